From an optimization exercise on the open Yosys and OpenROAD flow, aimed at small area and a short achievable clock period; shortcuts taken in it are not production practice.
At most, simulation tests tie the RTL to the original design; equivalence was not proved.
Runs are listed by start time; runs that overlapped did not see each other's results, and the first one shown may already differ from the original design.
Not every run is shown, and edits may drop behaviour that the tests do not exercise.
For runs 2 to 4, 9, 11, 13, 16 to 19, 23, 24 and 40 to 42, only the layout was checked, not whether the RTL still works.
Power is estimated from default activity; no workload was simulated.

===== flow/constraint.sdc =====
create_clock -name core_clock -period 5.5 [get_ports {clk}]
set_input_delay 1.1000 -clock core_clock [delete_from_list [all_inputs] [get_ports {clk}]]
set_output_delay 1.1000 -clock core_clock [all_outputs]
set_load 0.01 [all_outputs]

===== flow/run.sh =====
#!/bin/bash
# synth_recipe.tcl (not shown) runs the flow's synth.tcl, then flattens the netlist and writes it again
# the make line also repeats each setting of config.mk as NAME=value (left out here)
make -C /OpenROAD-flow-scripts/flow DESIGN_CONFIG=/design/flow/config.mk WORK_HOME=/design/flow/orfs CLKGATE_MAP_FILE= SYNTH_SCRIPT=/design/flow/synth_recipe.tcl finish

===== flow/design.v =====
package fpalu_pkg;
	typedef logic [5:0] exp_t;	 
	typedef logic [21:0] man_t;	 
	typedef logic [4:0] hexp_t;	 
	typedef logic [22:0] sum_t;
	typedef logic [4:0] shamt_t;
	typedef enum logic {
		OP_ADD = 1'b0,	 
		OP_MUL = 1'b1	 
	} fpalu_op_t;
	localparam int AL_EXP_BIAS = 31;	 
	localparam int ML_EXP_BIAS = 15;	 
	localparam int ML_MAN_BITS = 11;	 
	localparam int PP_BITS = 12;	 
endpackage
module operand_align #(
	parameter int ALIGN_SHIFT_MAX = 32	 
) (
	input  logic                 clk,
	input  logic                 rst,
	input  logic                 in_valid,
	input  fpalu_pkg::fpalu_op_t op,
	input  logic                 a_sgn,
	input  fpalu_pkg::exp_t      a_exp,
	input  fpalu_pkg::man_t      a_man,
	input  logic                 b_sgn,
	input  fpalu_pkg::exp_t      b_exp,
	input  fpalu_pkg::man_t      b_man,
	output logic                 o_valid,
	output fpalu_pkg::fpalu_op_t o_op,
	output logic                 o_skip,
	output fpalu_pkg::sum_t      o_lhs,
	output fpalu_pkg::sum_t      o_rhs,
	output logic                 o_sub,
	output fpalu_pkg::exp_t      o_exp_a,
	output fpalu_pkg::exp_t      o_exp_b,
	output logic                 o_a_ge_b,
	output logic                 o_sign_a,
	output logic                 o_sign_b
);
	localparam int EW = 6;	 
	logic [EW:0]          ediff;	 
	logic                 a_lt_b;
	fpalu_pkg::exp_t      d_abs;
	logic                 v1;
	fpalu_pkg::fpalu_op_t op1;
	logic                 age1;	 
	fpalu_pkg::exp_t      d1;	 
	fpalu_pkg::man_t      lhs1;
	fpalu_pkg::man_t      rhs1;
	logic                 sub1;
	logic                 sa1, sb1;
	fpalu_pkg::exp_t      ea1, eb1;
	fpalu_pkg::man_t      rsh;
	fpalu_pkg::man_t      rsh_g;
	logic                 lhs_zero;
	always_comb begin
		ediff = {1'b0, a_exp} - {1'b0, b_exp};
		a_lt_b = ediff[EW];	 
		d_abs = a_lt_b ? fpalu_pkg::exp_t'(~ediff + 1'b1) : ediff[EW-1:0];
	end
	always_ff @(posedge clk) begin
		if (in_valid) begin
			op1 <= op;
			age1 <= ~a_lt_b;	 
			d1 <= d_abs;
			lhs1 <= a_lt_b ? b_man : a_man;	 
			rhs1 <= a_lt_b ? a_man : b_man;
			sub1 <= a_sgn ^ b_sgn;
			sa1 <= a_sgn;
			sb1 <= b_sgn;
			if (op == fpalu_pkg::OP_MUL) begin
				ea1 <= fpalu_pkg::exp_t'(fpalu_pkg::hexp_t'(a_exp));
				eb1 <= fpalu_pkg::exp_t'(fpalu_pkg::hexp_t'(b_exp));
			end else begin
				ea1 <= a_exp;
				eb1 <= b_exp;
			end
		end
	end
	always_comb begin
		rsh = rhs1 >> fpalu_pkg::shamt_t'(d1);	 
		rsh_g = (d1 >= ALIGN_SHIFT_MAX) ? '0 : rsh;	 
		lhs_zero = (lhs1 == '0);
	end
	always_ff @(posedge clk) begin
		o_op <= op1;
		o_skip <= (op1 == fpalu_pkg::OP_ADD) && lhs_zero;
		o_lhs <= lhs_zero ? {1'b0, rhs1} : {1'b0, lhs1};	 
		o_rhs <= sub1 ? ~{1'b0, rsh_g} : {1'b0, rsh_g};	 
		o_sub <= sub1;
		o_exp_a <= ea1;
		o_exp_b <= eb1;
		o_a_ge_b <= age1;
		o_sign_a <= sa1;
		o_sign_b <= sb1;
	end
	always_ff @(posedge clk) begin
		if (rst) begin
			v1 <= 1'b0;
			o_valid <= 1'b0;
		end else begin
			v1 <= in_valid;
			o_valid <= v1;
		end
	end
endmodule
module booth_mul (
	input  logic                          clk,
	input  logic                          in_valid,
	input  fpalu_pkg::fpalu_op_t          op,
	input  fpalu_pkg::exp_t               a_exp,
	input  fpalu_pkg::man_t               a_man,
	input  fpalu_pkg::exp_t               b_exp,
	input  fpalu_pkg::man_t               b_man,
	output logic [fpalu_pkg::PP_BITS+6:0] ps0,	 
	output logic [fpalu_pkg::PP_BITS+3:0] ps1,	 
	output logic                          s2	 
);
	localparam int ML = fpalu_pkg::ML_MAN_BITS;
	localparam int PP = fpalu_pkg::PP_BITS;
	localparam int NPP = 6;	 
	fpalu_pkg::hexp_t      ha_exp, hb_exp;
	logic [ML-1:0]         sig_a;	 
	logic [ML-1:0]         sig_b;	 
	logic [2*NPP+1:0]      bcode;	 
	logic [NPP-1:0][PP-1:0] pp;
	logic [NPP-1:0]        neg;
	logic [NPP-1:0][PP-1:0] pp_r;
	logic [NPP-1:0]        neg_r;
	logic [PP+6:0]         ps0_c;
	logic [PP+3:0]         ps1_c;
	function automatic logic [PP:0] booth_digit(input logic [ML-1:0] m, input logic [2:0] g);
		logic one;
		logic two;
		logic dneg;
		logic [PP-1:0] mag;
		one = g[0] ^ g[1];	 
		two = (g == 3'b011) || (g == 3'b100);	 
		dneg = g[2] & ~(g[1] & g[0]);	 
		mag = one ? {1'b0, m} : (two ? {m, 1'b0} : '0);
		booth_digit = {dneg, dneg ? ~mag : mag};
	endfunction
	always_comb begin
		ha_exp = fpalu_pkg::hexp_t'(a_exp);
		hb_exp = fpalu_pkg::hexp_t'(b_exp);
		sig_a = (ha_exp == '0) ? {a_man[ML-2:0], 1'b0} : {1'b1, a_man[ML-2:0]};
		sig_b = (hb_exp == '0) ? {b_man[ML-2:0], 1'b0} : {1'b1, b_man[ML-2:0]};
		bcode = {2'b00, sig_b, 1'b0};
	end
	always_comb begin
		for (int k = 0; k < NPP; k++) begin
			{neg[k], pp[k]} = booth_digit(sig_a, bcode[2*k +: 3]);
		end
	end
	always_ff @(posedge clk) begin
		if (in_valid && op == fpalu_pkg::OP_MUL) begin
			pp_r <= pp;
			neg_r <= neg;
		end
	end
	always_comb begin
		ps0_c = {4'b0000, ~neg_r[0], {2{neg_r[0]}}, pp_r[0]};
		ps0_c = ps0_c + {4'b0001, ~neg_r[1], pp_r[1], 1'b0, neg_r[0]};
		ps0_c = ps0_c + {2'b01, ~neg_r[2], pp_r[2], 1'b0, neg_r[1], 2'b00};
		ps1_c = {3'b001, ~neg_r[3], pp_r[3]};
		ps1_c = ps1_c + {1'b1, ~neg_r[4], pp_r[4], 1'b0, neg_r[3]};
		ps1_c = ps1_c + {pp_r[5], 1'b0, neg_r[4], 2'b00};	 
	end
	always_ff @(posedge clk) begin
		ps0 <= ps0_c;
		ps1 <= ps1_c;
		s2 <= neg_r[2];
	end
endmodule
module sum_normalize (
	input  logic                          clk,
	input  logic                          rst,
	input  logic                          i_valid,
	input  fpalu_pkg::fpalu_op_t          i_op,
	input  logic                          i_skip,
	input  fpalu_pkg::sum_t               i_lhs,
	input  fpalu_pkg::sum_t               i_rhs,
	input  logic                          i_sub,
	input  fpalu_pkg::exp_t               i_exp_a,
	input  fpalu_pkg::exp_t               i_exp_b,
	input  logic                          i_a_ge_b,
	input  logic                          i_sign_a,
	input  logic                          i_sign_b,
	input  logic [fpalu_pkg::PP_BITS+6:0] ps0,
	input  logic [fpalu_pkg::PP_BITS+3:0] ps1,
	input  logic                          s2,
	output logic                          out_valid,
	output logic                          y_sgn,
	output fpalu_pkg::exp_t               y_exp,
	output fpalu_pkg::man_t               y_man
);
	localparam int SW = 23;	 
	fpalu_pkg::sum_t      add_l, add_r, add_y;
	logic                 add_c;
	logic                 v3;
	fpalu_pkg::fpalu_op_t op3;
	logic                 skip3, age3, sa3, sb3;
	fpalu_pkg::exp_t      ea3, eb3;
	fpalu_pkg::sum_t      word_r;	 
	fpalu_pkg::man_t      byp_r;	 
	fpalu_pkg::fpalu_op_t op4;
	logic                 skip4, age4, sa4, sb4;
	fpalu_pkg::exp_t      ea4, eb4;
	fpalu_pkg::shamt_t    lzc_r;
	fpalu_pkg::sum_t      word4_r;
	fpalu_pkg::man_t      byp4_r;
	fpalu_pkg::sum_t      norm_w;
	fpalu_pkg::exp_t      l_exp;
	function automatic fpalu_pkg::shamt_t lzc(input fpalu_pkg::sum_t w);
		fpalu_pkg::shamt_t n;
		n = fpalu_pkg::shamt_t'(SW);
		for (int k = 0; k < SW; k++) begin
			if (w[k])
				n = fpalu_pkg::shamt_t'(SW - 1 - k);	 
		end
		lzc = n;
	endfunction
	always_comb begin
		if (i_op == fpalu_pkg::OP_MUL) begin
			add_l = {4'b0000, ps0};
			add_r = {1'b0, ps1, 1'b0, s2, 4'b0000};	 
			add_c = 1'b0;
		end else begin
			add_l = i_lhs;
			add_r = i_rhs;
			add_c = i_sub;	 
		end
		add_y = add_l + add_r + SW'(add_c);
		if (i_op == fpalu_pkg::OP_MUL)
			add_y[SW-1] = 1'b0;	 
	end
	always_ff @(posedge clk) begin
		op3 <= i_op;
		skip3 <= i_skip;
		age3 <= i_a_ge_b;
		sa3 <= i_sign_a;
		sb3 <= i_sign_b;
		ea3 <= i_exp_a;
		eb3 <= i_exp_b;
		if (i_valid && !i_skip)
			word_r <= add_y;
		if (i_valid && i_skip)
			byp_r <= i_lhs[SW-2:0];	 
	end
	always_ff @(posedge clk) begin
		op4 <= op3;
		skip4 <= skip3;
		age4 <= age3;
		sa4 <= sa3;
		sb4 <= sb3;
		ea4 <= ea3;
		eb4 <= eb3;
		lzc_r <= lzc(word_r);	 
		word4_r <= word_r;
		byp4_r <= byp_r;
	end
	always_ff @(posedge clk) begin
		if (rst) begin
			v3 <= 1'b0;
			out_valid <= 1'b0;
		end else begin
			v3 <= i_valid;
			out_valid <= v3;
		end
	end
	always_comb begin
		norm_w = word4_r << lzc_r;
		l_exp = age4 ? ea4 : eb4;
		if (skip4) begin
			y_man = byp4_r;
			y_exp = age4 ? eb4 : ea4;
			y_sgn = age4 ? sb4 : sa4;
		end else if (op4 == fpalu_pkg::OP_MUL) begin
			y_man = norm_w[SW-1:1];
			y_exp = fpalu_pkg::exp_t'(ea4 + eb4 + fpalu_pkg::AL_EXP_BIAS + 2
				- 2 * fpalu_pkg::ML_EXP_BIAS - lzc_r);	 
			y_sgn = sa4 ^ sb4;
		end else begin
			y_man = norm_w[SW-1:1];
			y_exp = fpalu_pkg::exp_t'(l_exp + 1 - lzc_r);	 
			y_sgn = (sa4 ^ sb4) ? (sa4 ^ ~age4) : sa4;	 
		end
	end
endmodule
module fpalu_top #(
	parameter int ALIGN_SHIFT_MAX = 32	 
) (
	input  logic                 clk,
	input  logic                 rst,
	input  logic                 in_valid,	 
	input  fpalu_pkg::fpalu_op_t op,
	input  logic                 a_sgn,
	input  fpalu_pkg::exp_t      a_exp,	 
	input  fpalu_pkg::man_t      a_man,	 
	input  logic                 b_sgn,
	input  fpalu_pkg::exp_t      b_exp,
	input  fpalu_pkg::man_t      b_man,
	output logic                 out_valid,
	output logic                 y_sgn,
	output fpalu_pkg::exp_t      y_exp,
	output fpalu_pkg::man_t      y_man
);
	logic [fpalu_pkg::PP_BITS+6:0] ps0;	 
	logic [fpalu_pkg::PP_BITS+3:0] ps1;	 
	logic                          s2;	 
	logic                 opnd_valid;
	fpalu_pkg::fpalu_op_t opnd_op;
	logic                 opnd_skip;
	fpalu_pkg::sum_t      opnd_lhs;
	fpalu_pkg::sum_t      opnd_rhs;
	logic                 opnd_sub;
	fpalu_pkg::exp_t      opnd_exp_a;
	fpalu_pkg::exp_t      opnd_exp_b;
	logic                 opnd_a_ge_b;
	logic                 opnd_sign_a;
	logic                 opnd_sign_b;
	operand_align #(
		.ALIGN_SHIFT_MAX(ALIGN_SHIFT_MAX)
	) u_align (
		.clk     (clk),
		.rst     (rst),
		.in_valid(in_valid),
		.op      (op),
		.a_sgn   (a_sgn),
		.a_exp   (a_exp),
		.a_man   (a_man),
		.b_sgn   (b_sgn),
		.b_exp   (b_exp),
		.b_man   (b_man),
		.o_valid  (opnd_valid),
		.o_op     (opnd_op),
		.o_skip   (opnd_skip),
		.o_lhs    (opnd_lhs),
		.o_rhs    (opnd_rhs),
		.o_sub    (opnd_sub),
		.o_exp_a  (opnd_exp_a),
		.o_exp_b  (opnd_exp_b),
		.o_a_ge_b (opnd_a_ge_b),
		.o_sign_a (opnd_sign_a),
		.o_sign_b (opnd_sign_b)
	);
	booth_mul u_mul (
		.clk     (clk),
		.in_valid(in_valid),
		.op      (op),
		.a_exp   (a_exp),
		.a_man   (a_man),
		.b_exp   (b_exp),
		.b_man   (b_man),
		.ps0     (ps0),
		.ps1     (ps1),
		.s2      (s2)
	);
	sum_normalize u_norm (
		.clk      (clk),
		.rst      (rst),
		.i_valid  (opnd_valid),
		.i_op     (opnd_op),
		.i_skip   (opnd_skip),
		.i_lhs    (opnd_lhs),
		.i_rhs    (opnd_rhs),
		.i_sub    (opnd_sub),
		.i_exp_a  (opnd_exp_a),
		.i_exp_b  (opnd_exp_b),
		.i_a_ge_b (opnd_a_ge_b),
		.i_sign_a (opnd_sign_a),
		.i_sign_b (opnd_sign_b),
		.ps0      (ps0),
		.ps1      (ps1),
		.s2       (s2),
		.out_valid(out_valid),
		.y_sgn    (y_sgn),
		.y_exp    (y_exp),
		.y_man    (y_man)
	);
endmodule

===== flow/config.mk =====
export PLATFORM = sky130hd
export DESIGN_NAME = fpalu_top
export DESIGN_NICKNAME = fpalu_top
export VERILOG_FILES = /design/flow/design.v
export SDC_FILE = /design/flow/constraint.sdc
export NUM_CORES = 4
export LEC_CHECK = 0
export CAP_MARGIN = 20
export CORE_MARGIN = 2
export CORE_UTILIZATION = 40
export SLEW_MARGIN = 20

==> run_results.csv, run 1 <==
group,metric,value,unit
floorplan,fp-row-count,80,
floorplan,dieHeight,225,um
critical_path,cp_data_arrival_time,3.67,ns
power,cellPowerDensity,431,nW/um2
logic_synthesis,synth-edff-count,189,
final_layout,area_delta_synth_final,14.7,%
critical_path,kind_of_start_point_of_the_critical_path,"flip-flop",
final_layout,ff_latch_area,9420,um2
detailed_routing,routed_via_density,5.42,
placed_design,gpl.final_weighted_congestion,0.876,
detailed_routing,drt_pre_antenna_iters,5,
logic_synthesis,synth_seq_cells,376,
critical_path,endpoint_kind,"output pin",
floorplan,placeableCoreArea,47900,um2
global_route,first_global_vias,13100,
clock_tree,clockRootBuffer,"sky130_fd_sc_hd__clkbuf_16",
hold_path,hold_path.startpoint,"u_norm.eb3[2]",
logic_synthesis,synth_ff_type,"sky130_fd_sc_hd__edfxtp_1",
final_layout,multi_input_area,9450,um2
final_layout,mostFrequentLayoutCell,"sky130_fd_sc_hd__edfxtp_1",
critical_path,worst_path_largest_cell_delay,0.61,ns
power,peakVddDrop,0.000237,V
logic_synthesis,synth_cell_types,75,
clock_tree,ctsHoldBuffers,0,
critical_path,critPathCapture,"y_exp[5]",
detailed_routing,routedLengthMet1,22100,um
detailed_routing,drt-wirelength-per-cell,20.4,um
timing,fin_crit,4.77,ns
critical_path,crit_slowest_cell,"sky130_fd_sc_hd__dfxtp_1",
logic_synthesis,syn_area,19500,um2
detailed_routing,routed-wl-met2,22900,um
placed_design,dpl_cell_area,21000,um2
hold_path,hold-path-cell-count,0,
logic_synthesis,syn_nets,1894,
placed_design,dp.final_hpwl,37800,um
timing,peak_freq,210,MHz
critical_path,timing.critical_path.buf_inv,4,
timing,rsz_0062_raised_after_global_routing,"false",
final_layout,layout.cells.most_common_list,"sky130_fd_sc_hd__edfxtp_1, sky130_fd_sc_hd__dfxtp_1, sky130_fd_sc_hd__nand2_1",
detailed_routing,drt_drc,0,
clock_tree,cts_setup_buffers,0,
logic_synthesis,synth.area.top_cells,"sky130_fd_sc_hd__edfxtp_1, sky130_fd_sc_hd__dfxtp_1, sky130_fd_sc_hd__ha_1",
critical_path,r2r_cells,17,
power,p_total,9630,uW
final_layout,post_route_cells_drive_above_1_share,13.5,%
final_layout,fin_nets,1973,
logic_synthesis,synthArstFlopShare,0,%
critical_path,worst_setup_path_startpoint,"u_norm.age4",
logic_synthesis,yosysTopAreaCell,"sky130_fd_sc_hd__edfxtp_1",
timing,final-hold-violation-count,0,
timing,final-max-slew-violation-count,0,
run,cap_violations,0,
global_route,grt_pass1_wl,76300,um
global_route,globalRouteTotalUtil,19.8,%
timing,worst_pin_slew,1.14,ns
detailed_routing,met3_length,2330,um
clock_tree,clk_pin_slew_worst_paths,0.06,ns
critical_path,cp_num_cells,13,
detailed_routing,initialDrtViolationCount,887,
final_layout,filler_cell_count,4331,
logic_synthesis,synth.avg_cell_area,11.4,um2
clock_tree,clock_sinks,376,
detailed_routing,wire_length_reported_by_the_detailed_router,49800,um
global_route,grt_remaining_overflow,0,
timing,max_slew_margin,23.7,%
clock_tree,cts_tree,"built",
timing,period_share,86.7,%
timing,setup_violations,0,
detailed_routing,highest_metal_layer_with_signal_wires,"met5",
floorplan,i_o_pin_cnt,92,
hold_path,worstHoldPathType,"flip-flop to flip-flop",
critical_path,worst-setup-path-type,"flip-flop to output pin",
logic_synthesis,netlist.area_leader.share,29.1,%
critical_path,critical_path.reg2reg.endpoint,"u_mul.ps0[16]",
power,leakage,0.00874,uW
floorplan,initial_core_util,40.7,%
global_route,pin_count_of_the_biggest_net_entering_global_routing,52,
clock_tree,cts_inserted_buffers,42,
clock_tree,clock_latency,0.56,ns
critical_path,ff2ff_setup_slack,1.08,ns
critical_path,worst_path_dominant_cell_family,"adder cells",
logic_synthesis,syn_inst,1711,
critical_path,cp_cell_sequence,"mux2i_1 > ha_1 > inv_1 > ha_1 > inv_1 > fa_1 > inv_1 > a21o_1 > a21oi_1 > xnor2_1 > o21ai_0 > o21ai_0 > clkdlybuf4s50_1",
detailed_routing,vias,13200,
critical_path,critical_path_peak_fanout,10,
status,result_of_the_run,"finished clean",
clock_tree,ctsResizeCount,0,
logic_synthesis,synthesis.yosys.warnings,3,
global_route,antenna_found_initial,2,
timing,finClkSkew,0.0294,ns
logic_synthesis,yosysSeqAreaShare,48.3,%
floorplan,fp.dieW,225,um
floorplan,die_area,50500,um2
clock_tree,clock_tree.htree_level_count,2,
final_layout,instances_no_fill,2438,
clock_tree,cts_max_path_buffers,3,
detailed_routing,ant_nets,0,
placed_design,portBuffers,91,
critical_path,cp_data_required_time,4.40,ns
placed_design,placed_cell_count,2361,
critical_path,rr_startpoint,"u_mul.neg_r[0]",
critical_path,cp_most_frequent_cell,"sky130_fd_sc_hd__inv_1",
timing,fin_setup_tns,0,ns
final_layout,postLayoutCellArea,22400,um2
[sequential cells by signal (all words and copies together) (netlist names), 16 cells and up]
signal,cells
u_align.o_rhs,23
u_norm.byp4_r,22
u_mul.ps1,16
u_align.lhs1,22
u_align.o_lhs,22
u_norm.word4_r,23
u_norm.byp_r,22
u_mul.ps0,19
u_norm.word_r,23
u_align.rhs1,22
u_mul.pp_r,72
[worst min-delay path by stage]
stage	to	slack [ns]
floorplan	u_norm.age3	0.31
global placement	u_norm.sb3	0.31
detailed placement	u_norm.ea3[2]	0.31
CTS	u_norm.ea3[2]	0.32
global route	u_norm.ea3[2]	0.33
finish	u_norm.eb4[2]	0.32
[Yosys cell counts (14+ instances only)]
cell type and instances:
sky130_fd_sc_hd__edfxtp_1 189, sky130_fd_sc_hd__dfxtp_1 187, sky130_fd_sc_hd__nand2_1 117, sky130_fd_sc_hd__mux2_2 104, sky130_fd_sc_hd__xnor2_1 103, sky130_fd_sc_hd__ha_1 101, sky130_fd_sc_hd__o21ai_0 89, sky130_fd_sc_hd__a21oi_1 87
sky130_fd_sc_hd__inv_1 76, sky130_fd_sc_hd__nor2_1 74, sky130_fd_sc_hd__mux2i_1 69, sky130_fd_sc_hd__clkbuf_1 51, sky130_fd_sc_hd__a21o_1 49, sky130_fd_sc_hd__a22oi_1 44, sky130_fd_sc_hd__xor2_1 34, sky130_fd_sc_hd__nor2b_1 30
sky130_fd_sc_hd__a211oi_1 21, sky130_fd_sc_hd__mux4_2 21, sky130_fd_sc_hd__fa_1 20, sky130_fd_sc_hd__nor3_1 19, sky130_fd_sc_hd__a31oi_1 15, sky130_fd_sc_hd__o211ai_1 15, sky130_fd_sc_hd__o22ai_1 14
[metrics by stage]
stage | hold slack (ns) | utilization, % | setup WS [ns]
3_3_place_gp | 0.311 | 43.8 | 0.857
2_1_floorplan | 0.310 | - | 1.66
5_1_grt | 0.328 | 46.7 | 0.473
3_5_place_dp | 0.312 | 43.8 | 0.734
4_1_cts | 0.323 | 46.6 | 0.635
6_report | 0.324 | 46.7 | 0.731
[routing by layer]
metal  up-vias  GRT usage (%)
met2       362           32.3
met1      6333           25.5
met3       100           3.32
met4         2           9.85
li1       6421              -
met5         -              0
[cell families after synthesis]
logic type / after synthesis / synth area share, %
compound gates: 415 / 14.2
xor+xnor: 137 / 6.15
fa+ha+maj: 121 / 8.53
buf+inv: 159 / 3.35
flops: 376 / 48.3
mux: 195 / 12.0
simple gates: 308 / 7.45
[area by class of cell]
| type | instances | share of cell area (%) |
|---|---|---|
| Clock inverter | 19 | 0.839 |
| Antenna cell | 2 | 0.0224 |
| Sequential cell | 376 | 42.1 |
| Timing Repair Buffer | 114 | 4.83 |
| Tap cell | 615 | 3.44 |
| Inverter | 80 | 1.34 |
| Clock buffer | 56 | 5.17 |
| Multi-Input combinational cell | 1176 | 42.2 |
[power by group]
part / total (uW) / switching (uW) / internal (uW)
Clock: 2740 / 1120 / 1630
Combinational: 3160 / 1700 / 1470
Sequential: 3730 / 276 / 3450
Total: 9630 / 3090 / 6550
==> run 2: changes to the inputs <==
==> flow/design.v (replaced) <==
package fpalu_pkg;
	typedef logic [5:0] exp_t;	 
	typedef logic [21:0] man_t;	 
	typedef logic [4:0] hexp_t;	 
	typedef logic [22:0] sum_t;
	typedef logic [4:0] shamt_t;
	typedef enum logic {
		OP_ADD = 1'b0,	 
		OP_MUL = 1'b1	 
	} fpalu_op_t;
	localparam int AL_EXP_BIAS = 31;	 
	localparam int ML_EXP_BIAS = 15;	 
	localparam int ML_MAN_BITS = 11;	 
	localparam int PP_BITS = 12;	 
endpackage
module operand_align (
	input  logic [21:0] man,
	input  logic [5:0]  d,
	output logic [21:0] sh
);
	always_comb begin
		sh = man;
		if (d[0]) sh = sh >> 1;
		if (d[1]) sh = sh >> 2;
		if (d[2]) sh = sh >> 4;
		if (d[3]) sh = sh >> 8;
		if (d[4]) sh = sh >> 16;
		if (d[5]) sh = '0;
	end
endmodule
module booth_mul (
	input  logic [10:0] m,	 
	input  logic [10:0] y,	 
	output logic [22:0] row_s,
	output logic [22:0] row_c
);
	localparam logic [7:0] K_HI = 8'hD5;
	logic [12:0]       yz;	 
	logic [5:0][11:0]  e;	 
	logic [5:0]        neg;
	logic [5:0][22:0]  r;
	always_comb begin
		yz = {1'b0, y, 1'b0};
		for (int k = 0; k < 6; k++) begin
			logic [2:0] g;
			logic one, two;
			logic [11:0] mag;
			g = (k == 5) ? {1'b0, yz[11:10]} : yz[2*k +: 3];
			one = g[0] ^ g[1];
			two = (g == 3'b011) || (g == 3'b100);
			neg[k] = g[2] & ~(g[1] & g[0]);
			mag = ({12{one}} & {1'b0, m}) | ({12{two}} & {m, 1'b0});
			e[k] = mag ^ {12{neg[k]}};
		end
		r[0] = {K_HI, ~neg[0], neg[0], neg[0], e[0]};
		for (int k = 1; k < 5; k++)
			r[k] = 23'({~neg[k], e[k], 1'b0, neg[k-1]}) << (2 * k - 2);
		r[5] = 23'({e[5], 1'b0, neg[4]}) << 8;
	end
	function automatic logic [45:0] csa(input logic [22:0] a, input logic [22:0] b, input logic [22:0] c);
		logic [22:0] s, cy;
		s = a ^ b ^ c;
		cy = (a & b) | (a & c) | (b & c);
		csa = {s, cy[21:0], 1'b0};
	endfunction
	logic [22:0] s1a, c1a, s1b, c1b, s2, c2;
	always_comb begin
		{s1a, c1a} = csa(r[0], r[1], r[2]);
		{s1b, c1b} = csa(r[3], r[4], r[5]);
		{s2, c2} = csa(s1a, c1a, s1b);
		{row_s, row_c} = csa(s2, c2, c1b);
	end
endmodule
module sum_normalize (
	input  logic [22:0] w,
	input  logic        hold,	 
	output logic [21:0] man,
	output logic [4:0]  z
);
	logic [4:0]  n;
	logic [22:0] sh;
	always_comb begin
		n = 5'd23;
		for (int k = 0; k < 23; k++)
			if (w[k])
				n = 5'(22 - k);
		z = hold ? 5'd0 : n;
		sh = w << z;
		man = sh[22:1];
	end
endmodule
module fpalu_top (
	input  logic                 clk,
	input  logic                 rst,
	input  logic                 in_valid,
	input  fpalu_pkg::fpalu_op_t op,
	input  logic                 a_sgn,
	input  fpalu_pkg::exp_t      a_exp,
	input  fpalu_pkg::man_t      a_man,
	input  logic                 b_sgn,
	input  fpalu_pkg::exp_t      b_exp,
	input  fpalu_pkg::man_t      b_man,
	output logic                 out_valid,
	output logic                 y_sgn,
	output fpalu_pkg::exp_t      y_exp,
	output fpalu_pkg::man_t      y_man
);
	logic        lt;
	logic [6:0]  dab, dba;
	always_comb begin
		dab = {1'b0, a_exp} - {1'b0, b_exp};
		dba = {1'b0, b_exp} - {1'b0, a_exp};
		lt = dab[6] & ~op;	 
	end
	logic        v1, op1, sl1, sr1;
	logic [5:0]  el1, er1, d1;
	logic [21:0] ml1, mr1;
	always_ff @(posedge clk) begin
		v1 <= in_valid & ~rst;
		op1 <= op;
		sl1 <= lt ? b_sgn : a_sgn;
		sr1 <= lt ? a_sgn : b_sgn;
		el1 <= lt ? b_exp : a_exp;
		er1 <= lt ? a_exp : b_exp;
		ml1 <= lt ? b_man : a_man;
		mr1 <= lt ? a_man : b_man;
		d1 <= dab[6] ? dba[5:0] : dab[5:0];
	end
	logic [21:0] rsh;
	logic        lz, sub;
	logic [10:0] sig_l, sig_r;
	logic [22:0] prod_s, prod_c;
	operand_align u_align (
		.man(mr1),
		.d  (d1),
		.sh (rsh)
	);
	always_comb begin
		sig_l = (el1[4:0] == '0) ? {ml1[9:0], 1'b0} : {1'b1, ml1[9:0]};
		sig_r = (er1[4:0] == '0) ? {mr1[9:0], 1'b0} : {1'b1, mr1[9:0]};
	end
	booth_mul u_mul (
		.m    (sig_l),
		.y    (sig_r),
		.row_s(prod_s),
		.row_c(prod_c)
	);
	logic        v2, sg2, byp2, ci2;
	logic [5:0]  e2;
	logic [22:0] x2, y2;
	always_comb begin
		lz = (ml1 == '0);
		sub = sl1 ^ sr1;
	end
	always_ff @(posedge clk) begin
		v2 <= v1 & ~rst;
		if (op1) begin
			x2 <= prod_s;
			y2 <= prod_c;
			ci2 <= 1'b0;
			e2 <= 6'({1'b0, el1[4:0]} + {1'b0, er1[4:0]} + 6'd3);
			sg2 <= sub;
			byp2 <= 1'b0;
		end else if (lz) begin
			x2 <= {mr1, 1'b0};
			y2 <= '0;
			ci2 <= 1'b0;
			e2 <= er1;
			sg2 <= sr1;
			byp2 <= 1'b1;
		end else begin
			x2 <= {1'b0, ml1};
			y2 <= {1'b0, rsh} ^ {23{sub}};
			ci2 <= sub;
			e2 <= el1 + 6'd1;
			sg2 <= sl1;
			byp2 <= 1'b0;
		end
	end
	logic        v3, sg3, byp3;
	logic [5:0]  e3;
	logic [22:0] w3;
	always_ff @(posedge clk) begin
		v3 <= v2 & ~rst;
		w3 <= x2 + y2 + 23'(ci2);
		e3 <= e2;
		sg3 <= sg2;
		byp3 <= byp2;
	end
	logic [21:0] nman;
	logic [4:0]  z;
	sum_normalize u_norm (
		.w   (w3),
		.hold(byp3),
		.man (nman),
		.z   (z)
	);
	always_ff @(posedge clk) begin
		out_valid <= v3 & ~rst;
		y_sgn <= sg3;
		y_exp <= e3 - 6'(z);
		y_man <= nman;
	end
endmodule
==> run_results.csv, run 2 <==
group,metric,value,unit
status,result_of_the_run,"finished clean",
final_layout,layout.cells.most_common_list,"sky130_fd_sc_hd__dfxtp_1, sky130_fd_sc_hd__nand2_1, sky130_fd_sc_hd__inv_1",
logic_synthesis,synthesis.yosys.warnings,4,
logic_synthesis,synth.avg_cell_area,9.19,um2
global_route,grt_remaining_overflow,0,
timing,fin_crit,4.66,ns
clock_tree,clockRootBuffer,"sky130_fd_sc_hd__clkbuf_16",
floorplan,i_o_pin_cnt,92,
placed_design,portBuffers,91,
critical_path,worst-setup-path-type,"flip-flop to flip-flop",
floorplan,die_area,32800,um2
global_route,first_global_vias,9309,
clock_tree,clock_tree.htree_level_count,4,
power,cellPowerDensity,548,nW/um2
floorplan,fp-row-count,64,
critical_path,endpoint_kind,"flip-flop",
critical_path,rr_startpoint,"er1[0]",
placed_design,dpl_cell_area,13800,um2
floorplan,placeableCoreArea,30700,um2
hold_path,hold_path.startpoint,"e2[4]",
detailed_routing,drt-wirelength-per-cell,16.9,um
timing,final-max-slew-violation-count,0,
final_layout,insertedDiodeCount,0,
timing,peak_freq,215,MHz
logic_synthesis,synth_cell_types,84,
detailed_routing,routed_via_density,5.42,
final_layout,area_delta_synth_final,14.2,%
power,peakVddDrop,0.000268,V
timing,period_share,84.7,%
clock_tree,ctsResizeCount,0,
final_layout,postLayoutCellArea,14300,um2
critical_path,cp_data_arrival_time,4.95,ns
logic_synthesis,yosysMostFrequentCell,"sky130_fd_sc_hd__dfxtp_1",
global_route,globalRouteTotalUtil,18.6,%
logic_synthesis,synth_ff_type,"sky130_fd_sc_hd__dfxtp_1",
floorplan,initial_core_util,40.8,%
logic_synthesis,syn_nets,1548,
logic_synthesis,synth-edff-count,0,
global_route,grt_pass1_wl,48800,um
clock_tree,cts_tree,"built",
final_layout,mostFrequentLayoutCell,"sky130_fd_sc_hd__dfxtp_1",
detailed_routing,drt_drc,0,
final_layout,post_route_cells_drive_above_1_share,11.5,%
detailed_routing,ant_nets,0,
detailed_routing,vias,9898,
clock_tree,cts_inserted_buffers,17,
logic_synthesis,netlist.area_leader.share,29.4,%
power,p_total,7840,uW
run,cap_violations,0,
detailed_routing,wire_length_reported_by_the_detailed_router,30800,um
logic_synthesis,netlist_top_cells_count,"sky130_fd_sc_hd__dfxtp_1, sky130_fd_sc_hd__nand2_1, sky130_fd_sc_hd__inv_1",
critical_path,worst_setup_path_startpoint,"er1[0]",
final_layout,instances_no_fill,1826,
placed_design,placed_cell_count,1795,
final_layout,layout_top_registers,"w3 x23, x2 x23, y2 x23",
logic_synthesis,synth.area.top_cells,"sky130_fd_sc_hd__dfxtp_1, sky130_fd_sc_hd__fa_1, sky130_fd_sc_hd__ha_1",
timing,max_slew_margin,45.8,%
floorplan,dieHeight,181,um
timing,finClkSkew,0.0173,ns
timing,final-hold-violation-count,0,
timing,fin_setup_tns,0,ns
clock_tree,clock_sinks,184,
clock_tree,clock_latency,0.44,ns
timing,setup_violations,0,
floorplan,fp.dieW,181,um
detailed_routing,drt_pre_antenna_iters,5,
clock_tree,clk_pin_slew_worst_paths,0.08,ns
detailed_routing,initialDrtViolationCount,721,
clock_tree,ctsHoldBuffers,0,
logic_synthesis,synth_seq_cells,184,
power,leakage,0.00589,uW
placed_design,gpl.final_weighted_congestion,0.915,
timing,rsz_0062_raised_after_global_routing,"false",
placed_design,dp.final_hpwl,24000,um
global_route,antenna_found_initial,1,
timing,worst_pin_slew,0.814,ns
logic_synthesis,synthArstFlopShare,0,%
critical_path,cp_data_required_time,5.79,ns
clock_tree,cts_setup_buffers,0,
hold_path,worstHoldPathType,"flip-flop to flip-flop",
global_route,pin_count_of_the_biggest_net_entering_global_routing,68,
logic_synthesis,syn_inst,1365,
clock_tree,cts_max_path_buffers,2,
logic_synthesis,syn_area,12500,um2
logic_synthesis,yosysTopAreaCell,"sky130_fd_sc_hd__dfxtp_1",
final_layout,fin_nets,1601,
logic_synthesis,yosysSeqAreaShare,29.4,%
critical_path,critical_path_peak_fanout,11,
critical_path,kind_of_start_point_of_the_critical_path,"flip-flop",
-- run 2: cell families after synthesis --
group	share of synthesized area [%]
compound gates	17.5
xor+xnor	7.06
fa+ha+maj	14.9
buf+inv	5.77
flops	29.4
mux	14.1
simple gates	11.3
-- run 2: worst paths after layout --
check,to,slack (ns),cells after the start
worst min register to register,e3[4],0.33,0
worst max register to register,x2[7],0.84,14
worst max-delay path,x2[7],0.84,14
worst min-delay path,e3[4],0.33,0
-- run 2: power breakdown --
| group | switching, uW | leakage [uW] | internal, uW | total [uW] |
|---|---|---|---|---|
| combinational | 2470 | 0.00407 | 2050 | 4520 |
| clock | 585 | 0.000272 | 599 | 1180 |
| sequential | 333 | 0.00155 | 1810 | 2140 |
| total | 3390 | 0.00589 | 4450 | 7840 |
-- run 2: layout make-up --
type / instances / area [um2]
fill: 3034 / 16400
clock buffer: 17 / 425
multi-input combinational: 1008 / 8150
inverter: 100 / 383
clock inverter: 14 / 135
sequential: 184 / 3690
timing repair buffer: 107 / 1040
tap: 396 / 495
-- run 2: metrics by stage --
stage | setup slack, ns | hold slack, ns | utilization (%)
final | 0.841 | 0.328 | 46.6
after global routing | 0.542 | 0.333 | 46.6
after CTS | 0.881 | 0.330 | 46.6
after detailed placement | 0.907 | 0.312 | 44.7
after global placement | 1.01 | 0.311 | 44.7
after floorplan | 1.06 | 0.310 | -
-- run 2: per-layer routing --
layer,GRT usage [%],share of wire [%],vias up
met5,0,0,-
met4,5.43,2.0,0
met3,2.76,5.0,31
met2,30.3,46,284
met1,25.8,47,4698
li1,-,-,4885
-- run 2: critical path: stages (launching register included) --
cell	delay, ns
sky130_fd_sc_hd__dfxtp_1	0.32
sky130_fd_sc_hd__or4_4	0.60
sky130_fd_sc_hd__nor2_4	0.27
sky130_fd_sc_hd__mux2i_1	0.60
sky130_fd_sc_hd__inv_1	0.10
sky130_fd_sc_hd__ha_1	0.23
sky130_fd_sc_hd__mux2_2	0.37
sky130_fd_sc_hd__a22oi_1	0.25
sky130_fd_sc_hd__xor2_1	0.24
sky130_fd_sc_hd__fa_1	0.44
sky130_fd_sc_hd__fa_1	0.49
sky130_fd_sc_hd__inv_1	0.05
sky130_fd_sc_hd__fa_1	0.42
sky130_fd_sc_hd__nand2_1	0.07
sky130_fd_sc_hd__o21ai_0	0.07
==> run 3: changes to the inputs <==
--- a/flow/design.v
+++ b/flow/design.v
@@ -28,34 +28,42 @@
 		if (d[5]) sh = '0;
 	end
 endmodule
-module booth_mul (
-	input  logic [10:0] m,	 
-	input  logic [10:0] y,	 
-	output logic [22:0] row_s,
-	output logic [22:0] row_c
-);
-	localparam logic [7:0] K_HI = 8'hD5;
-	logic [12:0]       yz;	 
-	logic [5:0][11:0]  e;	 
-	logic [5:0]        neg;
-	logic [5:0][22:0]  r;
+module booth_enc (
+	input  logic [10:0] y,
+	output logic [5:0]  one,	 
+	output logic [5:0]  two,	 
+	output logic [5:0]  neg	 
+);
+	logic [12:0] yz;	 
 	always_comb begin
 		yz = {1'b0, y, 1'b0};
 		for (int k = 0; k < 6; k++) begin
 			logic [2:0] g;
-			logic one, two;
-			logic [11:0] mag;
-			g = (k == 5) ? {1'b0, yz[11:10]} : yz[2*k +: 3];
-			one = g[0] ^ g[1];
-			two = (g == 3'b011) || (g == 3'b100);
-			neg[k] = g[2] & ~(g[1] & g[0]);
-			mag = ({12{one}} & {1'b0, m}) | ({12{two}} & {m, 1'b0});
-			e[k] = mag ^ {12{neg[k]}};
+			g = yz[2*k +: 3];
+			one[k] = g[0] ^ g[1];
+			two[k] = (g == 3'b011) || (g == 3'b100);
+			neg[k] = g[2] & ~(g[1] & g[0]);	 
 		end
+	end
+endmodule
+module booth_mul (
+	input  logic [10:0] m,	 
+	input  logic [5:0]  one,
+	input  logic [5:0]  two,
+	input  logic [5:0]  neg,
+	output logic [22:0] row_s,
+	output logic [22:0] row_c
+);
+	localparam logic [7:0] K_HI = 8'hD5;
+	logic [5:0][11:0]  e;	 
+	logic [5:0][22:0]  r;
+	always_comb begin
+		for (int k = 0; k < 6; k++)
+			e[k] = (({12{one[k]}} & {1'b0, m}) | ({12{two[k]}} & {m, 1'b0})) ^ {12{neg[k]}};
 		r[0] = {K_HI, ~neg[0], neg[0], neg[0], e[0]};
 		for (int k = 1; k < 5; k++)
 			r[k] = 23'({~neg[k], e[k], 1'b0, neg[k-1]}) << (2 * k - 2);
-		r[5] = 23'({e[5], 1'b0, neg[4]}) << 8;
+		r[5] = 23'({e[5], 1'b0, neg[4]}) << 8;	 
 	end
 	function automatic logic [45:0] csa(input logic [22:0] a, input logic [22:0] b, input logic [22:0] c);
 		logic [22:0] s, cy;
@@ -71,21 +79,30 @@
 		{row_s, row_c} = csa(s2, c2, c1b);
 	end
 endmodule
-module sum_normalize (
+module lzc23 (
 	input  logic [22:0] w,
-	input  logic        hold,	 
-	output logic [21:0] man,
-	output logic [4:0]  z
-);
-	logic [4:0]  n;
-	logic [22:0] sh;
+	output logic [4:0]  n
+);
 	always_comb begin
 		n = 5'd23;
 		for (int k = 0; k < 23; k++)
 			if (w[k])
 				n = 5'(22 - k);
-		z = hold ? 5'd0 : n;
-		sh = w << z;
+	end
+endmodule
+module sum_normalize (
+	input  logic [22:0] w,
+	input  logic [4:0]  z,
+	output logic [21:0] man
+);
+	logic [22:0] sh;
+	always_comb begin
+		sh = w;
+		if (z[4]) sh = sh << 16;
+		if (z[3]) sh = sh << 8;
+		if (z[2]) sh = sh << 4;
+		if (z[1]) sh = sh << 2;
+		if (z[0]) sh = sh << 1;
 		man = sh[22:1];
 	end
 endmodule
@@ -107,11 +124,20 @@
 );
 	logic        lt;
 	logic [6:0]  dab, dba;
+	logic        nz_b;
+	logic [5:0]  one, two, neg;
 	always_comb begin
 		dab = {1'b0, a_exp} - {1'b0, b_exp};
 		dba = {1'b0, b_exp} - {1'b0, a_exp};
-		lt = dab[6] & ~op;	 
-	end
+		lt = dab[6] & ~op;
+		nz_b = (b_exp[4:0] != '0);
+	end
+	booth_enc u_enc (
+		.y  ({nz_b, b_man[9:0]}),
+		.one(one),
+		.two(two),
+		.neg(neg)
+	);
 	logic        v1, op1, sl1, sr1;
 	logic [5:0]  el1, er1, d1;
 	logic [21:0] ml1, mr1;
@@ -122,26 +148,37 @@
 		sr1 <= lt ? a_sgn : b_sgn;
 		el1 <= lt ? b_exp : a_exp;
 		er1 <= lt ? a_exp : b_exp;
-		ml1 <= lt ? b_man : a_man;
-		mr1 <= lt ? a_man : b_man;
+		if (op == fpalu_pkg::OP_MUL) begin
+			ml1 <= {12'b0, a_man[9:0]};
+			mr1 <= {4'b0, neg, two, one};
+		end else begin
+			ml1 <= lt ? b_man : a_man;
+			mr1 <= lt ? a_man : b_man;
+		end
 		d1 <= dab[6] ? dba[5:0] : dab[5:0];
 	end
 	logic [21:0] rsh;
 	logic        lz, sub;
-	logic [10:0] sig_l, sig_r;
 	logic [22:0] prod_s, prod_c;
+	logic        nz_a, nz_r, pz;
+	logic [5:0]  pexp;
+	always_comb begin
+		nz_a = (el1[4:0] != '0);
+		nz_r = (er1[4:0] != '0);
+		pz = (!nz_a && ml1[9:0] == '0) || (mr1[11:0] == '0);	 
+		pexp = 6'({1'b0, el1[4:0]} + {1'b0, er1[4:0]} + 6'd3
+			+ (pz ? 6'd0 : 6'(!nz_a) + 6'(!nz_r)));
+	end
 	operand_align u_align (
 		.man(mr1),
 		.d  (d1),
 		.sh (rsh)
 	);
-	always_comb begin
-		sig_l = (el1[4:0] == '0) ? {ml1[9:0], 1'b0} : {1'b1, ml1[9:0]};
-		sig_r = (er1[4:0] == '0) ? {mr1[9:0], 1'b0} : {1'b1, mr1[9:0]};
-	end
 	booth_mul u_mul (
-		.m    (sig_l),
-		.y    (sig_r),
+		.m    ({nz_a, ml1[9:0]}),
+		.one  (mr1[5:0]),
+		.two  (mr1[11:6]),
+		.neg  (mr1[17:12]),
 		.row_s(prod_s),
 		.row_c(prod_c)
 	);
@@ -154,11 +191,11 @@
 	end
 	always_ff @(posedge clk) begin
 		v2 <= v1 & ~rst;
-		if (op1) begin
+		if (op1 == fpalu_pkg::OP_MUL) begin
 			x2 <= prod_s;
 			y2 <= prod_c;
 			ci2 <= 1'b0;
-			e2 <= 6'({1'b0, el1[4:0]} + {1'b0, er1[4:0]} + 6'd3);
+			e2 <= pexp;
 			sg2 <= sub;
 			byp2 <= 1'b0;
 		end else if (lz) begin
@@ -177,28 +214,34 @@
 			byp2 <= 1'b0;
 		end
 	end
-	logic        v3, sg3, byp3;
+	logic [22:0] w;
+	logic [4:0]  n;
+	always_comb w = x2 + y2 + 23'(ci2);
+	lzc23 u_lzc (
+		.w(w),
+		.n(n)
+	);
+	logic        v3, sg3;
 	logic [5:0]  e3;
+	logic [4:0]  z3;
 	logic [22:0] w3;
 	always_ff @(posedge clk) begin
 		v3 <= v2 & ~rst;
-		w3 <= x2 + y2 + 23'(ci2);
+		w3 <= w;
+		z3 <= byp2 ? 5'd0 : n;
 		e3 <= e2;
 		sg3 <= sg2;
-		byp3 <= byp2;
 	end
 	logic [21:0] nman;
-	logic [4:0]  z;
 	sum_normalize u_norm (
-		.w   (w3),
-		.hold(byp3),
-		.man (nman),
-		.z   (z)
+		.w  (w3),
+		.z  (z3),
+		.man(nman)
 	);
 	always_ff @(posedge clk) begin
 		out_valid <= v3 & ~rst;
 		y_sgn <= sg3;
-		y_exp <= e3 - 6'(z);
+		y_exp <= e3 - 6'(z3);
 		y_man <= nman;
 	end
 endmodule
--- a/flow/config.mk
+++ b/flow/config.mk
@@ -8,4 +8,5 @@
 export CAP_MARGIN = 20
 export CORE_MARGIN = 2
 export CORE_UTILIZATION = 40
+export SETUP_SLACK_MARGIN = 2.5
 export SLEW_MARGIN = 20
==> run_results.csv, run 3 <==
group,metric,value,unit
logic_synthesis,syn_area,12800,um2
detailed_routing,drt_drc,0,
critical_path,kind_of_start_point_of_the_critical_path,"flip-flop",
timing,finClkSkew,0.0165,ns
logic_synthesis,netlist_top_cells_count,"sky130_fd_sc_hd__nand2_1, sky130_fd_sc_hd__dfxtp_1, sky130_fd_sc_hd__a21oi_1",
final_layout,ff_latch_area,3800,um2
final_layout,insertedDiodeCount,0,
clock_tree,cts_inserted_buffers,17,
critical_path,worst_path_dominant_cell_family,"adder cells",
global_route,globalRouteTotalUtil,20.5,%
placed_design,dpl_cell_area,14100,um2
logic_synthesis,yosysMostFrequentCell,"sky130_fd_sc_hd__nand2_1",
hold_path,worstHoldPathType,"flip-flop to flip-flop",
placed_design,dp.final_hpwl,25000,um
timing,worst_pin_slew,0.994,ns
timing,final-max-slew-violation-count,0,
critical_path,cp_data_required_time,5.86,ns
final_layout,layout_top_registers,"w3 x23, x2 x23, y2 x23",
timing,final-hold-violation-count,0,
global_route,antenna_found_initial,0,
logic_synthesis,synth_cell_types,73,
floorplan,fp-row-count,65,
detailed_routing,ant_nets,0,
timing,rsz_0062_raised_after_global_routing,"true",
placed_design,placed_cell_count,1924,
logic_synthesis,synthArstFlopShare,0,%
placed_design,portBuffers,91,
critical_path,cp_num_cells,15,
clock_tree,cts_tree,"built",
critical_path,r2r_cells,15,
logic_synthesis,syn_nets,1697,
final_layout,instances_no_fill,1987,
floorplan,placeableCoreArea,31600,um2
logic_synthesis,synth.avg_cell_area,8.52,um2
logic_synthesis,synth_seq_cells,188,
power,cellPowerDensity,540,nW/um2
timing,fin_crit,3.42,ns
timing,fin_setup_tns,0,ns
detailed_routing,wire_length_reported_by_the_detailed_router,34900,um
critical_path,timing.critical_path.buf_inv,3,
logic_synthesis,synthesis.yosys.warnings,6,
final_layout,post-route-util,48.7,%
logic_synthesis,netlist.area_leader.share,29.3,%
clock_tree,cts_max_path_buffers,2,
critical_path,worst-setup-path-type,"flip-flop to flip-flop",
global_route,pin_count_of_the_biggest_net_entering_global_routing,81,
critical_path,cp_data_arrival_time,3.78,ns
timing,max_slew_margin,33.6,%
final_layout,post_route_cells_drive_above_1_share,15.3,%
power,peakVddDrop,0.000282,V
final_layout,multi_input_area,8740,um2
detailed_routing,initialDrtViolationCount,763,
logic_synthesis,synth_ff_type,"sky130_fd_sc_hd__dfxtp_1",
critical_path,cp_cell_sequence,"nor4_1 > a31oi_2 > nand2_4 > ha_4 > inv_2 > fa_1 > ha_2 > inv_2 > fa_2 > inv_2 > a21o_1 > a21oi_2 > xnor2_1 > nand2_1 > o21ai_1",
logic_synthesis,yosysTopAreaCell,"sky130_fd_sc_hd__dfxtp_1",
global_route,first_global_vias,10300,
logic_synthesis,yosysSeqAreaShare,29.3,%
detailed_routing,routed_via_density,5.39,
detailed_routing,drt-wirelength-per-cell,17.6,um
global_route,grt_pass1_wl,54700,um
critical_path,endpoint_kind,"flip-flop",
power,leakage,0.00640,uW
clock_tree,clk_pin_slew_worst_paths,0.08,ns
clock_tree,clock_tree.htree_level_count,4,
critical_path,crit_slowest_cell,"sky130_fd_sc_hd__dfxtp_1",
timing,setup_violations,0,
clock_tree,clockRootBuffer,"sky130_fd_sc_hd__clkbuf_16",
final_layout,mostFrequentLayoutCell,"sky130_fd_sc_hd__nand2_1",
final_layout,postLayoutCellArea,15400,um2
final_layout,layout.cells.most_common_list,"sky130_fd_sc_hd__nand2_1, sky130_fd_sc_hd__dfxtp_1, sky130_fd_sc_hd__a21oi_1",
logic_synthesis,syn_inst,1508,
logic_synthesis,synth-edff-count,0,
critical_path,cp_most_frequent_cell,"sky130_fd_sc_hd__inv_2",
detailed_routing,vias,10700,
run,cap_violations,0,
final_layout,filler_cell_count,3076,
detailed_routing,drt_pre_antenna_iters,5,
timing,period_share,62.2,%
critical_path,worst_path_largest_cell_delay,0.79,ns
placed_design,gpl.final_weighted_congestion,0.921,
floorplan,i_o_pin_cnt,92,
global_route,grt_remaining_overflow,0,
floorplan,dieHeight,183,um
hold_path,hold-path-cell-count,0,
clock_tree,clock_sinks,188,
final_layout,fin_nets,1762,
floorplan,fp.dieW,183,um
clock_tree,ctsHoldBuffers,0,
timing,peak_freq,292,MHz
critical_path,critical_path_peak_fanout,15,
status,result_of_the_run,"finished clean",
floorplan,initial_core_util,40.7,%
final_layout,area_delta_synth_final,19.6,%
floorplan,die_area,33600,um2
clock_tree,clock_latency,0.43,ns
logic_synthesis,synth.area.top_cells,"sky130_fd_sc_hd__dfxtp_1, sky130_fd_sc_hd__fa_1, sky130_fd_sc_hd__ha_1",
-- run 3: layer usage --
| metal | GRT usage, % | share of wire [%] | vias up |
|---|---|---|---|
| met2 | 33.4 | 47 | 308 |
| met1 | 28.2 | 46 | 5056 |
| met5 | 0 | 0 | - |
| met3 | 2.62 | 4.7 | 32 |
| li1 | - | - | 5308 |
| met4 | 7.04 | 2.2 | 0 |
-- run 3: power by group --
part	total, uW	internal [uW]	leakage [uW]	switching, uW
Sequential	2210	1850	0.00158	363
Clock	1230	651	0.000275	577
Combinational	4850	2200	0.00455	2660
Total	8300	4700	0.00640	3600
-- run 3: layout make-up --
class | count | area share [%]
flip-flops and latches | 188 | 24.7
clock buffers | 19 | 2.88
multi-input cells | 1121 | 56.9
repair buffers | 137 | 8.58
clock inverters | 12 | 0.871
inverters | 108 | 2.75
well taps | 402 | 3.27
-- run 3: metrics by stage --
step                total power, uW  setup slack, ns  hold WS, ns
detailed placement             6680             1.37        0.312
floorplan                      5400             2.16        0.310
global route                   8990             1.95        0.341
global placement               6650             1.38        0.310
finish                         8300             2.08        0.328
CTS                            8090             2.12        0.330
-- run 3: kinds of logic after synthesis --
logic type                 synth area share, %
DFF                                       29.3
adders and majority gates                 15.4
AOI/OAI and AO/OA                         18.7
buffers and inverters                     5.85
muxes                                     9.16
and+or+nand+nor                           13.1
xor gates and xnor gates                  8.59
-- run 3: worst paths after layout --
| path | slack (ns) | from | endpoint |
|---|---|---|---|
| setup / recovery | 2.08 | mr1[3] | e2[5] |
| hold / removal | 0.33 | e2[3] | e3[3] |
| setup reg to reg | 2.08 | mr1[3] | e2[5] |
| hold reg to reg | 0.33 | e2[3] | e3[3] |
-- run 3: timing repair --
action | CTS | global route
endpoints found under the setup margin | 91 | 73
gates resized for setup | 73 | 62
pin swaps | 24 | 24
gates cloned | 2 | 0
setup buffers | 22 | 8
==> run 4: changes to the inputs <==
--- a/flow/config.mk
+++ b/flow/config.mk
@@ -8,5 +8,4 @@
 export CAP_MARGIN = 20
 export CORE_MARGIN = 2
 export CORE_UTILIZATION = 40
-export SETUP_SLACK_MARGIN = 2.5
 export SLEW_MARGIN = 20
==> run_results.csv, run 4 <==
group,metric,value,unit
timing,period_share,71.1,%
logic_synthesis,synthesis.yosys.warnings,6,
logic_synthesis,synth_seq_cells,188,
global_route,grt_pass1_wl,53200,um
status,result_of_the_run,"finished clean",
final_layout,filler_cell_count,3073,
detailed_routing,wire_length_reported_by_the_detailed_router,33400,um
logic_synthesis,netlist.area_leader.share,29.3,%
hold_path,worstHoldPathType,"flip-flop to flip-flop",
global_route,antenna_found_initial,0,
timing,final-max-slew-violation-count,0,
final_layout,post_route_cells_drive_above_1_share,7.08,%
final_layout,mostFrequentLayoutCell,"sky130_fd_sc_hd__nand2_1",
detailed_routing,routed_via_density,5.41,
final_layout,area_delta_synth_final,13.7,%
floorplan,fp-row-count,65,
floorplan,placeableCoreArea,31600,um2
logic_synthesis,netlist_top_cells_count,"sky130_fd_sc_hd__nand2_1, sky130_fd_sc_hd__dfxtp_1, sky130_fd_sc_hd__a21oi_1",
timing,fin_crit,3.91,ns
logic_synthesis,synth-edff-count,0,
floorplan,initial_core_util,40.7,%
timing,finClkSkew,0.0118,ns
final_layout,fin_nets,1731,
power,power_frac_clock,15.1,%
clock_tree,clockRootBuffer,"sky130_fd_sc_hd__clkbuf_16",
timing,worst_pin_slew,0.948,ns
logic_synthesis,synth_cell_types,73,
power,combinational_group_share_of_total_power,56.9,%
clock_tree,cts_tree,"built",
global_route,first_global_vias,10000,
timing,final-hold-violation-count,0,
final_layout,insertedDiodeCount,0,
critical_path,critical_path_peak_fanout,4,
critical_path,cp_data_arrival_time,4.24,ns
logic_synthesis,syn_area,12800,um2
clock_tree,clock_sinks,188,
clock_tree,clock_latency,0.44,ns
floorplan,dieHeight,183,um
timing,rsz_0062_raised_after_global_routing,"false",
logic_synthesis,yosysTopAreaCell,"sky130_fd_sc_hd__dfxtp_1",
placed_design,dp.final_hpwl,25200,um
critical_path,kind_of_start_point_of_the_critical_path,"input port",
logic_synthesis,syn_nets,1697,
logic_synthesis,synth_ff_type,"sky130_fd_sc_hd__dfxtp_1",
clock_tree,cts_inserted_buffers,17,
detailed_routing,ant_nets,0,
detailed_routing,drt_drc,0,
critical_path,endpoint_kind,"flip-flop",
placed_design,gpl.final_weighted_congestion,0.884,
logic_synthesis,synth.avg_cell_area,8.52,um2
logic_synthesis,synthArstFlopShare,0,%
logic_synthesis,synth.area.top_cells,"sky130_fd_sc_hd__dfxtp_1, sky130_fd_sc_hd__fa_1, sky130_fd_sc_hd__ha_1",
final_layout,layout_top_registers,"w3 x23, x2 x23, y2 x23",
detailed_routing,drt-wirelength-per-cell,17.1,um
detailed_routing,initialDrtViolationCount,784,
power,power.switching,3400,uW
power,cellPowerDensity,539,nW/um2
run,cap_violations,0,
clock_tree,ctsHoldBuffers,0,
timing,setup_violations,0,
power,leakage,0.00614,uW
clock_tree,cts_setup_buffers,0,
clock_tree,ctsResizeCount,0,
floorplan,i_o_pin_cnt,92,
logic_synthesis,yosysMostFrequentCell,"sky130_fd_sc_hd__nand2_1",
final_layout,layout.cells.most_common_list,"sky130_fd_sc_hd__nand2_1, sky130_fd_sc_hd__dfxtp_1, sky130_fd_sc_hd__a21oi_1",
power,cellInternalPower,4460,uW
critical_path,worst-setup-path-type,"input port to flip-flop",
floorplan,fp.dieW,183,um
clock_tree,clock_tree.htree_level_count,4,
logic_synthesis,yosysSeqAreaShare,29.3,%
timing,max_slew_margin,36.7,%
power,sw_frac_of_total,43.3,%
detailed_routing,vias,10600,
power,p_total,7860,uW
critical_path,cp_data_required_time,5.83,ns
floorplan,die_area,33600,um2
power,peakVddDrop,0.000289,V
global_route,pin_count_of_the_biggest_net_entering_global_routing,81,
power,sequentialPowerShare,28.0,%
global_route,grt_remaining_overflow,0,
logic_synthesis,syn_inst,1508,
timing,fin_setup_tns,0,ns
detailed_routing,drt_pre_antenna_iters,5,
clock_tree,clk_pin_slew_worst_paths,0.07,ns
placed_design,portBuffers,91,
timing,peak_freq,256,MHz
clock_tree,cts_max_path_buffers,2,
global_route,globalRouteTotalUtil,20.0,%
==> run 4: metrics by stage <==
stage	utilization [%]	worst slack [ns]	instance area (um2)	std cells	hold slack, ns
3_3_place_gp	44.5	1.25	14000	1925	0.312
2_1_floorplan	-	1.84	12800	1508	0.310
6_report	46.3	1.59	14600	1955	0.330
4_1_cts	46.3	1.64	14600	1955	0.333
3_5_place_dp	44.5	1.17	14000	1925	0.313
5_1_grt	46.3	1.44	14600	1955	0.336
==> run 4: power groups by stage <==
stage                     Combinational (uW)  Sequential, uW  Clock (uW)
after floorplan                         3280            2090           0
after global placement                  4430            2220           0
after detailed placement                4490            2230           0
after CTS                               4510            2200        1210
after global routing                    5020            2250        1270
final                                   4480            2200        1190
==> run 4: final cells by class <==
type                            instances  area, um2  share of cell area (%)
Multi-Input combinational cell       1120       8340                    57.1
Sequential cell                       188       3760                    25.8
Timing Repair Buffer                  107       1030                    7.06
Tap cell                              402        503                    3.45
Clock buffer                           19        443                    3.03
Inverter                              108        405                    2.78
Clock inverter                         11        110                   0.754
==> run 4: critical path, stage by stage <==
cell and delay, ns:
sky130_fd_sc_hd__clkdlybuf4s50_1 0.50, sky130_fd_sc_hd__inv_1 0.06, sky130_fd_sc_hd__ha_1 0.22, sky130_fd_sc_hd__fa_1 0.38, sky130_fd_sc_hd__nor2b_1 0.14, sky130_fd_sc_hd__o21ai_1 0.12, sky130_fd_sc_hd__a21o_1 0.23, sky130_fd_sc_hd__a311oi_1 0.37
sky130_fd_sc_hd__nor2_1 0.09, sky130_fd_sc_hd__a311oi_1 0.42, sky130_fd_sc_hd__and3_1 0.22, sky130_fd_sc_hd__a211oi_1 0.05, sky130_fd_sc_hd__a311o_1 0.32
==> run 4: final timing paths <==
kind,depth (start not counted),slack [ns],end,start
worst max-delay path,13,1.59,d1[5],a_exp[0]
worst min-delay path,0,0.33,e3[2],e2[2]
worst max register to register,18,1.70,e2[5],el1[0]
worst min register to register,0,0.33,e3[2],e2[2]
==> run 4: layer usage <==
metal	track usage, %	share of wire (%)	up-vias
li1	-	-	5232
met3	2.98	4.8	37
met2	33.1	47	295
met4	5.41	1.5	0
met1	27.4	46	5017
met5	0	0	-
==> run 4: kinds of logic after synthesis <==
family | count (synthesis) | synth area share (%)
XOR/XNOR | 126 | 8.59
multiplexers | 106 | 9.16
AO/OA/AOI/OAI | 378 | 18.7
AND/OR/NAND/NOR | 383 | 13.1
adder cells (fa/ha/maj) | 127 | 15.4
buffers and inverters | 200 | 5.85
flip-flops | 188 | 29.3
==> run 5: changes to the inputs <==
--- a/flow/design.v
+++ b/flow/design.v
@@ -13,6 +13,22 @@
 	localparam int ML_MAN_BITS = 11;	 
 	localparam int PP_BITS = 12;	 
 endpackage
+module exp_lt (
+	input  logic [5:0] a,
+	input  logic [5:0] b,
+	output logic       lt	 
+);
+	logic [5:0] g, e;
+	logic       lt1, lt0, eq1, eq0;
+	always_comb begin
+		g = ~a & b;	 
+		e = ~(a ^ b);
+		lt1 = g[5] | (e[5] & g[4]) | (e[5] & e[4] & g[3]);
+		eq1 = e[5] & e[4] & e[3];
+		lt0 = g[2] | (e[2] & g[1]) | (e[2] & e[1] & g[0]);
+		lt = lt1 | (eq1 & lt0);
+	end
+endmodule
 module operand_align (
 	input  logic [21:0] man,
 	input  logic [5:0]  d,
@@ -81,7 +97,7 @@
 endmodule
 module lzc23 (
 	input  logic [22:0] w,
-	output logic [4:0]  n
+	output logic [4:0]  n	 
 );
 	always_comb begin
 		n = 5'd23;
@@ -90,20 +106,50 @@
 				n = 5'(22 - k);
 	end
 endmodule
+module lzc11 (
+	input  logic [10:0] w,
+	output logic [3:0]  n	 
+);
+	always_comb begin
+		n = 4'd11;
+		for (int k = 0; k < 11; k++)
+			if (w[k])
+				n = 4'(10 - k);
+	end
+endmodule
+module lza23 (
+	input  logic [22:0] x,
+	input  logic [22:0] y,
+	input  logic        ci,
+	output logic [4:0]  n
+);
+	logic [22:0] f;
+	logic [22:0] o;	 
+	always_comb begin
+		o = {x[21:0] | y[21:0], ci};
+		f = ~(x ^ y) & o;
+	end
+	lzc23 u_lzc (
+		.w(f),
+		.n(n)
+	);
+endmodule
 module sum_normalize (
 	input  logic [22:0] w,
-	input  logic [4:0]  z,
-	output logic [21:0] man
+	input  logic [3:0]  z,
+	input  logic        nc,	 
+	output logic [21:0] man,
+	output logic        c
 );
 	logic [22:0] sh;
 	always_comb begin
 		sh = w;
-		if (z[4]) sh = sh << 16;
 		if (z[3]) sh = sh << 8;
 		if (z[2]) sh = sh << 4;
 		if (z[1]) sh = sh << 2;
 		if (z[0]) sh = sh << 1;
-		man = sh[22:1];
+		c = ~nc & ~sh[22];
+		man = c ? sh[21:0] : sh[22:1];
 	end
 endmodule
 module fpalu_top (
@@ -122,76 +168,97 @@
 	output fpalu_pkg::exp_t      y_exp,
 	output fpalu_pkg::man_t      y_man
 );
-	logic        lt;
-	logic [6:0]  dab, dba;
-	logic        nz_b;
+	logic        a_lt_b, lt, mul;
+	logic [5:0]  dab, dba;
+	logic        nz_a, nz_b;
+	logic [10:0] sb;
 	logic [5:0]  one, two, neg;
-	always_comb begin
-		dab = {1'b0, a_exp} - {1'b0, b_exp};
-		dba = {1'b0, b_exp} - {1'b0, a_exp};
-		lt = dab[6] & ~op;
+	logic [3:0]  lb;
+	exp_lt u_lt (
+		.a (a_exp),
+		.b (b_exp),
+		.lt(a_lt_b)
+	);
+	always_comb begin
+		mul = (op == fpalu_pkg::OP_MUL);
+		lt = a_lt_b & ~mul;
+		dab = a_exp - b_exp;
+		dba = b_exp - a_exp;
+		nz_a = (a_exp[4:0] != '0);
 		nz_b = (b_exp[4:0] != '0);
+		sb = {nz_b, b_man[9:0]};
 	end
 	booth_enc u_enc (
-		.y  ({nz_b, b_man[9:0]}),
+		.y  (sb),
 		.one(one),
 		.two(two),
 		.neg(neg)
 	);
-	logic        v1, op1, sl1, sr1;
+	lzc11 u_lzb (
+		.w(sb),
+		.n(lb)
+	);
+	logic        v1, mul1, sl1, sr1;
 	logic [5:0]  el1, er1, d1;
 	logic [21:0] ml1, mr1;
 	always_ff @(posedge clk) begin
 		v1 <= in_valid & ~rst;
-		op1 <= op;
+		mul1 <= mul;
 		sl1 <= lt ? b_sgn : a_sgn;
 		sr1 <= lt ? a_sgn : b_sgn;
 		el1 <= lt ? b_exp : a_exp;
 		er1 <= lt ? a_exp : b_exp;
-		if (op == fpalu_pkg::OP_MUL) begin
-			ml1 <= {12'b0, a_man[9:0]};
-			mr1 <= {4'b0, neg, two, one};
+		if (mul) begin
+			ml1 <= {11'b0, nz_a, a_man[9:0]};
+			mr1 <= {lb, neg, two, one};
+			d1 <= 6'({1'b0, a_exp[4:0]} + {1'b0, b_exp[4:0]} + 6'd3);
 		end else begin
 			ml1 <= lt ? b_man : a_man;
 			mr1 <= lt ? a_man : b_man;
+			d1 <= a_lt_b ? dba : dab;
 		end
-		d1 <= dab[6] ? dba[5:0] : dab[5:0];
 	end
 	logic [21:0] rsh;
 	logic        lz, sub;
 	logic [22:0] prod_s, prod_c;
-	logic        nz_a, nz_r, pz;
+	logic [3:0]  la;
+	logic        pz, nz_r;
 	logic [5:0]  pexp;
-	always_comb begin
-		nz_a = (el1[4:0] != '0);
-		nz_r = (er1[4:0] != '0);
-		pz = (!nz_a && ml1[9:0] == '0) || (mr1[11:0] == '0);	 
-		pexp = 6'({1'b0, el1[4:0]} + {1'b0, er1[4:0]} + 6'd3
-			+ (pz ? 6'd0 : 6'(!nz_a) + 6'(!nz_r)));
-	end
+	logic [4:0]  pzc;
 	operand_align u_align (
 		.man(mr1),
 		.d  (d1),
 		.sh (rsh)
 	);
 	booth_mul u_mul (
-		.m    ({nz_a, ml1[9:0]}),
+		.m    (ml1[10:0]),
 		.one  (mr1[5:0]),
 		.two  (mr1[11:6]),
 		.neg  (mr1[17:12]),
 		.row_s(prod_s),
 		.row_c(prod_c)
 	);
-	logic        v2, sg2, byp2, ci2;
-	logic [5:0]  e2;
-	logic [22:0] x2, y2;
+	lzc11 u_lza (
+		.w(ml1[10:0]),
+		.n(la)
+	);
 	always_comb begin
 		lz = (ml1 == '0);
 		sub = sl1 ^ sr1;
-	end
+		nz_r = (er1[4:0] != '0);
+		pz = (la == 4'd11) || (mr1[21:18] == 4'd11);
+		pexp = d1 + (pz ? 6'd0 : 6'(!ml1[10]) + 6'(!nz_r));
+		pzc = pz ? 5'd23 : 5'(5'd1 + la + mr1[21:18]);
+	end
+	logic        v2, sg2, byp2, ci2, mul2;
+	logic [5:0]  e2;
+	logic [4:0]  zm2;
+	logic [22:0] x2, y2;
 	always_ff @(posedge clk) begin
 		v2 <= v1 & ~rst;
-		if (op1 == fpalu_pkg::OP_MUL) begin
+		mul2 <= mul1;
+		zm2 <= pzc;
+		if (mul1) begin
 			x2 <= prod_s;
 			y2 <= prod_c;
 			ci2 <= 1'b0;
@@ -214,34 +281,53 @@
 			byp2 <= 1'b0;
 		end
 	end
+	logic [24:0] sum;
 	logic [22:0] w;
-	logic [4:0]  n;
-	always_comb w = x2 + y2 + 23'(ci2);
-	lzc23 u_lzc (
-		.w(w),
-		.n(n)
-	);
-	logic        v3, sg3;
+	logic        wrap;
+	logic [4:0]  zl, zs, z;
+	lza23 u_lzant (
+		.x (x2),
+		.y (y2),
+		.ci(ci2),
+		.n (zl)
+	);
+	always_comb begin
+		sum = {1'b0, x2, ci2} + {1'b0, y2, ci2};
+		w = sum[23:1];
+		wrap = ci2 & ~sum[24];	 
+		zs = mul2 ? zm2 : (byp2 ? 5'd0 : zl);
+		z = wrap ? 5'd0 : zs;
+	end
+	logic        v3, sg3, nc3;
 	logic [5:0]  e3;
 	logic [4:0]  z3;
 	logic [22:0] w3;
 	always_ff @(posedge clk) begin
 		v3 <= v2 & ~rst;
-		w3 <= w;
-		z3 <= byp2 ? 5'd0 : n;
+		w3 <= z[4] ? {w[6:0], 16'b0} : w;
+		z3 <= z;
+		nc3 <= byp2 | (zs == 5'd23);
 		e3 <= e2;
 		sg3 <= sg2;
 	end
 	logic [21:0] nman;
+	logic        c;
+	logic [5:0]  ez0, ez1;
+	always_comb begin
+		ez0 = e3 - 6'(z3);
+		ez1 = ez0 - 6'd1;
+	end
 	sum_normalize u_norm (
 		.w  (w3),
-		.z  (z3),
-		.man(nman)
+		.z  (z3[3:0]),
+		.nc (nc3),
+		.man(nman),
+		.c  (c)
 	);
 	always_ff @(posedge clk) begin
 		out_valid <= v3 & ~rst;
 		y_sgn <= sg3;
-		y_exp <= e3 - 6'(z3);
+		y_exp <= c ? ez1 : ez0;
 		y_man <= nman;
 	end
 endmodule
--- a/flow/config.mk
+++ b/flow/config.mk
@@ -8,4 +8,5 @@
 export CAP_MARGIN = 20
 export CORE_MARGIN = 2
 export CORE_UTILIZATION = 40
+export SETUP_SLACK_MARGIN = 3.2
 export SLEW_MARGIN = 20
==> run_results.csv, run 5 <==
group,metric,value,unit
status,result_of_the_run,"finished clean",
critical_path,kind_of_start_point_of_the_critical_path,"input port",
logic_synthesis,dominant_combinational_cell_family_by_area_after_synthesis,"compound AO/OA/AOI/OAI gates",
timing,period_share,51.4,%
detailed_routing,routed_via_density,5.52,
clock_tree,cts_max_path_buffers,2,
clock_tree,cts_tree,"built",
logic_synthesis,synth_cell_types,75,
hold_path,worstHoldPathType,"flip-flop to flip-flop",
timing,final-max-slew-violation-count,0,
critical_path,critical_path_peak_fanout,6,
logic_synthesis,synth_ff_type,"sky130_fd_sc_hd__dfxtp_1",
final_layout,filler_cell_count,3051,
timing,finClkSkew,0.0156,ns
timing,max_slew_margin,44.3,%
critical_path,worst-setup-path-type,"input port to flip-flop",
logic_synthesis,netlist.area_leader.share,26.8,%
detailed_routing,ant_nets,0,
global_route,first_global_vias,12900,
logic_synthesis,yosysMostFrequentCell,"sky130_fd_sc_hd__dfxtp_1",
placed_design,gpl.final_weighted_congestion,0.875,
critical_path,endpoint_kind,"flip-flop",
floorplan,placeableCoreArea,35700,um2
detailed_routing,drt_drc,0,
logic_synthesis,synth_compound_area_share,17.3,%
critical_path,ff2ff_setup_slack,2.72,ns
detailed_routing,drt_pre_antenna_iters,5,
clock_tree,clk_pin_slew_worst_paths,0.07,ns
detailed_routing,highest_metal_layer_with_signal_wires,"met4",
logic_synthesis,netlist_top_cells_count,"sky130_fd_sc_hd__dfxtp_1, sky130_fd_sc_hd__nand2_1, sky130_fd_sc_hd__inv_1",
logic_synthesis,syn_nets,1934,
logic_synthesis,yosysTopAreaCell,"sky130_fd_sc_hd__dfxtp_1",
logic_synthesis,synth.area.top_cells,"sky130_fd_sc_hd__dfxtp_1, sky130_fd_sc_hd__ha_1, sky130_fd_sc_hd__fa_1",
logic_synthesis,synth.avg_cell_area,8.48,um2
logic_synthesis,syn_inst,1715,
detailed_routing,met3_length,2370,um
placed_design,dp.final_hpwl,29900,um
logic_synthesis,synth-edff-count,0,
timing,rsz_0062_raised_after_global_routing,"true",
logic_synthesis,yosys.area_share.xor_xnor,8.19,%
floorplan,initial_core_util,40.8,%
logic_synthesis,yosysSeqAreaShare,26.8,%
timing,hold-worst-slack,0.320,ns
final_layout,mostFrequentLayoutCell,"sky130_fd_sc_hd__nand2_1",
floorplan,die_area,37900,um2
timing,final-hold-violation-count,0,
floorplan,i_o_pin_cnt,92,
run,cap_violations,0,
timing,fin_crit,2.83,ns
timing,fin_setup_tns,0,ns
logic_synthesis,synth_adder_area_share,16.1,%
clock_tree,clock_tree.htree_level_count,4,
final_layout,ff_latch_area,4040,um2
logic_synthesis,synth_seq_cells,195,
floorplan,fp-row-count,69,
detailed_routing,wire_length_reported_by_the_detailed_router,45900,um
final_layout,area_delta_synth_final,37.4,%
final_layout,fin_nets,2131,
global_route,grt_remaining_overflow,0,
global_route,antenna_found_initial,0,
power,peakVddDrop,0.000332,V
clock_tree,clockRootBuffer,"sky130_fd_sc_hd__clkbuf_16",
detailed_routing,initialDrtViolationCount,942,
detailed_routing,drt-wirelength-per-cell,19.2,um
critical_path,cp_data_required_time,5.86,ns
final_layout,insertedDiodeCount,0,
critical_path,cp_data_arrival_time,3.19,ns
logic_synthesis,synthesis.yosys.warnings,9,
placed_design,portBuffers,91,
timing,worst_pin_slew,0.836,ns
final_layout,multi_input_area,11300,um2
power,cellPowerDensity,568,nW/um2
logic_synthesis,synthSimpleGateAreaFrac,12.7,%
logic_synthesis,syn_area,14500,um2
global_route,globalRouteTotalUtil,23.3,%
timing,setup_violations,0,
logic_synthesis,synthMuxAreaShare,11.5,%
final_layout,layout_top_registers,"w3 x23, x2 x23, y2 x23",
clock_tree,clock_latency,0.46,ns
floorplan,fp.dieW,195,um
detailed_routing,routedLengthMet1,18500,um
global_route,pin_count_of_the_biggest_net_entering_global_routing,66,
floorplan,dieHeight,195,um
final_layout,post_route_cells_drive_above_1_share,34.3,%
logic_synthesis,synthArstFlopShare,0,%
global_route,grt_pass1_wl,69600,um
timing,peak_freq,354,MHz
final_layout,layout.cells.most_common_list,"sky130_fd_sc_hd__nand2_1, sky130_fd_sc_hd__dfxtp_1, sky130_fd_sc_hd__buf_4",
clock_tree,clock_sinks,195,
clock_tree,cts_inserted_buffers,17,
power,leakage,0.00843,uW
detailed_routing,vias,13200,
detailed_routing,routed-wl-met2,23300,um
run 5: changes by cell type after synthesis, sizes merged, moves of 9 or more:
cell   change
inv       +39
ha        +31
nor2      +27
o21ai     +23
buf       +22
nor3      +19
mux2i     +18
mux4      +10
xnor2     +10
a21o       +9
run 5: cell families (layout without fill, tap and decap cells):
kind of cell	Yosys count	count (layout)
multiplexers	141	141
flip-flops	195	195
AND/OR/NAND/NOR	416	419
adder cells (fa/ha/maj)	157	157
buffers and inverters	265	472
AO/OA/AOI/OAI	405	405
XOR/XNOR	136	136
run 5: stage by stage:
step | area [um2] | utilization (%) | power [uW] | setup slack [ns] | instances
final | 20000 | 56.1 | 11300 | 2.67 | 2386
after global routing | 20000 | 56.1 | 12100 | 2.62 | 2386
after CTS | 18900 | 53.1 | 10400 | 2.74 | 2351
after detailed placement | 16000 | 44.9 | 7950 | 1.15 | 2167
after global placement | 16000 | 44.9 | 7870 | 1.14 | 2167
after floorplan | 15300 | - | 6480 | 2.39 | 1715
run 5: area by class of cell:
cell class | count | area share (%)
inverter | 149 | 2.98
clock buffer | 21 | 2.30
tap | 461 | 2.89
sequential | 195 | 20.2
multi-input combinational | 1258 | 56.6
timing repair buffer | 289 | 14.4
timing repair inverter | 2 | 0.0751
clock inverter | 11 | 0.557
run 5: repair_timing:
item / CTS / global route
setup buffers: 140 / 33
gates resized for setup: 383 / 183
hold buffers: 0 / 0
endpoints found under the setup margin: 206 / 164
pin swaps: 93 / 107
gates cloned: 12 / 2
run 5: worst paths after layout:
check,start,end,cells after the start
setup reg to reg,mr1[11],x2[11],8
hold / removal,e2[4],e3[4],0
setup / recovery,a_exp[1],d1[5],11
hold reg to reg,e2[4],e3[4],0
run 5: per-layer routing:
| metal | vias up | track usage [%] |
|---|---|---|
| met3 | 108 | 3.16 |
| li1 | 6250 | - |
| met5 | - | 0 |
| met1 | 6374 | 28.2 |
| met2 | 447 | 41.5 |
| met4 | 0 | 9.60 |
run 5: critical path, stage by stage:
cell and delay [ns]:
sky130_fd_sc_hd__buf_8 0.08, sky130_fd_sc_hd__clkinvlp_4 0.12, sky130_fd_sc_hd__ha_4 0.29, sky130_fd_sc_hd__nor2b_1 0.04, sky130_fd_sc_hd__o21a_1 0.19, sky130_fd_sc_hd__o21ai_4 0.16
sky130_fd_sc_hd__a21o_4 0.19, sky130_fd_sc_hd__mux2_4 0.35, sky130_fd_sc_hd__a22o_4 0.25, sky130_fd_sc_hd__o31a_1 0.25, sky130_fd_sc_hd__o31ai_2 0.18
run 5: power by group:
part | leakage, uW | internal (uW) | switching, uW
sequential | 0.00165 | 1930 | 359
clock | 0.000280 | 624 | 585
combinational | 0.00649 | 3780 | 4070
==> run 6: changes to the inputs <==
--- a/flow/config.mk
+++ b/flow/config.mk
@@ -8,5 +8,5 @@
 export CAP_MARGIN = 20
 export CORE_MARGIN = 2
 export CORE_UTILIZATION = 40
-export SETUP_SLACK_MARGIN = 3.2
+export SETUP_SLACK_MARGIN = 2.5
 export SLEW_MARGIN = 20
==> run_results.csv, run 6 <==
group,metric,value,unit
logic_synthesis,syn_area,14500,um2
logic_synthesis,netlist.area_leader.share,26.8,%
detailed_routing,wire_length_reported_by_the_detailed_router,39600,um
global_route,global_route.usage.met2,35.5,%
hold_path,hold-path-cell-count,0,
critical_path,r2r_cells,9,
clock_tree,cts_inserted_buffers,17,
detailed_routing,routed_via_density,5.41,
clock_tree,clock_latency,0.45,ns
detailed_routing,drt_pre_antenna_iters,7,
hold_path,worstHoldPathType,"flip-flop to flip-flop",
floorplan,placeableCoreArea,35700,um2
timing,worst_pin_slew,0.801,ns
final_layout,insertedDiodeCount,0,
power,cellPowerDensity,555,nW/um2
logic_synthesis,synthArstFlopShare,0,%
timing,setup_violations,0,
logic_synthesis,synth_cell_types,75,
final_layout,layout_top_registers,"w3 x23, x2 x23, y2 x23",
global_route,grt_remaining_overflow,0,
logic_synthesis,synth_seq_cells,195,
critical_path,worst-setup-path-type,"input port to flip-flop",
detailed_routing,initialDrtViolationCount,863,
critical_path,critical_path_peak_fanout,5,
floorplan,fp.dieW,195,um
logic_synthesis,synth.area.top_cells,"sky130_fd_sc_hd__dfxtp_1, sky130_fd_sc_hd__ha_1, sky130_fd_sc_hd__fa_1",
floorplan,die_area,37900,um2
final_layout,post-route-util,46.9,%
timing,finClkSkew,0.0176,ns
critical_path,rr_startpoint,"ml1[8]",
critical_path,cp_cell_sequence,"clkdlybuf4s50_1 > ha_4 > o21ai_4 > buf_4 > a21oi_4 > o21ai_0 > a2111oi_2 > nor4_1 > o31ai_1",
floorplan,initial_core_util,40.8,%
timing,final-hold-violation-count,0,
final_layout,filler_cell_count,3438,
power,peakVddDrop,0.000256,V
timing,fin_setup_tns,0,ns
clock_tree,cts_max_path_buffers,2,
detailed_routing,drt-wirelength-per-cell,17.8,um
final_layout,postLayoutCellArea,16700,um2
critical_path,cp_data_required_time,5.86,ns
global_route,pin_count_of_the_biggest_net_entering_global_routing,68,
clock_tree,clk_pin_slew_worst_paths,0.08,ns
timing,max_slew_margin,46.6,%
final_layout,fin_nets,1965,
status,result_of_the_run,"finished clean",
global_route,antenna_found_initial,0,
logic_synthesis,syn_inst,1715,
placed_design,portBuffers,91,
critical_path,endpoint_kind,"flip-flop",
final_layout,area_delta_synth_final,14.9,%
logic_synthesis,yosysTopAreaCell,"sky130_fd_sc_hd__dfxtp_1",
critical_path,crit_slowest_cell,"sky130_fd_sc_hd__clkdlybuf4s50_1",
timing,peak_freq,338,MHz
logic_synthesis,synth.avg_cell_area,8.48,um2
final_layout,post_route_cells_drive_above_1_share,11.9,%
placed_design,gpl.final_weighted_congestion,0.892,
global_route,global_route.peak_usage_layer,"met2",
logic_synthesis,synth-edff-count,0,
timing,fin_crit,2.96,ns
timing,period_share,53.9,%
floorplan,i_o_pin_cnt,92,
logic_synthesis,synthesis.yosys.warnings,9,
timing,rsz_0062_raised_after_global_routing,"true",
critical_path,cp_data_arrival_time,3.32,ns
run,cap_violations,0,
timing,final-max-slew-violation-count,0,
critical_path,kind_of_start_point_of_the_critical_path,"input port",
detailed_routing,ant_nets,0,
global_route,grt_util_met3,3.21,%
logic_synthesis,synth_ff_type,"sky130_fd_sc_hd__dfxtp_1",
clock_tree,clock_tree.htree_level_count,4,
final_layout,multi_input_area,9800,um2
critical_path,timing.critical_path.buf_inv,2,
placed_design,dp.final_hpwl,29500,um
hold_path,hold_path.startpoint,"e2[1]",
global_route,grt_pass1_wl,63400,um
power,leakage,0.00714,uW
global_route,globalRouteTotalUtil,20.9,%
logic_synthesis,yosysMostFrequentCell,"sky130_fd_sc_hd__dfxtp_1",
placed_design,dpl_cell_area,15700,um2
clock_tree,clockRootBuffer,"sky130_fd_sc_hd__clkbuf_16",
floorplan,fp-row-count,69,
clock_tree,clock_sinks,195,
global_route,first_global_vias,12000,
final_layout,layout.cells.most_common_list,"sky130_fd_sc_hd__nand2_1, sky130_fd_sc_hd__dfxtp_1, sky130_fd_sc_hd__inv_1",
critical_path,worst_path_dominant_cell_family,"compound AO/OA/AOI/OAI gates",
critical_path,critical_path.reg2reg.endpoint,"x2[11]",
clock_tree,ctsHoldBuffers,0,
floorplan,dieHeight,195,um
critical_path,worst_path_largest_cell_delay,0.52,ns
hold_path,min_to,"e3[1]",
global_route,gr-usage-met1,26.8,%
detailed_routing,drt_drc,0,
logic_synthesis,syn_nets,1934,
clock_tree,cts_tree,"built",
detailed_routing,vias,12000,
critical_path,cp_num_cells,9,
critical_path,ff2ff_setup_slack,2.54,ns
final_layout,ff_latch_area,3970,um2
logic_synthesis,yosysSeqAreaShare,26.8,%
logic_synthesis,netlist_top_cells_count,"sky130_fd_sc_hd__dfxtp_1, sky130_fd_sc_hd__nand2_1, sky130_fd_sc_hd__inv_1",
final_layout,mostFrequentLayoutCell,"sky130_fd_sc_hd__nand2_1",
## run 6: cell counts after synthesis
No cell type changed its count.
## run 6: cell type report
cell class	count	share of cell area [%]
Clock buffer	19	2.65
Clock inverter	13	1.02
Inverter	149	3.40
Multi-Input combinational cell	1259	58.7
Sequential cell	195	23.8
Tap cell	461	3.45
Timing Repair Buffer	122	6.98
Timing Repair inverter	2	0.0898
## run 6: through the flow
step / cells / hold slack, ns / total power (uW) / setup slack, ns
3_5_place_dp: 2165 / 0.315 / 7810 / 0.851
3_3_place_gp: 2165 / 0.313 / 7740 / 0.943
2_1_floorplan: 1715 / 0.310 / 6330 / 2.39
5_1_grt: 2220 / 0.329 / 10100 / 2.39
4_1_cts: 2214 / 0.325 / 9270 / 2.45
6_report: 2220 / 0.322 / 9270 / 2.54
## run 6: power by group
group / switching [uW] / total, uW / internal, uW / leakage [uW]
sequential: 414 / 2330 / 1910 / 0.00164
combinational: 3160 / 5690 / 2520 / 0.00521
clock: 597 / 1260 / 663 / 0.000291
total: 4170 / 9270 / 5100 / 0.00714
## run 6: repair_timing
action / in CTS / in global routing
setup buffers: 12 / 5
pin swaps: 7 / 4
gates cloned: 5 / 1
setup endpoints to repair: 134 / 95
resized for setup: 58 / 31
## run 6: cell families (layout without fill, tap and decap cells)
group	Yosys count	count (layout)	synth area share [%]
flip-flops	195	195	26.8
adder cells (fa/ha/maj)	157	157	16.1
buffers and inverters	265	305	7.36
AO/OA/AOI/OAI	405	407	17.3
AND/OR/NAND/NOR	416	418	12.7
multiplexers	141	141	11.5
XOR/XNOR	136	136	8.19
## run 6: how the worst max path moves through the flow
stage	from	endpoint	slack, ns
3_5_place_dp	a_exp[1]	d1[5]	0.85
6_report	b_exp[3]	d1[5]	2.54
5_1_grt	b_exp[3]	d1[5]	2.39
2_1_floorplan	a_exp[1]	d1[5]	2.39
3_3_place_gp	a_exp[1]	d1[5]	0.94
4_1_cts	b_exp[1]	d1[5]	2.45
## run 6: routing by layer
metal	part of all wire, %	wire [um]	vias to the layer above
met5	0	0	-
met4	2.8	1100	0
met3	4.5	1800	67
met2	48	18900	359
met1	45	17800	5670
li1	-	-	5910
## run 6: worst register-to-register path: stages, from the launching register on
cell and delay (ns):
sky130_fd_sc_hd__dfxtp_2 0.63, sky130_fd_sc_hd__a22oi_1 0.21, sky130_fd_sc_hd__xnor2_1 0.18, sky130_fd_sc_hd__fa_1 0.50, sky130_fd_sc_hd__inv_1 0.05, sky130_fd_sc_hd__fa_1 0.47
sky130_fd_sc_hd__inv_1 0.05, sky130_fd_sc_hd__fa_1 0.44, sky130_fd_sc_hd__nand2_1 0.09, sky130_fd_sc_hd__o21ai_0 0.16
==> run 7: changes to the inputs <==
--- a/flow/config.mk
+++ b/flow/config.mk
@@ -5,6 +5,7 @@
 export SDC_FILE = /design/flow/constraint.sdc
 export NUM_CORES = 4
 export LEC_CHECK = 0
+export ABC_AREA = 1
 export CAP_MARGIN = 20
 export CORE_MARGIN = 2
 export CORE_UTILIZATION = 40
==> run_results.csv, run 7 <==
group,metric,value,unit
critical_path,critPathCapture,"x2[10]",
detailed_routing,initialDrtViolationCount,979,
global_route,antenna_found_initial,0,
final_layout,layout_top_registers,"w3 x23, x2 x23, y2 x23",
floorplan,placeableCoreArea,35300,um2
clock_tree,cts_inserted_buffers,17,
power,leakage,0.00781,uW
floorplan,fp-row-count,69,
logic_synthesis,syn_inst,1921,
logic_synthesis,synthesis.yosys.warnings,9,
timing,peak_freq,335,MHz
critical_path,worst_setup_path_startpoint,"mr1[4]",
clock_tree,cts_max_path_buffers,2,
final_layout,area_delta_synth_final,19.7,%
logic_synthesis,synth_cell_types,63,
timing,fin_ws,2.51,ns
floorplan,i_o_pin_cnt,92,
clock_tree,ctsHoldBuffers,0,
placed_design,gpl.final_weighted_congestion,0.903,
clock_tree,cts_tree,"built",
critical_path,kind_of_start_point_of_the_critical_path,"flip-flop",
detailed_routing,ant_nets,0,
logic_synthesis,yosysMostFrequentCell,"sky130_fd_sc_hd__nand2_1",
clock_tree,clk_pin_slew_worst_paths,0.08,ns
run,cap_violations,0,
logic_synthesis,synth.avg_cell_area,7.40,um2
timing,worst_pin_slew,1.02,ns
hold_path,worstHoldPathType,"flip-flop to flip-flop",
timing,setup_violations,0,
floorplan,die_area,37100,um2
placed_design,portBuffers,91,
global_route,globalRouteTotalUtil,23.1,%
logic_synthesis,netlist_top_cells_count,"sky130_fd_sc_hd__nand2_1, sky130_fd_sc_hd__inv_1, sky130_fd_sc_hd__o21ai_0",
detailed_routing,drt_drc,0,
floorplan,initial_core_util,40.3,%
logic_synthesis,synth_seq_cells,195,
detailed_routing,routed_via_density,5.28,
logic_synthesis,netlist.area_leader.share,27.5,%
status,result_of_the_run,"finished clean",
floorplan,dieHeight,193,um
critical_path,cp_data_required_time,5.78,ns
detailed_routing,wire_length_reported_by_the_detailed_router,43200,um
global_route,grt_remaining_overflow,0,
critical_path,r2r_cells,10,
logic_synthesis,synth.area.top_cells,"sky130_fd_sc_hd__dfxtp_1, sky130_fd_sc_hd__nand2_1, sky130_fd_sc_hd__ha_1",
timing,finClkSkew,0.0126,ns
global_route,grt_pass1_wl,66900,um
placed_design,dp.final_hpwl,32000,um
logic_synthesis,syn_nets,2140,
critical_path,endpoint_kind,"flip-flop",
floorplan,fp.dieW,193,um
critical_path,ff2ff_setup_slack,2.51,ns
timing,rsz_0062_raised_after_global_routing,"true",
detailed_routing,drt_pre_antenna_iters,6,
global_route,pin_count_of_the_biggest_net_entering_global_routing,56,
detailed_routing,vias,13200,
critical_path,cp_data_arrival_time,3.27,ns
critical_path,critical_path.reg2reg.endpoint,"x2[10]",
timing,fin_setup_tns,0,ns
hold_path,hold_path.startpoint,"e2[4]",
critical_path,critical_path_peak_fanout,6,
final_layout,post_route_cells_drive_above_1_share,13.5,%
final_layout,mostFrequentLayoutCell,"sky130_fd_sc_hd__nand2_1",
logic_synthesis,synthArstFlopShare,0,%
clock_tree,clock_latency,0.44,ns
logic_synthesis,syn_area,14200,um2
final_layout,fin_nets,2241,
timing,max_slew_margin,32.3,%
clock_tree,clock_sinks,195,
final_layout,layout.cells.most_common_list,"sky130_fd_sc_hd__nand2_1, sky130_fd_sc_hd__inv_1, sky130_fd_sc_hd__o21ai_0",
placed_design,pre_cts_ws,1.08,ns
detailed_routing,drt-wirelength-per-cell,17.3,um
final_layout,insertedDiodeCount,0,
critical_path,worst-setup-path-type,"flip-flop to flip-flop",
logic_synthesis,yosysTopAreaCell,"sky130_fd_sc_hd__dfxtp_1",
timing,final-hold-violation-count,0,
logic_synthesis,synth_ff_type,"sky130_fd_sc_hd__dfxtp_1",
clock_tree,clock_tree.htree_level_count,4,
power,peakVddDrop,0.000300,V
critical_path,rr_startpoint,"mr1[4]",
clock_tree,clockRootBuffer,"sky130_fd_sc_hd__clkbuf_16",
global_route,first_global_vias,12800,
timing,period_share,54.3,%
power,cellPowerDensity,539,nW/um2
timing,fin_crit,2.99,ns
logic_synthesis,yosysSeqAreaShare,27.5,%
logic_synthesis,synth-edff-count,0,
timing,final-max-slew-violation-count,0,
[run 7: power breakdown]
part | leakage [uW] | switching (uW) | internal (uW) | total, uW
sequential | 0.00164 | 337 | 1920 | 2260
combinational | 0.00587 | 3400 | 2260 | 5660
clock | 0.000292 | 633 | 626 | 1260
total | 0.00781 | 4370 | 4810 | 9180
[run 7: area by class of cell]
cell class              instances  area, um2
fillers                      3478      18300
multi-input cells            1352       9060
flip-flops and latches        195       3960
repair buffers                178       1640
inverters                     274       1150
well taps                     461        577
clock buffers                  19        443
clock inverters                13        159
repair inverters                4       27.5
[run 7: how the worst min path moves through the flow]
stage | endpoint | cells past startpoint
after global placement | y_sgn | 0
after global routing | e3[4] | 0
after detailed placement | y_sgn | 0
after floorplan | e3[0] | 0
after CTS | e3[4] | 0
final | e3[4] | 0
[run 7: layer usage]
layer / track usage [%] / part of all wire, %
met1: 29.6 / 43
met2: 39.3 / 48
met5: 0 / 0
met4: 8.22 / 3.0
met3: 3.56 / 5.9
[run 7: per-stage QoR]
step	utilization [%]	cell area, um2	total power [uW]	std cells	hold slack, ns
finish	48.2	17000	9180	2496	0.324
global route	48.2	17000	10000	2496	0.337
CTS	46.8	16500	9100	2464	0.326
detailed placement	43.4	15300	7710	2381	0.312
global placement	43.4	15300	7620	2381	0.314
floorplan	-	14200	6140	1921	0.310
[run 7: cells by family (layout without fill, tap and decap cells)]
kind of cell / Yosys count / in the layout / share of synthesized area [%]
buffers and inverters: 374 / 488 / 10.4
flip-flops: 195 / 195 / 27.5
AO/OA/AOI/OAI: 452 / 452 / 18.9
multiplexers: 23 / 23 / 1.62
XOR/XNOR: 126 / 126 / 7.76
AND/OR/NAND/NOR: 594 / 594 / 17.4
adder cells (fa/ha/maj): 157 / 157 / 16.5
[run 7: critical path: stages, from the launching register on]
cell and delay [ns]:
sky130_fd_sc_hd__dfxtp_2 0.38, sky130_fd_sc_hd__clkinvlp_4 0.18, sky130_fd_sc_hd__buf_4 0.18, sky130_fd_sc_hd__o22ai_1 0.14, sky130_fd_sc_hd__xor2_1 0.11, sky130_fd_sc_hd__fa_1 0.52
sky130_fd_sc_hd__inv_1 0.07, sky130_fd_sc_hd__fa_1 0.55, sky130_fd_sc_hd__fa_1 0.42, sky130_fd_sc_hd__nand2_1 0.11, sky130_fd_sc_hd__o221ai_1 0.17
[run 7: timing repair]
action | in CTS | in global routing
setup endpoints to repair | 114 | 52
gates resized for setup | 62 | 76
pin swaps | 2 | 11
gates cloned | 3 | 1
setup buffers | 48 | 31
endpoints found under the hold margin | 0 | 0
==> run 8: changes to the inputs <==
--- a/flow/config.mk
+++ b/flow/config.mk
@@ -9,5 +9,5 @@
 export CAP_MARGIN = 20
 export CORE_MARGIN = 2
 export CORE_UTILIZATION = 40
-export SETUP_SLACK_MARGIN = 2.5
+export SETUP_SLACK_MARGIN = 2.8
 export SLEW_MARGIN = 20
==> run_results.csv, run 8 <==
group,metric,value,unit
power,leakage,0.00814,uW
critical_path,cp_cell_sequence,"clkinvlp_4 > buf_6 > o22ai_4 > xor2_2 > fa_1 > fa_1 > inv_2 > fa_1 > nand2_1 > o21ai_2",
logic_synthesis,netlist.area_leader.share,27.5,%
detailed_routing,initialDrtViolationCount,914,
timing,final-max-slew-violation-count,0,
logic_synthesis,syn_area,14200,um2
final_layout,post_route_cells_drive_above_1_share,19.8,%
clock_tree,clock_sinks,195,
placed_design,gpl.final_weighted_congestion,0.914,
logic_synthesis,synth.area.top_cells,"sky130_fd_sc_hd__dfxtp_1, sky130_fd_sc_hd__nand2_1, sky130_fd_sc_hd__ha_1",
logic_synthesis,synth-edff-count,0,
final_layout,insertedDiodeCount,0,
floorplan,die_area,37100,um2
floorplan,i_o_pin_cnt,92,
hold_path,worstHoldPathType,"flip-flop to flip-flop",
timing,final-hold-violation-count,0,
clock_tree,clockRootBuffer,"sky130_fd_sc_hd__clkbuf_16",
critical_path,cp_data_arrival_time,3.37,ns
clock_tree,cts_inserted_buffers,17,
detailed_routing,vias,13600,
logic_synthesis,synth_seq_cells,195,
timing,period_share,54.9,%
critical_path,ff2ff_setup_slack,2.48,ns
critical_path,r2r_cells,10,
global_route,grt_pass1_wl,67700,um
logic_synthesis,syn_inst,1921,
detailed_routing,drt_drc,0,
final_layout,layout.cells.most_common_list,"sky130_fd_sc_hd__nand2_1, sky130_fd_sc_hd__inv_1, sky130_fd_sc_hd__o21ai_0",
final_layout,mostFrequentLayoutCell,"sky130_fd_sc_hd__nand2_1",
logic_synthesis,yosysSeqAreaShare,27.5,%
logic_synthesis,syn_nets,2140,
placed_design,portBuffers,91,
placed_design,dp.final_hpwl,31800,um
clock_tree,clk_pin_slew_worst_paths,0.07,ns
final_layout,post-route-util,51.0,%
global_route,grt_remaining_overflow,0,
critical_path,worst-setup-path-type,"flip-flop to flip-flop",
clock_tree,ctsHoldBuffers,0,
detailed_routing,ant_nets,0,
power,peakVddDrop,0.000317,V
critical_path,cp_most_frequent_cell,"sky130_fd_sc_hd__fa_1",
timing,peak_freq,331,MHz
timing,worst_pin_slew,0.778,ns
timing,finClkSkew,0.0179,ns
final_layout,filler_cell_count,3302,
global_route,globalRouteTotalUtil,23.5,%
critical_path,timing.critical_path.buf_inv,3,
critical_path,critical_path.reg2reg.endpoint,"x2[11]",
hold_path,hold_path.startpoint,"e2[1]",
logic_synthesis,synth_ff_type,"sky130_fd_sc_hd__dfxtp_1",
logic_synthesis,yosysMostFrequentCell,"sky130_fd_sc_hd__nand2_1",
floorplan,placeableCoreArea,35300,um2
critical_path,rr_startpoint,"mr1[10]",
critical_path,crit_slowest_cell,"sky130_fd_sc_hd__fa_1",
logic_synthesis,synth.avg_cell_area,7.40,um2
logic_synthesis,synth_cell_types,63,
critical_path,kind_of_start_point_of_the_critical_path,"flip-flop",
run,cap_violations,0,
clock_tree,cts_max_path_buffers,2,
critical_path,cp_num_cells,10,
logic_synthesis,synthesis.yosys.warnings,9,
global_route,pin_count_of_the_biggest_net_entering_global_routing,56,
logic_synthesis,yosysTopAreaCell,"sky130_fd_sc_hd__dfxtp_1",
detailed_routing,drt_pre_antenna_iters,5,
critical_path,endpoint_kind,"flip-flop",
timing,setup_violations,0,
final_layout,ff_latch_area,3990,um2
clock_tree,cts_tree,"built",
clock_tree,clock_tree.htree_level_count,4,
power,cellPowerDensity,529,nW/um2
detailed_routing,wire_length_reported_by_the_detailed_router,44700,um
status,result_of_the_run,"finished clean",
detailed_routing,routed_via_density,5.31,
timing,fin_setup_tns,0,ns
critical_path,worst_path_dominant_cell_family,"adder cells",
global_route,antenna_found_initial,0,
hold_path,hold-path-cell-count,0,
timing,max_slew_margin,47.6,%
logic_synthesis,synthArstFlopShare,0,%
timing,rsz_0062_raised_after_global_routing,"true",
floorplan,fp.dieW,193,um
clock_tree,clock_latency,0.45,ns
critical_path,critical_path_peak_fanout,5,
logic_synthesis,netlist_top_cells_count,"sky130_fd_sc_hd__nand2_1, sky130_fd_sc_hd__inv_1, sky130_fd_sc_hd__o21ai_0",
floorplan,fp-row-count,69,
floorplan,dieHeight,193,um
detailed_routing,drt-wirelength-per-cell,17.5,um
critical_path,worst_path_largest_cell_delay,0.57,ns
final_layout,multi_input_area,9480,um2
global_route,first_global_vias,12900,
timing,fin_crit,3.02,ns
floorplan,initial_core_util,40.3,%
hold_path,min_to,"e3[1]",
critical_path,cp_data_required_time,5.85,ns
final_layout,layout_top_registers,"w3 x23, x2 x23, y2 x23",
final_layout,fin_nets,2299,
final_layout,area_delta_synth_final,26.5,%
[run 8: repair_timing]
item | CTS | global route
endpoints found under the setup margin | 131 | 123
setup buffers | 95 | 29
resized for setup | 171 | 108
pin swaps | 26 | 31
cloned | 7 | 8
hold endpoints to repair | 0 | 0
[run 8: how the worst max path moves through the flow]
| stage | start | end | slack [ns] |
|---|---|---|---|
| floorplan | mr1[4] | x2[10] | 2.80 |
| global placement | a_exp[1] | el1[5] | 1.34 |
| detailed placement | a_exp[1] | er1[0] | 1.24 |
| CTS | mr1[10] | x2[12] | 2.60 |
| global route | mr1[10] | x2[11] | 2.43 |
| finish | mr1[10] | x2[11] | 2.48 |
[run 8: through the flow]
stage | hold slack, ns | cells | cell area (um2) | total power [uW] | worst slack, ns
2_1_floorplan | 0.310 | 1921 | 14300 | 6150 | 2.80
3_3_place_gp | 0.311 | 2383 | 15400 | 7620 | 1.34
3_5_place_dp | 0.312 | 2383 | 15400 | 7700 | 1.24
4_1_cts | 0.330 | 2517 | 17400 | 9240 | 2.60
5_1_grt | 0.335 | 2554 | 18000 | 10300 | 2.43
6_report | 0.329 | 2554 | 18000 | 9510 | 2.48
[run 8: kinds of logic after synthesis]
logic type      synth area share, %
flops                          27.5
fa+ha+maj                      16.5
xor+xnor                       7.76
compound gates                 18.9
buf+inv                        10.4
simple gates                   17.4
mux                            1.62
[run 8: routing by layer]
layer | vias to the layer above | part of all wire (%) | wire [um] | GRT usage [%]
met5 | - | 0 | 0 | 0
met4 | 0 | 3.9 | 1720 | 10.1
met3 | 123 | 6.1 | 2730 | 4.07
met2 | 512 | 48 | 21300 | 39.7
met1 | 6343 | 42 | 18900 | 29.4
li1 | 6592 | - | - | -
[run 8: area by class of cell]
type	instances	share of cell area, %
repair inverters	8	0.285
flip-flops and latches	195	22.2
inverters	274	6.56
clock buffers	19	2.52
repair buffers	228	11.9
well taps	461	3.21
multi-input cells	1356	52.7
clock inverters	13	0.626
[run 8: report_power, final]
part	internal [uW]	switching (uW)	leakage [uW]	total, uW
Combinational	2470	3540	0.00621	6010
Sequential	1930	337	0.00165	2260
Clock	621	614	0.000281	1240
[run 8: worst register-to-register path: stages, from the launching register on]
cell and delay (ns):
sky130_fd_sc_hd__dfxtp_4 0.37, sky130_fd_sc_hd__clkinvlp_4 0.18, sky130_fd_sc_hd__buf_6 0.18, sky130_fd_sc_hd__o22ai_4 0.18
sky130_fd_sc_hd__xor2_2 0.19, sky130_fd_sc_hd__fa_1 0.50, sky130_fd_sc_hd__fa_1 0.57, sky130_fd_sc_hd__inv_2 0.05
sky130_fd_sc_hd__fa_1 0.52, sky130_fd_sc_hd__nand2_1 0.06, sky130_fd_sc_hd__o21ai_2 0.14
==> run 9: changes to the inputs <==
--- a/flow/design.v
+++ b/flow/design.v
@@ -44,42 +44,41 @@
 		if (d[5]) sh = '0;
 	end
 endmodule
-module booth_enc (
-	input  logic [10:0] y,
-	output logic [5:0]  one,	 
-	output logic [5:0]  two,	 
-	output logic [5:0]  neg	 
+module booth_pp (
+	input  logic [10:0]       m,	 
+	input  logic [10:0]       y,	 
+	output logic [5:0][11:0]  e,	 
+	output logic [4:0]        neg	 
 );
 	logic [12:0] yz;	 
 	always_comb begin
 		yz = {1'b0, y, 1'b0};
 		for (int k = 0; k < 6; k++) begin
 			logic [2:0] g;
+			logic one, two, n;
 			g = yz[2*k +: 3];
-			one[k] = g[0] ^ g[1];
-			two[k] = (g == 3'b011) || (g == 3'b100);
-			neg[k] = g[2] & ~(g[1] & g[0]);	 
+			one = g[0] ^ g[1];	 
+			two = (g == 3'b011) || (g == 3'b100);	 
+			n = g[2] & ~(g[1] & g[0]);	 
+			e[k] = (({12{one}} & {1'b0, m}) | ({12{two}} & {m, 1'b0})) ^ {12{n}};
+			if (k < 5)
+				neg[k] = n;
 		end
 	end
 endmodule
-module booth_mul (
-	input  logic [10:0] m,	 
-	input  logic [5:0]  one,
-	input  logic [5:0]  two,
-	input  logic [5:0]  neg,
-	output logic [22:0] row_s,
-	output logic [22:0] row_c
+module booth_sum (
+	input  logic [5:0][11:0]  e,
+	input  logic [4:0]        neg,
+	output logic [22:0]       row_s,
+	output logic [22:0]       row_c
 );
 	localparam logic [7:0] K_HI = 8'hD5;
-	logic [5:0][11:0]  e;	 
-	logic [5:0][22:0]  r;
+	logic [5:0][22:0] r;
 	always_comb begin
-		for (int k = 0; k < 6; k++)
-			e[k] = (({12{one[k]}} & {1'b0, m}) | ({12{two[k]}} & {m, 1'b0})) ^ {12{neg[k]}};
 		r[0] = {K_HI, ~neg[0], neg[0], neg[0], e[0]};
 		for (int k = 1; k < 5; k++)
 			r[k] = 23'({~neg[k], e[k], 1'b0, neg[k-1]}) << (2 * k - 2);
-		r[5] = 23'({e[5], 1'b0, neg[4]}) << 8;	 
+		r[5] = 23'({e[5], 1'b0, neg[4]}) << 8;
 	end
 	function automatic logic [45:0] csa(input logic [22:0] a, input logic [22:0] b, input logic [22:0] c);
 		logic [22:0] s, cy;
@@ -171,9 +170,10 @@
 	logic        a_lt_b, lt, mul;
 	logic [5:0]  dab, dba;
 	logic        nz_a, nz_b;
-	logic [10:0] sb;
-	logic [5:0]  one, two, neg;
-	logic [3:0]  lb;
+	logic [10:0] sa, sb;
+	logic [5:0][11:0] pe;
+	logic [4:0]  pneg;
+	logic [3:0]  la, lb;
 	exp_lt u_lt (
 		.a (a_exp),
 		.b (b_exp),
@@ -186,13 +186,18 @@
 		dba = b_exp - a_exp;
 		nz_a = (a_exp[4:0] != '0);
 		nz_b = (b_exp[4:0] != '0);
+		sa = {nz_a, a_man[9:0]};
 		sb = {nz_b, b_man[9:0]};
 	end
-	booth_enc u_enc (
+	booth_pp u_pp (
+		.m  (sa),
 		.y  (sb),
-		.one(one),
-		.two(two),
-		.neg(neg)
+		.e  (pe),
+		.neg(pneg)
+	);
+	lzc11 u_lza (
+		.w(sa),
+		.n(la)
 	);
 	lzc11 u_lzb (
 		.w(sb),
@@ -201,18 +206,21 @@
 	logic        v1, mul1, sl1, sr1;
 	logic [5:0]  el1, er1, d1;
 	logic [21:0] ml1, mr1;
+	logic [30:0] xm1;	 
+	logic [86:0] mbus;
+	always_comb mbus = {nz_b, nz_a, lb, la, pneg, pe};
 	always_ff @(posedge clk) begin
 		v1 <= in_valid & ~rst;
 		mul1 <= mul;
 		sl1 <= lt ? b_sgn : a_sgn;
 		sr1 <= lt ? a_sgn : b_sgn;
-		el1 <= lt ? b_exp : a_exp;
-		er1 <= lt ? a_exp : b_exp;
+		xm1 <= mbus[86:56];
 		if (mul) begin
-			ml1 <= {11'b0, nz_a, a_man[9:0]};
-			mr1 <= {lb, neg, two, one};
+			{er1, el1, mr1, ml1} <= mbus[55:0];
 			d1 <= 6'({1'b0, a_exp[4:0]} + {1'b0, b_exp[4:0]} + 6'd3);
 		end else begin
+			el1 <= lt ? b_exp : a_exp;
+			er1 <= lt ? a_exp : b_exp;
 			ml1 <= lt ? b_man : a_man;
 			mr1 <= lt ? a_man : b_man;
 			d1 <= a_lt_b ? dba : dab;
@@ -221,34 +229,31 @@
 	logic [21:0] rsh;
 	logic        lz, sub;
 	logic [22:0] prod_s, prod_c;
-	logic [3:0]  la;
-	logic        pz, nz_r;
+	logic [5:0][11:0] pe1;
+	logic [4:0]  pneg1;
+	logic [3:0]  la1, lb1;
+	logic        nz_a1, nz_b1;
+	logic        pz;
 	logic [5:0]  pexp;
 	logic [4:0]  pzc;
+	always_comb {nz_b1, nz_a1, lb1, la1, pneg1, pe1} = {xm1, er1, el1, mr1, ml1};
 	operand_align u_align (
 		.man(mr1),
 		.d  (d1),
 		.sh (rsh)
 	);
-	booth_mul u_mul (
-		.m    (ml1[10:0]),
-		.one  (mr1[5:0]),
-		.two  (mr1[11:6]),
-		.neg  (mr1[17:12]),
+	booth_sum u_mul (
+		.e    (pe1),
+		.neg  (pneg1),
 		.row_s(prod_s),
 		.row_c(prod_c)
 	);
-	lzc11 u_lza (
-		.w(ml1[10:0]),
-		.n(la)
-	);
 	always_comb begin
 		lz = (ml1 == '0);
 		sub = sl1 ^ sr1;
-		nz_r = (er1[4:0] != '0);
-		pz = (la == 4'd11) || (mr1[21:18] == 4'd11);
-		pexp = d1 + (pz ? 6'd0 : 6'(!ml1[10]) + 6'(!nz_r));
-		pzc = pz ? 5'd23 : 5'(5'd1 + la + mr1[21:18]);
+		pz = (la1 == 4'd11) || (lb1 == 4'd11);
+		pexp = d1 + (pz ? 6'd0 : 6'(!nz_a1) + 6'(!nz_b1));
+		pzc = pz ? 5'd23 : 5'(5'd1 + la1 + lb1);
 	end
 	logic        v2, sg2, byp2, ci2, mul2;
 	logic [5:0]  e2;
--- a/flow/config.mk
+++ b/flow/config.mk
@@ -5,9 +5,8 @@
 export SDC_FILE = /design/flow/constraint.sdc
 export NUM_CORES = 4
 export LEC_CHECK = 0
-export ABC_AREA = 1
 export CAP_MARGIN = 20
 export CORE_MARGIN = 2
 export CORE_UTILIZATION = 40
-export SETUP_SLACK_MARGIN = 2.8
+export SETUP_SLACK_MARGIN = 2.5
 export SLEW_MARGIN = 20
==> run_results.csv, run 9 <==
group,metric,value,unit
critical_path,worst-setup-path-type,"input port to flip-flop",
global_route,global_route.usage.met2,37.8,%
detailed_routing,drt_pre_antenna_iters,7,
power,cellInternalPower,5060,uW
timing,worst_pin_slew,1.14,ns
clock_tree,ctsHoldBuffers,0,
power,power.switching,3530,uW
logic_synthesis,synth-edff-count,0,
timing,final-hold-violation-count,0,
clock_tree,cts_inserted_buffers,27,
floorplan,die_area,41300,um2
logic_synthesis,synth.avg_cell_area,8.38,um2
final_layout,mostFrequentLayoutCell,"sky130_fd_sc_hd__nand2_1",
critical_path,endpoint_kind,"flip-flop",
run,cap_violations,0,
floorplan,fp-row-count,73,
floorplan,dieHeight,203,um
clock_tree,clockRootBuffer,"sky130_fd_sc_hd__clkbuf_16",
final_layout,max_ffs_per_register,31,
power,power_frac_clock,19.6,%
logic_synthesis,yosysSeqAreaShare,28.5,%
timing,fin_setup_tns,0,ns
power,sequentialPowerShare,29.1,%
detailed_routing,wire_length_reported_by_the_detailed_router,47400,um
power,leakage,0.00795,uW
clock_tree,clock_sinks,226,
detailed_routing,drt-wirelength-per-cell,19.4,um
status,result_of_the_run,"finished clean",
clock_tree,clk_pin_slew_worst_paths,0.06,ns
global_route,pin_count_of_the_biggest_net_entering_global_routing,80,
final_layout,layout.cells.most_common_list,"sky130_fd_sc_hd__nand2_1, sky130_fd_sc_hd__dfxtp_1, sky130_fd_sc_hd__a21oi_1",
logic_synthesis,synth_ff_type,"sky130_fd_sc_hd__dfxtp_1",
global_route,global_route.peak_usage_layer,"met2",
placed_design,gpl.final_weighted_congestion,0.896,
logic_synthesis,syn_area,15900,um2
logic_synthesis,synth.area.top_cells,"sky130_fd_sc_hd__dfxtp_1, sky130_fd_sc_hd__ha_1, sky130_fd_sc_hd__mux2i_1",
clock_tree,cts_tree,"built",
final_layout,post_route_cells_drive_above_1_share,9.83,%
hold_path,worstHoldPathType,"flip-flop to flip-flop",
power,cellPowerDensity,473,nW/um2
final_layout,area_delta_synth_final,14.3,%
floorplan,i_o_pin_cnt,92,
logic_synthesis,netlist.area_leader.share,28.5,%
global_route,gr-usage-met1,28.3,%
logic_synthesis,synth_cell_types,76,
critical_path,ff2ff_setup_slack,2.61,ns
detailed_routing,drt_drc,0,
power,combinational_group_share_of_total_power,51.3,%
placed_design,dp.final_hpwl,36000,um
critical_path,r2r_cells,8,
critical_path,critical_path_peak_fanout,5,
global_route,first_global_vias,13100,
timing,period_share,53.0,%
critical_path,cp_data_required_time,5.97,ns
timing,setup_violations,0,
final_layout,register_with_the_most_flip_flops,"xm1",
floorplan,initial_core_util,40.3,%
detailed_routing,initialDrtViolationCount,1101,
logic_synthesis,syn_inst,1896,
final_layout,post-route-util,46.0,%
timing,max_slew_margin,24.0,%
logic_synthesis,yosysTopAreaCell,"sky130_fd_sc_hd__dfxtp_1",
logic_synthesis,syn_nets,2117,
floorplan,placeableCoreArea,39500,um2
detailed_routing,routed_via_density,5.56,
timing,rsz_0062_raised_after_global_routing,"true",
logic_synthesis,yosysMostFrequentCell,"sky130_fd_sc_hd__nand2_1",
power,sw_frac_of_total,41.1,%
critical_path,critical_path.reg2reg.endpoint,"y_man[1]",
detailed_routing,ant_nets,0,
detailed_routing,vias,13600,
global_route,antenna_found_initial,0,
global_route,globalRouteTotalUtil,22.4,%
timing,final-max-slew-violation-count,0,
timing,finClkSkew,0.0158,ns
critical_path,worst_setup_path_startpoint,"a_exp[5]",
global_route,grt_pass1_wl,73000,um
placed_design,portBuffers,91,
logic_synthesis,synthArstFlopShare,0,%
timing,peak_freq,343,MHz
clock_tree,clock_tree.htree_level_count,1,
global_route,grt_remaining_overflow,0,
logic_synthesis,netlist_top_cells_count,"sky130_fd_sc_hd__nand2_1, sky130_fd_sc_hd__dfxtp_1, sky130_fd_sc_hd__a21oi_1",
final_layout,insertedDiodeCount,0,
final_layout,fin_nets,2124,
hold_path,hold_path.startpoint,"sg2",
timing,fin_crit,2.92,ns
critical_path,cp_data_arrival_time,3.39,ns
critical_path,rr_startpoint,"z3[3]",
floorplan,fp.dieW,203,um
critical_path,critPathCapture,"d1[5]",
global_route,grt_util_met3,2.49,%
power,peakVddDrop,0.000220,V
clock_tree,cts_max_path_buffers,3,
logic_synthesis,synth_seq_cells,226,
clock_tree,clock_latency,0.55,ns
critical_path,kind_of_start_point_of_the_critical_path,"input port",
logic_synthesis,synthesis.yosys.warnings,9,
run 9: cell count changes in the layout (fill, tap and decap cells not counted), sizes merged, moves of 83 or more:
cell   previous run  this run
nand2           393       237
inv             251       131
buf             137        27
mux2i            23       123
a21oi            76       168
xor2            108        25
run 9: worst min-delay path by stage:
stage / end / slack [ns] / cells after the start
final: sg3 / 0.32 / 0
after global routing: e3[4] / 0.33 / 0
after CTS: sg3 / 0.33 / 0
after detailed placement: sg3 / 0.31 / 0
after global placement: e3[2] / 0.31 / 0
after floorplan: e3[0] / 0.31 / 0
run 9: cells by family after synthesis:
logic type               Yosys count  share of synthesized area, %
AO/OA/AOI/OAI                    513                          20.0
XOR/XNOR                          75                          4.13
adder cells (fa/ha/maj)          159                          15.0
buffers and inverters            271                          6.85
flip-flops                       226                          28.5
multiplexers                     168                          12.0
AND/OR/NAND/NOR                  484                          13.6
run 9: cell type report:
type                            count  area [um2]
Sequential cell                   226        4540
Inverter                          132         510
Clock inverter                     13        75.1
Tap cell                          525         657
Clock buffer                       35         766
Multi-Input combinational cell   1399       10500
Timing Repair Buffer              117        1140
Fill cell                        3911       21300
run 9: worst max-delay path, stage by stage:
cell	delay (ns)
sky130_fd_sc_hd__clkdlybuf4s50_1	0.53
sky130_fd_sc_hd__inv_1	0.06
sky130_fd_sc_hd__ha_1	0.25
sky130_fd_sc_hd__nor3_1	0.23
sky130_fd_sc_hd__nor2_2	0.08
sky130_fd_sc_hd__o41ai_4	0.06
sky130_fd_sc_hd__buf_6	0.19
sky130_fd_sc_hd__mux2_4	0.31
sky130_fd_sc_hd__o2111a_1	0.28
sky130_fd_sc_hd__o21bai_1	0.13
sky130_fd_sc_hd__nor3b_2	0.16
run 9: per-layer routing:
layer	up-vias	part of all wire, %
met5	-	0
met4	0	5.7
met3	128	4.8
met2	461	47
met1	6429	43
li1	6576	-
run 9: timing repair:
item,4_1_cts,5_1_grt
pin swaps,3,9
setup buffers,4,8
gates cloned,0,1
endpoints found under the hold margin,0,0
setup endpoints to repair,107,73
gates resized for setup,43,44
run 9: through the flow:
| step | cells | power [uW] | hold WS (ns) | worst slack (ns) | cell area, um2 |
|---|---|---|---|---|---|
| final | 2447 | 8590 | 0.324 | 2.58 | 18200 |
| after global routing | 2447 | 9240 | 0.330 | 2.41 | 18200 |
| after CTS | 2438 | 8540 | 0.327 | 2.50 | 18000 |
| after detailed placement | 2386 | 6820 | 0.314 | 0.993 | 17000 |
| after global placement | 2386 | 6760 | 0.313 | 1.07 | 17000 |
| after floorplan | 1896 | 5640 | 0.310 | 2.27 | 15900 |
run 9: power groups by stage:
stage | Clock [uW] | Sequential [uW] | Combinational, uW
2_1_floorplan | 0 | 2380 | 3260
3_3_place_gp | 0 | 2530 | 4230
3_5_place_dp | 0 | 2540 | 4290
4_1_cts | 1720 | 2500 | 4320
5_1_grt | 1780 | 2550 | 4910
6_report | 1680 | 2500 | 4410
==> run 10: changes to the inputs <==
==> flow/design.v: back to that of run 5 <==
==> flow/flow/run.sh (new file) <==
#!/bin/bash
# Standard layout, with the port buffers made from plain buffers instead of
# the delay cells buffer_ports picks by default.
set -euo pipefail
cd "$(dirname "$0")/.."
bash standard.sh synth > synth.log 2>&1
bash standard.sh "BUFFER_PORTS_ARGS=-buffer_cell sky130_fd_sc_hd__buf_2" finish > layout.log 2>&1
==> flow/standard.sh (new file) <==
#!/bin/bash
# synth_recipe.tcl (not shown) runs the flow's synth.tcl, then flattens the netlist and writes it again
# the make line also repeats each setting of config.mk as NAME=value (left out here)
make -C /OpenROAD-flow-scripts/flow DESIGN_CONFIG=/design/flow/config.mk WORK_HOME=/design/flow/orfs CLKGATE_MAP_FILE= SYNTH_SCRIPT=/design/flow/synth_recipe.tcl "${@:-finish}"
removed: flow/run.sh
==> run_results.csv, run 10 <==
group,metric,value,unit
final_layout,area_delta_synth_final,11.7,%
logic_synthesis,netlist.area_leader.share,26.8,%
run,cap_violations,0,
detailed_routing,initialDrtViolationCount,789,
detailed_routing,drt_drc,0,
timing,fin_setup_tns,0,ns
global_route,pin_count_of_the_biggest_net_entering_global_routing,68,
logic_synthesis,syn_area,14500,um2
final_layout,instances_no_fill,2218,
critical_path,critical_path_peak_fanout,6,
logic_synthesis,yosysTopAreaCell,"sky130_fd_sc_hd__dfxtp_1",
logic_synthesis,syn_inst,1715,
floorplan,initial_core_util,40.8,%
global_route,antenna_found_initial,0,
floorplan,placeableCoreArea,35700,um2
timing,worst_pin_slew,0.880,ns
global_route,first_global_vias,11700,
final_layout,insertedDiodeCount,0,
timing,fin_crit,2.95,ns
logic_synthesis,yosysMostFrequentCell,"sky130_fd_sc_hd__dfxtp_1",
power,cellPowerDensity,558,nW/um2
global_route,globalRouteTotalUtil,20.3,%
status,result_of_the_run,"finished clean",
critical_path,worst-setup-path-type,"input port to flip-flop",
final_layout,post_route_cells_drive_above_1_share,16.7,%
detailed_routing,drt-wirelength-per-cell,17.3,um
power,leakage,0.00714,uW
logic_synthesis,netlist_top_cells_count,"sky130_fd_sc_hd__dfxtp_1, sky130_fd_sc_hd__nand2_1, sky130_fd_sc_hd__inv_1",
clock_tree,cts_max_path_buffers,2,
timing,final-max-slew-violation-count,0,
detailed_routing,vias,12000,
placed_design,dp.final_hpwl,29100,um
clock_tree,clk_pin_slew_worst_paths,0.08,ns
logic_synthesis,synthesis.yosys.warnings,9,
timing,rsz_0062_raised_after_global_routing,"true",
final_layout,fin_nets,1963,
detailed_routing,wire_length_reported_by_the_detailed_router,38400,um
detailed_routing,drt_pre_antenna_iters,5,
hold_path,worstHoldPathType,"flip-flop to flip-flop",
floorplan,i_o_pin_cnt,92,
placed_design,placed_cell_count,2164,
placed_design,gpl.final_weighted_congestion,0.906,
placed_design,portBuffers,91,
logic_synthesis,synth_seq_cells,195,
timing,final-hold-violation-count,0,
logic_synthesis,synth.area.top_cells,"sky130_fd_sc_hd__dfxtp_1, sky130_fd_sc_hd__ha_1, sky130_fd_sc_hd__fa_1",
logic_synthesis,synth.avg_cell_area,8.48,um2
clock_tree,ctsHoldBuffers,0,
logic_synthesis,synthArstFlopShare,0,%
logic_synthesis,yosysSeqAreaShare,26.8,%
logic_synthesis,synth_cell_types,75,
logic_synthesis,synth-edff-count,0,
clock_tree,cts_inserted_buffers,17,
floorplan,fp.dieW,195,um
global_route,grt_remaining_overflow,0,
critical_path,cp_data_arrival_time,3.31,ns
critical_path,endpoint_kind,"flip-flop",
final_layout,mostFrequentLayoutCell,"sky130_fd_sc_hd__nand2_1",
detailed_routing,ant_nets,0,
logic_synthesis,synth_ff_type,"sky130_fd_sc_hd__dfxtp_1",
timing,period_share,53.5,%
clock_tree,cts_tree,"built",
final_layout,layout.cells.most_common_list,"sky130_fd_sc_hd__nand2_1, sky130_fd_sc_hd__dfxtp_1, sky130_fd_sc_hd__inv_1",
timing,setup_violations,0,
floorplan,fp-row-count,69,
global_route,grt_pass1_wl,61300,um
clock_tree,clockRootBuffer,"sky130_fd_sc_hd__clkbuf_16",
floorplan,die_area,37900,um2
clock_tree,clock_tree.htree_level_count,4,
timing,peak_freq,340,MHz
timing,max_slew_margin,41.3,%
critical_path,cp_data_required_time,5.86,ns
detailed_routing,routed_via_density,5.40,
timing,finClkSkew,0.0196,ns
power,peakVddDrop,0.000267,V
final_layout,layout_top_registers,"w3 x23, x2 x23, y2 x23",
floorplan,dieHeight,195,um
clock_tree,clock_latency,0.46,ns
critical_path,ff2ff_setup_slack,2.59,ns
logic_synthesis,syn_nets,1934,
critical_path,kind_of_start_point_of_the_critical_path,"input port",
clock_tree,clock_sinks,195,
run 10: cell types whose count changed after synthesis, sizes merged, moves of 13 or more:
| cell | change |
|---|---|
| a21oi | -59 |
| a22o | -38 |
| a22oi | +45 |
| clkbuf | -25 |
| dfxtp | -31 |
| inv | +14 |
| mux2i | -37 |
| nand2 | -55 |
| o21ai | -43 |
| xnor2 | +48 |
| xor2 | +13 |
run 10: logic make-up after synthesis:
family                   share of synthesized area, %
multiplexers                                     11.5
adder cells (fa/ha/maj)                          16.1
AND/OR/NAND/NOR                                  12.7
buffers and inverters                            7.36
XOR/XNOR                                         8.19
AO/OA/AOI/OAI                                    17.3
flip-flops                                       26.8
run 10: layer usage:
| layer | track usage [%] | part of all wire [%] | vias to the layer above |
|---|---|---|---|
| li1 | - | - | 5891 |
| met1 | 25.9 | 44 | 5619 |
| met2 | 33.7 | 47 | 381 |
| met3 | 3.23 | 5.3 | 81 |
| met4 | 9.74 | 3.8 | 0 |
| met5 | 0 | 0 | - |
run 10: final timing paths:
path             from     to  cells past startpoint
max          a_exp[1]  d1[5]                     11
max reg2reg   mr1[12]  x2[7]                      9
min reg2reg     e2[5]  e3[5]                      0
min             e2[5]  e3[5]                      0
run 10: repair_timing:
action / in CTS / in global routing
gates cloned: 4 / 0
resized for setup: 38 / 46
endpoints found under the setup margin: 101 / 63
pin swaps: 4 / 9
setup buffers: 7 / 11
run 10: power by group:
group | switching, uW | internal (uW) | total, uW
clock network | 630 | 637 | 1270
registers | 406 | 1910 | 2320
logic | 3120 | 2360 | 5480
run 10: layout make-up:
class | count | area (um2)
clock buffers | 19 | 453
clock inverters | 13 | 156
fillers | 3538 | 19400
inverters | 149 | 572
multi-input cells | 1258 | 9760
flip-flops and latches | 195 | 4000
well taps | 461 | 577
repair buffers | 122 | 726
repair inverters | 1 | 7.51
run 10: worst max-delay path, cell delays in order:
cell and delay [ns]:
sky130_fd_sc_hd__buf_6 0.10, sky130_fd_sc_hd__clkinvlp_4 0.11, sky130_fd_sc_hd__buf_4 0.16, sky130_fd_sc_hd__ha_2 0.17, sky130_fd_sc_hd__o21a_1 0.21, sky130_fd_sc_hd__o21ai_4 0.22
sky130_fd_sc_hd__a21o_4 0.20, sky130_fd_sc_hd__mux2_4 0.32, sky130_fd_sc_hd__a22o_1 0.25, sky130_fd_sc_hd__o31a_1 0.24, sky130_fd_sc_hd__o31ai_1 0.22
run 10: through the flow:
| step | hold WS, ns | utilization, % | instance area [um2] | total power, uW | worst slack [ns] |
|---|---|---|---|---|---|
| 6_report | 0.320 | 45.6 | 16300 | 9060 | 2.55 |
| 5_1_grt | 0.320 | 45.6 | 16300 | 9880 | 2.48 |
| 4_1_cts | 0.322 | 45.0 | 16000 | 9020 | 2.48 |
| 3_5_place_dp | 0.312 | 42.8 | 15300 | 7670 | 1.39 |
| 3_3_place_gp | 0.315 | 42.8 | 15300 | 7590 | 1.43 |
| 2_1_floorplan | 0.310 | - | 14600 | 6330 | 2.39 |
==> run 11: changes to the inputs <==
--- a/flow/design.v
+++ b/flow/design.v
@@ -12,6 +12,12 @@
 	localparam int ML_EXP_BIAS = 15;	 
 	localparam int ML_MAN_BITS = 11;	 
 	localparam int PP_BITS = 12;	 
+	function automatic logic [45:0] csa(input logic [22:0] a, input logic [22:0] b, input logic [22:0] c);
+		logic [22:0] s, cy;
+		s = a ^ b ^ c;
+		cy = (a & b) | (a & c) | (b & c);
+		csa = {s, cy[21:0], 1'b0};
+	endfunction
 endpackage
 module exp_lt (
 	input  logic [5:0] a,
@@ -19,20 +25,17 @@
 	output logic       lt	 
 );
 	logic [5:0] g, e;
-	logic       lt1, lt0, eq1, eq0;
 	always_comb begin
 		g = ~a & b;	 
 		e = ~(a ^ b);
-		lt1 = g[5] | (e[5] & g[4]) | (e[5] & e[4] & g[3]);
-		eq1 = e[5] & e[4] & e[3];
-		lt0 = g[2] | (e[2] & g[1]) | (e[2] & e[1] & g[0]);
-		lt = lt1 | (eq1 & lt0);
+		lt = g[5] | (e[5] & g[4]) | (e[5] & e[4] & g[3])
+			| (e[5] & e[4] & e[3] & (g[2] | (e[2] & g[1]) | (e[2] & e[1] & g[0])));
 	end
 endmodule
 module operand_align (
-	input  logic [21:0] man,
+	input  logic [22:0] man,
 	input  logic [5:0]  d,
-	output logic [21:0] sh
+	output logic [22:0] sh
 );
 	always_comb begin
 		sh = man;
@@ -67,7 +70,8 @@
 	input  logic [5:0]  one,
 	input  logic [5:0]  two,
 	input  logic [5:0]  neg,
-	output logic [22:0] row_s,
+	output logic [22:0] row_a,
+	output logic [22:0] row_b,
 	output logic [22:0] row_c
 );
 	localparam logic [7:0] K_HI = 8'hD5;
@@ -81,18 +85,12 @@
 			r[k] = 23'({~neg[k], e[k], 1'b0, neg[k-1]}) << (2 * k - 2);
 		r[5] = 23'({e[5], 1'b0, neg[4]}) << 8;	 
 	end
-	function automatic logic [45:0] csa(input logic [22:0] a, input logic [22:0] b, input logic [22:0] c);
-		logic [22:0] s, cy;
-		s = a ^ b ^ c;
-		cy = (a & b) | (a & c) | (b & c);
-		csa = {s, cy[21:0], 1'b0};
-	endfunction
-	logic [22:0] s1a, c1a, s1b, c1b, s2, c2;
+	logic [22:0] s1a, c1a, s1b, c1b;
 	always_comb begin
-		{s1a, c1a} = csa(r[0], r[1], r[2]);
-		{s1b, c1b} = csa(r[3], r[4], r[5]);
-		{s2, c2} = csa(s1a, c1a, s1b);
-		{row_s, row_c} = csa(s2, c2, c1b);
+		{s1a, c1a} = fpalu_pkg::csa(r[0], r[1], r[2]);
+		{s1b, c1b} = fpalu_pkg::csa(r[3], r[4], r[5]);
+		{row_a, row_b} = fpalu_pkg::csa(s1a, c1a, s1b);
+		row_c = c1b;
 	end
 endmodule
 module lzc23 (
@@ -136,20 +134,19 @@
 endmodule
 module sum_normalize (
 	input  logic [22:0] w,
-	input  logic [3:0]  z,
+	input  logic [4:0]  z,
 	input  logic        nc,	 
-	output logic [21:0] man,
+	output logic [22:0] sh,
 	output logic        c
 );
-	logic [22:0] sh;
 	always_comb begin
 		sh = w;
+		if (z[4]) sh = sh << 16;
 		if (z[3]) sh = sh << 8;
 		if (z[2]) sh = sh << 4;
 		if (z[1]) sh = sh << 2;
 		if (z[0]) sh = sh << 1;
 		c = ~nc & ~sh[22];
-		man = c ? sh[21:0] : sh[22:1];
 	end
 endmodule
 module fpalu_top (
@@ -169,7 +166,7 @@
 	output fpalu_pkg::man_t      y_man
 );
 	logic        a_lt_b, lt, mul;
-	logic [5:0]  dab, dba;
+	logic [5:0]  dab;
 	logic        nz_a, nz_b;
 	logic [10:0] sb;
 	logic [5:0]  one, two, neg;
@@ -183,7 +180,6 @@
 		mul = (op == fpalu_pkg::OP_MUL);
 		lt = a_lt_b & ~mul;
 		dab = a_exp - b_exp;
-		dba = b_exp - a_exp;
 		nz_a = (a_exp[4:0] != '0);
 		nz_b = (b_exp[4:0] != '0);
 		sb = {nz_b, b_man[9:0]};
@@ -198,31 +194,34 @@
 		.w(sb),
 		.n(lb)
 	);
-	logic        v1, mul1, sl1, sr1;
-	logic [5:0]  el1, er1, d1;
-	logic [21:0] ml1, mr1;
+	logic        v1, mul1, lt1, sa1, sb1;
+	logic [5:0]  ea1, eb1, d1;
+	logic [21:0] ml1;
+	logic [22:0] mr1;
 	always_ff @(posedge clk) begin
 		v1 <= in_valid & ~rst;
 		mul1 <= mul;
-		sl1 <= lt ? b_sgn : a_sgn;
-		sr1 <= lt ? a_sgn : b_sgn;
-		el1 <= lt ? b_exp : a_exp;
-		er1 <= lt ? a_exp : b_exp;
+		lt1 <= lt;
+		sa1 <= a_sgn;
+		sb1 <= b_sgn;
+		ea1 <= a_exp;
+		eb1 <= b_exp;
+		d1 <= dab ^ {6{a_lt_b}};
 		if (mul) begin
-			ml1 <= {11'b0, nz_a, a_man[9:0]};
-			mr1 <= {lb, neg, two, one};
-			d1 <= 6'({1'b0, a_exp[4:0]} + {1'b0, b_exp[4:0]} + 6'd3);
+			ml1 <= {6'({1'b0, a_exp[4:0]} + {1'b0, b_exp[4:0]} + 6'd3), 5'b0, nz_a, a_man[9:0]};
+			mr1 <= {5'b0, lb, neg, two, one};
 		end else begin
 			ml1 <= lt ? b_man : a_man;
-			mr1 <= lt ? a_man : b_man;
-			d1 <= a_lt_b ? dba : dab;
+			mr1 <= lt ? {1'b0, a_man} : {b_man, 1'b0};
 		end
 	end
-	logic [21:0] rsh;
-	logic        lz, sub;
-	logic [22:0] prod_s, prod_c;
+	logic [22:0] rsh;
+	logic [21:0] rm;
+	logic        lz, sub, sl, sr;
+	logic [5:0]  el, er;
+	logic [22:0] pa, pb, pc;
 	logic [3:0]  la;
-	logic        pz, nz_r;
+	logic        pz;
 	logic [5:0]  pexp;
 	logic [4:0]  pzc;
 	operand_align u_align (
@@ -235,52 +234,61 @@
 		.one  (mr1[5:0]),
 		.two  (mr1[11:6]),
 		.neg  (mr1[17:12]),
-		.row_s(prod_s),
-		.row_c(prod_c)
+		.row_a(pa),
+		.row_b(pb),
+		.row_c(pc)
 	);
 	lzc11 u_lza (
 		.w(ml1[10:0]),
 		.n(la)
 	);
 	always_comb begin
-		lz = (ml1 == '0);
-		sub = sl1 ^ sr1;
-		nz_r = (er1[4:0] != '0);
+		lz = (ml1 == '0);	 
+		sub = sa1 ^ sb1;
+		rm = lt1 ? mr1[21:0] : mr1[22:1];	 
+		sl = lt1 ? sb1 : sa1;
+		sr = lt1 ? sa1 : sb1;
+		el = lt1 ? eb1 : ea1;
+		er = lt1 ? ea1 : eb1;
 		pz = (la == 4'd11) || (mr1[21:18] == 4'd11);
-		pexp = d1 + (pz ? 6'd0 : 6'(!ml1[10]) + 6'(!nz_r));
+		pexp = ml1[21:16] + (pz ? 6'd0 : 6'(!ml1[10]) + 6'(eb1[4:0] == '0));
 		pzc = pz ? 5'd23 : 5'(5'd1 + la + mr1[21:18]);
 	end
 	logic        v2, sg2, byp2, ci2, mul2;
 	logic [5:0]  e2;
 	logic [4:0]  zm2;
-	logic [22:0] x2, y2;
+	logic [22:0] x2, y2, c2;
 	always_ff @(posedge clk) begin
 		v2 <= v1 & ~rst;
 		mul2 <= mul1;
 		zm2 <= pzc;
 		if (mul1) begin
-			x2 <= prod_s;
-			y2 <= prod_c;
+			x2 <= pa;
+			y2 <= pb;
+			c2 <= pc;
 			ci2 <= 1'b0;
 			e2 <= pexp;
 			sg2 <= sub;
 			byp2 <= 1'b0;
 		end else if (lz) begin
-			x2 <= {mr1, 1'b0};
+			x2 <= {rm, 1'b0};
 			y2 <= '0;
+			c2 <= '0;
 			ci2 <= 1'b0;
-			e2 <= er1;
-			sg2 <= sr1;
+			e2 <= er;
+			sg2 <= sr;
 			byp2 <= 1'b1;
 		end else begin
 			x2 <= {1'b0, ml1};
-			y2 <= {1'b0, rsh} ^ {23{sub}};
+			y2 <= {1'b0, rsh[22:1]} ^ {23{sub}};
+			c2 <= '0;
 			ci2 <= sub;
-			e2 <= el1 + 6'd1;
-			sg2 <= sl1;
+			e2 <= el + 6'd1;
+			sg2 <= sl;
 			byp2 <= 1'b0;
 		end
 	end
+	logic [22:0] s3a, c3a;
 	logic [24:0] sum;
 	logic [22:0] w;
 	logic        wrap;
@@ -292,9 +300,10 @@
 		.n (zl)
 	);
 	always_comb begin
-		sum = {1'b0, x2, ci2} + {1'b0, y2, ci2};
+		{s3a, c3a} = fpalu_pkg::csa(x2, y2, c2);
+		sum = {1'b0, s3a, 1'b0} + {1'b0, c3a[22:1], ci2, 1'b0};
 		w = sum[23:1];
-		wrap = ci2 & ~sum[24];	 
+		wrap = ci2 & ~sum[24];
 		zs = mul2 ? zm2 : (byp2 ? 5'd0 : zl);
 		z = wrap ? 5'd0 : zs;
 	end
@@ -304,30 +313,35 @@
 	logic [22:0] w3;
 	always_ff @(posedge clk) begin
 		v3 <= v2 & ~rst;
-		w3 <= z[4] ? {w[6:0], 16'b0} : w;
+		w3 <= w;
 		z3 <= z;
 		nc3 <= byp2 | (zs == 5'd23);
 		e3 <= e2;
 		sg3 <= sg2;
 	end
-	logic [21:0] nman;
+	logic [22:0] nw;
 	logic        c;
-	logic [5:0]  ez0, ez1;
-	always_comb begin
-		ez0 = e3 - 6'(z3);
-		ez1 = ez0 - 6'd1;
-	end
 	sum_normalize u_norm (
 		.w  (w3),
-		.z  (z3[3:0]),
+		.z  (z3),
 		.nc (nc3),
-		.man(nman),
+		.sh (nw),
 		.c  (c)
 	);
+	logic        c4, sg4;
+	logic [5:0]  ez0, ez1;
+	logic [22:0] w4;
 	always_ff @(posedge clk) begin
 		out_valid <= v3 & ~rst;
-		y_sgn <= sg3;
-		y_exp <= c ? ez1 : ez0;
-		y_man <= nman;
+		sg4 <= sg3;
+		w4 <= nw;
+		c4 <= c;
+		ez0 <= e3 - 6'(z3);
+		ez1 <= e3 - 6'(z3) - 6'd1;
+	end
+	always_comb begin
+		y_sgn = sg4;
+		y_man = c4 ? w4[21:0] : w4[22:1];
+		y_exp = c4 ? ez1 : ez0;
 	end
 endmodule
==> run_results.csv, run 11 <==
group,metric,value,unit
status,result_of_the_run,"finished clean",
timing,fin_setup_tns,0,ns
critical_path,worst_path_dominant_cell_family,"compound AO/OA/AOI/OAI gates",
timing,period_share,53.4,%
critical_path,critical_path.reg2reg.endpoint,"w3[16]",
power,leakage,0.00731,uW
final_layout,multi_input_area,10200,um2
logic_synthesis,synth-edff-count,0,
detailed_routing,routedLengthMet1,19000,um
final_layout,post_route_cells_drive_above_1_share,15.7,%
timing,final-hold-violation-count,0,
final_layout,layout.cells.most_common_list,"sky130_fd_sc_hd__dfxtp_1, sky130_fd_sc_hd__inv_1, sky130_fd_sc_hd__xnor2_1",
logic_synthesis,yosysTopAreaCell,"sky130_fd_sc_hd__dfxtp_1",
global_route,first_global_vias,12300,
logic_synthesis,syn_nets,1941,
logic_synthesis,netlist.area_leader.share,28.6,%
clock_tree,clockRootBuffer,"sky130_fd_sc_hd__clkbuf_16",
clock_tree,clock_tree.htree_level_count,1,
logic_synthesis,synthesis.yosys.warnings,9,
detailed_routing,routed-wl-met2,19400,um
final_layout,insertedDiodeCount,0,
critical_path,worst-setup-path-type,"flip-flop to flip-flop",
clock_tree,clk_pin_slew_worst_paths,0.06,ns
critical_path,cp_data_arrival_time,3.36,ns
global_route,pin_count_of_the_biggest_net_entering_global_routing,78,
critical_path,crit_slowest_cell,"sky130_fd_sc_hd__a2111oi_4",
final_layout,area_delta_synth_final,12.1,%
logic_synthesis,synth.avg_cell_area,8.92,um2
detailed_routing,routed_via_density,5.48,
clock_tree,clock_latency,0.54,ns
placed_design,portBuffers,91,
detailed_routing,drt_drc,0,
logic_synthesis,syn_inst,1721,
hold_path,hold_path.startpoint,"sg3",
final_layout,fin_nets,1981,
critical_path,ff2ff_setup_slack,2.56,ns
clock_tree,cts_inserted_buffers,25,
timing,setup_violations,0,
global_route,grt_pass1_wl,66300,um
floorplan,fp.dieW,200,um
timing,finClkSkew,0.0234,ns
critical_path,critical_path_peak_fanout,3,
power,cellPowerDensity,556,nW/um2
clock_tree,clock_sinks,219,
timing,rsz_0062_raised_after_global_routing,"true",
critical_path,cp_cell_sequence,"inv_2 > ha_4 > ha_4 > fa_2 > a211o_1 > a2111oi_4 > o31a_1 > buf_4 > o21bai_1 > a21o_1 > a311o_1",
logic_synthesis,synth.area.top_cells,"sky130_fd_sc_hd__dfxtp_1, sky130_fd_sc_hd__ha_1, sky130_fd_sc_hd__xnor2_1",
detailed_routing,wire_length_reported_by_the_detailed_router,42000,um
detailed_routing,vias,12500,
floorplan,initial_core_util,40.7,%
timing,peak_freq,341,MHz
power,power_frac_clock,16.7,%
detailed_routing,ant_nets,0,
detailed_routing,initialDrtViolationCount,1095,
placed_design,dp.final_hpwl,31400,um
final_layout,postLayoutCellArea,17200,um2
floorplan,placeableCoreArea,37800,um2
placed_design,gpl.final_weighted_congestion,0.914,
power,sequentialPowerShare,28.3,%
hold_path,min_to,"sg4",
hold_path,hold-path-cell-count,0,
power,peakVddDrop,0.000278,V
power,p_total,9570,uW
timing,fin_crit,2.94,ns
clock_tree,cts_max_path_buffers,3,
critical_path,timing.critical_path.buf_inv,2,
timing,final-max-slew-violation-count,0,
floorplan,i_o_pin_cnt,92,
detailed_routing,drt_pre_antenna_iters,5,
final_layout,filler_cell_count,3659,
final_layout,mostFrequentLayoutCell,"sky130_fd_sc_hd__dfxtp_1",
logic_synthesis,yosysMostFrequentCell,"sky130_fd_sc_hd__dfxtp_1",
final_layout,ff_latch_area,4410,um2
logic_synthesis,synth_seq_cells,219,
hold_path,worstHoldPathType,"flip-flop to flip-flop",
logic_synthesis,synth_cell_types,79,
critical_path,rr_startpoint,"x2[0]",
floorplan,die_area,40000,um2
clock_tree,ctsHoldBuffers,0,
timing,max_slew_margin,30.8,%
critical_path,endpoint_kind,"flip-flop",
logic_synthesis,syn_area,15400,um2
detailed_routing,highest_metal_layer_with_signal_wires,"met4",
logic_synthesis,netlist_top_cells_count,"sky130_fd_sc_hd__dfxtp_1, sky130_fd_sc_hd__inv_1, sky130_fd_sc_hd__xnor2_1",
timing,worst_pin_slew,1.04,ns
logic_synthesis,synthArstFlopShare,0,%
detailed_routing,drt-wirelength-per-cell,18.3,um
global_route,globalRouteTotalUtil,21.0,%
critical_path,worst_path_largest_cell_delay,0.37,ns
floorplan,fp-row-count,71,
global_route,antenna_found_initial,0,
global_route,grt_remaining_overflow,0,
placed_design,dpl_cell_area,16200,um2
critical_path,r2r_cells,11,
detailed_routing,met3_length,1950,um
clock_tree,cts_tree,"built",
critical_path,cp_most_frequent_cell,"sky130_fd_sc_hd__ha_4",
logic_synthesis,synth_ff_type,"sky130_fd_sc_hd__dfxtp_1",
power,power.switching,4040,uW
final_layout,post-route-util,45.6,%
timing,hold-worst-slack,0.326,ns
critical_path,cp_data_required_time,5.92,ns
power,combinational_group_share_of_total_power,55.0,%
run,cap_violations,0,
critical_path,kind_of_start_point_of_the_critical_path,"flip-flop",
logic_synthesis,yosysSeqAreaShare,28.6,%
floorplan,dieHeight,200,um
power,sw_frac_of_total,42.2,%
power,cellInternalPower,5530,uW
run 11: changes by cell type in the layout (fill, tap and decap cells not counted), sizes merged, moves of 11 or more:
cell / before / now
nand2: 182 / 90
nand3: 16 / 58
a21oi: 109 / 74
mux2: 39 / 65
o21ai: 119 / 93
dfxtp: 195 / 219
xor2: 38 / 16
xnor2: 98 / 119
clkbuf: 19 / 36
inv: 151 / 134
a31oi: 5 / 21
nor2b: 16 / 29
nor2: 124 / 113
nor3: 27 / 38
run 11: final cells by class:
| cell class | instances | share of cell area (%) |
|---|---|---|
| tap | 511 | 3.71 |
| clock buffer | 36 | 4.22 |
| multi-input combinational | 1259 | 59.0 |
| inverter | 134 | 2.92 |
| timing repair buffer | 122 | 4.00 |
| sequential | 219 | 25.6 |
| clock inverter | 10 | 0.465 |
run 11: cell families (layout without fill, tap and decap cells):
family	count (synthesis)	after routing	synth area share, %
AO/OA/AOI/OAI	404	404	17.4
multiplexers	165	165	12.3
adder cells (fa/ha/maj)	158	158	15.4
buffers and inverters	243	302	6.18
AND/OR/NAND/NOR	397	397	12.5
flip-flops	219	219	28.6
XOR/XNOR	135	135	7.70
run 11: worst register-to-register path, stage by stage, from the launching register on:
cell,delay [ns]
sky130_fd_sc_hd__dfxtp_2,0.33
sky130_fd_sc_hd__inv_2,0.04
sky130_fd_sc_hd__ha_4,0.24
sky130_fd_sc_hd__ha_4,0.17
sky130_fd_sc_hd__fa_2,0.36
sky130_fd_sc_hd__a211o_1,0.32
sky130_fd_sc_hd__a2111oi_4,0.37
sky130_fd_sc_hd__o31a_1,0.27
sky130_fd_sc_hd__buf_4,0.15
sky130_fd_sc_hd__o21bai_1,0.06
sky130_fd_sc_hd__a21o_1,0.19
sky130_fd_sc_hd__a311o_1,0.32
run 11: worst max path at each step:
| stage | from | to | cells past startpoint |
|---|---|---|---|
| floorplan | y2[0] | w3[22] | 11 |
| global placement | a_exp[1] | ml1[6] | 10 |
| detailed placement | a_exp[1] | ml1[2] | 10 |
| CTS | y2[0] | w3[16] | 11 |
| global route | x2[0] | w3[22] | 11 |
| finish | x2[0] | w3[16] | 11 |
run 11: through the flow:
step	worst slack, ns	instances
after floorplan	2.52	1721
after global placement	1.50	2232
after detailed placement	1.43	2232
after CTS	2.50	2281
after global routing	2.48	2291
final	2.56	2291
run 11: routing by layer:
metal  track usage (%)  vias to the layer above
met5                 0                        -
met4              8.64                        0
met3              2.44                       94
met2              35.1                      380
met1              27.6                     5954
li1                  -                     6118
run 11: power groups by stage:
stage | clock network [uW] | logic (uW) | registers [uW]
after global routing | 1700 | 5860 | 2770
after global placement | 0 | 4930 | 2720
after detailed placement | 0 | 5000 | 2740
final | 1600 | 5260 | 2710
after CTS | 1640 | 5150 | 2710
after floorplan | 0 | 4020 | 2360
run 11: timing repair:
action                     CTS  global route
pin swaps                    5            11
setup buffers                3            10
setup endpoints to repair   55            24
cloned                       0             0
gates resized for setup     22            16
==> run 12: changes to the inputs <==
==> flow/design.v: back to that of run 5 <==
--- a/flow/config.mk
+++ b/flow/config.mk
@@ -8,5 +8,5 @@
 export CAP_MARGIN = 20
 export CORE_MARGIN = 2
 export CORE_UTILIZATION = 40
-export SETUP_SLACK_MARGIN = 2.5
+export SETUP_SLACK_MARGIN = 3.0
 export SLEW_MARGIN = 20
==> run_results.csv, run 12 <==
group,metric,value,unit
detailed_routing,routed_via_density,5.46,
critical_path,endpoint_kind,"flip-flop",
detailed_routing,initialDrtViolationCount,847,
power,peakVddDrop,0.000288,V
status,result_of_the_run,"finished clean",
logic_synthesis,synth_adder_area_share,16.1,%
logic_synthesis,synth.avg_cell_area,8.48,um2
critical_path,critPathCapture,"d1[5]",
final_layout,insertedDiodeCount,0,
timing,period_share,51.3,%
global_route,grt_remaining_overflow,0,
detailed_routing,vias,13000,
global_route,antenna_found_initial,0,
final_layout,layout_top_registers,"w3 x23, x2 x23, y2 x23",
final_layout,filler_cell_count,3150,
critical_path,critical_path.reg2reg.endpoint,"x2[9]",
placed_design,gpl.final_weighted_congestion,0.901,
power,cellInternalPower,5870,uW
logic_synthesis,syn_nets,1934,
logic_synthesis,yosys.area_share.xor_xnor,8.19,%
clock_tree,clock_latency,0.46,ns
hold_path,worstHoldPathType,"flip-flop to flip-flop",
floorplan,placeableCoreArea,35700,um2
clock_tree,cts_max_path_buffers,2,
critical_path,r2r_cells,11,
final_layout,layout.cells.most_common_list,"sky130_fd_sc_hd__nand2_1, sky130_fd_sc_hd__dfxtp_1, sky130_fd_sc_hd__buf_4",
critical_path,worst-setup-path-type,"input port to flip-flop",
floorplan,i_o_pin_cnt,92,
floorplan,fp-row-count,69,
floorplan,die_area,37900,um2
power,sequentialPowerShare,21.3,%
logic_synthesis,synthSimpleGateAreaFrac,12.7,%
power,sw_frac_of_total,44.7,%
final_layout,mostFrequentLayoutCell,"sky130_fd_sc_hd__nand2_1",
timing,final-max-slew-violation-count,0,
timing,finClkSkew,0.0107,ns
floorplan,dieHeight,195,um
critical_path,ff2ff_setup_slack,2.74,ns
final_layout,instances_no_fill,2385,
final_layout,area_delta_synth_final,31.9,%
timing,rsz_0062_raised_after_global_routing,"true",
critical_path,rr_startpoint,"ml1[4]",
clock_tree,clock_tree.htree_level_count,4,
timing,final-hold-violation-count,0,
logic_synthesis,yosysMostFrequentCell,"sky130_fd_sc_hd__dfxtp_1",
placed_design,portBuffers,91,
timing,worst_pin_slew,0.734,ns
detailed_routing,ant_nets,0,
logic_synthesis,synth-edff-count,0,
final_layout,post_route_cells_drive_above_1_share,35.3,%
logic_synthesis,synth_compound_area_share,17.3,%
clock_tree,clk_pin_slew_worst_paths,0.07,ns
global_route,pin_count_of_the_biggest_net_entering_global_routing,68,
logic_synthesis,synth.area.top_cells,"sky130_fd_sc_hd__dfxtp_1, sky130_fd_sc_hd__ha_1, sky130_fd_sc_hd__fa_1",
global_route,globalRouteTotalUtil,22.4,%
logic_synthesis,synth_seq_cells,195,
timing,fin_crit,2.82,ns
logic_synthesis,syn_area,14500,um2
power,leakage,0.00830,uW
global_route,first_global_vias,12600,
logic_synthesis,synth_cell_types,75,
logic_synthesis,synth_ff_type,"sky130_fd_sc_hd__dfxtp_1",
detailed_routing,drt_drc,0,
power,cellPowerDensity,554,nW/um2
power,power.switching,4750,uW
critical_path,kind_of_start_point_of_the_critical_path,"input port",
floorplan,fp.dieW,195,um
timing,fin_setup_tns,0,ns
placed_design,dp.final_hpwl,29200,um
power,power_frac_clock,11.3,%
critical_path,cp_data_arrival_time,3.18,ns
clock_tree,clock_sinks,195,
global_route,grt_pass1_wl,67100,um
clock_tree,clockRootBuffer,"sky130_fd_sc_hd__clkbuf_16",
logic_synthesis,dominant_combinational_cell_family_by_area_after_synthesis,"compound AO/OA/AOI/OAI gates",
detailed_routing,wire_length_reported_by_the_detailed_router,44400,um
power,combinational_group_share_of_total_power,67.4,%
logic_synthesis,syn_inst,1715,
logic_synthesis,synthMuxAreaShare,11.5,%
timing,peak_freq,355,MHz
logic_synthesis,synthesis.yosys.warnings,9,
critical_path,critical_path_peak_fanout,5,
floorplan,initial_core_util,40.8,%
final_layout,fin_nets,2130,
logic_synthesis,yosysSeqAreaShare,26.8,%
detailed_routing,drt-wirelength-per-cell,18.6,um
timing,setup_violations,0,
critical_path,worst_setup_path_startpoint,"a_exp[1]",
logic_synthesis,synthArstFlopShare,0,%
clock_tree,cts_tree,"built",
logic_synthesis,yosysTopAreaCell,"sky130_fd_sc_hd__dfxtp_1",
clock_tree,cts_inserted_buffers,17,
placed_design,placed_cell_count,2164,
run,cap_violations,0,
logic_synthesis,netlist.area_leader.share,26.8,%
timing,max_slew_margin,51.1,%
detailed_routing,drt_pre_antenna_iters,7,
critical_path,cp_data_required_time,5.86,ns
logic_synthesis,netlist_top_cells_count,"sky130_fd_sc_hd__dfxtp_1, sky130_fd_sc_hd__nand2_1, sky130_fd_sc_hd__inv_1",
==> run 12: cell types whose count changed in the layout (fill, tap and decap cells not counted), moves of 40 or more <==
cell                      delta
sky130_fd_sc_hd__dfxtp_1    -57
sky130_fd_sc_hd__nand2_1    +78
sky130_fd_sc_hd__nand3_1    -44
sky130_fd_sc_hd__a22oi_1    -45
sky130_fd_sc_hd__buf_4     +109
sky130_fd_sc_hd__a22oi_2    +40
==> run 12: per-layer routing <==
metal,share of wire [%],GRT usage [%],vias to the layer above
met4,5.3,12.1,0
met2,49,37.8,419
met5,0,0.383,-
met3,4.9,3.23,127
met1,41,27.5,6239
li1,-,-,6241
==> run 12: worst min-delay path by stage <==
stage                from    end  slack, ns  depth (start not counted)
finish              e2[5]  e3[5]       0.32                          0
global route          sg3  y_sgn       0.32                          0
CTS                 e2[5]  e3[5]       0.32                          0
detailed placement    sg2    sg3       0.31                          0
global placement      sg3  y_sgn       0.31                          0
floorplan           e2[0]  e3[0]       0.31                          0
==> run 12: cell families after synthesis <==
group                      Yosys count
AOI/OAI and AO/OA                  405
and+or+nand+nor                    416
adders and majority gates          157
buffers and inverters              265
xor gates and xnor gates           136
muxes                              141
DFF                                195
==> run 12: power groups by stage <==
stage                     clock (uW)  combinational (uW)  sequential, uW
final                           1200                7150            2270
after global routing            1290                7800            2310
after global placement             0                5350            2310
after CTS                       1220                6270            2260
after detailed placement           0                5410            2320
after floorplan                    0                4260            2160
==> run 12: critical path: stages <==
cell	delay, ns
sky130_fd_sc_hd__buf_8	0.08
sky130_fd_sc_hd__clkinvlp_4	0.10
sky130_fd_sc_hd__ha_4	0.28
sky130_fd_sc_hd__nor2b_2	0.04
sky130_fd_sc_hd__o21a_1	0.21
sky130_fd_sc_hd__o21ai_4	0.16
sky130_fd_sc_hd__a21o_4	0.18
sky130_fd_sc_hd__mux2_4	0.34
sky130_fd_sc_hd__a22o_1	0.24
sky130_fd_sc_hd__o31a_1	0.25
sky130_fd_sc_hd__o31ai_1	0.21
==> run 12: per-stage QoR <==
| stage | hold slack (ns) | instance area [um2] | utilization [%] | power (uW) | setup slack (ns) |
|---|---|---|---|---|---|
| detailed placement | 0.312 | 15400 | 43.2 | 7730 | 1.22 |
| global route | 0.323 | 19200 | 53.8 | 11400 | 2.60 |
| floorplan | 0.310 | 15100 | - | 6420 | 2.39 |
| finish | 0.323 | 19200 | 53.8 | 10600 | 2.68 |
| CTS | 0.323 | 18000 | 50.4 | 9750 | 2.69 |
| global placement | 0.312 | 15400 | 43.2 | 7660 | 1.34 |
==> run 12: repair_timing <==
action,CTS,global route
resized for setup,247,192
gates cloned,9,2
endpoints found under the hold margin,0,0
setup endpoints to repair,176,147
setup buffers,130,48
pin swaps,80,97
hold buffers,0,0
==> run 12: final cells by class <==
type | instances | area [um2] | share of cell area [%]
flip-flops and latches | 195 | 4050 | 21.1
clock buffers | 18 | 429 | 2.24
repair buffers | 288 | 2430 | 12.7
well taps | 461 | 577 | 3.01
clock inverters | 14 | 144 | 0.750
repair inverters | 2 | 15.0 | 0.0783
multi-input cells | 1258 | 10900 | 57.1
inverters | 149 | 596 | 3.11
==> run 13: changes to the inputs <==
==> flow/design.v: back to that of run 11 <==
==> run_results.csv, run 13 <==
group,metric,value,unit
run,cap_violations,0,
logic_synthesis,syn_nets,1941,
global_route,pin_count_of_the_biggest_net_entering_global_routing,78,
clock_tree,cts_tree,"built",
clock_tree,clock_sinks,219,
critical_path,kind_of_start_point_of_the_critical_path,"flip-flop",
detailed_routing,highest_metal_layer_with_signal_wires,"met4",
detailed_routing,wire_length_reported_by_the_detailed_router,44700,um
final_layout,post-route-util,49.0,%
placed_design,placed_cell_count,2234,
status,result_of_the_run,"finished clean",
global_route,grt_remaining_overflow,0,
logic_synthesis,yosysTopAreaCell,"sky130_fd_sc_hd__dfxtp_1",
logic_synthesis,synth.avg_cell_area,8.92,um2
logic_synthesis,synth_ff_type,"sky130_fd_sc_hd__dfxtp_1",
global_route,first_global_vias,12700,
global_route,grt_pass1_wl,70400,um
logic_synthesis,yosysMostFrequentCell,"sky130_fd_sc_hd__dfxtp_1",
clock_tree,clk_pin_slew_worst_paths,0.06,ns
clock_tree,clockRootBuffer,"sky130_fd_sc_hd__clkbuf_16",
timing,max_slew_margin,46.0,%
logic_synthesis,synth_seq_cells,219,
logic_synthesis,synthesis.yosys.warnings,9,
timing,fin_setup_tns,0,ns
clock_tree,cts_max_path_buffers,3,
placed_design,gpl.final_weighted_congestion,0.923,
hold_path,worstHoldPathType,"flip-flop to flip-flop",
timing,final-max-slew-violation-count,0,
logic_synthesis,synth-edff-count,0,
detailed_routing,initialDrtViolationCount,1006,
power,p_total,10900,uW
timing,rsz_0062_raised_after_global_routing,"true",
final_layout,multi_input_area,10600,um2
logic_synthesis,synth.area.top_cells,"sky130_fd_sc_hd__dfxtp_1, sky130_fd_sc_hd__ha_1, sky130_fd_sc_hd__xnor2_1",
global_route,globalRouteTotalUtil,22.3,%
placed_design,portBuffers,91,
floorplan,placeableCoreArea,37800,um2
clock_tree,ctsHoldBuffers,0,
critical_path,endpoint_kind,"flip-flop",
detailed_routing,drt_pre_antenna_iters,6,
timing,finClkSkew,0.0128,ns
detailed_routing,routed-wl-met2,21100,um
timing,peak_freq,337,MHz
final_layout,mostFrequentLayoutCell,"sky130_fd_sc_hd__dfxtp_1",
clock_tree,clock_latency,0.55,ns
logic_synthesis,syn_inst,1721,
final_layout,instances_no_fill,2336,
detailed_routing,vias,12900,
floorplan,fp-row-count,71,
floorplan,fp.dieW,200,um
logic_synthesis,syn_area,15400,um2
critical_path,cp_data_required_time,5.93,ns
floorplan,i_o_pin_cnt,92,
logic_synthesis,synthArstFlopShare,0,%
placed_design,dp.final_hpwl,31800,um
timing,fin_crit,2.97,ns
timing,period_share,54.0,%
detailed_routing,routedLengthMet1,19200,um
logic_synthesis,netlist_top_cells_count,"sky130_fd_sc_hd__dfxtp_1, sky130_fd_sc_hd__inv_1, sky130_fd_sc_hd__xnor2_1",
clock_tree,clock_tree.htree_level_count,1,
final_layout,ff_latch_area,4460,um2
timing,worst_pin_slew,0.811,ns
timing,setup_violations,0,
final_layout,post_route_cells_drive_above_1_share,21.7,%
floorplan,die_area,40000,um2
detailed_routing,routed_via_density,5.54,
floorplan,initial_core_util,40.7,%
detailed_routing,ant_nets,0,
final_layout,fin_nets,2025,
detailed_routing,met3_length,2720,um
floorplan,dieHeight,200,um
power,cellPowerDensity,591,nW/um2
logic_synthesis,synth_cell_types,79,
timing,final-hold-violation-count,0,
power,leakage,0.00781,uW
detailed_routing,drt_drc,0,
detailed_routing,drt-wirelength-per-cell,19.1,um
final_layout,insertedDiodeCount,0,
global_route,antenna_found_initial,0,
final_layout,filler_cell_count,3512,
critical_path,worst-setup-path-type,"flip-flop to flip-flop",
power,peakVddDrop,0.000290,V
final_layout,area_delta_synth_final,20.5,%
clock_tree,cts_inserted_buffers,26,
logic_synthesis,netlist.area_leader.share,28.6,%
critical_path,critical_path_peak_fanout,3,
final_layout,layout.cells.most_common_list,"sky130_fd_sc_hd__dfxtp_1, sky130_fd_sc_hd__inv_1, sky130_fd_sc_hd__xnor2_1",
logic_synthesis,yosysSeqAreaShare,28.6,%
critical_path,cp_data_arrival_time,3.40,ns
-- run 13: cells by family after synthesis --
family	after synthesis	share of synthesized area, %
xor gates and xnor gates	135	7.70
buffers and inverters	243	6.18
DFF	219	28.6
AOI/OAI and AO/OA	404	17.4
muxes	165	12.3
adders and majority gates	158	15.4
and+or+nand+nor	397	12.5
-- run 13: metal layers --
| metal | GRT usage (%) | up-vias |
|---|---|---|
| met5 | 0 | - |
| met4 | 8.04 | 0 |
| met3 | 3.02 | 101 |
| met2 | 37.3 | 506 |
| met1 | 29.5 | 6115 |
| li1 | - | 6214 |
-- run 13: worst paths after layout --
path	end	slack [ns]	depth (start not counted)	startpoint
min reg2reg	e3[1]	0.31	0	e2[1]
min	e3[1]	0.31	0	e2[1]
max reg2reg	w3[16]	2.53	12	y2[0]
max	w3[16]	2.53	12	y2[0]
-- run 13: area by class of cell --
class,instances,area share [%]
clock buffers,34,3.90
clock inverters,14,1.08
inverters,134,2.82
multi-input cells,1260,57.5
flip-flops and latches,219,24.1
well taps,511,3.46
repair buffers,163,7.15
repair inverters,1,0.0406
-- run 13: report_power, final --
| group | switching [uW] | internal [uW] | total (uW) |
|---|---|---|---|
| clock | 701 | 1110 | 1820 |
| combinational | 3240 | 3220 | 6460 |
| sequential | 529 | 2130 | 2660 |
| total | 4470 | 6470 | 10900 |
-- run 13: timing repair --
action | in CTS | in global routing
endpoints found under the hold margin | 0 | 0
pin swaps | 25 | 27
gates resized for setup | 145 | 64
setup buffers | 30 | 20
cloned | 4 | 0
setup endpoints to repair | 152 | 114
-- run 13: through the flow --
stage	hold WS, ns	setup WS (ns)	cell area (um2)
after CTS	0.313	2.56	18100
after global placement	0.312	2.00	16200
final	0.313	2.53	18500
after detailed placement	0.312	1.96	16200
after global routing	0.307	2.43	18500
after floorplan	0.310	2.71	15500
-- run 13: critical path, cell delays in order (launching register included) --
cell and delay (ns):
sky130_fd_sc_hd__dfxtp_2 0.33, sky130_fd_sc_hd__inv_2 0.04, sky130_fd_sc_hd__ha_4 0.24, sky130_fd_sc_hd__ha_4 0.16
sky130_fd_sc_hd__fa_2 0.36, sky130_fd_sc_hd__a211o_4 0.36, sky130_fd_sc_hd__a2111oi_4 0.30, sky130_fd_sc_hd__o31a_1 0.30
sky130_fd_sc_hd__buf_4 0.15, sky130_fd_sc_hd__buf_6 0.09, sky130_fd_sc_hd__o21bai_1 0.05, sky130_fd_sc_hd__a21o_1 0.20
sky130_fd_sc_hd__a311o_1 0.28
==> run 14: changes to the inputs <==
==> flow/design.v: back to that of run 5 <==
==> flow/flow/run.sh (replaced) <==
#!/bin/bash
# Standard layout with the extra ORFS settings below
set -euo pipefail
cd "$(dirname "$0")/.."
bash standard.sh synth > synth.log 2>&1
bash standard.sh "BUFFER_PORTS_ARGS=-buffer_cell sky130_fd_sc_hd__buf_2" "CTS_ARGS=-sink_clustering_enable -repair_clock_nets -dont_use_dummy_load -buf_list {sky130_fd_sc_hd__clkbuf_4 sky130_fd_sc_hd__clkbuf_8}" finish > layout.log 2>&1
--- a/flow/config.mk
+++ b/flow/config.mk
@@ -8,5 +8,5 @@
 export CAP_MARGIN = 20
 export CORE_MARGIN = 2
 export CORE_UTILIZATION = 40
-export SETUP_SLACK_MARGIN = 3.0
+export SETUP_SLACK_MARGIN = 2.5
 export SLEW_MARGIN = 20
==> run_results.csv, run 14 <==
group,metric,value,unit
power,cellPowerDensity,538,nW/um2
global_route,grt_util_met3,3.30,%
final_layout,multi_input_area,9740,um2
global_route,global_route.usage.met2,33.6,%
logic_synthesis,yosysMostFrequentCell,"sky130_fd_sc_hd__dfxtp_1",
detailed_routing,routed_via_density,5.39,
logic_synthesis,synthesis.yosys.warnings,9,
clock_tree,clock_sinks,195,
placed_design,portBuffers,91,
logic_synthesis,synth_ff_type,"sky130_fd_sc_hd__dfxtp_1",
final_layout,layout.cells.most_common_list,"sky130_fd_sc_hd__nand2_1, sky130_fd_sc_hd__dfxtp_1, sky130_fd_sc_hd__inv_1",
critical_path,cp_num_cells,11,
global_route,first_global_vias,11600,
timing,max_slew_margin,40.7,%
final_layout,fin_nets,1963,
power,p_total,8520,uW
global_route,gr-usage-met1,25.8,%
final_layout,layout_top_registers,"w3 x23, x2 x23, y2 x23",
hold_path,worstHoldPathType,"flip-flop to flip-flop",
critical_path,worst_path_largest_cell_delay,0.34,ns
final_layout,post_route_cells_drive_above_1_share,15.7,%
logic_synthesis,netlist_top_cells_count,"sky130_fd_sc_hd__dfxtp_1, sky130_fd_sc_hd__nand2_1, sky130_fd_sc_hd__inv_1",
critical_path,kind_of_start_point_of_the_critical_path,"input port",
timing,rsz_0062_raised_after_global_routing,"true",
global_route,globalRouteTotalUtil,20.2,%
detailed_routing,drt-wirelength-per-cell,17.3,um
logic_synthesis,synth-edff-count,0,
run,cap_violations,0,
critical_path,ff2ff_setup_slack,2.61,ns
critical_path,cp_cell_sequence,"clkbuf_4 > clkinvlp_4 > ha_4 > nor2b_1 > o21a_1 > o21ai_4 > a21o_4 > mux2_4 > a22o_1 > o31a_1 > o31ai_1",
critical_path,endpoint_kind,"flip-flop",
power,peakVddDrop,0.000231,V
floorplan,initial_core_util,40.8,%
logic_synthesis,synth_compound_area_share,17.3,%
final_layout,insertedDiodeCount,0,
critical_path,worst-setup-path-type,"input port to flip-flop",
logic_synthesis,yosys.area_share.xor_xnor,8.19,%
critical_path,worst_setup_path_startpoint,"a_exp[1]",
floorplan,dieHeight,195,um
timing,worst_pin_slew,0.889,ns
logic_synthesis,synthSimpleGateAreaFrac,12.7,%
detailed_routing,wire_length_reported_by_the_detailed_router,38200,um
logic_synthesis,yosysSeqAreaShare,26.8,%
timing,fin_crit,3.01,ns
critical_path,cp_data_arrival_time,3.40,ns
timing,period_share,54.7,%
final_layout,ff_latch_area,3990,um2
clock_tree,clock_tree.htree_level_count,4,
detailed_routing,initialDrtViolationCount,787,
critical_path,worst_path_dominant_cell_family,"compound AO/OA/AOI/OAI gates",
floorplan,i_o_pin_cnt,92,
final_layout,area_delta_synth_final,9.01,%
logic_synthesis,synthMuxAreaShare,11.5,%
floorplan,die_area,37900,um2
timing,peak_freq,333,MHz
clock_tree,clk_pin_slew_worst_paths,0.09,ns
power,leakage,0.00697,uW
critical_path,critical_path_peak_fanout,8,
detailed_routing,drt_drc,0,
logic_synthesis,synthArstFlopShare,0,%
placed_design,gpl.final_weighted_congestion,0.906,
floorplan,placeableCoreArea,35700,um2
final_layout,filler_cell_count,3570,
placed_design,dp.final_hpwl,29100,um
logic_synthesis,synth_cell_types,75,
timing,final-hold-violation-count,0,
clock_tree,ctsHoldBuffers,0,
logic_synthesis,synth.avg_cell_area,8.48,um2
critical_path,timing.critical_path.buf_inv,2,
global_route,pin_count_of_the_biggest_net_entering_global_routing,68,
global_route,grt_pass1_wl,60800,um
clock_tree,cts_max_path_buffers,2,
final_layout,post-route-util,44.5,%
final_layout,mostFrequentLayoutCell,"sky130_fd_sc_hd__nand2_1",
logic_synthesis,yosysTopAreaCell,"sky130_fd_sc_hd__dfxtp_1",
placed_design,dpl_cell_area,15300,um2
placed_design,pre_cts_ws,1.39,ns
global_route,antenna_found_initial,0,
timing,finClkSkew,0.0335,ns
detailed_routing,drt_pre_antenna_iters,6,
critical_path,cp_data_required_time,5.89,ns
floorplan,fp-row-count,69,
logic_synthesis,synth.area.top_cells,"sky130_fd_sc_hd__dfxtp_1, sky130_fd_sc_hd__ha_1, sky130_fd_sc_hd__fa_1",
logic_synthesis,synth_seq_cells,195,
critical_path,rr_startpoint,"ml1[7]",
clock_tree,clockRootBuffer,"sky130_fd_sc_hd__clkbuf_8",
timing,final-max-slew-violation-count,0,
logic_synthesis,syn_area,14500,um2
critical_path,crit_slowest_cell,"sky130_fd_sc_hd__mux2_4",
floorplan,fp.dieW,195,um
detailed_routing,vias,11900,
logic_synthesis,netlist.area_leader.share,26.8,%
clock_tree,cts_tree,"built",
critical_path,critical_path.reg2reg.endpoint,"x2[11]",
critical_path,critPathCapture,"d1[5]",
global_route,grt_remaining_overflow,0,
timing,setup_violations,0,
global_route,global_route.peak_usage_layer,"met2",
logic_synthesis,syn_nets,1934,
clock_tree,cts_inserted_buffers,17,
status,result_of_the_run,"finished clean",
critical_path,r2r_cells,9,
logic_synthesis,synth_adder_area_share,16.1,%
detailed_routing,ant_nets,0,
logic_synthesis,dominant_combinational_cell_family_by_area_after_synthesis,"compound AO/OA/AOI/OAI gates",
timing,fin_setup_tns,0,ns
clock_tree,clock_latency,0.49,ns
logic_synthesis,syn_inst,1715,
final_layout,postLayoutCellArea,15900,um2
timing,fin_ws,2.49,ns
run 14: cell types whose count changed in the layout (fill, tap and decap cells not counted), moves of 23 or more:
cell and delta:
sky130_fd_sc_hd__a21oi_1 +39, sky130_fd_sc_hd__buf_2 +29, sky130_fd_sc_hd__buf_4 -26, sky130_fd_sc_hd__buf_6 -40, sky130_fd_sc_hd__clkbuf_16 -26, sky130_fd_sc_hd__dfxtp_1 -24
sky130_fd_sc_hd__nand2_1 +94, sky130_fd_sc_hd__nand3_1 -41, sky130_fd_sc_hd__o21ai_0 +58, sky130_fd_sc_hd__o21ai_1 -29, sky130_fd_sc_hd__xor2_1 +23
run 14: kinds of logic (layout without fill, tap and decap cells):
kind of cell | after synthesis | after routing
compound gates | 405 | 406
xor+xnor | 136 | 136
fa+ha+maj | 157 | 157
buf+inv | 265 | 289
simple gates | 416 | 418
mux | 141 | 141
flops | 195 | 195
run 14: worst min-delay path by stage:
stage               slack, ns  cells after the start  endpoint  start
finish                   0.30                      0     e3[5]  e2[5]
CTS                      0.30                      0     y_sgn    sg3
detailed placement       0.31                      0     e3[4]  e2[4]
global placement         0.31                      0     e3[4]  e2[4]
global route             0.31                      0     y_sgn    sg3
floorplan                0.31                      0     e3[0]  e2[0]
run 14: per-layer routing:
metal / up-vias / wire length (um)
li1: 5872 / -
met3: 73 / 1870
met2: 352 / 17800
met5: - / 0
met1: 5579 / 17100
met4: 0 / 1450
run 14: report_power, final:
group | switching, uW | internal [uW] | leakage [uW] | total, uW
combinational | 3120 | 2370 | 0.00520 | 5490
clock | 448 | 274 | 0.000122 | 722
sequential | 402 | 1910 | 0.00165 | 2320
run 14: per-stage QoR:
stage	std cells	hold WS, ns
after floorplan	1715	0.310
after global placement	2164	0.315
after detailed placement	2164	0.312
after CTS	2187	0.304
after global routing	2203	0.305
final	2203	0.303
run 14: final cells by class:
cell class | count | share of cell area (%)
multi-input combinational | 1258 | 61.4
sequential | 195 | 25.2
timing repair buffer | 123 | 4.66
tap | 461 | 3.64
inverter | 149 | 3.63
clock buffer | 17 | 1.48
run 14: what timing repair did:
action,4_1_cts,5_1_grt
endpoints found under the hold margin,0,0
pin swaps,4,4
gates resized for setup,38,34
setup buffers,3,16
setup endpoints to repair,100,69
cloned,3,0
==> run 15: changes to the inputs <==
==> flow/flow/run.sh (replaced) <==
#!/bin/bash
# Standard layout with the extra ORFS settings below
set -euo pipefail
cd "$(dirname "$0")/.."
bash standard.sh synth > synth.log 2>&1
bash standard.sh "BUFFER_PORTS_ARGS=-buffer_cell sky130_fd_sc_hd__buf_1" finish > layout.log 2>&1
--- a/flow/config.mk
+++ b/flow/config.mk
@@ -7,6 +7,6 @@
 export LEC_CHECK = 0
 export CAP_MARGIN = 20
 export CORE_MARGIN = 2
-export CORE_UTILIZATION = 40
+export CORE_UTILIZATION = 60
 export SETUP_SLACK_MARGIN = 2.5
 export SLEW_MARGIN = 20
==> run_results.csv, run 15 <==
group,metric,value,unit
timing,fin_crit,2.97,ns
global_route,first_global_vias,11500,
logic_synthesis,syn_inst,1715,
critical_path,worst-setup-path-type,"flip-flop to flip-flop",
global_route,globalRouteTotalUtil,30.0,%
global_route,global_route.usage.met2,48.6,%
placed_design,portBuffers,91,
critical_path,cp_data_required_time,5.73,ns
logic_synthesis,netlist.area_leader.share,26.8,%
power,leakage,0.00693,uW
logic_synthesis,syn_area,14500,um2
logic_synthesis,yosysMostFrequentCell,"sky130_fd_sc_hd__dfxtp_1",
run,cap_violations,0,
clock_tree,clock_latency,0.45,ns
global_route,grt_pass1_wl,61000,um
global_route,global_route.peak_usage_layer,"met2",
final_layout,post_route_cells_drive_above_1_share,11.9,%
final_layout,layout_top_registers,"w3 x23, x2 x23, y2 x23",
final_layout,insertedDiodeCount,0,
final_layout,ff_latch_area,3990,um2
detailed_routing,ant_nets,0,
clock_tree,cts_tree,"built",
final_layout,multi_input_area,9770,um2
detailed_routing,initialDrtViolationCount,993,
timing,rsz_0062_raised_after_global_routing,"true",
global_route,grt_util_met3,5.30,%
timing,hold-worst-slack,0.332,ns
clock_tree,clock_tree.htree_level_count,4,
clock_tree,ctsHoldBuffers,0,
logic_synthesis,synth-edff-count,0,
global_route,antenna_found_initial,0,
floorplan,fp-row-count,56,
hold_path,worstHoldPathType,"flip-flop to flip-flop",
detailed_routing,drt-wirelength-per-cell,18.4,um
timing,final-max-slew-violation-count,0,
final_layout,filler_cell_count,1980,
floorplan,placeableCoreArea,23600,um2
detailed_routing,drt_pre_antenna_iters,6,
global_route,gr-usage-met1,41.0,%
critical_path,endpoint_kind,"flip-flop",
timing,final-hold-violation-count,0,
global_route,grt_remaining_overflow,0,
detailed_routing,routed_via_density,5.85,
final_layout,area_delta_synth_final,10.2,%
logic_synthesis,synth_cell_types,75,
timing,setup_violations,0,
final_layout,fin_nets,1966,
detailed_routing,wire_length_reported_by_the_detailed_router,38200,um
timing,finClkSkew,0.0154,ns
timing,period_share,53.9,%
floorplan,fp.dieW,160,um
placed_design,gpl.final_weighted_congestion,0.936,
placed_design,dp.final_hpwl,28300,um
detailed_routing,vias,12200,
critical_path,critical_path_peak_fanout,16,
critical_path,cp_data_arrival_time,3.20,ns
clock_tree,cts_max_path_buffers,2,
detailed_routing,drt_drc,0,
clock_tree,cts_inserted_buffers,17,
global_route,pin_count_of_the_biggest_net_entering_global_routing,68,
final_layout,layout.cells.most_common_list,"sky130_fd_sc_hd__nand2_1, sky130_fd_sc_hd__dfxtp_1, sky130_fd_sc_hd__inv_1",
floorplan,i_o_pin_cnt,92,
logic_synthesis,yosysSeqAreaShare,26.8,%
power,peakVddDrop,0.000440,V
final_layout,mostFrequentLayoutCell,"sky130_fd_sc_hd__nand2_1",
logic_synthesis,synthArstFlopShare,0,%
logic_synthesis,synth_ff_type,"sky130_fd_sc_hd__dfxtp_1",
floorplan,initial_core_util,61.6,%
critical_path,kind_of_start_point_of_the_critical_path,"flip-flop",
floorplan,die_area,25500,um2
logic_synthesis,netlist_top_cells_count,"sky130_fd_sc_hd__dfxtp_1, sky130_fd_sc_hd__nand2_1, sky130_fd_sc_hd__inv_1",
floorplan,dieHeight,160,um
logic_synthesis,syn_nets,1934,
timing,fin_setup_tns,0,ns
logic_synthesis,synthesis.yosys.warnings,9,
clock_tree,clock_sinks,195,
timing,worst_pin_slew,0.961,ns
timing,peak_freq,337,MHz
status,result_of_the_run,"finished clean",
logic_synthesis,synth_seq_cells,195,
timing,max_slew_margin,35.9,%
logic_synthesis,yosysTopAreaCell,"sky130_fd_sc_hd__dfxtp_1",
logic_synthesis,synth.area.top_cells,"sky130_fd_sc_hd__dfxtp_1, sky130_fd_sc_hd__ha_1, sky130_fd_sc_hd__fa_1",
clock_tree,clk_pin_slew_worst_paths,0.09,ns
power,cellPowerDensity,574,nW/um2
logic_synthesis,synth.avg_cell_area,8.48,um2
clock_tree,clockRootBuffer,"sky130_fd_sc_hd__clkbuf_16",
run 15: timing repair:
action | CTS | global route
pin swaps | 4 | 11
setup endpoints to repair | 110 | 62
endpoints found under the hold margin | 0 | 0
setup buffers | 7 | 13
cloned | 3 | 0
resized for setup | 37 | 43
run 15: layout make-up:
cell class	instances	area share [%]
multi-input combinational	1258	60.9
sequential	195	24.9
timing repair buffer	126	3.95
inverter	149	3.57
clock buffer	17	2.65
tap	319	2.49
clock inverter	15	1.57
run 15: worst max-delay path, stage by stage, from the launching register on:
cell and delay [ns]:
sky130_fd_sc_hd__dfxtp_2 0.57, sky130_fd_sc_hd__a22oi_1 0.17, sky130_fd_sc_hd__xor2_1 0.19, sky130_fd_sc_hd__fa_1 0.51, sky130_fd_sc_hd__fa_1 0.49, sky130_fd_sc_hd__inv_1 0.06, sky130_fd_sc_hd__fa_1 0.44, sky130_fd_sc_hd__nand2_1 0.07
sky130_fd_sc_hd__o21ai_0 0.24
run 15: per-stage QoR:
step	cells	instance area [um2]	util (%)	worst slack, ns	total power [uW]
2_1_floorplan	1715	14600	-	2.39	6330
3_3_place_gp	2024	15000	63.4	1.27	7560
3_5_place_dp	2024	15000	63.4	1.18	7640
4_1_cts	2066	15800	67.0	2.42	9150
5_1_grt	2079	16000	67.9	2.43	9960
6_report	2079	16000	67.9	2.53	9200
run 15: cells by family after synthesis:
group                      share of synthesized area, %
and+or+nand+nor                                    12.7
AOI/OAI and AO/OA                                  17.3
buffers and inverters                              7.36
DFF                                                26.8
adders and majority gates                          16.1
muxes                                              11.5
xor gates and xnor gates                           8.19
run 15: routing by layer:
metal	vias to the layer above	wire length [um]
met3	58	2750
met5	-	0
li1	5915	-
met1	5655	16700
met2	537	18000
met4	0	809
run 15: final timing paths:
path	start	slack [ns]	end	depth (start not counted)
max	mr1[8]	2.53	x2[7]	8
min	e2[5]	0.33	e3[5]	0
max reg2reg	mr1[8]	2.53	x2[7]	8
min reg2reg	e2[5]	0.33	e3[5]	0
run 15: power breakdown:
group	switching (uW)	total, uW	internal, uW
combinational	3170	5510	2340
clock	717	1380	660
sequential	400	2310	1910
==> run 16: changes to the inputs <==
--- a/flow/design.v
+++ b/flow/design.v
@@ -199,7 +199,7 @@
 		.n(lb)
 	);
 	logic        v1, mul1, sl1, sr1;
-	logic [5:0]  el1, er1, d1;
+	logic [5:0]  el1, d1;
 	logic [21:0] ml1, mr1;
 	always_ff @(posedge clk) begin
 		v1 <= in_valid & ~rst;
@@ -207,9 +207,8 @@
 		sl1 <= lt ? b_sgn : a_sgn;
 		sr1 <= lt ? a_sgn : b_sgn;
 		el1 <= lt ? b_exp : a_exp;
-		er1 <= lt ? a_exp : b_exp;
 		if (mul) begin
-			ml1 <= {11'b0, nz_a, a_man[9:0]};
+			ml1 <= {10'b0, nz_b, nz_a, a_man[9:0]};
 			mr1 <= {lb, neg, two, one};
 			d1 <= 6'({1'b0, a_exp[4:0]} + {1'b0, b_exp[4:0]} + 6'd3);
 		end else begin
@@ -245,7 +244,7 @@
 	always_comb begin
 		lz = (ml1 == '0);
 		sub = sl1 ^ sr1;
-		nz_r = (er1[4:0] != '0);
+		nz_r = ml1[11];
 		pz = (la == 4'd11) || (mr1[21:18] == 4'd11);
 		pexp = d1 + (pz ? 6'd0 : 6'(!ml1[10]) + 6'(!nz_r));
 		pzc = pz ? 5'd23 : 5'(5'd1 + la + mr1[21:18]);
@@ -269,7 +268,7 @@
 			x2 <= {mr1, 1'b0};
 			y2 <= '0;
 			ci2 <= 1'b0;
-			e2 <= er1;
+			e2 <= el1 - d1;	 
 			sg2 <= sr1;
 			byp2 <= 1'b1;
 		end else begin
==> flow/flow/run.sh (replaced) <==
#!/bin/bash
# Standard layout with the extra ORFS settings below
set -euo pipefail
cd "$(dirname "$0")/.."
bash standard.sh synth > synth.log 2>&1
bash standard.sh "BUFFER_PORTS_ARGS=-buffer_cell sky130_fd_sc_hd__buf_2" MATCH_CELL_FOOTPRINT=0 finish > layout.log 2>&1
--- a/flow/config.mk
+++ b/flow/config.mk
@@ -7,6 +7,6 @@
 export LEC_CHECK = 0
 export CAP_MARGIN = 20
 export CORE_MARGIN = 2
-export CORE_UTILIZATION = 60
+export CORE_UTILIZATION = 40
 export SETUP_SLACK_MARGIN = 2.5
 export SLEW_MARGIN = 20
==> run_results.csv, run 16 <==
group,metric,value,unit
global_route,first_global_vias,11500,
detailed_routing,vias,11800,
logic_synthesis,synth.avg_cell_area,8.66,um2
clock_tree,cts_inserted_buffers,17,
clock_tree,clock_tree.htree_level_count,4,
final_layout,layout_top_registers,"w3 x23, x2 x23, y2 x23",
critical_path,critical_path_peak_fanout,14,
logic_synthesis,synth.area.top_cells,"sky130_fd_sc_hd__dfxtp_1, sky130_fd_sc_hd__ha_1, sky130_fd_sc_hd__mux2i_1",
logic_synthesis,synth-edff-count,0,
detailed_routing,met3_length,1830,um
clock_tree,cts_tree,"built",
logic_synthesis,synthArstFlopShare,0,%
logic_synthesis,yosys.area_share.xor_xnor,8.33,%
critical_path,worst-setup-path-type,"flip-flop to flip-flop",
clock_tree,clockRootBuffer,"sky130_fd_sc_hd__clkbuf_16",
timing,final-hold-violation-count,0,
floorplan,initial_core_util,40.6,%
detailed_routing,drt_pre_antenna_iters,5,
logic_synthesis,yosysMostFrequentCell,"sky130_fd_sc_hd__dfxtp_1",
logic_synthesis,syn_nets,1887,
detailed_routing,routed-wl-met2,18400,um
placed_design,gpl.final_weighted_congestion,0.912,
global_route,globalRouteTotalUtil,19.8,%
global_route,antenna_found_initial,0,
floorplan,dieHeight,194,um
detailed_routing,ant_nets,0,
logic_synthesis,syn_area,14400,um2
placed_design,dpl_cell_area,15100,um2
power,cellPowerDensity,551,nW/um2
placed_design,portBuffers,91,
clock_tree,cts_max_path_buffers,2,
logic_synthesis,syn_inst,1663,
critical_path,kind_of_start_point_of_the_critical_path,"flip-flop",
timing,finClkSkew,0.0179,ns
clock_tree,clock_sinks,189,
power,peakVddDrop,0.000277,V
critical_path,rr_startpoint,"mr1[2]",
hold_path,worstHoldPathType,"flip-flop to flip-flop",
floorplan,fp-row-count,69,
timing,period_share,54.2,%
global_route,grt_pass1_wl,60000,um
timing,max_slew_margin,43.9,%
final_layout,layout.cells.most_common_list,"sky130_fd_sc_hd__dfxtp_1, sky130_fd_sc_hd__nand2_1, sky130_fd_sc_hd__inv_1",
timing,rsz_0062_raised_after_global_routing,"true",
timing,fin_setup_tns,0,ns
detailed_routing,wire_length_reported_by_the_detailed_router,38200,um
logic_synthesis,dominant_combinational_cell_family_by_area_after_synthesis,"adder cells",
final_layout,postLayoutCellArea,16400,um2
logic_synthesis,yosysTopAreaCell,"sky130_fd_sc_hd__dfxtp_1",
clock_tree,clk_pin_slew_worst_paths,0.08,ns
final_layout,mostFrequentLayoutCell,"sky130_fd_sc_hd__dfxtp_1",
logic_synthesis,yosysSeqAreaShare,26.3,%
critical_path,worst_setup_path_startpoint,"mr1[2]",
logic_synthesis,synthSimpleGateAreaFrac,12.0,%
logic_synthesis,synth_compound_area_share,16.0,%
detailed_routing,initialDrtViolationCount,878,
timing,setup_violations,0,
detailed_routing,highest_metal_layer_with_signal_wires,"met4",
detailed_routing,drt_drc,0,
run,cap_violations,0,
floorplan,fp.dieW,194,um
logic_synthesis,synth_seq_cells,189,
placed_design,dp.final_hpwl,28200,um
final_layout,area_delta_synth_final,13.5,%
detailed_routing,routedLengthMet1,17100,um
final_layout,instances_no_fill,2188,
floorplan,placeableCoreArea,35500,um2
final_layout,fin_nets,1937,
logic_synthesis,synth_adder_area_share,16.7,%
timing,worst_pin_slew,0.833,ns
critical_path,cp_data_arrival_time,3.20,ns
timing,final-max-slew-violation-count,0,
clock_tree,clock_latency,0.45,ns
global_route,pin_count_of_the_biggest_net_entering_global_routing,51,
logic_synthesis,synthMuxAreaShare,13.5,%
global_route,grt_remaining_overflow,0,
critical_path,cp_data_required_time,5.73,ns
floorplan,i_o_pin_cnt,92,
critical_path,endpoint_kind,"flip-flop",
detailed_routing,drt-wirelength-per-cell,17.5,um
timing,peak_freq,336,MHz
detailed_routing,routed_via_density,5.38,
logic_synthesis,synth_ff_type,"sky130_fd_sc_hd__dfxtp_1",
final_layout,filler_cell_count,3431,
timing,fin_crit,2.98,ns
power,leakage,0.00727,uW
placed_design,placed_cell_count,2116,
logic_synthesis,synthesis.yosys.warnings,9,
logic_synthesis,netlist_top_cells_count,"sky130_fd_sc_hd__dfxtp_1, sky130_fd_sc_hd__inv_1, sky130_fd_sc_hd__nand2_1",
hold_path,hold_path.startpoint,"sg3",
status,result_of_the_run,"finished clean",
logic_synthesis,synth_cell_types,70,
logic_synthesis,netlist.area_leader.share,26.3,%
final_layout,post_route_cells_drive_above_1_share,17.8,%
floorplan,die_area,37500,um2
[run 16: cell count changes in the layout (fill, tap and decap cells not counted), moves of 10 or more]
cell                      before  now
sky130_fd_sc_hd__a21oi_1     106   74
sky130_fd_sc_hd__buf_1        86    0
sky130_fd_sc_hd__buf_2         1   89
sky130_fd_sc_hd__buf_4        33   47
sky130_fd_sc_hd__mux2_2       32   42
sky130_fd_sc_hd__mux2i_1      86  111
sky130_fd_sc_hd__nand2_1     182  143
sky130_fd_sc_hd__nor2b_1      16   26
sky130_fd_sc_hd__o21ai_0     111   74
sky130_fd_sc_hd__o21ai_1       6   34
[run 16: cells by family (layout without fill, tap and decap cells)]
| logic type | Yosys count | in the layout |
|---|---|---|
| xor+xnor | 137 | 137 |
| other cells | 0 | 1 |
| compound gates | 360 | 360 |
| buf+inv | 263 | 323 |
| simple gates | 381 | 384 |
| flops | 189 | 189 |
| mux | 171 | 171 |
| fa+ha+maj | 162 | 162 |
[run 16: path summary, 6_finish.rpt]
kind              endpoint  depth (start not counted)  slack (ns)
hold reg to reg      y_sgn                          0        0.33
setup reg to reg     x2[9]                          9        2.52
hold / removal       y_sgn                          0        0.33
setup / recovery     x2[9]                          9        2.52
[run 16: layout make-up]
cell class	count	area (um2)	area share, %
clock buffers	17	425	2.60
inverters	149	564	3.45
multi-input cells	1214	9820	60.0
flip-flops and latches	189	3880	23.7
clock inverters	15	171	1.05
repair buffers	142	918	5.62
well taps	461	577	3.53
diodes	1	2.50	0.0153
[run 16: worst max-delay path, stage by stage, from the launching register on]
cell	delay, ns
sky130_fd_sc_hd__dfxtp_2	0.55
sky130_fd_sc_hd__a22oi_1	0.14
sky130_fd_sc_hd__xnor2_1	0.18
sky130_fd_sc_hd__fa_1	0.55
sky130_fd_sc_hd__inv_1	0.05
sky130_fd_sc_hd__fa_1	0.47
sky130_fd_sc_hd__inv_1	0.05
sky130_fd_sc_hd__fa_1	0.43
sky130_fd_sc_hd__nand2_1	0.08
sky130_fd_sc_hd__o21ai_0	0.24
[run 16: per-layer routing]
metal  vias up  global-route usage, %
li1       5770                      -
met2       367                   33.2
met5         -                      0
met4         0                   7.94
met1      5560                   25.5
met3        68                   2.92
[run 16: report_power, final]
part / internal, uW / switching (uW) / total [uW] / leakage (uW)
clock: 652 / 619 / 1270 / 0.000293
sequential: 1860 / 368 / 2230 / 0.00160
combinational: 2410 / 3090 / 5500 / 0.00538
total: 4930 / 4070 / 9000 / 0.00727
[run 16: per-stage QoR]
| stage | power [uW] | util, % | worst slack, ns | hold WS (ns) |
|---|---|---|---|---|
| 2_1_floorplan | 6120 | - | 2.27 | 0.310 |
| 3_3_place_gp | 7410 | 42.6 | 1.51 | 0.314 |
| 3_5_place_dp | 7490 | 42.6 | 1.42 | 0.312 |
| 4_1_cts | 8830 | 44.9 | 2.47 | 0.326 |
| 5_1_grt | 9750 | 46.1 | 2.47 | 0.339 |
| 6_report | 9000 | 46.1 | 2.52 | 0.329 |
[run 16: repair_timing]
item                                    CTS  global route
hold buffers                              0             0
gates cloned                              2             3
endpoints found under the setup margin  111            45
resized for setup                        55            45
setup buffers                             9            25
pin swaps                                 8            11
==> run 17: changes to the inputs <==
--- a/flow/config.mk
+++ b/flow/config.mk
@@ -8,5 +8,5 @@
 export CAP_MARGIN = 20
 export CORE_MARGIN = 2
 export CORE_UTILIZATION = 40
-export SETUP_SLACK_MARGIN = 2.5
+export SETUP_SLACK_MARGIN = 2.8
 export SLEW_MARGIN = 20
==> run_results.csv, run 17 <==
group,metric,value,unit
status,result_of_the_run,"finished clean",
hold_path,worstHoldPathType,"flip-flop to flip-flop",
global_route,antenna_found_initial,0,
logic_synthesis,synth.area.top_cells,"sky130_fd_sc_hd__dfxtp_1, sky130_fd_sc_hd__ha_1, sky130_fd_sc_hd__mux2i_1",
floorplan,initial_core_util,40.6,%
critical_path,cp_cell_sequence,"buf_8 > inv_8 > ha_4 > nor2b_1 > o21ai_1 > a21oi_2 > o41ai_4 > buf_4 > buf_6 > mux2_4 > o2111ai_4 > and4_1 > o31ai_1",
global_route,globalRouteTotalUtil,21.0,%
floorplan,fp-row-count,69,
logic_synthesis,yosysTopAreaCell,"sky130_fd_sc_hd__dfxtp_1",
final_layout,post_route_cells_drive_above_1_share,27.4,%
power,peakVddDrop,0.000304,V
critical_path,worst_path_largest_cell_delay,0.32,ns
logic_synthesis,syn_area,14400,um2
logic_synthesis,yosysSeqAreaShare,26.3,%
logic_synthesis,netlist.area_leader.share,26.3,%
timing,final-hold-violation-count,0,
detailed_routing,ant_nets,0,
critical_path,worst_path_dominant_cell_family,"compound AO/OA/AOI/OAI gates",
critical_path,worst-setup-path-type,"input port to flip-flop",
placed_design,gpl.final_weighted_congestion,0.888,
global_route,pin_count_of_the_biggest_net_entering_global_routing,54,
floorplan,dieHeight,194,um
clock_tree,clock_sinks,189,
logic_synthesis,syn_inst,1663,
detailed_routing,drt-wirelength-per-cell,18.4,um
final_layout,fin_nets,2024,
clock_tree,cts_tree,"built",
critical_path,endpoint_kind,"flip-flop",
logic_synthesis,synth_cell_types,70,
critical_path,cp_data_required_time,5.81,ns
power,cellPowerDensity,530,nW/um2
clock_tree,cts_max_path_buffers,2,
timing,peak_freq,345,MHz
timing,max_slew_margin,46.8,%
logic_synthesis,netlist_top_cells_count,"sky130_fd_sc_hd__dfxtp_1, sky130_fd_sc_hd__inv_1, sky130_fd_sc_hd__nand2_1",
floorplan,i_o_pin_cnt,92,
timing,finClkSkew,0.0120,ns
final_layout,area_delta_synth_final,24.1,%
critical_path,critical_path_peak_fanout,3,
detailed_routing,wire_length_reported_by_the_detailed_router,41900,um
critical_path,timing.critical_path.buf_inv,4,
timing,fin_crit,2.89,ns
logic_synthesis,synth_seq_cells,189,
detailed_routing,vias,12400,
final_layout,mostFrequentLayoutCell,"sky130_fd_sc_hd__dfxtp_1",
detailed_routing,initialDrtViolationCount,842,
timing,setup_violations,0,
placed_design,dp.final_hpwl,28500,um
critical_path,crit_slowest_cell,"sky130_fd_sc_hd__mux2_4",
global_route,first_global_vias,12000,
final_layout,instances_no_fill,2274,
global_route,grt_remaining_overflow,0,
critical_path,kind_of_start_point_of_the_critical_path,"input port",
timing,worst_pin_slew,0.789,ns
logic_synthesis,yosysMostFrequentCell,"sky130_fd_sc_hd__dfxtp_1",
placed_design,placed_cell_count,2118,
timing,final-max-slew-violation-count,0,
final_layout,layout.cells.most_common_list,"sky130_fd_sc_hd__dfxtp_1, sky130_fd_sc_hd__nand2_1, sky130_fd_sc_hd__inv_1",
clock_tree,clock_latency,0.44,ns
logic_synthesis,synth-edff-count,0,
logic_synthesis,syn_nets,1887,
clock_tree,clk_pin_slew_worst_paths,0.07,ns
global_route,grt_pass1_wl,63700,um
final_layout,post-route-util,50.4,%
detailed_routing,drt_pre_antenna_iters,5,
logic_synthesis,synthArstFlopShare,0,%
power,leakage,0.00788,uW
final_layout,filler_cell_count,3232,
clock_tree,clockRootBuffer,"sky130_fd_sc_hd__clkbuf_16",
timing,period_share,52.6,%
detailed_routing,drt_drc,0,
floorplan,die_area,37500,um2
logic_synthesis,synthesis.yosys.warnings,9,
critical_path,cp_data_arrival_time,3.20,ns
timing,rsz_0062_raised_after_global_routing,"true",
logic_synthesis,synth.avg_cell_area,8.66,um2
floorplan,fp.dieW,194,um
detailed_routing,routed_via_density,5.46,
timing,fin_setup_tns,0,ns
placed_design,portBuffers,91,
clock_tree,clock_tree.htree_level_count,4,
power,p_total,9470,uW
final_layout,insertedDiodeCount,0,
run,cap_violations,0,
final_layout,layout_top_registers,"w3 x23, x2 x23, y2 x23",
floorplan,placeableCoreArea,35500,um2
logic_synthesis,synth_ff_type,"sky130_fd_sc_hd__dfxtp_1",
clock_tree,cts_inserted_buffers,17,
[run 17: cell counts after synthesis]
Identical to the previous run, type by type.
[run 17: per-layer routing]
layer  share of wire [%]  wire length [um]  GRT usage [%]  vias to the layer above
met5                   0                 0              0                        -
met4                 3.7              1550           8.17                        0
met3                 4.6              1920           2.90                       94
met2                  49             20500           36.1                      397
met1                  43             17900           26.7                     5976
li1                    -                 -              -                     5951
[run 17: cell families (layout without fill, tap and decap cells)]
group / Yosys count / after routing / synth area share (%)
AND/OR/NAND/NOR: 381 / 383 / 12.0
AO/OA/AOI/OAI: 360 / 360 / 16.0
buffers and inverters: 263 / 411 / 7.16
flip-flops: 189 / 189 / 26.3
multiplexers: 171 / 171 / 13.5
adder cells (fa/ha/maj): 162 / 162 / 16.7
XOR/XNOR: 137 / 137 / 8.33
[run 17: path summary, 6_finish.rpt]
check / startpoint / end / slack, ns / cells past startpoint
max reg2reg: mr1[8] / x2[11] / 2.67 / 9
min reg2reg: sg3 / y_sgn / 0.33 / 0
min: sg3 / y_sgn / 0.33 / 0
max: a_exp[1] / d1[5] / 2.61 / 13
[run 17: stage by stage]
step	area, um2	worst slack (ns)	hold WS (ns)
2_1_floorplan	14500	2.26	0.310
3_3_place_gp	15100	1.85	0.312
3_5_place_dp	15100	1.80	0.312
4_1_cts	16800	2.71	0.330
5_1_grt	17900	2.55	0.332
6_report	17900	2.61	0.329
[run 17: final cells by class]
class	count	area, um2	share of cell area (%)
multi-input combinational	1213	10300	57.7
sequential	189	3890	21.8
timing repair buffer	230	1900	10.6
inverter	149	591	3.31
tap	461	577	3.23
clock buffer	20	447	2.50
clock inverter	12	145	0.812
[run 17: where the power goes]
part	leakage (uW)	total (uW)	internal, uW	switching [uW]
Combinational	0.00599	5980	2660	3310
Sequential	0.00160	2240	1870	371
Clock	0.000287	1260	660	601
Total	0.00788	9470	5190	4280
[run 17: repair_timing]
item	in CTS	in global routing
setup buffers	58	58
cloned	7	1
pin swaps	36	74
endpoints found under the setup margin	151	107
resized for setup	153	116
hold buffers	0	0
==> run 18: changes to the inputs <==
==> flow/flow/run.sh (replaced) <==
#!/bin/bash
# Standard layout, with the port buffers made from plain buffers instead of
# the delay cells buffer_ports picks by default.
set -euo pipefail
cd "$(dirname "$0")/.."
bash standard.sh synth > synth.log 2>&1
bash standard.sh "BUFFER_PORTS_ARGS=-buffer_cell sky130_fd_sc_hd__buf_2" finish > layout.log 2>&1
--- a/flow/config.mk
+++ b/flow/config.mk
@@ -8,5 +8,5 @@
 export CAP_MARGIN = 20
 export CORE_MARGIN = 2
 export CORE_UTILIZATION = 40
-export SETUP_SLACK_MARGIN = 2.8
+export SETUP_SLACK_MARGIN = 2.3
 export SLEW_MARGIN = 20
==> run_results.csv, run 18 <==
group,metric,value,unit
final_layout,layout_top_registers,"w3 x23, x2 x23, y2 x23",
floorplan,i_o_pin_cnt,92,
critical_path,endpoint_kind,"flip-flop",
power,peakVddDrop,0.000310,V
detailed_routing,drt_drc,0,
clock_tree,cts_max_path_buffers,2,
floorplan,fp-row-count,69,
logic_synthesis,syn_inst,1663,
detailed_routing,vias,11600,
logic_synthesis,yosysSeqAreaShare,26.3,%
logic_synthesis,yosysTopAreaCell,"sky130_fd_sc_hd__dfxtp_1",
floorplan,die_area,37500,um2
timing,fin_crit,3.10,ns
logic_synthesis,synthesis.yosys.warnings,9,
timing,peak_freq,323,MHz
placed_design,gpl.final_weighted_congestion,0.915,
global_route,first_global_vias,11200,
clock_tree,clock_sinks,189,
logic_synthesis,synth_seq_cells,189,
critical_path,r2r_cells,8,
hold_path,worstHoldPathType,"flip-flop to flip-flop",
clock_tree,clk_pin_slew_worst_paths,0.08,ns
critical_path,rr_startpoint,"mr1[11]",
clock_tree,cts_inserted_buffers,17,
logic_synthesis,synth_cell_types,70,
logic_synthesis,netlist_top_cells_count,"sky130_fd_sc_hd__dfxtp_1, sky130_fd_sc_hd__inv_1, sky130_fd_sc_hd__nand2_1",
logic_synthesis,yosysMostFrequentCell,"sky130_fd_sc_hd__dfxtp_1",
placed_design,dpl_cell_area,15100,um2
global_route,grt_pass1_wl,58700,um
floorplan,dieHeight,194,um
final_layout,post_route_cells_drive_above_1_share,15.7,%
final_layout,layout.cells.most_common_list,"sky130_fd_sc_hd__dfxtp_1, sky130_fd_sc_hd__nand2_1, sky130_fd_sc_hd__inv_1",
timing,hold-worst-slack,0.328,ns
critical_path,timing.critical_path.buf_inv,1,
critical_path,worst-setup-path-type,"flip-flop to flip-flop",
floorplan,initial_core_util,40.6,%
detailed_routing,initialDrtViolationCount,801,
detailed_routing,ant_nets,0,
critical_path,cp_num_cells,8,
final_layout,postLayoutCellArea,16000,um2
logic_synthesis,yosys.area_share.xor_xnor,8.33,%
detailed_routing,wire_length_reported_by_the_detailed_router,36800,um
final_layout,area_delta_synth_final,10.8,%
critical_path,cp_data_required_time,5.73,ns
logic_synthesis,synthArstFlopShare,0,%
clock_tree,clockRootBuffer,"sky130_fd_sc_hd__clkbuf_16",
critical_path,worst_setup_path_startpoint,"mr1[11]",
global_route,globalRouteTotalUtil,19.3,%
timing,worst_pin_slew,0.857,ns
placed_design,dp.final_hpwl,28100,um
critical_path,cp_data_arrival_time,3.32,ns
critical_path,kind_of_start_point_of_the_critical_path,"flip-flop",
logic_synthesis,synthMuxAreaShare,13.5,%
logic_synthesis,synth_ff_type,"sky130_fd_sc_hd__dfxtp_1",
detailed_routing,routed_via_density,5.38,
timing,finClkSkew,0.0234,ns
critical_path,cp_cell_sequence,"a22oi_1 > xor2_1 > fa_1 > fa_1 > inv_1 > fa_1 > nand2_1 > o21ai_0",
critical_path,crit_slowest_cell,"sky130_fd_sc_hd__dfxtp_2",
clock_tree,ctsHoldBuffers,0,
hold_path,hold-path-cell-count,0,
timing,max_slew_margin,42.3,%
floorplan,placeableCoreArea,35500,um2
run,cap_violations,0,
timing,setup_violations,0,
logic_synthesis,syn_area,14400,um2
final_layout,fin_nets,1907,
critical_path,cp_most_frequent_cell,"sky130_fd_sc_hd__fa_1",
logic_synthesis,synth-edff-count,0,
logic_synthesis,syn_nets,1887,
timing,rsz_0062_raised_after_global_routing,"false",
placed_design,pre_cts_ws,1.68,ns
placed_design,portBuffers,91,
critical_path,worst_path_dominant_cell_family,"adder cells",
timing,fin_ws,2.40,ns
logic_synthesis,synth_compound_area_share,16.0,%
critical_path,worst_path_largest_cell_delay,0.56,ns
status,result_of_the_run,"finished clean",
logic_synthesis,synthSimpleGateAreaFrac,12.0,%
logic_synthesis,synth.area.top_cells,"sky130_fd_sc_hd__dfxtp_1, sky130_fd_sc_hd__ha_1, sky130_fd_sc_hd__mux2i_1",
logic_synthesis,dominant_combinational_cell_family_by_area_after_synthesis,"adder cells",
global_route,pin_count_of_the_biggest_net_entering_global_routing,64,
clock_tree,cts_tree,"built",
power,leakage,0.00708,uW
timing,period_share,56.3,%
logic_synthesis,synth_adder_area_share,16.7,%
global_route,grt_remaining_overflow,0,
power,cellPowerDensity,549,nW/um2
detailed_routing,drt_pre_antenna_iters,5,
clock_tree,clock_tree.htree_level_count,4,
floorplan,fp.dieW,194,um
critical_path,critical_path_peak_fanout,16,
clock_tree,clock_latency,0.45,ns
detailed_routing,drt-wirelength-per-cell,17.1,um
logic_synthesis,synth.avg_cell_area,8.66,um2
global_route,antenna_found_initial,1,
timing,final-hold-violation-count,0,
logic_synthesis,netlist.area_leader.share,26.3,%
timing,final-max-slew-violation-count,0,
hold_path,hold_path.startpoint,"e2[1]",
final_layout,mostFrequentLayoutCell,"sky130_fd_sc_hd__dfxtp_1",
timing,fin_setup_tns,0,ns
run 18: area by class of cell:
| cell class | instances | area [um2] |
|---|---|---|
| fillers | 3453 | 19500 |
| repair buffers | 114 | 644 |
| flip-flops and latches | 189 | 3850 |
| inverters | 149 | 559 |
| clock buffers | 17 | 425 |
| clock inverters | 15 | 184 |
| diodes | 1 | 2.50 |
| multi-input cells | 1212 | 9710 |
| well taps | 461 | 577 |
run 18: cell families after synthesis:
| group | after synthesis |
|---|---|
| DFF | 189 |
| adders and majority gates | 162 |
| AOI/OAI and AO/OA | 360 |
| muxes | 171 |
| and+or+nand+nor | 381 |
| xor gates and xnor gates | 137 |
| buffers and inverters | 263 |
run 18: per-stage QoR:
| step | util [%] | cells | total power, uW |
|---|---|---|---|
| global route | 45.0 | 2157 | 9540 |
| floorplan | - | 1663 | 6110 |
| CTS | 44.5 | 2153 | 8780 |
| global placement | 42.5 | 2116 | 7430 |
| detailed placement | 42.5 | 2116 | 7490 |
| finish | 45.0 | 2158 | 8770 |
run 18: per-layer routing:
| metal | up-vias | GRT usage [%] | part of all wire, % |
|---|---|---|---|
| li1 | 5709 | - | - |
| met1 | 5453 | 24.9 | 45 |
| met2 | 370 | 32.6 | 48 |
| met3 | 68 | 3.36 | 5.0 |
| met4 | 0 | 6.36 | 2.4 |
| met5 | - | 0 | 0 |
run 18: final timing paths:
path	end	slack (ns)
worst min-delay path	e3[1]	0.33
worst max register to register	x2[11]	2.40
worst max-delay path	x2[11]	2.40
worst min register to register	e3[1]	0.33
run 18: where the power goes:
group	leakage (uW)	switching [uW]	internal, uW	total (uW)
Combinational	0.00519	2970	2290	5260
Sequential	0.00159	384	1860	2250
Clock	0.000290	608	650	1260
run 18: what timing repair did:
action / in CTS / in global routing
resized for setup: 29 / 34
setup buffers: 4 / 4
setup endpoints to repair: 78 / 74
pin swaps: 2 / 3
gates cloned: 1 / 0
==> run 19: changes to the inputs <==
--- a/flow/config.mk
+++ b/flow/config.mk
@@ -8,5 +8,5 @@
 export CAP_MARGIN = 20
 export CORE_MARGIN = 2
 export CORE_UTILIZATION = 40
-export SETUP_SLACK_MARGIN = 2.3
+export SETUP_SLACK_MARGIN = 2.0
 export SLEW_MARGIN = 20
==> run_results.csv, run 19 <==
group,metric,value,unit
status,result_of_the_run,"finished clean",
critical_path,endpoint_kind,"flip-flop",
final_layout,insertedDiodeCount,0,
critical_path,cp_most_frequent_cell,"sky130_fd_sc_hd__fa_1",
critical_path,crit_slowest_cell,"sky130_fd_sc_hd__dfxtp_1",
critical_path,r2r_cells,8,
logic_synthesis,synth_ff_type,"sky130_fd_sc_hd__dfxtp_1",
global_route,globalRouteTotalUtil,19.2,%
power,sequentialPowerShare,25.6,%
final_layout,instances_no_fill,2156,
detailed_routing,vias,11500,
logic_synthesis,yosysMostFrequentCell,"sky130_fd_sc_hd__dfxtp_1",
critical_path,rr_startpoint,"mr1[15]",
final_layout,fin_nets,1906,
logic_synthesis,synth_cell_types,70,
hold_path,worstHoldPathType,"flip-flop to flip-flop",
placed_design,placed_cell_count,2117,
global_route,antenna_found_initial,0,
logic_synthesis,yosysTopAreaCell,"sky130_fd_sc_hd__dfxtp_1",
critical_path,cp_data_required_time,5.78,ns
clock_tree,clock_sinks,189,
detailed_routing,wire_length_reported_by_the_detailed_router,36800,um
logic_synthesis,yosysSeqAreaShare,26.3,%
logic_synthesis,synth_seq_cells,189,
power,combinational_group_share_of_total_power,59.5,%
final_layout,filler_cell_count,3481,
detailed_routing,initialDrtViolationCount,775,
final_layout,layout.cells.most_common_list,"sky130_fd_sc_hd__dfxtp_1, sky130_fd_sc_hd__inv_1, sky130_fd_sc_hd__nand2_1",
floorplan,fp.dieW,194,um
power,cellPowerDensity,556,nW/um2
floorplan,placeableCoreArea,35500,um2
logic_synthesis,syn_area,14400,um2
global_route,grt_pass1_wl,58200,um
placed_design,pre_cts_ws,1.73,ns
floorplan,die_area,37500,um2
logic_synthesis,syn_inst,1663,
detailed_routing,routed_via_density,5.35,
logic_synthesis,syn_nets,1887,
final_layout,postLayoutCellArea,15800,um2
clock_tree,clock_latency,0.44,ns
clock_tree,cts_inserted_buffers,17,
power,power.switching,3940,uW
hold_path,hold_path.startpoint,"e2[5]",
critical_path,critPathCapture,"x2[11]",
power,peakVddDrop,0.000329,V
clock_tree,clk_pin_slew_worst_paths,0.07,ns
logic_synthesis,synthesis.yosys.warnings,9,
timing,period_share,62.1,%
placed_design,dp.final_hpwl,28400,um
timing,peak_freq,293,MHz
logic_synthesis,synth.area.top_cells,"sky130_fd_sc_hd__dfxtp_1, sky130_fd_sc_hd__ha_1, sky130_fd_sc_hd__mux2i_1",
power,leakage,0.00707,uW
critical_path,critical_path_peak_fanout,10,
timing,fin_ws,2.08,ns
detailed_routing,drt_pre_antenna_iters,5,
detailed_routing,drt_drc,0,
timing,final-hold-violation-count,0,
logic_synthesis,synthArstFlopShare,0,%
timing,finClkSkew,0.0116,ns
clock_tree,clock_tree.htree_level_count,4,
critical_path,cp_cell_sequence,"inv_2 > xnor2_1 > fa_1 > fa_1 > inv_1 > fa_1 > nand2_1 > o21ai_0",
critical_path,worst-setup-path-type,"flip-flop to flip-flop",
timing,setup_violations,0,
power,power_frac_clock,14.9,%
logic_synthesis,netlist.area_leader.share,26.3,%
global_route,pin_count_of_the_biggest_net_entering_global_routing,53,
timing,max_slew_margin,41.8,%
timing,worst_pin_slew,0.871,ns
floorplan,fp-row-count,69,
clock_tree,cts_max_path_buffers,2,
floorplan,dieHeight,194,um
clock_tree,cts_tree,"built",
floorplan,initial_core_util,40.6,%
power,cellInternalPower,4850,uW
timing,fin_setup_tns,0,ns
critical_path,kind_of_start_point_of_the_critical_path,"flip-flop",
critical_path,worst_path_largest_cell_delay,0.73,ns
floorplan,i_o_pin_cnt,92,
timing,rsz_0062_raised_after_global_routing,"true",
critical_path,cp_data_arrival_time,3.69,ns
clock_tree,ctsHoldBuffers,0,
final_layout,post_route_cells_drive_above_1_share,13.7,%
final_layout,area_delta_synth_final,9.73,%
clock_tree,clockRootBuffer,"sky130_fd_sc_hd__clkbuf_16",
power,p_total,8790,uW
logic_synthesis,netlist_top_cells_count,"sky130_fd_sc_hd__dfxtp_1, sky130_fd_sc_hd__inv_1, sky130_fd_sc_hd__nand2_1",
logic_synthesis,synth.avg_cell_area,8.66,um2
power,sw_frac_of_total,44.8,%
placed_design,portBuffers,91,
run,cap_violations,0,
global_route,grt_remaining_overflow,0,
timing,fin_crit,3.42,ns
critical_path,critical_path.reg2reg.endpoint,"x2[11]",
detailed_routing,ant_nets,0,
timing,final-max-slew-violation-count,0,
final_layout,layout_top_registers,"w3 x23, x2 x23, y2 x23",
detailed_routing,drt-wirelength-per-cell,17.1,um
critical_path,worst_setup_path_startpoint,"mr1[15]",
global_route,first_global_vias,11100,
placed_design,dpl_cell_area,15100,um2
placed_design,gpl.final_weighted_congestion,0.903,
critical_path,ff2ff_setup_slack,2.08,ns
final_layout,mostFrequentLayoutCell,"sky130_fd_sc_hd__dfxtp_1",
logic_synthesis,synth-edff-count,0,
## run 19: repair_timing
item | in CTS | in global routing
endpoints found under the setup margin | 3 | 16
pin swaps | 0 | 2
gates cloned | 0 | 1
gates resized for setup | 2 | 5
setup buffers | 0 | 6
## run 19: cell type report
type	instances	area, um2	area share (%)
multi-input combinational	1212	9620	60.9
timing repair buffer	113	621	3.93
tap	461	577	3.65
clock inverter	14	195	1.24
clock buffer	18	439	2.78
sequential	189	3790	24.0
inverter	149	559	3.54
## run 19: worst min path at each step
stage	to	cells past startpoint
floorplan	e3[0]	0
global placement	e3[3]	0
detailed placement	e3[5]	0
CTS	e3[5]	0
global route	e3[5]	0
finish	e3[5]	0
## run 19: per-stage QoR
step,utilization (%),hold slack (ns)
6_report,44.5,0.327
4_1_cts,44.4,0.318
5_1_grt,44.5,0.321
3_3_place_gp,42.5,0.314
3_5_place_dp,42.5,0.312
2_1_floorplan,-,0.310
## run 19: cells by family after synthesis
| family | share of synthesized area, % |
|---|---|
| flops | 26.3 |
| compound gates | 16.0 |
| simple gates | 12.0 |
| mux | 13.5 |
| buf+inv | 7.16 |
| xor+xnor | 8.33 |
| fa+ha+maj | 16.7 |
## run 19: power by group through the flow
stage	Combinational, uW	Sequential (uW)	Clock [uW]
after floorplan	3990	2120	0
after global placement	5150	2270	0
after detailed placement	5200	2280	0
after CTS	5230	2250	1340
after global routing	5860	2300	1390
final	5230	2250	1310
## run 19: layer usage
layer	vias to the layer above	track usage (%)	wire (um)
li1	5708	-	-
met1	5438	25.2	16600
met2	323	32.0	17400
met3	64	2.56	1640
met4	0	7.46	1090
met5	-	0	0
## run 19: worst max-delay path: cells and delay by family, from the launching register on
family | cells | cell delay, ns
compound gates | 1 | 0.26
xor+xnor | 1 | 0.28
fa+ha+maj | 3 | 1.53
buf+inv | 2 | 0.36
flops | 1 | 0.73
simple gates | 1 | 0.09
==> run 20: changes to the inputs <==
--- a/flow/design.v
+++ b/flow/design.v
@@ -97,7 +97,7 @@
 endmodule
 module lzc23 (
 	input  logic [22:0] w,
-	output logic [4:0]  n	 
+	output logic [4:0]  n
 );
 	always_comb begin
 		n = 5'd23;
@@ -106,50 +106,20 @@
 				n = 5'(22 - k);
 	end
 endmodule
-module lzc11 (
-	input  logic [10:0] w,
-	output logic [3:0]  n	 
-);
-	always_comb begin
-		n = 4'd11;
-		for (int k = 0; k < 11; k++)
-			if (w[k])
-				n = 4'(10 - k);
-	end
-endmodule
-module lza23 (
-	input  logic [22:0] x,
-	input  logic [22:0] y,
-	input  logic        ci,
-	output logic [4:0]  n
-);
-	logic [22:0] f;
-	logic [22:0] o;	 
-	always_comb begin
-		o = {x[21:0] | y[21:0], ci};
-		f = ~(x ^ y) & o;
-	end
-	lzc23 u_lzc (
-		.w(f),
-		.n(n)
-	);
-endmodule
 module sum_normalize (
 	input  logic [22:0] w,
-	input  logic [3:0]  z,
-	input  logic        nc,	 
-	output logic [21:0] man,
-	output logic        c
+	input  logic [4:0]  z,
+	output logic [21:0] man
 );
 	logic [22:0] sh;
 	always_comb begin
 		sh = w;
+		if (z[4]) sh = sh << 16;
 		if (z[3]) sh = sh << 8;
 		if (z[2]) sh = sh << 4;
 		if (z[1]) sh = sh << 2;
 		if (z[0]) sh = sh << 1;
-		c = ~nc & ~sh[22];
-		man = c ? sh[21:0] : sh[22:1];
+		man = sh[22:1];
 	end
 endmodule
 module fpalu_top (
@@ -173,7 +143,6 @@
 	logic        nz_a, nz_b;
 	logic [10:0] sb;
 	logic [5:0]  one, two, neg;
-	logic [3:0]  lb;
 	exp_lt u_lt (
 		.a (a_exp),
 		.b (b_exp),
@@ -194,10 +163,6 @@
 		.two(two),
 		.neg(neg)
 	);
-	lzc11 u_lzb (
-		.w(sb),
-		.n(lb)
-	);
 	logic        v1, mul1, sl1, sr1;
 	logic [5:0]  el1, d1;
 	logic [21:0] ml1, mr1;
@@ -209,7 +174,7 @@
 		el1 <= lt ? b_exp : a_exp;
 		if (mul) begin
 			ml1 <= {10'b0, nz_b, nz_a, a_man[9:0]};
-			mr1 <= {lb, neg, two, one};
+			mr1 <= {4'b0, neg, two, one};
 			d1 <= 6'({1'b0, a_exp[4:0]} + {1'b0, b_exp[4:0]} + 6'd3);
 		end else begin
 			ml1 <= lt ? b_man : a_man;
@@ -220,10 +185,8 @@
 	logic [21:0] rsh;
 	logic        lz, sub;
 	logic [22:0] prod_s, prod_c;
-	logic [3:0]  la;
 	logic        pz, nz_r;
 	logic [5:0]  pexp;
-	logic [4:0]  pzc;
 	operand_align u_align (
 		.man(mr1),
 		.d  (d1),
@@ -237,26 +200,18 @@
 		.row_s(prod_s),
 		.row_c(prod_c)
 	);
-	lzc11 u_lza (
-		.w(ml1[10:0]),
-		.n(la)
-	);
 	always_comb begin
 		lz = (ml1 == '0);
 		sub = sl1 ^ sr1;
 		nz_r = ml1[11];
-		pz = (la == 4'd11) || (mr1[21:18] == 4'd11);
+		pz = (ml1[10:0] == '0) || (mr1[11:0] == '0);	 
 		pexp = d1 + (pz ? 6'd0 : 6'(!ml1[10]) + 6'(!nz_r));
-		pzc = pz ? 5'd23 : 5'(5'd1 + la + mr1[21:18]);
 	end
-	logic        v2, sg2, byp2, ci2, mul2;
+	logic        v2, sg2, byp2, ci2;
 	logic [5:0]  e2;
-	logic [4:0]  zm2;
 	logic [22:0] x2, y2;
 	always_ff @(posedge clk) begin
 		v2 <= v1 & ~rst;
-		mul2 <= mul1;
-		zm2 <= pzc;
 		if (mul1) begin
 			x2 <= prod_s;
 			y2 <= prod_c;
@@ -280,53 +235,34 @@
 			byp2 <= 1'b0;
 		end
 	end
-	logic [24:0] sum;
-	logic [22:0] w;
-	logic        wrap;
-	logic [4:0]  zl, zs, z;
-	lza23 u_lzant (
-		.x (x2),
-		.y (y2),
-		.ci(ci2),
-		.n (zl)
-	);
-	always_comb begin
-		sum = {1'b0, x2, ci2} + {1'b0, y2, ci2};
-		w = sum[23:1];
-		wrap = ci2 & ~sum[24];	 
-		zs = mul2 ? zm2 : (byp2 ? 5'd0 : zl);
-		z = wrap ? 5'd0 : zs;
-	end
-	logic        v3, sg3, nc3;
+	logic [23:0] sum;
+	always_comb sum = {x2, ci2} + {y2, ci2};	 
+	logic        v3, sg3, byp3;
 	logic [5:0]  e3;
-	logic [4:0]  z3;
 	logic [22:0] w3;
 	always_ff @(posedge clk) begin
 		v3 <= v2 & ~rst;
-		w3 <= z[4] ? {w[6:0], 16'b0} : w;
-		z3 <= z;
-		nc3 <= byp2 | (zs == 5'd23);
+		w3 <= sum[23:1];
 		e3 <= e2;
 		sg3 <= sg2;
+		byp3 <= byp2;
 	end
+	logic [4:0]  n, z;
 	logic [21:0] nman;
-	logic        c;
-	logic [5:0]  ez0, ez1;
-	always_comb begin
-		ez0 = e3 - 6'(z3);
-		ez1 = ez0 - 6'd1;
-	end
+	lzc23 u_lzc (
+		.w(w3),
+		.n(n)
+	);
+	always_comb z = byp3 ? 5'd0 : n;	 
 	sum_normalize u_norm (
 		.w  (w3),
-		.z  (z3[3:0]),
-		.nc (nc3),
-		.man(nman),
-		.c  (c)
+		.z  (z),
+		.man(nman)
 	);
 	always_ff @(posedge clk) begin
 		out_valid <= v3 & ~rst;
 		y_sgn <= sg3;
-		y_exp <= c ? ez1 : ez0;
+		y_exp <= e3 - 6'(z);
 		y_man <= nman;
 	end
 endmodule
--- a/flow/config.mk
+++ b/flow/config.mk
@@ -8,5 +8,5 @@
 export CAP_MARGIN = 20
 export CORE_MARGIN = 2
 export CORE_UTILIZATION = 40
-export SETUP_SLACK_MARGIN = 2.0
+export SETUP_SLACK_MARGIN = 2.5
 export SLEW_MARGIN = 20
==> run_results.csv, run 20 <==
group,metric,value,unit
status,result_of_the_run,"finished clean",
final_layout,insertedDiodeCount,0,
logic_synthesis,netlist.area_leader.share,27.8,%
timing,worst_pin_slew,0.812,ns
timing,fin_crit,2.92,ns
final_layout,instances_no_fill,1879,
detailed_routing,highest_metal_layer_with_signal_wires,"met4",
detailed_routing,routed-wl-met2,15400,um
logic_synthesis,syn_area,12800,um2
floorplan,initial_core_util,40.6,%
placed_design,gpl.final_weighted_congestion,0.926,
floorplan,fp.dieW,183,um
timing,period_share,53.0,%
logic_synthesis,synthArstFlopShare,0,%
logic_synthesis,syn_nets,1614,
critical_path,cp_cell_sequence,"inv_2 > xnor2_1 > fa_1 > fa_1 > inv_1 > fa_1 > nand2_1 > o21ai_0",
final_layout,filler_cell_count,3091,
logic_synthesis,yosysMostFrequentCell,"sky130_fd_sc_hd__dfxtp_1",
clock_tree,clk_pin_slew_worst_paths,0.08,ns
critical_path,worst-setup-path-type,"flip-flop to flip-flop",
critical_path,critical_path_peak_fanout,10,
detailed_routing,routedLengthMet1,15000,um
power,peakVddDrop,0.000255,V
detailed_routing,routed_via_density,5.57,
floorplan,die_area,33500,um2
timing,max_slew_margin,45.8,%
final_layout,layout.cells.most_common_list,"sky130_fd_sc_hd__dfxtp_1, sky130_fd_sc_hd__nand2_1, sky130_fd_sc_hd__inv_1",
final_layout,multi_input_area,8540,um2
logic_synthesis,synthesis.yosys.warnings,7,
timing,rsz_0062_raised_after_global_routing,"true",
clock_tree,clockRootBuffer,"sky130_fd_sc_hd__clkbuf_16",
clock_tree,cts_tree,"built",
final_layout,mostFrequentLayoutCell,"sky130_fd_sc_hd__dfxtp_1",
floorplan,fp-row-count,65,
detailed_routing,drt_drc,0,
final_layout,area_delta_synth_final,12.2,%
floorplan,dieHeight,183,um
detailed_routing,ant_nets,0,
clock_tree,clock_tree.htree_level_count,4,
detailed_routing,initialDrtViolationCount,827,
global_route,first_global_vias,10100,
clock_tree,clock_latency,0.44,ns
floorplan,placeableCoreArea,31600,um2
timing,setup_violations,0,
final_layout,layout_top_registers,"w3 x23, x2 x23, y2 x23",
critical_path,worst_path_largest_cell_delay,0.57,ns
logic_synthesis,yosysTopAreaCell,"sky130_fd_sc_hd__dfxtp_1",
critical_path,cp_data_required_time,5.75,ns
logic_synthesis,synth_seq_cells,178,
global_route,globalRouteTotalUtil,20.0,%
timing,peak_freq,343,MHz
detailed_routing,vias,10500,
detailed_routing,drt-wirelength-per-cell,17.8,um
logic_synthesis,netlist_top_cells_count,"sky130_fd_sc_hd__dfxtp_1, sky130_fd_sc_hd__nand2_1, sky130_fd_sc_hd__inv_1",
global_route,grt_remaining_overflow,0,
timing,finClkSkew,0.0101,ns
clock_tree,cts_inserted_buffers,17,
timing,final-max-slew-violation-count,0,
clock_tree,cts_max_path_buffers,2,
hold_path,worstHoldPathType,"flip-flop to flip-flop",
placed_design,dp.final_hpwl,24800,um
logic_synthesis,syn_inst,1421,
logic_synthesis,synth_ff_type,"sky130_fd_sc_hd__dfxtp_1",
timing,fin_setup_tns,0,ns
critical_path,endpoint_kind,"flip-flop",
final_layout,fin_nets,1657,
logic_synthesis,yosysSeqAreaShare,27.8,%
critical_path,cp_data_arrival_time,3.16,ns
final_layout,post_route_cells_drive_above_1_share,18.0,%
logic_synthesis,synth.area.top_cells,"sky130_fd_sc_hd__dfxtp_1, sky130_fd_sc_hd__ha_1, sky130_fd_sc_hd__fa_1",
placed_design,placed_cell_count,1833,
global_route,antenna_found_initial,0,
clock_tree,clock_sinks,178,
detailed_routing,wire_length_reported_by_the_detailed_router,33400,um
detailed_routing,met3_length,2030,um
global_route,pin_count_of_the_biggest_net_entering_global_routing,84,
logic_synthesis,synth.avg_cell_area,9.02,um2
logic_synthesis,synth-edff-count,0,
critical_path,ff2ff_setup_slack,2.58,ns
detailed_routing,drt_pre_antenna_iters,6,
power,leakage,0.00627,uW
final_layout,ff_latch_area,3660,um2
placed_design,portBuffers,91,
global_route,grt_pass1_wl,53700,um
critical_path,kind_of_start_point_of_the_critical_path,"flip-flop",
floorplan,i_o_pin_cnt,92,
critical_path,cp_most_frequent_cell,"sky130_fd_sc_hd__fa_1",
power,cellPowerDensity,528,nW/um2
critical_path,crit_slowest_cell,"sky130_fd_sc_hd__fa_1",
logic_synthesis,synth_cell_types,75,
run,cap_violations,0,
timing,final-hold-violation-count,0,
power,p_total,7590,uW
[run 20: changes by cell type after synthesis, moves of 22 or more]
cell	delta
sky130_fd_sc_hd__mux2_2	-24
sky130_fd_sc_hd__ha_1	-30
sky130_fd_sc_hd__inv_1	-44
sky130_fd_sc_hd__clkbuf_1	-28
sky130_fd_sc_hd__nor2_1	-39
sky130_fd_sc_hd__mux2i_1	-22
[run 20: what timing repair did]
| item | in CTS | in global routing |
|---|---|---|
| pin swaps | 1 | 4 |
| setup buffers | 3 | 11 |
| setup endpoints to repair | 44 | 20 |
| hold buffers | 0 | 0 |
| resized for setup | 35 | 42 |
[run 20: cell families after synthesis]
kind of cell | after synthesis | share of synthesized area, %
muxes | 130 | 12.2
and+or+nand+nor | 318 | 11.6
buffers and inverters | 198 | 6.60
adders and majority gates | 131 | 15.7
xor gates and xnor gates | 118 | 8.07
DFF | 178 | 27.8
AOI/OAI and AO/OA | 348 | 18.0
[run 20: worst max-delay path, delay by kind of cell, from the launching register on]
family	cells	cell delay (ns)
simple gates	1	0.12
compound gates	1	0.17
buf+inv	2	0.25
flops	1	0.47
xor+xnor	1	0.23
fa+ha+maj	3	1.48
[run 20: final timing paths]
| kind | depth (start not counted) | from | to |
|---|---|---|---|
| max | 8 | mr1[15] | x2[12] |
| min | 0 | sg2 | sg3 |
| max reg2reg | 8 | mr1[15] | x2[12] |
| min reg2reg | 0 | sg2 | sg3 |
[run 20: layout make-up]
type | count | area share [%]
Clock buffer | 17 | 2.96
Clock inverter | 15 | 1.27
Inverter | 106 | 2.82
Multi-Input combinational cell | 1045 | 59.4
Sequential cell | 178 | 25.4
Tap cell | 402 | 3.50
Timing Repair Buffer | 116 | 4.60
[run 20: per-stage QoR]
step / util (%) / hold slack [ns] / worst slack [ns] / area (um2)
2_1_floorplan: - / 0.310 / 2.44 / 12900
4_1_cts: 44.9 / 0.325 / 2.34 / 14200
6_report: 45.6 / 0.325 / 2.58 / 14400
3_3_place_gp: 42.7 / 0.313 / 1.86 / 13500
5_1_grt: 45.6 / 0.335 / 2.45 / 14400
3_5_place_dp: 42.7 / 0.313 / 1.84 / 13500
[run 20: report_power, final]
group          switching, uW  leakage [uW]  internal, uW  total [uW]
registers                446       0.00151          1760        2210
logic                   2290       0.00447          1880        4170
clock network            593      0.000291           618        1210
[run 20: metal layers]
layer  GRT usage, %  vias to the layer above
met2           31.7                      358
met3           4.03                       70
met4           7.58                        0
li1               -                     5056
met5              0                        -
met1           27.1                     4975
==> run 21: changes to the inputs <==
--- a/flow/config.mk
+++ b/flow/config.mk
@@ -8,5 +8,5 @@
 export CAP_MARGIN = 20
 export CORE_MARGIN = 2
 export CORE_UTILIZATION = 40
-export SETUP_SLACK_MARGIN = 2.5
+export SETUP_SLACK_MARGIN = 2.7
 export SLEW_MARGIN = 20
==> run_results.csv, run 21 <==
group,metric,value,unit
status,result_of_the_run,"finished clean",
critical_path,critical_path_peak_fanout,9,
timing,worst_pin_slew,0.832,ns
detailed_routing,drt_pre_antenna_iters,5,
power,leakage,0.00654,uW
clock_tree,cts_inserted_buffers,17,
power,power.switching,3400,uW
global_route,antenna_found_initial,0,
logic_synthesis,syn_inst,1421,
detailed_routing,drt-wirelength-per-cell,18.2,um
clock_tree,clockRootBuffer,"sky130_fd_sc_hd__clkbuf_16",
global_route,globalRouteTotalUtil,20.6,%
clock_tree,clk_pin_slew_worst_paths,0.08,ns
logic_synthesis,yosysSeqAreaShare,27.8,%
detailed_routing,vias,10700,
timing,setup_violations,0,
final_layout,post-route-util,47.6,%
power,power_frac_clock,15.5,%
detailed_routing,wire_length_reported_by_the_detailed_router,35000,um
logic_synthesis,yosysTopAreaCell,"sky130_fd_sc_hd__dfxtp_1",
final_layout,area_delta_synth_final,17.3,%
logic_synthesis,synth-edff-count,0,
floorplan,dieHeight,183,um
global_route,first_global_vias,10300,
timing,fin_crit,2.76,ns
final_layout,layout.cells.most_common_list,"sky130_fd_sc_hd__dfxtp_1, sky130_fd_sc_hd__nand2_1, sky130_fd_sc_hd__inv_1",
hold_path,worstHoldPathType,"flip-flop to flip-flop",
placed_design,pre_cts_ws,1.67,ns
timing,finClkSkew,0.0119,ns
floorplan,initial_core_util,40.6,%
power,cellPowerDensity,516,nW/um2
critical_path,worst-setup-path-type,"flip-flop to flip-flop",
power,p_total,7760,uW
logic_synthesis,netlist_top_cells_count,"sky130_fd_sc_hd__dfxtp_1, sky130_fd_sc_hd__nand2_1, sky130_fd_sc_hd__inv_1",
power,sw_frac_of_total,43.9,%
logic_synthesis,yosysMostFrequentCell,"sky130_fd_sc_hd__dfxtp_1",
floorplan,fp.dieW,183,um
placed_design,gpl.final_weighted_congestion,0.895,
logic_synthesis,synth.area.top_cells,"sky130_fd_sc_hd__dfxtp_1, sky130_fd_sc_hd__ha_1, sky130_fd_sc_hd__fa_1",
final_layout,layout_top_registers,"w3 x23, x2 x23, y2 x23",
logic_synthesis,synth_seq_cells,178,
critical_path,ff2ff_setup_slack,2.74,ns
power,combinational_group_share_of_total_power,56.1,%
floorplan,placeableCoreArea,31600,um2
logic_synthesis,synthArstFlopShare,0,%
logic_synthesis,synth_ff_type,"sky130_fd_sc_hd__dfxtp_1",
timing,fin_ws,2.74,ns
detailed_routing,initialDrtViolationCount,904,
critical_path,cp_data_arrival_time,3.05,ns
clock_tree,clock_sinks,178,
final_layout,fin_nets,1704,
critical_path,endpoint_kind,"flip-flop",
run,cap_violations,0,
global_route,pin_count_of_the_biggest_net_entering_global_routing,84,
placed_design,dp.final_hpwl,24800,um
critical_path,kind_of_start_point_of_the_critical_path,"flip-flop",
floorplan,fp-row-count,65,
clock_tree,clock_latency,0.44,ns
timing,final-hold-violation-count,0,
floorplan,die_area,33500,um2
global_route,grt_pass1_wl,54900,um
timing,rsz_0062_raised_after_global_routing,"true",
detailed_routing,drt_drc,0,
timing,final-max-slew-violation-count,0,
logic_synthesis,synth.avg_cell_area,9.02,um2
logic_synthesis,netlist.area_leader.share,27.8,%
clock_tree,cts_max_path_buffers,2,
logic_synthesis,synth_cell_types,75,
global_route,grt_remaining_overflow,0,
timing,fin_setup_tns,0,ns
logic_synthesis,syn_area,12800,um2
critical_path,cp_data_required_time,5.79,ns
power,cellInternalPower,4350,uW
logic_synthesis,synthesis.yosys.warnings,7,
final_layout,post_route_cells_drive_above_1_share,22.7,%
final_layout,mostFrequentLayoutCell,"sky130_fd_sc_hd__dfxtp_1",
placed_design,portBuffers,91,
final_layout,insertedDiodeCount,0,
timing,period_share,50.3,%
power,sequentialPowerShare,28.3,%
clock_tree,clock_tree.htree_level_count,4,
logic_synthesis,syn_nets,1614,
detailed_routing,routed_via_density,5.55,
power,peakVddDrop,0.000340,V
floorplan,i_o_pin_cnt,92,
timing,max_slew_margin,44.5,%
clock_tree,cts_tree,"built",
detailed_routing,ant_nets,0,
timing,peak_freq,362,MHz
-- run 21: worst paths after layout --
kind | cells past startpoint | start | to
setup / recovery | 9 | ml1[5] | x2[11]
hold / removal | 0 | sg2 | sg3
setup reg to reg | 9 | ml1[5] | x2[11]
hold reg to reg | 0 | sg2 | sg3
-- run 21: cells by family after synthesis --
kind of cell             synth area share [%]
adder cells (fa/ha/maj)                  15.7
multiplexers                             12.2
flip-flops                               27.8
XOR/XNOR                                 8.07
AND/OR/NAND/NOR                          11.6
AO/OA/AOI/OAI                            18.0
buffers and inverters                    6.60
-- run 21: final cells by class --
class / instances / area, um2
fillers: 3000 / 16500
multi-input cells: 1046 / 8720
flip-flops and latches: 178 / 3670
repair buffers: 161 / 1110
well taps: 402 / 503
clock buffers: 17 / 425
inverters: 106 / 420
clock inverters: 15 / 171
repair inverters: 1 / 5.00
-- run 21: timing repair --
action / in CTS / in global routing
gates cloned: 0 / 3
hold buffers: 0 / 0
endpoints found under the setup margin: 93 / 21
pin swaps: 8 / 13
resized for setup: 84 / 49
setup buffers: 16 / 43
-- run 21: power groups by stage --
stage / Combinational [uW] / Sequential, uW / Clock, uW
floorplan: 3160 / 2050 / 0
global placement: 4050 / 2230 / 0
detailed placement: 4090 / 2240 / 0
CTS: 4180 / 2200 / 1230
global route: 4830 / 2240 / 1290
finish: 4360 / 2200 / 1200
-- run 21: worst max-delay path, cell delays in order (launching register included) --
cell and delay (ns):
sky130_fd_sc_hd__dfxtp_4 0.40, sky130_fd_sc_hd__buf_4 0.15, sky130_fd_sc_hd__a22oi_2 0.16, sky130_fd_sc_hd__xnor2_1 0.15
sky130_fd_sc_hd__fa_1 0.47, sky130_fd_sc_hd__fa_1 0.55, sky130_fd_sc_hd__inv_1 0.05, sky130_fd_sc_hd__fa_1 0.48
sky130_fd_sc_hd__nand2_1 0.12, sky130_fd_sc_hd__o21ai_2 0.09
-- run 21: stage by stage --
stage	instance area, um2	instances	hold slack (ns)
global route	15000	1926	0.331
global placement	13500	1832	0.314
floorplan	12900	1421	0.310
finish	15000	1926	0.322
detailed placement	13500	1832	0.312
CTS	14400	1880	0.325
-- run 21: routing by layer --
layer | GRT usage [%] | wire length, um | vias up
li1 | - | - | 5153
met1 | 27.7 | 15700 | 5081
met2 | 33.7 | 16500 | 392
met3 | 3.61 | 2070 | 57
met4 | 6.37 | 711 | 0
met5 | 0 | 0 | -
==> run 22: changes to the inputs <==
--- a/flow/config.mk
+++ b/flow/config.mk
@@ -8,5 +8,5 @@
 export CAP_MARGIN = 20
 export CORE_MARGIN = 2
 export CORE_UTILIZATION = 40
-export SETUP_SLACK_MARGIN = 2.7
+export SETUP_SLACK_MARGIN = 2.9
 export SLEW_MARGIN = 20
==> run_results.csv, run 22 <==
group,metric,value,unit
logic_synthesis,synth_ff_type,"sky130_fd_sc_hd__dfxtp_1",
floorplan,initial_core_util,40.6,%
critical_path,worst-setup-path-type,"flip-flop to flip-flop",
clock_tree,clockRootBuffer,"sky130_fd_sc_hd__clkbuf_16",
power,power.switching,3490,uW
timing,max_slew_margin,40.8,%
placed_design,portBuffers,91,
logic_synthesis,synth-edff-count,0,
detailed_routing,met3_length,2320,um
floorplan,dieHeight,183,um
critical_path,cp_data_required_time,5.86,ns
critical_path,worst_path_largest_cell_delay,0.56,ns
final_layout,postLayoutCellArea,15600,um2
critical_path,crit_slowest_cell,"sky130_fd_sc_hd__fa_2",
clock_tree,cts_max_path_buffers,2,
power,sequentialPowerShare,27.2,%
final_layout,layout_top_registers,"w3 x23, x2 x23, y2 x23",
critical_path,endpoint_kind,"flip-flop",
global_route,antenna_found_initial,0,
clock_tree,clock_sinks,178,
global_route,pin_count_of_the_biggest_net_entering_global_routing,84,
clock_tree,clock_tree.htree_level_count,4,
logic_synthesis,syn_inst,1421,
timing,worst_pin_slew,0.888,ns
detailed_routing,initialDrtViolationCount,943,
final_layout,area_delta_synth_final,21.7,%
power,sw_frac_of_total,43.5,%
clock_tree,cts_tree,"built",
timing,setup_violations,0,
logic_synthesis,synth.area.top_cells,"sky130_fd_sc_hd__dfxtp_1, sky130_fd_sc_hd__ha_1, sky130_fd_sc_hd__fa_1",
placed_design,gpl.final_weighted_congestion,0.909,
final_layout,insertedDiodeCount,0,
logic_synthesis,synth_compound_area_share,18.0,%
status,result_of_the_run,"finished clean",
detailed_routing,drt_pre_antenna_iters,7,
detailed_routing,highest_metal_layer_with_signal_wires,"met4",
logic_synthesis,synth_seq_cells,178,
logic_synthesis,yosysSeqAreaShare,27.8,%
logic_synthesis,netlist.area_leader.share,27.8,%
power,cellInternalPower,4540,uW
logic_synthesis,netlist_top_cells_count,"sky130_fd_sc_hd__dfxtp_1, sky130_fd_sc_hd__nand2_1, sky130_fd_sc_hd__inv_1",
timing,fin_setup_tns,0,ns
logic_synthesis,syn_nets,1614,
final_layout,mostFrequentLayoutCell,"sky130_fd_sc_hd__dfxtp_1",
logic_synthesis,dominant_combinational_cell_family_by_area_after_synthesis,"compound AO/OA/AOI/OAI gates",
logic_synthesis,yosys.area_share.xor_xnor,8.07,%
timing,final-hold-violation-count,0,
critical_path,cp_data_arrival_time,3.09,ns
clock_tree,clock_latency,0.45,ns
floorplan,placeableCoreArea,31600,um2
detailed_routing,routedLengthMet1,16300,um
power,combinational_group_share_of_total_power,57.4,%
timing,fin_crit,2.74,ns
timing,period_share,49.8,%
final_layout,post-route-util,49.4,%
logic_synthesis,synthArstFlopShare,0,%
global_route,first_global_vias,10700,
detailed_routing,routed_via_density,5.59,
placed_design,dp.final_hpwl,24800,um
final_layout,post_route_cells_drive_above_1_share,27.7,%
timing,final-max-slew-violation-count,0,
detailed_routing,wire_length_reported_by_the_detailed_router,36900,um
placed_design,dpl_cell_area,13500,um2
logic_synthesis,syn_area,12800,um2
power,leakage,0.00675,uW
clock_tree,cts_inserted_buffers,17,
logic_synthesis,synthesis.yosys.warnings,7,
detailed_routing,ant_nets,0,
floorplan,fp.dieW,183,um
final_layout,fin_nets,1733,
floorplan,die_area,33500,um2
power,peakVddDrop,0.000316,V
detailed_routing,vias,10900,
critical_path,kind_of_start_point_of_the_critical_path,"flip-flop",
logic_synthesis,synth.avg_cell_area,9.02,um2
logic_synthesis,yosysTopAreaCell,"sky130_fd_sc_hd__dfxtp_1",
hold_path,worstHoldPathType,"flip-flop to flip-flop",
global_route,globalRouteTotalUtil,21.9,%
floorplan,fp-row-count,65,
logic_synthesis,yosysMostFrequentCell,"sky130_fd_sc_hd__dfxtp_1",
detailed_routing,routed-wl-met2,17300,um
timing,finClkSkew,0.0185,ns
timing,peak_freq,365,MHz
final_layout,layout.cells.most_common_list,"sky130_fd_sc_hd__dfxtp_1, sky130_fd_sc_hd__nand2_1, sky130_fd_sc_hd__inv_1, sky130_fd_sc_hd__mux2i_1, sky130_fd_sc_hd__buf_2",
power,cellPowerDensity,515,nW/um2
logic_synthesis,synthSimpleGateAreaFrac,11.6,%
timing,rsz_0062_raised_after_global_routing,"true",
logic_synthesis,synth_cell_types,75,
critical_path,cp_cell_sequence,"buf_6 > a22oi_2 > xnor2_1 > fa_1 > inv_2 > fa_2 > inv_2 > fa_2 > nand2_1 > o21ai_2",
global_route,grt_pass1_wl,57800,um
power,power_frac_clock,15.4,%
detailed_routing,drt-wirelength-per-cell,18.9,um
logic_synthesis,synth_adder_area_share,15.7,%
floorplan,i_o_pin_cnt,92,
run,cap_violations,0,
logic_synthesis,synthMuxAreaShare,12.2,%
critical_path,critical_path_peak_fanout,6,
detailed_routing,drt_drc,0,
clock_tree,clk_pin_slew_worst_paths,0.08,ns
global_route,grt_remaining_overflow,0,
-- run 22: final timing paths --
check	from	cells after the start	slack, ns	end
max	mr1[8]	10	2.76	x2[14]
min	e2[1]	0	0.32	e3[1]
max reg2reg	mr1[8]	10	2.76	x2[14]
min reg2reg	e2[1]	0	0.32	e3[1]
-- run 22: routing by layer --
metal  up-vias  GRT usage, %
met5         -             0
met4         0          6.94
met3        59          3.89
met2       411          36.1
met1      5235          29.2
li1       5216             -
-- run 22: what timing repair did --
| action | CTS | global route |
|---|---|---|
| setup endpoints to repair | 122 | 68 |
| setup buffers | 68 | 16 |
| pin swaps | 37 | 27 |
| gates cloned | 4 | 2 |
| hold buffers | 0 | 0 |
| gates resized for setup | 139 | 84 |
-- run 22: logic make-up after synthesis --
logic type                 after synthesis
muxes                                  130
AOI/OAI and AO/OA                      348
and+or+nand+nor                        318
xor gates and xnor gates               118
DFF                                    178
buffers and inverters                  198
adders and majority gates              131
-- run 22: area by class of cell --
cell class              instances  area [um2]
well taps                     402         503
repair buffers                188        1400
clock buffers                  18         429
fillers                      2933       16000
repair inverters                1        5.00
flip-flops and latches        178        3680
multi-input cells            1048        9000
clock inverters                14         166
inverters                     106         423
-- run 22: critical path: cells and delay by family (launching register included) --
| kind | cells | cell delay [ns] |
|---|---|---|
| simple gates | 1 | 0.06 |
| compound gates | 2 | 0.28 |
| fa+ha+maj | 3 | 1.57 |
| buf+inv | 3 | 0.21 |
| xor+xnor | 1 | 0.12 |
| flops | 1 | 0.40 |
-- run 22: per-stage QoR --
stage	setup WS [ns]	std cells	hold WS, ns	power [uW]
floorplan	2.46	1421	0.310	5220
global placement	1.72	1833	0.313	6270
detailed placement	1.67	1833	0.312	6310
CTS	2.79	1937	0.323	7850
global route	2.69	1955	0.338	8650
finish	2.76	1955	0.317	8030
-- run 22: power groups by stage --
stage	Sequential, uW	Combinational [uW]	Clock (uW)
final	2190	4610	1240
after global routing	2240	5090	1320
after CTS	2160	4430	1260
after detailed placement	2230	4080	0
after global placement	2220	4050	0
after floorplan	2050	3170	0
==> run 23: changes to the inputs <==
--- a/flow/design.v
+++ b/flow/design.v
@@ -70,30 +70,125 @@
 	output logic [22:0] row_s,
 	output logic [22:0] row_c
 );
-	localparam logic [7:0] K_HI = 8'hD5;
-	logic [5:0][11:0]  e;	 
-	logic [5:0][22:0]  r;
-	always_comb begin
+	logic [5:0][11:0] e;	 
+	always_comb
 		for (int k = 0; k < 6; k++)
 			e[k] = (({12{one[k]}} & {1'b0, m}) | ({12{two[k]}} & {m, 1'b0})) ^ {12{neg[k]}};
-		r[0] = {K_HI, ~neg[0], neg[0], neg[0], e[0]};
-		for (int k = 1; k < 5; k++)
-			r[k] = 23'({~neg[k], e[k], 1'b0, neg[k-1]}) << (2 * k - 2);
-		r[5] = 23'({e[5], 1'b0, neg[4]}) << 8;	 
-	end
-	function automatic logic [45:0] csa(input logic [22:0] a, input logic [22:0] b, input logic [22:0] c);
-		logic [22:0] s, cy;
-		s = a ^ b ^ c;
-		cy = (a & b) | (a & c) | (b & c);
-		csa = {s, cy[21:0], 1'b0};
-	endfunction
-	logic [22:0] s1a, c1a, s1b, c1b, s2, c2;
-	always_comb begin
-		{s1a, c1a} = csa(r[0], r[1], r[2]);
-		{s1b, c1b} = csa(r[3], r[4], r[5]);
-		{s2, c2} = csa(s1a, c1a, s1b);
-		{row_s, row_c} = csa(s2, c2, c1b);
-	end
+	logic s1, c2, s3, c4, s5, c6, s7, c8, s9, c10, s11, c12, s13, c14, s15, c16, s17, c18, s19, c20, s21, c22, s23, c24, s25, c26, s27, c28, s29, c30, s31, c32, s33, c34, s35, c36, s37, c38, s39, c40, s41, c42, s43, c44, s45, c46, s47, c48, s49, c50, s51, c52, s53, c54, s55, c56, s57, c58, s59, c60, s61, c62, s63, c64, s65, c66, s67, c68, s69, c70, s71, c72, s73, c74, s75, c76, s77, c78, s79, c80, s81, c82, s83, c84, s85, c86, s87, c88, s89, c90, s91, c92, s93, c94, s95, c96, s97, c98, s99, c100, s101, c102, s103, c104, s105, c106, s107, c108, s109, c110, s111, c112;
+	assign s1 = e[0][6] ^ e[1][4];
+	assign c2 = e[0][6] & e[1][4];
+	assign s3 = e[0][7] ^ e[1][5];
+	assign c4 = e[0][7] & e[1][5];
+	assign s5 = e[0][8] ^ e[1][6] ^ e[2][4];
+	assign c6 = (e[0][8] & e[1][6]) | (e[0][8] & e[2][4]) | (e[1][6] & e[2][4]);
+	assign s7 = e[3][2] ^ e[4][0];
+	assign c8 = e[3][2] & e[4][0];
+	assign s9 = e[0][9] ^ e[1][7] ^ e[2][5];
+	assign c10 = (e[0][9] & e[1][7]) | (e[0][9] & e[2][5]) | (e[1][7] & e[2][5]);
+	assign s11 = e[3][3] ^ e[4][1];
+	assign c12 = e[3][3] & e[4][1];
+	assign s13 = e[0][10] ^ e[1][8] ^ e[2][6];
+	assign c14 = (e[0][10] & e[1][8]) | (e[0][10] & e[2][6]) | (e[1][8] & e[2][6]);
+	assign s15 = e[3][4] ^ e[4][2] ^ e[5][0];
+	assign c16 = (e[3][4] & e[4][2]) | (e[3][4] & e[5][0]) | (e[4][2] & e[5][0]);
+	assign s17 = e[0][11] ^ e[1][9] ^ e[2][7];
+	assign c18 = (e[0][11] & e[1][9]) | (e[0][11] & e[2][7]) | (e[1][9] & e[2][7]);
+	assign s19 = e[3][5] ^ e[4][3] ^ e[5][1];
+	assign c20 = (e[3][5] & e[4][3]) | (e[3][5] & e[5][1]) | (e[4][3] & e[5][1]);
+	assign s21 = e[1][10] ^ e[2][8] ^ e[3][6];
+	assign c22 = (e[1][10] & e[2][8]) | (e[1][10] & e[3][6]) | (e[2][8] & e[3][6]);
+	assign s23 = e[4][4] ^ e[5][2] ^ neg[0];
+	assign c24 = (e[4][4] & e[5][2]) | (e[4][4] & neg[0]) | (e[5][2] & neg[0]);
+	assign s25 = e[1][11] ^ e[2][9] ^ e[3][7];
+	assign c26 = (e[1][11] & e[2][9]) | (e[1][11] & e[3][7]) | (e[2][9] & e[3][7]);
+	assign s27 = e[4][5] ^ e[5][3] ^ neg[0];
+	assign c28 = (e[4][5] & e[5][3]) | (e[4][5] & neg[0]) | (e[5][3] & neg[0]);
+	assign s29 = e[2][10] ^ e[3][8] ^ e[4][6];
+	assign c30 = (e[2][10] & e[3][8]) | (e[2][10] & e[4][6]) | (e[3][8] & e[4][6]);
+	assign s31 = e[5][4] ^ ~neg[0] ^ ~neg[1];
+	assign c32 = (e[5][4] & ~neg[0]) | (e[5][4] & ~neg[1]) | (~neg[0] & ~neg[1]);
+	assign s33 = e[2][11] ^ e[3][9] ^ e[4][7];
+	assign c34 = (e[2][11] & e[3][9]) | (e[2][11] & e[4][7]) | (e[3][9] & e[4][7]);
+	assign s35 = e[5][5] ^ 1'b1;
+	assign c36 = e[5][5] & 1'b1;
+	assign s37 = e[3][10] ^ e[4][8] ^ e[5][6];
+	assign c38 = (e[3][10] & e[4][8]) | (e[3][10] & e[5][6]) | (e[4][8] & e[5][6]);
+	assign s39 = e[3][11] ^ e[4][9];
+	assign c40 = e[3][11] & e[4][9];
+	assign s41 = e[0][4] ^ e[1][2];
+	assign c42 = e[0][4] & e[1][2];
+	assign s43 = e[0][5] ^ e[1][3];
+	assign c44 = e[0][5] & e[1][3];
+	assign s45 = s1 ^ e[2][2] ^ e[3][0];
+	assign c46 = (s1 & e[2][2]) | (s1 & e[3][0]) | (e[2][2] & e[3][0]);
+	assign s47 = c2 ^ s3 ^ e[2][3];
+	assign c48 = (c2 & s3) | (c2 & e[2][3]) | (s3 & e[2][3]);
+	assign s49 = c4 ^ s5 ^ s7;
+	assign c50 = (c4 & s5) | (c4 & s7) | (s5 & s7);
+	assign s51 = c6 ^ c8 ^ s9;
+	assign c52 = (c6 & c8) | (c6 & s9) | (c8 & s9);
+	assign s53 = c10 ^ c12 ^ s13;
+	assign c54 = (c10 & c12) | (c10 & s13) | (c12 & s13);
+	assign s55 = c14 ^ c16 ^ s17;
+	assign c56 = (c14 & c16) | (c14 & s17) | (c16 & s17);
+	assign s57 = c18 ^ c20 ^ s21;
+	assign c58 = (c18 & c20) | (c18 & s21) | (c20 & s21);
+	assign s59 = c22 ^ c24 ^ s25;
+	assign c60 = (c22 & c24) | (c22 & s25) | (c24 & s25);
+	assign s61 = c26 ^ c28 ^ s29;
+	assign c62 = (c26 & c28) | (c26 & s29) | (c28 & s29);
+	assign s63 = c30 ^ c32 ^ s33;
+	assign c64 = (c30 & c32) | (c30 & s33) | (c32 & s33);
+	assign s65 = c34 ^ c36 ^ s37;
+	assign c66 = (c34 & c36) | (c34 & s37) | (c36 & s37);
+	assign s67 = c38 ^ s39 ^ e[5][7];
+	assign c68 = (c38 & s39) | (c38 & e[5][7]) | (s39 & e[5][7]);
+	assign s69 = c40 ^ e[4][10] ^ e[5][8];
+	assign c70 = (c40 & e[4][10]) | (c40 & e[5][8]) | (e[4][10] & e[5][8]);
+	assign s71 = e[4][11] ^ e[5][9];
+	assign c72 = e[4][11] & e[5][9];
+	assign s73 = e[0][2] ^ e[1][0];
+	assign c74 = e[0][2] & e[1][0];
+	assign s75 = e[0][3] ^ e[1][1];
+	assign c76 = e[0][3] & e[1][1];
+	assign s77 = s41 ^ e[2][0] ^ neg[2];
+	assign c78 = (s41 & e[2][0]) | (s41 & neg[2]) | (e[2][0] & neg[2]);
+	assign s79 = c42 ^ s43 ^ e[2][1];
+	assign c80 = (c42 & s43) | (c42 & e[2][1]) | (s43 & e[2][1]);
+	assign s81 = c44 ^ s45 ^ neg[3];
+	assign c82 = (c44 & s45) | (c44 & neg[3]) | (s45 & neg[3]);
+	assign s83 = c46 ^ s47 ^ e[3][1];
+	assign c84 = (c46 & s47) | (c46 & e[3][1]) | (s47 & e[3][1]);
+	assign s85 = c48 ^ s49 ^ neg[4];
+	assign c86 = (c48 & s49) | (c48 & neg[4]) | (s49 & neg[4]);
+	assign s87 = c50 ^ s51 ^ s11;
+	assign c88 = (c50 & s51) | (c50 & s11) | (s51 & s11);
+	assign s89 = c52 ^ s53 ^ s15;
+	assign c90 = (c52 & s53) | (c52 & s15) | (s53 & s15);
+	assign s91 = c54 ^ s55 ^ s19;
+	assign c92 = (c54 & s55) | (c54 & s19) | (s55 & s19);
+	assign s93 = c56 ^ s57 ^ s23;
+	assign c94 = (c56 & s57) | (c56 & s23) | (s57 & s23);
+	assign s95 = c58 ^ s59 ^ s27;
+	assign c96 = (c58 & s59) | (c58 & s27) | (s59 & s27);
+	assign s97 = c60 ^ s61 ^ s31;
+	assign c98 = (c60 & s61) | (c60 & s31) | (s61 & s31);
+	assign s99 = c62 ^ s63 ^ s35;
+	assign c100 = (c62 & s63) | (c62 & s35) | (s63 & s35);
+	assign s101 = c64 ^ s65 ^ ~neg[2];
+	assign c102 = (c64 & s65) | (c64 & ~neg[2]) | (s65 & ~neg[2]);
+	assign s103 = c66 ^ s67 ^ 1'b1;
+	assign c104 = (c66 & s67) | (c66 & 1'b1) | (s67 & 1'b1);
+	assign s105 = c68 ^ s69 ^ ~neg[3];
+	assign c106 = (c68 & s69) | (c68 & ~neg[3]) | (s69 & ~neg[3]);
+	assign s107 = c70 ^ s71 ^ 1'b1;
+	assign c108 = (c70 & s71) | (c70 & 1'b1) | (s71 & 1'b1);
+	assign s109 = c72 ^ e[5][10] ^ ~neg[4];
+	assign c110 = (c72 & e[5][10]) | (c72 & ~neg[4]) | (e[5][10] & ~neg[4]);
+	assign s111 = e[5][11] ^ 1'b1;
+	assign c112 = e[5][11] & 1'b1;
+	assign row_s = {c112, c110, c108, c106, c104, c102, c100, c98, c96, c94, c92, c90, c88, c86, c84, c82, c80, c78, c76, c74, s73, e[0][1], e[0][0]};
+	assign row_c = {1'b1, s111, s109, s107, s105, s103, s101, s99, s97, s95, s93, s91, s89, s87, s85, s83, s81, s79, s77, s75, neg[1], 1'b0, neg[0]};
 endmodule
 module lzc23 (
 	input  logic [22:0] w,
@@ -171,15 +266,14 @@
 		mul1 <= mul;
 		sl1 <= lt ? b_sgn : a_sgn;
 		sr1 <= lt ? a_sgn : b_sgn;
+		d1 <= a_lt_b ? dba : dab;
 		el1 <= lt ? b_exp : a_exp;
 		if (mul) begin
-			ml1 <= {10'b0, nz_b, nz_a, a_man[9:0]};
+			ml1 <= {6'({1'b0, a_exp[4:0]} + {1'b0, b_exp[4:0]} + 6'd3), 4'b0, nz_b, nz_a, a_man[9:0]};
 			mr1 <= {4'b0, neg, two, one};
-			d1 <= 6'({1'b0, a_exp[4:0]} + {1'b0, b_exp[4:0]} + 6'd3);
 		end else begin
 			ml1 <= lt ? b_man : a_man;
 			mr1 <= lt ? a_man : b_man;
-			d1 <= a_lt_b ? dba : dab;
 		end
 	end
 	logic [21:0] rsh;
@@ -201,11 +295,11 @@
 		.row_c(prod_c)
 	);
 	always_comb begin
-		lz = (ml1 == '0);
+		lz = (ml1 == '0);	 
 		sub = sl1 ^ sr1;
 		nz_r = ml1[11];
 		pz = (ml1[10:0] == '0) || (mr1[11:0] == '0);	 
-		pexp = d1 + (pz ? 6'd0 : 6'(!ml1[10]) + 6'(!nz_r));
+		pexp = ml1[21:16] + (pz ? 6'd0 : 6'(!ml1[10]) + 6'(!nz_r));
 	end
 	logic        v2, sg2, byp2, ci2;
 	logic [5:0]  e2;
--- a/flow/config.mk
+++ b/flow/config.mk
@@ -8,5 +8,5 @@
 export CAP_MARGIN = 20
 export CORE_MARGIN = 2
 export CORE_UTILIZATION = 40
-export SETUP_SLACK_MARGIN = 2.9
+export SETUP_SLACK_MARGIN = 2.7
 export SLEW_MARGIN = 20
==> run_results.csv, run 23 <==
group,metric,value,unit
placed_design,dp.final_hpwl,25300,um
logic_synthesis,synth_ff_type,"sky130_fd_sc_hd__dfxtp_1",
floorplan,fp.dieW,182,um
timing,max_slew_margin,44.7,%
detailed_routing,drt_pre_antenna_iters,6,
final_layout,post-route-util,47.1,%
logic_synthesis,yosysTopAreaCell,"sky130_fd_sc_hd__dfxtp_1",
clock_tree,ctsHoldBuffers,0,
logic_synthesis,synthSimpleGateAreaFrac,11.5,%
status,result_of_the_run,"finished clean",
detailed_routing,initialDrtViolationCount,937,
critical_path,cp_data_required_time,5.78,ns
power,leakage,0.00648,uW
clock_tree,clock_tree.htree_level_count,4,
power,sequentialPowerShare,29.4,%
global_route,globalRouteTotalUtil,21.5,%
timing,setup_violations,0,
detailed_routing,ant_nets,0,
logic_synthesis,synth-edff-count,0,
power,cellPowerDensity,505,nW/um2
final_layout,layout.cells.most_common_list,"sky130_fd_sc_hd__dfxtp_1, sky130_fd_sc_hd__nand2_1, sky130_fd_sc_hd__inv_1, sky130_fd_sc_hd__buf_2, sky130_fd_sc_hd__mux2i_1",
logic_synthesis,yosys.area_share.xor_xnor,8.44,%
detailed_routing,drt-wirelength-per-cell,18.9,um
global_route,pin_count_of_the_biggest_net_entering_global_routing,73,
logic_synthesis,netlist.area_leader.share,28.2,%
clock_tree,cts_max_path_buffers,2,
detailed_routing,drt_drc,0,
final_layout,post_route_cells_drive_above_1_share,22.6,%
timing,peak_freq,354,MHz
critical_path,kind_of_start_point_of_the_critical_path,"flip-flop",
timing,fin_setup_tns,0,ns
power,cellInternalPower,4200,uW
placed_design,placed_cell_count,1831,
floorplan,dieHeight,182,um
floorplan,placeableCoreArea,31400,um2
power,sw_frac_of_total,43.8,%
power,power_frac_clock,16.5,%
logic_synthesis,synthesis.yosys.warnings,7,
global_route,antenna_found_initial,0,
placed_design,portBuffers,91,
clock_tree,cts_tree,"built",
final_layout,insertedDiodeCount,0,
final_layout,fin_nets,1700,
logic_synthesis,yosysSeqAreaShare,28.2,%
logic_synthesis,synth_adder_area_share,15.2,%
logic_synthesis,netlist_top_cells_count,"sky130_fd_sc_hd__dfxtp_1, sky130_fd_sc_hd__nand2_1, sky130_fd_sc_hd__inv_1",
power,peakVddDrop,0.000312,V
clock_tree,clock_sinks,178,
final_layout,mostFrequentLayoutCell,"sky130_fd_sc_hd__dfxtp_1",
critical_path,cp_data_arrival_time,3.11,ns
logic_synthesis,synth.avg_cell_area,8.91,um2
floorplan,i_o_pin_cnt,92,
global_route,grt_remaining_overflow,0,
power,p_total,7470,uW
logic_synthesis,synth_cell_types,66,
logic_synthesis,dominant_combinational_cell_family_by_area_after_synthesis,"compound AO/OA/AOI/OAI gates",
logic_synthesis,synth_seq_cells,178,
power,power.switching,3270,uW
logic_synthesis,synth.area.top_cells,"sky130_fd_sc_hd__dfxtp_1, sky130_fd_sc_hd__ha_1, sky130_fd_sc_hd__fa_1",
detailed_routing,routed_via_density,5.64,
detailed_routing,vias,10900,
run,cap_violations,0,
logic_synthesis,yosysMostFrequentCell,"sky130_fd_sc_hd__dfxtp_1",
logic_synthesis,synth_compound_area_share,18.1,%
final_layout,instances_no_fill,1928,
final_layout,area_delta_synth_final,16.9,%
critical_path,worst-setup-path-type,"flip-flop to flip-flop",
logic_synthesis,synthArstFlopShare,0,%
timing,period_share,51.4,%
logic_synthesis,synthMuxAreaShare,12.4,%
placed_design,gpl.final_weighted_congestion,0.868,
timing,rsz_0062_raised_after_global_routing,"true",
floorplan,fp-row-count,65,
timing,final-max-slew-violation-count,0,
hold_path,worstHoldPathType,"flip-flop to flip-flop",
global_route,first_global_vias,10600,
logic_synthesis,syn_inst,1421,
floorplan,initial_core_util,40.3,%
clock_tree,clockRootBuffer,"sky130_fd_sc_hd__clkbuf_16",
detailed_routing,wire_length_reported_by_the_detailed_router,36500,um
final_layout,filler_cell_count,3041,
critical_path,critical_path_peak_fanout,6,
clock_tree,cts_inserted_buffers,17,
power,combinational_group_share_of_total_power,54.1,%
timing,final-hold-violation-count,0,
timing,worst_pin_slew,0.809,ns
logic_synthesis,syn_area,12700,um2
critical_path,endpoint_kind,"flip-flop",
timing,finClkSkew,0.0211,ns
floorplan,die_area,33100,um2
logic_synthesis,syn_nets,1608,
clock_tree,clk_pin_slew_worst_paths,0.09,ns
global_route,grt_pass1_wl,56800,um
timing,fin_crit,2.83,ns
final_layout,layout_top_registers,"w3 x23, x2 x23, y2 x23",
clock_tree,clock_latency,0.44,ns
[run 23: critical path: stages, from the launching register on]
cell and delay [ns]:
sky130_fd_sc_hd__dfxtp_4 0.40, sky130_fd_sc_hd__buf_4 0.17, sky130_fd_sc_hd__a22oi_2 0.18, sky130_fd_sc_hd__xnor2_2 0.12, sky130_fd_sc_hd__fa_1 0.53, sky130_fd_sc_hd__inv_1 0.06
sky130_fd_sc_hd__fa_1 0.53, sky130_fd_sc_hd__inv_1 0.05, sky130_fd_sc_hd__fa_1 0.52, sky130_fd_sc_hd__o22ai_2 0.10
[run 23: cells by family (layout without fill, tap and decap cells)]
kind of cell / Yosys count / count (layout)
AOI/OAI and AO/OA: 354 / 355
buffers and inverters: 193 / 295
adders and majority gates: 125 / 125
xor gates and xnor gates: 122 / 122
DFF: 178 / 178
and+or+nand+nor: 319 / 321
muxes: 130 / 130
[run 23: per-layer routing]
metal	vias up	GRT usage (%)	wire length, um
li1	5142	-	-
met1	5230	28.3	16200
met2	443	35.4	17200
met3	65	4.05	2230
met4	0	7.58	877
met5	-	0	0
[run 23: final cells by class]
class                      count  area (um2)  area share [%]
clock buffer                  19         453            3.06
clock inverter                13         139           0.939
inverter                      99         382            2.58
multi-input combinational   1053        8600            58.1
sequential                   178        3680            24.8
tap                          402         503            3.40
timing repair buffer         163        1040            7.04
timing repair inverter         1        3.75          0.0254
[run 23: path summary, 6_finish.rpt]
check / start / to / slack [ns] / cells past startpoint
setup / recovery: ml1[8] / y2[16] / 2.67 / 9
hold reg to reg: sg2 / sg3 / 0.33 / 0
hold / removal: sg2 / sg3 / 0.33 / 0
setup reg to reg: ml1[8] / y2[16] / 2.67 / 9
[run 23: power groups by stage]
stage          Sequential (uW)  Clock, uW  Combinational, uW
4_1_cts                   2200       1250               3850
5_1_grt                   2250       1310               4500
6_report                  2200       1230               4040
2_1_floorplan             2040          0               2910
3_3_place_gp              2230          0               3730
3_5_place_dp              2230          0               3750
[run 23: timing repair]
| action | 4_1_cts | 5_1_grt |
|---|---|---|
| endpoints found under the setup margin | 98 | 35 |
| pin swaps | 4 | 29 |
| cloned | 3 | 1 |
| gates resized for setup | 70 | 62 |
| setup buffers | 14 | 47 |
[run 23: metrics by stage]
step / setup WS [ns] / hold WS [ns] / area, um2
after global placement: 1.75 / 0.313 / 13300
after global routing: 2.58 / 0.333 / 14800
after floorplan: 2.53 / 0.310 / 12700
after detailed placement: 1.71 / 0.314 / 13300
after CTS: 2.52 / 0.331 / 14200
final: 2.67 / 0.329 / 14800
==> run 24: too many edits to list; what changed since run 23 <==
flow/design.v: 362 -> 362 lines; modules unchanged: 6
  booth_mul: edited, 128 -> 128 lines
==> module booth_mul as of run 24 <==
module booth_mul (
	input  logic [10:0] m,	 
	input  logic [5:0]  one,
	input  logic [5:0]  two,
	input  logic [5:0]  neg,
	output logic [22:0] row_s,
	output logic [22:0] row_c
);
	logic [5:0][11:0] e;	 
	always_comb
		for (int k = 0; k < 6; k++)
			e[k] = (({12{one[k]}} & {1'b0, m}) | ({12{two[k]}} & {m, 1'b0})) ^ {12{neg[k]}};
	logic s1, c2, s3, c4, s5, c6, s7, c8, s9, c10, s11, c12, s13, c14, s15, c16, s17, c18, s19, c20, s21, c22, s23, c24, s25, c26, s27, c28, s29, c30, s31, c32, s33, c34, s35, c36, s37, c38, s39, c40, s41, c42, s43, c44, s45, c46, s47, c48, s49, c50, s51, c52, s53, c54, s55, c56, s57, c58, s59, c60, s61, c62, s63, c64, s65, c66, s67, c68, s69, c70, s71, c72, s73, c74, s75, c76, s77, c78, s79, c80, s81, c82, s83, c84, s85, c86, s87, c88, s89, c90, s91, c92, s93, c94, s95, c96, s97, c98, s99, c100, s101, c102, s103, c104, s105, c106, s107, c108, s109, c110, s111, c112;
	assign s1 = neg[3] ^ e[0][6];
	assign c2 = neg[3] & e[0][6];
	assign s3 = e[0][7] ^ e[1][5];
	assign c4 = e[0][7] & e[1][5];
	assign s5 = neg[4] ^ e[0][8] ^ e[1][6];
	assign c6 = (neg[4] & e[0][8]) | (neg[4] & e[1][6]) | (e[0][8] & e[1][6]);
	assign s7 = e[2][4] ^ e[3][2];
	assign c8 = e[2][4] & e[3][2];
	assign s9 = e[0][9] ^ e[1][7] ^ e[2][5];
	assign c10 = (e[0][9] & e[1][7]) | (e[0][9] & e[2][5]) | (e[1][7] & e[2][5]);
	assign s11 = e[3][3] ^ e[4][1];
	assign c12 = e[3][3] & e[4][1];
	assign s13 = e[0][10] ^ e[1][8] ^ e[2][6];
	assign c14 = (e[0][10] & e[1][8]) | (e[0][10] & e[2][6]) | (e[1][8] & e[2][6]);
	assign s15 = e[3][4] ^ e[4][2] ^ e[5][0];
	assign c16 = (e[3][4] & e[4][2]) | (e[3][4] & e[5][0]) | (e[4][2] & e[5][0]);
	assign s17 = e[0][11] ^ e[1][9] ^ e[2][7];
	assign c18 = (e[0][11] & e[1][9]) | (e[0][11] & e[2][7]) | (e[1][9] & e[2][7]);
	assign s19 = e[3][5] ^ e[4][3] ^ e[5][1];
	assign c20 = (e[3][5] & e[4][3]) | (e[3][5] & e[5][1]) | (e[4][3] & e[5][1]);
	assign s21 = neg[0] ^ e[1][10] ^ e[2][8];
	assign c22 = (neg[0] & e[1][10]) | (neg[0] & e[2][8]) | (e[1][10] & e[2][8]);
	assign s23 = e[3][6] ^ e[4][4] ^ e[5][2];
	assign c24 = (e[3][6] & e[4][4]) | (e[3][6] & e[5][2]) | (e[4][4] & e[5][2]);
	assign s25 = neg[0] ^ e[1][11] ^ e[2][9];
	assign c26 = (neg[0] & e[1][11]) | (neg[0] & e[2][9]) | (e[1][11] & e[2][9]);
	assign s27 = e[3][7] ^ e[4][5] ^ e[5][3];
	assign c28 = (e[3][7] & e[4][5]) | (e[3][7] & e[5][3]) | (e[4][5] & e[5][3]);
	assign s29 = ~neg[0] ^ ~neg[1] ^ e[2][10];
	assign c30 = (~neg[0] & ~neg[1]) | (~neg[0] & e[2][10]) | (~neg[1] & e[2][10]);
	assign s31 = e[3][8] ^ e[4][6] ^ e[5][4];
	assign c32 = (e[3][8] & e[4][6]) | (e[3][8] & e[5][4]) | (e[4][6] & e[5][4]);
	assign s33 = 1'b1 ^ e[2][11] ^ e[3][9];
	assign c34 = (1'b1 & e[2][11]) | (1'b1 & e[3][9]) | (e[2][11] & e[3][9]);
	assign s35 = e[4][7] ^ e[5][5];
	assign c36 = e[4][7] & e[5][5];
	assign s37 = ~neg[2] ^ e[3][10] ^ e[4][8];
	assign c38 = (~neg[2] & e[3][10]) | (~neg[2] & e[4][8]) | (e[3][10] & e[4][8]);
	assign s39 = 1'b1 ^ e[3][11];
	assign c40 = 1'b1 & e[3][11];
	assign s41 = neg[2] ^ e[0][4];
	assign c42 = neg[2] & e[0][4];
	assign s43 = e[0][5] ^ e[1][3];
	assign c44 = e[0][5] & e[1][3];
	assign s45 = e[1][4] ^ e[2][2] ^ e[3][0];
	assign c46 = (e[1][4] & e[2][2]) | (e[1][4] & e[3][0]) | (e[2][2] & e[3][0]);
	assign s47 = e[2][3] ^ e[3][1] ^ c2;
	assign c48 = (e[2][3] & e[3][1]) | (e[2][3] & c2) | (e[3][1] & c2);
	assign s49 = e[4][0] ^ c4 ^ s5;
	assign c50 = (e[4][0] & c4) | (e[4][0] & s5) | (c4 & s5);
	assign s51 = c6 ^ c8 ^ s9;
	assign c52 = (c6 & c8) | (c6 & s9) | (c8 & s9);
	assign s53 = c10 ^ c12 ^ s13;
	assign c54 = (c10 & c12) | (c10 & s13) | (c12 & s13);
	assign s55 = c14 ^ c16 ^ s17;
	assign c56 = (c14 & c16) | (c14 & s17) | (c16 & s17);
	assign s57 = c18 ^ c20 ^ s21;
	assign c58 = (c18 & c20) | (c18 & s21) | (c20 & s21);
	assign s59 = c22 ^ c24 ^ s25;
	assign c60 = (c22 & c24) | (c22 & s25) | (c24 & s25);
	assign s61 = c26 ^ c28 ^ s29;
	assign c62 = (c26 & c28) | (c26 & s29) | (c28 & s29);
	assign s63 = c30 ^ c32 ^ s33;
	assign c64 = (c30 & c32) | (c30 & s33) | (c32 & s33);
	assign s65 = e[5][6] ^ c34 ^ c36;
	assign c66 = (e[5][6] & c34) | (e[5][6] & c36) | (c34 & c36);
	assign s67 = e[4][9] ^ e[5][7] ^ c38;
	assign c68 = (e[4][9] & e[5][7]) | (e[4][9] & c38) | (e[5][7] & c38);
	assign s69 = ~neg[3] ^ e[4][10] ^ e[5][8];
	assign c70 = (~neg[3] & e[4][10]) | (~neg[3] & e[5][8]) | (e[4][10] & e[5][8]);
	assign s71 = 1'b1 ^ e[4][11];
	assign c72 = 1'b1 & e[4][11];
	assign s73 = neg[1] ^ e[0][2];
	assign c74 = neg[1] & e[0][2];
	assign s75 = e[0][3] ^ e[1][1];
	assign c76 = e[0][3] & e[1][1];
	assign s77 = e[1][2] ^ e[2][0] ^ s41;
	assign c78 = (e[1][2] & e[2][0]) | (e[1][2] & s41) | (e[2][0] & s41);
	assign s79 = e[2][1] ^ c42 ^ s43;
	assign c80 = (e[2][1] & c42) | (e[2][1] & s43) | (c42 & s43);
	assign s81 = c44 ^ s45 ^ s1;
	assign c82 = (c44 & s45) | (c44 & s1) | (s45 & s1);
	assign s83 = c46 ^ s3 ^ s47;
	assign c84 = (c46 & s3) | (c46 & s47) | (s3 & s47);
	assign s85 = s7 ^ c48 ^ s49;
	assign c86 = (s7 & c48) | (s7 & s49) | (c48 & s49);
	assign s87 = s11 ^ c50 ^ s51;
	assign c88 = (s11 & c50) | (s11 & s51) | (c50 & s51);
	assign s89 = s15 ^ c52 ^ s53;
	assign c90 = (s15 & c52) | (s15 & s53) | (c52 & s53);
	assign s91 = s19 ^ c54 ^ s55;
	assign c92 = (s19 & c54) | (s19 & s55) | (c54 & s55);
	assign s93 = s23 ^ c56 ^ s57;
	assign c94 = (s23 & c56) | (s23 & s57) | (c56 & s57);
	assign s95 = s27 ^ c58 ^ s59;
	assign c96 = (s27 & c58) | (s27 & s59) | (c58 & s59);
	assign s97 = s31 ^ c60 ^ s61;
	assign c98 = (s31 & c60) | (s31 & s61) | (c60 & s61);
	assign s99 = s35 ^ c62 ^ s63;
	assign c100 = (s35 & c62) | (s35 & s63) | (c62 & s63);
	assign s101 = s37 ^ c64 ^ s65;
	assign c102 = (s37 & c64) | (s37 & s65) | (c64 & s65);
	assign s103 = s39 ^ c66 ^ s67;
	assign c104 = (s39 & c66) | (s39 & s67) | (c66 & s67);
	assign s105 = s69 ^ c40 ^ c68;
	assign c106 = (s69 & c40) | (s69 & c68) | (c40 & c68);
	assign s107 = e[5][9] ^ c70 ^ s71;
	assign c108 = (e[5][9] & c70) | (e[5][9] & s71) | (c70 & s71);
	assign s109 = ~neg[4] ^ e[5][10] ^ c72;
	assign c110 = (~neg[4] & e[5][10]) | (~neg[4] & c72) | (e[5][10] & c72);
	assign s111 = 1'b1 ^ e[5][11];
	assign c112 = 1'b1 & e[5][11];
	assign row_s = {c112, c110, c108, c106, c104, c102, c100, c98, c96, c94, c92, c90, c88, c86, c84, c82, c80, c78, c76, c74, s73, e[0][1], neg[0]};
	assign row_c = {1'b1, s111, s109, s107, s105, s103, s101, s99, s97, s95, s93, s91, s89, s87, s85, s83, s81, s79, s77, s75, e[1][0], 1'b0, e[0][0]};
endmodule
==> run_results.csv, run 24 <==
group,metric,value,unit
clock_tree,clock_sinks,178,
detailed_routing,drt_drc,0,
floorplan,fp-row-count,66,
detailed_routing,drt-wirelength-per-cell,19.9,um
detailed_routing,ant_nets,0,
logic_synthesis,synthMuxAreaShare,13.5,%
logic_synthesis,synth-edff-count,0,
logic_synthesis,synthesis.yosys.warnings,7,
timing,fin_crit,2.83,ns
timing,period_share,51.4,%
critical_path,cp_cell_sequence,"buf_8 > clkinvlp_4 > ha_4 > nand2b_4 > a21oi_4 > o41ai_4 > buf_12 > mux2_4 > a221oi_4 > xnor2_1",
final_layout,fin_nets,1727,
final_layout,mostFrequentLayoutCell,"sky130_fd_sc_hd__dfxtp_1",
logic_synthesis,dominant_combinational_cell_family_by_area_after_synthesis,"compound AO/OA/AOI/OAI gates",
global_route,antenna_found_initial,0,
logic_synthesis,synth_ff_type,"sky130_fd_sc_hd__dfxtp_1",
logic_synthesis,synth_seq_cells,178,
final_layout,insertedDiodeCount,0,
global_route,pin_count_of_the_biggest_net_entering_global_routing,60,
final_layout,instances_no_fill,1995,
detailed_routing,wire_length_reported_by_the_detailed_router,39700,um
floorplan,die_area,33900,um2
hold_path,hold_path.startpoint,"e2[4]",
floorplan,dieHeight,184,um
power,cellPowerDensity,510,nW/um2
logic_synthesis,synthArstFlopShare,0,%
final_layout,layout_top_registers,"w3 x23, x2 x23, y2 x23",
global_route,grt_pass1_wl,61900,um
logic_synthesis,synth_cell_types,76,
detailed_routing,drt_pre_antenna_iters,8,
critical_path,endpoint_kind,"flip-flop",
critical_path,cp_data_required_time,5.83,ns
logic_synthesis,syn_nets,1639,
placed_design,pre_cts_ws,1.66,ns
clock_tree,cts_tree,"built",
timing,worst_pin_slew,0.960,ns
logic_synthesis,synthSimpleGateAreaFrac,12.0,%
critical_path,worst-setup-path-type,"input port to flip-flop",
critical_path,rr_startpoint,"mr1[12]",
power,peakVddDrop,0.000266,V
placed_design,placed_cell_count,1908,
global_route,grt_remaining_overflow,0,
clock_tree,clockRootBuffer,"sky130_fd_sc_hd__clkbuf_16",
timing,peak_freq,354,MHz
clock_tree,ctsHoldBuffers,0,
logic_synthesis,yosysSeqAreaShare,27.4,%
clock_tree,cts_inserted_buffers,17,
global_route,first_global_vias,11200,
logic_synthesis,syn_inst,1453,
global_route,globalRouteTotalUtil,23.6,%
floorplan,initial_core_util,40.3,%
logic_synthesis,synth_compound_area_share,18.5,%
power,leakage,0.00648,uW
timing,final-max-slew-violation-count,0,
detailed_routing,routed_via_density,5.70,
placed_design,dp.final_hpwl,27800,um
logic_synthesis,syn_area,13000,um2
floorplan,i_o_pin_cnt,92,
detailed_routing,initialDrtViolationCount,1017,
timing,final-hold-violation-count,0,
critical_path,kind_of_start_point_of_the_critical_path,"input port",
final_layout,post_route_cells_drive_above_1_share,22.6,%
timing,fin_ws,2.67,ns
timing,rsz_0062_raised_after_global_routing,"true",
timing,hold-worst-slack,0.332,ns
critical_path,worst_path_largest_cell_delay,0.45,ns
placed_design,portBuffers,91,
logic_synthesis,synth_adder_area_share,14.8,%
run,cap_violations,0,
clock_tree,clk_pin_slew_worst_paths,0.08,ns
logic_synthesis,netlist_top_cells_count,"sky130_fd_sc_hd__dfxtp_1, sky130_fd_sc_hd__nand2_1, sky130_fd_sc_hd__xnor2_1",
logic_synthesis,yosys.area_share.xor_xnor,8.36,%
timing,max_slew_margin,36.0,%
logic_synthesis,synth.avg_cell_area,8.94,um2
critical_path,cp_data_arrival_time,3.16,ns
critical_path,timing.critical_path.buf_inv,3,
logic_synthesis,yosysTopAreaCell,"sky130_fd_sc_hd__dfxtp_1",
floorplan,placeableCoreArea,32300,um2
critical_path,worst_path_dominant_cell_family,"compound AO/OA/AOI/OAI gates",
clock_tree,cts_max_path_buffers,2,
clock_tree,clock_tree.htree_level_count,4,
hold_path,worstHoldPathType,"flip-flop to flip-flop",
timing,setup_violations,0,
timing,finClkSkew,0.0134,ns
logic_synthesis,yosysMostFrequentCell,"sky130_fd_sc_hd__dfxtp_1",
floorplan,fp.dieW,184,um
critical_path,critical_path_peak_fanout,8,
logic_synthesis,netlist.area_leader.share,27.4,%
timing,fin_setup_tns,0,ns
clock_tree,clock_latency,0.44,ns
final_layout,area_delta_synth_final,18.5,%
critical_path,crit_slowest_cell,"sky130_fd_sc_hd__o41ai_4",
status,result_of_the_run,"finished clean",
placed_design,gpl.final_weighted_congestion,0.938,
logic_synthesis,synth.area.top_cells,"sky130_fd_sc_hd__dfxtp_1, sky130_fd_sc_hd__fa_1, sky130_fd_sc_hd__mux2i_1",
critical_path,worst_setup_path_startpoint,"a_exp[1]",
detailed_routing,vias,11400,
final_layout,layout.cells.most_common_list,"sky130_fd_sc_hd__dfxtp_1, sky130_fd_sc_hd__nand2_1, sky130_fd_sc_hd__xnor2_1",
-- run 24: cell count changes in the layout (fill, tap and decap cells not counted), moves of 9 or more --
| cell | previous run | this run |
|---|---|---|
| sky130_fd_sc_hd__a22oi_2 | 19 | 7 |
| sky130_fd_sc_hd__o21ai_0 | 81 | 100 |
| sky130_fd_sc_hd__inv_1 | 91 | 68 |
| sky130_fd_sc_hd__nand2_1 | 137 | 128 |
| sky130_fd_sc_hd__nand3_1 | 14 | 23 |
| sky130_fd_sc_hd__a21oi_1 | 77 | 68 |
| sky130_fd_sc_hd__xor2_1 | 43 | 15 |
| sky130_fd_sc_hd__xnor2_1 | 73 | 103 |
-- run 24: report_power, final --
group / switching (uW) / internal [uW]
combinational: 2400 / 1950
sequential: 451 / 1760
clock: 598 / 694
total: 3450 / 4400
-- run 24: final cells by class --
| type | instances | area (um2) |
|---|---|---|
| tap | 442 | 553 |
| fill | 3094 | 16900 |
| clock inverter | 14 | 189 |
| clock buffer | 17 | 425 |
| multi-input combinational | 1102 | 9070 |
| sequential | 178 | 3660 |
| timing repair buffer | 164 | 1180 |
| inverter | 78 | 305 |
-- run 24: cells by family (layout without fill, tap and decap cells) --
logic type / count (synthesis) / after routing
compound gates: 372 / 372
xor+xnor: 124 / 124
fa+ha+maj: 124 / 124
buf+inv: 174 / 273
flops: 178 / 178
mux: 146 / 146
simple gates: 335 / 336
-- run 24: layer usage --
layer  up-vias  wire [um]  GRT usage (%)
met1      5433      17100           30.8
met4         0       1630           11.3
met3       100       2390           2.90
met5         -          0              0
met2       478      18600           38.7
li1       5360          -              -
-- run 24: final timing paths --
check,cells past startpoint,slack (ns),end
max reg2reg,7,2.71,y2[8]
max,10,2.67,d1[4]
min,0,0.33,e3[4]
min reg2reg,0,0.33,e3[4]
-- run 24: what timing repair did --
action	CTS	global route
setup buffers	18	34
endpoints found under the setup margin	110	57
pin swaps	14	31
gates cloned	4	0
gates resized for setup	71	68
-- run 24: metrics by stage --
step | cell area, um2 | utilization, % | total power, uW
final | 15400 | 47.7 | 7850
after global routing | 15400 | 47.7 | 8440
after CTS | 14900 | 46.1 | 7730
after detailed placement | 13800 | 42.8 | 6310
after global placement | 13800 | 42.8 | 6280
after floorplan | 13200 | - | 5110
==> run 25: changes to the inputs <==
--- a/flow/design.v
+++ b/flow/design.v
@@ -313,24 +313,17 @@
 			e2 <= pexp;
 			sg2 <= sub;
 			byp2 <= 1'b0;
-		end else if (lz) begin
-			x2 <= {mr1, 1'b0};
-			y2 <= '0;
-			ci2 <= 1'b0;
-			e2 <= el1 - d1;	 
-			sg2 <= sr1;
-			byp2 <= 1'b1;
 		end else begin
-			x2 <= {1'b0, ml1};
-			y2 <= {1'b0, rsh} ^ {23{sub}};
-			ci2 <= sub;
-			e2 <= el1 + 6'd1;
-			sg2 <= sl1;
-			byp2 <= 1'b0;
+			x2 <= {1'b0, ml1 | (mr1 & {22{lz}})};
+			y2 <= lz ? '0 : {1'b0, rsh};
+			ci2 <= sub & ~lz;	 
+			e2 <= lz ? el1 - d1 + 6'd1 : el1 + 6'd1;	 
+			sg2 <= lz ? sr1 : sl1;
+			byp2 <= lz;
 		end
 	end
 	logic [23:0] sum;
-	always_comb sum = {x2, ci2} + {y2, ci2};	 
+	always_comb sum = {x2, ci2} + {y2 ^ {23{ci2}}, ci2};	 
 	logic        v3, sg3, byp3;
 	logic [5:0]  e3;
 	logic [22:0] w3;
@@ -347,7 +340,7 @@
 		.w(w3),
 		.n(n)
 	);
-	always_comb z = byp3 ? 5'd0 : n;	 
+	always_comb z = byp3 ? 5'd1 : n;	 
 	sum_normalize u_norm (
 		.w  (w3),
 		.z  (z),
==> run_results.csv, run 25 <==
group,metric,value,unit
critical_path,cp_data_required_time,5.83,ns
clock_tree,cts_inserted_buffers,17,
floorplan,placeableCoreArea,30500,um2
timing,fin_setup_tns,0,ns
placed_design,portBuffers,91,
final_layout,area_delta_synth_final,15.4,%
clock_tree,clk_pin_slew_worst_paths,0.07,ns
final_layout,post-route-util,46.8,%
power,cellPowerDensity,526,nW/um2
critical_path,timing.critical_path.buf_inv,3,
placed_design,pre_cts_ws,1.83,ns
global_route,antenna_found_initial,0,
floorplan,fp-row-count,64,
critical_path,cp_data_arrival_time,3.13,ns
global_route,grt_pass1_wl,54300,um
run,cap_violations,0,
detailed_routing,drt-wirelength-per-cell,18.4,um
clock_tree,cts_max_path_buffers,2,
power,peakVddDrop,0.000261,V
critical_path,worst_path_dominant_cell_family,"compound AO/OA/AOI/OAI gates",
floorplan,initial_core_util,40.6,%
floorplan,i_o_pin_cnt,92,
clock_tree,cts_tree,"built",
detailed_routing,ant_nets,0,
hold_path,worstHoldPathType,"flip-flop to flip-flop",
logic_synthesis,syn_area,12400,um2
logic_synthesis,syn_nets,1574,
timing,final-max-slew-violation-count,0,
timing,peak_freq,357,MHz
critical_path,cp_cell_sequence,"buf_4 > inv_2 > ha_4 > nand2b_4 > a21oi_2 > o41ai_4 > buf_6 > mux2_4 > a221o_1 > a31oi_1 > xnor2_1",
placed_design,dp.final_hpwl,25100,um
final_layout,insertedDiodeCount,0,
power,p_total,7520,uW
clock_tree,ctsHoldBuffers,0,
global_route,grt_remaining_overflow,0,
detailed_routing,wire_length_reported_by_the_detailed_router,34300,um
timing,period_share,50.9,%
critical_path,rr_startpoint,"ml1[5]",
detailed_routing,vias,10300,
global_route,first_global_vias,10000,
critical_path,crit_slowest_cell,"sky130_fd_sc_hd__a221o_1",
critical_path,worst_path_largest_cell_delay,0.33,ns
critical_path,endpoint_kind,"flip-flop",
hold_path,hold_path.startpoint,"e2[3]",
logic_synthesis,synth.avg_cell_area,8.95,um2
logic_synthesis,yosysTopAreaCell,"sky130_fd_sc_hd__dfxtp_1",
power,leakage,0.00623,uW
clock_tree,clockRootBuffer,"sky130_fd_sc_hd__clkbuf_16",
global_route,globalRouteTotalUtil,20.8,%
logic_synthesis,netlist_top_cells_count,"sky130_fd_sc_hd__dfxtp_1, sky130_fd_sc_hd__nand2_1, sky130_fd_sc_hd__o21ai_0",
final_layout,fin_nets,1642,
timing,fin_ws,2.70,ns
clock_tree,clock_latency,0.45,ns
logic_synthesis,netlist.area_leader.share,28.8,%
placed_design,placed_cell_count,1794,
logic_synthesis,synth.area.top_cells,"sky130_fd_sc_hd__dfxtp_1, sky130_fd_sc_hd__ha_1, sky130_fd_sc_hd__fa_1",
critical_path,kind_of_start_point_of_the_critical_path,"input port",
logic_synthesis,yosysMostFrequentCell,"sky130_fd_sc_hd__dfxtp_1",
final_layout,layout_top_registers,"w3 x23, x2 x23, y2 x23",
critical_path,worst_setup_path_startpoint,"a_exp[1]",
logic_synthesis,syn_inst,1384,
placed_design,gpl.final_weighted_congestion,0.910,
global_route,pin_count_of_the_biggest_net_entering_global_routing,80,
logic_synthesis,synth_seq_cells,178,
status,result_of_the_run,"finished clean",
final_layout,mostFrequentLayoutCell,"sky130_fd_sc_hd__dfxtp_1",
timing,final-hold-violation-count,0,
clock_tree,clock_sinks,178,
floorplan,dieHeight,180,um
timing,worst_pin_slew,0.877,ns
final_layout,filler_cell_count,2966,
timing,rsz_0062_raised_after_global_routing,"true",
logic_synthesis,yosysSeqAreaShare,28.8,%
detailed_routing,drt_pre_antenna_iters,5,
floorplan,fp.dieW,180,um
timing,max_slew_margin,41.5,%
critical_path,critical_path_peak_fanout,5,
detailed_routing,drt_drc,0,
logic_synthesis,synthArstFlopShare,0,%
detailed_routing,initialDrtViolationCount,792,
logic_synthesis,synth-edff-count,0,
floorplan,die_area,32400,um2
logic_synthesis,synthesis.yosys.warnings,7,
logic_synthesis,synth_cell_types,67,
final_layout,instances_no_fill,1861,
final_layout,post_route_cells_drive_above_1_share,19.0,%
timing,finClkSkew,0.0154,ns
detailed_routing,routed_via_density,5.51,
timing,setup_violations,0,
logic_synthesis,synth_ff_type,"sky130_fd_sc_hd__dfxtp_1",
clock_tree,clock_tree.htree_level_count,4,
final_layout,layout.cells.most_common_list,"sky130_fd_sc_hd__dfxtp_1, sky130_fd_sc_hd__nand2_1, sky130_fd_sc_hd__xnor2_1",
timing,fin_crit,2.80,ns
critical_path,worst-setup-path-type,"input port to flip-flop",
-- run 25: worst paths after layout --
check                           endpoint  slack, ns  cells past startpoint
worst max-delay path               d1[5]       2.70                     11
worst min-delay path               e3[3]       0.33                      0
worst max register to register    y2[10]       2.74                      7
worst min register to register     e3[3]       0.33                      0
-- run 25: logic make-up after synthesis --
group                      Yosys count  share of synthesized area (%)
AOI/OAI and AO/OA                  373                           19.3
DFF                                178                           28.8
adders and majority gates          128                           15.8
xor gates and xnor gates           138                           9.76
muxes                              116                           10.7
and+or+nand+nor                    284                           10.4
buffers and inverters              167                           5.24
-- run 25: cell type report --
type | instances | area, um2 | area share (%)
clock buffer | 19 | 433 | 3.03
clock inverter | 13 | 149 | 1.04
inverter | 80 | 319 | 2.23
multi-input combinational | 1039 | 8350 | 58.4
sequential | 178 | 3680 | 25.8
tap | 396 | 495 | 3.47
timing repair buffer | 135 | 856 | 5.99
timing repair inverter | 1 | 5.00 | 0.0350
-- run 25: metrics by stage --
step                instance area (um2)  hold slack [ns]
floorplan                         12500            0.310
global placement                  13100            0.315
detailed placement                13100            0.312
CTS                               14000            0.328
global route                      14300            0.329
finish                            14300            0.327
-- run 25: report_power, final --
part	leakage (uW)	switching (uW)	internal (uW)
registers	0.00151	464	1750
clock network	0.000281	531	678
logic	0.00445	2200	1900
-- run 25: timing repair --
action	4_1_cts	5_1_grt
cloned	1	0
setup buffers	8	26
gates resized for setup	80	39
pin swaps	4	1
endpoints found under the setup margin	99	34
-- run 25: metal layers --
layer | vias to the layer above | wire length [um] | GRT usage, %
met3 | 75 | 1820 | 2.80
met4 | 0 | 999 | 8.10
met2 | 357 | 16300 | 34.0
li1 | 5012 | - | -
met1 | 4816 | 15200 | 28.0
met5 | - | 0 | 0
==> run 26: changes to the inputs <==
--- a/flow/config.mk
+++ b/flow/config.mk
@@ -8,5 +8,5 @@
 export CAP_MARGIN = 20
 export CORE_MARGIN = 2
 export CORE_UTILIZATION = 40
-export SETUP_SLACK_MARGIN = 2.7
+export SETUP_SLACK_MARGIN = 2.9
 export SLEW_MARGIN = 20
==> run_results.csv, run 26 <==
group,metric,value,unit
critical_path,cp_data_arrival_time,3.03,ns
power,sequentialPowerShare,28.0,%
logic_synthesis,synth.area.top_cells,"sky130_fd_sc_hd__dfxtp_1, sky130_fd_sc_hd__ha_1, sky130_fd_sc_hd__fa_1",
timing,final-hold-violation-count,0,
global_route,global_route.peak_usage_layer,"met2",
timing,setup_violations,0,
critical_path,cp_data_required_time,5.81,ns
power,sw_frac_of_total,43.1,%
clock_tree,cts_tree,"built",
global_route,gr-usage-met1,27.7,%
logic_synthesis,synth-edff-count,0,
logic_synthesis,netlist.area_leader.share,28.8,%
clock_tree,clock_sinks,178,
placed_design,gpl.final_weighted_congestion,0.918,
global_route,global_route.usage.met2,35.0,%
logic_synthesis,synth_ff_type,"sky130_fd_sc_hd__dfxtp_1",
floorplan,fp.dieW,180,um
placed_design,dp.final_hpwl,24600,um
logic_synthesis,syn_inst,1384,
logic_synthesis,syn_nets,1574,
final_layout,fin_nets,1698,
clock_tree,cts_inserted_buffers,17,
logic_synthesis,yosysTopAreaCell,"sky130_fd_sc_hd__dfxtp_1",
clock_tree,clockRootBuffer,"sky130_fd_sc_hd__clkbuf_16",
floorplan,dieHeight,180,um
final_layout,insertedDiodeCount,0,
final_layout,post_route_cells_drive_above_1_share,27.3,%
status,result_of_the_run,"finished clean",
logic_synthesis,netlist_top_cells_count,"sky130_fd_sc_hd__dfxtp_1, sky130_fd_sc_hd__nand2_1, sky130_fd_sc_hd__o21ai_0",
power,peakVddDrop,0.000270,V
timing,final-max-slew-violation-count,0,
final_layout,mostFrequentLayoutCell,"sky130_fd_sc_hd__dfxtp_1",
global_route,grt_pass1_wl,55400,um
global_route,antenna_found_initial,0,
placed_design,portBuffers,91,
hold_path,min_to,"y_sgn",
critical_path,critical_path_peak_fanout,8,
clock_tree,clk_pin_slew_worst_paths,0.07,ns
logic_synthesis,yosysSeqAreaShare,28.8,%
logic_synthesis,yosysMostFrequentCell,"sky130_fd_sc_hd__dfxtp_1",
power,combinational_group_share_of_total_power,57.1,%
power,power.switching,3360,uW
clock_tree,clock_latency,0.44,ns
power,cellPowerDensity,507,nW/um2
critical_path,rr_startpoint,"ml1[10]",
timing,worst_pin_slew,1.00,ns
logic_synthesis,synth.avg_cell_area,8.95,um2
timing,period_share,49.4,%
global_route,first_global_vias,10400,
logic_synthesis,synth_cell_types,67,
floorplan,die_area,32400,um2
detailed_routing,wire_length_reported_by_the_detailed_router,35800,um
power,power_frac_clock,14.9,%
global_route,grt_remaining_overflow,0,
floorplan,fp-row-count,64,
placed_design,pre_cts_ws,1.82,ns
logic_synthesis,synthArstFlopShare,0,%
floorplan,i_o_pin_cnt,92,
logic_synthesis,syn_area,12400,um2
floorplan,initial_core_util,40.6,%
timing,rsz_0062_raised_after_global_routing,"true",
detailed_routing,drt-wirelength-per-cell,18.7,um
floorplan,placeableCoreArea,30500,um2
global_route,pin_count_of_the_biggest_net_entering_global_routing,66,
detailed_routing,ant_nets,0,
critical_path,endpoint_kind,"flip-flop",
global_route,grt_util_met3,4.21,%
critical_path,critical_path.reg2reg.endpoint,"y2[10]",
timing,fin_setup_tns,0,ns
run,cap_violations,0,
placed_design,dpl_cell_area,13200,um2
critical_path,worst-setup-path-type,"flip-flop to flip-flop",
detailed_routing,drt_pre_antenna_iters,6,
hold_path,hold_path.startpoint,"sg3",
final_layout,area_delta_synth_final,24.3,%
clock_tree,cts_max_path_buffers,2,
timing,max_slew_margin,33.2,%
final_layout,postLayoutCellArea,15400,um2
timing,peak_freq,368,MHz
timing,finClkSkew,0.0161,ns
logic_synthesis,synth_seq_cells,178,
detailed_routing,drt_drc,0,
detailed_routing,initialDrtViolationCount,948,
clock_tree,ctsHoldBuffers,0,
critical_path,kind_of_start_point_of_the_critical_path,"flip-flop",
hold_path,worstHoldPathType,"flip-flop to flip-flop",
final_layout,layout.cells.most_common_list,"sky130_fd_sc_hd__dfxtp_1, sky130_fd_sc_hd__nand2_1, sky130_fd_sc_hd__buf_2",
power,cellInternalPower,4440,uW
placed_design,placed_cell_count,1796,
power,leakage,0.00665,uW
global_route,globalRouteTotalUtil,21.1,%
logic_synthesis,synthesis.yosys.warnings,7,
critical_path,r2r_cells,9,
hold_path,hold-path-cell-count,0,
final_layout,instances_no_fill,1917,
final_layout,layout_top_registers,"w3 x23, x2 x23, y2 x23",
timing,fin_ws,2.78,ns
detailed_routing,vias,10700,
clock_tree,clock_tree.htree_level_count,4,
timing,fin_crit,2.72,ns
final_layout,post-route-util,50.5,%
detailed_routing,routed_via_density,5.60,
critical_path,ff2ff_setup_slack,2.78,ns
run 26: cell count changes in the layout (fill, tap and decap cells not counted), sizes merged:
cell / before / now
bufinv: 2 / 0
clkinv: 4 / 7
clkbuf: 19 / 23
clkinvlp: 4 / 3
buf: 135 / 187
run 26: routing by layer:
layer | share of wire (%) | wire (um) | up-vias
li1 | - | - | 5131
met3 | 6.2 | 2210 | 77
met2 | 48 | 17100 | 408
met5 | 0 | 0 | -
met1 | 43 | 15600 | 5122
met4 | 2.5 | 900 | 0
run 26: final cells by class:
cell class | instances | area (um2)
timing repair buffer | 191 | 1480
fill | 2784 | 15100
timing repair inverter | 1 | 5.00
tap | 396 | 495
sequential | 178 | 3680
clock inverter | 13 | 123
clock buffer | 19 | 443
inverter | 80 | 339
multi-input combinational | 1039 | 8830
run 26: critical path: stages (launching register included):
cell and delay [ns]:
sky130_fd_sc_hd__dfxtp_2 0.34, sky130_fd_sc_hd__buf_8 0.14, sky130_fd_sc_hd__buf_4 0.14, sky130_fd_sc_hd__a22oi_2 0.15, sky130_fd_sc_hd__xnor2_2 0.09, sky130_fd_sc_hd__fa_1 0.48
sky130_fd_sc_hd__inv_1 0.05, sky130_fd_sc_hd__fa_2 0.55, sky130_fd_sc_hd__fa_2 0.45, sky130_fd_sc_hd__a32o_1 0.22
run 26: worst max-delay path by stage:
stage / startpoint / to / slack, ns / cells past startpoint
6_report: ml1[10] / y2[10] / 2.78 / 9
5_1_grt: ml1[4] / e2[5] / 2.72 / 14
4_1_cts: ml1[4] / e2[5] / 2.80 / 14
3_5_place_dp: b_exp[1] / d1[4] / 1.82 / 11
3_3_place_gp: a_exp[1] / d1[4] / 1.89 / 11
2_1_floorplan: b_exp[1] / d1[5] / 2.49 / 10
run 26: stage by stage:
stage | hold slack, ns | total power [uW]
3_5_place_dp | 0.313 | 6180
2_1_floorplan | 0.310 | 5050
3_3_place_gp | 0.314 | 6140
6_report | 0.326 | 7800
4_1_cts | 0.325 | 7550
5_1_grt | 0.330 | 8340
run 26: power groups by stage:
stage | Combinational (uW) | Clock [uW] | Sequential (uW)
final | 4460 | 1160 | 2180
after global routing | 4870 | 1240 | 2230
after CTS | 4220 | 1180 | 2150
after detailed placement | 3980 | 0 | 2200
after global placement | 3950 | 0 | 2200
after floorplan | 3030 | 0 | 2020
run 26: cell families after synthesis:
group                      share of synthesized area [%]
muxes                                               10.7
AOI/OAI and AO/OA                                   19.3
adders and majority gates                           15.8
DFF                                                 28.8
buffers and inverters                               5.24
and+or+nand+nor                                     10.4
xor gates and xnor gates                            9.76
run 26: repair_timing:
action	in CTS	in global routing
resized for setup	156	79
setup buffers	57	25
pin swaps	27	29
cloned	2	5
setup endpoints to repair	119	74
==> run 27: changes to the inputs <==
==> flow/flow/run.sh (replaced) <==
#!/bin/bash
# Standard layout, with the port buffers made from plain buffers instead of
# the delay cells buffer_ports picks by default.
set -euo pipefail
cd "$(dirname "$0")/.."
bash standard.sh synth > synth.log 2>&1
bash standard.sh "BUFFER_PORTS_ARGS=-buffer_cell sky130_fd_sc_hd__buf_1" finish > layout.log 2>&1
--- a/flow/config.mk
+++ b/flow/config.mk
@@ -8,5 +8,5 @@
 export CAP_MARGIN = 20
 export CORE_MARGIN = 2
 export CORE_UTILIZATION = 40
-export SETUP_SLACK_MARGIN = 2.9
+export SETUP_SLACK_MARGIN = 2.7
 export SLEW_MARGIN = 20
==> run_results.csv, run 27 <==
group,metric,value,unit
detailed_routing,drt_pre_antenna_iters,6,
logic_synthesis,syn_nets,1574,
detailed_routing,wire_length_reported_by_the_detailed_router,34400,um
status,result_of_the_run,"finished clean",
global_route,pin_count_of_the_biggest_net_entering_global_routing,80,
detailed_routing,ant_nets,0,
final_layout,postLayoutCellArea,14100,um2
logic_synthesis,yosysMostFrequentCell,"sky130_fd_sc_hd__dfxtp_1",
floorplan,fp-row-count,64,
detailed_routing,drt-wirelength-per-cell,18.6,um
logic_synthesis,netlist_top_cells_count,"sky130_fd_sc_hd__dfxtp_1, sky130_fd_sc_hd__nand2_1, sky130_fd_sc_hd__o21ai_0",
clock_tree,ctsHoldBuffers,0,
critical_path,ff2ff_setup_slack,2.74,ns
timing,peak_freq,363,MHz
timing,final-hold-violation-count,0,
global_route,first_global_vias,9988,
critical_path,rr_startpoint,"mr1[4]",
global_route,grt_pass1_wl,54400,um
clock_tree,cts_inserted_buffers,17,
final_layout,insertedDiodeCount,0,
timing,finClkSkew,0.0119,ns
critical_path,cp_cell_sequence,"a22oi_1 > xnor2_1 > fa_1 > fa_1 > fa_1 > nand2_1 > o21ai_0",
global_route,antenna_found_initial,0,
critical_path,worst-setup-path-type,"flip-flop to flip-flop",
placed_design,dpl_cell_area,13000,um2
power,cellInternalPower,4240,uW
critical_path,cp_data_required_time,5.85,ns
placed_design,dp.final_hpwl,25400,um
final_layout,area_delta_synth_final,13.8,%
critical_path,critPathCapture,"y2[15]",
timing,max_slew_margin,31.6,%
placed_design,portBuffers,91,
timing,fin_crit,2.76,ns
final_layout,layout.cells.most_common_list,"sky130_fd_sc_hd__dfxtp_1, sky130_fd_sc_hd__nand2_1, sky130_fd_sc_hd__xnor2_1",
timing,hold-worst-slack,0.320,ns
logic_synthesis,synth_ff_type,"sky130_fd_sc_hd__dfxtp_1",
critical_path,endpoint_kind,"flip-flop",
logic_synthesis,synth.avg_cell_area,8.95,um2
logic_synthesis,synth.area.top_cells,"sky130_fd_sc_hd__dfxtp_1, sky130_fd_sc_hd__ha_1, sky130_fd_sc_hd__fa_1",
critical_path,cp_data_arrival_time,3.10,ns
critical_path,critical_path.reg2reg.endpoint,"y2[15]",
logic_synthesis,syn_inst,1384,
critical_path,r2r_cells,7,
clock_tree,cts_max_path_buffers,2,
critical_path,worst_setup_path_startpoint,"mr1[4]",
clock_tree,clock_tree.htree_level_count,4,
clock_tree,clk_pin_slew_worst_paths,0.07,ns
hold_path,worstHoldPathType,"flip-flop to flip-flop",
power,peakVddDrop,0.000273,V
floorplan,die_area,32400,um2
detailed_routing,initialDrtViolationCount,783,
power,cellPowerDensity,525,nW/um2
timing,rsz_0062_raised_after_global_routing,"false",
logic_synthesis,yosysTopAreaCell,"sky130_fd_sc_hd__dfxtp_1",
clock_tree,cts_tree,"built",
timing,fin_setup_tns,0,ns
floorplan,dieHeight,180,um
timing,worst_pin_slew,1.03,ns
logic_synthesis,synth_seq_cells,178,
timing,period_share,50.1,%
critical_path,worst_path_largest_cell_delay,0.61,ns
timing,final-max-slew-violation-count,0,
global_route,grt_remaining_overflow,0,
logic_synthesis,synth-edff-count,0,
global_route,globalRouteTotalUtil,20.9,%
final_layout,mostFrequentLayoutCell,"sky130_fd_sc_hd__dfxtp_1",
clock_tree,clock_latency,0.44,ns
floorplan,i_o_pin_cnt,92,
power,sw_frac_of_total,42.7,%
placed_design,gpl.final_weighted_congestion,0.918,
logic_synthesis,synth_cell_types,67,
final_layout,layout_top_registers,"w3 x23, x2 x23, y2 x23",
logic_synthesis,syn_area,12400,um2
floorplan,initial_core_util,40.6,%
detailed_routing,drt_drc,0,
timing,setup_violations,0,
logic_synthesis,yosysSeqAreaShare,28.8,%
run,cap_violations,0,
logic_synthesis,synthArstFlopShare,0,%
logic_synthesis,netlist.area_leader.share,28.8,%
critical_path,critical_path_peak_fanout,15,
power,power_frac_clock,17.0,%
critical_path,cp_most_frequent_cell,"sky130_fd_sc_hd__fa_1",
power,power.switching,3160,uW
floorplan,fp.dieW,180,um
detailed_routing,vias,10300,
clock_tree,clock_sinks,178,
power,combinational_group_share_of_total_power,52.8,%
floorplan,placeableCoreArea,30500,um2
final_layout,filler_cell_count,2962,
logic_synthesis,synthesis.yosys.warnings,7,
power,leakage,0.00594,uW
final_layout,post_route_cells_drive_above_1_share,13.1,%
detailed_routing,routed_via_density,5.59,
critical_path,crit_slowest_cell,"sky130_fd_sc_hd__dfxtp_2",
power,sequentialPowerShare,30.3,%
final_layout,fin_nets,1629,
clock_tree,clockRootBuffer,"sky130_fd_sc_hd__clkbuf_16",
critical_path,kind_of_start_point_of_the_critical_path,"flip-flop",
[run 27: cell counts after synthesis]
Identical to the previous run, type by type.
[run 27: cells by family after synthesis]
group,share of synthesized area [%]
AOI/OAI and AO/OA,19.3
and+or+nand+nor,10.4
DFF,28.8
buffers and inverters,5.24
xor gates and xnor gates,9.76
adders and majority gates,15.8
muxes,10.7
[run 27: stage by stage]
stage	cells	setup WS, ns	power (uW)	utilization (%)
2_1_floorplan	1384	2.49	5000	-
3_3_place_gp	1792	1.83	5990	42.6
3_5_place_dp	1792	1.78	6020	42.6
4_1_cts	1829	2.70	7340	45.2
5_1_grt	1848	2.69	7980	46.2
6_report	1848	2.74	7390	46.2
[run 27: worst min path at each step]
stage               endpoint  cells after the start  startpoint
CTS                    e3[4]                      0       e2[4]
floorplan               byp3                      0        byp2
detailed placement     e3[4]                      0       e2[4]
global placement       e3[4]                      0       e2[4]
global route           e3[5]                      0       e2[5]
finish                 e3[5]                      0       e2[5]
[run 27: critical path: cells and delay by family, from the launching register on]
kind | cells | cell delay [ns]
adders and majority gates | 3 | 1.50
and+or+nand+nor | 1 | 0.07
DFF | 1 | 0.61
xor gates and xnor gates | 1 | 0.17
AOI/OAI and AO/OA | 2 | 0.31
[run 27: repair_timing]
| item | 4_1_cts | 5_1_grt |
|---|---|---|
| endpoints found under the setup margin | 111 | 46 |
| resized for setup | 72 | 56 |
| setup buffers | 4 | 19 |
| gates cloned | 1 | 0 |
| pin swaps | 2 | 8 |
[run 27: layer usage]
metal	share of wire [%]	up-vias	global-route usage [%]
met3	5.2	65	3.08
met1	45	4891	27.3
met4	2.6	0	7.71
met2	48	370	34.9
li1	-	4996	-
met5	0	-	0
[run 27: area by class of cell]
cell class	count	area [um2]	share of cell area, %
Tap cell	396	495	3.52
Timing Repair inverter	1	5.00	0.0355
Clock buffer	18	429	3.05
Timing Repair Buffer	122	633	4.49
Multi-Input combinational cell	1039	8360	59.4
Sequential cell	178	3680	26.1
Inverter	80	312	2.21
Clock inverter	14	168	1.19
[run 27: power groups by stage]
stage	Clock [uW]	Sequential, uW	Combinational (uW)
2_1_floorplan	0	2010	2990
3_3_place_gp	0	2250	3730
3_5_place_dp	0	2250	3770
4_1_cts	1280	2230	3830
5_1_grt	1330	2280	4360
6_report	1250	2240	3900
==> run 28: changes to the inputs <==
==> flow/flow/run.sh (replaced) <==
#!/bin/bash
# Standard layout, with the port buffers made from plain buffers instead of
# the delay cells buffer_ports picks by default.
set -euo pipefail
cd "$(dirname "$0")/.."
bash standard.sh synth > synth.log 2>&1
bash standard.sh "BUFFER_PORTS_ARGS=-buffer_cell sky130_fd_sc_hd__buf_2" finish > layout.log 2>&1
--- a/flow/config.mk
+++ b/flow/config.mk
@@ -8,5 +8,7 @@
 export CAP_MARGIN = 20
 export CORE_MARGIN = 2
 export CORE_UTILIZATION = 40
+export CTS_CLUSTER_DIAMETER = 100
+export CTS_CLUSTER_SIZE = 40
 export SETUP_SLACK_MARGIN = 2.7
 export SLEW_MARGIN = 20
==> run_results.csv, run 28 <==
group,metric,value,unit
timing,hold-worst-slack,0.327,ns
power,cellPowerDensity,526,nW/um2
final_layout,layout_top_registers,"w3 x23, x2 x23, y2 x23",
floorplan,die_area,32400,um2
critical_path,cp_data_required_time,5.83,ns
detailed_routing,drt-wirelength-per-cell,18.4,um
timing,fin_ws,2.70,ns
power,sequentialPowerShare,29.4,%
timing,worst_pin_slew,0.877,ns
clock_tree,cts_tree,"built",
final_layout,insertedDiodeCount,0,
clock_tree,clock_latency,0.45,ns
final_layout,mostFrequentLayoutCell,"sky130_fd_sc_hd__dfxtp_1",
hold_path,worstHoldPathType,"flip-flop to flip-flop",
critical_path,kind_of_start_point_of_the_critical_path,"input port",
logic_synthesis,syn_nets,1574,
timing,peak_freq,357,MHz
timing,final-hold-violation-count,0,
logic_synthesis,syn_inst,1384,
logic_synthesis,yosysTopAreaCell,"sky130_fd_sc_hd__dfxtp_1",
detailed_routing,wire_length_reported_by_the_detailed_router,34300,um
timing,fin_crit,2.80,ns
logic_synthesis,synthesis.yosys.warnings,7,
detailed_routing,routedLengthMet1,15200,um
floorplan,dieHeight,180,um
timing,fin_setup_tns,0,ns
critical_path,crit_slowest_cell,"sky130_fd_sc_hd__a221o_1",
clock_tree,clock_tree.htree_level_count,4,
final_layout,fin_nets,1642,
power,leakage,0.00623,uW
clock_tree,clock_sinks,178,
logic_synthesis,synthArstFlopShare,0,%
placed_design,gpl.final_weighted_congestion,0.910,
global_route,first_global_vias,10000,
logic_synthesis,netlist.area_leader.share,28.8,%
logic_synthesis,synth_ff_type,"sky130_fd_sc_hd__dfxtp_1",
placed_design,dp.final_hpwl,25100,um
power,combinational_group_share_of_total_power,54.5,%
critical_path,cp_cell_sequence,"buf_4 > inv_2 > ha_4 > nand2b_4 > a21oi_2 > o41ai_4 > buf_6 > mux2_4 > a221o_1 > a31oi_1 > xnor2_1",
final_layout,layout.cells.most_common_list,"sky130_fd_sc_hd__dfxtp_1, sky130_fd_sc_hd__nand2_1, sky130_fd_sc_hd__xnor2_1",
final_layout,filler_cell_count,2966,
critical_path,worst_path_largest_cell_delay,0.33,ns
critical_path,endpoint_kind,"flip-flop",
detailed_routing,initialDrtViolationCount,792,
timing,max_slew_margin,41.5,%
final_layout,area_delta_synth_final,15.4,%
global_route,globalRouteTotalUtil,20.8,%
detailed_routing,routed-wl-met2,16300,um
detailed_routing,drt_pre_antenna_iters,5,
detailed_routing,drt_drc,0,
timing,finClkSkew,0.0154,ns
critical_path,worst-setup-path-type,"input port to flip-flop",
critical_path,ff2ff_setup_slack,2.74,ns
power,peakVddDrop,0.000261,V
timing,rsz_0062_raised_after_global_routing,"true",
final_layout,post_route_cells_drive_above_1_share,19.0,%
detailed_routing,vias,10300,
clock_tree,clockRootBuffer,"sky130_fd_sc_hd__clkbuf_16",
floorplan,fp.dieW,180,um
placed_design,portBuffers,91,
logic_synthesis,syn_area,12400,um2
detailed_routing,routed_via_density,5.51,
logic_synthesis,netlist_top_cells_count,"sky130_fd_sc_hd__dfxtp_1, sky130_fd_sc_hd__nand2_1, sky130_fd_sc_hd__o21ai_0",
detailed_routing,highest_metal_layer_with_signal_wires,"met4",
critical_path,critical_path_peak_fanout,5,
power,power.switching,3190,uW
floorplan,initial_core_util,40.6,%
detailed_routing,ant_nets,0,
floorplan,i_o_pin_cnt,92,
clock_tree,clk_pin_slew_worst_paths,0.07,ns
power,power_frac_clock,16.1,%
timing,period_share,50.9,%
logic_synthesis,synth.area.top_cells,"sky130_fd_sc_hd__dfxtp_1, sky130_fd_sc_hd__ha_1, sky130_fd_sc_hd__fa_1",
global_route,antenna_found_initial,0,
floorplan,fp-row-count,64,
status,result_of_the_run,"finished clean",
logic_synthesis,synth.avg_cell_area,8.95,um2
logic_synthesis,synth_cell_types,67,
clock_tree,ctsHoldBuffers,0,
critical_path,cp_data_arrival_time,3.13,ns
run,cap_violations,0,
timing,setup_violations,0,
power,cellInternalPower,4320,uW
logic_synthesis,yosysSeqAreaShare,28.8,%
detailed_routing,met3_length,1820,um
clock_tree,cts_max_path_buffers,2,
final_layout,post-route-util,46.8,%
global_route,pin_count_of_the_biggest_net_entering_global_routing,80,
clock_tree,cts_inserted_buffers,17,
global_route,grt_pass1_wl,54300,um
timing,final-max-slew-violation-count,0,
placed_design,pre_cts_ws,1.83,ns
logic_synthesis,synth-edff-count,0,
logic_synthesis,yosysMostFrequentCell,"sky130_fd_sc_hd__dfxtp_1",
global_route,grt_remaining_overflow,0,
power,sw_frac_of_total,42.5,%
floorplan,placeableCoreArea,30500,um2
logic_synthesis,synth_seq_cells,178,
run 28: logic make-up after synthesis:
kind of cell | synth area share, %
buf+inv | 5.24
flops | 28.8
simple gates | 10.4
compound gates | 19.3
fa+ha+maj | 15.8
mux | 10.7
xor+xnor | 9.76
run 28: area by class of cell:
type	count	area (um2)	share of cell area [%]
sequential	178	3680	25.8
inverter	80	319	2.23
clock buffer	19	433	3.03
tap	396	495	3.47
timing repair inverter	1	5.00	0.0350
timing repair buffer	135	856	5.99
clock inverter	13	149	1.04
multi-input combinational	1039	8350	58.4
run 28: repair_timing:
item	4_1_cts	5_1_grt
setup buffers	8	26
endpoints found under the setup margin	99	34
gates cloned	1	0
pin swaps	4	1
resized for setup	80	39
hold endpoints to repair	0	0
run 28: routing by layer:
layer  up-vias  track usage, %
li1       5012               -
met1      4816            28.0
met2       357            34.0
met3        75            2.80
met4         0            8.10
met5         -               0
run 28: worst paths after layout:
kind                  from     end  cells after the start
hold reg to reg      e2[3]   e3[3]                      0
hold / removal       e2[3]   e3[3]                      0
setup / recovery  a_exp[1]   d1[5]                     11
setup reg to reg    ml1[5]  y2[10]                      7
run 28: through the flow:
stage | cells | area, um2 | power, uW
6_report | 1861 | 14300 | 7520
5_1_grt | 1861 | 14300 | 8070
4_1_cts | 1835 | 14000 | 7450
3_5_place_dp | 1794 | 13100 | 6150
3_3_place_gp | 1794 | 13100 | 6120
2_1_floorplan | 1384 | 12500 | 5000
run 28: critical path: cells and delay by family:
family | cells | cell delay (ns)
compound gates | 4 | 0.87
xor+xnor | 1 | 0.09
fa+ha+maj | 1 | 0.28
buf+inv | 3 | 0.37
mux | 1 | 0.32
simple gates | 1 | 0.12
run 28: power groups by stage:
stage                     sequential (uW)  clock [uW]  combinational (uW)
after floorplan                      2010           0                2990
after global placement               2230           0                3890
after detailed placement             2230           0                3930
after CTS                            2200        1240                4010
after global routing                 2260        1280                4530
final                                2210        1210                4100
==> run 29: changes to the inputs <==
==> flow/flow/run.sh (replaced) <==
#!/bin/bash
# Standard layout, with the port buffers made from plain buffers instead of
# the delay cells buffer_ports picks by default.
set -euo pipefail
cd "$(dirname "$0")/.."
bash standard.sh synth > synth.log 2>&1
bash standard.sh "BUFFER_PORTS_ARGS=-buffer_cell sky130_fd_sc_hd__buf_1" finish > layout.log 2>&1
--- a/flow/config.mk
+++ b/flow/config.mk
@@ -8,7 +8,6 @@
 export CAP_MARGIN = 20
 export CORE_MARGIN = 2
 export CORE_UTILIZATION = 40
-export CTS_CLUSTER_DIAMETER = 100
-export CTS_CLUSTER_SIZE = 40
 export SETUP_SLACK_MARGIN = 2.7
 export SLEW_MARGIN = 20
+export TNS_END_PERCENT = 5
==> run_results.csv, run 29 <==
group,metric,value,unit
critical_path,r2r_cells,7,
global_route,grt_pass1_wl,53900,um
global_route,first_global_vias,9871,
critical_path,cp_most_frequent_cell,"sky130_fd_sc_hd__fa_1",
critical_path,crit_slowest_cell,"sky130_fd_sc_hd__dfxtp_2",
power,peakVddDrop,0.000238,V
power,power.switching,3190,uW
global_route,pin_count_of_the_biggest_net_entering_global_routing,80,
logic_synthesis,synth.avg_cell_area,8.95,um2
floorplan,die_area,32400,um2
detailed_routing,drt-wirelength-per-cell,18.8,um
critical_path,timing.critical_path.buf_inv,0,
logic_synthesis,yosysMostFrequentCell,"sky130_fd_sc_hd__dfxtp_1",
hold_path,hold-path-cell-count,0,
logic_synthesis,syn_nets,1574,
detailed_routing,routed_via_density,5.65,
power,combinational_group_share_of_total_power,53.2,%
clock_tree,clk_pin_slew_worst_paths,0.08,ns
run,cap_violations,0,
final_layout,layout_top_registers,"w3 x23, x2 x23, y2 x23",
detailed_routing,drt_drc,0,
timing,worst_pin_slew,1.02,ns
clock_tree,clockRootBuffer,"sky130_fd_sc_hd__clkbuf_16",
final_layout,instances_no_fill,1835,
timing,finClkSkew,0.0190,ns
clock_tree,clock_tree.htree_level_count,4,
global_route,grt_remaining_overflow,0,
placed_design,dp.final_hpwl,25200,um
critical_path,worst-setup-path-type,"flip-flop to flip-flop",
logic_synthesis,synth_seq_cells,178,
critical_path,worst_path_largest_cell_delay,0.55,ns
power,sw_frac_of_total,43.1,%
final_layout,layout.cells.most_common_list,"sky130_fd_sc_hd__dfxtp_1, sky130_fd_sc_hd__nand2_1, sky130_fd_sc_hd__o21ai_0",
timing,peak_freq,361,MHz
clock_tree,cts_tree,"built",
timing,final-hold-violation-count,0,
detailed_routing,initialDrtViolationCount,758,
timing,setup_violations,0,
floorplan,dieHeight,180,um
logic_synthesis,yosysSeqAreaShare,28.8,%
detailed_routing,wire_length_reported_by_the_detailed_router,34500,um
critical_path,critical_path_peak_fanout,14,
placed_design,gpl.final_weighted_congestion,0.907,
floorplan,placeableCoreArea,30500,um2
placed_design,dpl_cell_area,13000,um2
clock_tree,ctsHoldBuffers,0,
logic_synthesis,synthesis.yosys.warnings,7,
final_layout,post_route_cells_drive_above_1_share,11.7,%
global_route,antenna_found_initial,0,
placed_design,placed_cell_count,1792,
critical_path,worst_path_dominant_cell_family,"adder cells",
placed_design,portBuffers,91,
critical_path,endpoint_kind,"flip-flop",
power,sequentialPowerShare,30.1,%
timing,fin_crit,2.77,ns
global_route,globalRouteTotalUtil,20.6,%
final_layout,fin_nets,1616,
power,p_total,7390,uW
logic_synthesis,synth.area.top_cells,"sky130_fd_sc_hd__dfxtp_1, sky130_fd_sc_hd__ha_1, sky130_fd_sc_hd__fa_1",
logic_synthesis,netlist.area_leader.share,28.8,%
clock_tree,cts_inserted_buffers,17,
clock_tree,clock_latency,0.44,ns
hold_path,worstHoldPathType,"flip-flop to flip-flop",
power,leakage,0.00587,uW
timing,period_share,50.4,%
detailed_routing,vias,10400,
floorplan,fp-row-count,64,
floorplan,i_o_pin_cnt,92,
critical_path,cp_data_arrival_time,3.03,ns
logic_synthesis,synth-edff-count,0,
status,result_of_the_run,"finished clean",
critical_path,cp_data_required_time,5.76,ns
detailed_routing,ant_nets,0,
logic_synthesis,synth_ff_type,"sky130_fd_sc_hd__dfxtp_1",
critical_path,kind_of_start_point_of_the_critical_path,"flip-flop",
logic_synthesis,synth_cell_types,67,
floorplan,fp.dieW,180,um
final_layout,mostFrequentLayoutCell,"sky130_fd_sc_hd__dfxtp_1",
timing,final-max-slew-violation-count,0,
final_layout,insertedDiodeCount,0,
floorplan,initial_core_util,40.6,%
logic_synthesis,yosysTopAreaCell,"sky130_fd_sc_hd__dfxtp_1",
logic_synthesis,netlist_top_cells_count,"sky130_fd_sc_hd__dfxtp_1, sky130_fd_sc_hd__nand2_1, sky130_fd_sc_hd__o21ai_0",
logic_synthesis,syn_area,12400,um2
final_layout,area_delta_synth_final,12.8,%
critical_path,cp_cell_sequence,"a22oi_1 > xnor2_1 > fa_1 > fa_1 > fa_1 > nand2_1 > o21ai_0",
final_layout,postLayoutCellArea,14000,um2
clock_tree,cts_max_path_buffers,2,
timing,rsz_0062_raised_after_global_routing,"true",
critical_path,cp_num_cells,7,
timing,max_slew_margin,31.9,%
power,power_frac_clock,16.7,%
logic_synthesis,syn_inst,1384,
detailed_routing,drt_pre_antenna_iters,5,
clock_tree,clock_sinks,178,
logic_synthesis,synthArstFlopShare,0,%
power,cellPowerDensity,529,nW/um2
power,cellInternalPower,4200,uW
timing,fin_setup_tns,0,ns
[run 29: metal layers]
layer  global-route usage [%]  vias up  part of all wire (%)  routed length, um
li1                         -     4963                     -                  -
met1                     27.7     4943                    45              15300
met2                     34.2      399                    47              16300
met3                     2.94       61                   5.7               1970
met4                     6.50        0                   2.4                821
met5                        0        -                     0                  0
[run 29: path summary, 6_finish.rpt]
check,startpoint,slack [ns],end
max,ml1[2],2.73,x2[15]
min,byp2,0.33,byp3
max reg2reg,ml1[2],2.73,x2[15]
min reg2reg,byp2,0.33,byp3
[run 29: kinds of logic after synthesis]
| family | count (synthesis) | share of synthesized area (%) |
|---|---|---|
| buffers and inverters | 167 | 5.24 |
| xor gates and xnor gates | 138 | 9.76 |
| muxes | 116 | 10.7 |
| adders and majority gates | 128 | 15.8 |
| and+or+nand+nor | 284 | 10.4 |
| AOI/OAI and AO/OA | 373 | 19.3 |
| DFF | 178 | 28.8 |
[run 29: final cells by class]
class	instances	area, um2
repair buffers	109	556
flip-flops and latches	178	3670
multi-input cells	1039	8340
clock buffers	19	443
inverters	80	314
fillers	2955	16500
repair inverters	1	5.00
well taps	396	495
clock inverters	13	151
[run 29: stage by stage]
step | hold slack (ns) | util, % | setup slack, ns
6_report | 0.326 | 45.8 | 2.73
3_5_place_dp | 0.312 | 42.6 | 1.69
5_1_grt | 0.330 | 45.8 | 2.67
4_1_cts | 0.322 | 45.0 | 2.56
3_3_place_gp | 0.313 | 42.6 | 1.85
2_1_floorplan | 0.310 | - | 2.45
[run 29: what timing repair did]
item | in CTS | in global routing
setup buffers | 2 | 7
endpoints found under the hold margin | 0 | 0
gates resized for setup | 55 | 61
endpoints found under the setup margin | 106 | 65
pin swaps | 1 | 2
cloned | 1 | 1
[run 29: power by group through the flow]
stage          Combinational (uW)  Clock, uW  Sequential (uW)
2_1_floorplan                2980          0             2010
3_3_place_gp                 3740          0             2230
3_5_place_dp                 3800          0             2240
4_1_cts                      3840       1260             2220
5_1_grt                      4380       1300             2270
6_report                     3930       1230             2230
==> run 30: changes to the inputs <==
==> flow/flow/run.sh (replaced) <==
#!/bin/bash
# Standard layout, with the port buffers made from plain buffers instead of
# the delay cells buffer_ports picks by default.
set -euo pipefail
cd "$(dirname "$0")/.."
bash standard.sh synth > synth.log 2>&1
bash standard.sh "BUFFER_PORTS_ARGS=-buffer_cell sky130_fd_sc_hd__buf_1" RECOVER_POWER=50 finish > layout.log 2>&1
==> run_results.csv, run 30 <==
group,metric,value,unit
logic_synthesis,yosysTopAreaCell,"sky130_fd_sc_hd__dfxtp_1",
power,sw_frac_of_total,43.2,%
logic_synthesis,synthesis.yosys.warnings,7,
critical_path,rr_startpoint,"ml1[4]",
power,leakage,0.00584,uW
global_route,first_global_vias,9871,
power,cellInternalPower,4180,uW
power,power.switching,3180,uW
timing,fin_setup_tns,0,ns
logic_synthesis,yosysMostFrequentCell,"sky130_fd_sc_hd__dfxtp_1",
final_layout,fin_nets,1616,
logic_synthesis,synthArstFlopShare,0,%
final_layout,area_delta_synth_final,12.3,%
power,combinational_group_share_of_total_power,53.1,%
timing,max_slew_margin,-55.2,%
global_route,grt_pass1_wl,53900,um
critical_path,critical_path.reg2reg.endpoint,"y2[18]",
detailed_routing,vias,10400,
critical_path,cp_cell_sequence,"nor4_1 > nand3_1 > nor2_1 > nor4_1 > nand2_1 > o21ai_0",
logic_synthesis,synth_ff_type,"sky130_fd_sc_hd__dfxtp_1",
critical_path,crit_slowest_cell,"sky130_fd_sc_hd__nor4_1",
critical_path,worst_path_largest_cell_delay,1.74,ns
power,sequentialPowerShare,30.2,%
timing,final-hold-violation-count,0,
timing,hold-worst-slack,0.327,ns
critical_path,worst_setup_path_startpoint,"ml1[4]",
status,result_of_the_run,"complete, but fails checks",
timing,period_share,68.7,%
power,cellPowerDensity,529,nW/um2
clock_tree,clock_latency,0.44,ns
timing,finClkSkew,0.0192,ns
logic_synthesis,syn_area,12400,um2
floorplan,die_area,32400,um2
critical_path,cp_most_frequent_cell,"sky130_fd_sc_hd__nor4_1",
placed_design,dp.final_hpwl,25200,um
hold_path,hold_path.startpoint,"byp2",
logic_synthesis,netlist_top_cells_count,"sky130_fd_sc_hd__dfxtp_1, sky130_fd_sc_hd__nand2_1, sky130_fd_sc_hd__o21ai_0",
clock_tree,clk_pin_slew_worst_paths,0.08,ns
final_layout,post_route_cells_drive_above_1_share,10.9,%
critical_path,kind_of_start_point_of_the_critical_path,"flip-flop",
logic_synthesis,syn_nets,1574,
logic_synthesis,synth.area.top_cells,"sky130_fd_sc_hd__dfxtp_1, sky130_fd_sc_hd__ha_1, sky130_fd_sc_hd__fa_1",
critical_path,endpoint_kind,"flip-flop",
critical_path,critical_path_peak_fanout,14,
hold_path,hold-path-cell-count,0,
placed_design,placed_cell_count,1792,
critical_path,ff2ff_setup_slack,1.72,ns
final_layout,multi_input_area,8310,um2
placed_design,portBuffers,91,
logic_synthesis,synth_cell_types,67,
clock_tree,clock_sinks,178,
timing,rsz_0062_raised_after_global_routing,"true",
logic_synthesis,synth_seq_cells,178,
final_layout,ff_latch_area,3670,um2
global_route,pin_count_of_the_biggest_net_entering_global_routing,80,
critical_path,cp_data_required_time,5.84,ns
global_route,grt_remaining_overflow,0,
power,power_frac_clock,16.7,%
detailed_routing,routed_via_density,5.65,
final_layout,filler_cell_count,2965,
timing,final-max-slew-violation-count,169,
clock_tree,clock_tree.htree_level_count,4,
floorplan,i_o_pin_cnt,92,
critical_path,r2r_cells,6,
final_layout,layout.cells.most_common_list,"sky130_fd_sc_hd__dfxtp_1, sky130_fd_sc_hd__nand2_1, sky130_fd_sc_hd__o21ai_0",
hold_path,min_to,"byp3",
final_layout,postLayoutCellArea,13900,um2
final_layout,instances_no_fill,1835,
timing,peak_freq,265,MHz
detailed_routing,wire_length_reported_by_the_detailed_router,34600,um
timing,worst_pin_slew,2.31,ns
final_layout,insertedDiodeCount,0,
detailed_routing,drt-wirelength-per-cell,18.8,um
floorplan,placeableCoreArea,30500,um2
status,violations,"capacitance limit, slew limit",
run,cap_violations,5,
floorplan,initial_core_util,40.6,%
final_layout,mostFrequentLayoutCell,"sky130_fd_sc_hd__dfxtp_1",
critical_path,cp_data_arrival_time,4.12,ns
logic_synthesis,synth-edff-count,0,
clock_tree,cts_inserted_buffers,17,
detailed_routing,initialDrtViolationCount,716,
power,p_total,7360,uW
floorplan,fp-row-count,64,
detailed_routing,drt_pre_antenna_iters,6,
clock_tree,cts_max_path_buffers,2,
logic_synthesis,netlist.area_leader.share,28.8,%
placed_design,gpl.final_weighted_congestion,0.907,
floorplan,fp.dieW,180,um
placed_design,dpl_cell_area,13000,um2
timing,setup_violations,0,
floorplan,dieHeight,180,um
logic_synthesis,yosysSeqAreaShare,28.8,%
hold_path,worstHoldPathType,"flip-flop to flip-flop",
detailed_routing,ant_nets,0,
logic_synthesis,syn_inst,1384,
detailed_routing,drt_drc,0,
logic_synthesis,synth.avg_cell_area,8.95,um2
power,peakVddDrop,0.000237,V
critical_path,worst-setup-path-type,"flip-flop to flip-flop",
clock_tree,ctsHoldBuffers,0,
clock_tree,clockRootBuffer,"sky130_fd_sc_hd__clkbuf_16",
clock_tree,cts_tree,"built",
final_layout,layout_top_registers,"w3 x23, x2 x23, y2 x23",
timing,fin_crit,3.78,ns
global_route,globalRouteTotalUtil,20.6,%
global_route,antenna_found_initial,0,
==> run 30: repair_timing <==
action / CTS / global route
gates resized for setup: 55 / 61
cloned: 1 / 1
endpoints found under the hold margin: 0 / 0
setup endpoints to repair: 106 / 65
setup buffers: 2 / 7
pin swaps: 1 / 2
==> run 30: how the worst max path moves through the flow <==
stage | end | slack, ns | cells past startpoint
after floorplan | d1[5] | 2.45 | 10
after global placement | d1[4] | 1.85 | 11
after detailed placement | d1[4] | 1.69 | 11
after CTS | y_exp[5] | 2.56 | 13
after global routing | y_exp[4] | 1.36 | 12
final | y2[18] | 1.72 | 6
==> run 30: power groups by stage <==
stage | Clock (uW) | Sequential (uW) | Combinational, uW
after floorplan | 0 | 2010 | 2980
after CTS | 1260 | 2220 | 3840
after detailed placement | 0 | 2240 | 3800
after global routing | 1300 | 2260 | 4360
after global placement | 0 | 2230 | 3740
final | 1230 | 2220 | 3910
==> run 30: area by class of cell <==
| cell class | instances | area share, % |
|---|---|---|
| clock buffers | 19 | 3.19 |
| clock inverters | 13 | 1.09 |
| inverters | 80 | 2.26 |
| multi-input cells | 1039 | 59.7 |
| flip-flops and latches | 178 | 26.4 |
| well taps | 396 | 3.56 |
| repair buffers | 109 | 3.76 |
| repair inverters | 1 | 0.0360 |
==> run 30: per-layer routing <==
layer	vias up	wire length (um)	track usage [%]
li1	4949	-	-
met1	4908	15300	27.7
met2	442	16400	34.2
met3	61	2060	2.94
met4	0	882	6.50
met5	-	0	0
==> run 30: critical path, delay by kind of cell (launching register included) <==
kind	cells	cell delay, ns
AOI/OAI and AO/OA	1	0.30
DFF	1	0.77
and+or+nand+nor	5	2.61
==> run 30: cell families after synthesis <==
kind of cell             after synthesis  synth area share, %
AO/OA/AOI/OAI                        373                 19.3
buffers and inverters                167                 5.24
XOR/XNOR                             138                 9.76
AND/OR/NAND/NOR                      284                 10.4
flip-flops                           178                 28.8
adder cells (fa/ha/maj)              128                 15.8
multiplexers                         116                 10.7
==> run 30: stage by stage <==
stage / utilization (%) / worst slack, ns
floorplan: - / 2.45
global placement: 42.6 / 1.85
detailed placement: 42.6 / 1.69
CTS: 45.0 / 2.56
global route: 45.6 / 1.36
finish: 45.6 / 1.72
==> run 31: changes to the inputs <==
==> flow/flow/run.sh (replaced) <==
#!/bin/bash
# Standard layout, with the port buffers made from plain buffers instead of
# the delay cells buffer_ports picks by default.
set -euo pipefail
cd "$(dirname "$0")/.."
bash standard.sh synth > synth.log 2>&1
bash standard.sh "BUFFER_PORTS_ARGS=-buffer_cell sky130_fd_sc_hd__buf_1" finish > layout.log 2>&1
--- a/flow/config.mk
+++ b/flow/config.mk
@@ -8,6 +8,7 @@
 export CAP_MARGIN = 20
 export CORE_MARGIN = 2
 export CORE_UTILIZATION = 40
+export PLACE_DENSITY = 0.7
 export SETUP_SLACK_MARGIN = 2.7
 export SLEW_MARGIN = 20
 export TNS_END_PERCENT = 5
==> run_results.csv, run 31 <==
group,metric,value,unit
detailed_routing,drt_drc,0,
clock_tree,ctsHoldBuffers,0,
final_layout,layout.cells.most_common_list,"sky130_fd_sc_hd__dfxtp_1, sky130_fd_sc_hd__nand2_1, sky130_fd_sc_hd__o21ai_0",
detailed_routing,ant_nets,0,
timing,hold-worst-slack,0.322,ns
logic_synthesis,yosysSeqAreaShare,28.8,%
detailed_routing,drt-wirelength-per-cell,18.0,um
logic_synthesis,syn_nets,1574,
global_route,grt_pass1_wl,53200,um
power,sequentialPowerShare,30.0,%
clock_tree,clock_sinks,178,
final_layout,post_route_cells_drive_above_1_share,12.2,%
global_route,grt_remaining_overflow,0,
timing,fin_crit,2.90,ns
timing,fin_setup_tns,0,ns
critical_path,cp_data_arrival_time,3.14,ns
logic_synthesis,syn_inst,1384,
final_layout,ff_latch_area,3660,um2
timing,period_share,52.7,%
timing,final-hold-violation-count,0,
logic_synthesis,yosysMostFrequentCell,"sky130_fd_sc_hd__dfxtp_1",
hold_path,worstHoldPathType,"flip-flop to flip-flop",
final_layout,postLayoutCellArea,14100,um2
floorplan,dieHeight,180,um
logic_synthesis,syn_area,12400,um2
run,cap_violations,0,
critical_path,cp_data_required_time,5.74,ns
critical_path,critical_path_peak_fanout,17,
global_route,pin_count_of_the_biggest_net_entering_global_routing,63,
power,sw_frac_of_total,42.7,%
detailed_routing,wire_length_reported_by_the_detailed_router,33200,um
power,combinational_group_share_of_total_power,53.4,%
clock_tree,clock_tree.htree_level_count,4,
floorplan,fp.dieW,180,um
timing,worst_pin_slew,0.997,ns
timing,peak_freq,345,MHz
final_layout,area_delta_synth_final,13.8,%
critical_path,critPathCapture,"x2[16]",
power,peakVddDrop,0.000259,V
logic_synthesis,synth.area.top_cells,"sky130_fd_sc_hd__dfxtp_1, sky130_fd_sc_hd__ha_1, sky130_fd_sc_hd__fa_1",
critical_path,ff2ff_setup_slack,2.60,ns
logic_synthesis,yosysTopAreaCell,"sky130_fd_sc_hd__dfxtp_1",
timing,rsz_0062_raised_after_global_routing,"true",
detailed_routing,initialDrtViolationCount,969,
power,cellInternalPower,4270,uW
global_route,antenna_found_initial,0,
final_layout,filler_cell_count,2925,
logic_synthesis,synth_seq_cells,178,
critical_path,worst_setup_path_startpoint,"mr1[15]",
power,leakage,0.00593,uW
final_layout,insertedDiodeCount,0,
placed_design,dpl_cell_area,13000,um2
clock_tree,cts_inserted_buffers,17,
final_layout,multi_input_area,8360,um2
global_route,globalRouteTotalUtil,20.1,%
critical_path,endpoint_kind,"flip-flop",
detailed_routing,routed_via_density,5.69,
floorplan,fp-row-count,64,
floorplan,die_area,32400,um2
critical_path,r2r_cells,8,
timing,setup_violations,0,
logic_synthesis,synthArstFlopShare,0,%
critical_path,worst-setup-path-type,"flip-flop to flip-flop",
floorplan,i_o_pin_cnt,92,
logic_synthesis,synth.avg_cell_area,8.95,um2
logic_synthesis,synthesis.yosys.warnings,7,
power,power_frac_clock,16.6,%
clock_tree,clockRootBuffer,"sky130_fd_sc_hd__clkbuf_16",
status,result_of_the_run,"finished clean",
placed_design,portBuffers,91,
critical_path,critical_path.reg2reg.endpoint,"x2[16]",
logic_synthesis,netlist_top_cells_count,"sky130_fd_sc_hd__dfxtp_1, sky130_fd_sc_hd__nand2_1, sky130_fd_sc_hd__o21ai_0",
logic_synthesis,netlist.area_leader.share,28.8,%
power,power.switching,3170,uW
critical_path,kind_of_start_point_of_the_critical_path,"flip-flop",
detailed_routing,vias,10500,
placed_design,dp.final_hpwl,24100,um
floorplan,placeableCoreArea,30500,um2
detailed_routing,drt_pre_antenna_iters,6,
final_layout,mostFrequentLayoutCell,"sky130_fd_sc_hd__dfxtp_1",
logic_synthesis,synth_ff_type,"sky130_fd_sc_hd__dfxtp_1",
placed_design,gpl.final_weighted_congestion,0.934,
floorplan,initial_core_util,40.6,%
timing,finClkSkew,0.0155,ns
clock_tree,cts_tree,"built",
power,cellPowerDensity,528,nW/um2
logic_synthesis,synth-edff-count,0,
timing,max_slew_margin,33.0,%
logic_synthesis,synth_cell_types,67,
final_layout,layout_top_registers,"w3 x23, x2 x23, y2 x23",
clock_tree,cts_max_path_buffers,2,
critical_path,rr_startpoint,"mr1[15]",
clock_tree,clock_latency,0.44,ns
clock_tree,clk_pin_slew_worst_paths,0.07,ns
global_route,first_global_vias,10100,
final_layout,fin_nets,1623,
timing,final-max-slew-violation-count,0,
-- run 31: metrics by stage --
| step | setup WS, ns | total power (uW) | instances | utilization, % |
|---|---|---|---|---|
| 2_1_floorplan | 2.45 | 4990 | 1384 | - |
| 5_1_grt | 2.56 | 7980 | 1842 | 46.2 |
| 4_1_cts | 2.61 | 7350 | 1837 | 45.5 |
| 3_3_place_gp | 1.80 | 5990 | 1794 | 42.6 |
| 3_5_place_dp | 1.73 | 6050 | 1794 | 42.6 |
| 6_report | 2.60 | 7440 | 1842 | 46.2 |
-- run 31: repair_timing --
| action | CTS | global route |
|---|---|---|
| pin swaps | 1 | 8 |
| endpoints found under the hold margin | 0 | 0 |
| gates resized for setup | 71 | 58 |
| setup buffers | 9 | 5 |
| gates cloned | 2 | 0 |
| setup endpoints to repair | 94 | 60 |
-- run 31: power by group through the flow --
stage / clock [uW] / combinational (uW) / sequential, uW
floorplan: 0 / 2980 / 2010
global placement: 0 / 3770 / 2210
detailed placement: 0 / 3830 / 2220
CTS: 1250 / 3910 / 2190
global route: 1300 / 4410 / 2280
finish: 1230 / 3980 / 2230
-- run 31: logic make-up after synthesis --
kind of cell / share of synthesized area, %
AOI/OAI and AO/OA: 19.3
muxes: 10.7
buffers and inverters: 5.24
adders and majority gates: 15.8
xor gates and xnor gates: 9.76
and+or+nand+nor: 10.4
DFF: 28.8
-- run 31: worst min-delay path by stage --
stage / from / slack (ns) / cells after the start / endpoint
2_1_floorplan: byp2 / 0.31 / 0 / byp3
3_3_place_gp: e2[1] / 0.31 / 0 / e3[1]
3_5_place_dp: sg3 / 0.31 / 0 / y_sgn
4_1_cts: byp2 / 0.32 / 0 / byp3
5_1_grt: byp2 / 0.34 / 0 / byp3
6_report: byp2 / 0.32 / 0 / byp3
-- run 31: worst max-delay path: stages (launching register included) --
cell                      delay [ns]
sky130_fd_sc_hd__dfxtp_2        0.70
sky130_fd_sc_hd__inv_1          0.29
sky130_fd_sc_hd__xnor2_1        0.21
sky130_fd_sc_hd__ha_1           0.28
sky130_fd_sc_hd__inv_1          0.06
sky130_fd_sc_hd__fa_1           0.50
sky130_fd_sc_hd__fa_1           0.42
sky130_fd_sc_hd__nand2_1        0.07
sky130_fd_sc_hd__o21ai_0        0.18
-- run 31: per-layer routing --
metal / vias up / GRT usage (%) / part of all wire [%] / wire length [um]
li1: 4961 / - / - / -
met1: 4946 / 26.7 / 44 / 14500
met2: 469 / 32.6 / 46 / 15400
met3: 96 / 3.71 / 6.6 / 2200
met4: 0 / 7.35 / 3.2 / 1070
met5: - / 0 / 0 / 0
-- run 31: cell type report --
| class | instances | area share (%) |
|---|---|---|
| inverters | 80 | 2.35 |
| repair buffers | 116 | 4.61 |
| well taps | 396 | 3.52 |
| clock buffers | 20 | 3.24 |
| clock inverters | 12 | 1.01 |
| flip-flops and latches | 178 | 25.9 |
| multi-input cells | 1039 | 59.3 |
| repair inverters | 1 | 0.0355 |
==> run 32: changes to the inputs <==
==> flow/flow/run.sh (replaced) <==
#!/bin/bash
# Standard layout, with the port buffers made from plain buffers instead of
# the delay cells buffer_ports picks by default.
set -euo pipefail
cd "$(dirname "$0")/.."
bash standard.sh synth > synth.log 2>&1
bash standard.sh "BUFFER_PORTS_ARGS=-buffer_cell sky130_fd_sc_hd__buf_1" MATCH_CELL_FOOTPRINT=0 finish > layout.log 2>&1
==> run_results.csv, run 32 <==
group,metric,value,unit
critical_path,endpoint_kind,"flip-flop",
floorplan,initial_core_util,40.6,%
power,peakVddDrop,0.000287,V
critical_path,worst_setup_path_startpoint,"a_exp[1]",
critical_path,worst_path_largest_cell_delay,0.37,ns
critical_path,cp_most_frequent_cell,"sky130_fd_sc_hd__buf_4",
critical_path,worst_path_dominant_cell_family,"compound AO/OA/AOI/OAI gates",
critical_path,cp_data_arrival_time,3.21,ns
logic_synthesis,synth_adder_area_share,15.8,%
floorplan,placeableCoreArea,30500,um2
clock_tree,clockRootBuffer,"sky130_fd_sc_hd__clkbuf_16",
power,cellPowerDensity,537,nW/um2
logic_synthesis,synthMuxAreaShare,10.7,%
detailed_routing,vias,10400,
floorplan,fp-row-count,64,
global_route,pin_count_of_the_biggest_net_entering_global_routing,59,
critical_path,rr_startpoint,"mr1[15]",
final_layout,layout_top_registers,"w3 x23, x2 x23, y2 x23",
timing,peak_freq,345,MHz
final_layout,instances_no_fill,1842,
critical_path,kind_of_start_point_of_the_critical_path,"input port",
placed_design,portBuffers,91,
timing,max_slew_margin,40.4,%
logic_synthesis,dominant_combinational_cell_family_by_area_after_synthesis,"compound AO/OA/AOI/OAI gates",
timing,final-max-slew-violation-count,0,
logic_synthesis,netlist.area_leader.share,28.8,%
detailed_routing,drt_drc,0,
logic_synthesis,synthArstFlopShare,0,%
timing,rsz_0062_raised_after_global_routing,"true",
clock_tree,cts_tree,"built",
floorplan,fp.dieW,180,um
placed_design,dp.final_hpwl,24300,um
timing,period_share,52.6,%
final_layout,fin_nets,1625,
logic_synthesis,syn_nets,1574,
timing,fin_crit,2.90,ns
critical_path,worst-setup-path-type,"input port to flip-flop",
timing,setup_violations,0,
logic_synthesis,yosysMostFrequentCell,"sky130_fd_sc_hd__dfxtp_1",
logic_synthesis,netlist_top_cells_count,"sky130_fd_sc_hd__dfxtp_1, sky130_fd_sc_hd__nand2_1, sky130_fd_sc_hd__o21ai_0",
clock_tree,cts_inserted_buffers,17,
logic_synthesis,synth_seq_cells,178,
timing,finClkSkew,0.0165,ns
critical_path,cp_cell_sequence,"buf_4 > inv_4 > ha_1 > nor2_1 > a21oi_2 > o41ai_4 > buf_4 > mux2_4 > a221o_1 > a31oi_1 > xnor2_1",
placed_design,gpl.final_weighted_congestion,0.953,
run,cap_violations,0,
logic_synthesis,synth.avg_cell_area,8.95,um2
critical_path,cp_data_required_time,5.81,ns
logic_synthesis,synthSimpleGateAreaFrac,10.4,%
final_layout,mostFrequentLayoutCell,"sky130_fd_sc_hd__dfxtp_1",
final_layout,insertedDiodeCount,0,
floorplan,die_area,32400,um2
power,leakage,0.00592,uW
clock_tree,clock_latency,0.44,ns
global_route,first_global_vias,10200,
logic_synthesis,syn_inst,1384,
final_layout,post_route_cells_drive_above_1_share,12.1,%
status,result_of_the_run,"finished clean",
final_layout,area_delta_synth_final,13.5,%
detailed_routing,drt_pre_antenna_iters,8,
critical_path,critical_path_peak_fanout,5,
logic_synthesis,yosysTopAreaCell,"sky130_fd_sc_hd__dfxtp_1",
hold_path,worstHoldPathType,"flip-flop to flip-flop",
clock_tree,clock_sinks,178,
logic_synthesis,synth_ff_type,"sky130_fd_sc_hd__dfxtp_1",
global_route,antenna_found_initial,0,
detailed_routing,routed_via_density,5.66,
clock_tree,clk_pin_slew_worst_paths,0.07,ns
floorplan,dieHeight,180,um
final_layout,layout.cells.most_common_list,"sky130_fd_sc_hd__dfxtp_1, sky130_fd_sc_hd__nand2_1, sky130_fd_sc_hd__o21ai_0, sky130_fd_sc_hd__xnor2_1, sky130_fd_sc_hd__a21oi_1",
logic_synthesis,synth_cell_types,67,
detailed_routing,initialDrtViolationCount,1120,
global_route,grt_pass1_wl,53600,um
placed_design,dpl_cell_area,13000,um2
timing,final-hold-violation-count,0,
logic_synthesis,yosys.area_share.xor_xnor,9.76,%
hold_path,hold_path.startpoint,"e2[4]",
detailed_routing,wire_length_reported_by_the_detailed_router,33400,um
clock_tree,clock_tree.htree_level_count,4,
global_route,globalRouteTotalUtil,20.2,%
placed_design,placed_cell_count,1794,
global_route,grt_remaining_overflow,0,
logic_synthesis,syn_area,12400,um2
logic_synthesis,synth.area.top_cells,"sky130_fd_sc_hd__dfxtp_1, sky130_fd_sc_hd__ha_1, sky130_fd_sc_hd__fa_1",
floorplan,i_o_pin_cnt,92,
logic_synthesis,synth-edff-count,0,
timing,worst_pin_slew,0.887,ns
logic_synthesis,synth_compound_area_share,19.3,%
critical_path,crit_slowest_cell,"sky130_fd_sc_hd__o41ai_4",
detailed_routing,ant_nets,0,
detailed_routing,drt-wirelength-per-cell,18.1,um
clock_tree,cts_max_path_buffers,2,
timing,fin_setup_tns,0,ns
logic_synthesis,yosysSeqAreaShare,28.8,%
logic_synthesis,synthesis.yosys.warnings,7,
critical_path,timing.critical_path.buf_inv,3,
final_layout,postLayoutCellArea,14100,um2
==> run 32: cell counts after synthesis <==
Identical to the previous run, type by type.
==> run 32: worst paths after layout <==
check | end | slack, ns | depth (start not counted)
max reg2reg | x2[16] | 2.61 | 8
min | e3[4] | 0.33 | 0
max | d1[5] | 2.60 | 11
min reg2reg | e3[4] | 0.33 | 0
==> run 32: kinds of logic (layout without fill, tap and decap cells) <==
family                   count (synthesis)  after routing
AO/OA/AOI/OAI                          373            374
adder cells (fa/ha/maj)                128            128
multiplexers                           116            116
flip-flops                             178            178
XOR/XNOR                               138            138
AND/OR/NAND/NOR                        284            284
buffers and inverters                  167            228
==> run 32: per-layer routing <==
layer	global-route usage (%)	share of wire, %
met5	0	0
met2	32.7	47
met3	3.36	6.9
met4	7.77	3.2
met1	26.9	43
==> run 32: repair_timing <==
action	CTS	global route
pin swaps	2	4
endpoints found under the setup margin	97	68
gates cloned	1	1
setup buffers	12	4
resized for setup	71	46
hold buffers	0	0
==> run 32: report_power, final <==
group / switching [uW] / internal, uW / total (uW)
Sequential: 473 / 1740 / 2220
Combinational: 2200 / 1840 / 4040
Clock: 517 / 784 / 1300
==> run 32: metrics by stage <==
| stage | utilization, % | power [uW] | hold WS [ns] | setup slack, ns |
|---|---|---|---|---|
| after detailed placement | 42.6 | 6070 | 0.312 | 1.77 |
| after floorplan | - | 4990 | 0.310 | 2.45 |
| after global routing | 46.1 | 8110 | 0.329 | 2.54 |
| final | 46.1 | 7560 | 0.326 | 2.60 |
| after global placement | 42.6 | 6000 | 0.312 | 1.83 |
| after CTS | 45.5 | 7440 | 0.324 | 2.59 |
==> run 32: worst register-to-register path: cells and delay by family (launching register included) <==
kind,cells,cell delay [ns]
compound gates,1,0.18
simple gates,1,0.07
xor+xnor,1,0.20
flops,1,0.67
fa+ha+maj,3,1.24
buf+inv,2,0.33
==> run 32: layout make-up <==
type	instances	area (um2)
Clock inverter	11	178
Tap cell	396	495
Timing Repair inverter	1	5.00
Inverter	80	313
Multi-Input combinational cell	1040	8360
Timing Repair Buffer	117	599
Sequential cell	178	3650
Fill cell	2908	16500
Clock buffer	19	453
==> run 33: changes to the inputs <==
==> flow/flow/run.sh (replaced) <==
#!/bin/bash
# Standard layout, with the port buffers made from plain buffers instead of
# the delay cells buffer_ports picks by default.
set -euo pipefail
cd "$(dirname "$0")/.."
bash standard.sh synth > synth.log 2>&1
bash standard.sh "BUFFER_PORTS_ARGS=-buffer_cell sky130_fd_sc_hd__buf_1" finish > layout.log 2>&1
--- a/flow/config.mk
+++ b/flow/config.mk
@@ -9,6 +9,5 @@
 export CORE_MARGIN = 2
 export CORE_UTILIZATION = 40
 export PLACE_DENSITY = 0.7
-export SETUP_SLACK_MARGIN = 2.7
+export SETUP_SLACK_MARGIN = 2.8
 export SLEW_MARGIN = 20
-export TNS_END_PERCENT = 5
==> run_results.csv, run 33 <==
group,metric,value,unit
timing,setup_violations,0,
power,cellPowerDensity,527,nW/um2
detailed_routing,ant_nets,0,
logic_synthesis,synth_seq_cells,178,
critical_path,crit_slowest_cell,"sky130_fd_sc_hd__fa_1",
logic_synthesis,synthArstFlopShare,0,%
placed_design,portBuffers,91,
global_route,pin_count_of_the_biggest_net_entering_global_routing,66,
floorplan,fp-row-count,64,
final_layout,post_route_cells_drive_above_1_share,18.0,%
critical_path,rr_startpoint,"ml1[8]",
status,result_of_the_run,"finished clean",
critical_path,worst_setup_path_startpoint,"ml1[8]",
floorplan,initial_core_util,40.6,%
global_route,grt_pass1_wl,54400,um
critical_path,endpoint_kind,"flip-flop",
critical_path,cp_data_required_time,5.82,ns
floorplan,fp.dieW,180,um
logic_synthesis,synth-edff-count,0,
detailed_routing,drt_drc,0,
placed_design,gpl.final_weighted_congestion,0.945,
detailed_routing,vias,10800,
critical_path,cp_most_frequent_cell,"sky130_fd_sc_hd__fa_1",
logic_synthesis,yosysSeqAreaShare,28.8,%
timing,finClkSkew,0.0116,ns
global_route,globalRouteTotalUtil,20.6,%
clock_tree,clockRootBuffer,"sky130_fd_sc_hd__clkbuf_16",
hold_path,worstHoldPathType,"flip-flop to flip-flop",
power,leakage,0.00627,uW
final_layout,layout.cells.most_common_list,"sky130_fd_sc_hd__dfxtp_1, sky130_fd_sc_hd__nand2_1, sky130_fd_sc_hd__o21ai_0",
logic_synthesis,syn_area,12400,um2
detailed_routing,drt_pre_antenna_iters,6,
hold_path,hold_path.startpoint,"byp2",
global_route,grt_remaining_overflow,0,
final_layout,layout_top_registers,"w3 x23, x2 x23, y2 x23",
floorplan,i_o_pin_cnt,92,
timing,fin_crit,2.70,ns
timing,fin_setup_tns,0,ns
detailed_routing,routed_via_density,5.69,
detailed_routing,initialDrtViolationCount,1092,
run,cap_violations,0,
placed_design,dpl_cell_area,13000,um2
global_route,first_global_vias,10400,
placed_design,dp.final_hpwl,24100,um
clock_tree,cts_tree,"built",
critical_path,kind_of_start_point_of_the_critical_path,"flip-flop",
global_route,antenna_found_initial,0,
detailed_routing,drt-wirelength-per-cell,18.5,um
logic_synthesis,synth.avg_cell_area,8.95,um2
final_layout,postLayoutCellArea,14800,um2
clock_tree,clk_pin_slew_worst_paths,0.07,ns
clock_tree,cts_inserted_buffers,17,
critical_path,worst_path_largest_cell_delay,0.56,ns
final_layout,mostFrequentLayoutCell,"sky130_fd_sc_hd__dfxtp_1",
logic_synthesis,netlist.area_leader.share,28.8,%
critical_path,cp_data_arrival_time,3.03,ns
clock_tree,clock_sinks,178,
logic_synthesis,syn_nets,1574,
clock_tree,cts_max_path_buffers,2,
floorplan,die_area,32400,um2
clock_tree,ctsHoldBuffers,0,
detailed_routing,wire_length_reported_by_the_detailed_router,35000,um
logic_synthesis,synth_ff_type,"sky130_fd_sc_hd__dfxtp_1",
power,peakVddDrop,0.000290,V
critical_path,cp_cell_sequence,"a22oi_2 > xnor2_1 > fa_1 > inv_1 > fa_1 > fa_2 > a22o_1",
clock_tree,clock_tree.htree_level_count,4,
critical_path,worst-setup-path-type,"flip-flop to flip-flop",
final_layout,insertedDiodeCount,0,
final_layout,fin_nets,1673,
clock_tree,clock_latency,0.44,ns
timing,period_share,49.2,%
logic_synthesis,netlist_top_cells_count,"sky130_fd_sc_hd__dfxtp_1, sky130_fd_sc_hd__nand2_1, sky130_fd_sc_hd__o21ai_0",
logic_synthesis,syn_inst,1384,
timing,final-hold-violation-count,0,
power,p_total,7820,uW
floorplan,placeableCoreArea,30500,um2
timing,max_slew_margin,37.2,%
logic_synthesis,synth_cell_types,67,
timing,worst_pin_slew,0.934,ns
floorplan,dieHeight,180,um
timing,rsz_0062_raised_after_global_routing,"true",
logic_synthesis,synthesis.yosys.warnings,7,
critical_path,critical_path_peak_fanout,8,
logic_synthesis,synth.area.top_cells,"sky130_fd_sc_hd__dfxtp_1, sky130_fd_sc_hd__ha_1, sky130_fd_sc_hd__fa_1",
final_layout,area_delta_synth_final,19.8,%
timing,peak_freq,370,MHz
logic_synthesis,yosysTopAreaCell,"sky130_fd_sc_hd__dfxtp_1",
timing,final-max-slew-violation-count,0,
logic_synthesis,yosysMostFrequentCell,"sky130_fd_sc_hd__dfxtp_1",
-- run 33: cell counts after synthesis --
No cell type changed its count.
-- run 33: layout make-up --
class                   count  area, um2
repair buffers            166       1120
flip-flops and latches    178       3700
clock inverters            13        176
fillers                  2791      15700
clock buffers              19        443
well taps                 396        495
repair inverters            1       5.00
multi-input cells        1039       8570
inverters                  80        327
-- run 33: per-layer routing --
| layer | track usage, % | part of all wire (%) | up-vias |
|---|---|---|---|
| met2 | 34.1 | 48 | 525 |
| met5 | 0 | 0 | - |
| met3 | 3.04 | 6.8 | 100 |
| met1 | 26.9 | 42 | 5065 |
| li1 | - | - | 5070 |
| met4 | 8.49 | 3.2 | 0 |
-- run 33: power by group --
| group | internal, uW | switching (uW) | leakage [uW] | total [uW] |
|---|---|---|---|---|
| Sequential | 1750 | 457 | 0.00151 | 2210 |
| Clock | 738 | 541 | 0.000298 | 1280 |
| Combinational | 2030 | 2300 | 0.00446 | 4330 |
| Total | 4520 | 3300 | 0.00627 | 7820 |
-- run 33: path summary, 6_finish.rpt --
| path | slack [ns] | depth (start not counted) | end |
|---|---|---|---|
| hold reg to reg | 0.32 | 0 | byp3 |
| setup reg to reg | 2.80 | 7 | y2[13] |
| hold / removal | 0.32 | 0 | byp3 |
| setup / recovery | 2.80 | 7 | y2[13] |
-- run 33: logic make-up after synthesis --
kind of cell | after synthesis | synth area share, %
AND/OR/NAND/NOR | 284 | 10.4
multiplexers | 116 | 10.7
flip-flops | 178 | 28.8
adder cells (fa/ha/maj) | 128 | 15.8
AO/OA/AOI/OAI | 373 | 19.3
XOR/XNOR | 138 | 9.76
buffers and inverters | 167 | 5.24
-- run 33: critical path, delay by kind of cell, from the launching register on --
kind                       cells  cell delay (ns)
adders and majority gates      3             1.55
AOI/OAI and AO/OA              2             0.47
DFF                            1             0.39
xor gates and xnor gates       1             0.11
buffers and inverters          1             0.06
-- run 33: what timing repair did --
action / CTS / global route
pin swaps: 11 / 39
gates resized for setup: 138 / 56
setup buffers: 36 / 29
gates cloned: 1 / 3
endpoints found under the setup margin: 108 / 42
-- run 33: metrics by stage --
stage	std cells	setup slack [ns]	hold WS (ns)	utilization, %
floorplan	1384	2.49	0.310	-
global placement	1791	1.82	0.313	42.5
detailed placement	1791	1.75	0.312	42.5
CTS	1860	2.78	0.324	46.8
global route	1892	2.72	0.326	48.6
finish	1892	2.80	0.324	48.6
==> run 34: changes to the inputs <==
--- a/flow/config.mk
+++ b/flow/config.mk
@@ -9,5 +9,5 @@
 export CORE_MARGIN = 2
 export CORE_UTILIZATION = 40
 export PLACE_DENSITY = 0.7
-export SETUP_SLACK_MARGIN = 2.8
+export SETUP_SLACK_MARGIN = 2.7
 export SLEW_MARGIN = 20
==> run_results.csv, run 34 <==
group,metric,value,unit
global_route,global_route.peak_usage_layer,"met2",
critical_path,cp_cell_sequence,"buf_8 > inv_4 > ha_4 > nand2b_4 > a21oi_2 > o41ai_4 > buf_4 > buf_6 > mux2_4 > a221o_1 > a31oi_1 > xnor2_1",
logic_synthesis,netlist.area_leader.share,28.8,%
final_layout,post_route_cells_drive_above_1_share,12.8,%
critical_path,worst-setup-path-type,"input port to flip-flop",
timing,final-max-slew-violation-count,0,
final_layout,layout_top_registers,"w3 x23, x2 x23, y2 x23",
final_layout,fin_nets,1620,
critical_path,r2r_cells,7,
placed_design,portBuffers,91,
logic_synthesis,synthArstFlopShare,0,%
power,leakage,0.00589,uW
timing,fin_crit,2.72,ns
floorplan,i_o_pin_cnt,92,
global_route,grt_remaining_overflow,0,
floorplan,die_area,32400,um2
final_layout,mostFrequentLayoutCell,"sky130_fd_sc_hd__dfxtp_1",
timing,max_slew_margin,33.4,%
detailed_routing,drt-wirelength-per-cell,18.2,um
power,p_total,7360,uW
detailed_routing,initialDrtViolationCount,899,
logic_synthesis,synth_ff_type,"sky130_fd_sc_hd__dfxtp_1",
clock_tree,clockRootBuffer,"sky130_fd_sc_hd__clkbuf_16",
hold_path,hold_path.startpoint,"e2[3]",
logic_synthesis,yosysTopAreaCell,"sky130_fd_sc_hd__dfxtp_1",
hold_path,min_to,"e3[3]",
clock_tree,clock_tree.htree_level_count,4,
logic_synthesis,synth_seq_cells,178,
floorplan,fp.dieW,180,um
critical_path,cp_data_required_time,5.87,ns
final_layout,insertedDiodeCount,0,
final_layout,area_delta_synth_final,13.6,%
global_route,globalRouteTotalUtil,20.0,%
timing,rsz_0062_raised_after_global_routing,"true",
timing,peak_freq,368,MHz
global_route,pin_count_of_the_biggest_net_entering_global_routing,80,
hold_path,worstHoldPathType,"flip-flop to flip-flop",
critical_path,cp_data_arrival_time,3.09,ns
power,peakVddDrop,0.000280,V
timing,fin_setup_tns,0,ns
detailed_routing,drt_drc,0,
detailed_routing,vias,10500,
critical_path,rr_startpoint,"mr1[2]",
critical_path,worst_path_largest_cell_delay,0.32,ns
critical_path,ff2ff_setup_slack,2.79,ns
logic_synthesis,syn_area,12400,um2
clock_tree,ctsHoldBuffers,0,
global_route,gr-usage-met1,26.2,%
critical_path,kind_of_start_point_of_the_critical_path,"input port",
critical_path,endpoint_kind,"flip-flop",
placed_design,gpl.final_weighted_congestion,0.930,
logic_synthesis,synth.avg_cell_area,8.95,um2
logic_synthesis,synth_cell_types,67,
critical_path,critical_path_peak_fanout,5,
global_route,antenna_found_initial,0,
clock_tree,clock_sinks,178,
timing,finClkSkew,0.0114,ns
logic_synthesis,synthesis.yosys.warnings,7,
logic_synthesis,yosysMostFrequentCell,"sky130_fd_sc_hd__dfxtp_1",
critical_path,crit_slowest_cell,"sky130_fd_sc_hd__a221o_1",
clock_tree,clock_latency,0.44,ns
logic_synthesis,syn_nets,1574,
logic_synthesis,synth-edff-count,0,
floorplan,initial_core_util,40.6,%
floorplan,dieHeight,180,um
floorplan,fp-row-count,64,
clock_tree,clk_pin_slew_worst_paths,0.07,ns
global_route,grt_util_met3,3.24,%
placed_design,dp.final_hpwl,24600,um
run,cap_violations,0,
power,cellPowerDensity,523,nW/um2
timing,final-hold-violation-count,0,
detailed_routing,wire_length_reported_by_the_detailed_router,33400,um
logic_synthesis,syn_inst,1384,
critical_path,critical_path.reg2reg.endpoint,"y2[11]",
final_layout,layout.cells.most_common_list,"sky130_fd_sc_hd__dfxtp_1, sky130_fd_sc_hd__nand2_1, sky130_fd_sc_hd__o21ai_0, sky130_fd_sc_hd__xnor2_1, sky130_fd_sc_hd__a21oi_1",
logic_synthesis,synth.area.top_cells,"sky130_fd_sc_hd__dfxtp_1, sky130_fd_sc_hd__ha_1, sky130_fd_sc_hd__fa_1",
global_route,global_route.usage.met2,33.4,%
timing,period_share,49.5,%
hold_path,hold-path-cell-count,0,
logic_synthesis,yosysSeqAreaShare,28.8,%
detailed_routing,drt_pre_antenna_iters,6,
detailed_routing,routed_via_density,5.70,
detailed_routing,ant_nets,0,
clock_tree,cts_inserted_buffers,17,
logic_synthesis,netlist_top_cells_count,"sky130_fd_sc_hd__dfxtp_1, sky130_fd_sc_hd__nand2_1, sky130_fd_sc_hd__o21ai_0",
timing,worst_pin_slew,0.999,ns
global_route,first_global_vias,10100,
final_layout,post-route-util,46.1,%
floorplan,placeableCoreArea,30500,um2
global_route,grt_pass1_wl,53100,um
clock_tree,cts_max_path_buffers,2,
clock_tree,cts_tree,"built",
status,result_of_the_run,"finished clean",
timing,setup_violations,0,
## run 34: cell types whose count changed in the layout (fill, tap and decap cells not counted), sizes merged
cell      delta
clkinvlp     +2
clkinv       -2
buf         -51
clkbuf       -1
bufinv       -1
## run 34: per-stage QoR
step | hold slack [ns] | setup WS (ns) | cells | area, um2
after floorplan | 0.310 | 2.49 | 1384 | 12500
after global placement | 0.313 | 1.85 | 1791 | 13000
after detailed placement | 0.313 | 1.67 | 1791 | 13000
after CTS | 0.327 | 2.70 | 1827 | 13800
after global routing | 0.339 | 2.68 | 1839 | 14100
final | 0.328 | 2.78 | 1839 | 14100
## run 34: repair_timing
item | 4_1_cts | 5_1_grt
gates resized for setup | 79 | 63
gates cloned | 1 | 0
setup buffers | 3 | 12
pin swaps | 4 | 8
endpoints found under the setup margin | 114 | 50
## run 34: area by class of cell
type | instances | area [um2]
clock inverters | 12 | 148
inverters | 80 | 317
fillers | 2870 | 16400
clock buffers | 20 | 457
well taps | 396 | 495
flip-flops and latches | 178 | 3690
multi-input cells | 1039 | 8370
repair inverters | 1 | 5.00
repair buffers | 113 | 582
## run 34: worst max-delay path by stage
stage / startpoint / end / slack, ns / cells past startpoint
4_1_cts: d1[3] / e2[5] / 2.70 / 9
3_5_place_dp: a_exp[1] / d1[4] / 1.67 / 11
6_report: a_exp[1] / d1[5] / 2.78 / 12
5_1_grt: mr1[2] / y2[11] / 2.68 / 7
3_3_place_gp: a_exp[1] / d1[4] / 1.85 / 11
2_1_floorplan: b_exp[1] / d1[5] / 2.49 / 10
## run 34: kinds of logic (layout without fill, tap and decap cells)
group	after synthesis	count (layout)	synth area share (%)
AOI/OAI and AO/OA	373	373	19.3
and+or+nand+nor	284	284	10.4
DFF	178	178	28.8
buffers and inverters	167	226	5.24
xor gates and xnor gates	138	138	9.76
adders and majority gates	128	128	15.8
muxes	116	116	10.7
## run 34: worst max-delay path: cells and delay by family
family                     cells  cell delay (ns)
muxes                          1             0.29
xor gates and xnor gates       1             0.13
adders and majority gates      1             0.28
buffers and inverters          4             0.45
AOI/OAI and AO/OA              4             0.74
and+or+nand+nor                1             0.12
## run 34: per-layer routing
metal  part of all wire [%]  wire length, um
met5                      0                0
met1                     44            14500
met3                    7.3             2450
met2                     47            15600
met4                    2.3              772
## run 34: power breakdown
part	switching [uW]	internal (uW)	total (uW)
Clock	540	703	1240
Sequential	497	1750	2240
Combinational	2080	1790	3880
==> run 35: changes to the inputs <==
--- a/flow/config.mk
+++ b/flow/config.mk
@@ -8,6 +8,6 @@
 export CAP_MARGIN = 20
 export CORE_MARGIN = 2
 export CORE_UTILIZATION = 40
-export PLACE_DENSITY = 0.7
+export PLACE_DENSITY = 0.8
 export SETUP_SLACK_MARGIN = 2.7
 export SLEW_MARGIN = 20
==> run_results.csv, run 35 <==
group,metric,value,unit
floorplan,fp.dieW,180,um
detailed_routing,vias,10700,
timing,final-max-slew-violation-count,0,
timing,setup_violations,0,
global_route,grt_remaining_overflow,0,
timing,fin_setup_tns,0,ns
final_layout,insertedDiodeCount,0,
global_route,global_route.peak_usage_layer,"met2",
logic_synthesis,synth_adder_area_share,15.8,%
global_route,grt_pass1_wl,53600,um
logic_synthesis,yosys.area_share.xor_xnor,9.76,%
placed_design,dpl_cell_area,13000,um2
floorplan,dieHeight,180,um
final_layout,multi_input_area,8470,um2
final_layout,filler_cell_count,2772,
logic_synthesis,synthesis.yosys.warnings,7,
logic_synthesis,dominant_combinational_cell_family_by_area_after_synthesis,"compound AO/OA/AOI/OAI gates",
logic_synthesis,netlist_top_cells_count,"sky130_fd_sc_hd__dfxtp_1, sky130_fd_sc_hd__nand2_1, sky130_fd_sc_hd__o21ai_0",
critical_path,worst_path_largest_cell_delay,0.72,ns
final_layout,post_route_cells_drive_above_1_share,14.1,%
detailed_routing,wire_length_reported_by_the_detailed_router,33800,um
global_route,gr-usage-met1,26.6,%
critical_path,crit_slowest_cell,"sky130_fd_sc_hd__dfxtp_2",
placed_design,dp.final_hpwl,23600,um
logic_synthesis,yosysSeqAreaShare,28.8,%
logic_synthesis,yosysMostFrequentCell,"sky130_fd_sc_hd__dfxtp_1",
logic_synthesis,synth_cell_types,67,
timing,max_slew_margin,31.8,%
timing,fin_ws,2.73,ns
critical_path,worst_path_dominant_cell_family,"adder cells",
timing,worst_pin_slew,1.02,ns
detailed_routing,ant_nets,0,
critical_path,worst-setup-path-type,"flip-flop to flip-flop",
placed_design,gpl.final_weighted_congestion,0.931,
logic_synthesis,synth.avg_cell_area,8.95,um2
logic_synthesis,synthArstFlopShare,0,%
logic_synthesis,syn_area,12400,um2
power,peakVddDrop,0.000241,V
detailed_routing,routed_via_density,5.79,
clock_tree,cts_tree,"built",
clock_tree,clock_latency,0.45,ns
clock_tree,clockRootBuffer,"sky130_fd_sc_hd__clkbuf_16",
clock_tree,clock_sinks,178,
floorplan,placeableCoreArea,30500,um2
timing,finClkSkew,0.0109,ns
logic_synthesis,netlist.area_leader.share,28.8,%
logic_synthesis,synth_seq_cells,178,
critical_path,endpoint_kind,"flip-flop",
logic_synthesis,synthSimpleGateAreaFrac,10.4,%
logic_synthesis,synth.area.top_cells,"sky130_fd_sc_hd__dfxtp_1, sky130_fd_sc_hd__ha_1, sky130_fd_sc_hd__fa_1",
global_route,pin_count_of_the_biggest_net_entering_global_routing,80,
floorplan,fp-row-count,64,
timing,period_share,50.4,%
logic_synthesis,yosysTopAreaCell,"sky130_fd_sc_hd__dfxtp_1",
final_layout,postLayoutCellArea,14400,um2
power,leakage,0.00603,uW
global_route,global_route.usage.met2,32.2,%
clock_tree,cts_inserted_buffers,17,
critical_path,cp_cell_sequence,"ha_1 > inv_1 > ha_1 > inv_1 > fa_1 > inv_1 > a21o_1 > a21oi_1 > xnor2_1 > a21oi_1 > xor2_1 > o21ai_0",
critical_path,cp_most_frequent_cell,"sky130_fd_sc_hd__inv_1",
placed_design,pre_cts_ws,1.62,ns
hold_path,worstHoldPathType,"flip-flop to flip-flop",
final_layout,mostFrequentLayoutCell,"sky130_fd_sc_hd__dfxtp_1",
critical_path,cp_data_arrival_time,3.13,ns
logic_synthesis,synthMuxAreaShare,10.7,%
logic_synthesis,syn_inst,1384,
status,result_of_the_run,"finished clean",
final_layout,fin_nets,1634,
timing,fin_crit,2.77,ns
clock_tree,clk_pin_slew_worst_paths,0.07,ns
floorplan,initial_core_util,40.6,%
global_route,globalRouteTotalUtil,20.3,%
final_layout,ff_latch_area,3690,um2
detailed_routing,drt_pre_antenna_iters,8,
power,cellPowerDensity,523,nW/um2
logic_synthesis,synth_compound_area_share,19.3,%
clock_tree,clock_tree.htree_level_count,4,
critical_path,kind_of_start_point_of_the_critical_path,"flip-flop",
logic_synthesis,synth-edff-count,0,
detailed_routing,drt_drc,0,
global_route,grt_util_met3,4.27,%
detailed_routing,initialDrtViolationCount,968,
floorplan,i_o_pin_cnt,92,
final_layout,layout.cells.most_common_list,"sky130_fd_sc_hd__dfxtp_1, sky130_fd_sc_hd__nand2_1, sky130_fd_sc_hd__o21ai_0",
clock_tree,cts_max_path_buffers,2,
critical_path,timing.critical_path.buf_inv,3,
floorplan,die_area,32400,um2
critical_path,cp_data_required_time,5.86,ns
global_route,first_global_vias,10200,
detailed_routing,drt-wirelength-per-cell,18.2,um
run,cap_violations,0,
logic_synthesis,synth_ff_type,"sky130_fd_sc_hd__dfxtp_1",
global_route,antenna_found_initial,0,
logic_synthesis,syn_nets,1574,
timing,peak_freq,360,MHz
timing,rsz_0062_raised_after_global_routing,"true",
final_layout,area_delta_synth_final,15.9,%
final_layout,layout_top_registers,"w3 x23, x2 x23, y2 x23",
power,p_total,7500,uW
placed_design,portBuffers,91,
critical_path,critical_path_peak_fanout,26,
timing,final-hold-violation-count,0,
-- run 35: changes by cell type in the layout (fill, tap and decap cells not counted), moves of 3 or more --
| cell | change |
|---|---|
| sky130_fd_sc_hd__buf_12 | +3 |
| sky130_fd_sc_hd__buf_4 | +8 |
| sky130_fd_sc_hd__clkinv_8 | +3 |
| sky130_fd_sc_hd__dfxtp_2 | +3 |
| sky130_fd_sc_hd__dfxtp_4 | -3 |
| sky130_fd_sc_hd__inv_8 | +7 |
-- run 35: path summary, 6_finish.rpt --
check / startpoint / end / slack (ns) / cells after the start
worst max-delay path: d1[1] / e2[5] / 2.73 / 12
worst min register to register: sg3 / y_sgn / 0.33 / 0
worst max register to register: d1[1] / e2[5] / 2.73 / 12
worst min-delay path: sg3 / y_sgn / 0.33 / 0
-- run 35: worst register-to-register path, stage by stage, from the launching register on --
cell and delay (ns):
sky130_fd_sc_hd__dfxtp_2 0.72, sky130_fd_sc_hd__ha_1 0.35, sky130_fd_sc_hd__inv_1 0.06, sky130_fd_sc_hd__ha_1 0.16
sky130_fd_sc_hd__inv_1 0.06, sky130_fd_sc_hd__fa_1 0.40, sky130_fd_sc_hd__inv_1 0.07, sky130_fd_sc_hd__a21o_1 0.11
sky130_fd_sc_hd__a21oi_1 0.08, sky130_fd_sc_hd__xnor2_1 0.21, sky130_fd_sc_hd__a21oi_1 0.11, sky130_fd_sc_hd__xor2_1 0.16
sky130_fd_sc_hd__o21ai_0 0.20
-- run 35: power breakdown --
part / internal, uW / switching (uW) / leakage (uW)
combinational: 1870 / 2200 / 0.00424
clock: 612 / 595 / 0.000283
sequential: 1750 / 477 / 0.00151
-- run 35: kinds of logic after synthesis --
logic type / count (synthesis)
DFF: 178
buffers and inverters: 167
and+or+nand+nor: 284
xor gates and xnor gates: 138
AOI/OAI and AO/OA: 373
adders and majority gates: 128
muxes: 116
-- run 35: routing by layer --
metal  vias to the layer above  wire length [um]
met5                         -                 0
met4                         0              1210
met3                       111              2850
met2                       604             15500
met1                      5017             14200
li1                       4993                 -
-- run 35: layout make-up --
| class | count | area share (%) |
|---|---|---|
| Clock inverter | 14 | 1.12 |
| Multi-Input combinational cell | 1039 | 59.0 |
| Tap cell | 396 | 3.45 |
| Timing Repair Buffer | 127 | 5.47 |
| Clock buffer | 18 | 2.99 |
| Inverter | 80 | 2.27 |
| Timing Repair inverter | 1 | 0.0349 |
| Sequential cell | 178 | 25.7 |
-- run 35: per-stage QoR --
| stage | cells | hold slack, ns | utilization, % |
|---|---|---|---|
| finish | 1853 | 0.328 | 47.1 |
| CTS | 1833 | 0.331 | 45.7 |
| global route | 1853 | 0.327 | 47.1 |
| detailed placement | 1792 | 0.313 | 42.6 |
| floorplan | 1384 | 0.310 | - |
| global placement | 1792 | 0.311 | 42.6 |
-- run 35: timing repair --
action,4_1_cts,5_1_grt
setup buffers,6,20
cloned,3,0
hold buffers,0,0
setup endpoints to repair,109,43
pin swaps,5,12
resized for setup,91,72
==> run 36: changes to the inputs <==
--- a/flow/config.mk
+++ b/flow/config.mk
@@ -8,6 +8,6 @@
 export CAP_MARGIN = 20
 export CORE_MARGIN = 2
 export CORE_UTILIZATION = 40
-export PLACE_DENSITY = 0.8
-export SETUP_SLACK_MARGIN = 2.7
+export PLACE_DENSITY = 0.7
+export SETUP_SLACK_MARGIN = 2.6
 export SLEW_MARGIN = 20
==> run_results.csv, run 36 <==
group,metric,value,unit
clock_tree,clock_sinks,178,
detailed_routing,drt_drc,0,
timing,worst_pin_slew,1.17,ns
final_layout,filler_cell_count,2962,
timing,max_slew_margin,21.6,%
timing,finClkSkew,0.0182,ns
final_layout,layout.cells.most_common_list,"sky130_fd_sc_hd__dfxtp_1, sky130_fd_sc_hd__nand2_1, sky130_fd_sc_hd__o21ai_0",
floorplan,i_o_pin_cnt,92,
global_route,pin_count_of_the_biggest_net_entering_global_routing,59,
timing,rsz_0062_raised_after_global_routing,"false",
hold_path,hold-path-cell-count,0,
floorplan,fp-row-count,64,
power,cellPowerDensity,528,nW/um2
detailed_routing,initialDrtViolationCount,977,
placed_design,dp.final_hpwl,24700,um
detailed_routing,routedLengthMet1,14500,um
floorplan,dieHeight,180,um
timing,fin_crit,2.88,ns
placed_design,placed_cell_count,1791,
critical_path,cp_cell_sequence,"a22oi_1 > xnor2_1 > fa_1 > fa_1 > fa_1 > nand2_1 > o21ai_0",
critical_path,critical_path_peak_fanout,18,
power,leakage,0.00581,uW
clock_tree,clockRootBuffer,"sky130_fd_sc_hd__clkbuf_16",
final_layout,layout_top_registers,"w3 x23, x2 x23, y2 x23",
final_layout,insertedDiodeCount,0,
logic_synthesis,syn_nets,1574,
power,peakVddDrop,0.000237,V
hold_path,worstHoldPathType,"flip-flop to flip-flop",
final_layout,mostFrequentLayoutCell,"sky130_fd_sc_hd__dfxtp_1",
timing,fin_ws,2.62,ns
logic_synthesis,synthArstFlopShare,0,%
clock_tree,clock_latency,0.44,ns
placed_design,gpl.final_weighted_congestion,0.936,
logic_synthesis,synth_cell_types,67,
detailed_routing,met3_length,2280,um
timing,period_share,52.3,%
run,cap_violations,0,
placed_design,portBuffers,91,
logic_synthesis,netlist_top_cells_count,"sky130_fd_sc_hd__dfxtp_1, sky130_fd_sc_hd__nand2_1, sky130_fd_sc_hd__o21ai_0",
critical_path,worst-setup-path-type,"flip-flop to flip-flop",
floorplan,initial_core_util,40.6,%
logic_synthesis,syn_area,12400,um2
clock_tree,cts_inserted_buffers,17,
critical_path,crit_slowest_cell,"sky130_fd_sc_hd__dfxtp_2",
critical_path,r2r_cells,7,
clock_tree,ctsHoldBuffers,0,
detailed_routing,drt_pre_antenna_iters,6,
logic_synthesis,yosysSeqAreaShare,28.8,%
detailed_routing,vias,10300,
critical_path,kind_of_start_point_of_the_critical_path,"flip-flop",
logic_synthesis,synth.area.top_cells,"sky130_fd_sc_hd__dfxtp_1, sky130_fd_sc_hd__ha_1, sky130_fd_sc_hd__fa_1",
timing,final-max-slew-violation-count,0,
final_layout,instances_no_fill,1830,
global_route,first_global_vias,10100,
timing,fin_setup_tns,0,ns
final_layout,post_route_cells_drive_above_1_share,10.5,%
floorplan,placeableCoreArea,30500,um2
critical_path,cp_data_required_time,5.74,ns
logic_synthesis,synth_ff_type,"sky130_fd_sc_hd__dfxtp_1",
global_route,antenna_found_initial,0,
final_layout,fin_nets,1611,
critical_path,cp_num_cells,7,
floorplan,fp.dieW,180,um
logic_synthesis,syn_inst,1384,
critical_path,timing.critical_path.buf_inv,0,
timing,setup_violations,0,
critical_path,worst_path_dominant_cell_family,"adder cells",
global_route,grt_pass1_wl,52600,um
final_layout,area_delta_synth_final,11.6,%
logic_synthesis,synth-edff-count,0,
critical_path,cp_most_frequent_cell,"sky130_fd_sc_hd__fa_1",
logic_synthesis,yosysMostFrequentCell,"sky130_fd_sc_hd__dfxtp_1",
placed_design,pre_cts_ws,1.75,ns
detailed_routing,routed-wl-met2,15400,um
timing,final-hold-violation-count,0,
clock_tree,clock_tree.htree_level_count,4,
logic_synthesis,synthesis.yosys.warnings,7,
detailed_routing,drt-wirelength-per-cell,18.0,um
critical_path,cp_data_arrival_time,3.11,ns
detailed_routing,highest_metal_layer_with_signal_wires,"met4",
critical_path,worst_path_largest_cell_delay,0.61,ns
clock_tree,cts_max_path_buffers,2,
logic_synthesis,netlist.area_leader.share,28.8,%
global_route,grt_remaining_overflow,0,
global_route,globalRouteTotalUtil,19.8,%
logic_synthesis,yosysTopAreaCell,"sky130_fd_sc_hd__dfxtp_1",
logic_synthesis,synth_seq_cells,178,
timing,peak_freq,348,MHz
detailed_routing,wire_length_reported_by_the_detailed_router,32900,um
power,p_total,7300,uW
floorplan,die_area,32400,um2
clock_tree,cts_tree,"built",
detailed_routing,routed_via_density,5.62,
clock_tree,clk_pin_slew_worst_paths,0.07,ns
critical_path,endpoint_kind,"flip-flop",
status,result_of_the_run,"finished clean",
logic_synthesis,synth.avg_cell_area,8.95,um2
detailed_routing,ant_nets,0,
==> run 36: path summary, 6_finish.rpt <==
kind             to  slack, ns  startpoint
min           y_sgn       0.33         sg3
max          x2[15]       2.62     mr1[10]
max reg2reg  x2[15]       2.62     mr1[10]
min reg2reg   y_sgn       0.33         sg3
==> run 36: what timing repair did <==
item / CTS / global route
setup buffers: 4 / 2
setup endpoints to repair: 92 / 32
cloned: 1 / 0
pin swaps: 1 / 1
resized for setup: 50 / 32
==> run 36: logic make-up (layout without fill, tap and decap cells) <==
kind of cell    Yosys count  in the layout  synth area share, %
mux                     116            116                 10.7
flops                   178            178                 28.8
simple gates            284            284                 10.4
compound gates          373            373                 19.3
fa+ha+maj               128            128                 15.8
buf+inv                 167            217                 5.24
xor+xnor                138            138                 9.76
==> run 36: area by class of cell <==
class	count	area, um2	share of cell area (%)
multi-input combinational	1039	8290	60.0
clock inverter	15	176	1.28
sequential	178	3650	26.4
clock buffer	17	425	3.08
timing repair inverter	1	5.00	0.0362
tap	396	495	3.59
timing repair buffer	104	474	3.43
inverter	80	307	2.22
==> run 36: worst reg2reg max path: cells and delay by family (launching register included) <==
family / cells / cell delay, ns
AOI/OAI and AO/OA: 2 / 0.38
and+or+nand+nor: 1 / 0.08
xor gates and xnor gates: 1 / 0.18
DFF: 1 / 0.61
adders and majority gates: 3 / 1.43
==> run 36: where the power goes <==
group          switching [uW]  internal [uW]
sequential                502           1740
clock                     569            646
combinational            2060           1770
total                    3140           4160
==> run 36: per-layer routing <==
metal / vias to the layer above / GRT usage (%)
met2: 458 / 32.7
met5: - / 0
met3: 54 / 3.65
met4: 0 / 6.93
met1: 4815 / 26.0
li1: 4958 / -
==> run 36: per-stage QoR <==
stage / hold slack [ns] / instance area (um2) / utilization (%)
3_3_place_gp: 0.312 / 13000 / 42.5
2_1_floorplan: 0.310 / 12400 / -
5_1_grt: 0.338 / 13800 / 45.3
4_1_cts: 0.330 / 13700 / 44.9
6_report: 0.329 / 13800 / 45.3
3_5_place_dp: 0.313 / 13000 / 42.5
==> run 37: changes to the inputs <==
--- a/flow/config.mk
+++ b/flow/config.mk
@@ -8,6 +8,7 @@
 export CAP_MARGIN = 20
 export CORE_MARGIN = 2
 export CORE_UTILIZATION = 40
+export GPL_ROUTABILITY_DRIVEN = 0
 export PLACE_DENSITY = 0.7
-export SETUP_SLACK_MARGIN = 2.6
+export SETUP_SLACK_MARGIN = 2.7
 export SLEW_MARGIN = 20
==> run_results.csv, run 37 <==
group,metric,value,unit
floorplan,placeableCoreArea,30500,um2
detailed_routing,routed_via_density,5.73,
power,leakage,0.00586,uW
logic_synthesis,syn_nets,1574,
run,cap_violations,0,
clock_tree,cts_tree,"built",
timing,fin_setup_tns,0,ns
floorplan,dieHeight,180,um
logic_synthesis,synth-edff-count,0,
final_layout,post_route_cells_drive_above_1_share,11.9,%
final_layout,ff_latch_area,3680,um2
final_layout,post-route-util,45.8,%
detailed_routing,initialDrtViolationCount,1045,
logic_synthesis,synth_ff_type,"sky130_fd_sc_hd__dfxtp_1",
logic_synthesis,netlist_top_cells_count,"sky130_fd_sc_hd__dfxtp_1, sky130_fd_sc_hd__nand2_1, sky130_fd_sc_hd__o21ai_0",
critical_path,critical_path_peak_fanout,32,
status,result_of_the_run,"finished clean",
placed_design,portBuffers,91,
floorplan,fp.dieW,180,um
timing,peak_freq,360,MHz
logic_synthesis,syn_area,12400,um2
detailed_routing,vias,10500,
clock_tree,cts_inserted_buffers,17,
final_layout,fin_nets,1616,
clock_tree,ctsHoldBuffers,0,
logic_synthesis,synth.area.top_cells,"sky130_fd_sc_hd__dfxtp_1, sky130_fd_sc_hd__ha_1, sky130_fd_sc_hd__fa_1",
critical_path,kind_of_start_point_of_the_critical_path,"input port",
clock_tree,cts_max_path_buffers,2,
power,peakVddDrop,0.000300,V
logic_synthesis,yosysSeqAreaShare,28.8,%
final_layout,layout_top_registers,"w3 x23, x2 x23, y2 x23",
hold_path,worstHoldPathType,"flip-flop to flip-flop",
floorplan,die_area,32400,um2
detailed_routing,wire_length_reported_by_the_detailed_router,32800,um
placed_design,dpl_cell_area,13000,um2
timing,rsz_0062_raised_after_global_routing,"true",
logic_synthesis,synthArstFlopShare,0,%
logic_synthesis,syn_inst,1384,
clock_tree,clockRootBuffer,"sky130_fd_sc_hd__clkbuf_16",
timing,final-hold-violation-count,0,
timing,finClkSkew,0.0105,ns
final_layout,filler_cell_count,2894,
detailed_routing,routedLengthMet1,14100,um
floorplan,initial_core_util,40.6,%
final_layout,multi_input_area,8350,um2
final_layout,area_delta_synth_final,13.0,%
detailed_routing,highest_metal_layer_with_signal_wires,"met4",
logic_synthesis,synth_cell_types,67,
final_layout,mostFrequentLayoutCell,"sky130_fd_sc_hd__dfxtp_1",
detailed_routing,drt_pre_antenna_iters,7,
clock_tree,clock_sinks,178,
timing,setup_violations,0,
floorplan,i_o_pin_cnt,92,
detailed_routing,ant_nets,0,
logic_synthesis,synth_seq_cells,178,
critical_path,endpoint_kind,"flip-flop",
final_layout,postLayoutCellArea,14000,um2
power,cellPowerDensity,526,nW/um2
placed_design,dp.final_hpwl,24000,um
global_route,globalRouteTotalUtil,19.8,%
logic_synthesis,synthesis.yosys.warnings,7,
global_route,first_global_vias,10200,
clock_tree,clock_tree.htree_level_count,4,
critical_path,worst-setup-path-type,"input port to flip-flop",
timing,worst_pin_slew,1.06,ns
final_layout,layout.cells.most_common_list,"sky130_fd_sc_hd__dfxtp_1, sky130_fd_sc_hd__nand2_1, sky130_fd_sc_hd__o21ai_0, sky130_fd_sc_hd__xnor2_1, sky130_fd_sc_hd__a21oi_1",
timing,fin_crit,2.78,ns
floorplan,fp-row-count,64,
detailed_routing,drt-wirelength-per-cell,17.9,um
global_route,grt_remaining_overflow,0,
logic_synthesis,netlist.area_leader.share,28.8,%
critical_path,cp_data_required_time,5.81,ns
global_route,pin_count_of_the_biggest_net_entering_global_routing,66,
logic_synthesis,yosysTopAreaCell,"sky130_fd_sc_hd__dfxtp_1",
critical_path,cp_data_arrival_time,3.09,ns
clock_tree,clock_latency,0.44,ns
detailed_routing,routed-wl-met2,15300,um
detailed_routing,drt_drc,0,
logic_synthesis,synth.avg_cell_area,8.95,um2
logic_synthesis,yosysMostFrequentCell,"sky130_fd_sc_hd__dfxtp_1",
global_route,antenna_found_initial,1,
timing,max_slew_margin,28.7,%
clock_tree,clk_pin_slew_worst_paths,0.07,ns
timing,period_share,50.5,%
global_route,grt_pass1_wl,52400,um
detailed_routing,met3_length,2620,um
timing,final-max-slew-violation-count,0,
==> run 37: cell counts after synthesis <==
Identical to the previous run, type by type.
==> run 37: repair_timing <==
item                       in CTS  in global routing
setup endpoints to repair      93                 43
setup buffers                   3                  8
resized for setup              79                 42
pin swaps                       3                  5
gates cloned                    1                  0
==> run 37: cells by family (layout without fill, tap and decap cells) <==
kind of cell	count (synthesis)	count (layout)	synth area share (%)
compound gates	373	373	19.3
xor+xnor	138	138	9.76
fa+ha+maj	128	128	15.8
buf+inv	167	222	5.24
flops	178	178	28.8
mux	116	116	10.7
other cells	0	1	0
simple gates	284	284	10.4
==> run 37: metrics by stage <==
step | worst slack (ns) | instances | hold WS, ns | power (uW)
finish | 2.72 | 1836 | 0.327 | 7350
global route | 2.66 | 1835 | 0.335 | 7880
CTS | 2.71 | 1827 | 0.327 | 7260
detailed placement | 1.73 | 1791 | 0.312 | 5970
global placement | 1.87 | 1791 | 0.311 | 5880
floorplan | 2.49 | 1384 | 0.310 | 5000
==> run 37: cell type report <==
class | instances | area share (%)
clock buffers | 19 | 3.24
flip-flops and latches | 178 | 26.3
multi-input cells | 1039 | 59.7
inverters | 80 | 2.23
repair inverters | 1 | 0.0358
repair buffers | 109 | 3.93
well taps | 396 | 3.54
clock inverters | 13 | 1.00
diodes | 1 | 0.0179
==> run 37: critical path, cell delays in order <==
cell and delay [ns]:
sky130_fd_sc_hd__buf_2 0.13, sky130_fd_sc_hd__inv_2 0.06, sky130_fd_sc_hd__ha_4 0.29, sky130_fd_sc_hd__nor3_1 0.05
sky130_fd_sc_hd__nor2_1 0.21, sky130_fd_sc_hd__o41ai_4 0.13, sky130_fd_sc_hd__buf_6 0.15, sky130_fd_sc_hd__or2_2 0.53
sky130_fd_sc_hd__o21ai_0 0.43
==> run 37: final timing paths <==
kind | startpoint | endpoint | slack (ns) | cells after the start
worst min-delay path | byp2 | byp3 | 0.33 | 0
worst max-delay path | a_exp[4] | el1[1] | 2.72 | 9
worst max register to register | mr1[4] | y2[14] | 2.72 | 7
worst min register to register | byp2 | byp3 | 0.33 | 0
==> run 37: per-layer routing <==
| metal | vias to the layer above | GRT usage [%] |
|---|---|---|
| li1 | 4961 | - |
| met1 | 4956 | 25.9 |
| met2 | 532 | 31.8 |
| met3 | 80 | 4.60 |
| met4 | 0 | 7.09 |
| met5 | - | 0 |
==> run 37: report_power, final <==
group | switching (uW) | total [uW] | leakage, uW | internal (uW)
Clock | 560 | 1220 | 0.000281 | 664
Combinational | 2110 | 3900 | 0.00407 | 1790
Sequential | 483 | 2230 | 0.00151 | 1740
Total | 3160 | 7350 | 0.00586 | 4200
==> run 38: changes to the inputs <==
--- a/flow/config.mk
+++ b/flow/config.mk
@@ -7,8 +7,7 @@
 export LEC_CHECK = 0
 export CAP_MARGIN = 20
 export CORE_MARGIN = 2
-export CORE_UTILIZATION = 40
-export GPL_ROUTABILITY_DRIVEN = 0
+export CORE_UTILIZATION = 50
 export PLACE_DENSITY = 0.7
 export SETUP_SLACK_MARGIN = 2.7
 export SLEW_MARGIN = 20
==> run_results.csv, run 38 <==
group,metric,value,unit
detailed_routing,drt_drc,0,
logic_synthesis,synthArstFlopShare,0,%
logic_synthesis,yosysSeqAreaShare,28.8,%
detailed_routing,vias,10500,
timing,period_share,50.5,%
logic_synthesis,syn_area,12400,um2
critical_path,worst-setup-path-type,"flip-flop to flip-flop",
clock_tree,clock_latency,0.44,ns
global_route,pin_count_of_the_biggest_net_entering_global_routing,59,
logic_synthesis,syn_nets,1574,
logic_synthesis,netlist_top_cells_count,"sky130_fd_sc_hd__dfxtp_1, sky130_fd_sc_hd__nand2_1, sky130_fd_sc_hd__o21ai_0",
logic_synthesis,synth.area.top_cells,"sky130_fd_sc_hd__dfxtp_1, sky130_fd_sc_hd__ha_1, sky130_fd_sc_hd__fa_1",
final_layout,post_route_cells_drive_above_1_share,11.7,%
timing,final-hold-violation-count,0,
final_layout,layout.cells.most_common_list,"sky130_fd_sc_hd__dfxtp_1, sky130_fd_sc_hd__nand2_1, sky130_fd_sc_hd__o21ai_0, sky130_fd_sc_hd__xnor2_1, sky130_fd_sc_hd__a21oi_1",
timing,peak_freq,360,MHz
logic_synthesis,synthesis.yosys.warnings,7,
power,cellPowerDensity,529,nW/um2
global_route,grt_remaining_overflow,0,
critical_path,cp_data_required_time,5.83,ns
timing,fin_setup_tns,0,ns
clock_tree,clockRootBuffer,"sky130_fd_sc_hd__clkbuf_16",
floorplan,fp-row-count,57,
critical_path,r2r_cells,7,
timing,setup_violations,0,
floorplan,fp.dieW,161,um
detailed_routing,initialDrtViolationCount,956,
logic_synthesis,synth-edff-count,0,
hold_path,hold-path-cell-count,0,
power,peakVddDrop,0.000271,V
final_layout,filler_cell_count,2157,
floorplan,die_area,26000,um2
floorplan,i_o_pin_cnt,92,
global_route,antenna_found_initial,0,
clock_tree,clk_pin_slew_worst_paths,0.07,ns
status,result_of_the_run,"finished clean",
logic_synthesis,synth_cell_types,67,
final_layout,layout_top_registers,"w3 x23, x2 x23, y2 x23",
critical_path,ff2ff_setup_slack,2.72,ns
floorplan,dieHeight,161,um
clock_tree,clock_sinks,178,
detailed_routing,wire_length_reported_by_the_detailed_router,33100,um
placed_design,dp.final_hpwl,23900,um
logic_synthesis,synth_ff_type,"sky130_fd_sc_hd__dfxtp_1",
critical_path,rr_startpoint,"mr1[7]",
critical_path,cp_data_arrival_time,3.11,ns
detailed_routing,routed_via_density,5.95,
global_route,first_global_vias,9981,
clock_tree,cts_max_path_buffers,2,
global_route,gr-usage-met1,31.9,%
timing,max_slew_margin,32.7,%
timing,final-max-slew-violation-count,0,
placed_design,pre_cts_ws,1.71,ns
critical_path,critical_path_peak_fanout,16,
global_route,global_route.usage.met2,42.1,%
hold_path,hold_path.startpoint,"e2[4]",
final_layout,fin_nets,1619,
placed_design,gpl.final_weighted_congestion,0.930,
logic_synthesis,syn_inst,1384,
power,leakage,0.00590,uW
critical_path,endpoint_kind,"flip-flop",
logic_synthesis,yosysTopAreaCell,"sky130_fd_sc_hd__dfxtp_1",
final_layout,area_delta_synth_final,12.5,%
logic_synthesis,synth_seq_cells,178,
global_route,globalRouteTotalUtil,25.0,%
clock_tree,cts_inserted_buffers,17,
timing,fin_ws,2.72,ns
critical_path,kind_of_start_point_of_the_critical_path,"flip-flop",
logic_synthesis,synth.avg_cell_area,8.95,um2
detailed_routing,ant_nets,0,
global_route,global_route.peak_usage_layer,"met2",
detailed_routing,drt-wirelength-per-cell,18.7,um
detailed_routing,drt_pre_antenna_iters,7,
final_layout,mostFrequentLayoutCell,"sky130_fd_sc_hd__dfxtp_1",
global_route,grt_util_met3,4.67,%
timing,hold-worst-slack,0.323,ns
hold_path,worstHoldPathType,"flip-flop to flip-flop",
critical_path,critical_path.reg2reg.endpoint,"y2[11]",
hold_path,min_to,"e3[4]",
timing,finClkSkew,0.0130,ns
placed_design,portBuffers,91,
logic_synthesis,yosysMostFrequentCell,"sky130_fd_sc_hd__dfxtp_1",
clock_tree,cts_tree,"built",
run,cap_violations,0,
final_layout,insertedDiodeCount,0,
timing,worst_pin_slew,1.01,ns
floorplan,initial_core_util,50.9,%
clock_tree,clock_tree.htree_level_count,4,
timing,rsz_0062_raised_after_global_routing,"true",
floorplan,placeableCoreArea,24300,um2
global_route,grt_pass1_wl,51800,um
timing,fin_crit,2.78,ns
clock_tree,ctsHoldBuffers,0,
logic_synthesis,netlist.area_leader.share,28.8,%
==> run 38: kinds of logic after synthesis <==
logic type      Yosys count  share of synthesized area (%)
compound gates          373                           19.3
fa+ha+maj               128                           15.8
buf+inv                 167                           5.24
xor+xnor                138                           9.76
mux                     116                           10.7
simple gates            284                           10.4
flops                   178                           28.8
==> run 38: what timing repair did <==
| item | CTS | global route |
|---|---|---|
| cloned | 1 | 1 |
| endpoints found under the setup margin | 113 | 36 |
| pin swaps | 3 | 7 |
| setup buffers | 3 | 9 |
| resized for setup | 73 | 45 |
==> run 38: routing by layer <==
metal,wire (um),vias up
met5,0,-
met4,1010,0
met3,2580,90
met2,15700,513
met1,13800,4936
li1,-,4973
==> run 38: worst max path at each step <==
stage          startpoint  endpoint  slack, ns
3_5_place_dp     a_exp[1]     d1[4]       1.71
3_3_place_gp     a_exp[1]     d1[4]       1.85
6_report           mr1[7]    y2[11]       2.72
4_1_cts           mr1[12]    y2[11]       2.68
2_1_floorplan    b_exp[1]     d1[5]       2.49
5_1_grt               ci2    w3[13]       2.66
==> run 38: critical path, stage by stage, from the launching register on <==
cell and delay (ns):
sky130_fd_sc_hd__dfxtp_4 0.50, sky130_fd_sc_hd__a22oi_1 0.15, sky130_fd_sc_hd__xnor2_1 0.16, sky130_fd_sc_hd__fa_1 0.51, sky130_fd_sc_hd__inv_1 0.06, sky130_fd_sc_hd__fa_1 0.52, sky130_fd_sc_hd__fa_1 0.53, sky130_fd_sc_hd__a22o_1 0.24
==> run 38: through the flow <==
step	std cells	total power (uW)	area [um2]	util (%)
after detailed placement	1720	6010	12900	53.1
after CTS	1756	7280	13700	56.3
after global routing	1766	7920	13900	57.3
final	1766	7370	13900	57.3
after global placement	1720	5930	12900	53.0
after floorplan	1384	5000	12500	-
==> run 38: final cells by class <==
class                           instances  area, um2  area share (%)
Sequential cell                       178       3680            26.4
Timing Repair inverter                  1       5.00          0.0359
Clock inverter                         13        135           0.970
Multi-Input combinational cell       1039       8370            60.1
Inverter                               80        312            2.24
Clock buffer                           19        453            3.25
Tap cell                              324        405            2.91
Timing Repair Buffer                  112        573            4.11
==> run 38: power by group <==
part           leakage [uW]  internal [uW]  switching (uW)  total, uW
logic               0.00410           1800            2130       3930
clock network      0.000290            665             548       1210
registers           0.00151           1740             483       2220
total               0.00590           4210            3160       7370
==> run 39: changes to the inputs <==
==> flow/config.mk (replaced) <==
export PLATFORM = sky130hd
export DESIGN_NAME = fpalu_top
export DESIGN_NICKNAME = fpalu_top
export VERILOG_FILES = /design/flow/design.v
export SDC_FILE = /design/flow/constraint.sdc
export NUM_CORES = 4
export LEC_CHECK = 0
export CAP_MARGIN = 10
export CORE_MARGIN = 2
export CORE_UTILIZATION = 40
export PLACE_DENSITY = 0.7
export SETUP_SLACK_MARGIN = 2.7
export SLEW_MARGIN = 10
==> run_results.csv, run 39 <==
group,metric,value,unit
power,cellInternalPower,4240,uW
floorplan,fp.dieW,180,um
clock_tree,clock_latency,0.44,ns
critical_path,rr_startpoint,"mr1[2]",
final_layout,instances_no_fill,1839,
detailed_routing,drt_drc,0,
clock_tree,clockRootBuffer,"sky130_fd_sc_hd__clkbuf_16",
run,cap_violations,0,
final_layout,mostFrequentLayoutCell,"sky130_fd_sc_hd__dfxtp_1",
final_layout,layout_top_registers,"w3 x23, x2 x23, y2 x23",
global_route,grt_remaining_overflow,0,
logic_synthesis,synth_cell_types,67,
detailed_routing,routed_via_density,5.70,
detailed_routing,initialDrtViolationCount,899,
global_route,antenna_found_initial,0,
floorplan,placeableCoreArea,30500,um2
power,combinational_group_share_of_total_power,52.6,%
hold_path,hold_path.startpoint,"e2[3]",
critical_path,r2r_cells,7,
timing,worst_pin_slew,0.999,ns
power,sequentialPowerShare,30.5,%
clock_tree,clock_tree.htree_level_count,4,
hold_path,hold-path-cell-count,0,
final_layout,area_delta_synth_final,13.6,%
clock_tree,cts_max_path_buffers,2,
detailed_routing,wire_length_reported_by_the_detailed_router,33400,um
detailed_routing,drt_pre_antenna_iters,6,
final_layout,insertedDiodeCount,0,
critical_path,worst-setup-path-type,"input port to flip-flop",
global_route,pin_count_of_the_biggest_net_entering_global_routing,80,
timing,fin_setup_tns,0,ns
logic_synthesis,synth.area.top_cells,"sky130_fd_sc_hd__dfxtp_1, sky130_fd_sc_hd__ha_1, sky130_fd_sc_hd__fa_1",
timing,fin_crit,2.72,ns
logic_synthesis,syn_nets,1574,
timing,setup_violations,0,
critical_path,critical_path.reg2reg.endpoint,"y2[11]",
final_layout,fin_nets,1620,
power,sw_frac_of_total,42.4,%
global_route,grt_util_met3,3.24,%
final_layout,filler_cell_count,2870,
logic_synthesis,yosysMostFrequentCell,"sky130_fd_sc_hd__dfxtp_1",
timing,rsz_0062_raised_after_global_routing,"true",
logic_synthesis,syn_inst,1384,
critical_path,cp_data_arrival_time,3.09,ns
floorplan,initial_core_util,40.6,%
final_layout,layout.cells.most_common_list,"sky130_fd_sc_hd__dfxtp_1, sky130_fd_sc_hd__nand2_1, sky130_fd_sc_hd__o21ai_0, sky130_fd_sc_hd__xnor2_1, sky130_fd_sc_hd__a21oi_1",
critical_path,cp_data_required_time,5.87,ns
logic_synthesis,yosysSeqAreaShare,28.8,%
timing,finClkSkew,0.0114,ns
power,power.switching,3120,uW
power,peakVddDrop,0.000280,V
power,leakage,0.00589,uW
floorplan,fp-row-count,64,
placed_design,placed_cell_count,1791,
hold_path,min_to,"e3[3]",
detailed_routing,ant_nets,0,
critical_path,kind_of_start_point_of_the_critical_path,"input port",
detailed_routing,vias,10500,
logic_synthesis,synth.avg_cell_area,8.95,um2
clock_tree,clock_sinks,178,
placed_design,gpl.final_weighted_congestion,0.930,
floorplan,die_area,32400,um2
global_route,globalRouteTotalUtil,20.0,%
timing,max_slew_margin,33.4,%
timing,peak_freq,368,MHz
logic_synthesis,netlist.area_leader.share,28.8,%
global_route,first_global_vias,10100,
logic_synthesis,synthesis.yosys.warnings,7,
critical_path,ff2ff_setup_slack,2.79,ns
hold_path,worstHoldPathType,"flip-flop to flip-flop",
logic_synthesis,synth_ff_type,"sky130_fd_sc_hd__dfxtp_1",
logic_synthesis,synthArstFlopShare,0,%
placed_design,dp.final_hpwl,24600,um
power,p_total,7360,uW
clock_tree,cts_inserted_buffers,17,
logic_synthesis,synth_seq_cells,178,
timing,period_share,49.5,%
global_route,global_route.peak_usage_layer,"met2",
logic_synthesis,netlist_top_cells_count,"sky130_fd_sc_hd__dfxtp_1, sky130_fd_sc_hd__nand2_1, sky130_fd_sc_hd__o21ai_0",
global_route,global_route.usage.met2,33.4,%
clock_tree,cts_tree,"built",
detailed_routing,drt-wirelength-per-cell,18.2,um
status,result_of_the_run,"finished clean",
floorplan,dieHeight,180,um
power,cellPowerDensity,523,nW/um2
global_route,gr-usage-met1,26.2,%
placed_design,portBuffers,91,
logic_synthesis,yosysTopAreaCell,"sky130_fd_sc_hd__dfxtp_1",
timing,final-hold-violation-count,0,
clock_tree,clk_pin_slew_worst_paths,0.07,ns
floorplan,i_o_pin_cnt,92,
critical_path,endpoint_kind,"flip-flop",
power,power_frac_clock,16.9,%
logic_synthesis,synth-edff-count,0,
final_layout,post_route_cells_drive_above_1_share,12.8,%
clock_tree,ctsHoldBuffers,0,
logic_synthesis,syn_area,12400,um2
global_route,grt_pass1_wl,53100,um
critical_path,critical_path_peak_fanout,5,
timing,final-max-slew-violation-count,0,
==> run 39: cell counts after synthesis <==
No cell type changed its count.
==> run 39: repair_timing <==
action / in CTS / in global routing
pin swaps: 4 / 8
gates resized for setup: 79 / 63
gates cloned: 1 / 0
setup endpoints to repair: 114 / 50
setup buffers: 3 / 12
==> run 39: how the worst max path moves through the flow <==
stage	from	end	cells past startpoint
2_1_floorplan	b_exp[1]	d1[5]	10
5_1_grt	mr1[2]	y2[11]	7
3_3_place_gp	a_exp[1]	d1[4]	11
4_1_cts	d1[3]	e2[5]	9
3_5_place_dp	a_exp[1]	d1[4]	11
6_report	a_exp[1]	d1[5]	12
==> run 39: per-stage QoR <==
step | setup WS (ns) | area [um2] | hold slack (ns) | util [%]
after floorplan | 2.49 | 12500 | 0.310 | -
after global placement | 1.85 | 13000 | 0.313 | 42.5
after detailed placement | 1.67 | 13000 | 0.313 | 42.5
after CTS | 2.70 | 13800 | 0.327 | 45.2
after global routing | 2.68 | 14100 | 0.339 | 46.1
final | 2.78 | 14100 | 0.328 | 46.1
==> run 39: per-layer routing <==
metal  up-vias  share of wire (%)
met5         -                  0
met4         0                2.3
met3        70                7.3
met2       486                 47
met1      4955                 44
li1       4978                  -
==> run 39: logic make-up (layout without fill, tap and decap cells) <==
family	count (synthesis)	in the layout	share of synthesized area, %
buffers and inverters	167	226	5.24
XOR/XNOR	138	138	9.76
multiplexers	116	116	10.7
flip-flops	178	178	28.8
AND/OR/NAND/NOR	284	284	10.4
adder cells (fa/ha/maj)	128	128	15.8
AO/OA/AOI/OAI	373	373	19.3
==> run 39: area by class of cell <==
class,count,area (um2),area share (%)
Tap cell,396,495,3.52
Timing Repair Buffer,113,582,4.14
Clock inverter,12,148,1.05
Sequential cell,178,3690,26.3
Inverter,80,317,2.25
Multi-Input combinational cell,1039,8370,59.5
Clock buffer,20,457,3.25
Timing Repair inverter,1,5.00,0.0356
==> run 39: power by group through the flow <==
stage               registers, uW  clock network, uW  logic [uW]
finish                       2240               1240        3880
global route                 2290               1310        4320
CTS                          2220               1260        3800
detailed placement           2240                  0        3730
global placement             2230                  0        3680
floorplan                    2010                  0        2990
==> run 39: critical path: stages <==
cell	delay, ns
sky130_fd_sc_hd__buf_8	0.10
sky130_fd_sc_hd__inv_4	0.05
sky130_fd_sc_hd__ha_4	0.28
sky130_fd_sc_hd__nand2b_4	0.12
sky130_fd_sc_hd__a21oi_2	0.06
sky130_fd_sc_hd__o41ai_4	0.19
sky130_fd_sc_hd__buf_4	0.20
sky130_fd_sc_hd__buf_6	0.10
sky130_fd_sc_hd__mux2_4	0.29
sky130_fd_sc_hd__a221o_1	0.32
sky130_fd_sc_hd__a31oi_1	0.17
sky130_fd_sc_hd__xnor2_1	0.13
==> run 40: changes to the inputs <==
--- a/flow/design.v
+++ b/flow/design.v
@@ -233,48 +233,50 @@
 	output fpalu_pkg::exp_t      y_exp,
 	output fpalu_pkg::man_t      y_man
 );
-	logic        a_lt_b, lt, mul;
+	logic        a_lt_b, mul;
 	logic [5:0]  dab, dba;
 	logic        nz_a, nz_b;
 	logic [10:0] sb;
 	logic [5:0]  one, two, neg;
+	logic [21:0] mlf, mrf;	 
+	logic [21:0] ml_a, ml_b, mr_a, mr_b;	 
 	exp_lt u_lt (
 		.a (a_exp),
 		.b (b_exp),
 		.lt(a_lt_b)
 	);
+	booth_enc u_enc (
+		.y  (sb),
+		.one(one),
+		.two(two),
+		.neg(neg)
+	);
 	always_comb begin
 		mul = (op == fpalu_pkg::OP_MUL);
-		lt = a_lt_b & ~mul;
 		dab = a_exp - b_exp;
 		dba = b_exp - a_exp;
 		nz_a = (a_exp[4:0] != '0);
 		nz_b = (b_exp[4:0] != '0);
 		sb = {nz_b, b_man[9:0]};
+		mlf = {6'({1'b0, a_exp[4:0]} + {1'b0, b_exp[4:0]} + 6'd3), 4'b0, nz_b, nz_a, a_man[9:0]};
+		mrf = {4'b0, neg, two, one};
+		ml_a = mul ? mlf : a_man;
+		ml_b = mul ? mlf : b_man;
+		mr_a = mul ? mrf : a_man;
+		mr_b = mul ? mrf : b_man;
 	end
-	booth_enc u_enc (
-		.y  (sb),
-		.one(one),
-		.two(two),
-		.neg(neg)
-	);
 	logic        v1, mul1, sl1, sr1;
 	logic [5:0]  el1, d1;
 	logic [21:0] ml1, mr1;
 	always_ff @(posedge clk) begin
 		v1 <= in_valid & ~rst;
 		mul1 <= mul;
-		sl1 <= lt ? b_sgn : a_sgn;
-		sr1 <= lt ? a_sgn : b_sgn;
+		sl1 <= a_lt_b ? b_sgn : a_sgn;
+		sr1 <= a_lt_b ? a_sgn : b_sgn;
 		d1 <= a_lt_b ? dba : dab;
-		el1 <= lt ? b_exp : a_exp;
-		if (mul) begin
-			ml1 <= {6'({1'b0, a_exp[4:0]} + {1'b0, b_exp[4:0]} + 6'd3), 4'b0, nz_b, nz_a, a_man[9:0]};
-			mr1 <= {4'b0, neg, two, one};
-		end else begin
-			ml1 <= lt ? b_man : a_man;
-			mr1 <= lt ? a_man : b_man;
-		end
+		el1 <= a_lt_b ? b_exp : a_exp;
+		ml1 <= a_lt_b ? ml_b : ml_a;
+		mr1 <= a_lt_b ? mr_a : mr_b;
 	end
 	logic [21:0] rsh;
 	logic        lz, sub;
--- a/flow/config.mk
+++ b/flow/config.mk
@@ -5,9 +5,9 @@
 export SDC_FILE = /design/flow/constraint.sdc
 export NUM_CORES = 4
 export LEC_CHECK = 0
-export CAP_MARGIN = 10
+export CAP_MARGIN = 20
 export CORE_MARGIN = 2
 export CORE_UTILIZATION = 40
 export PLACE_DENSITY = 0.7
 export SETUP_SLACK_MARGIN = 2.7
-export SLEW_MARGIN = 10
+export SLEW_MARGIN = 20
==> run_results.csv, run 40 <==
group,metric,value,unit
status,result_of_the_run,"finished clean",
final_layout,post_route_cells_drive_above_1_share,15.7,%
logic_synthesis,netlist_top_cells_count,"sky130_fd_sc_hd__dfxtp_1, sky130_fd_sc_hd__nand2_1, sky130_fd_sc_hd__a21oi_1",
floorplan,fp.dieW,181,um
global_route,first_global_vias,10100,
critical_path,r2r_cells,7,
detailed_routing,initialDrtViolationCount,1023,
floorplan,die_area,32800,um2
final_layout,instances_no_fill,1909,
final_layout,filler_cell_count,2910,
global_route,antenna_found_initial,1,
clock_tree,clock_tree.htree_level_count,4,
clock_tree,clk_pin_slew_worst_paths,0.07,ns
logic_synthesis,yosysMostFrequentCell,"sky130_fd_sc_hd__dfxtp_1",
timing,final-hold-violation-count,0,
clock_tree,cts_inserted_buffers,17,
final_layout,area_delta_synth_final,15.6,%
global_route,grt_pass1_wl,53700,um
critical_path,timing.critical_path.buf_inv,0,
critical_path,worst_path_dominant_cell_family,"adder cells",
critical_path,kind_of_start_point_of_the_critical_path,"flip-flop",
logic_synthesis,synth_seq_cells,178,
hold_path,hold-path-cell-count,0,
critical_path,worst_path_largest_cell_delay,0.52,ns
logic_synthesis,yosysSeqAreaShare,28.4,%
critical_path,cp_data_required_time,5.72,ns
global_route,grt_remaining_overflow,0,
floorplan,dieHeight,181,um
logic_synthesis,synth.avg_cell_area,8.83,um2
clock_tree,cts_tree,"built",
clock_tree,cts_max_path_buffers,2,
critical_path,critical_path_peak_fanout,15,
global_route,pin_count_of_the_biggest_net_entering_global_routing,69,
timing,finClkSkew,0.0107,ns
timing,worst_pin_slew,1.05,ns
floorplan,i_o_pin_cnt,92,
power,peakVddDrop,0.000292,V
timing,fin_setup_tns,0,ns
logic_synthesis,synthesis.yosys.warnings,7,
global_route,globalRouteTotalUtil,20.3,%
final_layout,multi_input_area,8450,um2
placed_design,placed_cell_count,1818,
final_layout,postLayoutCellArea,14500,um2
power,leakage,0.00592,uW
logic_synthesis,yosysTopAreaCell,"sky130_fd_sc_hd__dfxtp_1",
critical_path,cp_most_frequent_cell,"sky130_fd_sc_hd__fa_1",
critical_path,worst-setup-path-type,"flip-flop to flip-flop",
logic_synthesis,syn_nets,1609,
detailed_routing,drt-wirelength-per-cell,18.0,um
final_layout,fin_nets,1689,
placed_design,dp.final_hpwl,24300,um
final_layout,layout_top_registers,"w3 x23, x2 x23, y2 x23",
detailed_routing,routed_via_density,5.65,
placed_design,dpl_cell_area,13100,um2
detailed_routing,ant_nets,0,
clock_tree,clockRootBuffer,"sky130_fd_sc_hd__clkbuf_16",
timing,final-max-slew-violation-count,0,
timing,peak_freq,357,MHz
power,cellPowerDensity,534,nW/um2
placed_design,gpl.final_weighted_congestion,0.920,
clock_tree,clock_latency,0.43,ns
run,cap_violations,0,
placed_design,portBuffers,91,
floorplan,initial_core_util,40.8,%
logic_synthesis,synth_cell_types,73,
critical_path,cp_data_arrival_time,3.02,ns
timing,period_share,50.9,%
logic_synthesis,synth.area.top_cells,"sky130_fd_sc_hd__dfxtp_1, sky130_fd_sc_hd__ha_1, sky130_fd_sc_hd__fa_1",
timing,max_slew_margin,29.8,%
logic_synthesis,synthArstFlopShare,0,%
critical_path,cp_cell_sequence,"a22oi_1 > xnor2_1 > fa_1 > fa_1 > fa_1 > nand2_1 > o21ai_0",
timing,fin_crit,2.80,ns
detailed_routing,met3_length,2410,um
final_layout,mostFrequentLayoutCell,"sky130_fd_sc_hd__dfxtp_1",
detailed_routing,vias,10800,
critical_path,cp_num_cells,7,
timing,rsz_0062_raised_after_global_routing,"true",
detailed_routing,routedLengthMet1,15100,um
detailed_routing,highest_metal_layer_with_signal_wires,"met4",
timing,setup_violations,0,
logic_synthesis,netlist.area_leader.share,28.4,%
hold_path,worstHoldPathType,"flip-flop to flip-flop",
logic_synthesis,synth-edff-count,0,
final_layout,layout.cells.most_common_list,"sky130_fd_sc_hd__dfxtp_1, sky130_fd_sc_hd__nand2_1, sky130_fd_sc_hd__a21oi_1",
detailed_routing,routed-wl-met2,15800,um
detailed_routing,drt_drc,0,
final_layout,ff_latch_area,3680,um2
logic_synthesis,synth_ff_type,"sky130_fd_sc_hd__dfxtp_1",
critical_path,endpoint_kind,"flip-flop",
logic_synthesis,syn_inst,1419,
floorplan,placeableCoreArea,30700,um2
detailed_routing,drt_pre_antenna_iters,7,
floorplan,fp-row-count,64,
logic_synthesis,syn_area,12500,um2
clock_tree,clock_sinks,178,
critical_path,crit_slowest_cell,"sky130_fd_sc_hd__fa_1",
detailed_routing,wire_length_reported_by_the_detailed_router,34400,um
## run 40: changes by cell type in the layout (fill, tap and decap cells not counted), sizes merged, moves of 9 or more
cell	previous run	this run
buf	111	154
a22o	17	8
nor2	68	81
a21oi	88	112
mux2i	85	63
xnor2	94	103
## run 40: through the flow
step / total power, uW / util, % / hold slack [ns] / setup slack (ns)
floorplan: 5100 / - / 0.310 / 2.68
global placement: 6040 / 42.7 / 0.313 / 1.62
detailed placement: 6110 / 42.7 / 0.313 / 1.55
CTS: 7480 / 45.7 / 0.328 / 2.57
global route: 8320 / 47.1 / 0.336 / 2.62
finish: 7750 / 47.1 / 0.325 / 2.70
## run 40: final cells by class
type,instances,area share [%]
inverter,84,2.40
antenna,1,0.0173
sequential,178,25.4
clock inverter,14,1.22
multi-input combinational,1061,58.3
timing repair buffer,157,6.22
tap,396,3.42
clock buffer,18,3.03
## run 40: worst paths after layout
path | slack (ns) | start | end
worst max-delay path | 2.70 | ml1[10] | x2[15]
worst min-delay path | 0.32 | sg2 | sg3
worst max register to register | 2.70 | ml1[10] | x2[15]
worst min register to register | 0.32 | sg2 | sg3
## run 40: report_power, final
part	total (uW)	switching (uW)	internal, uW
clock	1240	567	670
combinational	4290	2330	1970
sequential	2220	469	1750
total	7750	3360	4380
## run 40: worst reg2reg max path, stage by stage (launching register included)
cell and delay [ns]:
sky130_fd_sc_hd__dfxtp_4 0.51, sky130_fd_sc_hd__a22oi_1 0.15, sky130_fd_sc_hd__xnor2_1 0.20, sky130_fd_sc_hd__fa_1 0.47, sky130_fd_sc_hd__fa_1 0.52, sky130_fd_sc_hd__fa_1 0.43
sky130_fd_sc_hd__nand2_1 0.09, sky130_fd_sc_hd__o21ai_0 0.23
## run 40: timing repair
item | 4_1_cts | 5_1_grt
endpoints found under the setup margin | 98 | 45
hold buffers | 0 | 0
setup buffers | 18 | 38
pin swaps | 3 | 7
gates resized for setup | 68 | 46
cloned | 1 | 1
## run 40: routing by layer
metal,GRT usage [%],up-vias
met5,0,-
met4,8.72,0
met3,3.51,93
met2,32.5,458
met1,27.2,5096
li1,-,5141
## run 40: kinds of logic (layout without fill, tap and decap cells)
| logic type | count (synthesis) | in the layout | share of synthesized area (%) |
|---|---|---|---|
| AO/OA/AOI/OAI | 384 | 384 | 19.8 |
| AND/OR/NAND/NOR | 310 | 310 | 11.3 |
| buffers and inverters | 180 | 273 | 5.78 |
| flip-flops | 178 | 178 | 28.4 |
| XOR/XNOR | 140 | 140 | 9.78 |
| adder cells (fa/ha/maj) | 128 | 128 | 15.7 |
| multiplexers | 99 | 99 | 9.25 |
| other | 0 | 1 | 0 |
==> run 41: changes to the inputs <==
--- a/flow/design.v
+++ b/flow/design.v
@@ -67,13 +67,16 @@
 	input  logic [5:0]  one,
 	input  logic [5:0]  two,
 	input  logic [5:0]  neg,
+	input  logic [5:0]  one_h,	 
+	input  logic [5:0]  two_h,	 
 	output logic [22:0] row_s,
 	output logic [22:0] row_c
 );
 	logic [5:0][11:0] e;	 
 	always_comb
 		for (int k = 0; k < 6; k++)
-			e[k] = (({12{one[k]}} & {1'b0, m}) | ({12{two[k]}} & {m, 1'b0})) ^ {12{neg[k]}};
+			e[k] = (({one_h[k], one_h[k], one_h[k], one_h[k], one_h[k], one_h[k], {6{one[k]}}} & {1'b0, m})
+				| ({{6{two_h[k]}}, {6{two[k]}}} & {m, 1'b0})) ^ {12{neg[k]}};
 	logic s1, c2, s3, c4, s5, c6, s7, c8, s9, c10, s11, c12, s13, c14, s15, c16, s17, c18, s19, c20, s21, c22, s23, c24, s25, c26, s27, c28, s29, c30, s31, c32, s33, c34, s35, c36, s37, c38, s39, c40, s41, c42, s43, c44, s45, c46, s47, c48, s49, c50, s51, c52, s53, c54, s55, c56, s57, c58, s59, c60, s61, c62, s63, c64, s65, c66, s67, c68, s69, c70, s71, c72, s73, c74, s75, c76, s77, c78, s79, c80, s81, c82, s83, c84, s85, c86, s87, c88, s89, c90, s91, c92, s93, c94, s95, c96, s97, c98, s99, c100, s101, c102, s103, c104, s105, c106, s107, c108, s109, c110, s111, c112;
 	assign s1 = neg[3] ^ e[0][6];
 	assign c2 = neg[3] & e[0][6];
@@ -258,8 +261,8 @@
 		nz_a = (a_exp[4:0] != '0);
 		nz_b = (b_exp[4:0] != '0);
 		sb = {nz_b, b_man[9:0]};
-		mlf = {6'({1'b0, a_exp[4:0]} + {1'b0, b_exp[4:0]} + 6'd3), 4'b0, nz_b, nz_a, a_man[9:0]};
-		mrf = {4'b0, neg, two, one};
+		mlf = {6'({1'b0, a_exp[4:0]} + {1'b0, b_exp[4:0]} + 6'd3), two[5:4], 2'b0, nz_b, nz_a, a_man[9:0]};
+		mrf = {two[3:0], neg, two, one};
 		ml_a = mul ? mlf : a_man;
 		ml_b = mul ? mlf : b_man;
 		mr_a = mul ? mrf : a_man;
@@ -274,7 +277,7 @@
 		sl1 <= a_lt_b ? b_sgn : a_sgn;
 		sr1 <= a_lt_b ? a_sgn : b_sgn;
 		d1 <= a_lt_b ? dba : dab;
-		el1 <= a_lt_b ? b_exp : a_exp;
+		el1 <= a_lt_b ? (mul ? one : b_exp) : (mul ? one : a_exp);	 
 		ml1 <= a_lt_b ? ml_b : ml_a;
 		mr1 <= a_lt_b ? mr_a : mr_b;
 	end
@@ -293,6 +296,8 @@
 		.one  (mr1[5:0]),
 		.two  (mr1[11:6]),
 		.neg  (mr1[17:12]),
+		.one_h(el1),
+		.two_h({ml1[15:14], mr1[21:18]}),
 		.row_s(prod_s),
 		.row_c(prod_c)
 	);
==> run_results.csv, run 41 <==
group,metric,value,unit
clock_tree,cts_inserted_buffers,17,
floorplan,die_area,32900,um2
timing,max_slew_margin,46.6,%
final_layout,post-route-util,47.4,%
critical_path,timing.critical_path.buf_inv,3,
global_route,globalRouteTotalUtil,21.4,%
logic_synthesis,synth_adder_area_share,15.6,%
clock_tree,cts_tree,"built",
floorplan,initial_core_util,40.9,%
hold_path,worstHoldPathType,"flip-flop to flip-flop",
placed_design,portBuffers,91,
timing,final-max-slew-violation-count,0,
logic_synthesis,synth-edff-count,0,
clock_tree,clk_pin_slew_worst_paths,0.08,ns
run,cap_violations,0,
logic_synthesis,synth_compound_area_share,19.2,%
timing,final-hold-violation-count,0,
clock_tree,clockRootBuffer,"sky130_fd_sc_hd__clkbuf_16",
timing,period_share,50.2,%
timing,setup_violations,0,
logic_synthesis,yosysMostFrequentCell,"sky130_fd_sc_hd__dfxtp_1",
timing,hold-worst-slack,0.331,ns
critical_path,cp_most_frequent_cell,"sky130_fd_sc_hd__a21oi_4",
logic_synthesis,synth.area.top_cells,"sky130_fd_sc_hd__dfxtp_1, sky130_fd_sc_hd__ha_1, sky130_fd_sc_hd__fa_1",
critical_path,cp_data_required_time,5.84,ns
global_route,antenna_found_initial,0,
timing,peak_freq,362,MHz
detailed_routing,initialDrtViolationCount,1139,
logic_synthesis,yosysSeqAreaShare,28.3,%
logic_synthesis,netlist_top_cells_count,"sky130_fd_sc_hd__dfxtp_1, sky130_fd_sc_hd__a21oi_1, sky130_fd_sc_hd__nand2_1",
status,result_of_the_run,"finished clean",
power,leakage,0.00603,uW
floorplan,fp.dieW,181,um
timing,fin_crit,2.76,ns
critical_path,cp_cell_sequence,"clkbuf_2 > inv_2 > ha_4 > or2_2 > a21oi_4 > a21oi_4 > buf_4 > mux2_4 > o21ai_2 > a41oi_2 > xnor2_1",
detailed_routing,drt_drc,0,
logic_synthesis,syn_nets,1615,
detailed_routing,drt-wirelength-per-cell,18.8,um
logic_synthesis,yosysTopAreaCell,"sky130_fd_sc_hd__dfxtp_1",
power,cellPowerDensity,534,nW/um2
final_layout,layout_top_registers,"w3 x23, x2 x23, y2 x23",
floorplan,fp-row-count,64,
detailed_routing,vias,11000,
critical_path,critical_path_peak_fanout,7,
logic_synthesis,synth.avg_cell_area,8.83,um2
clock_tree,cts_max_path_buffers,2,
logic_synthesis,dominant_combinational_cell_family_by_area_after_synthesis,"compound AO/OA/AOI/OAI gates",
final_layout,insertedDiodeCount,0,
floorplan,dieHeight,181,um
logic_synthesis,synthSimpleGateAreaFrac,10.7,%
detailed_routing,drt_pre_antenna_iters,8,
critical_path,worst_path_largest_cell_delay,0.31,ns
timing,fin_setup_tns,0,ns
power,peakVddDrop,0.000307,V
critical_path,worst_path_dominant_cell_family,"compound AO/OA/AOI/OAI gates",
placed_design,pre_cts_ws,1.68,ns
timing,worst_pin_slew,0.795,ns
power,p_total,7790,uW
final_layout,post_route_cells_drive_above_1_share,15.9,%
critical_path,kind_of_start_point_of_the_critical_path,"input port",
logic_synthesis,synth_cell_types,67,
final_layout,layout.cells.most_common_list,"sky130_fd_sc_hd__dfxtp_1, sky130_fd_sc_hd__a21oi_1, sky130_fd_sc_hd__nand2_1",
final_layout,area_delta_synth_final,15.9,%
logic_synthesis,syn_inst,1425,
critical_path,worst-setup-path-type,"input port to flip-flop",
logic_synthesis,synthArstFlopShare,0,%
logic_synthesis,synth_ff_type,"sky130_fd_sc_hd__dfxtp_1",
timing,rsz_0062_raised_after_global_routing,"true",
placed_design,dp.final_hpwl,26100,um
floorplan,placeableCoreArea,30700,um2
timing,finClkSkew,0.0139,ns
detailed_routing,routed_via_density,5.75,
clock_tree,clock_tree.htree_level_count,4,
global_route,pin_count_of_the_biggest_net_entering_global_routing,79,
clock_tree,clock_latency,0.45,ns
logic_synthesis,synth_seq_cells,178,
critical_path,cp_data_arrival_time,3.10,ns
critical_path,endpoint_kind,"flip-flop",
global_route,first_global_vias,10400,
global_route,grt_remaining_overflow,0,
timing,fin_ws,2.74,ns
global_route,grt_pass1_wl,55900,um
logic_synthesis,synthMuxAreaShare,11.0,%
logic_synthesis,syn_area,12600,um2
placed_design,gpl.final_weighted_congestion,0.926,
floorplan,i_o_pin_cnt,92,
critical_path,crit_slowest_cell,"sky130_fd_sc_hd__or2_2",
detailed_routing,wire_length_reported_by_the_detailed_router,35900,um
clock_tree,clock_sinks,178,
detailed_routing,ant_nets,0,
final_layout,fin_nets,1690,
final_layout,mostFrequentLayoutCell,"sky130_fd_sc_hd__dfxtp_1",
logic_synthesis,yosys.area_share.xor_xnor,9.60,%
logic_synthesis,netlist.area_leader.share,28.3,%
logic_synthesis,synthesis.yosys.warnings,7,
## run 41: cell count changes in the layout (fill, tap and decap cells not counted), moves of 7 or more
cell                      change
sky130_fd_sc_hd__xnor2_1      -7
sky130_fd_sc_hd__mux2i_1      +8
sky130_fd_sc_hd__a21oi_1     +17
sky130_fd_sc_hd__mux2_4      +10
sky130_fd_sc_hd__o21ai_1      -7
sky130_fd_sc_hd__a31oi_1      +8
sky130_fd_sc_hd__dfxtp_4      -8
sky130_fd_sc_hd__nand2_1     -16
sky130_fd_sc_hd__dfxtp_2     +12
## run 41: final timing paths
check,from,endpoint,slack (ns),depth (start not counted)
setup / recovery,a_exp[4],d1[5],2.74,11
hold / removal,byp2,byp3,0.33,0
setup reg to reg,ml1[6],y2[9],2.79,7
hold reg to reg,byp2,byp3,0.33,0
## run 41: timing repair
action,4_1_cts,5_1_grt
resized for setup,58,55
hold buffers,0,0
pin swaps,4,7
setup buffers,9,40
endpoints found under the setup margin,125,40
gates cloned,2,1
## run 41: final cells by class
| cell class | instances | area (um2) |
|---|---|---|
| fillers | 2885 | 16200 |
| repair buffers | 152 | 852 |
| clock inverters | 15 | 195 |
| well taps | 396 | 495 |
| multi-input cells | 1067 | 8600 |
| clock buffers | 17 | 425 |
| inverters | 83 | 348 |
| repair inverters | 1 | 5.00 |
| flip-flops and latches | 178 | 3670 |
## run 41: kinds of logic after synthesis
group	Yosys count
compound gates	387
simple gates	293
buf+inv	182
flops	178
xor+xnor	138
fa+ha+maj	128
mux	119
## run 41: power breakdown
part           leakage, uW  internal (uW)  switching [uW]  total [uW]
combinational      0.00422           1980            2330        4310
sequential         0.00150           1750             451        2200
clock             0.000302            662             612        1270
## run 41: per-layer routing
layer / vias up / track usage (%) / share of wire (%) / wire length [um]
met3: 117 / 3.93 / 6.7 / 2420
met4: 0 / 8.88 / 4.3 / 1550
met1: 5157 / 27.0 / 42 / 15000
met5: - / 0 / 0 / 0
li1: 5163 / - / - / -
met2: 544 / 35.9 / 47 / 16900
## run 41: through the flow
stage               area, um2  std cells
floorplan               12800       1425
CTS                     14100       1868
finish                  14600       1909
detailed placement      13300       1825
global placement        13300       1825
global route            14600       1909
==> run 42: changes to the inputs <==
--- a/flow/design.v
+++ b/flow/design.v
@@ -67,16 +67,13 @@
 	input  logic [5:0]  one,
 	input  logic [5:0]  two,
 	input  logic [5:0]  neg,
-	input  logic [5:0]  one_h,	 
-	input  logic [5:0]  two_h,	 
 	output logic [22:0] row_s,
 	output logic [22:0] row_c
 );
 	logic [5:0][11:0] e;	 
 	always_comb
 		for (int k = 0; k < 6; k++)
-			e[k] = (({one_h[k], one_h[k], one_h[k], one_h[k], one_h[k], one_h[k], {6{one[k]}}} & {1'b0, m})
-				| ({{6{two_h[k]}}, {6{two[k]}}} & {m, 1'b0})) ^ {12{neg[k]}};
+			e[k] = (({12{one[k]}} & {1'b0, m}) | ({12{two[k]}} & {m, 1'b0})) ^ {12{neg[k]}};
 	logic s1, c2, s3, c4, s5, c6, s7, c8, s9, c10, s11, c12, s13, c14, s15, c16, s17, c18, s19, c20, s21, c22, s23, c24, s25, c26, s27, c28, s29, c30, s31, c32, s33, c34, s35, c36, s37, c38, s39, c40, s41, c42, s43, c44, s45, c46, s47, c48, s49, c50, s51, c52, s53, c54, s55, c56, s57, c58, s59, c60, s61, c62, s63, c64, s65, c66, s67, c68, s69, c70, s71, c72, s73, c74, s75, c76, s77, c78, s79, c80, s81, c82, s83, c84, s85, c86, s87, c88, s89, c90, s91, c92, s93, c94, s95, c96, s97, c98, s99, c100, s101, c102, s103, c104, s105, c106, s107, c108, s109, c110, s111, c112;
 	assign s1 = neg[3] ^ e[0][6];
 	assign c2 = neg[3] & e[0][6];
@@ -261,8 +258,8 @@
 		nz_a = (a_exp[4:0] != '0);
 		nz_b = (b_exp[4:0] != '0);
 		sb = {nz_b, b_man[9:0]};
-		mlf = {6'({1'b0, a_exp[4:0]} + {1'b0, b_exp[4:0]} + 6'd3), two[5:4], 2'b0, nz_b, nz_a, a_man[9:0]};
-		mrf = {two[3:0], neg, two, one};
+		mlf = {6'({1'b0, a_exp[4:0]} + {1'b0, b_exp[4:0]} + 6'd3), 4'b0, nz_b, nz_a, a_man[9:0]};
+		mrf = {4'b0, neg, two, one};
 		ml_a = mul ? mlf : a_man;
 		ml_b = mul ? mlf : b_man;
 		mr_a = mul ? mrf : a_man;
@@ -277,7 +274,7 @@
 		sl1 <= a_lt_b ? b_sgn : a_sgn;
 		sr1 <= a_lt_b ? a_sgn : b_sgn;
 		d1 <= a_lt_b ? dba : dab;
-		el1 <= a_lt_b ? (mul ? one : b_exp) : (mul ? one : a_exp);	 
+		el1 <= a_lt_b ? b_exp : a_exp;
 		ml1 <= a_lt_b ? ml_b : ml_a;
 		mr1 <= a_lt_b ? mr_a : mr_b;
 	end
@@ -296,8 +293,6 @@
 		.one  (mr1[5:0]),
 		.two  (mr1[11:6]),
 		.neg  (mr1[17:12]),
-		.one_h(el1),
-		.two_h({ml1[15:14], mr1[21:18]}),
 		.row_s(prod_s),
 		.row_c(prod_c)
 	);
--- a/flow/config.mk
+++ b/flow/config.mk
@@ -8,6 +8,6 @@
 export CAP_MARGIN = 20
 export CORE_MARGIN = 2
 export CORE_UTILIZATION = 40
-export PLACE_DENSITY = 0.7
 export SETUP_SLACK_MARGIN = 2.7
 export SLEW_MARGIN = 20
+export TNS_END_PERCENT = 5
==> run_results.csv, run 42 <==
group,metric,value,unit
logic_synthesis,netlist_top_cells_count,"sky130_fd_sc_hd__dfxtp_1, sky130_fd_sc_hd__nand2_1, sky130_fd_sc_hd__a21oi_1",
final_layout,layout_top_registers,"w3 x23, x2 x23, y2 x23",
logic_synthesis,syn_nets,1609,
floorplan,fp.dieW,181,um
floorplan,fp-row-count,64,
clock_tree,clk_pin_slew_worst_paths,0.08,ns
timing,fin_ws,2.66,ns
power,peakVddDrop,0.000278,V
placed_design,gpl.final_weighted_congestion,0.925,
timing,period_share,51.6,%
timing,peak_freq,352,MHz
timing,worst_pin_slew,1.04,ns
status,result_of_the_run,"finished clean",
detailed_routing,initialDrtViolationCount,1040,
floorplan,placeableCoreArea,30700,um2
timing,fin_crit,2.84,ns
logic_synthesis,netlist.area_leader.share,28.4,%
detailed_routing,vias,10600,
clock_tree,clock_sinks,178,
final_layout,post_route_cells_drive_above_1_share,13.7,%
timing,finClkSkew,0.0104,ns
clock_tree,cts_inserted_buffers,17,
clock_tree,cts_tree,"built",
global_route,grt_remaining_overflow,0,
logic_synthesis,syn_inst,1419,
timing,hold-worst-slack,0.332,ns
critical_path,worst-setup-path-type,"input port to flip-flop",
timing,final-max-slew-violation-count,0,
logic_synthesis,syn_area,12500,um2
logic_synthesis,synth_seq_cells,178,
logic_synthesis,synthesis.yosys.warnings,7,
power,cellPowerDensity,533,nW/um2
final_layout,mostFrequentLayoutCell,"sky130_fd_sc_hd__dfxtp_1",
floorplan,i_o_pin_cnt,92,
logic_synthesis,synth.area.top_cells,"sky130_fd_sc_hd__dfxtp_1, sky130_fd_sc_hd__ha_1, sky130_fd_sc_hd__fa_1",
logic_synthesis,synth-edff-count,0,
final_layout,insertedDiodeCount,0,
clock_tree,clockRootBuffer,"sky130_fd_sc_hd__clkbuf_16",
critical_path,critical_path_peak_fanout,4,
critical_path,kind_of_start_point_of_the_critical_path,"input port",
detailed_routing,wire_length_reported_by_the_detailed_router,34600,um
floorplan,initial_core_util,40.8,%
clock_tree,clock_latency,0.44,ns
logic_synthesis,synth.avg_cell_area,8.83,um2
run,cap_violations,0,
placed_design,dp.final_hpwl,25000,um
global_route,pin_count_of_the_biggest_net_entering_global_routing,59,
logic_synthesis,yosysTopAreaCell,"sky130_fd_sc_hd__dfxtp_1",
power,leakage,0.00579,uW
detailed_routing,ant_nets,0,
global_route,globalRouteTotalUtil,20.9,%
logic_synthesis,synthArstFlopShare,0,%
clock_tree,ctsHoldBuffers,0,
logic_synthesis,synth_ff_type,"sky130_fd_sc_hd__dfxtp_1",
power,p_total,7600,uW
detailed_routing,routed_via_density,5.63,
logic_synthesis,synth_cell_types,73,
hold_path,worstHoldPathType,"flip-flop to flip-flop",
detailed_routing,drt-wirelength-per-cell,18.4,um
floorplan,dieHeight,181,um
clock_tree,cts_max_path_buffers,2,
detailed_routing,drt_drc,0,
logic_synthesis,yosysMostFrequentCell,"sky130_fd_sc_hd__dfxtp_1",
final_layout,layout.cells.most_common_list,"sky130_fd_sc_hd__dfxtp_1, sky130_fd_sc_hd__nand2_1, sky130_fd_sc_hd__a21oi_1",
final_layout,area_delta_synth_final,13.8,%
critical_path,endpoint_kind,"flip-flop",
detailed_routing,drt_pre_antenna_iters,6,
global_route,antenna_found_initial,1,
critical_path,cp_data_required_time,5.81,ns
placed_design,pre_cts_ws,1.55,ns
logic_synthesis,yosysSeqAreaShare,28.4,%
timing,rsz_0062_raised_after_global_routing,"true",
clock_tree,clock_tree.htree_level_count,4,
final_layout,fin_nets,1663,
critical_path,cp_data_arrival_time,3.15,ns
timing,max_slew_margin,30.7,%
timing,fin_setup_tns,0,ns
timing,final-hold-violation-count,0,
global_route,first_global_vias,10000,
global_route,grt_pass1_wl,54600,um
timing,setup_violations,0,
placed_design,portBuffers,91,
floorplan,die_area,32800,um2
==> run 42: changes by cell type in the layout (fill, tap and decap cells not counted), moves of 6 or more <==
cell                      change
sky130_fd_sc_hd__a21o_1       -6
sky130_fd_sc_hd__a21oi_1     -16
sky130_fd_sc_hd__a31oi_1      -8
sky130_fd_sc_hd__buf_4       -21
sky130_fd_sc_hd__dfxtp_1      +9
sky130_fd_sc_hd__dfxtp_2     -12
sky130_fd_sc_hd__mux2_4      -12
sky130_fd_sc_hd__mux2i_1      -8
sky130_fd_sc_hd__nand2_1     +15
sky130_fd_sc_hd__xnor2_1      +7
==> run 42: through the flow <==
stage / utilization, % / std cells / area [um2]
after floorplan: - / 1419 / 12600
after global placement: 42.7 / 1819 / 13100
after detailed placement: 42.7 / 1819 / 13100
after CTS: 45.3 / 1865 / 13900
after global routing: 46.4 / 1882 / 14300
final: 46.4 / 1882 / 14300
==> run 42: cell type report <==
type,count,area [um2]
Inverter,84,337
Fill cell,3034,16500
Sequential cell,178,3660
Multi-Input combinational cell,1061,8440
Clock inverter,15,166
Tap cell,396,495
Clock buffer,17,425
Timing Repair Buffer,131,733
==> run 42: final timing paths <==
path | slack, ns | cells past startpoint | end | start
worst max register to register | 2.68 | 8 | y2[10] | mr1[12]
worst min register to register | 0.33 | 0 | e3[3] | e2[3]
worst max-delay path | 2.66 | 11 | d1[5] | a_exp[1]
worst min-delay path | 0.33 | 0 | e3[3] | e2[3]
==> run 42: report_power, final <==
| group | leakage [uW] | internal [uW] | switching [uW] |
|---|---|---|---|
| logic | 0.00401 | 1900 | 2290 |
| registers | 0.00151 | 1740 | 472 |
| clock network | 0.000275 | 608 | 585 |
==> run 42: kinds of logic (layout without fill, tap and decap cells) <==
| kind of cell | after synthesis | after routing | synth area share [%] |
|---|---|---|---|
| AOI/OAI and AO/OA | 384 | 384 | 19.8 |
| xor gates and xnor gates | 140 | 140 | 9.78 |
| adders and majority gates | 128 | 128 | 15.7 |
| buffers and inverters | 180 | 247 | 5.78 |
| DFF | 178 | 178 | 28.4 |
| muxes | 99 | 99 | 9.25 |
| and+or+nand+nor | 310 | 310 | 11.3 |
==> run 42: worst max-delay path: stages <==
cell	delay, ns
sky130_fd_sc_hd__clkbuf_2	0.14
sky130_fd_sc_hd__clkinvlp_4	0.13
sky130_fd_sc_hd__ha_4	0.27
sky130_fd_sc_hd__nor2b_4	0.14
sky130_fd_sc_hd__o31ai_4	0.08
sky130_fd_sc_hd__a21oi_4	0.24
sky130_fd_sc_hd__buf_4	0.16
sky130_fd_sc_hd__mux2_2	0.37
sky130_fd_sc_hd__or3_1	0.33
sky130_fd_sc_hd__o211ai_1	0.10
sky130_fd_sc_hd__a311oi_1	0.06
==> run 42: layer usage <==
layer	vias up	wire [um]	GRT usage, %
met4	2	895	6.76
met5	-	13	0
met2	406	16300	34.1
met3	79	2050	4.07
met1	5022	15300	27.8
li1	5090	-	-
==> run 42: timing repair <==
action,4_1_cts,5_1_grt
pin swaps,2,5
endpoints found under the setup margin,99,53
hold endpoints to repair,0,0
cloned,1,1
gates resized for setup,40,60
setup buffers,13,16
==> run 43: changes to the inputs <==
--- a/flow/design.v
+++ b/flow/design.v
@@ -233,50 +233,48 @@
 	output fpalu_pkg::exp_t      y_exp,
 	output fpalu_pkg::man_t      y_man
 );
-	logic        a_lt_b, mul;
+	logic        a_lt_b, lt, mul;
 	logic [5:0]  dab, dba;
 	logic        nz_a, nz_b;
 	logic [10:0] sb;
 	logic [5:0]  one, two, neg;
-	logic [21:0] mlf, mrf;	 
-	logic [21:0] ml_a, ml_b, mr_a, mr_b;	 
 	exp_lt u_lt (
 		.a (a_exp),
 		.b (b_exp),
 		.lt(a_lt_b)
 	);
-	booth_enc u_enc (
-		.y  (sb),
-		.one(one),
-		.two(two),
-		.neg(neg)
-	);
 	always_comb begin
 		mul = (op == fpalu_pkg::OP_MUL);
+		lt = a_lt_b & ~mul;
 		dab = a_exp - b_exp;
 		dba = b_exp - a_exp;
 		nz_a = (a_exp[4:0] != '0);
 		nz_b = (b_exp[4:0] != '0);
 		sb = {nz_b, b_man[9:0]};
-		mlf = {6'({1'b0, a_exp[4:0]} + {1'b0, b_exp[4:0]} + 6'd3), 4'b0, nz_b, nz_a, a_man[9:0]};
-		mrf = {4'b0, neg, two, one};
-		ml_a = mul ? mlf : a_man;
-		ml_b = mul ? mlf : b_man;
-		mr_a = mul ? mrf : a_man;
-		mr_b = mul ? mrf : b_man;
 	end
+	booth_enc u_enc (
+		.y  (sb),
+		.one(one),
+		.two(two),
+		.neg(neg)
+	);
 	logic        v1, mul1, sl1, sr1;
 	logic [5:0]  el1, d1;
 	logic [21:0] ml1, mr1;
 	always_ff @(posedge clk) begin
 		v1 <= in_valid & ~rst;
 		mul1 <= mul;
-		sl1 <= a_lt_b ? b_sgn : a_sgn;
-		sr1 <= a_lt_b ? a_sgn : b_sgn;
+		sl1 <= lt ? b_sgn : a_sgn;
+		sr1 <= lt ? a_sgn : b_sgn;
 		d1 <= a_lt_b ? dba : dab;
-		el1 <= a_lt_b ? b_exp : a_exp;
-		ml1 <= a_lt_b ? ml_b : ml_a;
-		mr1 <= a_lt_b ? mr_a : mr_b;
+		el1 <= lt ? b_exp : a_exp;
+		if (mul) begin
+			ml1 <= {6'({1'b0, a_exp[4:0]} + {1'b0, b_exp[4:0]} + 6'd3), 4'b0, nz_b, nz_a, a_man[9:0]};
+			mr1 <= {4'b0, neg, two, one};
+		end else begin
+			ml1 <= lt ? b_man : a_man;
+			mr1 <= lt ? a_man : b_man;
+		end
 	end
 	logic [21:0] rsh;
 	logic        lz, sub;
--- a/flow/config.mk
+++ b/flow/config.mk
@@ -8,6 +8,6 @@
 export CAP_MARGIN = 20
 export CORE_MARGIN = 2
 export CORE_UTILIZATION = 40
+export PLACE_DENSITY = 0.65
 export SETUP_SLACK_MARGIN = 2.7
 export SLEW_MARGIN = 20
-export TNS_END_PERCENT = 5
==> run_results.csv, run 43 <==
group,metric,value,unit
status,result_of_the_run,"finished clean",
logic_synthesis,synthArstFlopShare,0,%
hold_path,min_to,"y_sgn",
critical_path,cp_data_required_time,5.82,ns
timing,fin_ws,2.75,ns
logic_synthesis,synth.area.top_cells,"sky130_fd_sc_hd__dfxtp_1, sky130_fd_sc_hd__ha_1, sky130_fd_sc_hd__fa_1",
detailed_routing,drt_drc,0,
logic_synthesis,synth_cell_types,67,
final_layout,area_delta_synth_final,14.4,%
timing,rsz_0062_raised_after_global_routing,"true",
logic_synthesis,syn_inst,1384,
final_layout,layout_top_registers,"w3 x23, x2 x23, y2 x23",
hold_path,worstHoldPathType,"flip-flop to flip-flop",
hold_path,hold_path.startpoint,"sg3",
final_layout,mostFrequentLayoutCell,"sky130_fd_sc_hd__dfxtp_1",
floorplan,initial_core_util,40.6,%
final_layout,post_route_cells_drive_above_1_share,13.2,%
floorplan,die_area,32400,um2
clock_tree,clock_latency,0.43,ns
clock_tree,clk_pin_slew_worst_paths,0.07,ns
logic_synthesis,syn_nets,1574,
logic_synthesis,synth_ff_type,"sky130_fd_sc_hd__dfxtp_1",
logic_synthesis,syn_area,12400,um2
floorplan,dieHeight,180,um
floorplan,fp.dieW,180,um
global_route,pin_count_of_the_biggest_net_entering_global_routing,66,
critical_path,critical_path_peak_fanout,11,
timing,peak_freq,364,MHz
critical_path,worst_path_largest_cell_delay,0.53,ns
critical_path,cp_most_frequent_cell,"sky130_fd_sc_hd__fa_1",
detailed_routing,ant_nets,0,
detailed_routing,routed_via_density,5.60,
logic_synthesis,netlist_top_cells_count,"sky130_fd_sc_hd__dfxtp_1, sky130_fd_sc_hd__nand2_1, sky130_fd_sc_hd__o21ai_0",
timing,fin_setup_tns,0,ns
placed_design,gpl.final_weighted_congestion,0.977,
critical_path,kind_of_start_point_of_the_critical_path,"flip-flop",
critical_path,cp_cell_sequence,"buf_12 > a22oi_1 > xnor2_1 > fa_1 > fa_1 > fa_1 > a22o_1",
critical_path,worst_path_dominant_cell_family,"adder cells",
final_layout,insertedDiodeCount,0,
power,peakVddDrop,0.000272,V
critical_path,timing.critical_path.buf_inv,1,
power,leakage,0.00598,uW
global_route,grt_pass1_wl,53000,um
final_layout,layout.cells.most_common_list,"sky130_fd_sc_hd__dfxtp_1, sky130_fd_sc_hd__nand2_1, sky130_fd_sc_hd__o21ai_0",
detailed_routing,wire_length_reported_by_the_detailed_router,33000,um
clock_tree,clock_sinks,178,
logic_synthesis,yosysMostFrequentCell,"sky130_fd_sc_hd__dfxtp_1",
detailed_routing,initialDrtViolationCount,927,
timing,setup_violations,0,
clock_tree,ctsHoldBuffers,0,
logic_synthesis,synth-edff-count,0,
clock_tree,cts_max_path_buffers,2,
global_route,grt_remaining_overflow,0,
logic_synthesis,netlist.area_leader.share,28.8,%
timing,final-max-slew-violation-count,0,
clock_tree,clock_tree.htree_level_count,4,
final_layout,post-route-util,46.4,%
timing,worst_pin_slew,0.937,ns
detailed_routing,drt_pre_antenna_iters,5,
global_route,globalRouteTotalUtil,20.0,%
critical_path,endpoint_kind,"flip-flop",
final_layout,fin_nets,1637,
clock_tree,cts_tree,"built",
logic_synthesis,yosysSeqAreaShare,28.8,%
critical_path,critical_path.reg2reg.endpoint,"y2[8]",
logic_synthesis,synth_seq_cells,178,
timing,period_share,50.0,%
detailed_routing,drt-wirelength-per-cell,17.8,um
critical_path,worst-setup-path-type,"flip-flop to flip-flop",
floorplan,fp-row-count,64,
detailed_routing,vias,10400,
critical_path,crit_slowest_cell,"sky130_fd_sc_hd__fa_1",
run,cap_violations,0,
timing,final-hold-violation-count,0,
clock_tree,cts_inserted_buffers,17,
timing,fin_crit,2.75,ns
timing,finClkSkew,0.0134,ns
logic_synthesis,synthesis.yosys.warnings,7,
logic_synthesis,yosysTopAreaCell,"sky130_fd_sc_hd__dfxtp_1",
global_route,first_global_vias,9964,
logic_synthesis,synth.avg_cell_area,8.95,um2
critical_path,rr_startpoint,"mr1[7]",
clock_tree,clockRootBuffer,"sky130_fd_sc_hd__clkbuf_16",
placed_design,dp.final_hpwl,24100,um
timing,max_slew_margin,37.0,%
critical_path,cp_data_arrival_time,3.06,ns
critical_path,ff2ff_setup_slack,2.75,ns
power,cellPowerDensity,527,nW/um2
critical_path,r2r_cells,7,
floorplan,i_o_pin_cnt,92,
placed_design,pre_cts_ws,1.72,ns
floorplan,placeableCoreArea,30500,um2
placed_design,portBuffers,91,
hold_path,hold-path-cell-count,0,
global_route,antenna_found_initial,0,
-- run 43: how the worst max path moves through the flow --
stage / from / to / slack (ns) / cells past startpoint
2_1_floorplan: b_exp[1] / d1[5] / 2.49 / 10
3_3_place_gp: a_exp[1] / d1[4] / 1.78 / 11
3_5_place_dp: a_exp[1] / d1[4] / 1.72 / 11
4_1_cts: ml1[7] / y2[12] / 2.69 / 7
5_1_grt: mr1[7] / y2[8] / 2.66 / 7
6_report: mr1[7] / y2[8] / 2.75 / 7
-- run 43: final cells by class --
cell class / count / area (um2)
clock buffer: 19 / 443
timing repair inverter: 1 / 5.00
tap: 396 / 495
fill: 2959 / 16300
multi-input combinational: 1039 / 8350
sequential: 178 / 3680
timing repair buffer: 130 / 724
clock inverter: 13 / 149
inverter: 80 / 322
-- run 43: power breakdown --
part	total [uW]	internal, uW	switching [uW]	leakage (uW)
combinational	4060	1860	2200	0.00419
sequential	2190	1740	444	0.00151
clock	1220	689	535	0.000281
-- run 43: layer usage --
layer / vias to the layer above / global-route usage [%] / wire length [um]
met5: - / 0 / 0
met4: 0 / 7.41 / 922
met3: 64 / 3.00 / 1930
met2: 378 / 32.3 / 15500
met1: 4951 / 27.1 / 14700
li1: 4994 / - / -
-- run 43: timing repair --
item                       CTS  global route
gates resized for setup     88            42
setup endpoints to repair  105            51
setup buffers                8            21
pin swaps                    6             9
hold endpoints to repair     0             0
cloned                       1             0
-- run 43: through the flow --
| stage | instance area, um2 | hold WS (ns) | instances | power [uW] |
|---|---|---|---|---|
| global placement | 13000 | 0.314 | 1794 | 6040 |
| floorplan | 12500 | 0.310 | 1384 | 5000 |
| global route | 14200 | 0.338 | 1856 | 8030 |
| detailed placement | 13000 | 0.315 | 1794 | 6100 |
| CTS | 13900 | 0.330 | 1835 | 7400 |
| finish | 14200 | 0.328 | 1856 | 7470 |
-- run 43: worst reg2reg max path: stages, from the launching register on --
cell and delay, ns:
sky130_fd_sc_hd__dfxtp_4 0.41, sky130_fd_sc_hd__buf_12 0.15, sky130_fd_sc_hd__a22oi_1 0.19, sky130_fd_sc_hd__xnor2_1 0.17
sky130_fd_sc_hd__fa_1 0.47, sky130_fd_sc_hd__fa_1 0.53, sky130_fd_sc_hd__fa_1 0.45, sky130_fd_sc_hd__a22o_1 0.26
-- run 43: cells by family (layout without fill, tap and decap cells) --
logic type	Yosys count	in the layout	share of synthesized area [%]
AO/OA/AOI/OAI	373	373	19.3
XOR/XNOR	138	138	9.76
adder cells (fa/ha/maj)	128	128	15.8
buffers and inverters	167	243	5.24
flip-flops	178	178	28.8
multiplexers	116	116	10.7
AND/OR/NAND/NOR	284	284	10.4
==> run 44: changes to the inputs <==
--- a/flow/config.mk
+++ b/flow/config.mk
@@ -5,9 +5,10 @@
 export SDC_FILE = /design/flow/constraint.sdc
 export NUM_CORES = 4
 export LEC_CHECK = 0
+export ABC_AREA = 1
 export CAP_MARGIN = 20
 export CORE_MARGIN = 2
 export CORE_UTILIZATION = 40
-export PLACE_DENSITY = 0.65
+export PLACE_DENSITY = 0.7
 export SETUP_SLACK_MARGIN = 2.7
 export SLEW_MARGIN = 20
==> run_results.csv, run 44 <==
group,metric,value,unit
logic_synthesis,syn_nets,1798,
timing,final-max-slew-violation-count,0,
critical_path,kind_of_start_point_of_the_critical_path,"flip-flop",
critical_path,worst_path_largest_cell_delay,0.51,ns
final_layout,filler_cell_count,2909,
critical_path,cp_data_required_time,5.77,ns
logic_synthesis,synthArstFlopShare,0,%
hold_path,worstHoldPathType,"flip-flop to flip-flop",
logic_synthesis,synth_ff_type,"sky130_fd_sc_hd__dfxtp_1",
timing,finClkSkew,0.0314,ns
critical_path,endpoint_kind,"flip-flop",
timing,period_share,54.6,%
floorplan,die_area,32100,um2
logic_synthesis,yosysMostFrequentCell,"sky130_fd_sc_hd__nand2_1",
logic_synthesis,yosysTopAreaCell,"sky130_fd_sc_hd__dfxtp_1",
floorplan,placeableCoreArea,30400,um2
critical_path,cp_data_arrival_time,3.27,ns
floorplan,dieHeight,179,um
logic_synthesis,syn_inst,1608,
detailed_routing,ant_nets,0,
critical_path,critical_path.reg2reg.endpoint,"x2[16]",
run,cap_violations,0,
logic_synthesis,synth_cell_types,54,
detailed_routing,drt_drc,0,
global_route,antenna_found_initial,1,
clock_tree,cts_tree,"built",
logic_synthesis,yosysSeqAreaShare,29.0,%
logic_synthesis,synth-edff-count,0,
final_layout,layout_top_registers,"w3 x23, x2 x23, y2 x23",
hold_path,hold-path-cell-count,0,
global_route,grt_util_met3,4.05,%
hold_path,min_to,"byp3",
timing,peak_freq,333,MHz
final_layout,layout.cells.most_common_list,"sky130_fd_sc_hd__nand2_1, sky130_fd_sc_hd__dfxtp_1, sky130_fd_sc_hd__inv_1",
clock_tree,clk_pin_slew_worst_paths,0.07,ns
final_layout,post_route_cells_drive_above_1_share,15.7,%
timing,setup_violations,0,
logic_synthesis,synthesis.yosys.warnings,7,
placed_design,portBuffers,91,
logic_synthesis,netlist.area_leader.share,29.0,%
detailed_routing,routed_via_density,5.48,
detailed_routing,drt_pre_antenna_iters,5,
clock_tree,clock_latency,0.46,ns
power,leakage,0.00664,uW
detailed_routing,vias,11700,
floorplan,initial_core_util,40.3,%
floorplan,fp-row-count,64,
timing,rsz_0062_raised_after_global_routing,"true",
critical_path,ff2ff_setup_slack,2.50,ns
logic_synthesis,netlist_top_cells_count,"sky130_fd_sc_hd__nand2_1, sky130_fd_sc_hd__dfxtp_1, sky130_fd_sc_hd__inv_1",
clock_tree,cts_inserted_buffers,17,
clock_tree,cts_max_path_buffers,2,
detailed_routing,wire_length_reported_by_the_detailed_router,37000,um
clock_tree,ctsHoldBuffers,0,
timing,worst_pin_slew,0.906,ns
clock_tree,clock_sinks,178,
timing,fin_setup_tns,0,ns
global_route,grt_remaining_overflow,0,
final_layout,insertedDiodeCount,0,
floorplan,fp.dieW,179,um
critical_path,rr_startpoint,"ml1[6]",
placed_design,dp.final_hpwl,25600,um
global_route,pin_count_of_the_biggest_net_entering_global_routing,59,
global_route,first_global_vias,11000,
clock_tree,clockRootBuffer,"sky130_fd_sc_hd__clkbuf_16",
logic_synthesis,synth_seq_cells,178,
global_route,global_route.usage.met2,37.2,%
global_route,globalRouteTotalUtil,22.5,%
critical_path,cp_most_frequent_cell,"sky130_fd_sc_hd__fa_1",
detailed_routing,initialDrtViolationCount,1157,
clock_tree,clock_tree.htree_level_count,4,
power,cellPowerDensity,513,nW/um2
critical_path,worst-setup-path-type,"flip-flop to flip-flop",
critical_path,critical_path_peak_fanout,7,
power,peakVddDrop,0.000303,V
logic_synthesis,synth.area.top_cells,"sky130_fd_sc_hd__dfxtp_1, sky130_fd_sc_hd__nand2_1, sky130_fd_sc_hd__xor2_1",
global_route,gr-usage-met1,28.5,%
logic_synthesis,synth.avg_cell_area,7.63,um2
timing,final-hold-violation-count,0,
timing,fin_crit,3.00,ns
critical_path,r2r_cells,9,
critical_path,crit_slowest_cell,"sky130_fd_sc_hd__fa_1",
status,result_of_the_run,"finished clean",
final_layout,fin_nets,1919,
placed_design,dpl_cell_area,12800,um2
timing,max_slew_margin,39.5,%
final_layout,postLayoutCellArea,14600,um2
final_layout,mostFrequentLayoutCell,"sky130_fd_sc_hd__nand2_1",
placed_design,gpl.final_weighted_congestion,0.941,
floorplan,i_o_pin_cnt,92,
global_route,global_route.peak_usage_layer,"met2",
final_layout,area_delta_synth_final,18.8,%
detailed_routing,drt-wirelength-per-cell,17.3,um
global_route,grt_pass1_wl,56500,um
logic_synthesis,syn_area,12300,um2
critical_path,cp_cell_sequence,"clkinvlp_4 > buf_4 > o22ai_1 > xor2_1 > fa_2 > fa_1 > fa_1 > nand2_1 > o211ai_1",
hold_path,hold_path.startpoint,"byp2",
-- run 44: changes by cell type in the layout (fill, tap and decap cells not counted), sizes merged, moves of 45 or more --
| cell | delta |
|---|---|
| buf | +45 |
| a22oi | -62 |
| nand2 | +239 |
| o22ai | +58 |
| mux2i | -70 |
| xnor2 | -85 |
| inv | +82 |
| o21ai | +50 |
| xor2 | +80 |
-- run 44: timing repair --
item,4_1_cts,5_1_grt
pin swaps,25,17
gates cloned,6,4
gates resized for setup,97,51
setup buffers,57,21
endpoints found under the setup margin,63,81
-- run 44: cell type report --
class / count / area (um2) / area share, %
timing repair inverter: 8 / 50.0 / 0.343
tap: 396 / 495 / 3.40
inverter: 184 / 797 / 5.46
clock inverter: 14 / 148 / 1.01
sequential: 178 / 3620 / 24.9
multi-input combinational: 1164 / 7940 / 54.4
clock buffer: 17 / 425 / 2.92
timing repair buffer: 176 / 1110 / 7.60
-- run 44: worst max path at each step --
stage / startpoint / end / slack (ns) / depth (start not counted)
2_1_floorplan: ml1[10] / y2[12] / 2.70 / 9
3_3_place_gp: a_exp[4] / ml1[17] / 2.05 / 12
3_5_place_dp: a_exp[2] / ml1[17] / 1.96 / 12
4_1_cts: ml1[7] / y2[11] / 2.64 / 9
5_1_grt: ml1[6] / x2[16] / 2.48 / 9
6_report: ml1[6] / x2[16] / 2.50 / 9
-- run 44: cells by family after synthesis --
group	synth area share, %
adder cells (fa/ha/maj)	16.0
AO/OA/AOI/OAI	18.0
AND/OR/NAND/NOR	17.8
flip-flops	29.0
buffers and inverters	8.49
multiplexers	1.22
XOR/XNOR	9.49
-- run 44: per-layer routing --
metal | routed length (um) | vias up
li1 | - | 5578
met1 | 15300 | 5410
met2 | 17300 | 583
met3 | 2770 | 145
met4 | 1640 | 0
met5 | 0 | -
-- run 44: through the flow --
step	util [%]	hold slack, ns	instances	setup slack (ns)	power (uW)
global route	47.9	0.321	2137	2.48	8100
CTS	46.6	0.322	2112	2.64	7340
finish	47.9	0.323	2137	2.50	7490
floorplan	-	0.310	1608	2.70	4920
global placement	42.1	0.313	2018	2.05	5850
detailed placement	42.1	0.312	2018	1.96	5930
-- run 44: power breakdown --
| group | total [uW] | switching, uW | internal (uW) | leakage, uW |
|---|---|---|---|---|
| logic | 4250 | 2560 | 1690 | 0.00486 |
| clock network | 1210 | 571 | 640 | 0.000278 |
| registers | 2030 | 289 | 1740 | 0.00150 |
-- run 44: worst max-delay path: cells and delay by family (launching register included) --
kind	cells	cell delay, ns
simple gates	1	0.08
fa+ha+maj	3	1.37
flops	1	0.36
buf+inv	2	0.47
compound gates	2	0.39
xor+xnor	1	0.17
==> run 45: changes to the inputs <==
--- a/flow/config.mk
+++ b/flow/config.mk
@@ -5,10 +5,9 @@
 export SDC_FILE = /design/flow/constraint.sdc
 export NUM_CORES = 4
 export LEC_CHECK = 0
-export ABC_AREA = 1
 export CAP_MARGIN = 20
 export CORE_MARGIN = 2
 export CORE_UTILIZATION = 40
 export PLACE_DENSITY = 0.7
-export SETUP_SLACK_MARGIN = 2.7
+export SETUP_SLACK_MARGIN = 2.65
 export SLEW_MARGIN = 20
==> run_results.csv, run 45 <==
group,metric,value,unit
logic_synthesis,synth_ff_type,"sky130_fd_sc_hd__dfxtp_1",
floorplan,i_o_pin_cnt,92,
logic_synthesis,netlist.area_leader.share,28.8,%
power,cellPowerDensity,529,nW/um2
timing,worst_pin_slew,1.01,ns
final_layout,layout.cells.most_common_list,"sky130_fd_sc_hd__dfxtp_1, sky130_fd_sc_hd__nand2_1, sky130_fd_sc_hd__xnor2_1",
global_route,antenna_found_initial,0,
critical_path,kind_of_start_point_of_the_critical_path,"flip-flop",
detailed_routing,drt_drc,0,
logic_synthesis,syn_inst,1384,
placed_design,portBuffers,91,
placed_design,dpl_cell_area,13000,um2
hold_path,worstHoldPathType,"flip-flop to flip-flop",
final_layout,insertedDiodeCount,0,
detailed_routing,routed_via_density,5.72,
logic_synthesis,syn_nets,1574,
power,leakage,0.00590,uW
detailed_routing,ant_nets,0,
hold_path,hold_path.startpoint,"sg3",
timing,rsz_0062_raised_after_global_routing,"true",
detailed_routing,initialDrtViolationCount,1093,
clock_tree,clk_pin_slew_worst_paths,0.08,ns
clock_tree,clock_latency,0.45,ns
timing,fin_ws,2.70,ns
timing,max_slew_margin,32.3,%
final_layout,mostFrequentLayoutCell,"sky130_fd_sc_hd__dfxtp_1",
clock_tree,ctsHoldBuffers,0,
critical_path,cp_data_required_time,5.84,ns
logic_synthesis,yosysMostFrequentCell,"sky130_fd_sc_hd__dfxtp_1",
clock_tree,cts_tree,"built",
clock_tree,cts_max_path_buffers,2,
placed_design,pre_cts_ws,1.73,ns
logic_synthesis,synthesis.yosys.warnings,7,
logic_synthesis,yosysSeqAreaShare,28.8,%
global_route,globalRouteTotalUtil,20.3,%
final_layout,fin_nets,1616,
detailed_routing,drt_pre_antenna_iters,7,
power,p_total,7410,uW
logic_synthesis,yosysTopAreaCell,"sky130_fd_sc_hd__dfxtp_1",
critical_path,ff2ff_setup_slack,2.70,ns
critical_path,r2r_cells,6,
logic_synthesis,netlist_top_cells_count,"sky130_fd_sc_hd__dfxtp_1, sky130_fd_sc_hd__nand2_1, sky130_fd_sc_hd__o21ai_0",
run,cap_violations,0,
critical_path,cp_data_arrival_time,3.15,ns
timing,fin_setup_tns,0,ns
floorplan,dieHeight,180,um
final_layout,postLayoutCellArea,14000,um2
power,peakVddDrop,0.000262,V
critical_path,rr_startpoint,"mr1[9]",
placed_design,dp.final_hpwl,24600,um
floorplan,initial_core_util,40.6,%
logic_synthesis,synth_cell_types,67,
timing,setup_violations,0,
global_route,first_global_vias,10100,
timing,fin_crit,2.80,ns
floorplan,die_area,32400,um2
clock_tree,clock_tree.htree_level_count,4,
final_layout,area_delta_synth_final,13.0,%
detailed_routing,vias,10500,
logic_synthesis,synth-edff-count,0,
clock_tree,cts_inserted_buffers,17,
global_route,pin_count_of_the_biggest_net_entering_global_routing,59,
timing,period_share,51.0,%
clock_tree,clockRootBuffer,"sky130_fd_sc_hd__clkbuf_16",
logic_synthesis,synth_seq_cells,178,
global_route,grt_remaining_overflow,0,
detailed_routing,wire_length_reported_by_the_detailed_router,33800,um
timing,peak_freq,357,MHz
timing,finClkSkew,0.0139,ns
hold_path,min_to,"y_sgn",
critical_path,endpoint_kind,"flip-flop",
logic_synthesis,syn_area,12400,um2
critical_path,critical_path_peak_fanout,17,
final_layout,post_route_cells_drive_above_1_share,11.7,%
logic_synthesis,synth.avg_cell_area,8.95,um2
status,result_of_the_run,"finished clean",
clock_tree,clock_sinks,178,
timing,final-hold-violation-count,0,
timing,final-max-slew-violation-count,0,
final_layout,layout_top_registers,"w3 x23, x2 x23, y2 x23",
logic_synthesis,synthArstFlopShare,0,%
logic_synthesis,synth.area.top_cells,"sky130_fd_sc_hd__dfxtp_1, sky130_fd_sc_hd__ha_1, sky130_fd_sc_hd__fa_1",
hold_path,hold-path-cell-count,0,
floorplan,placeableCoreArea,30500,um2
floorplan,fp-row-count,64,
detailed_routing,drt-wirelength-per-cell,18.4,um
critical_path,worst-setup-path-type,"flip-flop to flip-flop",
critical_path,critical_path.reg2reg.endpoint,"y2[12]",
floorplan,fp.dieW,180,um
global_route,grt_pass1_wl,53800,um
placed_design,gpl.final_weighted_congestion,0.935,
==> run 45: cell count changes in the layout (fill, tap and decap cells not counted), moves of 39 or more <==
cell                      before  now
sky130_fd_sc_hd__inv_1       140   71
sky130_fd_sc_hd__xnor2_1       9   94
sky130_fd_sc_hd__o22ai_1      52   13
sky130_fd_sc_hd__buf_4        72   13
sky130_fd_sc_hd__xor2_1      122   44
sky130_fd_sc_hd__mux2i_1      14   85
sky130_fd_sc_hd__a22oi_1       1   63
sky130_fd_sc_hd__nand2_1     345  121
==> run 45: how the worst max path moves through the flow <==
stage              from     end  cells after the start
2_1_floorplan  b_exp[1]   d1[5]                     10
3_3_place_gp   a_exp[1]   d1[5]                     11
3_5_place_dp   a_exp[1]   d1[3]                     11
4_1_cts             ci2  w3[20]                     10
5_1_grt             ci2  w3[20]                     10
6_report         mr1[9]  y2[12]                      6
==> run 45: what timing repair did <==
item                                    CTS  global route
resized for setup                        61            52
pin swaps                                 1             4
endpoints found under the setup margin  106            39
setup buffers                             4             5
gates cloned                              2             0
==> run 45: layer usage <==
| layer | vias up | wire length, um | global-route usage, % |
|---|---|---|---|
| met3 | 72 | 2360 | 3.79 |
| li1 | 4953 | - | - |
| met2 | 485 | 15800 | 33.3 |
| met5 | - | 0 | 0 |
| met1 | 4980 | 14600 | 27.1 |
| met4 | 0 | 964 | 6.44 |
==> run 45: area by class of cell <==
class / count / area, um2
fillers: 2892 / 16500
well taps: 396 / 495
flip-flops and latches: 178 / 3660
clock inverters: 15 / 198
inverters: 80 / 312
repair inverters: 1 / 5.00
repair buffers: 109 / 569
multi-input cells: 1039 / 8330
clock buffers: 17 / 425
==> run 45: worst max-delay path, cell delays in order (launching register included) <==
cell                      delay, ns
sky130_fd_sc_hd__dfxtp_2       0.60
sky130_fd_sc_hd__a22oi_1       0.18
sky130_fd_sc_hd__xnor2_1       0.22
sky130_fd_sc_hd__fa_1          0.46
sky130_fd_sc_hd__fa_1          0.50
sky130_fd_sc_hd__fa_1          0.50
sky130_fd_sc_hd__a22o_1        0.24
==> run 45: per-stage QoR <==
| step | utilization (%) | cells | hold slack (ns) |
|---|---|---|---|
| after CTS | 45.3 | 1830 | 0.326 |
| final | 45.9 | 1835 | 0.329 |
| after detailed placement | 42.6 | 1792 | 0.312 |
| after global placement | 42.6 | 1792 | 0.313 |
| after global routing | 45.9 | 1835 | 0.332 |
| after floorplan | - | 1384 | 0.310 |
==> run 45: logic make-up after synthesis <==
| family | Yosys count | share of synthesized area (%) |
|---|---|---|
| buf+inv | 167 | 5.24 |
| fa+ha+maj | 128 | 15.8 |
| compound gates | 373 | 19.3 |
| mux | 116 | 10.7 |
| xor+xnor | 138 | 9.76 |
| simple gates | 284 | 10.4 |
| flops | 178 | 28.8 |
==> run 45: power breakdown <==
| part | internal [uW] | switching, uW | total, uW |
|---|---|---|---|
| sequential | 1740 | 477 | 2220 |
| combinational | 1800 | 2130 | 3930 |
| clock | 625 | 636 | 1260 |
| total | 4170 | 3240 | 7410 |
==> run 46: changes to the inputs <==
--- a/flow/config.mk
+++ b/flow/config.mk
@@ -9,5 +9,5 @@
 export CORE_MARGIN = 2
 export CORE_UTILIZATION = 40
 export PLACE_DENSITY = 0.7
-export SETUP_SLACK_MARGIN = 2.65
+export SETUP_SLACK_MARGIN = 2.75
 export SLEW_MARGIN = 20
==> run_results.csv, run 46 <==
group,metric,value,unit
critical_path,ff2ff_setup_slack,2.78,ns
final_layout,post_route_cells_drive_above_1_share,15.7,%
logic_synthesis,synth.area.top_cells,"sky130_fd_sc_hd__dfxtp_1, sky130_fd_sc_hd__ha_1, sky130_fd_sc_hd__fa_1",
timing,hold-worst-slack,0.323,ns
timing,fin_ws,2.78,ns
floorplan,placeableCoreArea,30500,um2
clock_tree,clock_tree.htree_level_count,4,
detailed_routing,drt_pre_antenna_iters,8,
timing,setup_violations,0,
placed_design,gpl.final_weighted_congestion,0.935,
run,cap_violations,0,
detailed_routing,drt_drc,0,
detailed_routing,vias,10600,
critical_path,r2r_cells,7,
detailed_routing,drt-wirelength-per-cell,18.2,um
timing,rsz_0062_raised_after_global_routing,"true",
timing,worst_pin_slew,0.999,ns
critical_path,critical_path_peak_fanout,9,
clock_tree,cts_tree,"built",
final_layout,mostFrequentLayoutCell,"sky130_fd_sc_hd__dfxtp_1",
critical_path,cp_data_arrival_time,3.04,ns
clock_tree,clock_sinks,178,
final_layout,filler_cell_count,2853,
critical_path,cp_most_frequent_cell,"sky130_fd_sc_hd__fa_1",
critical_path,rr_startpoint,"ml1[7]",
logic_synthesis,synth_seq_cells,178,
critical_path,cp_data_required_time,5.82,ns
final_layout,layout.cells.most_common_list,"sky130_fd_sc_hd__dfxtp_1, sky130_fd_sc_hd__nand2_1, sky130_fd_sc_hd__xnor2_1",
timing,fin_crit,2.72,ns
status,result_of_the_run,"finished clean",
placed_design,portBuffers,91,
critical_path,crit_slowest_cell,"sky130_fd_sc_hd__fa_1",
logic_synthesis,synth_ff_type,"sky130_fd_sc_hd__dfxtp_1",
power,sequentialPowerShare,29.9,%
timing,peak_freq,367,MHz
critical_path,critical_path.reg2reg.endpoint,"y2[12]",
detailed_routing,wire_length_reported_by_the_detailed_router,34100,um
hold_path,min_to,"e3[5]",
power,cellInternalPower,4230,uW
critical_path,timing.critical_path.buf_inv,1,
power,cellPowerDensity,517,nW/um2
placed_design,pre_cts_ws,1.70,ns
logic_synthesis,synth_cell_types,67,
power,sw_frac_of_total,43.2,%
global_route,antenna_found_initial,0,
timing,final-hold-violation-count,0,
floorplan,dieHeight,180,um
power,power_frac_clock,15.6,%
floorplan,i_o_pin_cnt,92,
logic_synthesis,synthesis.yosys.warnings,7,
placed_design,dp.final_hpwl,24200,um
logic_synthesis,syn_nets,1574,
timing,fin_setup_tns,0,ns
floorplan,die_area,32400,um2
floorplan,fp.dieW,180,um
floorplan,fp-row-count,64,
hold_path,worstHoldPathType,"flip-flop to flip-flop",
final_layout,insertedDiodeCount,0,
hold_path,hold-path-cell-count,0,
logic_synthesis,synth-edff-count,0,
power,leakage,0.00609,uW
global_route,pin_count_of_the_biggest_net_entering_global_routing,80,
power,p_total,7450,uW
global_route,first_global_vias,10200,
logic_synthesis,netlist_top_cells_count,"sky130_fd_sc_hd__dfxtp_1, sky130_fd_sc_hd__nand2_1, sky130_fd_sc_hd__o21ai_0",
final_layout,ff_latch_area,3700,um2
final_layout,layout_top_registers,"w3 x23, x2 x23, y2 x23",
clock_tree,cts_inserted_buffers,17,
clock_tree,clk_pin_slew_worst_paths,0.07,ns
final_layout,area_delta_synth_final,16.4,%
logic_synthesis,yosysSeqAreaShare,28.8,%
timing,max_slew_margin,33.4,%
detailed_routing,routed_via_density,5.68,
critical_path,worst_path_dominant_cell_family,"adder cells",
global_route,globalRouteTotalUtil,20.2,%
detailed_routing,ant_nets,0,
detailed_routing,initialDrtViolationCount,1121,
clock_tree,ctsHoldBuffers,0,
final_layout,multi_input_area,8440,um2
logic_synthesis,netlist.area_leader.share,28.8,%
hold_path,hold_path.startpoint,"e2[5]",
critical_path,worst-setup-path-type,"flip-flop to flip-flop",
logic_synthesis,syn_area,12400,um2
final_layout,fin_nets,1653,
global_route,grt_pass1_wl,53400,um
clock_tree,clock_latency,0.43,ns
logic_synthesis,synthArstFlopShare,0,%
timing,final-max-slew-violation-count,0,
timing,period_share,49.5,%
power,combinational_group_share_of_total_power,54.6,%
critical_path,kind_of_start_point_of_the_critical_path,"flip-flop",
clock_tree,clockRootBuffer,"sky130_fd_sc_hd__clkbuf_16",
logic_synthesis,yosysTopAreaCell,"sky130_fd_sc_hd__dfxtp_1",
logic_synthesis,synth.avg_cell_area,8.95,um2
critical_path,cp_cell_sequence,"a22oi_2 > xnor2_1 > fa_1 > inv_1 > fa_1 > fa_1 > a22o_1",
power,power.switching,3220,uW
critical_path,endpoint_kind,"flip-flop",
floorplan,initial_core_util,40.6,%
critical_path,worst_path_largest_cell_delay,0.56,ns
logic_synthesis,syn_inst,1384,
global_route,grt_remaining_overflow,0,
timing,finClkSkew,0.0115,ns
clock_tree,cts_max_path_buffers,2,
logic_synthesis,yosysMostFrequentCell,"sky130_fd_sc_hd__dfxtp_1",
power,peakVddDrop,0.000269,V
-- run 46: cell counts after synthesis --
Identical to the previous run, type by type.
-- run 46: through the flow --
stage | util (%) | instance area, um2 | cells
after floorplan | - | 12500 | 1384
after global placement | 42.5 | 13000 | 1791
after detailed placement | 42.5 | 13000 | 1791
after CTS | 45.5 | 13900 | 1832
after global routing | 47.3 | 14400 | 1872
final | 47.3 | 14400 | 1872
-- run 46: kinds of logic (layout without fill, tap and decap cells) --
logic type | count (synthesis) | after routing | share of synthesized area (%)
buffers and inverters | 167 | 259 | 5.24
AO/OA/AOI/OAI | 373 | 373 | 19.3
XOR/XNOR | 138 | 138 | 9.76
flip-flops | 178 | 178 | 28.8
multiplexers | 116 | 116 | 10.7
adder cells (fa/ha/maj) | 128 | 128 | 15.8
AND/OR/NAND/NOR | 284 | 284 | 10.4
-- run 46: worst max-delay path by stage --
| stage | from | end | slack [ns] | cells past startpoint |
|---|---|---|---|---|
| after floorplan | b_exp[1] | d1[5] | 2.49 | 10 |
| after global placement | a_exp[1] | d1[4] | 1.82 | 11 |
| after detailed placement | a_exp[1] | d1[4] | 1.70 | 11 |
| after CTS | w3[4] | y_exp[5] | 2.74 | 13 |
| after global routing | ml1[7] | y2[12] | 2.67 | 7 |
| final | ml1[7] | y2[12] | 2.78 | 7 |
-- run 46: power groups by stage --
stage | clock network (uW) | logic [uW] | registers [uW]
global placement | 0 | 3710 | 2230
detailed placement | 0 | 3790 | 2240
floorplan | 0 | 2990 | 2010
CTS | 1180 | 3890 | 2210
global route | 1240 | 4510 | 2270
finish | 1160 | 4070 | 2230
-- run 46: repair_timing --
| action | 4_1_cts | 5_1_grt |
|---|---|---|
| endpoints found under the hold margin | 0 | 0 |
| gates resized for setup | 107 | 57 |
| pin swaps | 5 | 16 |
| gates cloned | 1 | 1 |
| setup buffers | 8 | 39 |
| endpoints found under the setup margin | 121 | 38 |
-- run 46: area by class of cell --
| class | instances | share of cell area [%] |
|---|---|---|
| Timing Repair Buffer | 146 | 6.18 |
| Inverter | 80 | 2.21 |
| Tap cell | 396 | 3.44 |
| Timing Repair inverter | 1 | 0.0347 |
| Clock inverter | 13 | 0.842 |
| Sequential cell | 178 | 25.7 |
| Clock buffer | 19 | 3.07 |
| Multi-Input combinational cell | 1039 | 58.6 |
-- run 46: layer usage --
layer / part of all wire (%) / global-route usage [%] / wire (um)
met1: 42 / 26.5 / 14500
met2: 47 / 32.9 / 16000
met3: 7.1 / 3.81 / 2410
met4: 3.4 / 7.48 / 1160
met5: 0.10 / 0.889 / 34
-- run 46: worst register-to-register path: cells and delay by family, from the launching register on --
kind,cells,cell delay (ns)
compound gates,2,0.47
xor+xnor,1,0.12
fa+ha+maj,3,1.55
buf+inv,1,0.08
flops,1,0.40

re-timing with driven ports:
How much do the figures lean on ideal ports? The routed layouts below were timed once more, with nothing changed but the port constraints. Step 1 assumes that a clkbuf_16 drives the clock port and a buf_2 every other input. Step 2 moves the port delays by t, midway between the first and last clock arrival at a register: inputs arrive t later, outputs are due t later. That takes back most of the time a late clock gives input paths. Three values: ideal ports, drivers, drivers and shift; two values: the first two.
run | t (ns) | setup slack, ns | clock arrival spread, ns | worst slew at a driven data input, ns
run 1 | 0.604 | 0.731 / 0.674 / 0.673 | 0.031 / 0.030 | 0.05
run 2 | 0.481 | 0.841 / 0.841 / 0.841 | 0.018 / 0.017 | 0.04
run 3 | 0.475 | 2.080 / 2.080 / 1.997 | 0.017 / 0.017 | 0.06
run 4 | 0.484 | 1.590 / 1.614 / 1.130 | 0.012 / 0.011 | 0.04
run 5 | 0.502 | 2.672 / 2.676 / 2.173 | 0.017 / 0.017 | 0.05
run 6 | 0.497 | 2.537 / 2.541 / 2.071 | 0.019 / 0.019 | 0.04
run 7 | 0.485 | 2.513 / 2.513 / 2.230 | 0.014 / 0.014 | 0.05
run 8 | 0.487 | 2.478 / 2.478 / 2.405 | 0.018 / 0.018 | 0.05
run 9 | 0.597 | 2.583 / 2.593 / 1.996 | 0.017 / 0.016 | 0.06
run 10 | 0.499 | 2.555 / 2.568 / 2.069 | 0.020 / 0.020 | 0.04
run 11 | 0.585 | 2.564 / 2.564 / 2.106 | 0.023 / 0.023 | 0.04
run 12 | 0.510 | 2.681 / 2.687 / 2.177 | 0.012 / 0.012 | 0.05
run 13 | 0.595 | 2.532 / 2.532 / 2.513 | 0.013 / 0.013 | 0.04
run 14 | 0.520 | 2.493 / 2.520 / 2.000 | 0.043 / 0.043 | 0.04
run 15 | 0.498 | 2.535 / 2.535 / 2.085 | 0.016 / 0.017 | 0.05
run 16 | 0.495 | 2.521 / 2.521 / 2.139 | 0.018 / 0.019 | 0.04
run 17 | 0.493 | 2.606 / 2.602 / 2.109 | 0.012 / 0.012 | 0.06
run 18 | 0.490 | 2.403 / 2.403 / 1.984 | 0.023 / 0.023 | 0.04
run 19 | 0.490 | 2.085 / 2.085 / 1.721 | 0.012 / 0.012 | 0.05
run 20 | 0.484 | 2.584 / 2.584 / 2.187 | 0.011 / 0.010 | 0.04
run 21 | 0.488 | 2.735 / 2.734 / 2.245 | 0.012 / 0.011 | 0.06
run 22 | 0.496 | 2.761 / 2.761 / 2.276 | 0.019 / 0.019 | 0.05
run 23 | 0.483 | 2.672 / 2.672 / 2.327 | 0.022 / 0.022 | 0.04
run 24 | 0.487 | 2.672 / 2.669 / 2.181 | 0.014 / 0.013 | 0.05
run 25 | 0.490 | 2.700 / 2.725 / 2.235 | 0.016 / 0.016 | 0.04
run 26 | 0.482 | 2.784 / 2.784 / 2.325 | 0.017 / 0.016 | 0.06
run 27 | 0.489 | 2.743 / 2.743 / 2.355 | 0.013 / 0.013 | 0.04
run 28 | 0.490 | 2.700 / 2.725 / 2.235 | 0.016 / 0.016 | 0.04
run 29 | 0.485 | 2.726 / 2.726 / 2.289 | 0.020 / 0.019 | 0.04
run 30 | 0.483 | 1.723 / 1.723 / 1.721 | 0.019 / 0.020 | 0.04
run 31 | 0.482 | 2.600 / 2.600 / 2.198 | 0.015 / 0.016 | 0.06
run 32 | 0.482 | 2.605 / 2.606 / 2.149 | 0.017 / 0.016 | 0.03
run 33 | 0.487 | 2.797 / 2.797 / 2.329 | 0.012 / 0.012 | 0.06
run 34 | 0.482 | 2.780 / 2.774 / 2.292 | 0.012 / 0.012 | 0.06
run 35 | 0.495 | 2.726 / 2.726 / 2.241 | 0.012 / 0.012 | 0.06
run 36 | 0.478 | 2.623 / 2.623 / 2.266 | 0.021 / 0.021 | 0.04
run 37 | 0.489 | 2.722 / 2.722 / 2.261 | 0.010 / 0.011 | 0.06
run 38 | 0.481 | 2.724 / 2.724 / 2.332 | 0.013 / 0.013 | 0.04
run 39 | 0.482 | 2.780 / 2.774 / 2.292 | 0.012 / 0.012 | 0.06
run 40 | 0.482 | 2.699 / 2.699 / 2.251 | 0.014 / 0.014 | 0.05
run 41 | 0.496 | 2.739 / 2.762 / 2.266 | 0.014 / 0.014 | 0.04
run 42 | 0.487 | 2.660 / 2.680 / 2.195 | 0.011 / 0.010 | 0.04
run 43 | 0.480 | 2.752 / 2.752 / 2.363 | 0.014 / 0.014 | 0.04
run 44 | 0.495 | 2.496 / 2.496 / 2.342 | 0.031 / 0.031 | 0.04
run 45 | 0.497 | 2.696 / 2.696 / 2.301 | 0.014 / 0.014 | 0.04
run 46 | 0.478 | 2.775 / 2.775 / 2.370 | 0.013 / 0.013 | 0.04
For run 9, which loses most, drivers alone change the setup slack by +0.010 ns; drivers and shift together by -0.587 ns.
